Background: an optimization exercise with open tools, aiming at small area. Do not read the settings as production practice.
Where RTL was checked, it was by simulation tests only, not by an equivalence proof against the original.
The runs stand in the order in which they began. Some may have run side by side, so a run need not build on the results above it, and the first need not be the original design.
Not every run is shown, and edits may drop behaviour that the tests do not exercise.
No functional check of the RTL was part of runs 9, 10, 14 and 15.
No activity file was given, so power comes from the tool's default toggle rates.

<file path="run.sh">
#!/bin/bash
# synth_recipe.tcl (not shown) runs the flow's synth.tcl, then flattens the netlist and writes it again
# the make line also repeats each setting of config.mk as NAME=value (left out here)
make -C /OpenROAD-flow-scripts/flow DESIGN_CONFIG=/design/flow/config.mk WORK_HOME=/design/flow/orfs CLKGATE_MAP_FILE= SYNTH_SCRIPT=/design/flow/synth_recipe.tcl finish
</file>
<file path="config.mk">
export PLATFORM = sky130hd
export DESIGN_NAME = iot_filter_param
export DESIGN_NICKNAME = iot_filter_param
export VERILOG_FILES = /design/flow/design.v
export SDC_FILE = /design/flow/constraint.sdc
export NUM_CORES = 4
export LEC_CHECK = 0
export CAP_MARGIN = 20
export CORE_MARGIN = 2
export CORE_UTILIZATION = 40
export PLACE_DENSITY = 0.6
export SLEW_MARGIN = 20
</file>
<file path="constraint.sdc">
create_clock -name core_clock -period 11.0 [get_ports {clk}]
set_input_delay 2.2000 -clock core_clock [delete_from_list [all_inputs] [get_ports {clk}]]
set_output_delay 2.2000 -clock core_clock [all_outputs]
set_load 0.01 [all_outputs]
</file>
<file path="design.v">
module iot_filter_param #(
    parameter int IN_W  = 8,
    parameter int BEATS = 16,
    parameter int WORDS = 8
) (
    input  logic                     clk,
    input  logic                     rst,
    input  logic                     in_en,
    input  logic [IN_W-1:0]          iot_in,
    input  logic [2:0]               fn_sel,
    input  logic [IN_W*BEATS-1:0]    lo_bound,
    input  logic [IN_W*BEATS-1:0]    hi_bound,
    output logic                     busy,
    output logic                     valid,
    output logic [IN_W*BEATS-1:0]    iot_out
);
    localparam int WORD_W = IN_W * BEATS;
    localparam int LOG2W  = $clog2(WORDS);
    localparam int AW     = WORD_W + LOG2W;
    localparam int BCW    = $clog2(BEATS);
    typedef enum logic [2:0] {
        FN_NONE     = 3'd0,
        FN_MAX      = 3'd1,
        FN_MIN      = 3'd2,
        FN_AVG      = 3'd3,
        FN_EXTRACT  = 3'd4,
        FN_EXCLUDE  = 3'd5,
        FN_PEAK_MAX = 3'd6,
        FN_PEAK_MIN = 3'd7
    } fn_e;
    typedef enum logic {
        ST_COLLECT,
        ST_EVAL
    } state_e;
    state_e            state, state_nx;
    logic [BCW-1:0]    beat_cnt;
    logic [LOG2W-1:0]  word_cnt;
    logic [WORD_W-1:0] word;
    logic [AW-1:0]     acc;
    logic [WORD_W-1:0] peak;
    logic              peak_vld;
    fn_e               cfg_fn;
    logic [WORD_W-1:0] cfg_lo;
    logic [WORD_W-1:0] cfg_hi;
    logic              valid_r;
    logic [WORD_W-1:0] out_r;
    logic              busy_w;
    logic              accept;
    logic              beat_last;
    logic              first_word;
    logic              last_word;
    logic [AW-1:0]     wide;
    logic [AW-1:0]     acc_nx;
    logic [WORD_W-1:0] round_val;
    logic [WORD_W-1:0] peak_nx;
    logic              peak_vld_nx;
    logic              res_vld;
    logic [WORD_W-1:0] res;
    always_ff @(posedge clk) begin
        if (rst) begin
            state <= ST_COLLECT;
        end else begin
            state <= state_nx;
        end
    end
    always_comb begin
        state_nx    = state;
        busy_w      = (state == ST_EVAL);
        accept      = in_en && !busy_w;
        beat_last   = (beat_cnt == BCW'(BEATS - 1));
        first_word  = (word_cnt == '0);
        last_word   = (word_cnt == LOG2W'(WORDS - 1));
        wide        = {{LOG2W{1'b0}}, word};
        acc_nx      = acc;
        round_val   = '0;
        peak_nx     = peak;
        peak_vld_nx = peak_vld;
        res_vld     = 1'b0;
        res         = '0;
        case (state)
            ST_COLLECT: begin
                if (accept && beat_last) begin
                    state_nx = ST_EVAL;
                end
            end
            ST_EVAL: begin
                state_nx = ST_COLLECT;
                case (cfg_fn)
                    FN_MAX, FN_PEAK_MAX: acc_nx = (first_word || wide > acc) ? wide : acc;
                    FN_MIN, FN_PEAK_MIN: acc_nx = (first_word || wide < acc) ? wide : acc;
                    FN_AVG:              acc_nx = first_word ? wide : acc + wide;
                    FN_EXTRACT: begin
                        res_vld = (cfg_lo < word) && (word < cfg_hi);
                        res     = word;
                    end
                    FN_EXCLUDE: begin
                        res_vld = (word < cfg_lo) || (word > cfg_hi);
                        res     = word;
                    end
                    default: ;
                endcase
                round_val = acc_nx[WORD_W-1:0];
                if (last_word) begin
                    case (cfg_fn)
                        FN_MAX, FN_MIN: begin
                            res_vld = 1'b1;
                            res     = round_val;
                        end
                        FN_AVG: begin
                            res_vld = 1'b1;
                            res     = WORD_W'(acc_nx >> LOG2W);
                        end
                        FN_PEAK_MAX: begin
                            if (!peak_vld || round_val > peak) begin
                                res_vld     = 1'b1;
                                res         = round_val;
                                peak_nx     = round_val;
                                peak_vld_nx = 1'b1;
                            end
                        end
                        FN_PEAK_MIN: begin
                            if (!peak_vld || round_val < peak) begin
                                res_vld     = 1'b1;
                                res         = round_val;
                                peak_nx     = round_val;
                                peak_vld_nx = 1'b1;
                            end
                        end
                        default: ;
                    endcase
                end
            end
            default: state_nx = ST_COLLECT;
        endcase
    end
    always_ff @(posedge clk) begin
        if (rst) begin
            beat_cnt <= '0;
            word_cnt <= '0;
            word     <= '0;
            acc      <= '0;
            peak     <= '0;
            peak_vld <= 1'b0;
            cfg_fn   <= FN_NONE;
            cfg_lo   <= '0;
            cfg_hi   <= '0;
            valid_r  <= 1'b0;
            out_r    <= '0;
        end else begin
            valid_r <= 1'b0;
            out_r   <= '0;
            if (accept) begin
                word     <= {word[WORD_W-IN_W-1:0], iot_in};
                beat_cnt <= beat_last ? '0 : beat_cnt + 1'b1;
                if (beat_cnt == '0 && word_cnt == '0) begin
                    cfg_fn <= fn_e'(fn_sel);
                    cfg_lo <= lo_bound;
                    cfg_hi <= hi_bound;
                    if (fn_e'(fn_sel) != cfg_fn) begin
                        peak_vld <= 1'b0;
                    end
                end
            end
            if (state == ST_EVAL) begin
                acc      <= acc_nx;
                peak     <= peak_nx;
                peak_vld <= peak_vld_nx;
                valid_r  <= res_vld;
                out_r    <= res_vld ? res : '0;
                word_cnt <= last_word ? '0 : word_cnt + 1'b1;
            end
        end
    end
    assign busy    = busy_w;
    assign valid   = valid_r;
    assign iot_out = out_r;
endmodule
</file>
==> impl_results.md, run 1 <==
- Status: complete, no violations
- Lkg Pwr: 25.5 nW
- Fmax: between 100 and 150 MHz
- Distinct cells, synth: slightly above 90
- CP arrival: roughly 11 ns
- Die Y: roughly 380 microns
- CP Data Required Time: ~12 ns
- Placed Instances: between 9000 and 10000
- Maxcap violations: 0
- Top cells by count, synth: nand2_1, a21oi_1, dfxtp_1, inv_1, ha_1
- Hold Buf Count CTS: 0
- Setup bufs post-CTS: 0
- Type of the worst min-delay path: flop to flop
- Sequential area share after synthesis: 28.1%
- Worst skew pair latency: ~0.75 ns
- Adder-Cell Fraction of Synth Area: 14.5%
- Sw Ratio: a little under a third
- Max rail drop VDD: slightly above 0.1 mV
- Largest net degree at the start of global routing: roughly 170
- Final setup margin: around 1.1 ns
- First-pass GRT wire length: 377 mm
- Top FF cell, synth: dfxtp_1
- GP Congestion: 1.03
- Post-synthesis mux area share: approximately 1.9%
- Port bufs: 399
- Vias post-DR: about 59000
- Setup TNS Final: 0 ns
- Final count of negative-setup-slack endpoints: 0
- Clock Power Share: 43.0%
- Flops & latches, synth: 784
- Routed wire length: 263 mm
- DR WL/cell: about 27 microns
- Die ar.: between 100000 and 150000 sq um
- Critical Path End Type: flop
- Crit Path Class: flop to flop
- Initial antenna violation count: 8
- Slowest cell on crit path: nor4_4
- Unrepaired setup endpoints after global routing: no
- Compound-cell area share of the yosys netlist: roughly a quarter
- Final period util: 90.1%
- Setup Skew: between 0.04 and 0.05 ns
- Reg2reg setup slack: roughly 1.1 ns
- Largest family of logic cells by synthesized area: compound AO/OA/AOI/OAI gates
- H-tree depth: 3
- Hold Path End: cfg_hi[42]$_SDFFE_PP0P_
- Hold WS: 0.453 ns
- Die width: around 380 microns
- Overflow after GRT: 0
- Clk slew on worst S/H paths: 0.06 ns
- Hold Vio Cnt, Final: 0
- Post-route cell area: around 66000 sq um
- CTS root buf: clkbuf_16
- Number of flops mapped to enable cells by yosys: 0
- Share of layout cells above drive strength 1: 6.58%
- Most used cell, CP: buf_4
- Final HPWL DP: slightly below 200 mm
- Syn avg cell area: approximately 7.3 sq um
- CTS max path bufs: 3
- Initial Utilization: roughly 40%
- Total GRT Usage: 35.5%
- Hold_sp: cfg_hi[42]$_SDFFE_PP0P_
- Post-Syn Area: around 56000 sq um
- Xor and xnor area share after synthesis: 1.48%
- Most frequent cell after synthesis: nand2_1
- Reg2Reg Depth: 29
- Sinks on Clock Net: around 780
- Ys Warns: 1
- Post-route ant nets: 0
- P_sw: between 2 and 2.5 mW
- Mapped Nets: ~8500
- Min Tclk post-route: between 9 and 10 ns
- CP startpoint kind: flop
- Slew Limit Fails: 0
- FP Rows: roughly 140
- Layout area overhead: 18.0%
- Flop pwr share: about two fifths
- Area after DPL: approximately 63000 sq um
- CTS resizes: 0
- Vias in the first global route: roughly 56000
- Area share of the largest cell type after synthesis: approximately 28%
- P_int: 5.10 mW
- Crit path max fanout: 18
- Post-synth top area cell: dfxtp_1
- Worst hold path depth: 2
- Asr flop ratio synth: 0%
- Non-Filler Instances: between 9000 and 10000
- Pre-CTS WS: 1.40 ns
- Worst Max-Slew Pin Slew: about 1.3 ns
- RR Endpoint: out_r[123]$_SDFF_PP0_
- Drt initial violations: 6205
- Layout Nets: 8792
- CTS tree: done
- Max-slew headroom: between 10% and 20%
- Boundary Pins: 400
- Via/cell ratio: roughly 6.0
- First drt pass iteration count: 9
- Peak per-stage delay on the critical path: roughly 0.71 ns
- Syn Inst Count: 7600
- Remaining DRCs: 0
- Core box area: 139000 sq um
- R2R Path Start: word[117]$_SDFFE_PP0P_
- Simple-gate share of the synthesized area: between 10% and 20%
- PwrDens: roughly 110 nW/um^2
- Comb power frac: between 10% and 20%
- Top post-synthesis cells by area: dfxtp_1, ha_1, a21oi_1
- CTS Buf Count: 92
## kinds of logic after synthesis
kind of cell / count (synthesis)
AND/OR/NAND/NOR: 2467
AO/OA/AOI/OAI: 2328
buffers and inverters: 1177
flip-flops: 784
adder cells (fa/ha/maj): 646
multiplexers: 104
XOR/XNOR: 94
## worst max path at each step
stage / startpoint / to
4_1_cts: word[117]$_SDFFE_PP0P_ / out_r[123]$_SDFF_PP0_
2_1_floorplan: acc[117]$_SDFFE_PP0P_ / peak[5]$_SDFFE_PP0P_
5_1_grt: word[117]$_SDFFE_PP0P_ / peak[63]$_SDFFE_PP0P_
3_5_place_dp: word[117]$_SDFFE_PP0P_ / out_r[123]$_SDFF_PP0_
3_3_place_gp: word[104]$_SDFFE_PP0P_ / out_r[123]$_SDFF_PP0_
6_report: word[117]$_SDFFE_PP0P_ / out_r[123]$_SDFF_PP0_
## registers in the layout, summed over array words and instances (netlist names)
| signal | count |
|---|---|
| cfg_hi | 128 |
| out_r | 128 |
| state | 1 |
| word | 128 |
| beat_cnt | 4 |
| cfg_lo | 128 |
| word_cnt | 3 |
| peak_vld | 1 |
| peak | 128 |
| valid_r | 1 |
| cfg_fn | 3 |
| acc | 131 |
## metal layers
layer	global-route usage [%]	vias up	part of all wire [%]
li1	-	27500	-
met1	46.0	28500	42
met2	56.7	2646	44
met3	6.50	588	8.2
met4	17.2	10	5.5
met5	0	-	0.025
## area by class of cell
type / instances / area (sq um)
fill: 14000 / 73200
multi-input combinational: 5639 / 35900
sequential: 784 / 15700
timing repair buffer: 656 / 6200
clock buffer: 125 / 2640
inverter: 703 / 2640
tap: 1876 / 2350
clock inverter: 42 / 385
antenna: 1 / 2.50
## per-stage QoR
| stage | power (mW) | util [%] |
|---|---|---|
| 6_report | 7.31 | 47.4 |
| 2_1_floorplan | 3.63 | - |
| 4_1_cts | 7.32 | 47.4 |
| 3_3_place_gp | 4.19 | 45.2 |
| 3_5_place_dp | 4.20 | 45.2 |
| 5_1_grt | 7.55 | 47.4 |
## critical path, delay by kind of cell (launching register included)
| family | cells | cell delay (ns) |
|---|---|---|
| AND/OR/NAND/NOR | 11 | 4.33 |
| flip-flops | 1 | 0.63 |
| buffers and inverters | 6 | 1.28 |
| AO/OA/AOI/OAI | 10 | 2.79 |
| adder cells (fa/ha/maj) | 2 | 0.78 |
## power by group through the flow
stage	clock network, mW	registers, mW	logic (mW)
floorplan	0	3.00	0.627
global placement	0	3.01	1.17
detailed placement	0	3.01	1.18
CTS	3.18	2.95	1.19
global route	3.29	2.96	1.30
finish	3.14	2.95	1.22
## cells in the final DEF (no fill, tap or decap), drive strengths merged, types with 200 or more instances in the layout
cell type / count
o21ai: 299
a21oi: 981
clkdlybuf4s50: 398
buf: 258
dfxtp: 784
nor2: 508
ha: 645
nand2: 1266
inv: 706
a211oi: 200
==> inputs of run 2 (changes only) <==
==> design.v (replaced) <==
module iot_filter_param #(
    parameter int IN_W  = 8,
    parameter int BEATS = 16,
    parameter int WORDS = 8
) (
    input  logic                     clk,
    input  logic                     rst,
    input  logic                     in_en,
    input  logic [IN_W-1:0]          iot_in,
    input  logic [2:0]               fn_sel,
    input  logic [IN_W*BEATS-1:0]    lo_bound,
    input  logic [IN_W*BEATS-1:0]    hi_bound,
    output logic                     busy,
    output logic                     valid,
    output logic [IN_W*BEATS-1:0]    iot_out
);
    localparam int WORD_W = IN_W * BEATS;
    localparam int LOG2W  = $clog2(WORDS);
    localparam int BCW    = $clog2(BEATS);
    logic              busy_r;
    logic              valid_r;
    logic [BCW-1:0]    beat_cnt;
    logic [LOG2W-1:0]  word_cnt;
    logic [2:0]        fn;
    logic              peak_vld;
    logic              fold_r;
    logic              chg;
    logic              ag, al, bg, bl;
    logic [WORD_W-1:0] acc;
    logic [LOG2W-1:0]  ext;
    logic [WORD_W-1:0] lo;
    logic [WORD_W-1:0] hi;
    logic [BEATS-1:1]  cy;
    logic              accept, rs, beat0;
    logic [2:0]        fn_e;
    logic              fold_now, fold_e;
    logic              is_max, is_min, is_avg, is_ext, is_rnd, force_b;
    logic [IN_W-1:0]   lo_b, hi_b, at, bt;
    logic              ag0, al0, bg0, bl0, eqa, eqb;
    logic              ag_n, al_n, bg_n, bl_n;
    logic              take;
    logic [IN_W:0]     sum;
    logic [IN_W-1:0]   nbyte;
    assign accept   = in_en && !busy_r;
    assign beat0    = (beat_cnt == '0);
    assign rs       = beat0 && (word_cnt == '0);
    assign fold_now = peak_vld && (fn_sel == fn);
    assign fn_e     = rs ? fn_sel : fn;
    assign fold_e   = rs ? fold_now : fold_r;
    assign is_max   = (fn_e == 3'd1) || (fn_e == 3'd6);
    assign is_min   = (fn_e == 3'd2) || (fn_e == 3'd7);
    assign is_avg   = (fn_e == 3'd3);
    assign is_ext   = (fn_e[2:1] == 2'b10);
    assign is_rnd   = is_max || is_min || is_avg;
    assign force_b  = is_rnd && !fold_e && (word_cnt == '0);
    assign lo_b = rs ? lo_bound[WORD_W-1 -: IN_W] : lo[WORD_W-1-IN_W*beat_cnt -: IN_W];
    assign hi_b = rs ? hi_bound[WORD_W-1 -: IN_W] : hi[WORD_W-1-IN_W*beat_cnt -: IN_W];
    assign at   = is_ext ? lo_b : acc[WORD_W-1 -: IN_W];
    assign bt   = hi_b;
    assign ag0  = !beat0 && ag;
    assign al0  = !beat0 && al;
    assign bg0  = !beat0 && bg;
    assign bl0  = !beat0 && bl;
    assign eqa  = !ag0 && !al0;
    assign eqb  = !bg0 && !bl0;
    assign ag_n = ag0 || (eqa && (iot_in > at));
    assign al_n = al0 || (eqa && (iot_in < at));
    assign bg_n = bg0 || (eqb && (iot_in > bt));
    assign bl_n = bl0 || (eqb && (iot_in < bt));
    assign take  = !is_rnd || force_b || (is_max && ag_n) || (is_min && al_n);
    assign sum   = (force_b ? {IN_W{1'b0}} : at) + iot_in + (!force_b && cy[BEATS-1]);
    assign nbyte = is_avg ? sum[IN_W-1:0] : (take ? iot_in : at);
    always_ff @(posedge clk) begin
        if (rst) begin
            busy_r   <= 1'b0;
            valid_r  <= 1'b0;
            beat_cnt <= '0;
            word_cnt <= '0;
            peak_vld <= 1'b0;
        end else begin
            busy_r  <= accept && (beat_cnt == BCW'(BEATS - 1));
            valid_r <= 1'b0;
            if (accept) begin
                beat_cnt <= beat_cnt + 1'b1;
                if (rs && fn_sel != fn) peak_vld <= 1'b0;
            end
            if (busy_r) begin
                word_cnt <= word_cnt + 1'b1;
                if (fn == 3'd4)
                    valid_r <= ag && bl;
                else if (fn == 3'd5)
                    valid_r <= al || bg;
                else if (word_cnt == LOG2W'(WORDS - 1) && fn != 3'd0)
                    valid_r <= chg;
                if (word_cnt == LOG2W'(WORDS - 1) && fn[2:1] == 2'b11)
                    peak_vld <= 1'b1;
            end
        end
    end
    always_ff @(posedge clk) begin
        if (accept) begin
            ag  <= ag_n;
            al  <= al_n;
            bg  <= bg_n;
            bl  <= bl_n;
            chg <= (rs ? !fold_now : chg) || (is_max && ag_n) || (is_min && al_n);
            acc <= {acc[WORD_W-IN_W-1:0], nbyte};
            cy  <= {cy[BEATS-2:1], !beat0 && sum[IN_W]};
            if (beat0)
                ext <= (force_b ? '0 : ext) + sum[IN_W];
            if (rs) begin
                fn     <= fn_sel;
                fold_r <= fold_now;
                lo     <= lo_bound;
                hi     <= hi_bound;
            end
        end
    end
    logic [BEATS:0]          bc;
    logic [WORD_W+LOG2W-1:0] tot;
    assign bc[0] = 1'b0;
    for (genvar k = 0; k < BEATS; k++) begin : g_res
        logic [IN_W-1:0] a;
        logic [IN_W:0]   t;
        logic            inj;
        assign a    = acc[k*IN_W +: IN_W];
        assign inj  = (k == 0) ? 1'b0 : cy[k];
        assign t[1] = (a[0] & inj) | (bc[k] & (a[0] | inj));
        assign tot[k*IN_W] = a[0] ^ inj ^ bc[k];
        for (genvar m = 1; m < IN_W; m++) begin : g_bit
            assign t[m+1] = t[m] & a[m];
            assign tot[k*IN_W+m] = a[m] ^ t[m];
        end
        assign bc[k+1] = t[IN_W];
    end
    assign tot[WORD_W +: LOG2W] = ext + bc[BEATS];
    assign busy    = busy_r;
    assign valid   = valid_r;
    assign iot_out = !valid_r ? '0 : (fn == 3'd3) ? tot[WORD_W+LOG2W-1:LOG2W] : acc;
endmodule
--- a/config.mk
+++ b/config.mk
@@ -5,6 +5,7 @@
 export SDC_FILE = /design/flow/constraint.sdc
 export NUM_CORES = 4
 export LEC_CHECK = 0
+export ABC_AREA = 1
 export CAP_MARGIN = 20
 export CORE_MARGIN = 2
 export CORE_UTILIZATION = 40
==> run 2 against run 1 <==
Net effect:
- the layout now fails its checks (negative setup slack)
- non-clock buffer count down 154
- sequential share of layout area up 20 points
- hold slack improved by 0.019 ns
- cell count fell by 69%
- via count is 74% lower
==> impl_results.md, run 2 <==
- Status: finished with violations
- Failed Checks: negative setup slack
- CP Data Required Time: 8.80 ns (-2.88 ns)
- First drt pass iteration count: 5 (-4)
- Hold Buf Count CTS: 0 (unchanged)
- Top FF cell, synth: edfxtp_1
- FP Rows: 82 (-40%)
- Vias in the first global route: 15500 (-72%)
- P_sw: 1.14 mW (-49%)
- Slowest cell on crit path: edfxtp_1
- Ys Warns: 1 (unchanged)
- Die Y: 229 microns (-39%)
- Flops & latches, synth: 421 (-46%)
- Initial antenna violation count: 17 (+9)
- Comb power frac: 15.6% (-1.0 points)
- Area after DPL: 27000 sq um (-57%)
- Most Crowded Layer GR: met2
- Family with the most delay on the worst path: adder cells
- Clock Power Share: 39.1% (-3.9 points)
- Vias post-DR: 15500 (-74%)
- Worst Max-Slew Pin Slew: 0.989 ns (-0.285 ns)
- Core box area: 50200 sq um (-64%)
- Worst skew pair latency: 0.60 ns (-0.15 ns)
- Syn Inst Count: 1873 (-75%)
- Commonest non-fill, non-tap cell in the layout: edfxtp_1
- Type of the worst min-delay path: flop to flop
- Max rail drop VDD: 0.118 mV (+15%)
- Final count of negative-setup-slack endpoints: 83 (+83)
- Area share of the largest cell type after synthesis: 60.7% (+33 points)
- Mapped Nets: 2297 (-73%)
- PwrDens: 153 nW/um^2 (+38%)
- Crit path max fanout: 2 (-16)
- Top Registers: acc: 128 flops, hi: 128 flops, lo: 128 flops
- Peak per-stage delay on the critical path: 0.40 ns (-0.31 ns)
- Critical Path End Type: primary output
- Port bufs: 399 (unchanged)
- Flop pwr share: 45.3% (+4.9 points)
- Remaining DRCs: 0 (unchanged)
- Post-synth top area cell: edfxtp_1
- Setup Skew: 0.0298 ns (-0.0134 ns)
- Final HPWL DP: 43.1 mm (-78%)
- Routed wire length: 60.4 mm (-77%)
- Total power: 4.34 mW (-41%)
- Boundary Pins: 400 (unchanged)
- Post-route ant nets: 0 (unchanged)
- First-pass GRT wire length: 91.5 mm (-76%)
- Share of layout cells above drive strength 1: 18.0% (+11 points)
- CTS tree: done
- CP arrival: 23.28 ns (+12.69 ns)
- Unrepaired setup endpoints after global routing: yes
- GP Congestion: 0.854 (-17%)
- Via/cell ratio: 5.08 (-16%)
- Fmax: 39.2 MHz (-61%)
- Met2 usage: 37.7% (-19 points)
- Die ar.: 52600 sq um (-63%)
- Slew Limit Fails: 0 (unchanged)
- Lkg Pwr: 10.8 nW (-58%)
- Die width: 229 microns (-39%)
- Top post-synthesis cells by area: edfxtp_1, ha_1, nor2_1
- Final setup margin: -14.48 ns (-15.57 ns)
- Distinct cells, synth: 41 (-56%)
- Layout Nets: 2756 (-69%)
- P_int: 3.20 mW (-37%)
- Largest net degree at the start of global routing: 219 (+26%)
- Total GRT Usage: 22.7% (-13 points)
- Syn avg cell area: 10.9 sq um (+48%)
- Fillers: 4224 (-70%)
- Met3 Usage GRT: 5.20% (-1.3 points)
- Drt initial violations: 1405 (-77%)
- Layout Utilization: 56.5% (+9.1 points)
- Hold Vio Cnt, Final: 0 (unchanged)
- Post-Syn Area: 20300 sq um (-64%)
- CP startpoint kind: flop
- CTS max path bufs: 3 (unchanged)
- Max-slew headroom: 34.1% (+19 points)
- Sinks on Clock Net: 421 (-46%)
- Min Tclk post-route: 25.48 ns (+15.57 ns)
- H-tree depth: 2 (-1)
- Layout area overhead: 39.3%
- Post-route cell area: 28300 sq um (-57%)
- Sw Ratio: 26.2% (-4.1 points)
- Crit Path Class: flop to primary output
- Initial Utilization: 40.5% (+0.39 points)
- Most used cell, CP: ha_4
- Overflow after GRT: 0 (unchanged)
- Sequential area share after synthesis: 61.7% (+34 points)
- Number of flops mapped to enable cells by yosys: 411 (+411)
- Maxcap violations: 0 (unchanged)
- Final period util: 232% (+140 points)
- DR WL/cell: 19.8 microns (-26%)
- Most frequent cells in the layout: edfxtp_1, nor2_1, clkdlybuf4s50_1
- Clk slew on worst S/H paths: 0.06 ns (about the same)
- CTS root buf: clkbuf_16
- Most frequent cell after synthesis: edfxtp_1
- Asr flop ratio synth: 0% (unchanged)
- Top cells by count, synth: edfxtp_1, nor2_1, nand2_1, o21ai_0, ha_1
- Met1 Resource Use GR: 30.1% (-16 points)
- CTS Buf Count: 47 (-49%)
- Hold WS: 0.472 ns (+0.0189 ns)
- WP buf/inv: 1 (-5)
## run 2: cell types whose count changed after synthesis, moves of 89 or more
cell / delta
edfxtp_1: +411
clkbuf_1: -368
a211oi_1: -197
nor2_1: -127
a21oi_1: -936
ha_1: -507
o31ai_1: -93
nand2_1: -956
nand4_1: -120
inv_1: -618
dfxtp_1: -774
o21ai_0: -97
mux2i_1: -89
nor4_1: -118
## run 2: cell type report
| cell class | instances | area (sq um) | area share (%) |
|---|---|---|---|
| timing repair buffer | 502 | 4420 | 15.6 |
| clock inverter | 33 | 487 | 1.72 |
| clock buffer | 52 | 1190 | 4.22 |
| tap | 672 | 841 | 2.97 |
| antenna | 7 | 17.5 | 0.0618 |
| sequential | 421 | 12500 | 44.3 |
| inverter | 89 | 343 | 1.21 |
| multi-input combinational | 1271 | 8480 | 29.9 |
## run 2: through the flow
stage / worst slack, ns / setup TNS [ns] / cells
detailed placement: -14.44 / -608.95 / 2953
global placement: -14.20 / -592.49 / 2952
finish: -14.48 / -614.84 / 3047
global route: -15.04 / -648.67 / 3044
CTS: -14.62 / -622.59 / 3038
floorplan: -13.36 / -536.56 / 1873
## run 2: routing by layer
layer	vias up	part of all wire, %
li1	7466	-
met1	7419	42
met2	504	48
met3	84	7.1
met4	20	1.9
met5	-	0.24
## run 2: path summary, 6_finish.rpt
| check | start | end | slack [ns] | depth (start not counted) |
|---|---|---|---|---|
| setup reg to reg | beat_cnt[0]$_SDFFE_PP0P_ | ext[2]$_DFFE_PP_ | 5.34 | 30 |
| hold reg to reg | acc[2]$_DFFE_PP_ | acc[10]$_DFFE_PP_ | 0.47 | 0 |
| hold / removal | acc[2]$_DFFE_PP_ | acc[10]$_DFFE_PP_ | 0.47 | 0 |
| setup / recovery | acc[8]$_DFFE_PP_ | iot_out[127] | -14.48 | 126 |
## run 2: kinds of logic (layout without fill, tap and decap cells)
logic type	after synthesis	after routing	synth area share (%)
AND/OR/NAND/NOR	823	823	16.5
buffers and inverters	181	676	3.66
other	0	7	0
AO/OA/AOI/OAI	289	289	7.76
XOR/XNOR	5	5	0.289
adder cells (fa/ha/maj)	154	154	10.1
flip-flops	421	421	61.7
## run 2: power by group through the flow
stage | Combinational, mW | Clock [mW] | Sequential (mW)
floorplan | 0.388 | 0 | 2.00
global placement | 0.662 | 0 | 2.00
detailed placement | 0.675 | 0 | 2.00
CTS | 0.678 | 1.74 | 1.97
global route | 0.755 | 1.80 | 1.98
finish | 0.676 | 1.70 | 1.97
## run 2: repair_timing
| action | 4_1_cts | 5_1_grt |
|---|---|---|
| endpoints found under the setup margin | 86 | 87 |
| setup buffers | 0 | 0 |
| pin swaps | 86 | 14 |
| resized for setup | 337 | 14 |
==> inputs of run 3 (changes only) <==
--- a/design.v
+++ b/design.v
@@ -28,10 +28,11 @@
     logic              ag, al, bg, bl;
     logic [WORD_W-1:0] acc;
     logic [LOG2W-1:0]  ext;
+    logic [LOG2W-1:0]  lowp;
     logic [WORD_W-1:0] lo;
     logic [WORD_W-1:0] hi;
-    logic [BEATS-1:1]  cy;
-    logic              accept, rs, beat0;
+    logic [BEATS-1:0]  cy;
+    logic              accept, rs, beat0, beatl;
     logic [2:0]        fn_e;
     logic              fold_now, fold_e;
     logic              is_max, is_min, is_avg, is_ext, is_rnd, force_b;
@@ -39,10 +40,13 @@
     logic              ag0, al0, bg0, bl0, eqa, eqb;
     logic              ag_n, al_n, bg_n, bl_n;
     logic              take;
+    logic [IN_W-1:0]   addb;
     logic [IN_W:0]     sum;
+    logic [LOG2W:0]    sum_lo;
     logic [IN_W-1:0]   nbyte;
     assign accept   = in_en && !busy_r;
     assign beat0    = (beat_cnt == '0);
+    assign beatl    = (beat_cnt == BCW'(BEATS - 1));
     assign rs       = beat0 && (word_cnt == '0);
     assign fold_now = peak_vld && (fn_sel == fn);
     assign fn_e     = rs ? fn_sel : fn;
@@ -53,8 +57,17 @@
     assign is_ext   = (fn_e[2:1] == 2'b10);
     assign is_rnd   = is_max || is_min || is_avg;
     assign force_b  = is_rnd && !fold_e && (word_cnt == '0);
-    assign lo_b = rs ? lo_bound[WORD_W-1 -: IN_W] : lo[WORD_W-1-IN_W*beat_cnt -: IN_W];
-    assign hi_b = rs ? hi_bound[WORD_W-1 -: IN_W] : hi[WORD_W-1-IN_W*beat_cnt -: IN_W];
+    logic [BEATS-1:0] bsel;
+    always_comb begin
+        bsel = '0;
+        bsel[beat_cnt] = 1'b1;
+        lo_b = rs ? lo_bound[WORD_W-1 -: IN_W] : '0;
+        hi_b = rs ? hi_bound[WORD_W-1 -: IN_W] : '0;
+        for (int k = 0; k < BEATS; k++) begin
+            lo_b = lo_b | ({IN_W{bsel[k] && !rs}} & lo[WORD_W-1-IN_W*k -: IN_W]);
+            hi_b = hi_b | ({IN_W{bsel[k] && !rs}} & hi[WORD_W-1-IN_W*k -: IN_W]);
+        end
+    end
     assign at   = is_ext ? lo_b : acc[WORD_W-1 -: IN_W];
     assign bt   = hi_b;
     assign ag0  = !beat0 && ag;
@@ -68,8 +81,10 @@
     assign bg_n = bg0 || (eqb && (iot_in > bt));
     assign bl_n = bl0 || (eqb && (iot_in < bt));
     assign take  = !is_rnd || force_b || (is_max && ag_n) || (is_min && al_n);
-    assign sum   = (force_b ? {IN_W{1'b0}} : at) + iot_in + (!force_b && cy[BEATS-1]);
-    assign nbyte = is_avg ? sum[IN_W-1:0] : (take ? iot_in : at);
+    assign addb   = {(beat0 ? {LOG2W{1'b0}} : lowp), iot_in[IN_W-1:LOG2W]};
+    assign sum    = (force_b ? {IN_W{1'b0}} : at) + addb + (!force_b && cy[BEATS-1]);
+    assign sum_lo = (force_b ? {LOG2W{1'b0}} : ext) + iot_in[LOG2W-1:0];
+    assign nbyte  = is_avg ? sum[IN_W-1:0] : (take ? iot_in : at);
     always_ff @(posedge clk) begin
         if (rst) begin
             busy_r   <= 1'b0;
@@ -78,7 +93,7 @@
             word_cnt <= '0;
             peak_vld <= 1'b0;
         end else begin
-            busy_r  <= accept && (beat_cnt == BCW'(BEATS - 1));
+            busy_r  <= accept && beatl;
             valid_r <= 1'b0;
             if (accept) begin
                 beat_cnt <= beat_cnt + 1'b1;
@@ -99,15 +114,17 @@
     end
     always_ff @(posedge clk) begin
         if (accept) begin
-            ag  <= ag_n;
-            al  <= al_n;
-            bg  <= bg_n;
-            bl  <= bl_n;
-            chg <= (rs ? !fold_now : chg) || (is_max && ag_n) || (is_min && al_n);
-            acc <= {acc[WORD_W-IN_W-1:0], nbyte};
-            cy  <= {cy[BEATS-2:1], !beat0 && sum[IN_W]};
-            if (beat0)
-                ext <= (force_b ? '0 : ext) + sum[IN_W];
+            ag   <= ag_n;
+            al   <= al_n;
+            bg   <= bg_n;
+            bl   <= bl_n;
+            chg  <= (rs ? !fold_now : chg) || (is_max && ag_n) || (is_min && al_n);
+            acc  <= {acc[WORD_W-IN_W-1:0], nbyte};
+            lowp <= iot_in[LOG2W-1:0];
+            cy   <= {cy[BEATS-2:1], cy[0] || (is_avg && !beat0 && sum[IN_W]),
+                     is_avg && beatl && sum_lo[LOG2W]};
+            if (beatl)
+                ext <= sum_lo[LOG2W-1:0];
             if (rs) begin
                 fn     <= fn_sel;
                 fold_r <= fold_now;
@@ -116,25 +133,46 @@
             end
         end
     end
-    logic [BEATS:0]          bc;
-    logic [WORD_W+LOG2W-1:0] tot;
+    localparam int GRP = 4;
+    logic [BEATS:0]    bc;
+    logic [BEATS-1:0]  bg_g, bg_p;
+    logic [WORD_W-1:0] tot;
+    for (genvar k = 0; k < BEATS; k++) begin : g_gp
+        logic [IN_W-1:0] a;
+        assign a       = acc[k*IN_W +: IN_W];
+        assign bg_g[k] = a[0] & cy[k] & (&a[IN_W-1:1]);
+        assign bg_p[k] = (a[0] | cy[k]) & (&a[IN_W-1:1]);
+    end
     assign bc[0] = 1'b0;
+    for (genvar g = 0; g < BEATS / GRP; g++) begin : g_grp
+        logic gg, gp;
+        always_comb begin
+            gg = 1'b0;
+            gp = 1'b1;
+            for (int k = g * GRP; k < g * GRP + GRP; k++) begin
+                gg = bg_g[k] | (bg_p[k] & gg);
+                gp = gp & bg_p[k];
+            end
+        end
+        for (genvar k = g * GRP; k < g * GRP + GRP - 1; k++) begin : g_in
+            assign bc[k+1] = bg_g[k] | (bg_p[k] & bc[k]);
+        end
+        assign bc[g*GRP+GRP] = gg | (gp & bc[g*GRP]);
+    end
     for (genvar k = 0; k < BEATS; k++) begin : g_res
         logic [IN_W-1:0] a;
-        logic [IN_W:0]   t;
-        logic            inj;
+        logic [IN_W:0]   p;
+        logic            c1;
         assign a    = acc[k*IN_W +: IN_W];
-        assign inj  = (k == 0) ? 1'b0 : cy[k];
-        assign t[1] = (a[0] & inj) | (bc[k] & (a[0] | inj));
-        assign tot[k*IN_W] = a[0] ^ inj ^ bc[k];
+        assign c1   = (a[0] & cy[k]) | (bc[k] & (a[0] | cy[k]));
+        assign tot[k*IN_W] = a[0] ^ cy[k] ^ bc[k];
+        assign p[1] = 1'b1;
         for (genvar m = 1; m < IN_W; m++) begin : g_bit
-            assign t[m+1] = t[m] & a[m];
-            assign tot[k*IN_W+m] = a[m] ^ t[m];
+            assign p[m+1] = p[m] & a[m];
+            assign tot[k*IN_W+m] = a[m] ^ (c1 & p[m]);
         end
-        assign bc[k+1] = t[IN_W];
     end
-    assign tot[WORD_W +: LOG2W] = ext + bc[BEATS];
     assign busy    = busy_r;
     assign valid   = valid_r;
-    assign iot_out = !valid_r ? '0 : (fn == 3'd3) ? tot[WORD_W+LOG2W-1:LOG2W] : acc;
+    assign iot_out = valid_r ? tot : '0;
 endmodule
==> run 3 against run 2 <==
Net effect:
- now clean on timing, DRC and antenna
- clock power shrank 11%
- first-iteration DRC count shrank 12%
- clock-buffer cell count grew 3
- sequential share of layout area grew 4.2 points
- maximum frequency grew to 3.7 times the previous value
- via count shrank 6.6%
- synthesized area shrank 2.0%
- clock skew shrank 0.013 ns
- non-clock buffer count shrank 93
- register-to-register slack gained 0.75 ns
- sequential power is essentially flat
- critical endpoint unchanged
==> impl_results.md, run 3 <==
- Core box area: 49100 sq um (-2.2%)
- Port bufs: 399 (unchanged)
- CTS root buf: clkbuf_16
- Area share of the largest cell type after synthesis: 62.6% (+1.9 points)
- Flops & latches, synth: 425 (+0.95%)
- Top Registers: acc: 128 flops, hi: 128 flops, lo: 128 flops
- Maxcap violations: 0 (unchanged)
- Final period util: 62.8% (-170 points)
- Hold_sp: acc[87]$_DFFE_PP_
- RR Endpoint: acc[3]$_DFFE_PP_
- Post-synth top area cell: edfxtp_1
- Post-Syn Area: 19900 sq um (-2.0%)
- P_sw: 1.00 mW (-12%)
- CTS tree: done
- Worst skew pair latency: 0.59 ns (about the same)
- Largest net degree at the start of global routing: 104 (-53%)
- Sw Ratio: 25.1% (-1.1 points)
- Hold Vio Cnt, Final: 0 (unchanged)
- P_int: 2.98 mW (-7.0%)
- CP startpoint kind: flop
- Comb power frac: 12.2% (-3.4 points)
- Setup bufs post-CTS: 0 (unchanged)
- CTS max path bufs: 3 (unchanged)
- First drt pass iteration count: 6 (+1)
- Boundary Pins: 400 (unchanged)
- PwrDens: 152 nW/um^2 (-0.71%)
- Slew Limit Fails: 0 (unchanged)
- Initial antenna violation count: 19 (+2)
- Clock Power Share: 37.8% (-1.3 points)
- Unrepaired setup endpoints after global routing: no
- CTS Buf Count: 47 (unchanged)
- Setup TNS Final: 0 ns (+614.84 ns)
- Setup Skew: 0.0173 ns (-0.0125 ns)
- Most frequent cells in the layout: edfxtp_1, clkdlybuf4s50_1, nand2_1
- CTS resizes: 0 (-100%)
- Compound-cell area share of the yosys netlist: 9.00% (+1.2 points)
- Sinks on Clock Net: 425 (+0.95%)
- Commonest non-fill, non-tap cell in the layout: edfxtp_1
- Layout Nets: 2543 (-7.7%)
- Top cells by count, synth: edfxtp_1, nand2_1, inv_1, nor2_1, a21oi_1
- Vias in the first global route: 14400 (-6.8%)
- Adder-Cell Fraction of Synth Area: 6.77% (-3.3 points)
- Die Y: 227 microns (-1.0%)
- Worst hold path depth: 0 (unchanged)
- Mapped Nets: 2120 (-7.7%)
- Crit Path Class: flop to primary output
- Fmax: 145 MHz (+270%)
- Reg2Reg Depth: 23 (-23%)
- Lkg Pwr: 10.2 nW (-5.9%)
- Sequential area share after synthesis: 63.6% (+1.9 points)
- Top post-synthesis cells by area: edfxtp_1, nand2_1, ha_1
- Number of flops mapped to enable cells by yosys: 415 (+0.97%)
- CP Data Required Time: 8.80 ns (about the same)
- Final HPWL DP: 43.2 mm (+0.19%)
- Max-slew headroom: 34.3% (+0.20 points)
- Reg2reg setup slack: 6.09 ns (+0.75 ns)
- Hold Path End: acc[95]$_DFFE_PP_
- Initial Utilization: 40.6% (+0.087 points)
- Layout area overhead: 31.2%
- Xor and xnor area share after synthesis: 1.05% (+0.76 points)
- Ys Warns: 1 (unchanged)
- CP arrival: 4.70 ns (-18.58 ns)
- First-pass GRT wire length: 84.0 mm (-8.2%)
- Clk slew on worst S/H paths: 0.06 ns (about the same)
- DR WL/cell: 19.7 microns (-0.52%)
- Most frequent cell after synthesis: edfxtp_1
- Routed wire length: 56.9 mm (-5.8%)
- Max rail drop VDD: 0.134 mV (+14%)
- Type of the worst min-delay path: flop to flop
- Top FF cell, synth: edfxtp_1
- GP Congestion: 0.841 (-1.5%)
- Share of layout cells above drive strength 1: 6.55% (-11 points)
- Distinct cells, synth: 61 (+49%)
- Total power: 3.98 mW (-8.4%)
- Via/cell ratio: 5.01 (-1.4%)
- Overflow after GRT: 0 (unchanged)
- H-tree depth: 2 (unchanged)
- Post-route ant nets: 0 (unchanged)
- Vias post-DR: 14500 (-6.6%)
- R2R Path Start: beat_cnt[0]$_SDFFE_PP0P_
- Syn Inst Count: 1753 (-6.4%)
- Min Tclk post-route: 6.90 ns (-18.58 ns)
- Drt initial violations: 1233 (-12%)
- Syn avg cell area: 11.4 sq um (+4.7%)
- Flop pwr share: 49.9% (+4.6 points)
- Largest family of logic cells by synthesized area: simple AND/OR/NAND/NOR gates
- Worst Max-Slew Pin Slew: 0.986 ns (-0.00303 ns)
- Hold Buf Count CTS: 0 (unchanged)
- Total GRT Usage: 22.1% (-0.62 points)
- Simple-gate share of the synthesized area: 14.0% (-2.5 points)
- Critical Path End Type: primary output
- Hold WS: 0.453 ns (-0.0186 ns)
- Post-synthesis mux area share: 0% (unchanged)
- Remaining DRCs: 0 (unchanged)
- Final count of negative-setup-slack endpoints: 0 (-100%)
- Die ar.: 51600 sq um (-2.0%)
- Die width: 227 microns (-1.0%)
- Crit path max fanout: 4 (+2)
- Status: complete, no violations
- Asr flop ratio synth: 0% (unchanged)
- FP Rows: 81 (-1.2%)
run 3: per-layer routing:
layer | up-vias | wire length, microns | track usage (%) | part of all wire (%)
met5 | - | 149 | 0 | 0.26
met4 | 20 | 1710 | 8.08 | 3.0
met3 | 121 | 4550 | 5.95 | 8.0
met2 | 544 | 27600 | 37.0 | 48
met1 | 6850 | 22900 | 27.5 | 40
li1 | 6930 | - | - | -
run 3: worst max path at each step:
stage                                  from              end  slack (ns)
after detailed placement  acc[65]$_DFFE_PP_     iot_out[127]        4.69
final                     acc[65]$_DFFE_PP_     iot_out[127]        4.10
after global placement    acc[13]$_DFFE_PP_     iot_out[127]        4.73
after floorplan                       in_en  hi[0]$_DFFE_PP_        1.49
after CTS                 acc[65]$_DFFE_PP_     iot_out[127]        4.05
after global routing      acc[69]$_DFFE_PP_     iot_out[127]        3.57
run 3: power groups by stage:
stage / registers [mW] / logic, mW / clock network [mW]
finish: 1.99 / 0.486 / 1.51
global route: 2.00 / 0.539 / 1.60
CTS: 1.99 / 0.488 / 1.54
detailed placement: 2.02 / 0.487 / 0
global placement: 2.02 / 0.477 / 0
floorplan: 2.02 / 0.276 / 0
run 3: kinds of logic (layout without fill, tap and decap cells):
| group | count (synthesis) | after routing |
|---|---|---|
| simple gates | 648 | 648 |
| flops | 425 | 425 |
| compound gates | 284 | 284 |
| buf+inv | 276 | 738 |
| fa+ha+maj | 97 | 97 |
| xor+xnor | 23 | 23 |
| other cells | 0 | 7 |
run 3: area by class of cell:
| class | count | area (sq um) |
|---|---|---|
| diodes | 7 | 17.5 |
| fillers | 4340 | 22900 |
| multi-input cells | 1052 | 6150 |
| inverters | 241 | 920 |
| well taps | 664 | 831 |
| flip-flops and latches | 425 | 12700 |
| repair buffers | 409 | 4080 |
| clock inverters | 33 | 248 |
| clock buffers | 55 | 1230 |
run 3: stage by stage:
step,utilization (%),area (sq um),worst slack [ns],instances
4_1_cts,53.2,26100,4.05,2879
3_5_place_dp,50.2,24600,4.69,2791
3_3_place_gp,50.2,24600,4.73,2791
5_1_grt,53.3,26100,3.57,2882
2_1_floorplan,-,19900,1.49,1753
6_report,53.3,26100,4.10,2886
run 3: worst max-delay path, cell delays in order (launching register included):
cell and delay, ns:
edfxtp_1 0.43, nand2_1 0.07, nor4_1 0.60, inv_1 0.09, nor2_1 0.14, nand2_1 0.06, nor2_1 0.08, nand2_1 0.06
nand2_1 0.16, nand2_1 0.07, nand2_1 0.06, nand2_1 0.05, nand2_1 0.09, nand2_1 0.06, nand2_1 0.07, nand2_1 0.07
fa_1 0.38, nor3_1 0.25, nand2_1 0.07, inv_1 0.09, nand2_1 0.07, nor2_1 0.21, nand2_1 0.09, xor2_1 0.14
nor2_1 0.09, clkdlybuf4s50_1 0.57
==> inputs of run 4 (changes only) <==
==> flow/run.sh (new file) <==
#!/bin/bash
# Standard ORFS layout (standard.sh), with the port buffers that ORFS's
# buffer_ports inserts on every input and output made with the smallest buffer cell.
set -euo pipefail
export BUFFER_PORTS_ARGS="-buffer_cell sky130_fd_sc_hd__buf_1"
bash standard.sh > standard.log 2>&1
==> standard.sh (new file) <==
#!/bin/bash
# synth_recipe.tcl (not shown) runs the flow's synth.tcl, then flattens the netlist and writes it again
# the make line also repeats each setting of config.mk as NAME=value (left out here)
make -C /OpenROAD-flow-scripts/flow DESIGN_CONFIG=/design/flow/config.mk WORK_HOME=/design/flow/orfs CLKGATE_MAP_FILE= SYNTH_SCRIPT=/design/flow/synth_recipe.tcl "${@:-finish}"
removed: run.sh
==> run 4 against run 3 <==
Net effect:
- largest power group unchanged
- via count fell by 0.66%
- die area did not move
- core utilization fell by 5.1 points
- combinational power fell by 13%
- clock-buffer cell count fell by 4
- wire length fell by 3.4%
- total power fell by 1.2%
- sequential share of layout area rose by 5.1 points
- critical path depth did not move
- global-route usage fell by 1.1 points
- register-to-register slack got worse by 0.17 ns
- still clean on timing, DRC and antenna
==> impl_results.md, run 4 <==
- CP startpoint kind: flop
- Vias post-DR: 14400 (-0.66%)
- CP arrival: 4.31 ns (-0.39 ns)
- Met2 WL: 26.2 mm (-5.2%)
- Status: complete, no violations
- First-pass GRT wire length: 80.7 mm (-3.9%)
- Overflow after GRT: 0 (unchanged)
- Max-slew headroom: 27.4% (-6.8 points)
- R2R Path Start: beat_cnt[0]$_SDFFE_PP0P_
- Port bufs: 399 (unchanged)
- Layout Nets: 2541 (-0.079%)
- Core box area: 49100 sq um (unchanged)
- Die ar.: 51600 sq um (unchanged)
- Routed wire length: 55.0 mm (-3.4%)
- Syn avg cell area: 11.4 sq um (unchanged)
- Post-Syn Area: 19900 sq um (unchanged)
- CTS resizes: 0 (unchanged)
- Hold Vio Cnt, Final: 0 (unchanged)
- Top post-synthesis cells by area: edfxtp_1, nand2_1, ha_1
- CP Data Required Time: 8.80 ns (about the same)
- Multi-input gate area: 6150 sq um (unchanged)
- CTS max path bufs: 3 (unchanged)
- Max rail drop VDD: 0.118 mV (-12%)
- Clk slew on worst S/H paths: 0.06 ns (about the same)
- Worst Max-Slew Pin Slew: 1.09 ns (+0.103 ns)
- Top Registers: acc: 128 flops, hi: 128 flops, lo: 128 flops
- Min Tclk post-route: 6.51 ns (-0.396 ns)
- Syn Inst Count: 1753 (unchanged)
- Total GRT Usage: 21.0% (-1.1 points)
- Area share of the largest cell type after synthesis: 62.6% (unchanged)
- Asr flop ratio synth: 0% (unchanged)
- Initial antenna violation count: 13 (-6)
- Top FF cell, synth: edfxtp_1
- Metal3 WL: 4.81 mm (+5.6%)
- Layout area overhead: 18.6%
- Boundary Pins: 400 (unchanged)
- CTS Buf Count: 46 (-2.1%)
- Mapped Nets: 2120 (unchanged)
- Type of the worst min-delay path: flop to flop
- Final HPWL DP: 40.8 mm (-5.7%)
- Setup bufs post-CTS: 0 (unchanged)
- Top cells by count, synth: edfxtp_1, nand2_1, inv_1, nor2_1, a21oi_1
- Storage element area: 12700 sq um (unchanged)
- FP Rows: 81 (unchanged)
- Most frequent cells in the layout: edfxtp_1, buf_1, nand2_1
- Post-route ant nets: 0 (unchanged)
- Distinct cells, synth: 61 (unchanged)
- Layout Utilization: 48.2% (-5.1 points)
- Fmax: 154 MHz (+6.1%)
- Maxcap violations: 0 (unchanged)
- Most frequent cell after synthesis: edfxtp_1
- Sequential area share after synthesis: 63.6% (unchanged)
- Remaining DRCs: 0 (unchanged)
- Hold Buf Count CTS: 0 (unchanged)
- Commonest non-fill, non-tap cell in the layout: edfxtp_1
- Final period util: 59.2% (-3.6 points)
- Flops & latches, synth: 425 (unchanged)
- GP Congestion: 0.847 (+0.74%)
- Post-synth top area cell: edfxtp_1
- Setup Skew: 0.0514 ns (+0.0342 ns)
- Drt initial violations: 1259 (+2.1%)
- Critical Path End Type: primary output
- Worst Setup SP: acc[68]$_DFFE_PP_
- Unrepaired setup endpoints after global routing: no
- H-tree depth: 2 (unchanged)
- Hold_sp: acc[67]$_DFFE_PP_
- Vias in the first global route: 14200 (-1.5%)
- Final count of negative-setup-slack endpoints: 0 (unchanged)
- Number of flops mapped to enable cells by yosys: 415 (unchanged)
- Total power: 3.93 mW (-1.2%)
- Lkg Pwr: 9.11 nW (-10%)
- PwrDens: 166 nW/um^2 (+9.3%)
- Sinks on Clock Net: 425 (unchanged)
- Ys Warns: 1 (unchanged)
- Die Y: 227 microns (unchanged)
- DR WL/cell: 19.1 microns (-3.2%)
- Slew Limit Fails: 0 (unchanged)
- CTS root buf: clkbuf_16
- Via/cell ratio: 4.99 (-0.42%)
- CTS tree: done
- Wl on met1: 21.8 mm (-4.9%)
- Die width: 227 microns (unchanged)
- First drt pass iteration count: 5 (-1)
- Crit Path Class: flop to primary output
- Top sig layer: met5
- Initial Utilization: 40.6% (unchanged)
- Worst skew pair latency: 0.61 ns (+0.02 ns)
- Largest net degree at the start of global routing: 105 (+0.96%)
- Share of layout cells above drive strength 1: 6.29% (-0.25 points)
- Crit path max fanout: 4 (unchanged)
- Fillers: 4517 (+4.1%)
- Setup TNS Final: 0 ns (unchanged)
## run 4: cell count changes in the layout (fill, tap and decap cells not counted), sizes merged, moves of 2 or more
cell,before,now
clkdlybuf4s50,399,0
buf,10,408
clkbuf,55,51
clkinv,29,26
clkinvlp,2,4
## run 4: worst max-delay path: stages, from the launching register on
cell and delay, ns:
edfxtp_1 0.40, inv_1 0.06, nor4_1 0.59, inv_1 0.11, nor2_1 0.14, nand2_1 0.07, nor2_1 0.08, nand2_1 0.06
nand2_1 0.15, nand2_1 0.07, nand2_1 0.06, nand2_1 0.05, nand2_1 0.09, nand2_1 0.06, nand2_1 0.06, nand2_1 0.06
fa_1 0.40, nor3_1 0.25, nand2_1 0.08, inv_1 0.09, nand2_1 0.07, nor2_1 0.22, nand2_1 0.10, xor2_1 0.14
nor2_1 0.10, buf_1 0.17
## run 4: power by group
group | internal, mW | switching (mW) | leakage (nW)
clock network | 0.848 | 0.674 | 0.711
registers | 1.93 | 0.0611 | 4.05
logic | 0.137 | 0.284 | 4.35
## run 4: per-stage QoR
step / instance area [sq um] / worst slack [ns] / hold WS [ns] / instances
global placement: 22100 / 5.11 / 0.436 / 2790
floorplan: 19900 / 1.49 / 0.426 / 1753
CTS: 23600 / 4.48 / 0.456 / 2873
global route: 23600 / 3.94 / 0.465 / 2878
finish: 23600 / 4.49 / 0.457 / 2879
detailed placement: 22100 / 5.11 / 0.439 / 2790
## run 4: worst paths after layout
check / slack [ns] / depth (start not counted) / to
worst max-delay path: 4.49 / 25 / iot_out[127]
worst min register to register: 0.46 / 0 / acc[75]$_DFFE_PP_
worst max register to register: 5.92 / 23 / acc[6]$_DFFE_PP_
worst min-delay path: 0.46 / 0 / acc[75]$_DFFE_PP_
## run 4: cell families (layout without fill, tap and decap cells)
kind of cell | after synthesis | count (layout) | synth area share [%]
flip-flops | 425 | 425 | 63.6
buffers and inverters | 276 | 732 | 5.62
adder cells (fa/ha/maj) | 97 | 97 | 6.77
AND/OR/NAND/NOR | 648 | 648 | 14.0
XOR/XNOR | 23 | 23 | 1.05
other | 0 | 6 | 0
AO/OA/AOI/OAI | 284 | 284 | 9.00
## run 4: metal layers
layer | vias to the layer above | GRT usage, %
li1 | 6921 | -
met1 | 6762 | 25.3
met2 | 549 | 34.9
met3 | 123 | 6.48
met4 | 14 | 9.21
met5 | - | 0
## run 4: cell type report
type / instances / share of cell area, %
sequential: 425 / 53.6
inverter: 241 / 3.89
antenna: 6 / 0.0635
tap: 664 / 3.52
clock buffer: 51 / 4.95
multi-input combinational: 1052 / 26.0
timing repair buffer: 408 / 6.66
clock inverter: 32 / 1.30
==> inputs of run 5 (changes only) <==
--- a/config.mk
+++ b/config.mk
@@ -9,5 +9,6 @@
 export CAP_MARGIN = 20
 export CORE_MARGIN = 2
 export CORE_UTILIZATION = 40
+export CTS_BUF_LIST = sky130_fd_sc_hd__clkbuf_4
 export PLACE_DENSITY = 0.6
 export SLEW_MARGIN = 20
==> run 5 against run 4 <==
Net effect:
- via count grew 3.6%
- die area did not move
- maximum frequency is 4.5% lower
- non-clock buffer count did not move
- still clean on timing, DRC and antenna
- synthesized cell count unchanged
- critical endpoint unchanged
- sequential power about the same
- largest power group unchanged
- clock skew rose by 0.016 ns
- total power shrank 3.0%
- highest routed layer unchanged
- core utilization is essentially flat
- flip-flop and latch count unchanged
==> impl_results.md, run 5 <==
- Hold Buf Count CTS: 0 (unchanged)
- Final period util: 61.9% (+2.8 points)
- Lkg Pwr: 9.27 nW (+1.8%)
- Placed Instances: 2790 (unchanged)
- Syn Inst Count: 1753 (unchanged)
- Most used cell, CP: nand2_1
- Layout area overhead: 18.7% (about the same)
- Distinct cells, synth: 61 (unchanged)
- Setup TNS Final: 0 ns (unchanged)
- CTS root buf: clkbuf_4
- Overflow after GRT: 0 (unchanged)
- Status: complete, no violations
- Crit path max fanout: 5 (+1)
- Die ar.: 51600 sq um (unchanged)
- Clock Power Share: 36.9% (-1.8 points)
- First-pass GRT wire length: 82.3 mm (+2.0%)
- Worst Max-Slew Pin Slew: 1.09 ns (-0.000264 ns)
- Final HPWL DP: 40.8 mm (unchanged)
- Family with the most delay on the worst path: simple AND/OR/NAND/NOR gates
- Crit Path Class: flop to primary output
- Post-route cell area: 23600 sq um (about the same)
- P_int: 2.79 mW (-4.2%)
- Flop pwr share: 52.1% (+1.5 points)
- Most frequent cells in the layout: edfxtp_1, buf_1, nand2_1
- Comb power frac: 11.0% (+0.3 points)
- Sinks on Clock Net: 425 (unchanged)
- Post-Syn Area: 19900 sq um (unchanged)
- Ys Warns: 1 (unchanged)
- Largest net degree at the start of global routing: 105 (unchanged)
- CTS resizes: 0 (unchanged)
- Die Y: 227 microns (unchanged)
- Slowest cell on crit path: nor4_1
- Critical Path End Type: primary output
- Top FF cell, synth: edfxtp_1
- Number of flops mapped to enable cells by yosys: 415 (unchanged)
- Peak per-stage delay on the critical path: 0.51 ns (-0.08 ns)
- Vias post-DR: 14900 (+3.6%)
- Die width: 227 microns (unchanged)
- Sequential area share after synthesis: 63.6% (unchanged)
- Layout Nets: 2609 (+2.7%)
- Routed wire length: 55.2 mm (+0.43%)
- CP arrival: 4.61 ns (+0.30 ns)
- CTS max path bufs: 3 (unchanged)
- Clk slew on worst S/H paths: 0.07 ns (about the same)
- Commonest non-fill, non-tap cell in the layout: edfxtp_1
- Setup Skew: 0.0677 ns (+0.0163 ns)
- Initial Utilization: 40.6% (unchanged)
- Via/cell ratio: 4.96 (-0.60%)
- Vias in the first global route: 14700 (+3.6%)
- Fmax: 147 MHz (-4.5%)
- Layout Utilization: 48.2% (about the same)
- Slew Limit Fails: 0 (unchanged)
- Post-synth top area cell: edfxtp_1
- H-tree depth: 3 (+1)
- Syn avg cell area: 11.4 sq um (unchanged)
- Top post-synthesis cells by area: edfxtp_1, nand2_1, ha_1
- Flops & latches, synth: 425 (unchanged)
- WP buf/inv: 3 (-1)
- Setup bufs post-CTS: 0 (unchanged)
- Asr flop ratio synth: 0% (unchanged)
- Boundary Pins: 400 (unchanged)
- Mapped Nets: 2120 (unchanged)
- DR WL/cell: 18.4 microns (-3.7%)
- Non-Filler Instances: 3002 (+4.3%)
- Drt initial violations: 1198 (-4.8%)
- P_sw: 1.03 mW (+0.61%)
- FP Rows: 81 (unchanged)
- CTS Buf Count: 114 (+150%)
- Total GRT Usage: 21.4% (+0.38 points)
- Type of the worst min-delay path: flop to flop
- Min Tclk post-route: 6.81 ns (+0.305 ns)
- First drt pass iteration count: 5 (unchanged)
- Most frequent cell after synthesis: edfxtp_1
- Area after DPL: 22100 sq um (unchanged)
- Final count of negative-setup-slack endpoints: 0 (unchanged)
- Max rail drop VDD: 0.0994 mV (-16%)
- Total power: 3.82 mW (-3.0%)
- PwrDens: 161 nW/um^2 (-3.0%)
- CTS tree: done
- Core box area: 49100 sq um (unchanged)
- Initial antenna violation count: 10 (-3)
- Area share of the largest cell type after synthesis: 62.6% (unchanged)
- Worst skew pair latency: 0.93 ns (+0.32 ns)
- Top cells by count, synth: edfxtp_1, nand2_1, inv_1, nor2_1, a21oi_1
- Sw Ratio: 26.9% (+0.95 points)
- Top Registers: acc: 128 flops, hi: 128 flops, lo: 128 flops
- Remaining DRCs: 0 (unchanged)
- Port bufs: 399 (unchanged)
- CP Data Required Time: 8.80 ns (about the same)
- Max-slew headroom: 27.5% (about the same)
- Maxcap violations: 0 (unchanged)
- CP startpoint kind: flop
- Hold Vio Cnt, Final: 0 (unchanged)
- Share of layout cells above drive strength 1: 11.0% (+4.7 points)
- Post-route ant nets: 0 (unchanged)
- Unrepaired setup endpoints after global routing: no
- GP Congestion: 0.847 (unchanged)
run 5: cell types whose count changed in the layout (fill, tap and decap cells not counted), moves of 3 or more:
cell        previous run  this run
diode_2                6        11
clkbuf_4               0       174
clkinvlp_4             4         1
clkinv_2              11         5
clkbuf_1               5         0
clkbuf_16             46         0
clkinv_1              13        19
bufinv_16              3         0
run 5: power groups by stage:
stage / Clock [mW] / Combinational [mW] / Sequential (mW)
after CTS: 1.45 / 0.424 / 1.99
final: 1.41 / 0.421 / 1.99
after detailed placement: 0 / 0.422 / 2.02
after global routing: 1.54 / 0.475 / 2.00
after floorplan: 0 / 0.276 / 2.02
after global placement: 0 / 0.414 / 2.02
run 5: kinds of logic (layout without fill, tap and decap cells):
group,count (synthesis),count (layout),share of synthesized area [%]
and+or+nand+nor,648,648,14.0
DFF,425,425,63.6
AOI/OAI and AO/OA,284,284,9.00
buffers and inverters,276,850,5.62
adders and majority gates,97,97,6.77
xor gates and xnor gates,23,23,1.05
other,0,11,0
run 5: stage by stage:
| step | hold WS, ns | setup slack (ns) |
|---|---|---|
| floorplan | 0.426 | 1.49 |
| global placement | 0.436 | 5.11 |
| detailed placement | 0.439 | 5.11 |
| CTS | 0.448 | 4.12 |
| global route | 0.467 | 3.57 |
| finish | 0.454 | 4.19 |
run 5: path summary, 6_finish.rpt:
kind                                 start                 to  slack (ns)  cells after the start
hold / removal           acc[48]$_DFFE_PP_  acc[56]$_DFFE_PP_        0.45                      0
hold reg to reg          acc[48]$_DFFE_PP_  acc[56]$_DFFE_PP_        0.45                      0
setup / recovery         acc[69]$_DFFE_PP_       iot_out[127]        4.19                     25
setup reg to reg  beat_cnt[0]$_SDFFE_PP0P_   acc[6]$_DFFE_PP_        5.96                     23
run 5: metal layers:
layer  vias to the layer above  GRT usage [%]  part of all wire (%)
li1                       7144              -                     -
met1                      7022           25.5                    40
met2                       608           36.5                    49
met3                       107           7.00                   8.7
met4                        12           7.51                   2.3
met5                         -              0                  0.14
run 5: layout make-up:
class                   instances  area, sq um
fillers                      4628        25400
flip-flops and latches        425        12700
multi-input cells            1052         6150
repair buffers                408         1570
clock buffers                 174         1310
inverters                     241          920
well taps                     664          831
clock inverters                27          164
diodes                         11         27.5
==> inputs of run 6 (changes only) <==
--- a/flow/run.sh
+++ b/flow/run.sh
@@ -3,4 +3,5 @@
 # buffer_ports inserts on every input and output made with the smallest buffer cell.
 set -euo pipefail
 export BUFFER_PORTS_ARGS="-buffer_cell sky130_fd_sc_hd__buf_1"
+export CTS_ARGS="-sink_clustering_enable -repair_clock_nets -buf_list sky130_fd_sc_hd__clkbuf_4 -dont_use_dummy_load"
 bash standard.sh > standard.log 2>&1
==> run 6 against run 5 <==
Net effect:
- maximum frequency up 0.47%
- register-to-register slack worse by 0.04 ns
- critical path type unchanged
- global-route usage down 0.14 points
- clock skew up 0.079 ns
- wire length down 0.61%
- clock-buffer cell count down 60
- cell count down 3.0%
- setup slack better by 0.032 ns
- first-iteration DRC count down 6.0%
==> impl_results.md, run 6 <==
- Status: complete, no violations
- Setup TNS Final: 0 ns (unchanged)
- Hold_sp: acc[63]$_DFFE_PP_
- RR Endpoint: acc[6]$_DFFE_PP_
- Share of layout cells above drive strength 1: 8.30% (-2.7 points)
- Slowest cell on crit path: nor4_1
- CTS root buf: clkbuf_4
- DR WL/cell: 18.8 microns (+2.4%)
- Layout Nets: 2609 (unchanged)
- Hold Path End: acc[71]$_DFFE_PP_
- Top Registers: acc: 128 flops, hi: 128 flops, lo: 128 flops
- Most frequent cells in the layout: edfxtp_1, buf_1, nand2_1
- Worst hold path depth: 0 (unchanged)
- Post-Syn Area: 19900 sq um (unchanged)
- CP startpoint kind: flop
- Most frequent cell after synthesis: edfxtp_1
- Min Tclk post-route: 6.78 ns (-0.0319 ns)
- Die Y: 227 microns (unchanged)
- PwrDens: 150 nW/um^2 (-7.4%)
- CTS Buf Count: 114 (unchanged)
- Hold Vio Cnt, Final: 0 (unchanged)
- H-tree depth: 3 (unchanged)
- Top cells by count, synth: edfxtp_1, nand2_1, inv_1, nor2_1, a21oi_1
- Asr flop ratio synth: 0% (unchanged)
- Final HPWL DP: 40.8 mm (unchanged)
- Hold Buf Count CTS: 0 (unchanged)
- Flops & latches, synth: 425 (unchanged)
- Core box area: 49100 sq um (unchanged)
- Initial Utilization: 40.6% (unchanged)
- Total GRT Usage: 21.3% (-0.14 points)
- Vias post-DR: 14700 (-1.3%)
- Post-synth top area cell: edfxtp_1
- Number of flops mapped to enable cells by yosys: 415 (unchanged)
- Top FF cell, synth: edfxtp_1
- CTS max path bufs: 3 (unchanged)
- Die width: 227 microns (unchanged)
- Lkg Pwr: 8.92 nW (-3.8%)
- Vias in the first global route: 14500 (-1.3%)
- R2R Path Start: beat_cnt[0]$_SDFFE_PP0P_
- Clk slew on worst S/H paths: 0.06 ns (about the same)
- Worst skew pair latency: 0.93 ns (about the same)
- Setup Skew: 0.147 ns (+0.0793 ns)
- Reg2Reg Depth: 23 (unchanged)
- Commonest non-fill, non-tap cell in the layout: edfxtp_1
- First-pass GRT wire length: 81.5 mm (-0.98%)
- Unrepaired setup endpoints after global routing: no
- First drt pass iteration count: 6 (+1)
- Family with the most delay on the worst path: simple AND/OR/NAND/NOR gates
- Max-slew headroom: 28.0% (+0.57 points)
- Routed wire length: 54.9 mm (-0.61%)
- Boundary Pins: 400 (unchanged)
- Syn avg cell area: 11.4 sq um (unchanged)
- CP Data Required Time: 8.80 ns (about the same)
- Critical Path End Type: primary output
- Max rail drop VDD: 0.0936 mV (-5.8%)
- CTS tree: done
- WP buf/inv: 4 (+1)
- Final period util: 61.7% (-0.29 points)
- Peak per-stage delay on the critical path: 0.59 ns (+0.08 ns)
- Area share of the largest cell type after synthesis: 62.6% (unchanged)
- Overflow after GRT: 0 (unchanged)
- Setup bufs post-CTS: 0 (unchanged)
- Sinks on Clock Net: 425 (unchanged)
- Sequential area share after synthesis: 63.6% (unchanged)
- Syn Inst Count: 1753 (unchanged)
- CP arrival: 4.58 ns (-0.03 ns)
- Via/cell ratio: 5.04 (+1.7%)
- Mapped Nets: 2120 (unchanged)
- Crit path max fanout: 4 (-1)
- Crit Path Class: flop to primary output
- Post-route ant nets: 0 (unchanged)
- Slew Limit Fails: 0 (unchanged)
- Most used cell, CP: nand2_1
- Distinct cells, synth: 61 (unchanged)
- Final count of negative-setup-slack endpoints: 0 (unchanged)
- Initial antenna violation count: 12 (+2)
- Largest net degree at the start of global routing: 105 (unchanged)
- Port bufs: 399 (unchanged)
- Fmax: 147 MHz (+0.47%)
- Type of the worst min-delay path: flop to flop
- Drt initial violations: 1126 (-6.0%)
- Remaining DRCs: 0 (unchanged)
- Maxcap violations: 0 (unchanged)
- FP Rows: 81 (unchanged)
- Worst Max-Slew Pin Slew: 1.08 ns (-0.00860 ns)
- Layout Utilization: 46.9% (-1.3 points)
- Top post-synthesis cells by area: edfxtp_1, nand2_1, ha_1
- GP Congestion: 0.847 (unchanged)
- Ys Warns: 1 (unchanged)
- Die ar.: 51600 sq um (unchanged)
- Layout area overhead: 15.6%
- Fillers: 4646 (+0.39%)
- Reg2reg setup slack: 5.92 ns (-0.04 ns)
- CTS resizes: 0 (unchanged)
run 6: power by group:
| group | internal, mW | switching (mW) | leakage [nW] |
|---|---|---|---|
| Combinational | 0.137 | 0.284 | 4.35 |
| Sequential | 1.93 | 0.0607 | 4.05 |
| Clock | 0.464 | 0.569 | 0.525 |
run 6: per-layer routing:
layer  global-route usage (%)  part of all wire, %
met3                     6.87                  8.3
met4                     7.86                  2.6
met1                     25.4                   40
met2                     36.1                   49
met5                        0                 0.17
run 6: layout make-up:
cell class,count,area (sq um),area share (%)
well taps,664,831,3.61
diodes,9,22.5,0.0979
repair buffers,408,1570,6.83
multi-input cells,1052,6150,26.7
inverters,241,920,4.00
clock buffers,114,856,3.72
flip-flops and latches,425,12700,55.0
run 6: worst reg2reg max path, cell delays in order (launching register included):
cell and delay (ns):
dfxtp_1 0.43, inv_1 0.14, ha_1 0.32, nand2_4 0.15, nor2_8 0.06, nand2_4 0.24, nand3_2 0.14, nor2_2 0.75
a221oi_1 0.31, nand3_1 0.18, nand2_1 0.14, inv_1 0.10, nand2_1 0.07, fa_1 0.36, inv_1 0.10, fa_1 0.22
inv_1 0.05, o31ai_1 0.28, and2_1 0.18, nor2_1 0.05, o21bai_1 0.21, a21oi_1 0.09, o21ai_0 0.07, nand2_1 0.10
run 6: through the flow:
| step | hold WS, ns | std cells | area [sq um] | worst slack [ns] | power, mW |
|---|---|---|---|---|---|
| after floorplan | 0.426 | 1753 | 19900 | 1.49 | 2.29 |
| after global routing | 0.459 | 2910 | 23000 | 3.63 | 3.62 |
| final | 0.415 | 2913 | 23000 | 4.22 | 3.44 |
| after global placement | 0.436 | 2790 | 22100 | 5.11 | 2.43 |
| after detailed placement | 0.439 | 2790 | 22100 | 5.11 | 2.44 |
| after CTS | 0.437 | 2904 | 23000 | 4.17 | 3.49 |
run 6: kinds of logic after synthesis:
family,Yosys count,share of synthesized area [%]
AO/OA/AOI/OAI,284,9.00
XOR/XNOR,23,1.05
adder cells (fa/ha/maj),97,6.77
buffers and inverters,276,5.62
flip-flops,425,63.6
AND/OR/NAND/NOR,648,14.0
run 6: how the worst max path moves through the flow:
stage                      startpoint               to  slack (ns)  cells past startpoint
floorplan                       in_en  hi[0]$_DFFE_PP_        1.49                      2
global placement    acc[13]$_DFFE_PP_     iot_out[127]        5.11                     31
detailed placement  acc[13]$_DFFE_PP_     iot_out[127]        5.11                     31
CTS                 acc[68]$_DFFE_PP_     iot_out[127]        4.17                     25
global route        acc[69]$_DFFE_PP_     iot_out[127]        3.63                     25
finish              acc[68]$_DFFE_PP_     iot_out[127]        4.22                     25
==> inputs of run 7 (changes only) <==
==> flow/run.sh (replaced) <==
#!/bin/bash
# Standard ORFS layout (standard.sh) with the smallest buffer cell on the ports
# and a clock tree without dummy loads.
set -euo pipefail
export BUFFER_PORTS_ARGS="-buffer_cell sky130_fd_sc_hd__buf_1"
export CTS_ARGS="-sink_clustering_enable -repair_clock_nets -buf_list sky130_fd_sc_hd__clkbuf_4 -sink_clustering_size 10 -sink_clustering_max_diameter 60 -dont_use_dummy_load"
bash standard.sh > standard.log 2>&1
--- a/config.mk
+++ b/config.mk
@@ -9,6 +9,5 @@
 export CAP_MARGIN = 20
 export CORE_MARGIN = 2
 export CORE_UTILIZATION = 40
-export CTS_BUF_LIST = sky130_fd_sc_hd__clkbuf_4
 export PLACE_DENSITY = 0.6
 export SLEW_MARGIN = 20
==> run 7 against run 6 <==
Net effect:
- non-clock buffer count stayed put
- cell count shrank 2.1%
- synthesized cell count stayed put
- core utilization is 0.94 points lower
- setup slack improved by 0.070 ns
- highest routed layer unchanged
==> impl_results.md, run 7 <==
- Status: complete, no violations
- Crit path max fanout: 5 (+1)
- Layout Nets: 2548 (-2.3%)
- CTS tree: done
- Post-route ant nets: 0 (unchanged)
- Vias post-DR: 14300 (-2.6%)
- CP Data Required Time: 8.80 ns (about the same)
- Largest net degree at the start of global routing: 105 (unchanged)
- R2R Path Start: beat_cnt[0]$_SDFFE_PP0P_
- Ys Warns: 1 (unchanged)
- PwrDens: 139 nW/um^2 (-7.2%)
- Worst skew pair latency: 0.84 ns (-0.09 ns)
- Drt initial violations: 1151 (+2.2%)
- Top cells by count, synth: edfxtp_1, nand2_1, inv_1, nor2_1, a21oi_1
- Setup Skew: 0.135 ns (-0.0122 ns)
- Top post-synthesis cells by area: edfxtp_1, nand2_1, ha_1
- GP Congestion: 0.847 (unchanged)
- Initial Utilization: 40.6% (unchanged)
- Slew Limit Fails: 0 (unchanged)
- Slowest cell on crit path: edfxtp_1
- CTS max path bufs: 3 (unchanged)
- Initial antenna violation count: 14 (+2)
- Total power: 3.13 mW (-9.0%)
- Lkg Pwr: 8.64 nW (-3.1%)
- Crit Path Class: flop to primary output
- Hold Buf Count CTS: 0 (unchanged)
- Hold Path End: acc[31]$_DFFE_PP_
- Max-slew headroom: 26.6% (-1.4 points)
- Via/cell ratio: 5.02 (-0.48%)
- Clk slew on worst S/H paths: 0.11 ns (+0.05 ns)
- Top Registers: acc: 128 flops, hi: 128 flops, lo: 128 flops
- CTS resizes: 0 (unchanged)
- Die Y: 227 microns (unchanged)
- Distinct cells, synth: 61 (unchanged)
- Final HPWL DP: 40.8 mm (unchanged)
- Reg2Reg Depth: 23 (unchanged)
- Most frequent cells in the layout: edfxtp_1, buf_1, nand2_1
- Overflow after GRT: 0 (unchanged)
- Maxcap violations: 0 (unchanged)
- Area share of the largest cell type after synthesis: 62.6% (unchanged)
- Mapped Nets: 2120 (unchanged)
- Setup bufs post-CTS: 0 (unchanged)
- Share of layout cells above drive strength 1: 5.74% (-2.6 points)
- Sequential area share after synthesis: 63.6% (unchanged)
- Peak per-stage delay on the critical path: 0.42 ns (-0.17 ns)
- Commonest non-fill, non-tap cell in the layout: edfxtp_1
- Hold_sp: acc[23]$_DFFE_PP_
- Flops & latches, synth: 425 (unchanged)
- CTS root buf: clkbuf_4
- RR Endpoint: acc[6]$_DFFE_PP_
- Worst Max-Slew Pin Slew: 1.10 ns (+0.0210 ns)
- Max rail drop VDD: 0.0887 mV (-5.3%)
- Vias in the first global route: 14200 (-2.6%)
- Remaining DRCs: 0 (unchanged)
- Total GRT Usage: 20.9% (-0.37 points)
- FP Rows: 81 (unchanged)
- Hold Vio Cnt, Final: 0 (unchanged)
- Die ar.: 51600 sq um (unchanged)
- First drt pass iteration count: 5 (-1)
- Fmax: 149 MHz (+1.0%)
- First-pass GRT wire length: 80.2 mm (-1.7%)
- Top FF cell, synth: edfxtp_1
- Min Tclk post-route: 6.71 ns (-0.0699 ns)
- Core box area: 49100 sq um (unchanged)
- Die width: 227 microns (unchanged)
- Final count of negative-setup-slack endpoints: 0 (unchanged)
- Fillers: 4660 (+0.30%)
- Storage element area: 12700 sq um (unchanged)
- Syn avg cell area: 11.4 sq um (unchanged)
- Critical Path End Type: primary output
- Final period util: 61.0% (-0.64 points)
- Post-Syn Area: 19900 sq um (unchanged)
- DR WL/cell: 19.1 microns (+1.3%)
- Boundary Pins: 400 (unchanged)
- Asr flop ratio synth: 0% (unchanged)
- Port bufs: 399 (unchanged)
- Most frequent cell after synthesis: edfxtp_1
- Layout Utilization: 46.0% (-0.94 points)
- Layout area overhead: 13.2%
- CP arrival: 4.51 ns (-0.07 ns)
- Post-synth top area cell: edfxtp_1
- Syn Inst Count: 1753 (unchanged)
- H-tree depth: 2 (-1)
- Hold WS: 0.469 ns (+0.0539 ns)
- Multi-input gate area: 6150 sq um (unchanged)
- Most used cell, CP: nand2_1
- Unrepaired setup endpoints after global routing: no
- CTS Buf Count: 53 (-54%)
- Worst hold path depth: 0 (unchanged)
- CP startpoint kind: flop
- Setup TNS Final: 0 ns (unchanged)
- Reg2reg setup slack: 6.02 ns (+0.10 ns)
- Sinks on Clock Net: 425 (unchanged)
- Number of flops mapped to enable cells by yosys: 415 (unchanged)
- Type of the worst min-delay path: flop to flop
- Routed wire length: 54.4 mm (-0.81%)
==> run 7: cell count changes in the layout (fill, tap and decap cells not counted) <==
| cell | delta |
|---|---|
| clkbuf_4 | -61 |
| diode_2 | -1 |
==> run 7: cell families after synthesis <==
group | Yosys count | share of synthesized area (%)
AOI/OAI and AO/OA | 284 | 9.00
xor gates and xnor gates | 23 | 1.05
adders and majority gates | 97 | 6.77
buffers and inverters | 276 | 5.62
DFF | 425 | 63.6
and+or+nand+nor | 648 | 14.0
==> run 7: through the flow <==
stage / setup WS, ns / cells / instance area [sq um]
2_1_floorplan: 1.49 / 1753 / 19900
3_3_place_gp: 5.11 / 2790 / 22100
3_5_place_dp: 5.11 / 2790 / 22100
4_1_cts: 4.17 / 2843 / 22500
5_1_grt: 3.71 / 2849 / 22600
6_report: 4.29 / 2851 / 22600
==> run 7: critical path, delay by kind of cell, from the launching register on <==
kind | cells | cell delay, ns
simple gates | 27 | 2.52
flops | 1 | 0.42
fa+ha+maj | 1 | 0.40
buf+inv | 2 | 0.26
xor+xnor | 1 | 0.14
==> run 7: area by class of cell <==
cell class | instances | area share (%)
Tap cell | 664 | 3.68
Timing Repair Buffer | 408 | 6.97
Sequential cell | 425 | 56.1
Clock buffer | 53 | 1.76
Multi-Input combinational cell | 1052 | 27.3
Inverter | 241 | 4.08
Antenna cell | 8 | 0.0888
==> run 7: how the worst max path moves through the flow <==
stage / startpoint / endpoint / slack [ns]
3_3_place_gp: acc[13]$_DFFE_PP_ / iot_out[127] / 5.11
6_report: acc[13]$_DFFE_PP_ / iot_out[127] / 4.29
5_1_grt: acc[69]$_DFFE_PP_ / iot_out[127] / 3.71
3_5_place_dp: acc[13]$_DFFE_PP_ / iot_out[127] / 5.11
2_1_floorplan: in_en / hi[0]$_DFFE_PP_ / 1.49
4_1_cts: acc[13]$_DFFE_PP_ / iot_out[127] / 4.17
==> run 7: power breakdown <==
group | switching (mW) | total [mW] | leakage, nW | internal (mW)
logic | 0.283 | 0.420 | 4.35 | 0.137
clock network | 0.506 | 0.727 | 0.244 | 0.220
registers | 0.0607 | 1.98 | 4.05 | 1.92
total | 0.850 | 3.13 | 8.64 | 2.28
==> run 7: layer usage <==
| metal | global-route usage [%] | routed length, microns | part of all wire, % | vias up |
|---|---|---|---|---|
| met4 | 9.55 | 2180 | 4.0 | 12 |
| li1 | - | - | - | 6907 |
| met3 | 6.18 | 4620 | 8.5 | 126 |
| met2 | 34.7 | 25700 | 47 | 551 |
| met1 | 25.2 | 21800 | 40 | 6714 |
| met5 | 0 | 74 | 0.14 | - |
==> inputs of run 8 (changes only) <==
==> flow/run.sh (replaced) <==
#!/bin/bash
# Standard ORFS layout (standard.sh) with the smallest buffer cell on the ports
# and a clock tree without dummy loads.
set -euo pipefail
export BUFFER_PORTS_ARGS="-buffer_cell sky130_fd_sc_hd__buf_1"
export CTS_ARGS="-sink_clustering_enable -repair_clock_nets -buf_list sky130_fd_sc_hd__clkbuf_8 -sink_clustering_size 16 -sink_clustering_max_diameter 80 -dont_use_dummy_load"
bash standard.sh > standard.log 2>&1
==> run 8 against run 7 <==
Net effect:
- final area is 0.43% higher
- clock power is 9.2% higher
- register-to-register slack worse by 0.10 ns
- clock-buffer cell count is 17 lower
- maximum frequency is 3.1% higher
- setup slack better by 0.20 ns
- first-iteration DRC count is 5.6% higher
- core utilization is 0.20 points higher
- largest cell class unchanged
- combinational power hardly changed
- critical path type unchanged
- synthesized area stayed put
- global-route usage is 0.11 points lower
- sequential power hardly changed
==> impl_results.md, run 8 <==
- Status: complete, no violations
- Crit path max fanout: 5 (unchanged)
- Final count of negative-setup-slack endpoints: 0 (unchanged)
- Mapped Nets: 2120 (unchanged)
- Top Registers: acc: 128 flops, hi: 128 flops, lo: 128 flops
- Setup bufs post-CTS: 0 (unchanged)
- Most frequent cells in the layout: edfxtp_1, buf_1, nand2_1
- R2R Path Start: beat_cnt[0]$_SDFFE_PP0P_
- CTS max path bufs: 3 (unchanged)
- Syn avg cell area: 11.4 sq um (unchanged)
- Port bufs: 399 (unchanged)
- Area share of the largest cell type after synthesis: 62.6% (unchanged)
- Comb power frac: 13.2% (-0.2 points)
- Max rail drop VDD: 0.121 mV (+36%)
- Top cells by count, synth: edfxtp_1, nand2_1, inv_1, nor2_1, a21oi_1
- Sinks on Clock Net: 425 (unchanged)
- Max-slew headroom: 28.6% (+1.9 points)
- Most frequent cell after synthesis: edfxtp_1
- GP Congestion: 0.847 (unchanged)
- Post-synth top area cell: edfxtp_1
- Setup Skew: 0.0914 ns (-0.0433 ns)
- Post-route ant nets: 0 (unchanged)
- Worst Max-Slew Pin Slew: 1.07 ns (-0.0292 ns)
- Total GRT Usage: 20.8% (-0.11 points)
- CP Capture Point: iot_out[127]
- CP Data Required Time: 8.80 ns (about the same)
- DR WL/cell: 19.2 microns (+0.48%)
- Remaining DRCs: 0 (unchanged)
- CTS root buf: clkbuf_8
- CTS resizes: 0 (unchanged)
- Unrepaired setup endpoints after global routing: no
- Initial antenna violation count: 15 (+1)
- Final setup margin: 4.49 ns (+0.202 ns)
- Vias in the first global route: 14000 (-1.3%)
- Crit Path Class: flop to primary output
- First drt pass iteration count: 5 (unchanged)
- Core box area: 49100 sq um (unchanged)
- PwrDens: 141 nW/um^2 (+1.7%)
- Clock Power Share: 24.8% (+1.6 points)
- Die width: 227 microns (unchanged)
- Top post-synthesis cells by area: edfxtp_1, nand2_1, ha_1
- Post-route cell area: 22700 sq um (+0.43%)
- Syn Inst Count: 1753 (unchanged)
- Worst skew pair latency: 0.63 ns (-0.21 ns)
- Flop pwr share: 62.0% (-1.4 points)
- Worst Setup SP: acc[69]$_DFFE_PP_
- CP arrival: 4.31 ns (-0.20 ns)
- Hold Buf Count CTS: 0 (unchanged)
- Critical Path End Type: primary output
- Sw Ratio: 26.4% (-0.77 points)
- Reg2Reg Depth: 23 (unchanged)
- Die Y: 227 microns (unchanged)
- Flops & latches, synth: 425 (unchanged)
- Overflow after GRT: 0 (unchanged)
- Share of layout cells above drive strength 1: 5.00% (-0.74 points)
- Fmax: 154 MHz (+3.1%)
- Setup TNS Final: 0 ns (unchanged)
- Largest net degree at the start of global routing: 105 (unchanged)
- Vias post-DR: 14200 (-0.73%)
- Ys Warns: 1 (unchanged)
- Top FF cell, synth: edfxtp_1
- FP Rows: 81 (unchanged)
- Drt initial violations: 1216 (+5.6%)
- Worst hold path depth: 0 (unchanged)
- Boundary Pins: 400 (unchanged)
- Maxcap violations: 0 (unchanged)
- Distinct cells, synth: 61 (unchanged)
- Number of flops mapped to enable cells by yosys: 415 (unchanged)
- CP startpoint kind: flop
- Asr flop ratio synth: 0% (unchanged)
- Final period util: 59.2% (-1.8 points)
- Initial Utilization: 40.6% (unchanged)
- P_int: 2.35 mW (+3.3%)
- Hold Vio Cnt, Final: 0 (unchanged)
- Layout area overhead: 13.7%
- Clk slew on worst S/H paths: 0.10 ns (about the same)
- Die ar.: 51600 sq um (unchanged)
- H-tree depth: 2 (unchanged)
- First-pass GRT wire length: 79.7 mm (-0.57%)
- Layout Nets: 2531 (-0.67%)
- Routed wire length: 54.3 mm (-0.12%)
- Min Tclk post-route: 6.51 ns (-0.202 ns)
- CTS Buf Count: 36 (-32%)
- Post-Syn Area: 19900 sq um (unchanged)
- Commonest non-fill, non-tap cell in the layout: edfxtp_1
- Type of the worst min-delay path: flop to flop
- CTS tree: done
- Area after DPL: 22100 sq um (unchanged)
- Via/cell ratio: 5.01 (-0.13%)
- Sequential area share after synthesis: 63.6% (unchanged)
- Reg2reg setup slack: 5.92 ns (-0.10 ns)
- RR Endpoint: acc[6]$_DFFE_PP_
- Lkg Pwr: 8.66 nW (+0.17%)
- Slew Limit Fails: 0 (unchanged)
- P_sw: 0.844 mW (-0.71%)
- Final HPWL DP: 40.8 mm (unchanged)
- Pre-CTS WS: 5.11 ns (unchanged)
==> run 8: cell counts after synthesis <==
Identical to the previous run, type by type.
==> run 8: worst max-delay path, cell delays in order (launching register included) <==
cell,delay (ns)
edfxtp_1,0.44
nand3_1,0.12
nor4_1,0.51
inv_1,0.11
nor2_1,0.14
nand2_1,0.07
nor2_1,0.08
nand2_1,0.05
nand2_1,0.15
nand2_1,0.07
nand2_1,0.06
nand2_1,0.05
nand2_1,0.09
nand2_1,0.06
nand2_1,0.06
nand2_1,0.06
fa_1,0.40
nor3_1,0.25
nand2_1,0.08
inv_1,0.09
nand2_1,0.07
nor2_1,0.22
nand2_1,0.10
xor2_1,0.14
nor2_1,0.09
buf_1,0.17
==> run 8: cell families after synthesis <==
kind of cell / count (synthesis) / synth area share [%]
AOI/OAI and AO/OA: 284 / 9.00
DFF: 425 / 63.6
adders and majority gates: 97 / 6.77
buffers and inverters: 276 / 5.62
and+or+nand+nor: 648 / 14.0
xor gates and xnor gates: 23 / 1.05
==> run 8: layer usage <==
| metal | vias up | part of all wire (%) | GRT usage [%] |
|---|---|---|---|
| met3 | 102 | 8.3 | 5.87 |
| met4 | 14 | 3.2 | 8.29 |
| met5 | - | 0.17 | 0 |
| met1 | 6726 | 40 | 25.3 |
| met2 | 514 | 48 | 35.0 |
| li1 | 6850 | - | - |
==> run 8: power groups by stage <==
stage	registers [mW]	clock network, mW	logic [mW]
floorplan	2.02	0	0.276
global placement	2.02	0	0.414
detailed placement	2.02	0	0.422
CTS	1.99	0.823	0.424
global route	2.00	0.876	0.474
finish	1.98	0.794	0.421
==> run 8: cell type report <==
cell class,count,area [sq um]
well taps,664,831
fillers,4628,26400
clock buffers,36,495
multi-input cells,1052,6150
diodes,8,20.0
inverters,241,920
flip-flops and latches,425,12700
repair buffers,408,1570
==> run 8: worst min-delay path by stage <==
stage / from / to / slack, ns
2_1_floorplan: acc[94]$_DFFE_PP_ / acc[102]$_DFFE_PP_ / 0.43
3_3_place_gp: acc[14]$_DFFE_PP_ / acc[22]$_DFFE_PP_ / 0.44
3_5_place_dp: acc[67]$_DFFE_PP_ / acc[75]$_DFFE_PP_ / 0.44
4_1_cts: acc[48]$_DFFE_PP_ / acc[56]$_DFFE_PP_ / 0.44
5_1_grt: acc[23]$_DFFE_PP_ / acc[31]$_DFFE_PP_ / 0.48
6_report: acc[48]$_DFFE_PP_ / acc[56]$_DFFE_PP_ / 0.45
==> run 8: per-stage QoR <==
step	util [%]	hold slack [ns]	std cells	power (mW)
floorplan	-	0.426	1753	2.29
global placement	45.1	0.436	2790	2.43
detailed placement	45.1	0.439	2790	2.44
CTS	46.1	0.444	2826	3.23
global route	46.2	0.477	2833	3.35
finish	46.2	0.451	2834	3.20
==> inputs of run 9 (changes only) <==
--- a/design.v
+++ b/design.v
@@ -161,15 +161,13 @@
     end
     for (genvar k = 0; k < BEATS; k++) begin : g_res
         logic [IN_W-1:0] a;
-        logic [IN_W:0]   p;
-        logic            c1;
+        logic [IN_W:0]   t;
         assign a    = acc[k*IN_W +: IN_W];
-        assign c1   = (a[0] & cy[k]) | (bc[k] & (a[0] | cy[k]));
+        assign t[1] = (a[0] & cy[k]) | (bc[k] & (a[0] | cy[k]));
         assign tot[k*IN_W] = a[0] ^ cy[k] ^ bc[k];
-        assign p[1] = 1'b1;
         for (genvar m = 1; m < IN_W; m++) begin : g_bit
-            assign p[m+1] = p[m] & a[m];
-            assign tot[k*IN_W+m] = a[m] ^ (c1 & p[m]);
+            assign t[m+1] = t[m] & a[m];
+            assign tot[k*IN_W+m] = a[m] ^ t[m];
         end
     end
     assign busy    = busy_r;
==> run 9 against run 8 <==
Net effect:
- maximum frequency grew 0.41%
- sequential power is essentially flat
- final area grew 1.1%
- non-clock buffer count is the same
- synthesized cell count shrank 1.9%
- critical path depth shrank 2
- critical path type unchanged
- clock power shrank 2%
- wire length shrank 5.4%
- critical endpoint is now iot_out[63]
- combinational power shrank 3%
- via count shrank 3.5%
- setup slack gained 0.027 ns
==> impl_results.md, run 9 <==
- Status: complete, no violations
- Multi-input gate area: 6330 sq um (+2.9%)
- Setup TNS Final: 0 ns (unchanged)
- First drt pass iteration count: 5 (unchanged)
- Peak per-stage delay on the critical path: 0.43 ns (-0.08 ns)
- Max rail drop VDD: 0.107 mV (-12%)
- Fmax: 154 MHz (+0.41%)
- Die Y: 228 microns (+0.51%)
- Top Registers: acc: 128 flops, hi: 128 flops, lo: 128 flops
- Final HPWL DP: 38.8 mm (-4.7%)
- Worst Max-Slew Pin Slew: 1.07 ns (-0.000861 ns)
- Share of layout cells above drive strength 1: 4.70% (-0.30 points)
- CP Data Required Time: 8.80 ns (about the same)
- Syn Inst Count: 1720 (-1.9%)
- Overflow after GRT: 0 (unchanged)
- CTS tree: done
- Flop pwr share: 62.6% (+0.6 points)
- CTS resizes: 0 (unchanged)
- Largest net degree at the start of global routing: 181 (+72%)
- Total GRT Usage: 19.6% (-1.2 points)
- Slew Limit Fails: 0 (unchanged)
- Flops & latches, synth: 425 (unchanged)
- Boundary Pins: 400 (unchanged)
- Min Tclk post-route: 6.48 ns (-0.0265 ns)
- Sequential area share after synthesis: 62.9% (-0.66 points)
- Initial antenna violation count: 10 (-5)
- Clk slew on worst S/H paths: 0.11 ns (about the same)
- CTS Buf Count: 34 (-5.6%)
- Storage element area: 12700 sq um (about the same)
- First-pass GRT wire length: 77.6 mm (-2.7%)
- Sinks on Clock Net: 425 (unchanged)
- Worst skew pair latency: 0.64 ns (about the same)
- CTS root buf: clkbuf_8
- PwrDens: 138 nW/um^2 (-2.1%)
- Asr flop ratio synth: 0% (unchanged)
- Drt initial violations: 1009 (-17%)
- FP Rows: 82 (+1.2%)
- Worst-path cell chain: inv_1 > ha_1 > nand3b_1 > nand2_1 > nand2_1 > nor2_1 > o21ai_0 > or2_2 > a21oi_1 > nand2_1 > nand2_1 > a21boi_0 > fa_1 > inv_1 > ha_1 > ha_1 > ha_1 > ha_1 > ha_1 > ha_1 > o21ai_0 > a21oi_1 > buf_1
- Remaining DRCs: 0 (unchanged)
- Final period util: 58.9% (-0.24 points)
- Total power: 3.17 mW (-1.0%)
- P_int: 2.33 mW (-0.84%)
- CP startpoint kind: flop
- Via/cell ratio: 4.88 (-2.7%)
- Critical Path End Type: primary output
- Maxcap violations: 0 (unchanged)
- Core box area: 49900 sq um (+1.7%)
- Max-slew headroom: 28.6% (+0.057 points)
- Setup bufs post-CTS: 0 (unchanged)
- CTS max path bufs: 3 (unchanged)
- Layout area overhead: 13.8% (about the same)
- Final count of negative-setup-slack endpoints: 0 (unchanged)
- H-tree depth: 2 (unchanged)
- GP Congestion: 0.868 (+2.5%)
- Clock Power Share: 24.6% (-0.2 points)
- Syn avg cell area: 11.7 sq um (+3.0%)
- Die width: 228 microns (+0.51%)
- Unrepaired setup endpoints after global routing: no
- Vias in the first global route: 13800 (-1.5%)
- Crit Path Class: flop to primary output
- Post-Syn Area: 20100 sq um (+1.0%)
- Sw Ratio: 26.3% (-0.13 points)
- Most used cell, CP: ha_1
- Comb power frac: 12.9% (-0.3 points)
- Layout Nets: 2577 (+1.8%)
- Post-route ant nets: 0 (unchanged)
- Port bufs: 399 (unchanged)
- Family with the most delay on the worst path: adder cells
- Distinct cells, synth: 54 (-11%)
- Slowest cell on crit path: edfxtp_1
- P_sw: 0.832 mW (-1.5%)
- Initial Utilization: 40.4% (-0.24 points)
- Area share of the largest cell type after synthesis: 61.9% (-0.65 points)
- Most frequent cell after synthesis: nand2_1
- Ys Warns: 1 (unchanged)
- Top post-synthesis cells by area: edfxtp_1, ha_1, nand2_1
- Top cells by count, synth: nand2_1, edfxtp_1, inv_1, ha_1, nor2_1
- Routed wire length: 51.4 mm (-5.4%)
- Setup Skew: 0.105 ns (+0.0140 ns)
- Hold Buf Count CTS: 0 (unchanged)
- Hold Vio Cnt, Final: 0 (unchanged)
- Lkg Pwr: 9.53 nW (+10%)
- CP arrival: 4.28 ns (-0.03 ns)
- Post-synth top area cell: edfxtp_1
- Die ar.: 52100 sq um (+1.0%)
- WP buf/inv: 3 (unchanged)
- Crit path max fanout: 4 (-1)
- Most frequent cells in the layout: nand2_1, edfxtp_1, buf_1
- Top FF cell, synth: edfxtp_1
- Number of flops mapped to enable cells by yosys: 415 (unchanged)
- Vias post-DR: 13700 (-3.5%)
- DR WL/cell: 18.3 microns (-4.6%)
- Fillers: 4718 (+1.9%)
- Type of the worst min-delay path: flop to flop
- Commonest non-fill, non-tap cell in the layout: nand2_1
- Mapped Nets: 2167 (+2.2%)
run 9: cell count changes in the layout (fill, tap and decap cells not counted), moves of 13 or more:
cell / before / now
nand2_1: 324 / 416
nor2_1: 185 / 97
ha_1: 79 / 159
o21ai_0: 87 / 37
a21oi_1: 96 / 61
inv_1: 218 / 237
xnor2_1: 20 / 4
a22oi_1: 20 / 7
run 9: routing by layer:
metal,vias to the layer above,part of all wire [%],GRT usage [%],wire [microns]
met5,-,0,0,0
met4,0,3.9,8.66,2010
met3,109,6.7,4.19,3430
met2,481,48,32.5,24500
met1,6449,42,24.7,21500
li1,6666,-,-,-
run 9: worst reg2reg max path: cells and delay by family, from the launching register on:
family          cells  cell delay (ns)
compound gates      7             1.38
fa+ha+maj           2             0.58
buf+inv             2             0.37
flops               1             0.37
simple gates       12             2.14
run 9: per-stage QoR:
stage               area [sq um]  hold slack, ns  instances  util (%)  setup slack (ns)
finish                     22900           0.432       2810      45.9              4.52
global route               22900           0.454       2806      45.9              4.07
CTS                        22900           0.443       2799      45.8              4.39
detailed placement         22400           0.448       2765      44.9              5.09
global placement           22400           0.438       2765      44.9              5.14
floorplan                  20100           0.433       1720         -              1.49
run 9: final timing paths:
kind | slack, ns | from | cells past startpoint | end
setup reg to reg | 5.91 | beat_cnt[0]$_SDFFE_PP0P_ | 23 | acc[2]$_DFFE_PP_
hold / removal | 0.43 | acc[0]$_DFFE_PP_ | 0 | acc[8]$_DFFE_PP_
setup / recovery | 4.52 | acc[8]$_DFFE_PP_ | 23 | iot_out[63]
hold reg to reg | 0.43 | acc[0]$_DFFE_PP_ | 0 | acc[8]$_DFFE_PP_
run 9: final cells by class:
type | instances | area share, %
Timing Repair Buffer | 408 | 6.99
Inverter | 256 | 4.27
Sequential cell | 425 | 55.3
Multi-Input combinational cell | 1005 | 27.6
Clock buffer | 34 | 2.04
Tap cell | 672 | 3.67
Antenna cell | 10 | 0.109
run 9: power groups by stage:
stage	Combinational [mW]	Sequential, mW	Clock [mW]
after floorplan	0.265	2.02	0
after global placement	0.401	2.02	0
after detailed placement	0.410	2.02	0
after CTS	0.412	1.98	0.803
after global routing	0.462	1.99	0.856
final	0.407	1.98	0.778
run 9: logic make-up after synthesis:
logic type,count (synthesis),synth area share [%]
adder cells (fa/ha/maj),177,11.7
AO/OA/AOI/OAI,167,5.27
buffers and inverters,290,5.66
AND/OR/NAND/NOR,656,14.3
flip-flops,425,62.9
XOR/XNOR,5,0.218
==> inputs of run 10 (changes only) <==
--- a/design.v
+++ b/design.v
@@ -23,7 +23,6 @@
     logic [LOG2W-1:0]  word_cnt;
     logic [2:0]        fn;
     logic              peak_vld;
-    logic              fold_r;
     logic              chg;
     logic              ag, al, bg, bl;
     logic [WORD_W-1:0] acc;
@@ -50,7 +49,7 @@
     assign rs       = beat0 && (word_cnt == '0);
     assign fold_now = peak_vld && (fn_sel == fn);
     assign fn_e     = rs ? fn_sel : fn;
-    assign fold_e   = rs ? fold_now : fold_r;
+    assign fold_e   = rs ? fold_now : peak_vld;
     assign is_max   = (fn_e == 3'd1) || (fn_e == 3'd6);
     assign is_min   = (fn_e == 3'd2) || (fn_e == 3'd7);
     assign is_avg   = (fn_e == 3'd3);
@@ -127,7 +126,6 @@
                 ext <= sum_lo[LOG2W-1:0];
             if (rs) begin
                 fn     <= fn_sel;
-                fold_r <= fold_now;
                 lo     <= lo_bound;
                 hi     <= hi_bound;
             end
@@ -161,13 +159,15 @@
     end
     for (genvar k = 0; k < BEATS; k++) begin : g_res
         logic [IN_W-1:0] a;
-        logic [IN_W:0]   t;
+        logic [IN_W:0]   p;
+        logic            c1;
         assign a    = acc[k*IN_W +: IN_W];
-        assign t[1] = (a[0] & cy[k]) | (bc[k] & (a[0] | cy[k]));
+        assign c1   = (a[0] & cy[k]) | (bc[k] & (a[0] | cy[k]));
         assign tot[k*IN_W] = a[0] ^ cy[k] ^ bc[k];
+        assign p[1] = 1'b1;
         for (genvar m = 1; m < IN_W; m++) begin : g_bit
-            assign t[m+1] = t[m] & a[m];
-            assign tot[k*IN_W+m] = a[m] ^ t[m];
+            assign p[m+1] = p[m] & a[m];
+            assign tot[k*IN_W+m] = a[m] ^ (c1 & p[m]);
         end
     end
     assign busy    = busy_r;
==> run 10 against run 9 <==
Net effect:
- synthesized cell count is 1.6% higher
- wire length increased by 5.6%
- register-to-register slack gained 0.03 ns
- critical endpoint is now iot_out[127]
- setup slack improved by 0.067 ns
- maximum frequency up 1.0%
- clock skew increased by 0.011 ns
- sequential power barely moved
- still clean
- non-clock buffer count shrank 3
- critical path type unchanged
==> impl_results.md, run 10 <==
- Final count of negative-setup-slack endpoints: 0 (unchanged)
- Initial Utilization: 40.5% (+0.15 points)
- Hold Buf Count CTS: 0 (unchanged)
- Sequential area share after synthesis: 63.8% (+0.91 points)
- Min Tclk post-route: 6.42 ns (-0.0671 ns)
- First-pass GRT wire length: 81.0 mm (+4.4%)
- Number of flops mapped to enable cells by yosys: 414 (-0.24%)
- Initial antenna violation count: 7 (-3)
- Flop pwr share: 62.6% (about the same)
- Boundary Pins: 400 (unchanged)
- Area after DPL: 22000 sq um (-1.9%)
- Top post-synthesis cells by area: edfxtp_1, nand2_1, ha_1
- GP Congestion: 0.840 (-3.2%)
- Area share of the largest cell type after synthesis: 62.8% (+0.89 points)
- CTS root buf: clkbuf_8
- Crit path max fanout: 4 (unchanged)
- Top cells by count, synth: edfxtp_1, nand2_1, inv_1, nor2_1
- PwrDens: 140 nW/um^2 (+1.5%)
- P_int: 2.33 mW (-0.24%)
- CP startpoint kind: flop
- Lkg Pwr: 8.61 nW (-9.6%)
- Mapped Nets: 2114 (-2.4%)
- Slew Limit Fails: 0 (unchanged)
- Asr flop ratio synth: 0% (unchanged)
- Post-synth top area cell: edfxtp_1
- Total power: 3.15 mW (-0.43%)
- FP Rows: 81 (-1.2%)
- Clock Power Share: 25.5% (+0.9 points)
- Commonest non-fill, non-tap cell in the layout: edfxtp_1
- Final period util: 58.3% (-0.61 points)
- Vias post-DR: 14100 (+2.9%)
- Comb power frac: 12.0% (-0.9 points)
- Most frequent cells in the layout: edfxtp_1, buf_1, nand2_1
- Type of the worst min-delay path: flop to flop
- CTS resizes: 0 (unchanged)
- Die Y: 226 microns (-0.82%)
- Slowest cell on crit path: edfxtp_1
- Setup bufs post-CTS: 0 (unchanged)
- Via/cell ratio: 5.00 (+2.6%)
- Max rail drop VDD: 0.102 mV (-3.9%)
- Most frequent cell after synthesis: edfxtp_1
- Flops & latches, synth: 424 (-0.24%)
- Post-route cell area: 22500 sq um (-1.9%)
- Clk slew on worst S/H paths: 0.11 ns (about the same)
- Share of layout cells above drive strength 1: 4.41% (-0.28 points)
- Syn Inst Count: 1747 (+1.6%)
- Vias in the first global route: 14000 (+1.9%)
- Largest net degree at the start of global routing: 88 (-51%)
- Die ar.: 51300 sq um (-1.6%)
- Fillers: 4583 (-2.9%)
- Hold Vio Cnt, Final: 0 (unchanged)
- CP arrival: 4.22 ns (-0.06 ns)
- Routed wire length: 54.3 mm (+5.6%)
- CP Data Required Time: 8.80 ns (about the same)
- First drt pass iteration count: 5 (unchanged)
- DR WL/cell: 19.3 microns (+5.3%)
- Sinks on Clock Net: 424 (-0.24%)
- Worst hold path depth: 0 (unchanged)
- Unrepaired setup endpoints after global routing: no
- Top FF cell, synth: edfxtp_1
- Peak per-stage delay on the critical path: 0.41 ns (-0.02 ns)
- Top Registers: acc: 128 flops, hi: 128 flops, lo: 128 flops
- Worst Max-Slew Pin Slew: 1.09 ns (+0.0168 ns)
- Max-slew headroom: 27.5% (-1.1 points)
- Die width: 226 microns (-0.82%)
- Storage element area: 12600 sq um (-0.26%)
- CTS tree: done
- Layout Nets: 2521 (-2.2%)
- Hold WS: 0.427 ns (-0.00453 ns)
- Status: complete, no violations
- Post-route ant nets: 0 (unchanged)
- Maxcap violations: 0 (unchanged)
- Ys Warns: 1 (unchanged)
- Reg2Reg Depth: 26 (+13%)
- Crit Path Class: flop to primary output
- Remaining DRCs: 0 (unchanged)
- Total GRT Usage: 21.1% (+1.6 points)
- Post-Syn Area: 19800 sq um (-1.7%)
- Multi-input gate area: 6080 sq um (-4.0%)
- Setup TNS Final: 0 ns (unchanged)
- Core box area: 48800 sq um (-2.0%)
- Overflow after GRT: 0 (unchanged)
- Worst skew pair latency: 0.62 ns (-0.02 ns)
- Port bufs: 399 (unchanged)
- Most used cell, CP: nand2_1
- Sw Ratio: 26.1% (-0.14 points)
- CTS Buf Count: 36 (+5.9%)
- Syn avg cell area: 11.3 sq um (-3.2%)
- Fmax: 156 MHz (+1.0%)
- P_sw: 0.824 mW (-0.96%)
- Final HPWL DP: 40.6 mm (+4.6%)
- Layout area overhead: 13.6%
- Setup Skew: 0.117 ns (+0.0113 ns)
- Drt initial violations: 1070 (+6.0%)
- Critical Path End Type: primary output
- H-tree depth: 2 (unchanged)
- CTS max path bufs: 3 (unchanged)
- Distinct cells, synth: 54 (unchanged)
## run 10: kinds of logic after synthesis
| logic type | Yosys count | share of synthesized area [%] |
|---|---|---|
| AOI/OAI and AO/OA | 279 | 8.71 |
| buffers and inverters | 268 | 5.54 |
| xor gates and xnor gates | 24 | 1.10 |
| DFF | 424 | 63.8 |
| adders and majority gates | 97 | 6.82 |
| and+or+nand+nor | 655 | 14.0 |
## run 10: power groups by stage
stage               registers (mW)  logic, mW  clock network (mW)
CTS                           1.97      0.381               0.824
detailed placement            2.01      0.379                   0
finish                        1.97      0.378               0.803
floorplan                     2.01      0.245                   0
global placement              2.01      0.371                   0
global route                  1.99      0.427               0.877
## run 10: layout make-up
type,instances,area share [%]
sequential,424,56.2
multi-input combinational,1055,27.0
timing repair buffer,405,6.88
inverter,232,3.94
tap,664,3.70
clock buffer,36,2.20
antenna,3,0.0334
## run 10: worst paths after layout
kind / startpoint / end / slack [ns]
worst max-delay path: acc[2]$_DFFE_PP_ / iot_out[127] / 4.58
worst min-delay path: acc[7]$_DFFE_PP_ / acc[15]$_DFFE_PP_ / 0.43
worst max register to register: beat_cnt[0]$_SDFFE_PP0P_ / acc[6]$_DFFE_PP_ / 5.94
worst min register to register: acc[7]$_DFFE_PP_ / acc[15]$_DFFE_PP_ / 0.43
## run 10: stage by stage
step | setup slack, ns | instances | utilization [%]
final | 4.58 | 2819 | 46.0
after floorplan | 1.50 | 1747 | -
after CTS | 4.46 | 2816 | 46.0
after global routing | 4.00 | 2818 | 46.0
after global placement | 5.19 | 2780 | 45.0
after detailed placement | 5.15 | 2780 | 45.0
## run 10: critical path: cells and delay by family (launching register included)
kind	cells	cell delay, ns
AOI/OAI and AO/OA	1	0.10
xor gates and xnor gates	1	0.14
adders and majority gates	1	0.37
buffers and inverters	4	0.42
DFF	1	0.41
and+or+nand+nor	24	2.20
## run 10: routing by layer
| layer | GRT usage [%] | wire length [microns] |
|---|---|---|
| met1 | 27.1 | 23100 |
| met2 | 36.4 | 26600 |
| met3 | 4.38 | 3400 |
| met4 | 5.62 | 1130 |
| met5 | 0 | 57 |
==> inputs of run 11 (changes only) <==
--- a/design.v
+++ b/design.v
@@ -131,7 +131,6 @@
             end
         end
     end
-    localparam int GRP = 4;
     logic [BEATS:0]    bc;
     logic [BEATS-1:0]  bg_g, bg_p;
     logic [WORD_W-1:0] tot;
@@ -142,20 +141,8 @@
         assign bg_p[k] = (a[0] | cy[k]) & (&a[IN_W-1:1]);
     end
     assign bc[0] = 1'b0;
-    for (genvar g = 0; g < BEATS / GRP; g++) begin : g_grp
-        logic gg, gp;
-        always_comb begin
-            gg = 1'b0;
-            gp = 1'b1;
-            for (int k = g * GRP; k < g * GRP + GRP; k++) begin
-                gg = bg_g[k] | (bg_p[k] & gg);
-                gp = gp & bg_p[k];
-            end
-        end
-        for (genvar k = g * GRP; k < g * GRP + GRP - 1; k++) begin : g_in
-            assign bc[k+1] = bg_g[k] | (bg_p[k] & bc[k]);
-        end
-        assign bc[g*GRP+GRP] = gg | (gp & bc[g*GRP]);
+    for (genvar k = 0; k < BEATS; k++) begin : g_bc
+        assign bc[k+1] = bg_g[k] | (bg_p[k] & bc[k]);
     end
     for (genvar k = 0; k < BEATS; k++) begin : g_res
         logic [IN_W-1:0] a;
==> run 11 against run 10 <==
Net effect:
- still clean on timing, DRC and antenna
- clock-buffer cell count fell by 1
- setup slack got worse by 0.77 ns
- synthesized area fell by 0.68%
- total power fell by 0.42%
- non-clock buffer count fell by 1
- sequential power barely moved
- first-iteration DRC count rose by 2.2%
- hold slack improved by 0.028 ns
- register-to-register slack got worse by 0.86 ns
- maximum frequency fell by 11%
==> impl_results.md, run 11 <==
- Status: complete, no violations
- Fmax: 139 MHz (-11%)
- Critical Path End Type: primary output
- Crit path max fanout: 3 (-1)
- Largest net degree at the start of global routing: 108 (+23%)
- CTS Buf Count: 35 (-2.8%)
- First drt pass iteration count: 6 (+1)
- Die Y: 226 microns (-0.34%)
- First-pass GRT wire length: 79.3 mm (-2.2%)
- FP Rows: 81 (unchanged)
- Top post-synthesis cells by area: edfxtp_1, nand2_1, ha_1
- Remaining DRCs: 0 (unchanged)
- Min Tclk post-route: 7.19 ns (+0.774 ns)
- Syn avg cell area: 11.3 sq um (-0.17%)
- Hold Buf Count CTS: 0 (unchanged)
- Commonest non-fill, non-tap cell in the layout: edfxtp_1
- Max-slew headroom: 25.2% (-2.3 points)
- Slew Limit Fails: 0 (unchanged)
- Most used cell, CP: nand2_2
- Top cells by count, synth: edfxtp_1, nand2_1, inv_1, nor2_1, o21ai_0
- CP arrival: 4.99 ns (+0.77 ns)
- Total power: 3.14 mW (-0.42%)
- Area after DPL: 21900 sq um (-0.38%)
- Final period util: 65.4% (+7.0 points)
- Initial antenna violation count: 15 (+8)
- Non-Filler Instances: 2818 (-0.035%)
- Total GRT Usage: 20.9% (-0.22 points)
- Ys Warns: 1 (unchanged)
- Top FF cell, synth: edfxtp_1
- Sequential area share after synthesis: 64.3% (+0.44 points)
- Setup Skew: 0.0857 ns (-0.0311 ns)
- Die width: 226 microns (-0.34%)
- Peak per-stage delay on the critical path: 0.40 ns (about the same)
- Post-route ant nets: 0 (unchanged)
- Hold Vio Cnt, Final: 0 (unchanged)
- Most frequent cells in the layout: edfxtp_1, buf_1, nand2_1
- Unrepaired setup endpoints after global routing: no
- Syn Inst Count: 1738 (-0.52%)
- GP Congestion: 0.870 (+3.5%)
- Worst Max-Slew Pin Slew: 1.12 ns (+0.0342 ns)
- Via/cell ratio: 4.99 (-0.30%)
- Layout Nets: 2512 (-0.36%)
- Number of flops mapped to enable cells by yosys: 414 (unchanged)
- Fillers: 4598 (+0.33%)
- Die ar.: 50900 sq um (-0.67%)
- Area share of the largest cell type after synthesis: 63.2% (+0.43 points)
- Drt initial violations: 1094 (+2.2%)
- Flops & latches, synth: 424 (unchanged)
- Initial Utilization: 40.3% (-0.19 points)
- Layout area overhead: 14.0%
- Port bufs: 399 (unchanged)
- Core box area: 48700 sq um (-0.21%)
- Top Registers: acc: 128 flops, hi: 128 flops, lo: 128 flops
- CTS tree: done
- Share of layout cells above drive strength 1: 5.18% (+0.77 points)
- Overflow after GRT: 0 (unchanged)
- CTS resizes: 0 (unchanged)
- CTS root buf: clkbuf_8
- Final HPWL DP: 39.7 mm (-2.2%)
- CTS max path bufs: 3 (unchanged)
- Routed wire length: 53.6 mm (-1.4%)
- DR WL/cell: 19.0 microns (-1.3%)
- Asr flop ratio synth: 0% (unchanged)
- Vias post-DR: 14100 (-0.34%)
- Distinct cells, synth: 53 (-1.9%)
- Slowest cell on crit path: fa_1
- Max rail drop VDD: 0.112 mV (+9.2%)
- Crit Path Class: flop to primary output
- Final count of negative-setup-slack endpoints: 0 (unchanged)
- Mapped Nets: 2105 (-0.43%)
- Most frequent cell after synthesis: edfxtp_1
- Post-route cell area: 22400 sq um (-0.32%)
- Layout Utilization: 46.0% (-0.053 points)
- Lkg Pwr: 8.61 nW (about the same)
- Setup TNS Final: 0 ns (unchanged)
- Clk slew on worst S/H paths: 0.10 ns (about the same)
- Post-synth top area cell: edfxtp_1
- PwrDens: 140 nW/um^2 (about the same)
- CP startpoint kind: flop
- Vias in the first global route: 13900 (-1.1%)
- Post-Syn Area: 19700 sq um (-0.68%)
- Placed Instances: 2772 (-0.29%)
- Boundary Pins: 400 (unchanged)
- Sinks on Clock Net: 424 (unchanged)
- H-tree depth: 2 (unchanged)
- Setup bufs post-CTS: 0 (unchanged)
- Worst skew pair latency: 0.63 ns (about the same)
- CP Data Required Time: 8.80 ns (about the same)
- Maxcap violations: 0 (unchanged)
- Type of the worst min-delay path: flop to flop
[run 11: changes by cell type in the layout (fill, tap and decap cells not counted), sizes merged, moves of 4 or more]
cell    before  now
a22oi       21    0
nor2       178  199
a21oi       93   73
nand3       70   60
nand2      345  354
diode        3   11
a22o        19   12
nand4       34   41
inv        231  236
a221oi      19   23
o21ai      100  104
[run 11: path summary, 6_finish.rpt]
check	start	end	slack (ns)	cells after the start
max	acc[0]$_DFFE_PP_	iot_out[127]	3.81	41
max reg2reg	beat_cnt[1]$_SDFFE_PP0P_	acc[6]$_DFFE_PP_	5.08	27
min	acc[39]$_DFFE_PP_	acc[47]$_DFFE_PP_	0.46	0
min reg2reg	acc[39]$_DFFE_PP_	acc[47]$_DFFE_PP_	0.46	0
[run 11: final cells by class]
type	instances	area (sq um)	area share, %
timing repair buffer	404	1540	6.89
multi-input combinational	1043	5990	26.8
clock buffer	35	482	2.15
inverter	237	895	3.99
tap	664	831	3.71
sequential	424	12600	56.4
antenna	11	27.5	0.123
[run 11: kinds of logic after synthesis]
family / Yosys count / synth area share [%]
buf+inv: 271 / 5.28
compound gates: 248 / 7.81
simple gates: 675 / 14.7
flops: 424 / 64.3
xor+xnor: 23 / 1.12
fa+ha+maj: 97 / 6.86
[run 11: where the power goes]
group,total [mW],switching [mW],leakage (nW),internal [mW]
sequential,1.98,0.0615,4.04,1.91
combinational,0.380,0.257,4.32,0.124
clock,0.784,0.497,0.252,0.286
[run 11: per-layer routing]
| metal | vias to the layer above | GRT usage (%) | part of all wire, % |
|---|---|---|---|
| li1 | 6763 | - | - |
| met1 | 6651 | 25.7 | 41 |
| met2 | 530 | 35.7 | 48 |
| met3 | 105 | 4.44 | 7.1 |
| met4 | 6 | 8.97 | 3.4 |
| met5 | - | 0 | 0.073 |
[run 11: through the flow]
step                setup WS (ns)  hold slack, ns
detailed placement           4.49           0.438
global route                 3.20           0.459
CTS                          3.77           0.450
finish                       3.81           0.456
global placement             4.58           0.440
floorplan                    1.50           0.426
[run 11: critical path, delay by kind of cell, from the launching register on]
family	cells	cell delay, ns
and+or+nand+nor	34	2.69
AOI/OAI and AO/OA	3	0.46
DFF	1	0.36
adders and majority gates	2	0.58
buffers and inverters	2	0.29
==> inputs of run 12 (changes only) <==
--- a/config.mk
+++ b/config.mk
@@ -5,7 +5,7 @@
 export SDC_FILE = /design/flow/constraint.sdc
 export NUM_CORES = 4
 export LEC_CHECK = 0
-export ABC_AREA = 1
+export ABC_AREA = 0
 export CAP_MARGIN = 20
 export CORE_MARGIN = 2
 export CORE_UTILIZATION = 40
==> run 12 against run 11 <==
Net effect:
- wire length up 2.9%
- critical endpoint unchanged
- final area shrank 0.80%
- clock skew fell by 0.014 ns
- hold slack better by 0.031 ns
- register-to-register slack improved by 0.32 ns
==> impl_results.md, run 12 <==
- Setup TNS Final: 0 ns (unchanged)
- Type of the worst min-delay path: flop to flop
- P_sw: 0.790 mW (-3.2%)
- Sinks on Clock Net: 424 (unchanged)
- Most used cell, CP: nand4_1
- CP Data Required Time: 8.80 ns (about the same)
- Area share of the largest cell type after synthesis: 63.7% (+0.41 points)
- Distinct cells, synth: 72 (+36%)
- Top post-synthesis cells by area: edfxtp_1, ha_1, nor2_1
- PwrDens: 141 nW/um^2 (+0.31%)
- Sw Ratio: 25.3% (-0.69 points)
- Via/cell ratio: 5.43 (+8.9%)
- Asr flop ratio synth: 0% (unchanged)
- Drt initial violations: 1183 (+8.1%)
- DR WL/cell: 22.5 microns (+19%)
- Crit path max fanout: 4 (+1)
- CTS max path bufs: 3 (unchanged)
- CP arrival: 5.12 ns (+0.13 ns)
- Share of layout cells above drive strength 1: 4.55% (-0.63 points)
- Sequential area share after synthesis: 64.7% (+0.41 points)
- Total GRT Usage: 21.5% (+0.56 points)
- Syn avg cell area: 13.7 sq um (+21%)
- CTS tree: done
- First drt pass iteration count: 5 (-1)
- Die ar.: 50600 sq um (-0.62%)
- Vias in the first global route: 13200 (-5.2%)
- P_int: 2.33 mW (+0.44%)
- Min Tclk post-route: 7.32 ns (+0.132 ns)
- Crit Path Class: flop to primary output
- Lkg Pwr: 7.52 nW (-13%)
- CTS Buf Count: 34 (-2.9%)
- Total power: 3.12 mW (-0.49%)
- Pre-CTS WS: 4.26 ns (-0.229 ns)
- Post-route ant nets: 0 (unchanged)
- Top Registers: acc: 128 flops, hi: 128 flops, lo: 128 flops
- Initial antenna violation count: 14 (-1)
- Largest net degree at the start of global routing: 197 (+82%)
- Setup Skew: 0.0722 ns (-0.0135 ns)
- CTS root buf: clkbuf_8
- Initial Utilization: 40.7% (+0.41 points)
- Post-Syn Area: 19500 sq um (-0.64%)
- Non-Filler Instances: 2446 (-13%)
- Top cells by count, synth: edfxtp_1, nor2_1, ha_1, inv_1, a22oi_1
- Syn Inst Count: 1429 (-18%)
- Peak per-stage delay on the critical path: 0.63 ns (+0.23 ns)
- Unrepaired setup endpoints after global routing: no
- Slew Limit Fails: 0 (unchanged)
- Top FF cell, synth: edfxtp_1
- Commonest non-fill, non-tap cell in the layout: edfxtp_1
- FP Rows: 80 (-1.2%)
- Overflow after GRT: 0 (unchanged)
- Worst-path cell chain: ha_1 > nand4_1 > o41ai_1 > nand4_1 > a21oi_1 > a211oi_1 > a2bb2oi_1 > o41ai_1 > nand4_1 > fa_1 > inv_1 > and3_1 > and3_1 > nand3_1 > xor2_1 > nor2_1 > buf_1
- Final period util: 66.6% (+1.2 points)
- Final count of negative-setup-slack endpoints: 0 (unchanged)
- Remaining DRCs: 0 (unchanged)
- Routed wire length: 55.1 mm (+2.9%)
- Most frequent cells in the layout: edfxtp_1, buf_1, nor2_1
- Fillers: 4388 (-4.6%)
- Flops & latches, synth: 424 (unchanged)
- Die width: 225 microns (-0.31%)
- Most frequent cell after synthesis: edfxtp_1
- Status: complete, no violations
- Die Y: 225 microns (-0.31%)
- CP startpoint kind: flop
- Boundary Pins: 400 (unchanged)
- Max-slew headroom: 24.0% (-1.2 points)
- Maxcap violations: 0 (unchanged)
- H-tree depth: 2 (unchanged)
- Placed Instances: 2407 (-13%)
- Worst hold path depth: 0 (unchanged)
- First-pass GRT wire length: 80.7 mm (+1.8%)
- Vias post-DR: 13300 (-5.5%)
- Final HPWL DP: 41.0 mm (+3.2%)
- Port bufs: 399 (unchanged)
- Mapped Nets: 1796 (-15%)
- Core box area: 47900 sq um (-1.6%)
- Max rail drop VDD: 0.144 mV (+29%)
- Fmax: 137 MHz (-1.8%)
- Final setup margin: 3.68 ns (-0.132 ns)
- Setup bufs post-CTS: 0 (unchanged)
- GP Congestion: 0.870 (about the same)
- Ys Warns: 1 (unchanged)
- Hold Vio Cnt, Final: 0 (unchanged)
- Reg2Reg Depth: 18 (-33%)
- Worst Max-Slew Pin Slew: 1.14 ns (+0.0179 ns)
- Layout Nets: 2195 (-13%)
- Hold Buf Count CTS: 0 (unchanged)
- Flop pwr share: 63.8% (+0.9 points)
- Critical Path End Type: primary output
- Layout area overhead: 13.8%
- Number of flops mapped to enable cells by yosys: 414 (unchanged)
- Clock Power Share: 24.7% (-0.3 points)
- Slowest cell on crit path: o41ai_1
- Worst skew pair latency: 0.62 ns (about the same)
- Post-synth top area cell: edfxtp_1
- Comb power frac: 11.5% (-0.6 points)
- CTS resizes: 0 (unchanged)
- Clk slew on worst S/H paths: 0.11 ns (about the same)
[run 12: cell types whose count changed after synthesis, sizes merged, moves of 30 or more]
cell | previous run | this run
a21oi | 73 | 20
a22oi | 0 | 67
and2 | 1 | 35
inv | 236 | 70
nand2 | 354 | 63
nor2 | 199 | 148
o21ai | 104 | 21
xnor2 | 18 | 48
xor2 | 5 | 59
[run 12: worst paths after layout]
| path | startpoint | end | slack [ns] |
|---|---|---|---|
| max | cy[0]$_DFFE_PP_ | iot_out[127] | 3.68 |
| min | acc[0]$_DFFE_PP_ | acc[8]$_DFFE_PP_ | 0.49 |
| max reg2reg | beat_cnt[1]$_SDFFE_PP0P_ | acc[3]$_DFFE_PP_ | 5.40 |
| min reg2reg | acc[0]$_DFFE_PP_ | acc[8]$_DFFE_PP_ | 0.49 |
[run 12: logic make-up (layout without fill, tap and decap cells)]
kind of cell / after synthesis / count (layout) / synth area share (%)
multiplexers: 18 / 18 / 0.993
adder cells (fa/ha/maj): 97 / 97 / 6.91
XOR/XNOR: 107 / 107 / 4.80
other: 0 / 5 / 0
AO/OA/AOI/OAI: 216 / 216 / 8.49
AND/OR/NAND/NOR: 443 / 443 / 11.5
flip-flops: 424 / 424 / 64.7
buffers and inverters: 124 / 521 / 2.60
[run 12: power groups by stage]
stage | registers, mW | clock network, mW | logic [mW]
finish | 1.99 | 0.772 | 0.360
global route | 2.01 | 0.848 | 0.401
CTS | 1.99 | 0.796 | 0.363
detailed placement | 2.03 | 0 | 0.362
global placement | 2.03 | 0 | 0.353
floorplan | 2.01 | 0 | 0.230
[run 12: cell type report]
cell class	count	area (sq um)	area share [%]
clock buffer	34	468	2.11
sequential	424	12600	56.8
inverter	70	263	1.18
antenna	5	12.5	0.0563
multi-input combinational	881	6430	28.9
timing repair buffer	417	1650	7.42
tap	615	769	3.46
[run 12: critical path: cells and delay by family (launching register included)]
family | cells | cell delay, ns
flip-flops | 1 | 0.38
buffers and inverters | 2 | 0.25
AO/OA/AOI/OAI | 5 | 1.88
XOR/XNOR | 1 | 0.16
adder cells (fa/ha/maj) | 2 | 0.65
AND/OR/NAND/NOR | 7 | 1.24
[run 12: through the flow]
step,instance area [sq um],hold slack [ns],utilization (%)
2_1_floorplan,19500,0.433,-
3_3_place_gp,21700,0.444,45.3
3_5_place_dp,21700,0.464,45.3
4_1_cts,22200,0.487,46.3
5_1_grt,22200,0.502,46.3
6_report,22200,0.487,46.4
[run 12: per-layer routing]
metal | vias up | share of wire, % | track usage [%]
met4 | 18 | 2.4 | 6.41
met1 | 6487 | 40 | 27.7
met2 | 547 | 48 | 35.3
met5 | - | 0.22 | 0
met3 | 90 | 9.3 | 6.08
li1 | 6142 | - | -
==> inputs of run 13 (changes only) <==
==> flow/run.sh (replaced) <==
#!/bin/bash
# Standard ORFS layout (standard.sh) with the smallest buffer cell on the ports
# and a clock tree without dummy loads.
set -euo pipefail
export BUFFER_PORTS_ARGS="-buffer_cell sky130_fd_sc_hd__buf_1"
export CTS_ARGS="-sink_clustering_enable -repair_clock_nets -buf_list {sky130_fd_sc_hd__clkbuf_4 sky130_fd_sc_hd__clkbuf_8} -sink_clustering_size 12 -sink_clustering_max_diameter 60 -dont_use_dummy_load"
bash standard.sh > standard.log 2>&1
--- a/config.mk
+++ b/config.mk
@@ -5,7 +5,7 @@
 export SDC_FILE = /design/flow/constraint.sdc
 export NUM_CORES = 4
 export LEC_CHECK = 0
-export ABC_AREA = 0
+export ABC_AREA = 1
 export CAP_MARGIN = 20
 export CORE_MARGIN = 2
 export CORE_UTILIZATION = 40
==> run 13 against run 12 <==
Net effect:
- via count is 6.3% higher
- synthesized area increased by 0.64%
- wire length decreased by 2.7%
- highest routed layer unchanged
- die area increased by 0.63%
- first-iteration DRC count decreased by 7.6%
- largest power group unchanged
- clock-buffer cell count rose by 11
- critical path type unchanged
- hold slack worse by 0.071 ns
- still clean
==> impl_results.md, run 13 <==
- Status: complete, no violations
- Flops & latches, synth: 424 (unchanged)
- Max-slew headroom: 26.4% (+2.4 points)
- Setup TNS Final: 0 ns (unchanged)
- CP arrival: 4.93 ns (-0.19 ns)
- RR Endpoint: acc[6]$_DFFE_PP_
- Type of the worst min-delay path: flop to flop
- Layout Nets: 2522 (+15%)
- Comb power frac: 11.7% (+0.2 points)
- Final setup margin: 3.87 ns (+0.196 ns)
- Crit path max fanout: 3 (-1)
- Post-route ant nets: 0 (unchanged)
- First-pass GRT wire length: 79.4 mm (-1.6%)
- Sequential area share after synthesis: 64.3% (-0.41 points)
- Critical Path End Type: primary output
- Vias post-DR: 14100 (+6.3%)
- Total GRT Usage: 21.0% (-0.50 points)
- Top Registers: acc: 128 flops, hi: 128 flops, lo: 128 flops
- Vias in the first global route: 13900 (+5.6%)
- CTS root buf: clkbuf_8
- Share of layout cells above drive strength 1: 5.62% (+1.1 points)
- Initial antenna violation count: 21 (+7)
- CTS resizes: 0 (unchanged)
- Min Tclk post-route: 7.13 ns (-0.196 ns)
- Area share of the largest cell type after synthesis: 63.2% (-0.41 points)
- Post-synth top area cell: edfxtp_1
- First drt pass iteration count: 5 (unchanged)
- Initial Utilization: 40.3% (-0.41 points)
- Pre-CTS WS: 4.49 ns (+0.229 ns)
- CP startpoint kind: flop
- Setup bufs post-CTS: 0 (unchanged)
- Reg2Reg Depth: 27 (+9)
- Syn Inst Count: 1738 (+22%)
- Largest net degree at the start of global routing: 108 (-45%)
- Crit Path Class: flop to primary output
- Hold Buf Count CTS: 0 (unchanged)
- Layout area overhead: 14.8%
- Hold_sp: acc[111]$_DFFE_PP_
- Top cells by count, synth: edfxtp_1, nand2_1, inv_1, nor2_1, o21ai_0
- Post-Syn Area: 19700 sq um (+0.64%)
- Boundary Pins: 400 (unchanged)
- Non-Filler Instances: 2836 (+16%)
- PwrDens: 143 nW/um^2 (+2.1%)
- WP buf/inv: 2 (unchanged)
- Worst skew pair latency: 0.65 ns (+0.03 ns)
- Placed Instances: 2772 (+15%)
- Final count of negative-setup-slack endpoints: 0 (unchanged)
- Final HPWL DP: 39.7 mm (-3.1%)
- FP Rows: 81 (+1.3%)
- Routed wire length: 53.6 mm (-2.7%)
- Syn avg cell area: 11.3 sq um (-17%)
- CP Data Required Time: 8.80 ns (about the same)
- Slowest cell on crit path: fa_1
- H-tree depth: 2 (unchanged)
- Via/cell ratio: 4.98 (-8.3%)
- Asr flop ratio synth: 0% (unchanged)
- CTS tree: done
- R2R Path Start: beat_cnt[1]$_SDFFE_PP0P_
- Most frequent cell after synthesis: edfxtp_1
- P_sw: 0.836 mW (+5.8%)
- Sw Ratio: 25.8% (+0.54 points)
- Drt initial violations: 1093 (-7.6%)
- Top post-synthesis cells by area: edfxtp_1, nand2_1, ha_1
- Post-route cell area: 22600 sq um (+1.5%)
- Core box area: 48700 sq um (+1.7%)
- DR WL/cell: 18.9 microns (-16%)
- Sinks on Clock Net: 424 (unchanged)
- Port bufs: 399 (unchanged)
- Top FF cell, synth: edfxtp_1
- Final period util: 64.8% (-1.8 points)
- Most frequent cells in the layout: edfxtp_1, buf_1, nand2_1
- Mapped Nets: 2105 (+17%)
- Most used cell, CP: nand2_2
- Clk slew on worst S/H paths: 0.09 ns (-0.02 ns)
- GP Congestion: 0.870 (about the same)
- Family with the most delay on the worst path: simple AND/OR/NAND/NOR gates
- Max rail drop VDD: 0.103 mV (-29%)
- Die width: 226 microns (+0.31%)
- Die Y: 226 microns (+0.31%)
- Clock Power Share: 27.2% (+2.5 points)
- Setup Skew: 0.0758 ns (+0.00358 ns)
- Commonest non-fill, non-tap cell in the layout: edfxtp_1
- Lkg Pwr: 8.68 nW (+15%)
- Peak per-stage delay on the critical path: 0.40 ns (-0.23 ns)
- Hold Path End: acc[119]$_DFFE_PP_
- Worst hold path depth: 0 (unchanged)
- Maxcap violations: 0 (unchanged)
- Reg2reg setup slack: 5.12 ns (-0.28 ns)
- CTS max path bufs: 3 (unchanged)
- Fmax: 140 MHz (+2.8%)
- Unrepaired setup endpoints after global routing: no
- Area after DPL: 21900 sq um (+0.68%)
- Number of flops mapped to enable cells by yosys: 414 (unchanged)
- Layout Utilization: 46.3% (-0.072 points)
- Ys Warns: 1 (unchanged)
- Hold Vio Cnt, Final: 0 (unchanged)
- Remaining DRCs: 0 (unchanged)
- Distinct cells, synth: 53 (-26%)
- Slew Limit Fails: 0 (unchanged)
- Worst Max-Slew Pin Slew: 1.10 ns (-0.0354 ns)
- Die ar.: 50900 sq um (+0.63%)
- Overflow after GRT: 0 (unchanged)
- CTS Buf Count: 45 (+32%)
- P_int: 2.40 mW (+2.9%)
- Flop pwr share: 61.0% (-2.8 points)
## run 13: cell types whose count changed in the layout (fill, tap and decap cells not counted), moves of 54 or more
cell,change
a22oi_1,-67
o21ai_0,+81
xor2_1,-55
nand2_1,+267
inv_1,+146
a21oi_1,+54
## run 13: power by group through the flow
stage,logic (mW),registers [mW],clock network [mW]
floorplan,0.241,2.01,0
global placement,0.371,2.01,0
detailed placement,0.382,2.01,0
CTS,0.383,1.98,0.910
global route,0.431,1.99,0.965
finish,0.380,1.98,0.881
## run 13: worst max-delay path by stage
stage                                start              end  slack [ns]  cells after the start
after floorplan                      in_en  hi[0]$_DFFE_PP_        1.50                      2
after global routing      acc[0]$_DFFE_PP_     iot_out[127]        3.25                     41
after CTS                 acc[0]$_DFFE_PP_     iot_out[127]        3.81                     41
after detailed placement   cy[0]$_DFFE_PP_     iot_out[127]        4.49                     41
after global placement    acc[0]$_DFFE_PP_     iot_out[127]        4.58                     41
final                     acc[0]$_DFFE_PP_     iot_out[127]        3.87                     41
## run 13: cell type report
type,count,area [sq um]
Timing Repair Buffer,404,1540
Sequential cell,424,12600
Multi-Input combinational cell,1043,5990
Tap cell,664,831
Inverter,237,895
Fill cell,4560,26200
Clock buffer,45,619
Antenna cell,19,47.5
## run 13: logic make-up (layout without fill, tap and decap cells)
family                   Yosys count  after routing  share of synthesized area (%)
AO/OA/AOI/OAI                    248            248                           7.81
XOR/XNOR                          23             23                           1.12
adder cells (fa/ha/maj)           97             97                           6.86
buffers and inverters            271            686                           5.28
flip-flops                       424            424                           64.3
other                              0             19                              0
AND/OR/NAND/NOR                  675            675                           14.7
## run 13: stage by stage
stage / hold WS, ns / total power, mW
global route: 0.428 / 3.38
global placement: 0.440 / 2.38
finish: 0.416 / 3.24
floorplan: 0.426 / 2.25
detailed placement: 0.438 / 2.39
CTS: 0.417 / 3.27
## run 13: metal layers
metal | GRT usage, % | vias to the layer above | part of all wire, %
li1 | - | 6791 | -
met3 | 5.14 | 111 | 8.0
met2 | 35.1 | 561 | 48
met5 | 0 | - | 0.050
met1 | 25.4 | 6660 | 40
met4 | 10.3 | 4 | 4.0
==> inputs of run 14 (changes only) <==
--- a/design.v
+++ b/design.v
@@ -30,7 +30,7 @@
     logic [LOG2W-1:0]  lowp;
     logic [WORD_W-1:0] lo;
     logic [WORD_W-1:0] hi;
-    logic [BEATS-1:0]  cy;
+    logic [BEATS-1:0]  cy;      
     logic              accept, rs, beat0, beatl;
     logic [2:0]        fn_e;
     logic              fold_now, fold_e;
@@ -81,7 +81,7 @@
     assign bl_n = bl0 || (eqb && (iot_in < bt));
     assign take  = !is_rnd || force_b || (is_max && ag_n) || (is_min && al_n);
     assign addb   = {(beat0 ? {LOG2W{1'b0}} : lowp), iot_in[IN_W-1:LOG2W]};
-    assign sum    = (force_b ? {IN_W{1'b0}} : at) + addb + (!force_b && cy[BEATS-1]);
+    assign sum    = (force_b ? {IN_W{1'b0}} : at) + addb + (!force_b && hi_b[0]);
     assign sum_lo = (force_b ? {LOG2W{1'b0}} : ext) + iot_in[LOG2W-1:0];
     assign nbyte  = is_avg ? sum[IN_W-1:0] : (take ? iot_in : at);
     always_ff @(posedge clk) begin
@@ -120,8 +120,11 @@
             chg  <= (rs ? !fold_now : chg) || (is_max && ag_n) || (is_min && al_n);
             acc  <= {acc[WORD_W-IN_W-1:0], nbyte};
             lowp <= iot_in[LOG2W-1:0];
-            cy   <= {cy[BEATS-2:1], cy[0] || (is_avg && !beat0 && sum[IN_W]),
-                     is_avg && beatl && sum_lo[LOG2W]};
+            if (!rs && is_avg) begin
+                for (int q = 0; q < BEATS - 1; q++)
+                    if (beat_cnt == BCW'(q + 1)) hi[IN_W*(BEATS-1-q)] <= sum[IN_W];
+                if (beatl) hi[0] <= sum_lo[LOG2W];
+            end
             if (beatl)
                 ext <= sum_lo[LOG2W-1:0];
             if (rs) begin
@@ -132,6 +135,9 @@
         end
     end
     logic [BEATS:0]    bc;
+    for (genvar k = 0; k < BEATS; k++) begin : g_cy
+        assign cy[k] = hi[IN_W*k] && (fn == 3'd3);
+    end
     logic [BEATS-1:0]  bg_g, bg_p;
     logic [WORD_W-1:0] tot;
     for (genvar k = 0; k < BEATS; k++) begin : g_gp
==> flow/run.sh (replaced) <==
#!/bin/bash
# Standard ORFS layout (standard.sh) with the smallest buffer cell on the ports
# and a clock tree without dummy loads.
set -euo pipefail
export BUFFER_PORTS_ARGS="-buffer_cell sky130_fd_sc_hd__buf_1"
export CTS_ARGS="-sink_clustering_enable -repair_clock_nets -buf_list sky130_fd_sc_hd__clkbuf_8 -sink_clustering_size 16 -sink_clustering_max_diameter 80 -dont_use_dummy_load"
bash standard.sh > standard.log 2>&1
==> run 14 against run 13 <==
Net effect:
- total power fell by 5.0%
- synthesized area fell by 0.60%
- cell count fell by 0.74%
- sequential power fell by 4%
- via count rose by 2.8%
- critical endpoint unchanged
- critical path type unchanged
- synthesized cell count rose by 3.0%
- first-iteration DRC count rose by 13%
==> impl_results.md, run 14 <==
- Status: complete, no violations
- Fmax: 127 MHz (-9.2%)
- Die Y: 225 microns (-0.29%)
- Crit path max fanout: 8 (+5)
- Lkg Pwr: 8.72 nW (+0.50%)
- DR WL/cell: 20.0 microns (+5.6%)
- Largest net degree at the start of global routing: 192 (+78%)
- Most used cell, CP: nand2_2
- Sequential area share after synthesis: 62.2% (-2.1 points)
- Top cells by count, synth: edfxtp_1, nand2_1, inv_1, nor2_1, o21ai_0
- Routed wire length: 56.2 mm (+4.8%)
- Overflow after GRT: 0 (unchanged)
- CTS Buf Count: 34 (-24%)
- Remaining DRCs: 0 (unchanged)
- CTS tree: done
- Number of flops mapped to enable cells by yosys: 398 (-3.9%)
- CP startpoint kind: flop
- Sw Ratio: 26.8% (+1.0 points)
- Syn avg cell area: 10.9 sq um (-3.5%)
- Vias post-DR: 14500 (+2.8%)
- Top post-synthesis cells by area: edfxtp_1, nand2_1, ha_1
- P_int: 2.25 mW (-6.3%)
- P_sw: 0.826 mW (-1.2%)
- CP arrival: 5.65 ns (+0.72 ns)
- Critical Path End Type: primary output
- Crit Path Class: flop to primary output
- Final count of negative-setup-slack endpoints: 0 (unchanged)
- CTS resizes: 0 (unchanged)
- Slowest cell on crit path: edfxtp_1
- Syn Inst Count: 1790 (+3.0%)
- WP buf/inv: 2 (unchanged)
- Top FF cell, synth: edfxtp_1
- Worst Max-Slew Pin Slew: 1.05 ns (-0.0524 ns)
- Max-slew headroom: 29.9% (+3.5 points)
- Layout Nets: 2567 (+1.8%)
- Peak per-stage delay on the critical path: 0.48 ns (+0.08 ns)
- Unrepaired setup endpoints after global routing: no
- Ys Warns: 1 (unchanged)
- PwrDens: 138 nW/um^2 (-3.7%)
- Final period util: 71.3% (+6.6 points)
- Setup bufs post-CTS: 0 (unchanged)
- Max rail drop VDD: 0.117 mV (+14%)
- Setup Skew: 0.0739 ns (-0.00190 ns)
- Sinks on Clock Net: 408 (-3.8%)
- Vias in the first global route: 14200 (+2.0%)
- Comb power frac: 13.0% (+1.3 points)
- Area after DPL: 21800 sq um (-0.46%)
- Post-Syn Area: 19500 sq um (-0.60%)
- Flops & latches, synth: 408 (-3.8%)
- Most frequent cell after synthesis: edfxtp_1
- Initial Utilization: 40.8% (+0.43 points)
- Initial antenna violation count: 4 (-81%)
- Asr flop ratio synth: 0% (unchanged)
- H-tree depth: 2 (unchanged)
- Die ar.: 50600 sq um (-0.58%)
- CTS max path bufs: 3 (unchanged)
- Worst skew pair latency: 0.63 ns (-0.02 ns)
- Post-route ant nets: 0 (unchanged)
- Clock Power Share: 25.0% (-2.2 points)
- FP Rows: 80 (-1.2%)
- Layout area overhead: 14.0%
- Area share of the largest cell type after synthesis: 61.2% (-2.1 points)
- Type of the worst min-delay path: flop to flop
- Share of layout cells above drive strength 1: 4.96% (-0.66 points)
- Most frequent cells in the layout: buf_1, edfxtp_1, nand2_1
- Post-route cell area: 22300 sq um (-1.3%)
- GP Congestion: 0.860 (-1.1%)
- Flop pwr share: 61.9% (+0.9 points)
- Port bufs: 399 (unchanged)
- CP Data Required Time: 8.80 ns (about the same)
- Hold Vio Cnt, Final: 0 (unchanged)
- Die width: 225 microns (-0.29%)
- Post-synth top area cell: edfxtp_1
- Clk slew on worst S/H paths: 0.09 ns (about the same)
- Boundary Pins: 400 (unchanged)
- First drt pass iteration count: 5 (unchanged)
- Hold Buf Count CTS: 0 (unchanged)
- Top Registers: acc: 128 flops, hi: 128 flops, lo: 128 flops
- Core box area: 47900 sq um (-1.6%)
- Final HPWL DP: 41.1 mm (+3.3%)
- CTS root buf: clkbuf_8
- Mapped Nets: 2159 (+2.6%)
- Family with the most delay on the worst path: simple AND/OR/NAND/NOR gates
- Slew Limit Fails: 0 (unchanged)
- Via/cell ratio: 5.16 (+3.6%)
- Maxcap violations: 0 (unchanged)
- Setup TNS Final: 0 ns (unchanged)
- Drt initial violations: 1235 (+13%)
- Min Tclk post-route: 7.85 ns (+0.721 ns)
- Distinct cells, synth: 55 (+3.8%)
- First-pass GRT wire length: 82.9 mm (+4.4%)
- Total GRT Usage: 22.0% (+1.1 points)
- Commonest non-fill, non-tap cell in the layout: buf_1
run 14: kinds of logic (layout without fill, tap and decap cells):
logic type / Yosys count / in the layout / share of synthesized area, %
compound gates: 288 / 288 / 9.45
buf+inv: 281 / 687 / 5.59
flops: 408 / 408 / 62.2
xor+xnor: 9 / 9 / 0.499
fa+ha+maj: 99 / 99 / 7.03
simple gates: 705 / 705 / 15.2
other cells: 0 / 4 / 0
run 14: cell type report:
class,instances,area [sq um]
Fill cell,4493,25700
Inverter,240,916
Sequential cell,408,12200
Antenna cell,4,10.0
Tap cell,615,769
Timing Repair Buffer,413,1620
Multi-Input combinational cell,1101,6340
Clock buffer,34,468
run 14: worst register-to-register path, delay by kind of cell, from the launching register on:
family,cells,cell delay [ns]
buffers and inverters,6,0.86
flip-flops,1,0.39
AO/OA/AOI/OAI,6,1.63
adder cells (fa/ha/maj),3,0.94
AND/OR/NAND/NOR,12,2.27
run 14: worst paths after layout:
path                             from            endpoint  slack (ns)  depth (start not counted)
max                   fn[2]$_DFFE_PP_        iot_out[127]        3.15                         44
min                acc[115]$_DFFE_PP_  acc[123]$_DFFE_PP_        0.44                          0
max reg2reg  beat_cnt[0]$_SDFFE_PP0P_   hi[120]$_DFFE_PP_        4.61                         27
min reg2reg        acc[115]$_DFFE_PP_  acc[123]$_DFFE_PP_        0.44                          0
run 14: power by group through the flow:
| stage | clock (mW) | sequential (mW) | combinational [mW] |
|---|---|---|---|
| 3_3_place_gp | 0 | 1.94 | 0.392 |
| 6_report | 0.771 | 1.90 | 0.401 |
| 2_1_floorplan | 0 | 1.94 | 0.253 |
| 4_1_cts | 0.795 | 1.91 | 0.404 |
| 5_1_grt | 0.841 | 1.92 | 0.451 |
| 3_5_place_dp | 0 | 1.94 | 0.403 |
run 14: per-layer routing:
layer	GRT usage [%]	routed length [microns]	part of all wire, %
met5	0	27	0.048
met4	8.27	1650	2.9
met3	4.05	3800	6.8
met2	37.5	27400	49
met1	28.1	23400	42
run 14: per-stage QoR:
stage               total power [mW]  cells  util (%)  setup slack [ns]  hold WS (ns)
floorplan                       2.19   1790         -              1.20         0.426
global placement                2.33   2777      45.4              3.80         0.438
detailed placement              2.34   2777      45.4              3.63         0.439
CTS                             3.10   2811      46.4              2.98         0.449
global route                    3.21   2811      46.4              2.45         0.468
finish                          3.08   2815      46.4              3.15         0.441
==> inputs of run 15 (changes only) <==
--- a/config.mk
+++ b/config.mk
@@ -5,7 +5,7 @@
 export SDC_FILE = /design/flow/constraint.sdc
 export NUM_CORES = 4
 export LEC_CHECK = 0
-export ABC_AREA = 1
+export ABC_AREA = 0
 export CAP_MARGIN = 20
 export CORE_MARGIN = 2
 export CORE_UTILIZATION = 40
==> run 15 against run 14 <==
Net effect:
- critical path depth decreased by 22
- clock-buffer cell count decreased by 3
- clock power decreased by 6.1%
- register-to-register slack improved by 0.16 ns
- sequential share of layout area decreased by 0.28 points
- final area increased by 0.48%
- sequential power about the same
- global-route usage increased by 0.079 points
- synthesized cell count decreased by 15%
- maximum frequency decreased by 0.26%
- synthesized area increased by 0.56%
- critical endpoint unchanged
- largest cell class unchanged
==> impl_results.md, run 15 <==
- PwrDens: 136 nW/um^2 (-1.7%)
- Type of the worst min-delay path: flop to flop
- Status: complete, no violations
- Die width: 226 microns (+0.27%)
- Post-synth top area cell: edfxtp_1
- Total GRT Usage: 22.1% (+0.079 points)
- Reg2Reg Depth: 21 (-22%)
- Crit path max fanout: 17 (+9)
- Wl on met1: 23.8 mm (+1.8%)
- Final period util: 71.5% (+0.19 points)
- Via/cell ratio: 5.32 (+3.2%)
- Remaining DRCs: 0 (unchanged)
- First-pass GRT wire length: 82.7 mm (-0.25%)
- Layout Nets: 2287 (-11%)
- Worst hold path depth: 0 (unchanged)
- Core box area: 48700 sq um (+1.7%)
- Asr flop ratio synth: 0% (unchanged)
- Top post-synthesis cells by area: edfxtp_1, ha_1, nor2_1
- CTS tree: done
- Commonest non-fill, non-tap cell in the layout: buf_1
- Top FF cell, synth: edfxtp_1
- Number of flops mapped to enable cells by yosys: 398 (unchanged)
- Syn avg cell area: 12.9 sq um (+19%)
- Most frequent cell after synthesis: edfxtp_1
- Die Y: 226 microns (+0.27%)
- Slew Limit Fails: 0 (unchanged)
- Boundary Pins: 400 (unchanged)
- Top sig layer: met5
- Critical Path End Type: primary output
- Post-Syn Area: 19600 sq um (+0.56%)
- Reg2reg setup slack: 4.77 ns (+0.16 ns)
- Min Tclk post-route: 7.87 ns (+0.0204 ns)
- Area share of the largest cell type after synthesis: 60.8% (-0.34 points)
- Hold Buf Count CTS: 0 (unchanged)
- Max-slew headroom: 31.9% (+2.0 points)
- Largest net degree at the start of global routing: 150 (-22%)
- Sequential area share after synthesis: 61.8% (-0.34 points)
- Max rail drop VDD: 0.102 mV (-13%)
- Final HPWL DP: 42.6 mm (+3.6%)
- CTS Buf Count: 31 (-8.8%)
- CTS root buf: clkbuf_8
- Worst-path cell chain: inv_1 > and3_1 > buf_4 > nand2_1 > inv_1 > ha_1 > inv_1 > a2111oi_0 > o2111ai_1 > or3_1 > o221ai_1 > a21oi_1 > nor3_1 > o2111ai_1 > fa_1 > inv_1 > and3_1 > and3_1 > nand3_1 > xor2_1 > nor2_1 > buf_1
- Worst Max-Slew Pin Slew: 1.02 ns (-0.0303 ns)
- CP Capture Point: iot_out[127]
- Clk slew on worst S/H paths: 0.10 ns (about the same)
- R2R Path Start: beat_cnt[1]$_SDFFE_PP0P_
- Initial Utilization: 40.3% (-0.45 points)
- Vias post-DR: 13800 (-5.3%)
- Vias in the first global route: 13500 (-5.1%)
- Port bufs: 399 (unchanged)
- Unrepaired setup endpoints after global routing: no
- Met2 WL: 27.7 mm (+1.0%)
- CP arrival: 5.67 ns (+0.02 ns)
- Setup Skew: 0.0558 ns (-0.0181 ns)
- GP Congestion: 0.907 (+5.4%)
- Lkg Pwr: 7.81 nW (-10%)
- CP startpoint kind: flop
- CP Data Required Time: 8.80 ns (about the same)
- Top Registers: acc: 128 flops, hi: 128 flops, lo: 128 flops
- Syn Inst Count: 1518 (-15%)
- Most frequent cells in the layout: buf_1, edfxtp_1, nor2_1
- Fillers: 4501 (+0.18%)
- Slowest cell on crit path: a2111oi_0
- Sinks on Clock Net: 408 (unchanged)
- Layout area overhead: 13.9% (about the same)
- Fmax: 127 MHz (-0.26%)
- Flops & latches, synth: 408 (unchanged)
- Overflow after GRT: 0 (unchanged)
- Final count of negative-setup-slack endpoints: 0 (unchanged)
- H-tree depth: 1 (-1)
- First drt pass iteration count: 5 (unchanged)
- DR WL/cell: 22.3 microns (+12%)
- Distinct cells, synth: 91 (+65%)
- Die ar.: 50900 sq um (+0.55%)
- Initial antenna violation count: 5 (+1)
- Setup TNS Final: 0 ns (unchanged)
- CTS max path bufs: 3 (unchanged)
- FP Rows: 81 (+1.3%)
- Worst skew pair latency: 0.66 ns (+0.03 ns)
- Drt initial violations: 1259 (+1.9%)
- Setup bufs post-CTS: 0 (unchanged)
- Post-route ant nets: 0 (unchanged)
- Crit Path Class: flop to primary output
- Metal3 WL: 4.64 mm (+22%)
- Ys Warns: 1 (unchanged)
- Most used cell, CP: inv_1
- RR Endpoint: hi[72]$_DFFE_PP_
- Maxcap violations: 0 (unchanged)
- Peak per-stage delay on the critical path: 0.73 ns (+0.25 ns)
- Hold Vio Cnt, Final: 0 (unchanged)
- Top cells by count, synth: edfxtp_1, nor2_1, nand2_1, ha_1, inv_1
- Share of layout cells above drive strength 1: 5.32% (+0.36 points)
- Total power: 3.04 mW (-1.2%)
- CTS resizes: 0 (unchanged)
- Routed wire length: 57.7 mm (+2.6%)
- Worst Setup SP: fn[2]$_DFFE_PP_
- Mapped Nets: 1887 (-13%)
[run 15: cell types whose count changed after synthesis, moves of 16 or more]
cell / previous run / this run
nand2_1: 367 / 101
a21oi_1: 75 / 36
nor2_1: 206 / 156
a21o_1: 2 / 20
xor2_1: 4 / 51
inv_1: 229 / 76
o21ai_0: 108 / 20
and2_1: 0 / 33
a22oi_1: 5 / 66
nand2_2: 17 / 1
xnor2_1: 4 / 55
and3_1: 0 / 20
[run 15: metal layers]
metal / vias up / GRT usage [%]
li1: 6422 / -
met1: 6722 / 29.1
met2: 525 / 36.8
met3: 83 / 4.85
met4: 2 / 6.37
met5: - / 0
[run 15: how the worst min path moves through the flow]
stage / start / end / slack, ns
final: acc[111]$_DFFE_PP_ / acc[119]$_DFFE_PP_ / 0.47
after floorplan: acc[0]$_DFFE_PP_ / acc[8]$_DFFE_PP_ / 0.43
after global placement: acc[29]$_DFFE_PP_ / acc[37]$_DFFE_PP_ / 0.46
after CTS: acc[111]$_DFFE_PP_ / acc[119]$_DFFE_PP_ / 0.47
after global routing: acc[111]$_DFFE_PP_ / acc[119]$_DFFE_PP_ / 0.49
after detailed placement: acc[29]$_DFFE_PP_ / acc[37]$_DFFE_PP_ / 0.46
[run 15: critical path: cells and delay by family, from the launching register on]
| kind | cells | cell delay, ns |
|---|---|---|
| adder cells (fa/ha/maj) | 2 | 0.62 |
| flip-flops | 1 | 0.46 |
| AND/OR/NAND/NOR | 8 | 1.56 |
| buffers and inverters | 6 | 0.76 |
| XOR/XNOR | 1 | 0.18 |
| AO/OA/AOI/OAI | 5 | 1.44 |
[run 15: cells by family after synthesis]
kind of cell	share of synthesized area [%]
AND/OR/NAND/NOR	12.6
flip-flops	61.8
AO/OA/AOI/OAI	10.1
buffers and inverters	2.93
XOR/XNOR	4.73
adder cells (fa/ha/maj)	6.99
multiplexers	0.790
[run 15: power by group]
part	leakage [nW]	switching (mW)	internal [mW]
clock	0.223	0.474	0.251
combinational	3.69	0.247	0.138
sequential	3.90	0.0724	1.86
total	7.81	0.793	2.25
[run 15: per-stage QoR]
stage | util (%) | hold WS (ns) | setup slack [ns] | area, sq um | cells
2_1_floorplan | - | 0.433 | 1.43 | 19600 | 1518
4_1_cts | 45.9 | 0.474 | 3.11 | 22400 | 2580
6_report | 45.9 | 0.467 | 3.13 | 22400 | 2583
5_1_grt | 45.9 | 0.491 | 2.54 | 22400 | 2581
3_3_place_gp | 45.0 | 0.460 | 4.04 | 21900 | 2549
3_5_place_dp | 45.0 | 0.464 | 3.83 | 21900 | 2549
[run 15: final cells by class]
type | instances | area (sq um) | share of cell area, %
repair buffers | 425 | 1700 | 7.58
multi-input cells | 974 | 6960 | 31.1
flip-flops and latches | 408 | 12200 | 54.3
clock buffers | 31 | 427 | 1.91
inverters | 78 | 305 | 1.36
diodes | 3 | 7.51 | 0.0335
well taps | 664 | 831 | 3.71
==> inputs of run 16 (changes only) <==
--- a/design.v
+++ b/design.v
@@ -30,7 +30,7 @@
     logic [LOG2W-1:0]  lowp;
     logic [WORD_W-1:0] lo;
     logic [WORD_W-1:0] hi;
-    logic [BEATS-1:0]  cy;      
+    logic [BEATS-1:0]  cy;
     logic              accept, rs, beat0, beatl;
     logic [2:0]        fn_e;
     logic              fold_now, fold_e;
@@ -81,7 +81,7 @@
     assign bl_n = bl0 || (eqb && (iot_in < bt));
     assign take  = !is_rnd || force_b || (is_max && ag_n) || (is_min && al_n);
     assign addb   = {(beat0 ? {LOG2W{1'b0}} : lowp), iot_in[IN_W-1:LOG2W]};
-    assign sum    = (force_b ? {IN_W{1'b0}} : at) + addb + (!force_b && hi_b[0]);
+    assign sum    = (force_b ? {IN_W{1'b0}} : at) + addb + (!force_b && cy[BEATS-1]);
     assign sum_lo = (force_b ? {LOG2W{1'b0}} : ext) + iot_in[LOG2W-1:0];
     assign nbyte  = is_avg ? sum[IN_W-1:0] : (take ? iot_in : at);
     always_ff @(posedge clk) begin
@@ -120,11 +120,8 @@
             chg  <= (rs ? !fold_now : chg) || (is_max && ag_n) || (is_min && al_n);
             acc  <= {acc[WORD_W-IN_W-1:0], nbyte};
             lowp <= iot_in[LOG2W-1:0];
-            if (!rs && is_avg) begin
-                for (int q = 0; q < BEATS - 1; q++)
-                    if (beat_cnt == BCW'(q + 1)) hi[IN_W*(BEATS-1-q)] <= sum[IN_W];
-                if (beatl) hi[0] <= sum_lo[LOG2W];
-            end
+            cy   <= {cy[BEATS-2:1], cy[0] || (is_avg && !beat0 && sum[IN_W]),
+                     is_avg && beatl && sum_lo[LOG2W]};
             if (beatl)
                 ext <= sum_lo[LOG2W-1:0];
             if (rs) begin
@@ -135,9 +132,6 @@
         end
     end
     logic [BEATS:0]    bc;
-    for (genvar k = 0; k < BEATS; k++) begin : g_cy
-        assign cy[k] = hi[IN_W*k] && (fn == 3'd3);
-    end
     logic [BEATS-1:0]  bg_g, bg_p;
     logic [WORD_W-1:0] tot;
     for (genvar k = 0; k < BEATS; k++) begin : g_gp
--- a/config.mk
+++ b/config.mk
@@ -6,6 +6,7 @@
 export NUM_CORES = 4
 export LEC_CHECK = 0
 export ABC_AREA = 0
+export ABC_CLOCK_PERIOD_IN_PS = 30000
 export CAP_MARGIN = 20
 export CORE_MARGIN = 2
 export CORE_UTILIZATION = 40
==> run 16 against run 15 <==
Net effect:
- register-to-register slack gained 0.63 ns
- first-iteration DRC count shrank 6.0%
- global-route usage is 0.64 points lower
- combinational power shrank 6.2%
- die area decreased by 0.58%
- clock skew rose by 0.016 ns
- sequential share of layout area up 2.5 points
- total power up 2.8%
- maximum frequency increased by 7.4%
- synthesized area shrank 0.59%
- sequential power is 3% higher
- hold slack better by 0.020 ns
==> impl_results.md, run 16 <==
- Status: complete, no violations
- Final HPWL DP: 41.0 mm (-3.7%)
- Most frequent cell after synthesis: edfxtp_1
- Port bufs: 399 (unchanged)
- Storage element area: 12600 sq um (+4.0%)
- First-pass GRT wire length: 80.7 mm (-2.4%)
- Most Crowded Layer GR: met2
- Top FF cell, synth: edfxtp_1
- CP Data Required Time: 8.80 ns (about the same)
- Most frequent cells in the layout: edfxtp_1, buf_1, nor2_1
- Worst Max-Slew Pin Slew: 1.14 ns (+0.118 ns)
- Final period util: 66.6% (-5.0 points)
- Vias post-DR: 13300 (-3.4%)
- Final count of negative-setup-slack endpoints: 0 (unchanged)
- Critical Path End Type: primary output
- Area share of the largest cell type after synthesis: 63.7% (+2.8 points)
- PwrDens: 141 nW/um^2 (+3.5%)
- Die ar.: 50600 sq um (-0.58%)
- Peak per-stage delay on the critical path: 0.63 ns (-0.10 ns)
- Multi-input gate area: 6430 sq um (-7.6%)
- First drt pass iteration count: 5 (unchanged)
- Vias in the first global route: 13200 (-2.2%)
- Remaining DRCs: 0 (unchanged)
- Setup TNS Final: 0 ns (unchanged)
- Share of layout cells above drive strength 1: 4.55% (-0.78 points)
- H-tree depth: 2 (+1)
- DR WL/cell: 22.5 microns (+0.93%)
- Setup Skew: 0.0722 ns (+0.0164 ns)
- Met3 Usage GRT: 6.08% (+1.2 points)
- Via/cell ratio: 5.43 (+2.0%)
- Routed wire length: 55.1 mm (-4.4%)
- Drt initial violations: 1183 (-6.0%)
- Crit Path Class: flop to primary output
- Commonest non-fill, non-tap cell in the layout: edfxtp_1
- CTS max path bufs: 3 (unchanged)
- Clk slew on worst S/H paths: 0.11 ns (about the same)
- Syn avg cell area: 13.7 sq um (+5.6%)
- Largest net degree at the start of global routing: 197 (+31%)
- Top cells by count, synth: edfxtp_1, nor2_1, ha_1, inv_1, a22oi_1
- CTS Buf Count: 34 (+9.7%)
- Slowest cell on crit path: o41ai_1
- CP startpoint kind: flop
- Sinks on Clock Net: 424 (+3.9%)
- Hold Buf Count CTS: 0 (unchanged)
- Top post-synthesis cells by area: edfxtp_1, ha_1, nor2_1
- Setup bufs post-CTS: 0 (unchanged)
- Layout area overhead: 13.8% (about the same)
- Crit path max fanout: 4 (-13)
- FP Rows: 80 (-1.2%)
- Layout Nets: 2195 (-4.0%)
- Core box area: 47900 sq um (-1.6%)
- Type of the worst min-delay path: flop to flop
- Fillers: 4388 (-2.5%)
- Most used cell, CP: nand4_1
- Post-synth top area cell: edfxtp_1
- Worst-path cell chain: ha_1 > nand4_1 > o41ai_1 > nand4_1 > a21oi_1 > a211oi_1 > a2bb2oi_1 > o41ai_1 > nand4_1 > fa_1 > inv_1 > and3_1 > and3_1 > nand3_1 > xor2_1 > nor2_1 > buf_1
- Mapped Nets: 1796 (-4.8%)
- Slew Limit Fails: 0 (unchanged)
- Unrepaired setup endpoints after global routing: no
- Boundary Pins: 400 (unchanged)
- Total GRT Usage: 21.5% (-0.64 points)
- Pre-CTS WS: 4.26 ns (+0.432 ns)
- Flops & latches, synth: 424 (+3.9%)
- CTS root buf: clkbuf_8
- GP Congestion: 0.870 (-4.0%)
- Met1 Resource Use GR: 27.7% (-1.5 points)
- Post-route ant nets: 0 (unchanged)
- Overflow after GRT: 0 (unchanged)
- Area after DPL: 21700 sq um (-0.91%)
- Maxcap violations: 0 (unchanged)
- Top Registers: acc: 128 flops, hi: 128 flops, lo: 128 flops
- Distinct cells, synth: 72 (-21%)
- CTS tree: done
- CTS resizes: 0 (unchanged)
- Die width: 225 microns (-0.29%)
- Max-slew headroom: 24.0% (-7.9 points)
- Initial Utilization: 40.7% (+0.43 points)
- Min Tclk post-route: 7.32 ns (-0.545 ns)
- Met2 usage: 35.3% (-1.5 points)
- Die Y: 225 microns (-0.29%)
- Number of flops mapped to enable cells by yosys: 414 (+4.0%)
- Initial antenna violation count: 14 (+9)
- Syn Inst Count: 1429 (-5.9%)
- Lkg Pwr: 7.52 nW (-3.7%)
- Post-Syn Area: 19500 sq um (-0.59%)
- Max rail drop VDD: 0.144 mV (+41%)
- Hold Vio Cnt, Final: 0 (unchanged)
- Asr flop ratio synth: 0% (unchanged)
- Post-route cell area: 22200 sq um (-0.68%)
- Sequential area share after synthesis: 64.7% (+2.8 points)
- Fmax: 137 MHz (+7.4%)
- CP arrival: 5.12 ns (-0.55 ns)
- Worst skew pair latency: 0.62 ns (-0.04 ns)
- Ys Warns: 1 (unchanged)
- Final setup margin: 3.68 ns (+0.545 ns)
==> run 16: kinds of logic after synthesis <==
| family | after synthesis | synth area share (%) |
|---|---|---|
| AO/OA/AOI/OAI | 216 | 8.49 |
| XOR/XNOR | 107 | 4.80 |
| adder cells (fa/ha/maj) | 97 | 6.91 |
| buffers and inverters | 124 | 2.60 |
| flip-flops | 424 | 64.7 |
| multiplexers | 18 | 0.993 |
| AND/OR/NAND/NOR | 443 | 11.5 |
==> run 16: layout make-up <==
cell class                 instances  area share [%]
antenna                            5          0.0563
clock buffer                      34            2.11
inverter                          70            1.18
multi-input combinational        881            28.9
sequential                       424            56.8
tap                              615            3.46
timing repair buffer             417            7.42
==> run 16: worst max-delay path, delay by kind of cell (launching register included) <==
kind                       cells  cell delay, ns
adders and majority gates      2            0.65
xor gates and xnor gates       1            0.16
and+or+nand+nor                7            1.24
DFF                            1            0.38
buffers and inverters          2            0.25
AOI/OAI and AO/OA              5            1.88
==> run 16: where the power goes <==
part | total (mW) | leakage [nW] | switching (mW) | internal (mW)
Clock | 0.772 | 0.244 | 0.493 | 0.279
Sequential | 1.99 | 4.06 | 0.0691 | 1.92
Combinational | 0.360 | 3.22 | 0.228 | 0.133
Total | 3.12 | 7.52 | 0.790 | 2.33
==> run 16: per-stage QoR <==
step | util, % | hold slack (ns) | cells | power, mW
detailed placement | 45.3 | 0.464 | 2407 | 2.39
finish | 46.4 | 0.487 | 2446 | 3.12
floorplan | - | 0.433 | 1429 | 2.24
CTS | 46.3 | 0.487 | 2441 | 3.15
global placement | 45.3 | 0.444 | 2407 | 2.38
global route | 46.3 | 0.502 | 2444 | 3.25
==> run 16: layer usage <==
layer  up-vias  part of all wire (%)
met3        90                   9.3
met5         -                  0.22
met2       547                    48
li1       6142                     -
met1      6487                    40
met4        18                   2.4
==> run 16: worst paths after layout <==
check                                         to  depth (start not counted)                     start  slack, ns
worst min-delay path            acc[8]$_DFFE_PP_                          0          acc[0]$_DFFE_PP_       0.49
worst max register to register  acc[3]$_DFFE_PP_                         18  beat_cnt[1]$_SDFFE_PP0P_       5.40
worst max-delay path                iot_out[127]                         17           cy[0]$_DFFE_PP_       3.68
worst min register to register  acc[8]$_DFFE_PP_                          0          acc[0]$_DFFE_PP_       0.49
==> inputs of run 17 (changes only) <==
--- a/config.mk
+++ b/config.mk
@@ -5,7 +5,7 @@
 export SDC_FILE = /design/flow/constraint.sdc
 export NUM_CORES = 4
 export LEC_CHECK = 0
-export ABC_AREA = 0
+export ABC_AREA = 1
 export ABC_CLOCK_PERIOD_IN_PS = 30000
 export CAP_MARGIN = 20
 export CORE_MARGIN = 2
==> run 17 against run 16 <==
Net effect:
- first-iteration DRC count down 7.5%
- clock-buffer cell count rose by 1
- sequential power hardly changed
- maximum frequency rose by 1.8%
- core utilization down 0.40 points
- combinational power grew 5.6%
- flip-flop and latch count unchanged
- wire length decreased by 2.8%
- critical endpoint unchanged
==> impl_results.md, run 17 <==
- CTS resizes: 0 (unchanged)
- Top FF cell, synth: edfxtp_1
- CP Data Required Time: 8.80 ns (about the same)
- Total GRT Usage: 20.9% (-0.56 points)
- Max rail drop VDD: 0.112 mV (-23%)
- Hold Vio Cnt, Final: 0 (unchanged)
- Share of layout cells above drive strength 1: 5.18% (+0.63 points)
- Flops & latches, synth: 424 (unchanged)
- Final count of negative-setup-slack endpoints: 0 (unchanged)
- Area share of the largest cell type after synthesis: 63.2% (-0.41 points)
- Clk slew on worst S/H paths: 0.10 ns (about the same)
- Hold Buf Count CTS: 0 (unchanged)
- Asr flop ratio synth: 0% (unchanged)
- Most frequent cells in the layout: edfxtp_1, buf_1, nand2_1
- Top Registers: acc: 128 flops, hi: 128 flops, lo: 128 flops
- Final HPWL DP: 39.7 mm (-3.1%)
- Crit Path Class: flop to primary output
- Top cells by count, synth: edfxtp_1, nand2_1, inv_1, nor2_1, o21ai_0
- Final period util: 65.4% (-1.2 points)
- H-tree depth: 2 (unchanged)
- Syn Inst Count: 1738 (+22%)
- Slew Limit Fails: 0 (unchanged)
- Remaining DRCs: 0 (unchanged)
- Sequential area share after synthesis: 64.3% (-0.41 points)
- CP startpoint kind: flop
- First drt pass iteration count: 6 (+1)
- DR WL/cell: 19.0 microns (-16%)
- Layout area overhead: 14.0%
- Vias post-DR: 14100 (+5.8%)
- CTS Buf Count: 35 (+2.9%)
- Unrepaired setup endpoints after global routing: no
- CTS max path bufs: 3 (unchanged)
- Post-route ant nets: 0 (unchanged)
- Fmax: 139 MHz (+1.8%)
- Post-synth top area cell: edfxtp_1
- Sinks on Clock Net: 424 (unchanged)
- Flop pwr share: 62.9% (-0.9 points)
- Setup TNS Final: 0 ns (unchanged)
- Slowest cell on crit path: fa_1
- Initial Utilization: 40.3% (-0.41 points)
- Die ar.: 50900 sq um (+0.63%)
- Worst Max-Slew Pin Slew: 1.12 ns (-0.0179 ns)
- Most frequent cell after synthesis: edfxtp_1
- First-pass GRT wire length: 79.3 mm (-1.8%)
- CP arrival: 4.99 ns (-0.13 ns)
- Max-slew headroom: 25.2% (+1.2 points)
- Ys Warns: 1 (unchanged)
- Port bufs: 399 (unchanged)
- FP Rows: 81 (+1.3%)
- Worst Setup SP: acc[0]$_DFFE_PP_
- Die Y: 226 microns (+0.31%)
- Critical Path End Type: primary output
- Lkg Pwr: 8.61 nW (+14%)
- Clock Power Share: 25.0% (+0.3 points)
- Type of the worst min-delay path: flop to flop
- GP Congestion: 0.870 (about the same)
- P_int: 2.32 mW (-0.44%)
- Layout Nets: 2512 (+14%)
- Crit path max fanout: 3 (-1)
- Distinct cells, synth: 53 (-26%)
- Syn avg cell area: 11.3 sq um (-17%)
- PwrDens: 140 nW/um^2 (-0.31%)
- Comb power frac: 12.1% (+0.6 points)
- Post-Syn Area: 19700 sq um (+0.64%)
- Commonest non-fill, non-tap cell in the layout: edfxtp_1
- Hold_sp: acc[39]$_DFFE_PP_
- Most used cell, CP: nand2_2
- Status: complete, no violations
- Largest net degree at the start of global routing: 108 (-45%)
- Vias in the first global route: 13900 (+5.5%)
- Via/cell ratio: 4.99 (-8.2%)
- Peak per-stage delay on the critical path: 0.40 ns (-0.23 ns)
- Final setup margin: 3.81 ns (+0.132 ns)
- Top post-synthesis cells by area: edfxtp_1, nand2_1, ha_1
- CTS root buf: clkbuf_8
- Core box area: 48700 sq um (+1.7%)
- Sw Ratio: 26.0% (+0.69 points)
- P_sw: 0.815 mW (+3.3%)
- Number of flops mapped to enable cells by yosys: 414 (unchanged)
- CTS tree: done
- Min Tclk post-route: 7.19 ns (-0.132 ns)
- Boundary Pins: 400 (unchanged)
- Mapped Nets: 2105 (+17%)
- Routed wire length: 53.6 mm (-2.8%)
- Initial antenna violation count: 15 (+1)
- Die width: 226 microns (+0.31%)
- Drt initial violations: 1094 (-7.5%)
- Setup Skew: 0.0857 ns (+0.0135 ns)
- Worst skew pair latency: 0.63 ns (about the same)
- Pre-CTS WS: 4.49 ns (+0.229 ns)
- Setup bufs post-CTS: 0 (unchanged)
- R2R Path Start: beat_cnt[1]$_SDFFE_PP0P_
- Overflow after GRT: 0 (unchanged)
- Maxcap violations: 0 (unchanged)
## run 17: cell count changes in the layout (fill, tap and decap cells not counted), sizes merged, moves of 19 or more
cell | before | now
xnor2 | 48 | 18
a21oi | 20 | 73
and3 | 20 | 0
inv | 70 | 236
nor2b | 20 | 0
o21ai | 21 | 104
nor2 | 148 | 199
xor2 | 59 | 5
and2 | 35 | 1
nand2 | 63 | 354
a222oi | 19 | 0
a22oi | 67 | 0
## run 17: layout make-up
class	instances	area, sq um
Fill cell	4598	26300
Timing Repair Buffer	404	1540
Multi-Input combinational cell	1043	5990
Inverter	237	895
Antenna cell	11	27.5
Clock buffer	35	482
Sequential cell	424	12600
Tap cell	664	831
## run 17: routing by layer
| metal | GRT usage [%] | share of wire [%] | wire (microns) |
|---|---|---|---|
| met5 | 0 | 0.073 | 39 |
| met4 | 8.97 | 3.4 | 1810 |
| met3 | 4.44 | 7.1 | 3800 |
| met2 | 35.7 | 48 | 26000 |
| met1 | 25.7 | 41 | 22000 |
## run 17: power by group through the flow
stage                     Combinational, mW  Clock (mW)  Sequential [mW]
after CTS                             0.383       0.806             1.98
after global placement                0.371           0             2.01
after detailed placement              0.382           0             2.01
after global routing                  0.431       0.859             1.99
final                                 0.380       0.784             1.98
after floorplan                       0.241           0             2.01
## run 17: cell families after synthesis
| kind of cell | synth area share [%] |
|---|---|
| buf+inv | 5.28 |
| fa+ha+maj | 6.86 |
| flops | 64.3 |
| simple gates | 14.7 |
| compound gates | 7.81 |
| xor+xnor | 1.12 |
## run 17: worst paths after layout
| check | to | slack (ns) | depth (start not counted) |
|---|---|---|---|
| setup / recovery | iot_out[127] | 3.81 | 41 |
| setup reg to reg | acc[6]$_DFFE_PP_ | 5.08 | 27 |
| hold / removal | acc[47]$_DFFE_PP_ | 0.46 | 0 |
| hold reg to reg | acc[47]$_DFFE_PP_ | 0.46 | 0 |
## run 17: stage by stage
stage	power [mW]	instances	hold WS, ns	instance area (sq um)	util [%]
final	3.14	2818	0.456	22400	46.0
after floorplan	2.25	1738	0.426	19700	-
after detailed placement	2.39	2772	0.438	21900	44.9
after CTS	3.17	2807	0.450	22400	45.9
after global routing	3.28	2817	0.459	22400	46.0
after global placement	2.38	2772	0.440	21900	44.9
## run 17: worst max-delay path, delay by kind of cell, from the launching register on
kind / cells / cell delay, ns
AOI/OAI and AO/OA: 3 / 0.46
buffers and inverters: 2 / 0.29
adders and majority gates: 2 / 0.58
DFF: 1 / 0.36
and+or+nand+nor: 34 / 2.69
==> inputs of run 18 (changes only) <==
==> flow/run.sh (replaced) <==
#!/bin/bash
# The standard ORFS layout (standard.sh, which keeps each step's log under
# orfs/logs/), with two changes:
#  - buffer_ports puts the smallest buffer cell on every input and output port;
#  - the clock tree uses clkbuf_8 buffers on clusters of up to 16 registers and no
#    dummy loads.
set -euo pipefail
export BUFFER_PORTS_ARGS="-buffer_cell sky130_fd_sc_hd__buf_1"
export CTS_ARGS="-sink_clustering_enable -repair_clock_nets -buf_list sky130_fd_sc_hd__clkbuf_8 -sink_clustering_size 16 -sink_clustering_max_diameter 80 -dont_use_dummy_load"
bash standard.sh > standard.log 2>&1
--- a/config.mk
+++ b/config.mk
@@ -5,8 +5,7 @@
 export SDC_FILE = /design/flow/constraint.sdc
 export NUM_CORES = 4
 export LEC_CHECK = 0
-export ABC_AREA = 1
-export ABC_CLOCK_PERIOD_IN_PS = 30000
+export ABC_AREA = 0
 export CAP_MARGIN = 20
 export CORE_MARGIN = 2
 export CORE_UTILIZATION = 40
==> run 18 against run 17 <==
Net effect:
- final area fell by 0.80%
- sequential power barely moved
- critical path depth fell by 24
- first-iteration DRC count rose by 8.1%
- clock skew fell by 0.014 ns
- still clean on timing, DRC and antenna
- clock-buffer cell count fell by 1
- combinational power fell by 5.3%
- highest routed layer unchanged
==> impl_results.md, run 18 <==
- Status: complete, no violations
- Top cells by count, synth: edfxtp_1, nor2_1, ha_1, inv_1, a22oi_1
- First drt pass iteration count: 5 (-1)
- Sinks on Clock Net: 424 (unchanged)
- Largest net degree at the start of global routing: 197 (+82%)
- Share of layout cells above drive strength 1: 4.55% (-0.63 points)
- First-pass GRT wire length: 80.7 mm (+1.8%)
- CP startpoint kind: flop
- Commonest non-fill, non-tap cell in the layout: edfxtp_1
- PwrDens: 141 nW/um^2 (+0.31%)
- CTS resizes: 0 (unchanged)
- CTS tree: done
- Number of flops mapped to enable cells by yosys: 414 (unchanged)
- Mapped Nets: 1796 (-15%)
- Syn avg cell area: 13.7 sq um (+21%)
- Setup bufs post-CTS: 0 (unchanged)
- Top sig layer: met5
- CTS Buf Count: 34 (-2.9%)
- Top Registers: acc: 128 flops, hi: 128 flops, lo: 128 flops
- Total GRT Usage: 21.5% (+0.56 points)
- Max-slew headroom: 24.0% (-1.2 points)
- Asr flop ratio synth: 0% (unchanged)
- Final count of negative-setup-slack endpoints: 0 (unchanged)
- CP arrival: 5.12 ns (+0.13 ns)
- Clk slew on worst S/H paths: 0.11 ns (about the same)
- Most frequent cell after synthesis: edfxtp_1
- Die ar.: 50600 sq um (-0.62%)
- Min Tclk post-route: 7.32 ns (+0.132 ns)
- Met2 WL: 26.3 mm (+1.2%)
- H-tree depth: 2 (unchanged)
- Ys Warns: 1 (unchanged)
- GP Congestion: 0.870 (about the same)
- Metal3 WL: 5.14 mm (+35%)
- Drt initial violations: 1183 (+8.1%)
- Maxcap violations: 0 (unchanged)
- Core box area: 47900 sq um (-1.6%)
- Crit Path Class: flop to primary output
- Worst Max-Slew Pin Slew: 1.14 ns (+0.0179 ns)
- CP Data Required Time: 8.80 ns (about the same)
- Final period util: 66.6% (+1.2 points)
- Unrepaired setup endpoints after global routing: no
- Fillers: 4388 (-4.6%)
- Post-Syn Area: 19500 sq um (-0.64%)
- Flops & latches, synth: 424 (unchanged)
- Distinct cells, synth: 72 (+36%)
- Total power: 3.12 mW (-0.49%)
- Die Y: 225 microns (-0.31%)
- Hold Buf Count CTS: 0 (unchanged)
- Boundary Pins: 400 (unchanged)
- Port bufs: 399 (unchanged)
- FP Rows: 80 (-1.2%)
- Reg2reg setup slack: 5.40 ns (+0.32 ns)
- Max rail drop VDD: 0.144 mV (+29%)
- DR WL/cell: 22.5 microns (+19%)
- RR Endpoint: acc[3]$_DFFE_PP_
- Most used cell, CP: nand4_1
- CTS max path bufs: 3 (unchanged)
- Initial Utilization: 40.7% (+0.41 points)
- Crit path max fanout: 4 (+1)
- Layout area overhead: 13.8%
- Critical Path End Type: primary output
- Post-route ant nets: 0 (unchanged)
- Sequential area share after synthesis: 64.7% (+0.41 points)
- Worst-path cell chain: ha_1 > nand4_1 > o41ai_1 > nand4_1 > a21oi_1 > a211oi_1 > a2bb2oi_1 > o41ai_1 > nand4_1 > fa_1 > inv_1 > and3_1 > and3_1 > nand3_1 > xor2_1 > nor2_1 > buf_1
- Hold Path End: acc[8]$_DFFE_PP_
- Reg2Reg Depth: 18 (-33%)
- Die width: 225 microns (-0.31%)
- Overflow after GRT: 0 (unchanged)
- Slowest cell on crit path: o41ai_1
- Via/cell ratio: 5.43 (+8.9%)
- Hold Vio Cnt, Final: 0 (unchanged)
- Layout Nets: 2195 (-13%)
- Final HPWL DP: 41.0 mm (+3.2%)
- Setup Skew: 0.0722 ns (-0.0135 ns)
- R2R Path Start: beat_cnt[1]$_SDFFE_PP0P_
- CTS root buf: clkbuf_8
- Setup TNS Final: 0 ns (unchanged)
- Wl on met1: 22.3 mm (+1.3%)
- Remaining DRCs: 0 (unchanged)
- Initial antenna violation count: 14 (-1)
- Top FF cell, synth: edfxtp_1
- Area share of the largest cell type after synthesis: 63.7% (+0.41 points)
- Hold_sp: acc[0]$_DFFE_PP_
- Most frequent cells in the layout: edfxtp_1, buf_1, nor2_1
- Post-synth top area cell: edfxtp_1
- Slew Limit Fails: 0 (unchanged)
- Peak per-stage delay on the critical path: 0.63 ns (+0.23 ns)
- Type of the worst min-delay path: flop to flop
- Syn Inst Count: 1429 (-18%)
- Routed wire length: 55.1 mm (+2.9%)
- Fmax: 137 MHz (-1.8%)
- Lkg Pwr: 7.52 nW (-13%)
- Worst hold path depth: 0 (unchanged)
- Vias in the first global route: 13200 (-5.2%)
- Worst skew pair latency: 0.62 ns (about the same)
- Vias post-DR: 13300 (-5.5%)
- Top post-synthesis cells by area: edfxtp_1, ha_1, nor2_1
-- run 18: changes by cell type in the layout (fill, tap and decap cells not counted), sizes merged, moves of 19 or more --
cell    change
nor2b      +20
a21oi      -53
xnor2      +30
a22oi      +67
nor2       -51
and2       +34
a222oi     +19
inv       -166
o21ai      -83
xor2       +54
and3       +20
nand2     -291
-- run 18: worst max-delay path: cells and delay by family, from the launching register on --
| family | cells | cell delay [ns] |
|---|---|---|
| compound gates | 5 | 1.88 |
| xor+xnor | 1 | 0.16 |
| fa+ha+maj | 2 | 0.65 |
| buf+inv | 2 | 0.25 |
| flops | 1 | 0.38 |
| simple gates | 7 | 1.24 |
-- run 18: metrics by stage --
stage	hold WS, ns	utilization (%)	instances	setup slack [ns]	instance area [sq um]
2_1_floorplan	0.433	-	1429	2.62	19500
3_3_place_gp	0.444	45.3	2407	4.29	21700
3_5_place_dp	0.464	45.3	2407	4.26	21700
4_1_cts	0.487	46.3	2441	3.57	22200
5_1_grt	0.502	46.3	2444	3.30	22200
6_report	0.487	46.4	2446	3.68	22200
-- run 18: worst max path at each step --
| stage | start | end | cells past startpoint |
|---|---|---|---|
| CTS | cy[0]$_DFFE_PP_ | iot_out[127] | 17 |
| floorplan | in_en | peak_vld$_SDFF_PP0_ | 5 |
| global route | cy[0]$_DFFE_PP_ | iot_out[127] | 17 |
| detailed placement | cy[0]$_DFFE_PP_ | iot_out[127] | 17 |
| finish | cy[0]$_DFFE_PP_ | iot_out[127] | 17 |
| global placement | acc[0]$_DFFE_PP_ | iot_out[127] | 17 |
-- run 18: cell families after synthesis --
group,synth area share (%)
AND/OR/NAND/NOR,11.5
flip-flops,64.7
AO/OA/AOI/OAI,8.49
buffers and inverters,2.60
XOR/XNOR,4.80
adder cells (fa/ha/maj),6.91
multiplexers,0.993
-- run 18: area by class of cell --
cell class                      instances  area (sq um)  share of cell area, %
Inverter                               70           263                   1.18
Multi-Input combinational cell        881          6430                   28.9
Antenna cell                            5          12.5                 0.0563
Tap cell                              615           769                   3.46
Timing Repair Buffer                  417          1650                   7.42
Clock buffer                           34           468                   2.11
Sequential cell                       424         12600                   56.8
-- run 18: report_power, final --
part	leakage, nW	internal [mW]	total, mW	switching [mW]
sequential	4.06	1.92	1.99	0.0691
clock	0.244	0.279	0.772	0.493
combinational	3.22	0.133	0.360	0.228
total	7.52	2.33	3.12	0.790
-- run 18: layer usage --
metal  up-vias  global-route usage (%)
met3        90                    6.08
met5         -                       0
li1       6142                       -
met1      6487                    27.7
met4        18                    6.41
met2       547                    35.3
==> inputs of run 19 (changes only) <==
==> flow/run.sh (replaced) <==
#!/bin/bash
# The standard ORFS layout (standard.sh, which keeps each step's log under
# orfs/logs/), with three changes:
#  - synthesis maps the logic with the area-oriented ABC script in flow/abc_area.script
#    (run from a copy of ORFS's scripts folder; nothing else in it differs);
#  - buffer_ports puts the smallest buffer cell on every input and output port;
#  - the clock tree uses clkbuf_8 buffers on clusters of up to 16 registers and no
#    dummy loads.
set -euo pipefail
rm -rf orfs_scripts
cp -rp "$FLOW_HOME/scripts" orfs_scripts
cp flow/abc_area.script orfs_scripts/abc_area.script
SCRIPTS_DIR="$PWD/orfs_scripts" bash standard.sh synth > standard_synth.log 2>&1
export BUFFER_PORTS_ARGS="-buffer_cell sky130_fd_sc_hd__buf_1"
export CTS_ARGS="-sink_clustering_enable -repair_clock_nets -buf_list sky130_fd_sc_hd__clkbuf_8 -sink_clustering_size 16 -sink_clustering_max_diameter 80 -dont_use_dummy_load"
bash standard.sh > standard.log 2>&1
==> flow/abc_area.script (new file) <==
strash
&get -n
&fraig -x
&put
scorr
dc2
dretime
strash
dch -f
amap
topo
--- a/config.mk
+++ b/config.mk
@@ -5,7 +5,7 @@
 export SDC_FILE = /design/flow/constraint.sdc
 export NUM_CORES = 4
 export LEC_CHECK = 0
-export ABC_AREA = 0
+export ABC_AREA = 1
 export CAP_MARGIN = 20
 export CORE_MARGIN = 2
 export CORE_UTILIZATION = 40
==> run 19 against run 18 <==
Net effect:
- still clean on timing, DRC and antenna
- clock power is 2% higher
- sequential share of layout area increased by 1.5 points
- first-iteration DRC count is 18% lower
- flip-flop and latch count is the same
- total power up 0.93%
- critical path type unchanged
==> impl_results.md, run 19 <==
- Status: complete, no violations
- Comb power frac: 12.4% (+0.9 points)
- Top post-synthesis cells by area: edfxtp_1, ha_1, nor2_1
- Final HPWL DP: 38.0 mm (-7.3%)
- Slew Limit Fails: 0 (unchanged)
- Most used cell, CP: a21oi_1
- Adder-Cell Fraction of Synth Area: 7.28% (+0.37 points)
- Flops & latches, synth: 424 (unchanged)
- Hold Path End: word_cnt[1]$_SDFFE_PP0P_
- Multi-input gate area: 5600 sq um (-13%)
- Sw Ratio: 25.5% (+0.24 points)
- CP startpoint kind: flop
- Initial Utilization: 40.6% (-0.086 points)
- Vias in the first global route: 12900 (-2.3%)
- Port bufs: 399 (unchanged)
- Top FF cell, synth: edfxtp_1
- Vias post-DR: 13000 (-2.4%)
- Simple-gate share of the synthesized area: 11.6% (+0.051 points)
- First drt pass iteration count: 8 (+3)
- Placed Instances: 2357 (-2.1%)
- Most frequent cell after synthesis: edfxtp_1
- Number of flops mapped to enable cells by yosys: 414 (unchanged)
- Mapped Nets: 1698 (-5.5%)
- Die ar.: 48100 sq um (-5.1%)
- Initial antenna violation count: 11 (-3)
- Sinks on Clock Net: 424 (unchanged)
- Slowest cell on crit path: fa_1
- Worst Max-Slew Pin Slew: 0.937 ns (-0.202 ns)
- PwrDens: 146 nW/um^2 (+3.6%)
- Worst skew pair latency: 0.60 ns (-0.02 ns)
- Max rail drop VDD: 0.115 mV (-20%)
- Remaining DRCs: 0 (unchanged)
- Non-Filler Instances: 2401 (-1.8%)
- CP Data Required Time: 8.80 ns (about the same)
- Boundary Pins: 400 (unchanged)
- Max-slew headroom: 37.5% (+13 points)
- Core box area: 45600 sq um (-4.9%)
- FP Rows: 78 (-2.5%)
- Top cells by count, synth: edfxtp_1, nor2_1, clkinv_1, ha_1, nor3_1
- Pre-CTS WS: 0.560 ns (-3.70 ns)
- Min Tclk post-route: 10.06 ns (+2.74 ns)
- Lkg Pwr: 7.11 nW (-5.5%)
- P_int: 2.35 mW (+0.60%)
- Unrepaired setup endpoints after global routing: no
- Commonest non-fill, non-tap cell in the layout: edfxtp_1
- Via/cell ratio: 5.40 (-0.60%)
- Area share of the largest cell type after synthesis: 67.1% (+3.5 points)
- P_sw: 0.805 mW (+1.9%)
- GP Congestion: 0.863 (-0.83%)
- Largest net degree at the start of global routing: 186 (-5.6%)
- CTS max path bufs: 3 (unchanged)
- Die Y: 219 microns (-2.6%)
- RR Endpoint: acc[6]$_DFFE_PP_
- Storage element area: 12600 sq um (unchanged)
- Post-synthesis mux area share: 0% (-0.99 points)
- Hold WS: 0.473 ns (-0.0139 ns)
- Final period util: 91.5% (+25 points)
- Maxcap violations: 0 (unchanged)
- Drt initial violations: 967 (-18%)
- Fillers: 4150 (-5.4%)
- Syn avg cell area: 13.9 sq um (+1.8%)
- Reg2Reg Depth: 28 (+10)
- Share of layout cells above drive strength 1: 5.02% (+0.47 points)
- Sequential area share after synthesis: 68.2% (+3.5 points)
- Clock Power Share: 24.9% (+0.2 points)
- Most frequent cells in the layout: edfxtp_1, buf_1, nor2_1
- CTS Buf Count: 36 (+5.9%)
- Post-synth top area cell: edfxtp_1
- Final setup margin: 0.937 ns (-2.74 ns)
- CP arrival: 7.86 ns (+2.74 ns)
- Compound-cell area share of the yosys netlist: 10.7% (+2.3 points)
- DR WL/cell: 21.6 microns (-4.0%)
- Asr flop ratio synth: 0% (unchanged)
- Peak per-stage delay on the critical path: 0.41 ns (-0.22 ns)
- Hold Buf Count CTS: 0 (unchanged)
- Setup TNS Final: 0 ns (unchanged)
- R2R Path Start: beat_cnt[0]$_SDFFE_PP0P_
- Clk slew on worst S/H paths: 0.08 ns (-0.03 ns)
- Overflow after GRT: 0 (unchanged)
- Worst hold path depth: 2 (+2)
- H-tree depth: 2 (unchanged)
- Hold_sp: word_cnt[1]$_SDFFE_PP0P_
- Type of the worst min-delay path: flop to flop
- Layout area overhead: 16.9%
- Critical Path End Type: primary output
- Crit Path Class: flop to primary output
- Setup Skew: 0.0477 ns (-0.0245 ns)
- Crit path max fanout: 4 (unchanged)
- Reg2reg setup slack: 3.78 ns (-1.62 ns)
- Total GRT Usage: 21.4% (-0.042 points)
- Post-route ant nets: 0 (unchanged)
- Post-Syn Area: 18500 sq um (-5.1%)
- Hold Vio Cnt, Final: 0 (unchanged)
- Routed wire length: 51.9 mm (-5.8%)
- Largest family of logic cells by synthesized area: simple AND/OR/NAND/NOR gates
- Fmax: 99.4 MHz (-27%)
- Syn Inst Count: 1331 (-6.9%)
- Xor and xnor area share after synthesis: 0% (-4.8 points)
- Setup bufs post-CTS: 0 (unchanged)
- CTS root buf: clkbuf_8
- Top Registers: acc: 128 flops, hi: 128 flops, lo: 128 flops
- Flop pwr share: 62.7% (-1.1 points)
- Ys Warns: 1 (unchanged)
- Worst Setup SP: cy[0]$_DFFE_PP_
- Final count of negative-setup-slack endpoints: 0 (unchanged)
- CTS tree: done
- Die width: 219 microns (-2.6%)
- Distinct cells, synth: 42 (-42%)
- Layout Nets: 2163 (-1.5%)
- First-pass GRT wire length: 76.0 mm (-5.8%)
[run 19: cell count changes in the layout (fill, tap and decap cells not counted), moves of 42 or more]
cell and change:
a211oi_1 +43, xor2_1 -59, xnor2_1 -48, clkinv_1 +107
inv_1 -69, nor3_1 +42
[run 19: stage by stage]
stage	util [%]	instance area [sq um]	power, mW
after floorplan	-	18500	2.24
after global placement	46.2	21100	2.40
after detailed placement	46.2	21100	2.41
after CTS	47.3	21600	3.19
after global routing	47.5	21600	3.30
final	47.5	21600	3.15
[run 19: how the worst max path moves through the flow]
| stage | to | slack (ns) | cells after the start |
|---|---|---|---|
| 2_1_floorplan | hi[0]$_DFFE_PP_ | 1.15 | 8 |
| 3_5_place_dp | iot_out[127] | 0.56 | 41 |
| 4_1_cts | iot_out[127] | 0.07 | 41 |
| 3_3_place_gp | iot_out[127] | 0.86 | 41 |
| 5_1_grt | iot_out[127] | 0.01 | 41 |
| 6_report | iot_out[127] | 0.94 | 41 |
[run 19: cell type report]
cell class	count	share of cell area (%)
antenna	7	0.0809
tap	600	3.47
sequential	424	58.4
timing repair buffer	427	8.04
multi-input combinational	798	25.9
clock buffer	36	2.29
inverter	109	1.92
[run 19: power groups by stage]
stage | registers, mW | clock network (mW) | logic (mW)
2_1_floorplan | 2.01 | 0 | 0.231
3_3_place_gp | 2.01 | 0 | 0.386
3_5_place_dp | 2.01 | 0 | 0.393
4_1_cts | 1.98 | 0.819 | 0.395
5_1_grt | 1.99 | 0.874 | 0.439
6_report | 1.98 | 0.787 | 0.391
[run 19: kinds of logic (layout without fill, tap and decap cells)]
logic type | Yosys count | in the layout
DFF | 424 | 424
buffers and inverters | 109 | 572
adders and majority gates | 97 | 97
AOI/OAI and AO/OA | 264 | 264
and+or+nand+nor | 437 | 437
other | 0 | 7
[run 19: repair_timing]
item	CTS	global route
pin swaps	0	0
setup endpoints to repair	2	8
gates cloned	0	0
resized for setup	2	7
[run 19: critical path: cells and delay by family, from the launching register on]
| family | cells | cell delay [ns] |
|---|---|---|
| adders and majority gates | 2 | 0.58 |
| AOI/OAI and AO/OA | 14 | 1.93 |
| and+or+nand+nor | 23 | 4.16 |
| buffers and inverters | 2 | 0.24 |
| DFF | 1 | 0.36 |
[run 19: metal layers]
metal	vias up	track usage, %	wire, microns
met5	-	0	52
met4	8	8.18	1580
met3	86	5.35	4100
met2	498	36.1	25300
met1	6270	26.6	20900
li1	6100	-	-
==> inputs of run 20 (changes only) <==
--- a/config.mk
+++ b/config.mk
@@ -6,8 +6,8 @@
 export NUM_CORES = 4
 export LEC_CHECK = 0
 export ABC_AREA = 1
-export CAP_MARGIN = 20
+export CAP_MARGIN = 0
 export CORE_MARGIN = 2
 export CORE_UTILIZATION = 40
 export PLACE_DENSITY = 0.6
-export SLEW_MARGIN = 20
+export SLEW_MARGIN = 0
==> run 20 against run 19 <==
Net effect:
- still clean
- first-iteration DRC count rose by 6.0%
- register-to-register slack hardly changed
- sequential power is essentially flat
- total power barely moved
- wire length increased by 0.18%
- synthesized cell count unchanged
- global-route usage unchanged
- clock-buffer cell count did not move
- clock power about the same
- highest routed layer unchanged
==> impl_results.md, run 20 <==
- Status: complete, no violations
- CTS root buf: clkbuf_8
- Total power: 3.15 mW (about the same)
- Most frequent cell after synthesis: edfxtp_1
- Syn Inst Count: 1331 (unchanged)
- Die ar.: 48100 sq um (unchanged)
- Top post-synthesis cells by area: edfxtp_1, ha_1, nor2_1
- Vias in the first global route: 12900 (unchanged)
- Port bufs: 399 (unchanged)
- Top cells by count, synth: edfxtp_1, nor2_1, clkinv_1, ha_1, nor3_1
- Final period util: 91.6% (about the same)
- Family with the most delay on the worst path: simple AND/OR/NAND/NOR gates
- Largest net degree at the start of global routing: 186 (unchanged)
- Hold_sp: word_cnt[1]$_SDFFE_PP0P_
- Reg2Reg Depth: 25 (-11%)
- Initial Utilization: 40.6% (unchanged)
- CTS Buf Count: 36 (unchanged)
- Post-synth top area cell: edfxtp_1
- Crit Path Class: flop to primary output
- Worst hold path depth: 2 (unchanged)
- Hold Path End: word_cnt[1]$_SDFFE_PP0P_
- Met1 Resource Use GR: 26.6% (unchanged)
- Max-slew headroom: 23.6% (-14 points)
- Met3 Usage GRT: 5.35% (unchanged)
- Post-route ant nets: 0 (unchanged)
- Remaining DRCs: 0 (unchanged)
- Worst Setup SP: cy[0]$_DFFE_PP_
- Number of flops mapped to enable cells by yosys: 414 (unchanged)
- R2R Path Start: beat_cnt[0]$_SDFFE_PP0P_
- H-tree depth: 2 (unchanged)
- Asr flop ratio synth: 0% (unchanged)
- Max rail drop VDD: 0.116 mV (+0.80%)
- Top FF cell, synth: edfxtp_1
- Routed wire length: 52.0 mm (+0.18%)
- Post-Syn Area: 18500 sq um (unchanged)
- Sinks on Clock Net: 424 (unchanged)
- Min Tclk post-route: 10.07 ns (+0.00756 ns)
- Worst Max-Slew Pin Slew: 1.15 ns (+0.210 ns)
- Final count of negative-setup-slack endpoints: 0 (unchanged)
- Reg2reg setup slack: 3.79 ns (about the same)
- Vias post-DR: 12900 (-0.25%)
- Most Crowded Layer GR: met2
- Via/cell ratio: 5.39 (-0.21%)
- Mapped Nets: 1698 (unchanged)
- Syn avg cell area: 13.9 sq um (unchanged)
- PwrDens: 146 nW/um^2 (+0.13%)
- Most frequent cells in the layout: edfxtp_1, buf_1, nor2_1
- WP buf/inv: 2 (unchanged)
- Crit path depth: 41 (unchanged)
- Commonest non-fill, non-tap cell in the layout: edfxtp_1
- DR WL/cell: 21.7 microns (+0.23%)
- Crit path max fanout: 4 (unchanged)
- Top Registers: acc: 128 flops, hi: 128 flops, lo: 128 flops
- Hold Vio Cnt, Final: 0 (unchanged)
- Drt initial violations: 1025 (+6.0%)
- Final HPWL DP: 38.0 mm (unchanged)
- Area share of the largest cell type after synthesis: 67.1% (unchanged)
- Die Y: 219 microns (unchanged)
- CP arrival: 7.87 ns (about the same)
- CTS tree: done
- Hold WS: 0.472 ns (-0.000102 ns)
- First-pass GRT wire length: 76.0 mm (unchanged)
- Core box area: 45600 sq um (unchanged)
- Setup TNS Final: 0 ns (unchanged)
- CP Data Required Time: 8.80 ns (about the same)
- Clk slew on worst S/H paths: 0.08 ns (about the same)
- Initial antenna violation count: 11 (unchanged)
- First drt pass iteration count: 5 (-3)
- Slowest cell on crit path: fa_1
- Unrepaired setup endpoints after global routing: no
- Sequential area share after synthesis: 68.2% (unchanged)
- Setup Skew: 0.0437 ns (-0.00403 ns)
- Worst skew pair latency: 0.60 ns (about the same)
- Flops & latches, synth: 424 (unchanged)
- Type of the worst min-delay path: flop to flop
- Maxcap violations: 0 (unchanged)
- Setup bufs post-CTS: 0 (unchanged)
- CP startpoint kind: flop
- Fmax: 99.3 MHz (about the same)
- Overflow after GRT: 0 (unchanged)
- Met2 usage: 36.1% (unchanged)
- Peak per-stage delay on the critical path: 0.41 ns (about the same)
- RR Endpoint: acc[6]$_DFFE_PP_
- Critical Path End Type: primary output
- Slew Limit Fails: 0 (unchanged)
- Post-route cell area: 21600 sq um (-0.13%)
- Share of layout cells above drive strength 1: 4.96% (-0.053 points)
- Boundary Pins: 400 (unchanged)
- Distinct cells, synth: 42 (unchanged)
- GP Congestion: 0.863 (unchanged)
- Lkg Pwr: 7.10 nW (-0.20%)
- CTS max path bufs: 3 (unchanged)
- Die width: 219 microns (unchanged)
- Layout Nets: 2162 (-0.046%)
- Area after DPL: 21100 sq um (unchanged)
- Layout area overhead: 16.7%
- FP Rows: 78 (unchanged)
- Most used cell, CP: a21oi_1
- Total GRT Usage: 21.4% (unchanged)
- Ys Warns: 1 (unchanged)
-- run 20: cell counts after synthesis --
Identical to the previous run, type by type.
-- run 20: repair_timing --
action                                 4_1_cts  5_1_grt
resized for setup                            2        7
setup endpoints to repair                    2        8
endpoints found under the hold margin        0        0
hold buffers                                 0        0
cloned                                       0        0
-- run 20: layer usage --
layer  vias up  wire (microns)
li1       6103               -
met1      6261           21100
met2       474           25300
met3        83            4000
met4         8            1550
met5         -              52
-- run 20: worst register-to-register path, stage by stage, from the launching register on --
cell and delay, ns:
dfxtp_1 0.37, clkinv_1 0.13, ha_1 0.16, clkinv_1 0.09, nor3_1 0.25, clkinv_1 0.30, nor2_2 0.20, clkinv_1 0.37
nand4_1 0.20, clkinv_1 0.72, a222oi_1 0.59, nand4_1 0.15, o22ai_1 0.58, ha_1 0.39, and3_1 0.17, a2111oi_0 0.48
nor3_1 0.10, nor3_1 0.21, a21o_1 0.13, nor2_1 0.04, a2111oi_0 0.47, nor3_1 0.13, buf_4 0.21, clkinv_1 0.13
nor2b_1 0.07, o32ai_1 0.37
-- run 20: power breakdown --
part           switching [mW]  internal (mW)  total (mW)
Sequential             0.0618           1.91        1.98
Clock                   0.492          0.294       0.787
Combinational           0.251          0.140       0.391
-- run 20: cells by family (layout without fill, tap and decap cells) --
kind of cell / after synthesis / in the layout / synth area share (%)
flip-flops: 424 / 424 / 68.2
buffers and inverters: 109 / 571 / 2.21
adder cells (fa/ha/maj): 97 / 97 / 7.28
AO/OA/AOI/OAI: 264 / 264 / 10.7
AND/OR/NAND/NOR: 437 / 437 / 11.6
other: 0 / 7 / 0
-- run 20: layout make-up --
class / count / area, sq um
Inverter: 109 / 415
Tap cell: 600 / 751
Fill cell: 4146 / 24000
Sequential cell: 424 / 12600
Clock buffer: 36 / 495
Antenna cell: 7 / 17.5
Multi-Input combinational cell: 798 / 5600
Timing Repair Buffer: 426 / 1710
-- run 20: per-stage QoR --
step / setup WS (ns) / instances / utilization (%)
6_report: 0.929 / 2400 / 47.4
5_1_grt: 0.00715 / 2397 / 47.4
4_1_cts: 0.0656 / 2393 / 47.3
3_5_place_dp: 0.560 / 2357 / 46.2
3_3_place_gp: 0.855 / 2357 / 46.2
2_1_floorplan: 1.15 / 1331 / -
-- run 20: how the worst max path moves through the flow --
| stage | endpoint | slack, ns |
|---|---|---|
| floorplan | hi[0]$_DFFE_PP_ | 1.15 |
| global placement | iot_out[127] | 0.86 |
| detailed placement | iot_out[127] | 0.56 |
| CTS | iot_out[127] | 0.07 |
| global route | iot_out[127] | 0.007 |
| finish | iot_out[127] | 0.93 |
==> inputs of run 21 (changes only) <==
--- a/flow/run.sh
+++ b/flow/run.sh
@@ -12,5 +12,5 @@
 cp flow/abc_area.script orfs_scripts/abc_area.script
 SCRIPTS_DIR="$PWD/orfs_scripts" bash standard.sh synth > standard_synth.log 2>&1
 export BUFFER_PORTS_ARGS="-buffer_cell sky130_fd_sc_hd__buf_1"
-export CTS_ARGS="-sink_clustering_enable -repair_clock_nets -buf_list sky130_fd_sc_hd__clkbuf_8 -sink_clustering_size 16 -sink_clustering_max_diameter 80 -dont_use_dummy_load"
+export CTS_ARGS="-sink_clustering_enable -repair_clock_nets -buf_list sky130_fd_sc_hd__clkbuf_4 -sink_clustering_size 10 -sink_clustering_max_diameter 50 -dont_use_dummy_load"
 bash standard.sh > standard.log 2>&1
==> run 21 against run 20 <==
Net effect:
- flip-flop and latch count is the same
- hold slack lost 0.087 ns
- via count grew 1.5%
- die area unchanged
- sequential share of layout area grew 0.18 points
- largest power group unchanged
- highest routed layer unchanged
==> impl_results.md, run 21 <==
- Initial Utilization: 40.6% (unchanged)
- Crit path max fanout: 4 (unchanged)
- Fmax: 99.7 MHz (+0.41%)
- RR Endpoint: acc[0]$_DFFE_PP_
- Peak per-stage delay on the critical path: 0.41 ns (about the same)
- Sequential area share after synthesis: 68.2% (unchanged)
- Syn avg cell area: 13.9 sq um (unchanged)
- Setup TNS Final: 0 ns (unchanged)
- Largest net degree at the start of global routing: 186 (unchanged)
- Most frequent cells in the layout: edfxtp_1, buf_1, nor2_1
- CP arrival: 7.83 ns (-0.04 ns)
- Lkg Pwr: 7.09 nW (about the same)
- Worst skew pair latency: 0.82 ns (+0.22 ns)
- Post-synth top area cell: edfxtp_1
- Reg2Reg Depth: 25 (unchanged)
- Share of layout cells above drive strength 1: 6.07% (+1.1 points)
- Drt initial violations: 970 (-5.4%)
- Max-slew headroom: 23.9% (+0.32 points)
- Worst Max-Slew Pin Slew: 1.14 ns (-0.00473 ns)
- Syn Inst Count: 1331 (unchanged)
- Post-route ant nets: 0 (unchanged)
- Most frequent cell after synthesis: edfxtp_1
- Post-Syn Area: 18500 sq um (unchanged)
- Die Y: 219 microns (unchanged)
- Reg2reg setup slack: 3.81 ns (+0.02 ns)
- Commonest non-fill, non-tap cell in the layout: edfxtp_1
- CTS root buf: clkbuf_4
- Critical Path End Type: primary output
- Worst hold path depth: 0 (-2)
- Vias post-DR: 13100 (+1.5%)
- Remaining DRCs: 0 (unchanged)
- Setup Skew: 0.107 ns (+0.0637 ns)
- Min Tclk post-route: 10.03 ns (-0.0410 ns)
- Top cells by count, synth: edfxtp_1, nor2_1, clkinv_1, ha_1, nor3_1
- CP Data Required Time: 8.80 ns (about the same)
- Adder-Cell Fraction of Synth Area: 7.28% (unchanged)
- Area share of the largest cell type after synthesis: 67.1% (unchanged)
- Boundary Pins: 400 (unchanged)
- FP Rows: 78 (unchanged)
- Slowest cell on crit path: fa_1
- Status: complete, no violations
- Mapped Nets: 1698 (unchanged)
- Sinks on Clock Net: 424 (unchanged)
- Post-synthesis mux area share: 0% (unchanged)
- CP startpoint kind: flop
- Final count of negative-setup-slack endpoints: 0 (unchanged)
- Distinct cells, synth: 42 (unchanged)
- GP Congestion: 0.863 (unchanged)
- CTS max path bufs: 3 (unchanged)
- Max rail drop VDD: 0.0883 mV (-24%)
- Unrepaired setup endpoints after global routing: no
- First-pass GRT wire length: 76.4 mm (+0.44%)
- PwrDens: 143 nW/um^2 (-1.6%)
- Core box area: 45600 sq um (unchanged)
- CTS tree: done
- Largest family of logic cells by synthesized area: simple AND/OR/NAND/NOR gates
- Maxcap violations: 0 (unchanged)
- Hold Path End: acc[8]$_DFFE_PP_
- Layout area overhead: 16.4%
- Crit Path Class: flop to primary output
- Die ar.: 48100 sq um (unchanged)
- Total GRT Usage: 21.6% (+0.11 points)
- DR WL/cell: 21.6 microns (-0.42%)
- Met3 Usage GRT: 5.60% (+0.25 points)
- CTS Buf Count: 55 (+53%)
- WP buf/inv: 2 (unchanged)
- Met1 Resource Use GR: 26.8% (+0.19 points)
- H-tree depth: 2 (unchanged)
- Final period util: 91.2% (-0.37 points)
- Top post-synthesis cells by area: edfxtp_1, ha_1, nor2_1
- Most Crowded Layer GR: met2
- Number of flops mapped to enable cells by yosys: 414 (unchanged)
- Hold Buf Count CTS: 0 (unchanged)
- Flops & latches, synth: 424 (unchanged)
- Layout Nets: 2181 (+0.88%)
- Die width: 219 microns (unchanged)
- Type of the worst min-delay path: flop to flop
- Via/cell ratio: 5.42 (+0.57%)
- Top FF cell, synth: edfxtp_1
- Clk slew on worst S/H paths: 0.10 ns (+0.02 ns)
- Initial antenna violation count: 11 (unchanged)
- Hold Vio Cnt, Final: 0 (unchanged)
- Routed wire length: 52.3 mm (+0.49%)
- Hold_sp: acc[0]$_DFFE_PP_
- Final HPWL DP: 38.0 mm (unchanged)
- First drt pass iteration count: 6 (+1)
- Simple-gate share of the synthesized area: 11.6% (unchanged)
- Slew Limit Fails: 0 (unchanged)
- Vias in the first global route: 13000 (+0.79%)
- Port bufs: 399 (unchanged)
- Hold WS: 0.386 ns (-0.0866 ns)
- Top Registers: acc: 128 flops, hi: 128 flops, lo: 128 flops
- Asr flop ratio synth: 0% (unchanged)
- Xor and xnor area share after synthesis: 0% (unchanged)
- R2R Path Start: beat_cnt[0]$_SDFFE_PP0P_
- Overflow after GRT: 0 (unchanged)
- Family with the most delay on the worst path: simple AND/OR/NAND/NOR gates
- Total power: 3.09 mW (-1.9%)
- Compound-cell area share of the yosys netlist: 10.7% (unchanged)
- Ys Warns: 1 (unchanged)
- Met2 usage: 36.3% (+0.19 points)
-- run 21: cell counts after synthesis --
Identical to the previous run, type by type.
-- run 21: final cells by class --
| cell class | instances | area (sq um) |
|---|---|---|
| fillers | 4171 | 24000 |
| flip-flops and latches | 424 | 12600 |
| diodes | 10 | 25.0 |
| repair buffers | 426 | 1710 |
| multi-input cells | 798 | 5610 |
| inverters | 109 | 415 |
| well taps | 600 | 751 |
| clock buffers | 55 | 413 |
-- run 21: cells by family (layout without fill, tap and decap cells) --
kind of cell | Yosys count | count (layout)
DFF | 424 | 424
buffers and inverters | 109 | 590
other | 0 | 10
adders and majority gates | 97 | 97
AOI/OAI and AO/OA | 264 | 264
and+or+nand+nor | 437 | 437
-- run 21: what timing repair did --
item | CTS | global route
endpoints found under the setup margin | 3 | 8
resized for setup | 4 | 7
pin swaps | 0 | 0
setup buffers | 0 | 0
-- run 21: report_power, final --
| group | leakage, nW | internal (mW) | switching, mW |
|---|---|---|---|
| clock network | 0.253 | 0.227 | 0.499 |
| registers | 4.03 | 1.91 | 0.0617 |
| logic | 2.81 | 0.140 | 0.251 |
| total | 7.09 | 2.28 | 0.812 |
-- run 21: worst max-delay path by stage --
stage / depth (start not counted) / endpoint / slack (ns) / startpoint
after floorplan: 8 / hi[0]$_DFFE_PP_ / 1.15 / beat_cnt[0]$_SDFFE_PP0P_
after global placement: 41 / iot_out[127] / 0.86 / acc[0]$_DFFE_PP_
after detailed placement: 41 / iot_out[127] / 0.56 / cy[0]$_DFFE_PP_
after CTS: 41 / iot_out[127] / 0.09 / cy[0]$_DFFE_PP_
after global routing: 41 / iot_out[127] / 0.03 / cy[0]$_DFFE_PP_
final: 41 / iot_out[127] / 0.97 / cy[0]$_DFFE_PP_
-- run 21: worst reg2reg max path, delay by kind of cell (launching register included) --
| family | cells | cell delay, ns |
|---|---|---|
| AND/OR/NAND/NOR | 10 | 1.53 |
| AO/OA/AOI/OAI | 6 | 2.53 |
| buffers and inverters | 7 | 1.94 |
| flip-flops | 1 | 0.37 |
| adder cells (fa/ha/maj) | 2 | 0.54 |
-- run 21: metal layers --
layer	vias to the layer above	wire length (microns)	part of all wire, %
met5	-	32	0.061
met4	4	1370	2.6
met3	91	4560	8.7
met2	551	25400	49
met1	6310	20900	40
li1	6166	-	-
-- run 21: stage by stage --
step	util (%)	std cells	worst slack, ns	area, sq um
finish	47.3	2422	0.970	21600
global route	47.3	2416	0.0272	21500
detailed placement	46.2	2357	0.560	21100
global placement	46.2	2357	0.855	21100
floorplan	-	1331	1.15	18500
CTS	47.2	2412	0.0852	21500
==> inputs of run 22 (changes only) <==
==> flow/abc_area.script (replaced) <==
strash
&get -n
&fraig -x
&put
scorr
dc2
dretime
strash
dch -f
amap -m
mfs3 -ae
topo
==> run 22 against run 21 <==
Net effect:
- cell count is 0.54% lower
- synthesized cell count is 0.53% lower
- still clean
- synthesized area is 0.19% lower
- largest cell class unchanged
- critical endpoint is now iot_out[126]
==> impl_results.md, run 22 <==
- Status: complete, no violations
- Top sig layer: met5
- First drt pass iteration count: 6 (unchanged)
- Unrepaired setup endpoints after global routing: no
- Asr flop ratio synth: 0% (unchanged)
- Flops & latches, synth: 424 (unchanged)
- Syn Inst Count: 1324 (-0.53%)
- Most frequent cells in the layout: edfxtp_1, buf_1, nor2_1
- Port bufs: 399 (unchanged)
- Setup bufs post-CTS: 0 (unchanged)
- Worst skew pair latency: 0.81 ns (about the same)
- CP Data Required Time: 8.80 ns (about the same)
- GP Congestion: 0.834 (-3.3%)
- Number of flops mapped to enable cells by yosys: 414 (unchanged)
- FP Rows: 78 (unchanged)
- Clk slew on worst S/H paths: 0.10 ns (about the same)
- Core box area: 45500 sq um (-0.21%)
- First-pass GRT wire length: 77.4 mm (+1.4%)
- Remaining DRCs: 0 (unchanged)
- Top FF cell, synth: edfxtp_1
- Post-Syn Area: 18500 sq um (-0.19%)
- Most frequent cell after synthesis: edfxtp_1
- CP arrival: 7.86 ns (+0.03 ns)
- Layout area overhead: 16.2%
- Die width: 219 microns (about the same)
- Post-route ant nets: 0 (unchanged)
- Metal3 WL: 4.69 mm (+3.0%)
- Max-slew headroom: 27.4% (+3.5 points)
- Post-route cell area: 21500 sq um (-0.31%)
- Lkg Pwr: 7.07 nW (-0.31%)
- Fmax: 99.4 MHz (-0.32%)
- Area after DPL: 21000 sq um (-0.18%)
- Critical Path End Type: primary output
- Top cells by count, synth: edfxtp_1, nor2_1, clkinv_1, ha_1, nor3_1
- Share of layout cells above drive strength 1: 5.89% (-0.19 points)
- Min Tclk post-route: 10.06 ns (+0.0318 ns)
- Reg2reg setup slack: 3.09 ns (-0.72 ns)
- Die ar.: 48000 sq um (-0.18%)
- Routed wire length: 53.5 mm (+2.4%)
- Met2 WL: 26.2 mm (+3.2%)
- Distinct cells, synth: 42 (unchanged)
- Drt initial violations: 1184 (+22%)
- Largest net degree at the start of global routing: 198 (+6.5%)
- Initial antenna violation count: 16 (+5)
- CTS tree: done
- Final count of negative-setup-slack endpoints: 0 (unchanged)
- Hold Vio Cnt, Final: 0 (unchanged)
- CTS Buf Count: 52 (-5.5%)
- Ys Warns: 1 (unchanged)
- Layout Nets: 2170 (-0.50%)
- Post-synth top area cell: edfxtp_1
- Sequential area share after synthesis: 68.3% (+0.13 points)
- Die Y: 219 microns (about the same)
- Syn avg cell area: 14.0 sq um (+0.34%)
- Sinks on Clock Net: 424 (unchanged)
- Slowest cell on crit path: fa_1
- Top post-synthesis cells by area: edfxtp_1, ha_1, nor2_1
- DR WL/cell: 22.2 microns (+2.9%)
- Setup Skew: 0.119 ns (+0.0120 ns)
- PwrDens: 143 nW/um^2 (-0.42%)
- CTS max path bufs: 3 (unchanged)
- Hold Buf Count CTS: 0 (unchanged)
- Slew Limit Fails: 0 (unchanged)
- Max rail drop VDD: 0.0846 mV (-4.1%)
- Mapped Nets: 1691 (-0.41%)
- Top Registers: acc: 128 flops, hi: 128 flops, lo: 128 flops
- Final period util: 91.5% (+0.29 points)
- Non-Filler Instances: 2409 (-0.54%)
- Via/cell ratio: 5.44 (+0.41%)
- Commonest non-fill, non-tap cell in the layout: edfxtp_1
- Vias in the first global route: 12800 (-1.4%)
- Peak per-stage delay on the critical path: 0.38 ns (-0.03 ns)
- Setup TNS Final: 0 ns (unchanged)
- Boundary Pins: 400 (unchanged)
- Worst Max-Slew Pin Slew: 1.09 ns (-0.0523 ns)
- Overflow after GRT: 0 (unchanged)
- Crit Path Class: flop to primary output
- Area share of the largest cell type after synthesis: 67.2% (+0.13 points)
- Crit path max fanout: 4 (unchanged)
- CTS root buf: clkbuf_4
- Layout Utilization: 47.3% (about the same)
- CP startpoint kind: flop
- Type of the worst min-delay path: flop to flop
- Vias post-DR: 13100 (-0.13%)
- Total GRT Usage: 22.0% (+0.44 points)
- H-tree depth: 2 (unchanged)
- Hold WS: 0.446 ns (+0.0604 ns)
- Final HPWL DP: 39.0 mm (+2.6%)
- Placed Instances: 2349 (-0.34%)
- Initial Utilization: 40.7% (about the same)
- Maxcap violations: 0 (unchanged)
- Wl on met1: 21.4 mm (+2.3%)
## run 22: where the power goes
part	leakage (nW)	internal, mW	switching (mW)	total (mW)
logic	2.80	0.138	0.249	0.387
registers	4.03	1.91	0.0633	1.98
clock network	0.239	0.216	0.490	0.707
total	7.07	2.27	0.803	3.07
## run 22: cells by family (layout without fill, tap and decap cells)
kind of cell | Yosys count | after routing | synth area share (%)
compound gates | 265 | 265 | 10.8
fa+ha+maj | 97 | 97 | 7.29
other cells | 0 | 8 | 0
simple gates | 436 | 436 | 11.6
buf+inv | 102 | 579 | 2.07
flops | 424 | 424 | 68.3
## run 22: worst max-delay path, delay by kind of cell, from the launching register on
family	cells	cell delay, ns
AOI/OAI and AO/OA	13	1.69
adders and majority gates	2	0.55
buffers and inverters	2	0.27
DFF	1	0.37
and+or+nand+nor	24	4.26
## run 22: per-stage QoR
stage	total power [mW]	worst slack (ns)
floorplan	2.24	1.42
global placement	2.39	1.08
detailed placement	2.40	0.745
CTS	3.10	0.0830
global route	3.21	0.0512
finish	3.07	0.938
## run 22: path summary, 6_finish.rpt
| check | startpoint | depth (start not counted) | to |
|---|---|---|---|
| hold / removal | acc[6]$_DFFE_PP_ | 0 | acc[14]$_DFFE_PP_ |
| hold reg to reg | acc[6]$_DFFE_PP_ | 0 | acc[14]$_DFFE_PP_ |
| setup / recovery | acc[0]$_DFFE_PP_ | 41 | iot_out[126] |
| setup reg to reg | beat_cnt[0]$_SDFFE_PP0P_ | 30 | acc[7]$_DFFE_PP_ |
## run 22: final cells by class
cell class,instances,area [sq um]
antenna,8,20.0
clock buffer,52,390
fill,4178,24000
inverter,102,389
multi-input combinational,798,5600
sequential,424,12600
tap,600,751
timing repair buffer,425,1710
## run 22: timing repair
item                                    4_1_cts  5_1_grt
hold endpoints to repair                      0        0
cloned                                        0        0
resized for setup                             2        8
endpoints found under the setup margin        2       12
## run 22: layer usage
layer | GRT usage [%] | vias to the layer above
met5 | 0 | -
met4 | 6.31 | 16
met3 | 6.60 | 82
met2 | 36.9 | 552
met1 | 27.6 | 6322
li1 | - | 6133
==> inputs of run 23 (changes only) <==
--- a/flow/run.sh
+++ b/flow/run.sh
@@ -4,7 +4,7 @@
 #  - synthesis maps the logic with the area-oriented ABC script in flow/abc_area.script
 #    (run from a copy of ORFS's scripts folder; nothing else in it differs);
 #  - buffer_ports puts the smallest buffer cell on every input and output port;
-#  - the clock tree uses clkbuf_8 buffers on clusters of up to 16 registers and no
+#  - the clock tree uses clkbuf_4 buffers on clusters of up to 10 registers and no
 #    dummy loads.
 set -euo pipefail
 rm -rf orfs_scripts
==> run 23 against run 22 <==
Net effect:
- clock power about the same
- global-route usage is the same
- combinational power is essentially flat
- via count is the same
- final area unchanged
- largest cell class unchanged
- highest routed layer unchanged
==> impl_results.md, run 23 <==
- Worst Max-Slew Pin Slew: 1.09 ns (unchanged)
- Family with the most delay on the worst path: simple AND/OR/NAND/NOR gates
- Die ar.: 48000 sq um (unchanged)
- Final count of negative-setup-slack endpoints: 0 (unchanged)
- Max rail drop VDD: 0.0846 mV (unchanged)
- Number of flops mapped to enable cells by yosys: 414 (unchanged)
- Setup Skew: 0.119 ns (unchanged)
- Distinct cells, synth: 42 (unchanged)
- Max-slew headroom: 27.4% (unchanged)
- H-tree depth: 2 (unchanged)
- Worst skew pair latency: 0.81 ns (about the same)
- Final period util: 91.5% (unchanged)
- Slew Limit Fails: 0 (unchanged)
- CTS max path bufs: 3 (unchanged)
- Min Tclk post-route: 10.06 ns (unchanged)
- Hold Vio Cnt, Final: 0 (unchanged)
- Total GRT Usage: 22.0% (unchanged)
- FP Rows: 78 (unchanged)
- Die Y: 219 microns (unchanged)
- Syn Inst Count: 1324 (unchanged)
- Initial antenna violation count: 16 (unchanged)
- Layout area overhead: 16.2% (unchanged)
- Simple-gate share of the synthesized area: 11.6% (unchanged)
- Crit path max fanout: 4 (unchanged)
- Most frequent cells in the layout: edfxtp_1, buf_1, nor2_1
- Largest family of logic cells by synthesized area: simple AND/OR/NAND/NOR gates
- Critical Path End Type: primary output
- Fmax: 99.4 MHz (unchanged)
- Area share of the largest cell type after synthesis: 67.2% (unchanged)
- Flops & latches, synth: 424 (unchanged)
- Largest net degree at the start of global routing: 198 (unchanged)
- Slowest cell on crit path: fa_1
- PwrDens: 143 nW/um^2 (unchanged)
- Most frequent cell after synthesis: edfxtp_1
- Layout Nets: 2170 (unchanged)
- Post-route ant nets: 0 (unchanged)
- Sinks on Clock Net: 424 (unchanged)
- First-pass GRT wire length: 77.4 mm (unchanged)
- Remaining DRCs: 0 (unchanged)
- Syn avg cell area: 14.0 sq um (unchanged)
- Vias post-DR: 13100 (unchanged)
- Post-synthesis mux area share: 0% (unchanged)
- CTS Buf Count: 52 (unchanged)
- Lkg Pwr: 7.07 nW (unchanged)
- Clk slew on worst S/H paths: 0.10 ns (about the same)
- Top cells by count, synth: edfxtp_1, nor2_1, clkinv_1, ha_1, nor3_1
- Status: complete, no violations
- Maxcap violations: 0 (unchanged)
- WP buf/inv: 2 (unchanged)
- Crit Path Class: flop to primary output
- CTS tree: done
- Mapped Nets: 1691 (unchanged)
- Setup TNS Final: 0 ns (unchanged)
- Pre-CTS WS: 0.745 ns (unchanged)
- Core box area: 45500 sq um (unchanged)
- CTS root buf: clkbuf_4
- Share of layout cells above drive strength 1: 5.89% (unchanged)
- Ys Warns: 1 (unchanged)
- Boundary Pins: 400 (unchanged)
- Die width: 219 microns (unchanged)
- GP Congestion: 0.834 (unchanged)
- Setup bufs post-CTS: 0 (unchanged)
- Overflow after GRT: 0 (unchanged)
- Post-synth top area cell: edfxtp_1
- Final setup margin: 0.938 ns (unchanged)
- Hold Buf Count CTS: 0 (unchanged)
- CP arrival: 7.86 ns (about the same)
- Port bufs: 399 (unchanged)
- Xor and xnor area share after synthesis: 0% (unchanged)
- Unrepaired setup endpoints after global routing: no
- CP startpoint kind: flop
- Initial Utilization: 40.7% (unchanged)
- Routed wire length: 53.5 mm (unchanged)
- CP Data Required Time: 8.80 ns (about the same)
- Top FF cell, synth: edfxtp_1
- Final HPWL DP: 39.0 mm (unchanged)
- Adder-Cell Fraction of Synth Area: 7.29% (unchanged)
- Drt initial violations: 1184 (unchanged)
- Type of the worst min-delay path: flop to flop
- Top Registers: acc: 128 flops, hi: 128 flops, lo: 128 flops
- Sequential area share after synthesis: 68.3% (unchanged)
- Post-Syn Area: 18500 sq um (unchanged)
- DR WL/cell: 22.2 microns (unchanged)
- Peak per-stage delay on the critical path: 0.38 ns (about the same)
- Asr flop ratio synth: 0% (unchanged)
- Fillers: 4178 (unchanged)
- Top post-synthesis cells by area: edfxtp_1, ha_1, nor2_1
- Vias in the first global route: 12800 (unchanged)
- First drt pass iteration count: 6 (unchanged)
- Via/cell ratio: 5.44 (unchanged)
- Compound-cell area share of the yosys netlist: 10.8% (unchanged)
- Commonest non-fill, non-tap cell in the layout: edfxtp_1
run 23: cell counts after synthesis:
No cell type changed its count.
run 23: path summary, 6_finish.rpt:
| check | to | slack (ns) | cells past startpoint | from |
|---|---|---|---|---|
| hold / removal | acc[14]$_DFFE_PP_ | 0.45 | 0 | acc[6]$_DFFE_PP_ |
| setup reg to reg | acc[7]$_DFFE_PP_ | 3.09 | 30 | beat_cnt[0]$_SDFFE_PP0P_ |
| hold reg to reg | acc[14]$_DFFE_PP_ | 0.45 | 0 | acc[6]$_DFFE_PP_ |
| setup / recovery | iot_out[126] | 0.94 | 41 | acc[0]$_DFFE_PP_ |
run 23: repair_timing:
item / in CTS / in global routing
setup endpoints to repair: 2 / 12
hold endpoints to repair: 0 / 0
gates cloned: 0 / 0
pin swaps: 0 / 0
resized for setup: 2 / 8
run 23: area by class of cell:
| class | instances | area, sq um | area share, % |
|---|---|---|---|
| flip-flops and latches | 424 | 12600 | 58.8 |
| clock buffers | 52 | 390 | 1.82 |
| multi-input cells | 798 | 5600 | 26.1 |
| repair buffers | 425 | 1710 | 7.94 |
| well taps | 600 | 751 | 3.49 |
| inverters | 102 | 389 | 1.81 |
| diodes | 8 | 20.0 | 0.0932 |
run 23: kinds of logic (layout without fill, tap and decap cells):
| logic type | count (synthesis) | after routing |
|---|---|---|
| flops | 424 | 424 |
| compound gates | 265 | 265 |
| simple gates | 436 | 436 |
| buf+inv | 102 | 579 |
| other cells | 0 | 8 |
| fa+ha+maj | 97 | 97 |
run 23: per-layer routing:
metal	global-route usage [%]	part of all wire, %	wire length, microns
met3	6.60	8.8	4690
met2	36.9	49	26200
met5	0	0.21	111
met4	6.31	2.0	1090
met1	27.6	40	21400
run 23: worst register-to-register path, delay by kind of cell, from the launching register on:
kind | cells | cell delay [ns]
adders and majority gates | 2 | 0.54
DFF | 1 | 0.37
buffers and inverters | 7 | 1.84
AOI/OAI and AO/OA | 9 | 2.82
and+or+nand+nor | 12 | 1.99
run 23: through the flow:
stage / hold WS, ns / std cells / instance area (sq um) / total power [mW] / util, %
after floorplan: 0.433 / 1324 / 18500 / 2.24 / -
after global placement: 0.439 / 2349 / 21000 / 2.39 / 46.2
after detailed placement: 0.442 / 2349 / 21000 / 2.40 / 46.2
after CTS: 0.451 / 2401 / 21400 / 3.10 / 47.1
after global routing: 0.457 / 2406 / 21500 / 3.21 / 47.2
final: 0.446 / 2409 / 21500 / 3.07 / 47.3
run 23: report_power, final:
part	leakage, nW	switching, mW	internal (mW)
clock network	0.239	0.490	0.216
logic	2.80	0.249	0.138
registers	4.03	0.0633	1.91
total	7.07	0.803	2.27
==> inputs of run 24 (changes only) <==
--- a/config.mk
+++ b/config.mk
@@ -8,6 +8,6 @@
 export ABC_AREA = 1
 export CAP_MARGIN = 0
 export CORE_MARGIN = 2
-export CORE_UTILIZATION = 40
-export PLACE_DENSITY = 0.6
+export CORE_UTILIZATION = 60
+export PLACE_DENSITY = 0.75
 export SLEW_MARGIN = 0
==> run 24 against run 23 <==
Net effect:
- first-iteration DRC count rose by 8.8%
- via count rose by 0.26%
- synthesized cell count did not move
- combinational power fell by 2%
- flip-flop and latch count did not move
- sequential share of layout area rose by 0.72 points
- register-to-register slack improved by 0.37 ns
- die area fell by 33%
- cell count fell by 8.3%
==> impl_results.md, run 24 <==
- Layout Nets: 2166 (-0.18%)
- Share of layout cells above drive strength 1: 5.73% (-0.15 points)
- Initial antenna violation count: 20 (+4)
- Adder-Cell Fraction of Synth Area: 7.29% (unchanged)
- Syn Inst Count: 1324 (unchanged)
- Setup TNS Final: 0 ns (unchanged)
- Port bufs: 399 (unchanged)
- Fillers: 2207 (-47%)
- Simple-gate share of the synthesized area: 11.6% (unchanged)
- Most used cell, CP: a21oi_1
- Overflow after GRT: 0 (unchanged)
- Most frequent cells in the layout: edfxtp_1, buf_1, nor2_1
- GP Congestion: 0.895 (+7.2%)
- Lkg Pwr: 7.05 nW (-0.27%)
- Setup Skew: 0.0898 ns (-0.0296 ns)
- CTS max path bufs: 3 (unchanged)
- Top Registers: acc: 128 flops, hi: 128 flops, lo: 128 flops
- Initial Utilization: 60.8% (+20 points)
- Most frequent cell after synthesis: edfxtp_1
- Ys Warns: 1 (unchanged)
- CTS root buf: clkbuf_4
- Area after DPL: 20700 sq um (-1.4%)
- Top post-synthesis cells by area: edfxtp_1, ha_1, nor2_1
- Final HPWL DP: 34.2 mm (-12%)
- Post-Syn Area: 18500 sq um (unchanged)
- Boundary Pins: 400 (unchanged)
- First drt pass iteration count: 7 (+1)
- Remaining DRCs: 0 (unchanged)
- Worst skew pair latency: 0.74 ns (-0.07 ns)
- Vias in the first global route: 13100 (+2.8%)
- Asr flop ratio synth: 0% (unchanged)
- First-pass GRT wire length: 72.7 mm (-6.1%)
- Syn avg cell area: 14.0 sq um (unchanged)
- Final count of negative-setup-slack endpoints: 0 (unchanged)
- Layout area overhead: 14.8%
- Largest net degree at the start of global routing: 227 (+15%)
- Post-route ant nets: 0 (unchanged)
- PwrDens: 143 nW/um^2 (+0.34%)
- Final period util: 91.3% (-0.18 points)
- CTS Buf Count: 52 (unchanged)
- Sequential area share after synthesis: 68.3% (unchanged)
- Max-slew headroom: 18.0% (-9.4 points)
- Die width: 180 microns (-18%)
- Compound-cell area share of the yosys netlist: 10.8% (unchanged)
- Worst hold path depth: 0 (unchanged)
- Largest family of logic cells by synthesized area: simple AND/OR/NAND/NOR gates
- Type of the worst min-delay path: flop to flop
- FP Rows: 64 (-18%)
- Hold_sp: acc[109]$_DFFE_PP_
- Slew Limit Fails: 0 (unchanged)
- Reg2Reg Depth: 27 (-10%)
- CTS tree: done
- Total GRT Usage: 29.7% (+7.7 points)
- Drt initial violations: 1288 (+8.8%)
- Flops & latches, synth: 424 (unchanged)
- Critical Path End Type: primary output
- Xor and xnor area share after synthesis: 0% (unchanged)
- Number of flops mapped to enable cells by yosys: 414 (unchanged)
- Pre-CTS WS: 0.697 ns (-0.0486 ns)
- Reg2reg setup slack: 3.46 ns (+0.37 ns)
- RR Endpoint: acc[3]$_DFFE_PP_
- Routed wire length: 48.4 mm (-9.7%)
- Max rail drop VDD: 0.136 mV (+61%)
- Area share of the largest cell type after synthesis: 67.2% (unchanged)
- Peak per-stage delay on the critical path: 0.39 ns (about the same)
- Min Tclk post-route: 10.04 ns (-0.0197 ns)
- Slowest cell on crit path: fa_1
- Fmax: 99.6 MHz (+0.20%)
- Post-synthesis mux area share: 0% (unchanged)
- Clk slew on worst S/H paths: 0.10 ns (about the same)
- CP arrival: 7.84 ns (-0.02 ns)
- CP Data Required Time: 8.80 ns (about the same)
- H-tree depth: 2 (unchanged)
- Maxcap violations: 0 (unchanged)
- Via/cell ratio: 5.95 (+9.3%)
- Top FF cell, synth: edfxtp_1
- Post-route cell area: 21200 sq um (-1.2%)
- Distinct cells, synth: 42 (unchanged)
- Crit path max fanout: 4 (unchanged)
- Post-synth top area cell: edfxtp_1
- Hold Path End: acc[117]$_DFFE_PP_
- Status: complete, no violations
- Die Y: 180 microns (-18%)
- Hold Vio Cnt, Final: 0 (unchanged)
- Final setup margin: 0.958 ns (+0.0197 ns)
- CP startpoint kind: flop
- Commonest non-fill, non-tap cell in the layout: edfxtp_1
- Die ar.: 32200 sq um (-33%)
- Layout Utilization: 69.8% (+23 points)
- Sinks on Clock Net: 424 (unchanged)
- Hold Buf Count CTS: 0 (unchanged)
- Top cells by count, synth: edfxtp_1, nor2_1, clkinv_1, ha_1, nor3_1
- Core box area: 30400 sq um (-33%)
- Crit Path Class: flop to primary output
- Setup bufs post-CTS: 0 (unchanged)
- Vias post-DR: 13100 (+0.26%)
- Hold WS: 0.445 ns (-0.00177 ns)
- DR WL/cell: 21.9 microns (-1.5%)
- Mapped Nets: 1691 (unchanged)
- Worst Max-Slew Pin Slew: 1.22 ns (+0.133 ns)
- R2R Path Start: beat_cnt[0]$_SDFFE_PP0P_
==> run 24: cell count changes in the layout (fill, tap and decap cells not counted) <==
cell / change
a211oi_2: +1
buf_4: -4
a211oi_1: -1
diode_2: +8
==> run 24: final cells by class <==
cell class / count / area [sq um] / share of cell area, %
inverter: 102 / 389 / 1.83
clock buffer: 52 / 390 / 1.84
tap: 396 / 495 / 2.33
sequential: 424 / 12600 / 59.5
timing repair buffer: 421 / 1680 / 7.89
antenna: 16 / 40.0 / 0.189
multi-input combinational: 798 / 5610 / 26.4
==> run 24: critical path: cells and delay by family, from the launching register on <==
| family | cells | cell delay (ns) |
|---|---|---|
| flops | 1 | 0.36 |
| compound gates | 14 | 1.87 |
| fa+ha+maj | 2 | 0.56 |
| simple gates | 23 | 4.08 |
| buf+inv | 2 | 0.27 |
==> run 24: worst max path at each step <==
stage,end,from,slack [ns]
floorplan,hi[0]$_DFFE_PP_,beat_cnt[0]$_SDFFE_PP0P_,1.42
global placement,iot_out[127],cy[0]$_DFFE_PP_,0.93
detailed placement,iot_out[127],cy[0]$_DFFE_PP_,0.70
CTS,iot_out[127],acc[0]$_DFFE_PP_,0.003
global route,iot_out[127],acc[0]$_DFFE_PP_,-0.02
finish,iot_out[127],acc[0]$_DFFE_PP_,0.96
==> run 24: cells by family after synthesis <==
kind of cell             after synthesis
flip-flops                           424
buffers and inverters                102
adder cells (fa/ha/maj)               97
AND/OR/NAND/NOR                      436
AO/OA/AOI/OAI                        265
==> run 24: routing by layer <==
layer | vias up | GRT usage, % | wire [microns]
met3 | 138 | 7.50 | 4750
met5 | - | 0 | 66
met2 | 699 | 49.2 | 23600
met4 | 10 | 15.7 | 2430
li1 | 6134 | - | -
met1 | 6158 | 36.1 | 17500
==> run 24: report_power, final <==
group | internal (mW) | switching (mW)
clock | 0.217 | 0.474
sequential | 1.91 | 0.0613
combinational | 0.135 | 0.243
total | 2.27 | 0.778
==> run 24: through the flow <==
stage / total power [mW] / instances
2_1_floorplan: 2.24 / 1324
3_3_place_gp: 2.37 / 2141
3_5_place_dp: 2.39 / 2141
4_1_cts: 3.05 / 2193
5_1_grt: 3.17 / 2208
6_report: 3.04 / 2209
==> run 24: timing repair <==
| item | CTS | global route |
|---|---|---|
| cloned | 0 | 0 |
| setup endpoints to repair | 2 | 11 |
| endpoints found under the hold margin | 0 | 0 |
| resized for setup | 2 | 9 |
==> inputs of run 25 (changes only) <==
--- a/config.mk
+++ b/config.mk
@@ -8,6 +8,8 @@
 export ABC_AREA = 1
 export CAP_MARGIN = 0
 export CORE_MARGIN = 2
-export CORE_UTILIZATION = 60
-export PLACE_DENSITY = 0.75
+export CORE_UTILIZATION = 40
+export GPL_ROUTABILITY_DRIVEN = 0
+export GPL_TIMING_DRIVEN = 0
+export PLACE_DENSITY = 0.6
 export SLEW_MARGIN = 0
==> run 25 against run 24 <==
Net effect:
- clock-buffer cell count did not move
- clock power up 3.8%
- register-to-register slack got worse by 1.2 ns
- hold slack better by 0.018 ns
- total power up 1.3%
- synthesized area did not move
- combinational power increased by 4%
- first-iteration DRC count is 6.7% lower
- flip-flop and latch count unchanged
- sequential power about the same
- cell count grew 9.6%
- via count is 0.53% higher
- largest cell class unchanged
==> impl_results.md, run 25 <==
- PwrDens: 141 nW/um^2 (-1.3%)
- CP arrival: 8.03 ns (+0.19 ns)
- CP Data Required Time: 8.80 ns (about the same)
- Hold Buf Count CTS: 0 (unchanged)
- Type of the worst min-delay path: flop to flop
- Layout Nets: 2180 (+0.65%)
- Remaining DRCs: 0 (unchanged)
- Flops & latches, synth: 424 (unchanged)
- Layout area overhead: 17.9%
- Maxcap violations: 0 (unchanged)
- Die width: 219 microns (+22%)
- Via/cell ratio: 5.46 (-8.2%)
- Crit path max fanout: 4 (unchanged)
- Setup Skew: 0.104 ns (+0.0146 ns)
- Area after DPL: 21200 sq um (+2.3%)
- Share of layout cells above drive strength 1: 6.90% (+1.2 points)
- CTS Buf Count: 52 (unchanged)
- Vias in the first global route: 13000 (-1.2%)
- Peak per-stage delay on the critical path: 0.38 ns (about the same)
- Post-route ant nets: 0 (unchanged)
- Distinct cells, synth: 42 (unchanged)
- Port bufs: 399 (unchanged)
- Flop pwr share: 64.0% (-0.9 points)
- Ys Warns: 1 (unchanged)
- Clock Power Share: 23.2% (+0.5 points)
- Boundary Pins: 400 (unchanged)
- Reg2reg setup slack: 2.30 ns (-1.16 ns)
- CTS root buf: clkbuf_4
- Asr flop ratio synth: 0% (unchanged)
- CTS max path bufs: 3 (unchanged)
- Comb power frac: 12.8% (+0.4 points)
- Final setup margin: 0.774 ns (-0.184 ns)
- FP Rows: 78 (+22%)
- Slowest cell on crit path: fa_1
- Max rail drop VDD: 0.123 mV (-9.6%)
- CP startpoint kind: flop
- Hold Vio Cnt, Final: 0 (unchanged)
- Final count of negative-setup-slack endpoints: 0 (unchanged)
- Final period util: 93.0% (+1.7 points)
- First-pass GRT wire length: 77.9 mm (+7.1%)
- Worst skew pair latency: 0.80 ns (+0.06 ns)
- Core box area: 45500 sq um (+49%)
- DR WL/cell: 22.0 microns (+0.35%)
- Lkg Pwr: 7.18 nW (+1.8%)
- Top post-synthesis cells by area: edfxtp_1, ha_1, nor2_1
- Worst Setup SP: acc[0]$_DFFE_PP_
- Initial Utilization: 40.7% (-20 points)
- Clk slew on worst S/H paths: 0.10 ns (about the same)
- Initial antenna violation count: 14 (-30%)
- Most frequent cell after synthesis: edfxtp_1
- Routed wire length: 53.2 mm (+9.9%)
- Post-Syn Area: 18500 sq um (unchanged)
- Critical Path End Type: primary output
- Fmax: 97.8 MHz (-1.8%)
- R2R Path Start: beat_cnt[0]$_SDFFE_PP0P_
- First drt pass iteration count: 5 (-2)
- Top Registers: acc: 128 flops, hi: 128 flops, lo: 128 flops
- Hold_sp: acc[10]$_DFFE_PP_
- H-tree depth: 2 (unchanged)
- Min Tclk post-route: 10.23 ns (+0.184 ns)
- Worst Max-Slew Pin Slew: 1.27 ns (+0.0442 ns)
- Largest net degree at the start of global routing: 122 (-46%)
- Mapped Nets: 1691 (unchanged)
- Final HPWL DP: 39.8 mm (+16%)
- P_sw: 0.810 mW (+4.1%)
- Top FF cell, synth: edfxtp_1
- Reg2Reg Depth: 27 (unchanged)
- Post-synth top area cell: edfxtp_1
- Vias post-DR: 13200 (+0.53%)
- Pre-CTS WS: 0.399 ns (-0.298 ns)
- Die Y: 219 microns (+22%)
- Crit Path Class: flop to primary output
- Fillers: 4159 (+88%)
- Hold Path End: acc[18]$_DFFE_PP_
- Top cells by count, synth: edfxtp_1, nor2_1, clkinv_1, ha_1, nor3_1
- Max-slew headroom: 14.9% (-3.1 points)
- Syn Inst Count: 1324 (unchanged)
- Unrepaired setup endpoints after global routing: no
- Sw Ratio: 26.3% (+0.69 points)
- Commonest non-fill, non-tap cell in the layout: edfxtp_1
- Post-route cell area: 21800 sq um (+2.7%)
- Sinks on Clock Net: 424 (unchanged)
- Status: complete, no violations
- Area share of the largest cell type after synthesis: 67.2% (unchanged)
- Most frequent cells in the layout: edfxtp_1, buf_1, nor2_1
- Total GRT Usage: 22.0% (-7.7 points)
- CTS tree: done
- Worst hold path depth: 0 (unchanged)
- Sequential area share after synthesis: 68.3% (unchanged)
- Number of flops mapped to enable cells by yosys: 414 (unchanged)
- Drt initial violations: 1202 (-6.7%)
- Syn avg cell area: 14.0 sq um (unchanged)
- RR Endpoint: acc[3]$_DFFE_PP_
- P_int: 2.27 mW (+0.36%)
- Overflow after GRT: 0 (unchanged)
- Die ar.: 48000 sq um (+49%)
- Slew Limit Fails: 0 (unchanged)
-- run 25: cell counts after synthesis --
No cell type changed its count.
-- run 25: metal layers --
metal | track usage [%] | part of all wire, %
met3 | 6.35 | 9.1
met1 | 27.8 | 40
met5 | 0 | 0.13
met2 | 36.3 | 48
met4 | 7.12 | 2.5
-- run 25: how the worst max path moves through the flow --
stage          cells after the start          endpoint
3_3_place_gp                       8  lo[97]$_DFFE_PP_
6_report                          41      iot_out[127]
2_1_floorplan                      8   hi[0]$_DFFE_PP_
5_1_grt                           41      iot_out[127]
4_1_cts                           41      iot_out[127]
3_5_place_dp                      41      iot_out[127]
-- run 25: cell families (layout without fill, tap and decap cells) --
kind of cell | Yosys count | after routing | synth area share, %
adder cells (fa/ha/maj) | 97 | 97 | 7.29
buffers and inverters | 102 | 589 | 2.07
other | 0 | 9 | 0
flip-flops | 424 | 424 | 68.3
AND/OR/NAND/NOR | 436 | 436 | 11.6
AO/OA/AOI/OAI | 265 | 265 | 10.8
-- run 25: worst max-delay path: cells and delay by family, from the launching register on --
| kind | cells | cell delay [ns] |
|---|---|---|
| and+or+nand+nor | 23 | 4.23 |
| AOI/OAI and AO/OA | 14 | 1.87 |
| adders and majority gates | 2 | 0.54 |
| DFF | 1 | 0.37 |
| buffers and inverters | 2 | 0.26 |
-- run 25: power by group through the flow --
stage               combinational, mW  clock (mW)  sequential, mW
finish                          0.394       0.716            1.97
global route                    0.442       0.799            1.99
CTS                             0.395       0.739            1.97
detailed placement              0.393           0            2.01
global placement                0.358           0            2.04
floorplan                       0.230           0            2.01
-- run 25: stage by stage --
step / TNS, ns / cells / util, % / power [mW] / hold WS, ns
after floorplan: 0 / 1324 / - / 2.24 / 0.433
after global placement: -683.44 / 2323 / 45.6 / 2.39 / 0.443
after detailed placement: 0 / 2350 / 46.7 / 2.40 / 0.452
after CTS: 0 / 2402 / 47.6 / 3.11 / 0.449
after global routing: 0 / 2417 / 47.9 / 3.23 / 0.466
final: 0 / 2420 / 47.9 / 3.08 / 0.463
-- run 25: repair_timing --
action,CTS,global route
setup buffers,0,9
endpoints found under the setup margin,5,11
pin swaps,0,11
resized for setup,5,15
-- run 25: cell type report --
class                           count  area, sq um  share of cell area (%)
Antenna cell                        9         22.5                   0.103
Clock buffer                       52          390                    1.79
Inverter                          102          393                    1.80
Multi-Input combinational cell    798         5640                    25.9
Sequential cell                   424        12600                    58.0
Tap cell                          600          751                    3.44
Timing Repair Buffer              435         1970                    9.02
==> inputs of run 26 (changes only) <==
--- a/flow/run.sh
+++ b/flow/run.sh
@@ -10,7 +10,7 @@
 rm -rf orfs_scripts
 cp -rp "$FLOW_HOME/scripts" orfs_scripts
 cp flow/abc_area.script orfs_scripts/abc_area.script
-SCRIPTS_DIR="$PWD/orfs_scripts" bash standard.sh synth > standard_synth.log 2>&1
+ADDER_MAP_FILE= SCRIPTS_DIR="$PWD/orfs_scripts" bash standard.sh synth > standard_synth.log 2>&1
 export BUFFER_PORTS_ARGS="-buffer_cell sky130_fd_sc_hd__buf_1"
 export CTS_ARGS="-sink_clustering_enable -repair_clock_nets -buf_list sky130_fd_sc_hd__clkbuf_4 -sink_clustering_size 10 -sink_clustering_max_diameter 50 -dont_use_dummy_load"
 bash standard.sh > standard.log 2>&1
--- a/config.mk
+++ b/config.mk
@@ -9,7 +9,5 @@
 export CAP_MARGIN = 0
 export CORE_MARGIN = 2
 export CORE_UTILIZATION = 40
-export GPL_ROUTABILITY_DRIVEN = 0
-export GPL_TIMING_DRIVEN = 0
 export PLACE_DENSITY = 0.6
 export SLEW_MARGIN = 0
==> run 26 against run 25 <==
Net effect:
- flip-flop and latch count unchanged
- hold slack gained 0.017 ns
- core utilization increased by 5.9 points
- synthesized cell count fell by 4.5%
- setup slack worse by 5.6 ns
- total power fell by 0.53%
- the layout now fails its checks (negative setup slack)
- synthesized area shrank 6.7%
- global-route usage up 2.5 points
- cell count grew 6.4%
- final area rose by 5.6%
- largest power group unchanged
==> impl_results.md, run 26 <==
- Via/cell ratio: 5.52 (+1.2%)
- Number of flops mapped to enable cells by yosys: 414 (unchanged)
- Vias post-DR: 14200 (+7.7%)
- Most frequent cell after synthesis: edfxtp_1
- Reg2reg setup slack: 3.62 ns (+1.32 ns)
- Flops & latches, synth: 424 (unchanged)
- Slew Limit Fails: 0 (unchanged)
- CTS tree: done
- Routed wire length: 55.6 mm (+4.7%)
- First-pass GRT wire length: 81.1 mm (+4.2%)
- PwrDens: 133 nW/um^2 (-5.8%)
- Largest family of logic cells by synthesized area: simple AND/OR/NAND/NOR gates
- Compound-cell area share of the yosys netlist: 11.8% (+1.0 points)
- Overflow after GRT: 0 (unchanged)
- Worst hold path depth: 0 (unchanged)
- Layout Utilization: 53.8% (+5.9 points)
- Hold Vio Cnt, Final: 0 (unchanged)
- Unrepaired setup endpoints after global routing: yes
- Most used cell, CP: and3_4
- RR Endpoint: acc[1]$_DFFE_PP_
- Remaining DRCs: 0 (unchanged)
- Hold WS: 0.480 ns (+0.0173 ns)
- Sequential area share after synthesis: 73.2% (+4.9 points)
- DR WL/cell: 21.6 microns (-1.6%)
- Area share of the largest cell type after synthesis: 72.0% (+4.8 points)
- Hold Path End: cy[5]$_DFFE_PP_
- Layout Nets: 2296 (+5.3%)
- Lkg Pwr: 8.36 nW (+16%)
- Type of the worst min-delay path: flop to flop
- Xor and xnor area share after synthesis: 0% (unchanged)
- Failed Checks: negative setup slack
- Post-route ant nets: 0 (unchanged)
- Top FF cell, synth: edfxtp_1
- Final period util: 144% (+51 points)
- Most frequent cells in the layout: edfxtp_1, buf_1, buf_4
- Worst Max-Slew Pin Slew: 1.14 ns (-0.125 ns)
- Top Registers: acc: 128 flops, hi: 128 flops, lo: 128 flops
- Asr flop ratio synth: 0% (unchanged)
- Port bufs: 399 (unchanged)
- Post-synth top area cell: edfxtp_1
- Setup TNS Final: -143.35 ns (-143.35 ns)
- Layout area overhead: 33.4%
- Ys Warns: 1 (unchanged)
- CP startpoint kind: flop
- Share of layout cells above drive strength 1: 27.4% (+21 points)
- Family with the most delay on the worst path: simple AND/OR/NAND/NOR gates
- Top cells by count, synth: edfxtp_1, nor2_1, nor3_1, o21ai_0, nand2_1
- Worst skew pair latency: 0.84 ns (+0.04 ns)
- Min Tclk post-route: 15.83 ns (+5.60 ns)
- Post-Syn Area: 17300 sq um (-6.7%)
- WP buf/inv: 2 (unchanged)
- Post-synthesis mux area share: 0% (unchanged)
- Mapped Nets: 1535 (-9.2%)
- Max-slew headroom: 23.9% (+9.0 points)
- R2R Path Start: beat_cnt[2]$_SDFFE_PP0P_
- Setup Skew: 0.0980 ns (-0.00642 ns)
- FP Rows: 76 (-2.6%)
- Boundary Pins: 400 (unchanged)
- First drt pass iteration count: 6 (+1)
- GP Congestion: 0.844
- Status: finished with violations
- Slowest cell on crit path: edfxtp_1
- Die ar.: 44800 sq um (-6.6%)
- Initial antenna violation count: 7 (-7)
- Max rail drop VDD: 0.0882 mV (-28%)
- Total GRT Usage: 24.5% (+2.5 points)
- CTS max path bufs: 3 (unchanged)
- Final setup margin: -4.83 ns (-5.60 ns)
- Crit Path Class: flop to primary output
- CTS Buf Count: 54 (+3.8%)
- Fmax: 63.2 MHz (-35%)
- Top post-synthesis cells by area: edfxtp_1, a222oi_1, nor2_1
- Final count of negative-setup-slack endpoints: 55 (+55)
- Commonest non-fill, non-tap cell in the layout: edfxtp_1
- Syn Inst Count: 1265 (-4.5%)
- Hold_sp: cy[4]$_DFFE_PP_
- CP Data Required Time: 8.80 ns (about the same)
- Peak per-stage delay on the critical path: 0.36 ns (-0.02 ns)
- Clk slew on worst S/H paths: 0.11 ns (about the same)
- Maxcap violations: 0 (unchanged)
- Drt initial violations: 1348 (+12%)
- Pre-CTS WS: -4.44 ns (-4.83 ns)
- Reg2Reg Depth: 24 (-11%)
- Adder-Cell Fraction of Synth Area: 0% (-7.3 points)
- Critical Path End Type: primary output
- Initial Utilization: 40.3% (-0.33 points)
- Total power: 3.07 mW (-0.53%)
- Die Y: 212 microns (-3.3%)
- Vias in the first global route: 13900 (+7.1%)
- Die width: 212 microns (-3.3%)
- Crit path max fanout: 3 (-1)
- CTS root buf: clkbuf_4
- Final HPWL DP: 37.4 mm (-5.9%)
- Sinks on Clock Net: 424 (unchanged)
- Core box area: 42800 sq um (-5.9%)
- Largest net degree at the start of global routing: 207 (+70%)
- Syn avg cell area: 13.6 sq um (-2.3%)
- Distinct cells, synth: 39 (-7.1%)
- H-tree depth: 2 (unchanged)
- Simple-gate share of the synthesized area: 14.2% (+2.7 points)
- CP arrival: 13.63 ns (+5.60 ns)
==> run 26: cell count changes after synthesis, sizes merged, moves of 20 or more <==
cell / delta
ha: -79
o21ai: +67
clkinv: -66
nand2: +40
a211oi: -39
and3: +34
nor3: +34
a222oi: +32
nor2: +25
nor2b: -24
nand3: -20
==> run 26: what timing repair did <==
item                                    4_1_cts  5_1_grt
setup buffers                               150       32
hold buffers                                  0        0
endpoints found under the setup margin       55       62
resized for setup                            95       52
pin swaps                                    38       13
==> run 26: worst max-delay path by stage <==
stage	start	endpoint	slack, ns	cells after the start
final	acc[0]$_DFFE_PP_	iot_out[126]	-4.83	83
after global routing	acc[0]$_DFFE_PP_	iot_out[126]	-5.48	83
after CTS	acc[0]$_DFFE_PP_	iot_out[127]	-4.74	82
after detailed placement	cy[0]$_DFFE_PP_	iot_out[127]	-4.44	82
after global placement	cy[0]$_DFFE_PP_	iot_out[127]	-4.13	82
after floorplan	cy[0]$_DFFE_PP_	iot_out[127]	-4.36	81
==> run 26: report_power, final <==
part / leakage (nW) / internal (mW) / switching [mW]
Sequential: 4.05 / 1.91 / 0.0585
Clock: 0.248 / 0.224 / 0.503
Combinational: 4.06 / 0.151 / 0.218
==> run 26: layout make-up <==
cell class	count	area, sq um
Antenna cell	5	12.5
Clock buffer	54	405
Fill cell	3620	19800
Inverter	36	140
Multi-Input combinational cell	805	5220
Sequential cell	424	12600
Tap cell	546	683
Timing Repair Buffer	705	3920
==> run 26: cell families (layout without fill, tap and decap cells) <==
kind of cell / after synthesis / count (layout)
flops: 424 / 424
simple gates: 515 / 515
buf+inv: 36 / 795
other cells: 0 / 5
compound gates: 290 / 290
==> run 26: through the flow <==
stage	instances	instance area [sq um]
after floorplan	1265	17600
after global placement	2355	21000
after detailed placement	2355	21000
after CTS	2559	22700
after global routing	2573	23000
final	2575	23000
==> run 26: routing by layer <==
| layer | vias to the layer above | share of wire [%] | GRT usage (%) | routed length (microns) |
|---|---|---|---|---|
| met5 | - | 0.041 | 0 | 23 |
| met4 | 4 | 2.8 | 8.86 | 1570 |
| met3 | 112 | 8.7 | 5.50 | 4840 |
| met2 | 678 | 51 | 43.6 | 28400 |
| met1 | 6842 | 37 | 29.0 | 20800 |
| li1 | 6587 | - | - | - |
==> inputs of run 27 (changes only) <==
--- a/design.v
+++ b/design.v
@@ -131,7 +131,11 @@
             end
         end
     end
-    logic [BEATS:0]    bc;
+    localparam int RA = 5;
+    localparam int RB = 10;
+    logic [BEATS:0]    bc;       
+    logic [BEATS:0]    bo;       
+    logic              bcr_a, bcr_b;
     logic [BEATS-1:0]  bg_g, bg_p;
     logic [WORD_W-1:0] tot;
     for (genvar k = 0; k < BEATS; k++) begin : g_gp
@@ -141,16 +145,27 @@
         assign bg_p[k] = (a[0] | cy[k]) & (&a[IN_W-1:1]);
     end
     assign bc[0] = 1'b0;
+    assign bo[0] = 1'b0;
     for (genvar k = 0; k < BEATS; k++) begin : g_bc
         assign bc[k+1] = bg_g[k] | (bg_p[k] & bc[k]);
+        if (k + 1 == RA)
+            assign bo[k+1] = bcr_a;
+        else if (k + 1 == RB)
+            assign bo[k+1] = bcr_b;
+        else
+            assign bo[k+1] = bg_g[k] | (bg_p[k] & bo[k]);
+    end
+    always_ff @(posedge clk) begin
+        bcr_a <= bc[RA];
+        bcr_b <= bc[RB];
     end
     for (genvar k = 0; k < BEATS; k++) begin : g_res
         logic [IN_W-1:0] a;
         logic [IN_W:0]   p;
         logic            c1;
         assign a    = acc[k*IN_W +: IN_W];
-        assign c1   = (a[0] & cy[k]) | (bc[k] & (a[0] | cy[k]));
-        assign tot[k*IN_W] = a[0] ^ cy[k] ^ bc[k];
+        assign c1   = (a[0] & cy[k]) | (bo[k] & (a[0] | cy[k]));
+        assign tot[k*IN_W] = a[0] ^ cy[k] ^ bo[k];
         assign p[1] = 1'b1;
         for (genvar m = 1; m < IN_W; m++) begin : g_bit
             assign p[m+1] = p[m] & a[m];
==> run 27 against run 26 <==
Net effect:
- sequential share of layout area is 7.3 points higher
- hold slack worse by 0.014 ns
- critical path depth is 48 lower
- the run now finishes clean
- final area is 11% lower
- via count is 8.3% lower
- register-to-register slack better by 0.87 ns
- total power is 2.5% lower
==> impl_results.md, run 27 <==
- CP startpoint kind: flop
- Type of the worst min-delay path: flop to flop
- Worst skew pair latency: 0.85 ns (about the same)
- Setup bufs post-CTS: 0 (-100%)
- Top FF cell, synth: edfxtp_1
- Final HPWL DP: 36.4 mm (-2.7%)
- Setup TNS Final: 0 ns (+143.35 ns)
- Syn avg cell area: 13.6 sq um (-0.61%)
- Most frequent cell after synthesis: edfxtp_1
- Remaining DRCs: 0 (unchanged)
- Initial Utilization: 40.5% (+0.21 points)
- Top Registers: acc: 128 flops, hi: 128 flops, lo: 128 flops
- Clock Power Share: 24.3% (+0.6 points)
- Number of flops mapped to enable cells by yosys: 414 (unchanged)
- CP arrival: 7.85 ns (-5.78 ns)
- Layout Nets: 2035 (-11%)
- Post-synth top area cell: edfxtp_1
- P_int: 2.24 mW (-2.1%)
- Top cells by count, synth: edfxtp_1, nor2_1, nor3_1, nand2_1, a222oi_1
- Crit Path Class: flop to primary output
- Hold Vio Cnt, Final: 0 (unchanged)
- Worst Max-Slew Pin Slew: 1.36 ns (+0.220 ns)
- Lkg Pwr: 6.58 nW (-21%)
- Max rail drop VDD: 0.0873 mV (-1.0%)
- Commonest non-fill, non-tap cell in the layout: edfxtp_1
- Largest net degree at the start of global routing: 175 (-15%)
- Crit path max fanout: 4 (+1)
- Flops & latches, synth: 426 (+0.47%)
- CTS tree: done
- H-tree depth: 2 (unchanged)
- CTS root buf: clkbuf_4
- Distinct cells, synth: 42 (+7.7%)
- Share of layout cells above drive strength 1: 5.45% (-22 points)
- Die Y: 213 microns (+0.59%)
- Comb power frac: 9.6% (-2.4 points)
- Ys Warns: 1 (unchanged)
- Port bufs: 399 (unchanged)
- Boundary Pins: 400 (unchanged)
- Flop pwr share: 66.2% (+1.9 points)
- Maxcap violations: 0 (unchanged)
- Area share of the largest cell type after synthesis: 71.2% (-0.85 points)
- FP Rows: 76 (unchanged)
- Post-Syn Area: 17500 sq um (+1.2%)
- Status: complete, no violations
- Syn Inst Count: 1288 (+1.8%)
- GP Congestion: 0.870 (+3.1%)
- Min Tclk post-route: 10.05 ns (-5.78 ns)
- Core box area: 43100 sq um (+0.67%)
- Sequential area share after synthesis: 72.6% (-0.64 points)
- Slew Limit Fails: 0 (unchanged)
- Most used cell, CP: and3_1
- CP Data Required Time: 8.80 ns (about the same)
- Unrepaired setup endpoints after global routing: no
- Layout area overhead: 16.8%
- CTS max path bufs: 3 (unchanged)
- Asr flop ratio synth: 0% (unchanged)
- Via/cell ratio: 5.53 (+0.10%)
- CTS Buf Count: 54 (unchanged)
- Vias post-DR: 13000 (-8.3%)
- Max-slew headroom: 8.85% (-15 points)
- Die width: 213 microns (+0.59%)
- Fmax: 99.5 MHz (+57%)
- DR WL/cell: 21.6 microns (+0.16%)
- Top post-synthesis cells by area: edfxtp_1, nor2_1, a222oi_1
- First-pass GRT wire length: 73.5 mm (-9.4%)
- Initial antenna violation count: 11 (+4)
- Post-route ant nets: 0 (unchanged)
- Sw Ratio: 25.1% (-0.25 points)
- Clk slew on worst S/H paths: 0.11 ns (about the same)
- Final count of negative-setup-slack endpoints: 0 (-100%)
- Setup Skew: 0.149 ns (+0.0510 ns)
- Final period util: 91.4% (-53 points)
- First drt pass iteration count: 7 (+1)
- Peak per-stage delay on the critical path: 0.37 ns (about the same)
- Mapped Nets: 1558 (+1.5%)
- Die ar.: 45300 sq um (+1.2%)
- Slowest cell on crit path: edfxtp_1
- Overflow after GRT: 0 (unchanged)
- Total power: 2.99 mW (-2.5%)
- Routed wire length: 51.1 mm (-8.2%)
- PwrDens: 147 nW/um^2 (+10%)
- Hold Buf Count CTS: 0 (unchanged)
- Total GRT Usage: 22.3% (-2.2 points)
- Drt initial violations: 1255 (-6.9%)
- Critical Path End Type: primary output
- P_sw: 0.752 mW (-3.4%)
- Sinks on Clock Net: 426 (+0.47%)
- Vias in the first global route: 12400 (-11%)
- Most frequent cells in the layout: edfxtp_1, buf_1, nor2_1
-- run 27: changes by cell type after synthesis, moves of 7 or more --
cell      before  now
a211oi_1       9   26
a22o_1         5   13
and3_1        65   53
clkinv_1      36   47
nand2_1       85   78
nor2_1       163  185
nor3_1       108  101
o21ai_0       92   60
-- run 27: what timing repair did --
action | in CTS | in global routing
hold endpoints to repair | 0 | 0
resized for setup | 0 | 2
endpoints found under the setup margin | 0 | 2
-- run 27: metal layers --
metal | part of all wire (%) | wire length (microns) | up-vias | track usage (%)
met5 | 0.020 | 10 | - | 0
met3 | 8.7 | 4420 | 119 | 5.63
met1 | 40 | 20300 | 6199 | 27.7
met2 | 48 | 24300 | 612 | 36.4
li1 | - | - | 6111 | -
met4 | 4.0 | 2050 | 2 | 10.5
-- run 27: path summary, 6_finish.rpt --
| path | slack [ns] | cells past startpoint | to | startpoint |
|---|---|---|---|---|
| setup / recovery | 0.95 | 35 | iot_out[127] | cy[10]$_DFFE_PP_ |
| hold / removal | 0.47 | 0 | acc[94]$_DFFE_PP_ | acc[86]$_DFFE_PP_ |
| setup reg to reg | 4.49 | 32 | bcr_b$_DFF_P_ | cy[0]$_DFFE_PP_ |
| hold reg to reg | 0.47 | 0 | acc[94]$_DFFE_PP_ | acc[86]$_DFFE_PP_ |
-- run 27: area by class of cell --
cell class,instances,area [sq um]
antenna,11,27.5
clock buffer,54,405
fill,3920,22700
inverter,47,181
multi-input combinational,815,4700
sequential,426,12700
tap,585,732
timing repair buffer,421,1680
-- run 27: worst max-delay path: cells and delay by family, from the launching register on --
family / cells / cell delay, ns
flops: 1 / 0.37
compound gates: 7 / 1.55
simple gates: 26 / 4.90
buf+inv: 2 / 0.27
-- run 27: kinds of logic (layout without fill, tap and decap cells) --
logic type | after synthesis | count (layout) | share of synthesized area (%)
other cells | 0 | 11 | 0
buf+inv | 47 | 522 | 1.01
compound gates | 290 | 290 | 12.1
flops | 426 | 426 | 72.6
simple gates | 525 | 525 | 14.3
-- run 27: per-stage QoR --
stage	area (sq um)	util (%)	hold WS (ns)	setup slack [ns]	std cells
detailed placement	20000	46.3	0.455	1.60	2294
global route	20400	47.3	0.457	0.0374	2355
floorplan	17500	-	0.435	1.51	1288
finish	20400	47.3	0.466	0.946	2359
global placement	20000	46.3	0.442	1.88	2294
CTS	20400	47.3	0.435	0.721	2348
-- run 27: power groups by stage --
stage | clock network (mW) | registers, mW | logic (mW)
after floorplan | 0 | 2.01 | 0.173
after global placement | 0 | 2.01 | 0.281
after detailed placement | 0 | 2.02 | 0.286
after CTS | 0.758 | 1.98 | 0.287
after global routing | 0.815 | 1.99 | 0.319
final | 0.726 | 1.98 | 0.287
==> inputs of run 28 (changes only) <==
--- a/design.v
+++ b/design.v
@@ -30,7 +30,7 @@
     logic [LOG2W-1:0]  lowp;
     logic [WORD_W-1:0] lo;
     logic [WORD_W-1:0] hi;
-    logic [BEATS-1:0]  cy;
+    logic [BEATS-1:0]  cy;      
     logic              accept, rs, beat0, beatl;
     logic [2:0]        fn_e;
     logic              fold_now, fold_e;
@@ -81,7 +81,7 @@
     assign bl_n = bl0 || (eqb && (iot_in < bt));
     assign take  = !is_rnd || force_b || (is_max && ag_n) || (is_min && al_n);
     assign addb   = {(beat0 ? {LOG2W{1'b0}} : lowp), iot_in[IN_W-1:LOG2W]};
-    assign sum    = (force_b ? {IN_W{1'b0}} : at) + addb + (!force_b && cy[BEATS-1]);
+    assign sum    = (force_b ? {IN_W{1'b0}} : at) + addb + (!force_b && hi_b[0]);
     assign sum_lo = (force_b ? {LOG2W{1'b0}} : ext) + iot_in[LOG2W-1:0];
     assign nbyte  = is_avg ? sum[IN_W-1:0] : (take ? iot_in : at);
     always_ff @(posedge clk) begin
@@ -120,8 +120,11 @@
             chg  <= (rs ? !fold_now : chg) || (is_max && ag_n) || (is_min && al_n);
             acc  <= {acc[WORD_W-IN_W-1:0], nbyte};
             lowp <= iot_in[LOG2W-1:0];
-            cy   <= {cy[BEATS-2:1], cy[0] || (is_avg && !beat0 && sum[IN_W]),
-                     is_avg && beatl && sum_lo[LOG2W]};
+            if (!rs && is_avg) begin
+                for (int q = 0; q < BEATS - 1; q++)
+                    if (beat_cnt == BCW'(q + 1)) hi[IN_W*(BEATS-1-q)] <= sum[IN_W];
+                if (beatl) hi[0] <= sum_lo[LOG2W];
+            end
             if (beatl)
                 ext <= sum_lo[LOG2W-1:0];
             if (rs) begin
@@ -137,6 +140,9 @@
     logic [BEATS:0]    bo;       
     logic              bcr_a, bcr_b;
     logic [BEATS-1:0]  bg_g, bg_p;
+    for (genvar k = 0; k < BEATS; k++) begin : g_cy
+        assign cy[k] = hi[IN_W*k] && (fn == 3'd3);
+    end
     logic [WORD_W-1:0] tot;
     for (genvar k = 0; k < BEATS; k++) begin : g_gp
         logic [IN_W-1:0] a;
==> run 28 against run 27 <==
Net effect:
- maximum frequency shrank 1.2%
- largest power group unchanged
- first-iteration DRC count grew 7.6%
- core utilization hardly changed
- critical path type unchanged
- clock power down 3.6%
- critical endpoint unchanged
==> impl_results.md, run 28 <==
- Status: complete, no violations
- Initial antenna violation count: 11 (unchanged)
- Total power: 2.91 mW (-2.6%)
- Hold WS: 0.449 ns (-0.0170 ns)
- Fmax: 98.2 MHz (-1.2%)
- Via/cell ratio: 5.51 (-0.32%)
- CP startpoint kind: flop
- Max rail drop VDD: 0.0897 mV (+2.7%)
- Die ar.: 45000 sq um (-0.71%)
- Syn avg cell area: 13.0 sq um (-4.1%)
- H-tree depth: 2 (unchanged)
- Final period util: 92.5% (+1.1 points)
- Commonest non-fill, non-tap cell in the layout: buf_1
- Ys Warns: 1 (unchanged)
- First-pass GRT wire length: 77.0 mm (+4.7%)
- Sequential area share after synthesis: 70.3% (-2.2 points)
- Non-Filler Instances: 2415 (+2.4%)
- Hold Buf Count CTS: 0 (unchanged)
- Slew Limit Fails: 0 (unchanged)
- Post-Syn Area: 17300 sq um (-0.72%)
- CTS max path bufs: 3 (unchanged)
- Core box area: 42900 sq um (-0.44%)
- Crit path max fanout: 16 (+12)
- Layout area overhead: 17.1%
- Lkg Pwr: 6.64 nW (+0.89%)
- Hold Vio Cnt, Final: 0 (unchanged)
- Initial Utilization: 40.4% (-0.11 points)
- Maxcap violations: 0 (unchanged)
- Mapped Nets: 1604 (+3.0%)
- Final count of negative-setup-slack endpoints: 0 (unchanged)
- CP Data Required Time: 8.80 ns (about the same)
- CTS Buf Count: 52 (-3.7%)
- Vias in the first global route: 12900 (+4.5%)
- Sinks on Clock Net: 410 (-3.8%)
- Top FF cell, synth: edfxtp_1
- Post-route ant nets: 0 (unchanged)
- Asr flop ratio synth: 0% (unchanged)
- Type of the worst min-delay path: flop to flop
- Placed Instances: 2347 (+2.3%)
- Port bufs: 399 (unchanged)
- Top post-synthesis cells by area: edfxtp_1, nor2_1, nor3_1
- Flops & latches, synth: 410 (-3.8%)
- Layout Nets: 2088 (+2.6%)
- PwrDens: 143 nW/um^2 (-2.2%)
- Min Tclk post-route: 10.18 ns (+0.126 ns)
- Drt initial violations: 1351 (+7.6%)
- GP Congestion: 0.860 (-1.2%)
- DR WL/cell: 21.9 microns (+1.1%)
- Pre-CTS WS: 1.22 ns (-0.375 ns)
- Routed wire length: 52.8 mm (+3.5%)
- CP arrival: 7.98 ns (+0.13 ns)
- Post-route cell area: 20300 sq um (-0.41%)
- Peak per-stage delay on the critical path: 0.46 ns (+0.09 ns)
- Setup TNS Final: 0 ns (unchanged)
- Max-slew headroom: 26.1% (+17 points)
- Crit Path Class: flop to primary output
- Syn Inst Count: 1334 (+3.6%)
- Worst skew pair latency: 0.84 ns (about the same)
- FP Rows: 76 (unchanged)
- Final HPWL DP: 38.2 mm (+4.9%)
- Die width: 212 microns (-0.36%)
- Final setup margin: 0.820 ns (-0.126 ns)
- CTS root buf: clkbuf_4
- Total GRT Usage: 23.3% (+1.0 points)
- Boundary Pins: 400 (unchanged)
- Area share of the largest cell type after synthesis: 68.9% (-2.3 points)
- Top Registers: acc: 128 flops, hi: 128 flops, lo: 128 flops
- Number of flops mapped to enable cells by yosys: 398 (-3.9%)
- Setup Skew: 0.148 ns (-0.00143 ns)
- Overflow after GRT: 0 (unchanged)
- Post-synth top area cell: edfxtp_1
- Clk slew on worst S/H paths: 0.10 ns (about the same)
- Remaining DRCs: 0 (unchanged)
- Top cells by count, synth: edfxtp_1, nor2_1, nor3_1, nand2_1, o21ai_0
- Layout Utilization: 47.4% (about the same)
- Most used cell, CP: and3_1
- CTS tree: done
- Slowest cell on crit path: edfxtp_1
- Largest net degree at the start of global routing: 195 (+11%)
- Most frequent cells in the layout: buf_1, edfxtp_1, nor2_1
- Share of layout cells above drive strength 1: 5.73% (+0.28 points)
- Distinct cells, synth: 43 (+2.4%)
- Critical Path End Type: primary output
- Worst Max-Slew Pin Slew: 1.11 ns (-0.252 ns)
- Vias post-DR: 13300 (+2.0%)
- Die Y: 212 microns (-0.36%)
- Most frequent cell after synthesis: edfxtp_1
- Area after DPL: 19900 sq um (-0.48%)
- First drt pass iteration count: 6 (-1)
-- run 28: changes by cell type after synthesis, moves of 7 or more --
cell / previous run / this run
a21o_1: 1 / 17
edfxtp_1: 414 / 398
nor4_1: 8 / 1
clkinv_1: 47 / 56
a221oi_1: 7 / 15
nor2b_1: 13 / 33
a222oi_1: 64 / 48
o21ai_0: 60 / 72
-- run 28: logic make-up (layout without fill, tap and decap cells) --
group           after synthesis  in the layout  synth area share [%]
simple gates                540            540                  14.8
buf+inv                      56            538                  1.21
flops                       410            410                  70.3
compound gates              328            328                  13.7
other cells                   0             14                     0
-- run 28: critical path, delay by kind of cell (launching register included) --
family | cells | cell delay (ns)
simple gates | 29 | 5.14
compound gates | 6 | 1.14
flops | 1 | 0.46
buf+inv | 3 | 0.50
-- run 28: timing repair --
action | CTS | global route
setup endpoints to repair | 0 | 6
setup buffers | 0 | 2
resized for setup | 0 | 6
-- run 28: final timing paths --
kind	start	end	slack [ns]	cells past startpoint
max	fn[2]$_DFFE_PP_	iot_out[127]	0.82	38
min	acc[28]$_DFFE_PP_	acc[36]$_DFFE_PP_	0.45	0
max reg2reg	fn[2]$_DFFE_PP_	bcr_b$_DFF_P_	3.85	36
min reg2reg	acc[28]$_DFFE_PP_	acc[36]$_DFFE_PP_	0.45	0
-- run 28: per-layer routing --
metal / share of wire (%) / up-vias / global-route usage (%)
li1: - / 6273 / -
met1: 39 / 6311 / 29.2
met2: 49 / 601 / 38.9
met3: 8.2 / 123 / 5.02
met4: 3.7 / 2 / 10.1
met5: 0.019 / - / 0
-- run 28: power breakdown --
group          switching (mW)  leakage [nW]  total, mW  internal [mW]
sequential             0.0558          3.91       1.91           1.85
combinational           0.200          2.48      0.305          0.104
clock                   0.484         0.239      0.700          0.216
total                   0.740          6.64       2.91           2.17
-- run 28: final cells by class --
class | count | area (sq um)
Sequential cell | 410 | 12200
Tap cell | 585 | 732
Multi-Input combinational cell | 868 | 5000
Fill cell | 3938 | 22600
Inverter | 56 | 215
Antenna cell | 14 | 35.0
Timing Repair Buffer | 430 | 1740
Clock buffer | 52 | 390
==> inputs of run 29 (changes only) <==
--- a/design.v
+++ b/design.v
@@ -30,7 +30,7 @@
     logic [LOG2W-1:0]  lowp;
     logic [WORD_W-1:0] lo;
     logic [WORD_W-1:0] hi;
-    logic [BEATS-1:0]  cy;      
+    logic [BEATS-1:0]  cy;
     logic              accept, rs, beat0, beatl;
     logic [2:0]        fn_e;
     logic              fold_now, fold_e;
@@ -81,7 +81,7 @@
     assign bl_n = bl0 || (eqb && (iot_in < bt));
     assign take  = !is_rnd || force_b || (is_max && ag_n) || (is_min && al_n);
     assign addb   = {(beat0 ? {LOG2W{1'b0}} : lowp), iot_in[IN_W-1:LOG2W]};
-    assign sum    = (force_b ? {IN_W{1'b0}} : at) + addb + (!force_b && hi_b[0]);
+    assign sum    = (force_b ? {IN_W{1'b0}} : at) + addb + (!force_b && cy[BEATS-1]);
     assign sum_lo = (force_b ? {LOG2W{1'b0}} : ext) + iot_in[LOG2W-1:0];
     assign nbyte  = is_avg ? sum[IN_W-1:0] : (take ? iot_in : at);
     always_ff @(posedge clk) begin
@@ -120,11 +120,8 @@
             chg  <= (rs ? !fold_now : chg) || (is_max && ag_n) || (is_min && al_n);
             acc  <= {acc[WORD_W-IN_W-1:0], nbyte};
             lowp <= iot_in[LOG2W-1:0];
-            if (!rs && is_avg) begin
-                for (int q = 0; q < BEATS - 1; q++)
-                    if (beat_cnt == BCW'(q + 1)) hi[IN_W*(BEATS-1-q)] <= sum[IN_W];
-                if (beatl) hi[0] <= sum_lo[LOG2W];
-            end
+            cy   <= {cy[BEATS-2:1], cy[0] || (is_avg && !beat0 && sum[IN_W]),
+                     is_avg && beatl && sum_lo[LOG2W]};
             if (beatl)
                 ext <= sum_lo[LOG2W-1:0];
             if (rs) begin
@@ -140,9 +137,6 @@
     logic [BEATS:0]    bo;       
     logic              bcr_a, bcr_b;
     logic [BEATS-1:0]  bg_g, bg_p;
-    for (genvar k = 0; k < BEATS; k++) begin : g_cy
-        assign cy[k] = hi[IN_W*k] && (fn == 3'd3);
-    end
     logic [WORD_W-1:0] tot;
     for (genvar k = 0; k < BEATS; k++) begin : g_gp
         logic [IN_W-1:0] a;
--- a/flow/run.sh
+++ b/flow/run.sh
@@ -1,8 +1,10 @@
 #!/bin/bash
 # The standard ORFS layout (standard.sh, which keeps each step's log under
 # orfs/logs/), with three changes:
-#  - synthesis maps the logic with the area-oriented ABC script in flow/abc_area.script
-#    (run from a copy of ORFS's scripts folder; nothing else in it differs);
+#  - synthesis maps all the logic with the area-oriented ABC script in
+#    flow/abc_area.script (run from a copy of ORFS's scripts folder; nothing else in it
+#    differs), without first mapping adders to the platform's full/half adder cells
+#    (ADDER_MAP_FILE empty); registers are mapped exactly as in the standard flow;
 #  - buffer_ports puts the smallest buffer cell on every input and output port;
 #  - the clock tree uses clkbuf_4 buffers on clusters of up to 10 registers and no
 #    dummy loads.
==> run 29 against run 28 <==
Net effect:
- cell count decreased by 2.3%
- global-route usage down 1.0 points
- sequential share of layout area increased by 2.1 points
- critical endpoint unchanged
- flip-flop and latch count grew 16
- sequential power up 4%
- hold slack gained 0.017 ns
- clock skew increased by 0.0014 ns
==> impl_results.md, run 29 <==
- DR WL/cell: 21.6 microns (-1.1%)
- Final count of negative-setup-slack endpoints: 0 (unchanged)
- Lkg Pwr: 6.58 nW (-0.88%)
- Ys Warns: 1 (unchanged)
- Reg2Reg Depth: 32 (-11%)
- Setup bufs post-CTS: 0 (unchanged)
- Worst Max-Slew Pin Slew: 1.36 ns (+0.252 ns)
- Flops & latches, synth: 426 (+3.9%)
- Number of flops mapped to enable cells by yosys: 414 (+4.0%)
- Boundary Pins: 400 (unchanged)
- Sequential area share after synthesis: 72.6% (+2.2 points)
- Largest net degree at the start of global routing: 175 (-10%)
- Layout area overhead: 16.8%
- R2R Path Start: cy[0]$_DFFE_PP_
- Routed wire length: 51.1 mm (-3.4%)
- Peak per-stage delay on the critical path: 0.37 ns (-0.09 ns)
- Share of layout cells above drive strength 1: 5.45% (-0.28 points)
- Family with the most delay on the worst path: simple AND/OR/NAND/NOR gates
- CP Data Required Time: 8.80 ns (about the same)
- Top Registers: acc: 128 flops, hi: 128 flops, lo: 128 flops
- Remaining DRCs: 0 (unchanged)
- Setup Skew: 0.149 ns (+0.00143 ns)
- Top FF cell, synth: edfxtp_1
- Via/cell ratio: 5.53 (+0.32%)
- Clk slew on worst S/H paths: 0.11 ns (about the same)
- Drt initial violations: 1255 (-7.1%)
- Syn Inst Count: 1288 (-3.4%)
- Unrepaired setup endpoints after global routing: no
- Most used cell, CP: and3_1
- Crit Path Class: flop to primary output
- First-pass GRT wire length: 73.5 mm (-4.5%)
- Area share of the largest cell type after synthesis: 71.2% (+2.3 points)
- CTS max path bufs: 3 (unchanged)
- Die ar.: 45300 sq um (+0.72%)
- Post-route ant nets: 0 (unchanged)
- CTS Buf Count: 54 (+3.8%)
- Crit path max fanout: 4 (-12)
- Worst hold path depth: 0 (unchanged)
- Syn avg cell area: 13.6 sq um (+4.3%)
- Sinks on Clock Net: 426 (+3.9%)
- Status: complete, no violations
- Type of the worst min-delay path: flop to flop
- Final HPWL DP: 36.4 mm (-4.7%)
- Maxcap violations: 0 (unchanged)
- Asr flop ratio synth: 0% (unchanged)
- CTS tree: done
- CTS root buf: clkbuf_4
- Hold Path End: acc[94]$_DFFE_PP_
- Setup TNS Final: 0 ns (unchanged)
- Commonest non-fill, non-tap cell in the layout: edfxtp_1
- Min Tclk post-route: 10.05 ns (-0.126 ns)
- Most frequent cells in the layout: edfxtp_1, buf_1, nor2_1
- First drt pass iteration count: 7 (+1)
- PwrDens: 147 nW/um^2 (+2.3%)
- Distinct cells, synth: 42 (-2.3%)
- CP startpoint kind: flop
- Final period util: 91.4% (-1.1 points)
- Overflow after GRT: 0 (unchanged)
- Port bufs: 399 (unchanged)
- FP Rows: 76 (unchanged)
- Top post-synthesis cells by area: edfxtp_1, nor2_1, a222oi_1
- Hold Vio Cnt, Final: 0 (unchanged)
- Critical Path End Type: primary output
- Post-Syn Area: 17500 sq um (+0.73%)
- Total GRT Usage: 22.3% (-1.0 points)
- Slew Limit Fails: 0 (unchanged)
- Slowest cell on crit path: edfxtp_1
- Hold_sp: acc[86]$_DFFE_PP_
- Pre-CTS WS: 1.60 ns (+0.375 ns)
- Fmax: 99.5 MHz (+1.3%)
- Mapped Nets: 1558 (-2.9%)
- Core box area: 43100 sq um (+0.44%)
- Reg2reg setup slack: 4.49 ns (+0.64 ns)
- Top cells by count, synth: edfxtp_1, nor2_1, nor3_1, nand2_1, a222oi_1
- Initial Utilization: 40.5% (+0.11 points)
- Final setup margin: 0.946 ns (+0.126 ns)
- Vias in the first global route: 12400 (-4.3%)
- GP Congestion: 0.870 (+1.2%)
- Layout Nets: 2035 (-2.5%)
- Post-synth top area cell: edfxtp_1
- Vias post-DR: 13000 (-2.0%)
- Initial antenna violation count: 11 (unchanged)
- Total power: 2.99 mW (+2.7%)
- CP arrival: 7.85 ns (-0.13 ns)
- Worst skew pair latency: 0.85 ns (about the same)
- Hold Buf Count CTS: 0 (unchanged)
- RR Endpoint: bcr_b$_DFF_P_
- Max-slew headroom: 8.85% (-17 points)
- Max rail drop VDD: 0.0873 mV (-2.6%)
- WP buf/inv: 2 (-1)
- Die width: 213 microns (+0.36%)
- Die Y: 213 microns (+0.36%)
- H-tree depth: 2 (unchanged)
- Most frequent cell after synthesis: edfxtp_1
[run 29: changes by cell type in the layout (fill, tap and decap cells not counted), sizes merged, moves of 7 or more]
cell    previous run  this run
nor4               1         8
a221oi            15         7
nor2b             33        13
a222oi            48        64
buf              430       421
edfxtp           398       414
a21o              17         1
clkinv            54        45
o21ai             72        60
[run 29: worst max path at each step]
| stage | startpoint | endpoint | slack, ns | cells past startpoint |
|---|---|---|---|---|
| global route | cy[10]$_DFFE_PP_ | iot_out[127] | 0.04 | 35 |
| detailed placement | cy[10]$_DFFE_PP_ | iot_out[127] | 1.60 | 35 |
| global placement | cy[10]$_DFFE_PP_ | iot_out[127] | 1.88 | 35 |
| finish | cy[10]$_DFFE_PP_ | iot_out[127] | 0.95 | 35 |
| CTS | cy[10]$_DFFE_PP_ | iot_out[127] | 0.72 | 35 |
| floorplan | in_en | hi[0]$_DFFE_PP_ | 1.51 | 2 |
[run 29: worst reg2reg max path, delay by kind of cell (launching register included)]
family	cells	cell delay [ns]
compound gates	7	1.48
flops	1	0.41
simple gates	25	4.49
[run 29: power by group]
group / leakage, nW / internal, mW / switching [mW]
combinational: 2.26 / 0.0955 / 0.191
clock: 0.249 / 0.224 / 0.502
sequential: 4.07 / 1.92 / 0.0595
total: 6.58 / 2.24 / 0.752
[run 29: area by class of cell]
cell class              count  area [sq um]
diodes                     11          27.5
clock buffers              54           405
fillers                  3920         22700
inverters                  47           181
multi-input cells         815          4700
flip-flops and latches    426         12700
well taps                 585           732
repair buffers            421          1680
[run 29: per-stage QoR]
step	std cells	area, sq um	util, %	hold slack (ns)
finish	2359	20400	47.3	0.466
global route	2355	20400	47.3	0.457
CTS	2348	20400	47.3	0.435
detailed placement	2294	20000	46.3	0.455
global placement	2294	20000	46.3	0.442
floorplan	1288	17500	-	0.435
[run 29: what timing repair did]
action | in CTS | in global routing
endpoints found under the setup margin | 0 | 2
gates resized for setup | 0 | 2
hold endpoints to repair | 0 | 0
[run 29: per-layer routing]
| layer | GRT usage [%] | part of all wire, % | wire [microns] |
|---|---|---|---|
| met3 | 5.63 | 8.7 | 4420 |
| met4 | 10.5 | 4.0 | 2050 |
| met5 | 0 | 0.020 | 10 |
| met2 | 36.4 | 48 | 24300 |
| met1 | 27.7 | 40 | 20300 |
[run 29: kinds of logic (layout without fill, tap and decap cells)]
group	Yosys count	count (layout)	share of synthesized area, %
other cells	0	11	0
compound gates	290	290	12.1
buf+inv	47	522	1.01
simple gates	525	525	14.3
flops	426	426	72.6
==> inputs of run 30 (changes only) <==
--- a/design.v
+++ b/design.v
@@ -30,7 +30,7 @@
     logic [LOG2W-1:0]  lowp;
     logic [WORD_W-1:0] lo;
     logic [WORD_W-1:0] hi;
-    logic [BEATS-1:0]  cy;
+    logic [BEATS-1:0]  cy;      
     logic              accept, rs, beat0, beatl;
     logic [2:0]        fn_e;
     logic              fold_now, fold_e;
@@ -81,7 +81,7 @@
     assign bl_n = bl0 || (eqb && (iot_in < bt));
     assign take  = !is_rnd || force_b || (is_max && ag_n) || (is_min && al_n);
     assign addb   = {(beat0 ? {LOG2W{1'b0}} : lowp), iot_in[IN_W-1:LOG2W]};
-    assign sum    = (force_b ? {IN_W{1'b0}} : at) + addb + (!force_b && cy[BEATS-1]);
+    assign sum    = (force_b ? {IN_W{1'b0}} : at) + addb + (!force_b && hi_b[0]);
     assign sum_lo = (force_b ? {LOG2W{1'b0}} : ext) + iot_in[LOG2W-1:0];
     assign nbyte  = is_avg ? sum[IN_W-1:0] : (take ? iot_in : at);
     always_ff @(posedge clk) begin
@@ -120,8 +120,11 @@
             chg  <= (rs ? !fold_now : chg) || (is_max && ag_n) || (is_min && al_n);
             acc  <= {acc[WORD_W-IN_W-1:0], nbyte};
             lowp <= iot_in[LOG2W-1:0];
-            cy   <= {cy[BEATS-2:1], cy[0] || (is_avg && !beat0 && sum[IN_W]),
-                     is_avg && beatl && sum_lo[LOG2W]};
+            if (!rs && is_avg) begin
+                for (int q = 0; q < BEATS - 1; q++)
+                    if (beat_cnt == BCW'(q + 1)) hi[IN_W*(BEATS-1-q)] <= sum[IN_W];
+                if (beatl) hi[0] <= sum_lo[LOG2W];
+            end
             if (beatl)
                 ext <= sum_lo[LOG2W-1:0];
             if (rs) begin
@@ -137,6 +140,9 @@
     logic [BEATS:0]    bo;       
     logic              bcr_a, bcr_b;
     logic [BEATS-1:0]  bg_g, bg_p;
+    for (genvar k = 0; k < BEATS; k++) begin : g_cy
+        assign cy[k] = hi[IN_W*k] && (fn == 3'd3);
+    end
     logic [WORD_W-1:0] tot;
     for (genvar k = 0; k < BEATS; k++) begin : g_gp
         logic [IN_W-1:0] a;
==> flow/run.sh (replaced) <==
#!/bin/bash
# The standard ORFS layout (standard.sh, which keeps each step's log under
# orfs/logs/), with three changes:
#  - synthesis maps the logic with the area-oriented ABC script in flow/abc_area.script
#    (run from a copy of ORFS's scripts folder; nothing else in it differs);
#  - buffer_ports puts the smallest buffer cell on every input and output port;
#  - the clock tree uses clkbuf_4 buffers on clusters of up to 10 registers and no
#    dummy loads.
set -euo pipefail
rm -rf orfs_scripts
cp -rp "$FLOW_HOME/scripts" orfs_scripts
cp flow/abc_area.script orfs_scripts/abc_area.script
ADDER_MAP_FILE= SCRIPTS_DIR="$PWD/orfs_scripts" bash standard.sh synth > standard_synth.log 2>&1
export BUFFER_PORTS_ARGS="-buffer_cell sky130_fd_sc_hd__buf_1"
export CTS_ARGS="-sink_clustering_enable -repair_clock_nets -buf_list sky130_fd_sc_hd__clkbuf_4 -sink_clustering_size 8 -sink_clustering_max_diameter 40 -dont_use_dummy_load"
bash standard.sh > standard.log 2>&1
==> run 30 against run 29 <==
Net effect:
- largest power group unchanged
- largest cell class unchanged
- critical endpoint unchanged
- clock-buffer cell count is 16 higher
- maximum frequency is 1.4% lower
- sequential power is 4% lower
- highest routed layer unchanged
==> impl_results.md, run 30 <==
- Status: complete, no violations
- CTS tree: done
- Commonest non-fill, non-tap cell in the layout: buf_1
- Share of layout cells above drive strength 1: 6.76% (+1.3 points)
- Slowest cell on crit path: edfxtp_1
- Pre-CTS WS: 1.22 ns (-0.375 ns)
- Type of the worst min-delay path: flop to flop
- Remaining DRCs: 0 (unchanged)
- Port bufs: 399 (unchanged)
- Final setup margin: 0.800 ns (-0.147 ns)
- Max rail drop VDD: 0.0902 mV (+3.3%)
- PwrDens: 147 nW/um^2 (+0.46%)
- Maxcap violations: 0 (unchanged)
- Total GRT Usage: 23.5% (+1.3 points)
- Overflow after GRT: 0 (unchanged)
- Most frequent cells in the layout: buf_1, edfxtp_1, nor2_1
- First-pass GRT wire length: 77.3 mm (+5.2%)
- CTS max path bufs: 3 (unchanged)
- Largest net degree at the start of global routing: 195 (+11%)
- Fmax: 98.0 MHz (-1.4%)
- Peak per-stage delay on the critical path: 0.45 ns (+0.08 ns)
- Total power: 3.01 mW (+0.74%)
- Ys Warns: 1 (unchanged)
- Most frequent cell after synthesis: edfxtp_1
- Top Registers: acc: 128 flops, hi: 128 flops, lo: 128 flops
- Hold Vio Cnt, Final: 0 (unchanged)
- First drt pass iteration count: 8 (+1)
- Number of flops mapped to enable cells by yosys: 398 (-3.9%)
- FP Rows: 76 (unchanged)
- Final period util: 92.7% (+1.3 points)
- RR Endpoint: bcr_b$_DFF_P_
- Critical Path End Type: primary output
- Sequential area share after synthesis: 70.3% (-2.2 points)
- Clk slew on worst S/H paths: 0.09 ns (-0.02 ns)
- Post-Syn Area: 17300 sq um (-0.72%)
- Worst Max-Slew Pin Slew: 1.17 ns (-0.193 ns)
- Mapped Nets: 1604 (+3.0%)
- Die width: 212 microns (-0.36%)
- Reg2reg setup slack: 3.76 ns (-0.73 ns)
- H-tree depth: 3 (+1)
- Drt initial violations: 1321 (+5.3%)
- CP Capture Point: iot_out[127]
- Syn avg cell area: 13.0 sq um (-4.1%)
- Placed Instances: 2347 (+2.3%)
- WP buf/inv: 3 (+1)
- Top post-synthesis cells by area: edfxtp_1, nor2_1, nor3_1
- Top cells by count, synth: edfxtp_1, nor2_1, nor3_1, nand2_1, o21ai_0
- Initial antenna violation count: 13 (+2)
- Non-Filler Instances: 2433 (+3.1%)
- Via/cell ratio: 5.49 (-0.69%)
- Vias in the first global route: 13100 (+5.6%)
- Boundary Pins: 400 (unchanged)
- Area share of the largest cell type after synthesis: 68.9% (-2.3 points)
- Core box area: 42900 sq um (-0.44%)
- Post-synth top area cell: edfxtp_1
- Worst Setup SP: fn[2]$_DFFE_PP_
- CTS Buf Count: 70 (+30%)
- Crit path max fanout: 16 (+12)
- GP Congestion: 0.860 (-1.2%)
- Final count of negative-setup-slack endpoints: 0 (unchanged)
- Routed wire length: 53.1 mm (+4.0%)
- Distinct cells, synth: 43 (+2.4%)
- CP arrival: 8.00 ns (+0.15 ns)
- Most used cell, CP: and3_1
- Initial Utilization: 40.4% (-0.11 points)
- Max-slew headroom: 22.1% (+13 points)
- Syn Inst Count: 1334 (+3.6%)
- Crit Path Class: flop to primary output
- Slew Limit Fails: 0 (unchanged)
- Final HPWL DP: 38.2 mm (+4.9%)
- CP Data Required Time: 8.80 ns (about the same)
- Crit path depth: 38 (+8.6%)
- Die Y: 212 microns (-0.36%)
- Asr flop ratio synth: 0% (unchanged)
- Family with the most delay on the worst path: simple AND/OR/NAND/NOR gates
- Layout area overhead: 17.9%
- Setup Skew: 0.122 ns (-0.0267 ns)
- Lkg Pwr: 6.72 nW (+2.2%)
- Die ar.: 45000 sq um (-0.71%)
- R2R Path Start: fn[2]$_DFFE_PP_
- Worst skew pair latency: 0.81 ns (-0.04 ns)
- Top FF cell, synth: edfxtp_1
- Min Tclk post-route: 10.20 ns (+0.147 ns)
- Flops & latches, synth: 410 (-3.8%)
- Post-route ant nets: 0 (unchanged)
- Unrepaired setup endpoints after global routing: no
- CTS root buf: clkbuf_4
- Sinks on Clock Net: 410 (-3.8%)
- Reg2Reg Depth: 36 (+13%)
- CP startpoint kind: flop
- Vias post-DR: 13400 (+2.4%)
- Setup TNS Final: 0 ns (unchanged)
- Layout Nets: 2106 (+3.5%)
- DR WL/cell: 21.8 microns (+0.84%)
## run 30: cell types whose count changed in the layout (fill, tap and decap cells not counted), sizes merged, moves of 7 or more
cell    previous run  this run
a222oi            64        48
clkbuf            54        70
nor4               8         1
a21o               1        17
edfxtp           414       398
buf              421       430
o21ai             60        72
nor2b             13        33
clkinv            45        54
a221oi             7        15
## run 30: final cells by class
class | instances | area [sq um]
timing repair buffer | 430 | 1740
antenna | 14 | 35.0
clock buffer | 70 | 526
sequential | 410 | 12200
fill | 3933 | 22400
multi-input combinational | 868 | 5010
tap | 585 | 732
inverter | 56 | 215
## run 30: power breakdown
part           switching [mW]  total, mW  internal, mW
Combinational           0.200      0.305         0.104
Sequential             0.0558       1.91          1.85
Clock                   0.508      0.800         0.292
Total                   0.764       3.01          2.25
## run 30: cells by family (layout without fill, tap and decap cells)
kind of cell | count (synthesis) | in the layout | synth area share [%]
DFF | 410 | 410 | 70.3
AOI/OAI and AO/OA | 328 | 328 | 13.7
other | 0 | 14 | 0
and+or+nand+nor | 540 | 540 | 14.8
buffers and inverters | 56 | 556 | 1.21
## run 30: metal layers
metal | vias up | track usage (%) | part of all wire [%]
li1 | 6313 | - | -
met1 | 6349 | 29.0 | 39
met2 | 579 | 39.2 | 49
met3 | 116 | 6.04 | 8.4
met4 | 2 | 10.3 | 3.5
met5 | - | 0 | 0.026
## run 30: worst min path at each step
stage,startpoint,to,slack (ns),cells past startpoint
3_5_place_dp,acc[80]$_DFFE_PP_,acc[88]$_DFFE_PP_,0.46,0
5_1_grt,acc[102]$_DFFE_PP_,acc[110]$_DFFE_PP_,0.46,0
2_1_floorplan,acc[70]$_DFFE_PP_,acc[78]$_DFFE_PP_,0.43,0
4_1_cts,acc[102]$_DFFE_PP_,acc[110]$_DFFE_PP_,0.45,0
6_report,acc[0]$_DFFE_PP_,acc[8]$_DFFE_PP_,0.45,0
3_3_place_gp,acc[70]$_DFFE_PP_,acc[78]$_DFFE_PP_,0.45,0
## run 30: stage by stage
stage / utilization (%) / hold slack (ns) / cell area [sq um]
2_1_floorplan: - / 0.435 / 17300
3_3_place_gp: 46.3 / 0.451 / 19900
3_5_place_dp: 46.3 / 0.457 / 19900
4_1_cts: 47.5 / 0.452 / 20400
5_1_grt: 47.7 / 0.459 / 20400
6_report: 47.7 / 0.451 / 20400
## run 30: repair_timing
action | in CTS | in global routing
hold buffers | 0 | 0
endpoints found under the hold margin | 0 | 0
gates resized for setup | 0 | 8
setup endpoints to repair | 0 | 6
setup buffers | 0 | 2
==> inputs of run 31 (changes only) <==
--- a/flow/run.sh
+++ b/flow/run.sh
@@ -12,5 +12,5 @@
 cp flow/abc_area.script orfs_scripts/abc_area.script
 ADDER_MAP_FILE= SCRIPTS_DIR="$PWD/orfs_scripts" bash standard.sh synth > standard_synth.log 2>&1
 export BUFFER_PORTS_ARGS="-buffer_cell sky130_fd_sc_hd__buf_1"
-export CTS_ARGS="-sink_clustering_enable -repair_clock_nets -buf_list sky130_fd_sc_hd__clkbuf_4 -sink_clustering_size 8 -sink_clustering_max_diameter 40 -dont_use_dummy_load"
+export CTS_ARGS="-sink_clustering_enable -repair_clock_nets -buf_list sky130_fd_sc_hd__clkbuf_4 -sink_clustering_size 10 -sink_clustering_max_diameter 50 -dont_use_dummy_load"
 bash standard.sh > standard.log 2>&1
==> flow/abc_area.script (replaced) <==
strash
&get -n
&fraig -x
&put
scorr
dc2
dretime
strash
dch -f
amap -m
strash
dch -f
amap -m
topo
stime -p
==> run 31 against run 30 <==
Net effect:
- still clean on timing, DRC and antenna
- combinational power is 4% lower
- final area is 0.52% lower
- via count is 0.80% higher
- synthesized area is 0.27% higher
- setup slack better by 0.097 ns
- flip-flop and latch count stayed put
- clock skew is 0.015 ns lower
- clock power is 11% lower
- total power is 3.4% lower
- global-route usage is 0.50 points lower
- register-to-register slack worse by 0.36 ns
- hold slack worse by 0.042 ns
- critical path type unchanged
- largest cell class unchanged
==> impl_results.md, run 31 <==
- Overflow after GRT: 0 (unchanged)
- Comb power frac: 10.0% (about the same)
- Worst skew pair latency: 0.84 ns (+0.03 ns)
- Boundary Pins: 400 (unchanged)
- Syn avg cell area: 12.9 sq um (-0.92%)
- Sinks on Clock Net: 410 (unchanged)
- Top FF cell, synth: edfxtp_1
- Final count of negative-setup-slack endpoints: 0 (unchanged)
- Lkg Pwr: 6.66 nW (-0.89%)
- Post-route ant nets: 0 (unchanged)
- Total GRT Usage: 23.0% (-0.50 points)
- Share of layout cells above drive strength 1: 5.73% (-1.0 points)
- Peak per-stage delay on the critical path: 0.46 ns (about the same)
- CP startpoint kind: flop
- Core box area: 43000 sq um (+0.22%)
- Unrepaired setup endpoints after global routing: no
- Initial antenna violation count: 18 (+5)
- Mapped Nets: 1620 (+1.0%)
- Layout Nets: 2103 (-0.14%)
- Slowest cell on crit path: edfxtp_1
- Flop pwr share: 65.5% (+2.1 points)
- Hold Vio Cnt, Final: 0 (unchanged)
- Area share of the largest cell type after synthesis: 68.8% (-0.18 points)
- DR WL/cell: 21.8 microns (about the same)
- Min Tclk post-route: 10.10 ns (-0.0967 ns)
- Most frequent cells in the layout: buf_1, edfxtp_1, nor2_1
- Die Y: 212 microns (+0.13%)
- First-pass GRT wire length: 75.9 mm (-1.9%)
- Post-Syn Area: 17400 sq um (+0.27%)
- Fmax: 99.0 MHz (+0.96%)
- Setup TNS Final: 0 ns (unchanged)
- Die ar.: 45100 sq um (+0.26%)
- CTS tree: done
- Hold Buf Count CTS: 0 (unchanged)
- Maxcap violations: 0 (unchanged)
- Clock Power Share: 24.5% (-2.0 points)
- Syn Inst Count: 1350 (+1.2%)
- Hold_sp: acc[118]$_DFFE_PP_
- CP Data Required Time: 8.80 ns (about the same)
- Slew Limit Fails: 0 (unchanged)
- Ys Warns: 1 (unchanged)
- Die width: 212 microns (+0.13%)
- Critical Path End Type: primary output
- Status: complete, no violations
- CTS max path bufs: 3 (unchanged)
- Drt initial violations: 1313 (-0.61%)
- Remaining DRCs: 0 (unchanged)
- Setup Skew: 0.108 ns (-0.0147 ns)
- Most frequent cell after synthesis: edfxtp_1
- Distinct cells, synth: 43 (unchanged)
- Crit path max fanout: 16 (unchanged)
- Type of the worst min-delay path: flop to flop
- Asr flop ratio synth: 0% (unchanged)
- Clk slew on worst S/H paths: 0.12 ns (+0.03 ns)
- Most used cell, CP: and3_1
- Initial Utilization: 40.4% (about the same)
- R2R Path Start: beat_cnt[2]$_SDFFE_PP0P_
- Worst Setup SP: fn[2]$_DFFE_PP_
- CP arrival: 7.90 ns (-0.10 ns)
- Layout area overhead: 17.0%
- Number of flops mapped to enable cells by yosys: 398 (unchanged)
- Vias post-DR: 13500 (+0.80%)
- Max-slew headroom: 24.2% (+2.1 points)
- WP buf/inv: 3 (unchanged)
- CTS Buf Count: 54 (-23%)
- Crit Path Class: flop to primary output
- FP Rows: 76 (unchanged)
- Vias in the first global route: 12800 (-2.2%)
- Post-synth top area cell: edfxtp_1
- Sw Ratio: 25.4% (+0.030 points)
- PwrDens: 143 nW/um^2 (-2.9%)
- Port bufs: 399 (unchanged)
- Via/cell ratio: 5.53 (+0.80%)
- GP Congestion: 0.848 (-1.3%)
- P_sw: 0.739 mW (-3.3%)
- Final HPWL DP: 38.4 mm (+0.42%)
- P_int: 2.17 mW (-3.4%)
- Top Registers: acc: 128 flops, hi: 128 flops, lo: 128 flops
- Sequential area share after synthesis: 70.1% (-0.19 points)
- Commonest non-fill, non-tap cell in the layout: buf_1
- H-tree depth: 2 (-1)
- Top cells by count, synth: edfxtp_1, nor2_1, nor3_1, o21ai_0, nand2_1
- First drt pass iteration count: 5 (-3)
- Flops & latches, synth: 410 (unchanged)
- Max rail drop VDD: 0.0927 mV (+2.7%)
- Family with the most delay on the worst path: simple AND/OR/NAND/NOR gates
- Worst Max-Slew Pin Slew: 1.14 ns (-0.0312 ns)
- Total power: 2.91 mW (-3.4%)
- Top post-synthesis cells by area: edfxtp_1, nor2_1, nor3_1
- Final period util: 91.9% (-0.88 points)
- CTS root buf: clkbuf_4
- Largest net degree at the start of global routing: 91 (-53%)
- Routed wire length: 53.1 mm (about the same)
## run 31: cell type report
cell class                 count  area (sq um)
timing repair buffer         427          1710
sequential                   410         12200
tap                          585           732
multi-input combinational    882          5040
fill                        4063         22600
inverter                      58           223
clock buffer                  54           405
antenna                       17          42.5
## run 31: cell families (layout without fill, tap and decap cells)
family / after synthesis / count (layout) / share of synthesized area (%)
buffers and inverters: 58 / 539 / 1.25
and+or+nand+nor: 558 / 558 / 15.1
AOI/OAI and AO/OA: 324 / 324 / 13.5
DFF: 410 / 410 / 70.1
other: 0 / 17 / 0
## run 31: per-layer routing
layer  part of all wire (%)  wire (microns)  up-vias  track usage [%]
met5                   0.15              82        -                0
met4                    3.9            2090       12             10.9
met3                    8.6            4550      124             5.57
met2                     48           25300      580             37.6
met1                     40           21000     6423             28.9
li1                       -               -     6327                -
## run 31: timing repair
item,4_1_cts,5_1_grt
endpoints found under the setup margin,0,6
gates resized for setup,0,8
setup buffers,0,0
## run 31: path summary, 6_finish.rpt
| path | to | cells past startpoint | slack [ns] |
|---|---|---|---|
| worst max-delay path | iot_out[127] | 38 | 0.90 |
| worst min-delay path | acc[126]$_DFFE_PP_ | 0 | 0.41 |
| worst max register to register | hi[104]$_DFFE_PP_ | 27 | 3.40 |
| worst min register to register | acc[126]$_DFFE_PP_ | 0 | 0.41 |
## run 31: worst reg2reg max path, cell delays in order, from the launching register on
cell,delay [ns]
dfxtp_1,0.36
clkinv_1,0.12
nand3_1,0.13
nor2_1,0.40
clkinv_1,0.36
nor2_4,0.19
clkinv_1,0.56
o22a_1,0.46
nor2_1,0.18
buf_4,0.22
clkinv_1,0.27
or4_1,0.55
o21ai_0,0.22
nor2_1,0.10
nand2_1,0.12
o21ai_0,0.10
or3_1,0.37
a21o_1,0.23
a21o_1,0.21
a21oi_1,0.19
a21oi_1,0.10
nor2_1,0.16
a21oi_1,0.09
o21ai_0,0.32
nand3_1,0.16
o221a_1,0.24
nor2_1,0.82
a21o_1,0.15
## run 31: stage by stage
stage | hold WS, ns | instances | utilization, % | instance area [sq um] | worst slack [ns]
2_1_floorplan | 0.435 | 1350 | - | 17400 | 1.18
3_3_place_gp | 0.455 | 2362 | 46.3 | 19900 | 1.68
3_5_place_dp | 0.459 | 2362 | 46.3 | 19900 | 1.32
4_1_cts | 0.412 | 2416 | 47.2 | 20300 | 0.383
5_1_grt | 0.410 | 2429 | 47.3 | 20300 | 0.0451
6_report | 0.409 | 2433 | 47.3 | 20300 | 0.896
## run 31: power groups by stage
stage / clock network (mW) / logic (mW) / registers (mW)
6_report: 0.712 / 0.292 / 1.91
5_1_grt: 0.795 / 0.323 / 1.92
4_1_cts: 0.735 / 0.292 / 1.91
3_5_place_dp: 0 / 0.291 / 1.94
3_3_place_gp: 0 / 0.286 / 1.94
2_1_floorplan: 0 / 0.175 / 1.94
==> inputs of run 32 (changes only) <==
--- a/flow/run.sh
+++ b/flow/run.sh
@@ -12,5 +12,5 @@
 cp flow/abc_area.script orfs_scripts/abc_area.script
 ADDER_MAP_FILE= SCRIPTS_DIR="$PWD/orfs_scripts" bash standard.sh synth > standard_synth.log 2>&1
 export BUFFER_PORTS_ARGS="-buffer_cell sky130_fd_sc_hd__buf_1"
-export CTS_ARGS="-sink_clustering_enable -repair_clock_nets -buf_list sky130_fd_sc_hd__clkbuf_4 -sink_clustering_size 10 -sink_clustering_max_diameter 50 -dont_use_dummy_load"
+export CTS_ARGS="-sink_clustering_enable -repair_clock_nets -buf_list sky130_fd_sc_hd__clkbuf_4 -sink_clustering_size 10 -sink_clustering_max_diameter 42 -dont_use_dummy_load"
 bash standard.sh > standard.log 2>&1
==> flow/abc_area.script (replaced) <==
strash
&get -n
&fraig -x
&put
scorr
dc2
dretime
strash
dch -f
amap -m
mfs3 -ae
topo
==> run 32 against run 31 <==
Net effect:
- combinational power grew 4%
- clock power grew 3.7%
- cell count shrank 0.49%
- first-iteration DRC count grew 5.5%
- flip-flop and latch count is the same
- critical path type unchanged
- critical endpoint unchanged
- largest power group unchanged
- highest routed layer unchanged
==> impl_results.md, run 32 <==
- Largest net degree at the start of global routing: 195 (+110%)
- Family with the most delay on the worst path: simple AND/OR/NAND/NOR gates
- Port bufs: 399 (unchanged)
- Final period util: 92.7% (+0.87 points)
- Layout area overhead: 17.5%
- Initial antenna violation count: 10 (-8)
- Top Registers: acc: 128 flops, hi: 128 flops, lo: 128 flops
- Max rail drop VDD: 0.0895 mV (-3.4%)
- Vias in the first global route: 12900 (+1.4%)
- Simple-gate share of the synthesized area: 14.8% (-0.38 points)
- Via/cell ratio: 5.52 (-0.31%)
- CP arrival: 8.00 ns (+0.10 ns)
- Worst Max-Slew Pin Slew: 1.11 ns (-0.0280 ns)
- Die ar.: 45000 sq um (-0.26%)
- Top post-synthesis cells by area: edfxtp_1, nor2_1, nor3_1
- Core box area: 42900 sq um (-0.22%)
- Overflow after GRT: 0 (unchanged)
- Post-synthesis mux area share: 0% (unchanged)
- Total GRT Usage: 23.3% (+0.30 points)
- Initial Utilization: 40.4% (about the same)
- Top cells by count, synth: edfxtp_1, nor2_1, nor3_1, nand2_1, o21ai_0
- Syn Inst Count: 1334 (-1.2%)
- Xor and xnor area share after synthesis: 0% (unchanged)
- Post-Syn Area: 17300 sq um (-0.27%)
- Crit path max fanout: 16 (unchanged)
- Flops & latches, synth: 410 (unchanged)
- GP Congestion: 0.860 (+1.4%)
- Vias post-DR: 13400 (-0.80%)
- CTS Buf Count: 60 (+11%)
- First-pass GRT wire length: 77.1 mm (+1.5%)
- Largest family of logic cells by synthesized area: simple AND/OR/NAND/NOR gates
- Hold Vio Cnt, Final: 0 (unchanged)
- H-tree depth: 2 (unchanged)
- DR WL/cell: 21.8 microns (about the same)
- Post-synth top area cell: edfxtp_1
- Asr flop ratio synth: 0% (unchanged)
- Final count of negative-setup-slack endpoints: 0 (unchanged)
- Commonest non-fill, non-tap cell in the layout: buf_1
- Distinct cells, synth: 43 (unchanged)
- Ys Warns: 1 (unchanged)
- Most used cell, CP: and3_1
- First drt pass iteration count: 6 (+1)
- Worst skew pair latency: 0.82 ns (-0.02 ns)
- Most frequent cell after synthesis: edfxtp_1
- Boundary Pins: 400 (unchanged)
- Clk slew on worst S/H paths: 0.10 ns (-0.02 ns)
- WP buf/inv: 3 (unchanged)
- Type of the worst min-delay path: flop to flop
- Worst hold path depth: 0 (unchanged)
- Drt initial violations: 1385 (+5.5%)
- Maxcap violations: 0 (unchanged)
- Post-route ant nets: 0 (unchanged)
- CP startpoint kind: flop
- CTS max path bufs: 3 (unchanged)
- Number of flops mapped to enable cells by yosys: 398 (unchanged)
- Max-slew headroom: 26.0% (+1.9 points)
- Sinks on Clock Net: 410 (unchanged)
- Setup TNS Final: 0 ns (unchanged)
- Mapped Nets: 1604 (-0.99%)
- Area share of the largest cell type after synthesis: 68.9% (+0.18 points)
- Lkg Pwr: 6.67 nW (+0.21%)
- Share of layout cells above drive strength 1: 6.25% (+0.52 points)
- Crit path depth: 38 (unchanged)
- Syn avg cell area: 13.0 sq um (+0.93%)
- Reg2Reg Depth: 36 (+33%)
- Compound-cell area share of the yosys netlist: 13.7% (+0.23 points)
- Sequential area share after synthesis: 70.3% (+0.19 points)
- CP Data Required Time: 8.80 ns (about the same)
- CTS root buf: clkbuf_4
- Fmax: 98.0 MHz (-0.94%)
- Final HPWL DP: 38.2 mm (-0.41%)
- Unrepaired setup endpoints after global routing: no
- Peak per-stage delay on the critical path: 0.45 ns (about the same)
- Routed wire length: 52.8 mm (-0.47%)
- Crit Path Class: flop to primary output
- Adder-Cell Fraction of Synth Area: 0% (unchanged)
- Slew Limit Fails: 0 (unchanged)
- Fillers: 3947 (-2.9%)
- Hold WS: 0.451 ns (+0.0418 ns)
- Critical Path End Type: primary output
- Min Tclk post-route: 10.20 ns (+0.0959 ns)
- Slowest cell on crit path: edfxtp_1
- Status: complete, no violations
- Top FF cell, synth: edfxtp_1
- Die Y: 212 microns (-0.13%)
- PwrDens: 145 nW/um^2 (+1.2%)
- Die width: 212 microns (-0.13%)
- FP Rows: 76 (unchanged)
- Most frequent cells in the layout: buf_1, edfxtp_1, nor2_1
- Remaining DRCs: 0 (unchanged)
- CTS tree: done
- Layout Nets: 2096 (-0.33%)
- Setup Skew: 0.0905 ns (-0.0170 ns)
==> run 32: changes by cell type in the layout (fill, tap and decap cells not counted), moves of 5 or more <==
cell,change
o32ai_1,-6
nor2_1,-12
nand3_1,-6
nand4_1,+7
nor2b_2,+6
clkbuf_4,+6
and2_0,+5
diode_2,-5
o21ai_0,-6
and3_1,-10
a21oi_1,+9
nor2_2,-8
==> run 32: per-layer routing <==
layer	global-route usage, %	vias to the layer above	part of all wire (%)
met1	28.9	6342	39
met5	0	-	0.025
met2	39.2	618	49
li1	-	6287	-
met3	5.10	109	8.7
met4	10.5	2	3.6
==> run 32: power breakdown <==
| part | internal [mW] | switching (mW) | total, mW |
|---|---|---|---|
| Combinational | 0.104 | 0.200 | 0.304 |
| Sequential | 1.85 | 0.0555 | 1.91 |
| Clock | 0.248 | 0.491 | 0.738 |
==> run 32: logic make-up (layout without fill, tap and decap cells) <==
kind of cell,count (synthesis),after routing
compound gates,328,328
buf+inv,56,546
flops,410,410
other cells,0,12
simple gates,540,540
==> run 32: worst register-to-register path, delay by kind of cell (launching register included) <==
family / cells / cell delay [ns]
DFF: 1 / 0.45
AOI/OAI and AO/OA: 7 / 1.30
buffers and inverters: 2 / 0.30
and+or+nand+nor: 27 / 5.08
==> run 32: area by class of cell <==
type	instances	area, sq um	area share, %
clock buffer	60	450	2.21
sequential	410	12200	59.9
tap	585	732	3.59
multi-input combinational	868	5010	24.6
timing repair buffer	430	1740	8.56
inverter	56	215	1.06
antenna	12	30.0	0.147
==> run 32: final timing paths <==
path	to	start	slack (ns)
setup / recovery	iot_out[127]	fn[2]$_DFFE_PP_	0.80
hold / removal	acc[47]$_DFFE_PP_	acc[39]$_DFFE_PP_	0.45
setup reg to reg	bcr_b$_DFF_P_	fn[2]$_DFFE_PP_	3.82
hold reg to reg	acc[47]$_DFFE_PP_	acc[39]$_DFFE_PP_	0.45
==> run 32: per-stage QoR <==
| step | cells | worst slack (ns) | utilization [%] | power [mW] | instance area, sq um |
|---|---|---|---|---|---|
| 2_1_floorplan | 1334 | 1.00 | - | 2.12 | 17300 |
| 3_3_place_gp | 2347 | 1.61 | 46.3 | 2.24 | 19900 |
| 3_5_place_dp | 2347 | 1.22 | 46.3 | 2.25 | 19900 |
| 4_1_cts | 2407 | 0.265 | 47.4 | 2.98 | 20300 |
| 5_1_grt | 2418 | 0.0319 | 47.5 | 3.08 | 20400 |
| 6_report | 2421 | 0.801 | 47.5 | 2.95 | 20400 |
==> run 32: repair_timing <==
item | in CTS | in global routing
resized for setup | 0 | 8
hold buffers | 0 | 0
endpoints found under the hold margin | 0 | 0
setup endpoints to repair | 0 | 6
setup buffers | 0 | 2
==> inputs of run 33 (changes only) <==
--- a/flow/run.sh
+++ b/flow/run.sh
@@ -12,5 +12,5 @@
 cp flow/abc_area.script orfs_scripts/abc_area.script
 ADDER_MAP_FILE= SCRIPTS_DIR="$PWD/orfs_scripts" bash standard.sh synth > standard_synth.log 2>&1
 export BUFFER_PORTS_ARGS="-buffer_cell sky130_fd_sc_hd__buf_1"
-export CTS_ARGS="-sink_clustering_enable -repair_clock_nets -buf_list sky130_fd_sc_hd__clkbuf_4 -sink_clustering_size 10 -sink_clustering_max_diameter 42 -dont_use_dummy_load"
+export CTS_ARGS="-sink_clustering_enable -repair_clock_nets -buf_list sky130_fd_sc_hd__clkbuf_4 -sink_clustering_size 9 -sink_clustering_max_diameter 50 -dont_use_dummy_load"
 bash standard.sh > standard.log 2>&1
==> run 33 against run 32 <==
Net effect:
- still clean on timing, DRC and antenna
- clock power down 2%
- die area unchanged
- critical path depth unchanged
- final area down 0.15%
- sequential power about the same
- register-to-register slack worse by 0.03 ns
- synthesized area unchanged
- critical path type unchanged
- largest cell class unchanged
- highest routed layer unchanged
==> impl_results.md, run 33 <==
- Final HPWL DP: 38.2 mm (unchanged)
- Setup TNS Final: 0 ns (unchanged)
- Lkg Pwr: 6.65 nW (-0.34%)
- Post-synth top area cell: edfxtp_1
- GP Congestion: 0.860 (unchanged)
- Reg2reg setup slack: 3.79 ns (-0.03 ns)
- Most frequent cells in the layout: buf_1, edfxtp_1, nor2_1
- PwrDens: 144 nW/um^2 (-0.44%)
- Worst Setup SP: fn[2]$_DFFE_PP_
- Sinks on Clock Net: 410 (unchanged)
- Setup Skew: 0.118 ns (+0.0274 ns)
- Worst Max-Slew Pin Slew: 1.20 ns (+0.0918 ns)
- H-tree depth: 2 (unchanged)
- Syn avg cell area: 13.0 sq um (unchanged)
- CP arrival: 7.96 ns (-0.04 ns)
- CP Data Required Time: 8.80 ns (about the same)
- Sw Ratio: 25.5% (+0.22 points)
- Total GRT Usage: 23.4% (+0.055 points)
- Comb power frac: 10.4% (about the same)
- Pre-CTS WS: 1.22 ns (unchanged)
- Min Tclk post-route: 10.16 ns (-0.0369 ns)
- Total power: 2.93 mW (-0.59%)
- Post-route ant nets: 0 (unchanged)
- Overflow after GRT: 0 (unchanged)
- Type of the worst min-delay path: flop to flop
- Hold Vio Cnt, Final: 0 (unchanged)
- Critical Path End Type: primary output
- Peak per-stage delay on the critical path: 0.45 ns (about the same)
- Area share of the largest cell type after synthesis: 68.9% (unchanged)
- Area after DPL: 19900 sq um (unchanged)
- Clk slew on worst S/H paths: 0.09 ns (about the same)
- Mapped Nets: 1604 (unchanged)
- Post-Syn Area: 17300 sq um (unchanged)
- CTS max path bufs: 3 (unchanged)
- Die ar.: 45000 sq um (unchanged)
- Hold Buf Count CTS: 0 (unchanged)
- CP Capture Point: iot_out[127]
- Asr flop ratio synth: 0% (unchanged)
- Top FF cell, synth: edfxtp_1
- Top cells by count, synth: edfxtp_1, nor2_1, nor3_1, nand2_1, o21ai_0
- Distinct cells, synth: 43 (unchanged)
- Routed wire length: 52.8 mm (about the same)
- Max rail drop VDD: 0.0856 mV (-4.4%)
- Final setup margin: 0.837 ns (+0.0369 ns)
- First-pass GRT wire length: 77.2 mm (+0.23%)
- Top Registers: acc: 128 flops, hi: 128 flops, lo: 128 flops
- Final period util: 92.4% (-0.34 points)
- Via/cell ratio: 5.52 (about the same)
- Top post-synthesis cells by area: edfxtp_1, nor2_1, nor3_1
- Crit path max fanout: 16 (unchanged)
- Unrepaired setup endpoints after global routing: no
- Maxcap violations: 0 (unchanged)
- Initial Utilization: 40.4% (unchanged)
- Share of layout cells above drive strength 1: 5.99% (-0.26 points)
- R2R Path Start: fn[2]$_DFFE_PP_
- Post-route cell area: 20300 sq um (-0.15%)
- Die width: 212 microns (unchanged)
- Slowest cell on crit path: edfxtp_1
- P_sw: 0.748 mW (+0.28%)
- RR Endpoint: bcr_b$_DFF_P_
- Core box area: 42900 sq um (unchanged)
- FP Rows: 76 (unchanged)
- DR WL/cell: 21.8 microns (+0.11%)
- Most used cell, CP: and3_1
- Worst skew pair latency: 0.82 ns (about the same)
- CTS tree: done
- Number of flops mapped to enable cells by yosys: 398 (unchanged)
- Drt initial violations: 1347 (-2.7%)
- Boundary Pins: 400 (unchanged)
- CP startpoint kind: flop
- CTS root buf: clkbuf_4
- Largest net degree at the start of global routing: 195 (unchanged)
- Vias in the first global route: 12900 (-0.0077%)
- Ys Warns: 1 (unchanged)
- Fillers: 3956 (+0.23%)
- Layout Nets: 2091 (-0.24%)
- Fmax: 98.4 MHz (+0.36%)
- CTS Buf Count: 55 (-8.3%)
- Crit Path Class: flop to primary output
- Most frequent cell after synthesis: edfxtp_1
- Final count of negative-setup-slack endpoints: 0 (unchanged)
- Layout area overhead: 17.3%
- Layout Utilization: 47.4% (-0.070 points)
- Slew Limit Fails: 0 (unchanged)
- First drt pass iteration count: 6 (unchanged)
- Syn Inst Count: 1334 (unchanged)
- P_int: 2.19 mW (-0.88%)
- Flops & latches, synth: 410 (unchanged)
- Status: complete, no violations
- Vias post-DR: 13300 (-0.067%)
- Die Y: 212 microns (unchanged)
- Port bufs: 399 (unchanged)
- Max-slew headroom: 19.9% (-6.1 points)
- Flop pwr share: 65.1% (+0.4 points)
- Sequential area share after synthesis: 70.3% (unchanged)
- Commonest non-fill, non-tap cell in the layout: buf_1
- Reg2Reg Depth: 36 (unchanged)
- Initial antenna violation count: 12 (+2)
- Remaining DRCs: 0 (unchanged)
- Clock Power Share: 24.6% (-0.4 points)
[run 33: power by group through the flow]
| stage | clock, mW | combinational [mW] | sequential (mW) |
|---|---|---|---|
| detailed placement | 0 | 0.303 | 1.94 |
| floorplan | 0 | 0.181 | 1.94 |
| CTS | 0.747 | 0.304 | 1.91 |
| global placement | 0 | 0.298 | 1.94 |
| global route | 0.804 | 0.338 | 1.92 |
| finish | 0.721 | 0.304 | 1.91 |
[run 33: worst min path at each step]
stage / slack (ns) / endpoint / from / cells past startpoint
3_3_place_gp: 0.45 / acc[78]$_DFFE_PP_ / acc[70]$_DFFE_PP_ / 0
6_report: 0.47 / acc[123]$_DFFE_PP_ / acc[115]$_DFFE_PP_ / 0
4_1_cts: 0.47 / acc[88]$_DFFE_PP_ / acc[80]$_DFFE_PP_ / 0
3_5_place_dp: 0.46 / acc[88]$_DFFE_PP_ / acc[80]$_DFFE_PP_ / 0
2_1_floorplan: 0.43 / acc[78]$_DFFE_PP_ / acc[70]$_DFFE_PP_ / 0
5_1_grt: 0.48 / acc[78]$_DFFE_PP_ / acc[70]$_DFFE_PP_ / 0
[run 33: final cells by class]
class / count / area, sq um / share of cell area [%]
Antenna cell: 15 / 37.5 / 0.185
Multi-Input combinational cell: 868 / 5010 / 24.6
Tap cell: 585 / 732 / 3.60
Clock buffer: 55 / 413 / 2.03
Sequential cell: 410 / 12200 / 59.9
Timing Repair Buffer: 430 / 1740 / 8.57
Inverter: 56 / 215 / 1.06
[run 33: kinds of logic (layout without fill, tap and decap cells)]
kind of cell	Yosys count	count (layout)	synth area share, %
flip-flops	410	410	70.3
AND/OR/NAND/NOR	540	540	14.8
other	0	15	0
AO/OA/AOI/OAI	328	328	13.7
buffers and inverters	56	541	1.21
[run 33: critical path: cells and delay by family, from the launching register on]
family	cells	cell delay, ns
AOI/OAI and AO/OA	6	1.11
DFF	1	0.45
buffers and inverters	3	0.49
and+or+nand+nor	29	5.14
[run 33: what timing repair did]
action,in CTS,in global routing
setup buffers,0,2
resized for setup,0,8
setup endpoints to repair,0,6
[run 33: routing by layer]
layer  routed length (microns)  GRT usage (%)
met4                      2050           11.2
met1                     20700           29.1
met3                      4430           4.95
met2                     25600           38.9
met5                         9              0
[run 33: through the flow]
stage / hold slack (ns) / std cells
after floorplan: 0.435 / 1334
after global placement: 0.451 / 2347
after detailed placement: 0.457 / 2347
after CTS: 0.472 / 2402
after global routing: 0.484 / 2415
final: 0.470 / 2419
==> inputs of run 34 (changes only) <==
--- a/flow/run.sh
+++ b/flow/run.sh
@@ -1,10 +1,12 @@
 #!/bin/bash
 # The standard ORFS layout (standard.sh, which keeps each step's log under
 # orfs/logs/), with three changes:
-#  - synthesis maps the logic with the area-oriented ABC script in flow/abc_area.script
-#    (run from a copy of ORFS's scripts folder; nothing else in it differs);
+#  - synthesis maps all the logic with the area-oriented ABC script in
+#    flow/abc_area.script (run from a copy of ORFS's scripts folder; nothing else in it
+#    differs), without first mapping adders to the platform's full/half adder cells
+#    (ADDER_MAP_FILE empty); registers are mapped exactly as in the standard flow;
 #  - buffer_ports puts the smallest buffer cell on every input and output port;
-#  - the clock tree uses clkbuf_4 buffers on clusters of up to 10 registers and no
+#  - the clock tree uses clkbuf_4 buffers on clusters of up to 9 registers and no
 #    dummy loads.
 set -euo pipefail
 rm -rf orfs_scripts
==> run 34 against run 33 <==
Net effect:
- flip-flop and latch count unchanged
- clock skew unchanged
- hold slack unchanged
- setup slack unchanged
- wire length unchanged
- first-iteration DRC count unchanged
- sequential power about the same
- global-route usage unchanged
- total power unchanged
- combinational power about the same
- maximum frequency unchanged
- critical path type unchanged
- critical endpoint unchanged
==> impl_results.md, run 34 <==
- Status: complete, no violations
- Distinct cells, synth: 43 (unchanged)
- Vias post-DR: 13300 (unchanged)
- CTS tree: done
- Worst Max-Slew Pin Slew: 1.20 ns (unchanged)
- Min Tclk post-route: 10.16 ns (unchanged)
- Slowest cell on crit path: edfxtp_1
- Max-slew headroom: 19.9% (unchanged)
- Simple-gate share of the synthesized area: 14.8% (unchanged)
- Share of layout cells above drive strength 1: 5.99% (unchanged)
- Final HPWL DP: 38.2 mm (unchanged)
- Core box area: 42900 sq um (unchanged)
- Initial Utilization: 40.4% (unchanged)
- CTS Buf Count: 55 (unchanged)
- Max rail drop VDD: 0.0856 mV (unchanged)
- Family with the most delay on the worst path: simple AND/OR/NAND/NOR gates
- Top FF cell, synth: edfxtp_1
- Die width: 212 microns (unchanged)
- Die Y: 212 microns (unchanged)
- Crit path max fanout: 16 (unchanged)
- Unrepaired setup endpoints after global routing: no
- H-tree depth: 2 (unchanged)
- Vias in the first global route: 12900 (unchanged)
- CTS root buf: clkbuf_4
- Setup TNS Final: 0 ns (unchanged)
- Clock Power Share: 24.6% (about the same)
- Layout Nets: 2091 (unchanged)
- Setup Skew: 0.118 ns (unchanged)
- Hold Vio Cnt, Final: 0 (unchanged)
- Compound-cell area share of the yosys netlist: 13.7% (unchanged)
- Top post-synthesis cells by area: edfxtp_1, nor2_1, nor3_1
- CP Data Required Time: 8.80 ns (about the same)
- Type of the worst min-delay path: flop to flop
- Layout area overhead: 17.3% (unchanged)
- Commonest non-fill, non-tap cell in the layout: buf_1
- Total GRT Usage: 23.4% (unchanged)
- Most frequent cell after synthesis: edfxtp_1
- Fmax: 98.4 MHz (unchanged)
- Largest family of logic cells by synthesized area: simple AND/OR/NAND/NOR gates
- Pre-CTS WS: 1.22 ns (unchanged)
- Most frequent cells in the layout: buf_1, edfxtp_1, nor2_1
- Layout Utilization: 47.4% (unchanged)
- First drt pass iteration count: 6 (unchanged)
- Routed wire length: 52.8 mm (unchanged)
- First-pass GRT wire length: 77.2 mm (unchanged)
- Comb power frac: 10.4% (about the same)
- Total power: 2.93 mW (unchanged)
- Maxcap violations: 0 (unchanged)
- Sequential area share after synthesis: 70.3% (unchanged)
- Adder-Cell Fraction of Synth Area: 0% (unchanged)
- Slew Limit Fails: 0 (unchanged)
- Initial antenna violation count: 12 (unchanged)
- Placed Instances: 2347 (unchanged)
- Post-Syn Area: 17300 sq um (unchanged)
- PwrDens: 144 nW/um^2 (unchanged)
- Lkg Pwr: 6.65 nW (unchanged)
- Drt initial violations: 1347 (unchanged)
- Number of flops mapped to enable cells by yosys: 398 (unchanged)
- Final period util: 92.4% (unchanged)
- Mapped Nets: 1604 (unchanged)
- Asr flop ratio synth: 0% (unchanged)
- GP Congestion: 0.860 (unchanged)
- CTS max path bufs: 3 (unchanged)
- Fillers: 3956 (unchanged)
- Via/cell ratio: 5.52 (unchanged)
- Post-synthesis mux area share: 0% (unchanged)
- Remaining DRCs: 0 (unchanged)
- Die ar.: 45000 sq um (unchanged)
- Syn Inst Count: 1334 (unchanged)
- Non-Filler Instances: 2419 (unchanged)
- P_sw: 0.748 mW (unchanged)
- Most used cell, CP: and3_1
- Top Registers: acc: 128 flops, hi: 128 flops, lo: 128 flops
- Largest net degree at the start of global routing: 195 (unchanged)
- Sinks on Clock Net: 410 (unchanged)
- Flops & latches, synth: 410 (unchanged)
- CP arrival: 7.96 ns (about the same)
- Crit Path Class: flop to primary output
- Final count of negative-setup-slack endpoints: 0 (unchanged)
- P_int: 2.19 mW (unchanged)
- Port bufs: 399 (unchanged)
- Boundary Pins: 400 (unchanged)
- Critical Path End Type: primary output
- Syn avg cell area: 13.0 sq um (unchanged)
- Top cells by count, synth: edfxtp_1, nor2_1, nor3_1, nand2_1, o21ai_0
- Sw Ratio: 25.5% (unchanged)
- Worst skew pair latency: 0.82 ns (about the same)
- Final setup margin: 0.837 ns (unchanged)
- Flop pwr share: 65.1% (about the same)
- Clk slew on worst S/H paths: 0.09 ns (about the same)
- DR WL/cell: 21.8 microns (unchanged)
- Xor and xnor area share after synthesis: 0% (unchanged)
- Overflow after GRT: 0 (unchanged)
- Post-synth top area cell: edfxtp_1
- Peak per-stage delay on the critical path: 0.45 ns (about the same)
- Hold Buf Count CTS: 0 (unchanged)
- FP Rows: 76 (unchanged)
- Post-route ant nets: 0 (unchanged)
- CP startpoint kind: flop
- Ys Warns: 1 (unchanged)
- Area share of the largest cell type after synthesis: 68.9% (unchanged)
- WP buf/inv: 3 (unchanged)
run 34: cell counts after synthesis:
Identical to the previous run, type by type.
run 34: final timing paths:
check,startpoint,slack (ns),depth (start not counted),endpoint
hold / removal,acc[115]$_DFFE_PP_,0.47,0,acc[123]$_DFFE_PP_
setup / recovery,fn[2]$_DFFE_PP_,0.84,38,iot_out[127]
hold reg to reg,acc[115]$_DFFE_PP_,0.47,0,acc[123]$_DFFE_PP_
setup reg to reg,fn[2]$_DFFE_PP_,3.79,36,bcr_b$_DFF_P_
run 34: power by group through the flow:
stage / Sequential [mW] / Combinational (mW) / Clock (mW)
final: 1.91 / 0.304 / 0.721
after global routing: 1.92 / 0.338 / 0.804
after CTS: 1.91 / 0.304 / 0.747
after detailed placement: 1.94 / 0.303 / 0
after global placement: 1.94 / 0.298 / 0
after floorplan: 1.94 / 0.181 / 0
run 34: repair_timing:
action | CTS | global route
setup buffers | 0 | 2
gates resized for setup | 0 | 8
setup endpoints to repair | 0 | 6
run 34: logic make-up (layout without fill, tap and decap cells):
family | after synthesis | count (layout)
AO/OA/AOI/OAI | 328 | 328
buffers and inverters | 56 | 541
flip-flops | 410 | 410
other | 0 | 15
AND/OR/NAND/NOR | 540 | 540
run 34: stage by stage:
stage / instance area [sq um] / hold WS, ns
floorplan: 17300 / 0.435
global placement: 19900 / 0.451
detailed placement: 19900 / 0.457
CTS: 20300 / 0.472
global route: 20300 / 0.484
finish: 20300 / 0.470
run 34: cell type report:
cell class              count  area, sq um  share of cell area (%)
well taps                 585          732                    3.60
repair buffers            430         1740                    8.57
inverters                  56          215                    1.06
clock buffers              55          413                    2.03
multi-input cells         868         5010                    24.6
flip-flops and latches    410        12200                    59.9
diodes                     15         37.5                   0.185
run 34: per-layer routing:
layer	share of wire [%]	up-vias	track usage (%)	wire (microns)
li1	-	6289	-	-
met1	39	6336	29.1	20700
met2	49	602	38.9	25600
met3	8.4	120	4.95	4430
met4	3.9	2	11.2	2050
met5	0.017	-	0	9
==> inputs of run 35 (changes only) <==
--- a/design.v
+++ b/design.v
@@ -26,8 +26,8 @@
     logic              chg;
     logic              ag, al, bg, bl;
     logic [WORD_W-1:0] acc;
-    logic [LOG2W-1:0]  ext;
-    logic [LOG2W-1:0]  lowp;
+    logic [LOG2W-1:0]  ext;     
+    logic [LOG2W-1:0]  lowp;    
     logic [WORD_W-1:0] lo;
     logic [WORD_W-1:0] hi;
     logic [BEATS-1:0]  cy;      
@@ -80,6 +80,8 @@
     assign bg_n = bg0 || (eqb && (iot_in > bt));
     assign bl_n = bl0 || (eqb && (iot_in < bt));
     assign take  = !is_rnd || force_b || (is_max && ag_n) || (is_min && al_n);
+    assign lowp   = lo[LOG2W-1:0];
+    assign ext    = lo[2*LOG2W-1:LOG2W];
     assign addb   = {(beat0 ? {LOG2W{1'b0}} : lowp), iot_in[IN_W-1:LOG2W]};
     assign sum    = (force_b ? {IN_W{1'b0}} : at) + addb + (!force_b && hi_b[0]);
     assign sum_lo = (force_b ? {LOG2W{1'b0}} : ext) + iot_in[LOG2W-1:0];
@@ -119,18 +121,19 @@
             bl   <= bl_n;
             chg  <= (rs ? !fold_now : chg) || (is_max && ag_n) || (is_min && al_n);
             acc  <= {acc[WORD_W-IN_W-1:0], nbyte};
-            lowp <= iot_in[LOG2W-1:0];
             if (!rs && is_avg) begin
                 for (int q = 0; q < BEATS - 1; q++)
                     if (beat_cnt == BCW'(q + 1)) hi[IN_W*(BEATS-1-q)] <= sum[IN_W];
                 if (beatl) hi[0] <= sum_lo[LOG2W];
             end
-            if (beatl)
-                ext <= sum_lo[LOG2W-1:0];
             if (rs) begin
                 fn     <= fn_sel;
                 lo     <= lo_bound;
                 hi     <= hi_bound;
+            end
+            if (is_avg) begin
+                lo[LOG2W-1:0] <= iot_in[LOG2W-1:0];
+                if (beatl) lo[2*LOG2W-1:LOG2W] <= sum_lo[LOG2W-1:0];
             end
         end
     end
==> run 35 against run 34 <==
Net effect:
- still clean
- sequential share of layout area is 0.25 points lower
- via count is 1.3% higher
- final area is 1.1% lower
- die area is 0.60% lower
- setup slack better by 0.028 ns
- critical path type unchanged
- largest cell class unchanged
==> impl_results.md, run 35 <==
- Met2 usage: 39.8% (+0.83 points)
- Simple-gate share of the synthesized area: 15.0% (+0.21 points)
- Hold Path End: acc[52]$_DFFE_PP_
- CTS root buf: clkbuf_4
- Area share of the largest cell type after synthesis: 68.3% (-0.62 points)
- Worst Max-Slew Pin Slew: 1.12 ns (-0.0854 ns)
- Die ar.: 44800 sq um (-0.60%)
- Overflow after GRT: 0 (unchanged)
- Sinks on Clock Net: 404 (-1.5%)
- Top Registers: acc: 128 flops, hi: 128 flops, lo: 128 flops
- Post-route cell area: 20100 sq um (-1.1%)
- Fmax: 98.7 MHz (+0.27%)
- Hold Vio Cnt, Final: 0 (unchanged)
- Share of layout cells above drive strength 1: 5.78% (-0.22 points)
- Total power: 2.87 mW (-2.3%)
- Post-synth top area cell: edfxtp_1
- Number of flops mapped to enable cells by yosys: 392 (-1.5%)
- GP Congestion: 0.900 (+4.7%)
- Post-Syn Area: 17200 sq um (-0.61%)
- Unrepaired setup endpoints after global routing: no
- Layout Nets: 2107 (+0.77%)
- Most Crowded Layer GR: met2
- Largest family of logic cells by synthesized area: simple AND/OR/NAND/NOR gates
- Met3 Usage GRT: 6.04% (+1.1 points)
- Peak per-stage delay on the critical path: 0.45 ns (about the same)
- Initial antenna violation count: 11 (-1)
- CP Data Required Time: 8.80 ns (about the same)
- Critical Path End Type: primary output
- Sequential area share after synthesis: 69.7% (-0.61 points)
- Port bufs: 399 (unchanged)
- Max-slew headroom: 25.2% (+5.3 points)
- Slew Limit Fails: 0 (unchanged)
- Storage element area: 12000 sq um (-1.5%)
- Layout area overhead: 16.8%
- CTS max path bufs: 3 (unchanged)
- Final count of negative-setup-slack endpoints: 0 (unchanged)
- Reg2Reg Depth: 27 (-25%)
- Reg2reg setup slack: 3.73 ns (-0.06 ns)
- Adder-Cell Fraction of Synth Area: 0% (unchanged)
- Final period util: 92.1% (-0.25 points)
- Remaining DRCs: 0 (unchanged)
- FP Rows: 76 (unchanged)
- Hold_sp: acc[44]$_DFFE_PP_
- Crit path max fanout: 16 (unchanged)
- Ys Warns: 1 (unchanged)
- Die Y: 212 microns (-0.30%)
- Slowest cell on crit path: edfxtp_1
- First-pass GRT wire length: 77.9 mm (+0.87%)
- First drt pass iteration count: 8 (+2)
- Crit Path Class: flop to primary output
- Lkg Pwr: 6.59 nW (-0.89%)
- Min Tclk post-route: 10.13 ns (-0.0278 ns)
- Setup Skew: 0.0932 ns (-0.0248 ns)
- Worst skew pair latency: 0.85 ns (+0.03 ns)
- Most frequent cell after synthesis: edfxtp_1
- Total GRT Usage: 23.7% (+0.27 points)
- Compound-cell area share of the yosys netlist: 13.9% (+0.22 points)
- Fillers: 3942 (-0.35%)
- Flops & latches, synth: 404 (-1.5%)
- CTS Buf Count: 53 (-3.6%)
- Boundary Pins: 400 (unchanged)
- Worst hold path depth: 0 (unchanged)
- Syn avg cell area: 12.7 sq um (-2.0%)
- Post-route ant nets: 0 (unchanged)
- Met1 Resource Use GR: 30.0% (+0.86 points)
- Type of the worst min-delay path: flop to flop
- Die width: 212 microns (-0.30%)
- Top post-synthesis cells by area: edfxtp_1, nor2_1, nor3_1
- Commonest non-fill, non-tap cell in the layout: buf_1
- Distinct cells, synth: 44 (+2.3%)
- Syn Inst Count: 1353 (+1.4%)
- Hold Buf Count CTS: 0 (unchanged)
- Post-synthesis mux area share: 0.0581% (+0.058 points)
- Clk slew on worst S/H paths: 0.10 ns (about the same)
- Routed wire length: 53.3 mm (+0.89%)
- Via/cell ratio: 5.66 (+2.5%)
- Mapped Nets: 1623 (+1.2%)
- Largest net degree at the start of global routing: 81 (-58%)
- Asr flop ratio synth: 0% (unchanged)
- CTS tree: done
- Top cells by count, synth: edfxtp_1, nor2_1, nor3_1, nand2_1, o21ai_0
- Maxcap violations: 0 (unchanged)
- Area after DPL: 19700 sq um (-0.98%)
- DR WL/cell: 22.3 microns (+2.1%)
- CP startpoint kind: flop
- H-tree depth: 2 (unchanged)
- Status: complete, no violations
- Xor and xnor area share after synthesis: 0.0508% (+0.051 points)
- Vias in the first global route: 12900 (-0.16%)
- Setup TNS Final: 0 ns (unchanged)
- Most frequent cells in the layout: buf_1, edfxtp_1, nor2_1
- Initial Utilization: 40.3% (-0.16 points)
- Max rail drop VDD: 0.0762 mV (-11%)
- Core box area: 42800 sq um (-0.22%)
- RR Endpoint: acc[4]$_DFFE_PP_
- CP arrival: 7.93 ns (-0.03 ns)
- Most used cell, CP: and3_1
- Pre-CTS WS: 1.23 ns (+0.00932 ns)
- Hold WS: 0.458 ns (-0.0128 ns)
- Final setup margin: 0.865 ns (+0.0278 ns)
- PwrDens: 142 nW/um^2 (-1.2%)
- R2R Path Start: beat_cnt[1]$_SDFFE_PP0P_
- Vias post-DR: 13500 (+1.3%)
- Final HPWL DP: 38.7 mm (+1.4%)
- Multi-input gate area: 5060 sq um (+1.0%)
- Top FF cell, synth: edfxtp_1
- Drt initial violations: 1185 (-12%)
## run 35: cell types whose count changed after synthesis, sizes merged, moves of 7 or more
cell,previous run,this run
nand3,25,16
nand2,78,92
a221oi,15,23
o22ai,15,22
a31o,10,2
o21ai,72,83
o21a,2,10
## run 35: cells by family after synthesis
group / Yosys count
buffers and inverters: 59
AO/OA/AOI/OAI: 340
multiplexers: 1
flip-flops: 404
XOR/XNOR: 1
AND/OR/NAND/NOR: 548
## run 35: worst max-delay path by stage
stage / to / depth (start not counted) / slack (ns) / start
finish: iot_out[127] / 38 / 0.87 / fn[2]$_DFFE_PP_
global route: iot_out[127] / 38 / 0.04 / fn[2]$_DFFE_PP_
CTS: iot_out[127] / 38 / 0.36 / fn[2]$_DFFE_PP_
detailed placement: iot_out[127] / 38 / 1.23 / fn[2]$_DFFE_PP_
global placement: iot_out[127] / 38 / 1.59 / fn[2]$_DFFE_PP_
floorplan: iot_out[127] / 36 / 2.00 / fn[2]$_DFFE_PP_
## run 35: what timing repair did
item	4_1_cts	5_1_grt
setup buffers	0	3
gates resized for setup	0	7
setup endpoints to repair	0	6
## run 35: cell type report
type,count,share of cell area [%]
inverters,59,1.11
well taps,546,3.39
repair buffers,429,8.56
flip-flops and latches,404,59.7
diodes,10,0.124
clock buffers,53,1.98
multi-input cells,890,25.1
## run 35: critical path: cells and delay by family, from the launching register on
kind,cells,cell delay [ns]
buffers and inverters,3,0.49
and+or+nand+nor,29,5.16
AOI/OAI and AO/OA,6,1.06
DFF,1,0.45
## run 35: report_power, final
group	leakage [nW]	internal (mW)	switching [mW]
Clock	0.244	0.220	0.484
Combinational	2.49	0.0970	0.193
Sequential	3.85	1.82	0.0537
Total	6.59	2.14	0.731
## run 35: routing by layer
| layer | share of wire, % | wire (microns) |
|---|---|---|
| met1 | 40 | 21400 |
| met2 | 49 | 26000 |
| met3 | 8.4 | 4480 |
| met4 | 2.5 | 1320 |
| met5 | 0.11 | 57 |
## run 35: through the flow
stage,util (%),cells
floorplan,-,1353
global placement,46.0,2325
detailed placement,46.0,2325
CTS,46.9,2378
global route,47.0,2389
finish,47.0,2391
==> inputs of run 36 (changes only) <==
--- a/flow/run.sh
+++ b/flow/run.sh
@@ -14,5 +14,5 @@
 cp flow/abc_area.script orfs_scripts/abc_area.script
 ADDER_MAP_FILE= SCRIPTS_DIR="$PWD/orfs_scripts" bash standard.sh synth > standard_synth.log 2>&1
 export BUFFER_PORTS_ARGS="-buffer_cell sky130_fd_sc_hd__buf_1"
-export CTS_ARGS="-sink_clustering_enable -repair_clock_nets -buf_list sky130_fd_sc_hd__clkbuf_4 -sink_clustering_size 9 -sink_clustering_max_diameter 50 -dont_use_dummy_load"
+export CTS_ARGS="-sink_clustering_enable -repair_clock_nets -buf_list sky130_fd_sc_hd__clkbuf_2 -sink_clustering_size 6 -sink_clustering_max_diameter 35 -dont_use_dummy_load"
 bash standard.sh > standard.log 2>&1
==> run 36 against run 35 <==
Net effect:
- clock power rose by 3%
- core utilization rose by 0.18 points
- sequential share of layout area shrank 0.23 points
- flip-flop and latch count did not move
- cell count is 1.5% higher
- clock-buffer cell count increased by 34
- clock skew is 0.036 ns higher
- hold slack lost 0.067 ns
- critical endpoint unchanged
==> impl_results.md, run 36 <==
- Ys Warns: 1 (unchanged)
- Comb power frac: 10.1% (about the same)
- CP Data Required Time: 8.80 ns (about the same)
- Lkg Pwr: 6.72 nW (+1.9%)
- Reg2reg setup slack: 3.73 ns (about the same)
- Via/cell ratio: 5.58 (-1.3%)
- Met3 Usage GRT: 6.71% (+0.67 points)
- Die Y: 212 microns (unchanged)
- RR Endpoint: bcr_b$_DFF_P_
- Sw Ratio: 26.5% (+1.1 points)
- Clk slew on worst S/H paths: 0.11 ns (about the same)
- Sinks on Clock Net: 404 (unchanged)
- Boundary Pins: 400 (unchanged)
- CTS Buf Count: 87 (+64%)
- Top cells by count, synth: edfxtp_1, nor2_1, nor3_1, nand2_1, o21ai_0
- Reg2Reg Depth: 34 (+26%)
- Top FF cell, synth: edfxtp_1
- Family with the most delay on the worst path: simple AND/OR/NAND/NOR gates
- Remaining DRCs: 0 (unchanged)
- Clock Power Share: 25.1% (+0.5 points)
- Largest net degree at the start of global routing: 81 (unchanged)
- Slew Limit Fails: 0 (unchanged)
- Asr flop ratio synth: 0% (unchanged)
- Post-synth top area cell: edfxtp_1
- Final HPWL DP: 38.7 mm (unchanged)
- Final count of negative-setup-slack endpoints: 0 (unchanged)
- Flops & latches, synth: 404 (unchanged)
- Sequential area share after synthesis: 69.7% (unchanged)
- Initial antenna violation count: 13 (+2)
- CTS tree: done
- Syn avg cell area: 12.7 sq um (unchanged)
- CTS root buf: clkbuf_2
- Max rail drop VDD: 0.0812 mV (+6.5%)
- Type of the worst min-delay path: flop to flop
- Most frequent cell after synthesis: edfxtp_1
- Port bufs: 399 (unchanged)
- Slowest cell on crit path: edfxtp_1
- Final period util: 93.1% (+0.96 points)
- Most Crowded Layer GR: met2
- Die ar.: 44800 sq um (unchanged)
- First drt pass iteration count: 8 (unchanged)
- Distinct cells, synth: 44 (unchanged)
- Min Tclk post-route: 10.24 ns (+0.106 ns)
- Vias in the first global route: 13100 (+1.7%)
- Multi-input gate area: 5080 sq um (+0.47%)
- P_int: 2.12 mW (-0.68%)
- Hold Buf Count CTS: 0 (unchanged)
- Maxcap violations: 0 (unchanged)
- FP Rows: 76 (unchanged)
- Setup Skew: 0.130 ns (+0.0365 ns)
- Commonest non-fill, non-tap cell in the layout: buf_1
- Core box area: 42800 sq um (unchanged)
- Worst hold path depth: 0 (unchanged)
- Share of layout cells above drive strength 1: 7.91% (+2.1 points)
- Top Registers: acc: 128 flops, hi: 128 flops, lo: 128 flops
- Total GRT Usage: 23.7% (+0.084 points)
- Met1 Resource Use GR: 29.6% (-0.40 points)
- Top post-synthesis cells by area: edfxtp_1, nor2_1, nor3_1
- Mapped Nets: 1623 (unchanged)
- Overflow after GRT: 0 (unchanged)
- CP startpoint kind: flop
- Layout Nets: 2143 (+1.7%)
- Drt initial violations: 1159 (-2.2%)
- CTS max path bufs: 3 (unchanged)
- Area share of the largest cell type after synthesis: 68.3% (unchanged)
- Most frequent cells in the layout: buf_1, edfxtp_1, nor2_1
- Fillers: 3965 (+0.58%)
- Fmax: 97.7 MHz (-1.0%)
- DR WL/cell: 22.0 microns (-1.3%)
- Worst Max-Slew Pin Slew: 1.12 ns (+0.00646 ns)
- Hold_sp: acc[28]$_DFFE_PP_
- Worst skew pair latency: 1.04 ns (+0.19 ns)
- Storage element area: 12000 sq um (unchanged)
- Flop pwr share: 64.8% (-0.5 points)
- Syn Inst Count: 1353 (unchanged)
- Critical Path End Type: primary output
- Routed wire length: 53.4 mm (+0.23%)
- Most used cell, CP: and3_1
- Crit Path Class: flop to primary output
- Initial Utilization: 40.3% (unchanged)
- Met2 usage: 39.7% (-0.12 points)
- First-pass GRT wire length: 78.2 mm (+0.42%)
- Post-route ant nets: 0 (unchanged)
- CP arrival: 8.04 ns (+0.11 ns)
- WP buf/inv: 3 (unchanged)
- Max-slew headroom: 24.8% (-0.43 points)
- Status: complete, no violations
- Die width: 212 microns (unchanged)
- R2R Path Start: fn[2]$_DFFE_PP_
- P_sw: 0.767 mW (+4.9%)
- GP Congestion: 0.900 (unchanged)
- Crit path max fanout: 16 (unchanged)
- Post-Syn Area: 17200 sq um (unchanged)
- Number of flops mapped to enable cells by yosys: 392 (unchanged)
- Peak per-stage delay on the critical path: 0.43 ns (-0.02 ns)
- H-tree depth: 3 (+1)
- Hold Vio Cnt, Final: 0 (unchanged)
- Hold Path End: acc[36]$_DFFE_PP_
- Pre-CTS WS: 1.23 ns (unchanged)
- Setup TNS Final: 0 ns (unchanged)
- Layout area overhead: 17.2%
- PwrDens: 143 nW/um^2 (+0.37%)
- Final setup margin: 0.760 ns (-0.106 ns)
- Vias post-DR: 13500 (+0.14%)
run 36: cells by family (layout without fill, tap and decap cells):
kind of cell | Yosys count | after routing | synth area share [%]
simple gates | 548 | 548 | 15.0
other cells | 0 | 10 | 0
compound gates | 340 | 340 | 13.9
buf+inv | 59 | 577 | 1.29
mux | 1 | 1 | 0.0581
xor+xnor | 1 | 1 | 0.0508
flops | 404 | 404 | 69.7
run 36: what timing repair did:
action	4_1_cts	5_1_grt
endpoints found under the setup margin	0	7
resized for setup	0	13
endpoints found under the hold margin	0	0
setup buffers	0	5
run 36: power by group through the flow:
stage | combinational (mW) | sequential (mW) | clock [mW]
detailed placement | 0.285 | 1.91 | 0
finish | 0.291 | 1.87 | 0.725
global route | 0.323 | 1.88 | 0.806
global placement | 0.279 | 1.91 | 0
floorplan | 0.172 | 1.89 | 0
CTS | 0.286 | 1.87 | 0.749
run 36: routing by layer:
layer  vias to the layer above  part of all wire (%)
li1                       6378                     -
met1                      6472                    40
met2                       587                    49
met3                        99                   8.8
met4                        10                   2.4
met5                         -                  0.13
run 36: layout make-up:
cell class              instances  share of cell area, %
repair buffers                431                   8.60
inverters                      59                   1.11
clock buffers                  87                   2.16
well taps                     546                   3.38
multi-input cells             890                   25.2
flip-flops and latches        404                   59.5
diodes                         10                  0.124
run 36: worst max path at each step:
stage / start / end / cells past startpoint
floorplan: fn[2]$_DFFE_PP_ / iot_out[127] / 36
finish: fn[2]$_DFFE_PP_ / iot_out[127] / 38
detailed placement: fn[2]$_DFFE_PP_ / iot_out[127] / 38
global placement: fn[2]$_DFFE_PP_ / iot_out[127] / 38
global route: fn[2]$_DFFE_PP_ / iot_out[127] / 38
CTS: fn[2]$_DFFE_PP_ / iot_out[127] / 38
run 36: metrics by stage:
| stage | util (%) | hold slack [ns] | total power [mW] | std cells | instance area (sq um) |
|---|---|---|---|---|---|
| 2_1_floorplan | - | 0.435 | 2.07 | 1353 | 17200 |
| 3_3_place_gp | 46.0 | 0.443 | 2.18 | 2325 | 19700 |
| 3_5_place_dp | 46.0 | 0.446 | 2.19 | 2325 | 19700 |
| 4_1_cts | 47.0 | 0.369 | 2.91 | 2412 | 20100 |
| 5_1_grt | 47.2 | 0.382 | 3.01 | 2425 | 20200 |
| 6_report | 47.2 | 0.391 | 2.89 | 2427 | 20200 |

separate check: timing with driven ports:
No port has a modelled driver above. Below, the same layouts with a new extraction and two added sets of constraints.
Step 1 assumes that a clkbuf_16 drives the clock port and a buf_2 every other input.
Step 2 also shifts input and output timing later by t, the mid clock arrival at the registers, as if the neighbouring blocks saw the same clock.
a / b / c = ideal / step 1 / step 2; a / b = the first two.
run | t, ns | setup slack, ns | slew at the worst register clock pin (ns)
run 1 | 0.813 | 1.090 / 1.090 / 1.090 | 0.08 / 0.08
run 2 | 0.645 | -14.485 / -14.547 / -13.902 | 0.06 / 0.06
run 3 | 0.638 | 4.096 / 4.039 / 4.677 | 0.07 / 0.07
run 4 | 0.645 | 4.492 / 4.435 / 5.080 | 0.07 / 0.07
run 5 | 0.950 | 4.186 / 4.132 / 5.081 | 0.07 / 0.07
run 6 | 0.897 | 4.218 / 4.162 / 5.059 | 0.07 / 0.07
run 7 | 0.834 | 4.288 / 4.232 / 5.065 | 0.12 / 0.12
run 8 | 0.639 | 4.490 / 4.433 / 5.072 | 0.10 / 0.10
run 9 | 0.637 | 4.516 / 4.466 / 5.103 | 0.11 / 0.11
run 10 | 0.616 | 4.584 / 4.534 / 5.149 | 0.11 / 0.11
run 11 | 0.639 | 3.809 / 3.758 / 4.397 | 0.11 / 0.11
run 12 | 0.631 | 3.677 / 3.622 / 4.254 | 0.11 / 0.11
run 13 | 0.647 | 3.873 / 3.823 / 4.470 | 0.09 / 0.09
run 14 | 0.644 | 3.152 / 3.102 / 3.746 | 0.11 / 0.11
run 15 | 0.689 | 3.132 / 3.077 / 3.766 | 0.11 / 0.11
run 16 | 0.631 | 3.677 / 3.622 / 4.254 | 0.11 / 0.11
run 17 | 0.639 | 3.809 / 3.758 / 4.397 | 0.11 / 0.11
run 18 | 0.631 | 3.677 / 3.622 / 4.254 | 0.11 / 0.11
run 19 | 0.627 | 0.937 / 0.887 / 1.514 | 0.11 / 0.11
run 20 | 0.625 | 0.929 / 0.880 / 1.504 | 0.11 / 0.11
run 21 | 0.818 | 0.970 / 0.913 / 1.731 | 0.11 / 0.11
run 22 | 0.800 | 0.938 / 0.886 / 1.687 | 0.11 / 0.11
run 23 | 0.800 | 0.938 / 0.886 / 1.687 | 0.11 / 0.11
run 24 | 0.729 | 0.958 / 0.911 / 1.640 | 0.11 / 0.11
run 25 | 0.812 | 0.774 / 0.720 / 1.532 | 0.12 / 0.12
run 26 | 0.838 | -4.829 / -4.883 / -4.046 | 0.12 / 0.12
run 27 | 0.829 | 0.946 / 0.894 / 1.722 | 0.11 / 0.11
run 28 | 0.811 | 0.820 / 0.771 / 1.582 | 0.12 / 0.12
run 29 | 0.829 | 0.946 / 0.894 / 1.722 | 0.11 / 0.11
run 30 | 0.802 | 0.800 / 0.748 / 1.550 | 0.09 / 0.09
run 31 | 0.828 | 0.896 / 0.845 / 1.672 | 0.12 / 0.12
run 32 | 0.830 | 0.801 / 0.749 / 1.579 | 0.11 / 0.11
run 33 | 0.816 | 0.837 / 0.786 / 1.602 | 0.11 / 0.11
run 34 | 0.816 | 0.837 / 0.786 / 1.602 | 0.11 / 0.11
run 35 | 0.853 | 0.865 / 0.816 / 1.668 | 0.11 / 0.11
run 36 | 1.024 | 0.760 / 0.711 / 1.736 | 0.12 / 0.12
